Context: an optimization exercise on an open-source flow, tuned for small area and a short achievable clock period. The choices shown serve that exercise and are no tape-out recipe.
At most, simulation tests tie the RTL to the original design; equivalence was not proved.
Runs are listed by start time; runs that overlapped did not see each other's results, and the first one shown may already differ from the original design.
Not every run is shown, and edits may drop behaviour that the tests do not exercise.
For runs 7 to 10, 21 to 25, 29 and 32, only the layout was checked, not whether the RTL still works.
The clock cells of runs 25 to 38 come from the design's own scripts or RTL, not from TritonCTS.
The clock input has no modelled driver; a real chip could not lean on it and would need a root buffer or a full tree.
Power figures rest on the tool's default switching activity, not on a simulated workload.

<file path="flow/constraint.sdc">
create_clock -name core_clock -period 10.0 [get_ports {clk}]
set_input_delay 2.0000 -clock core_clock [delete_from_list [all_inputs] [get_ports {clk}]]
set_output_delay 2.0000 -clock core_clock [all_outputs]
set_load 0.01 [all_outputs]
</file>
<file path="flow/config.mk">
export PLATFORM = sky130hd
export DESIGN_NAME = router_nport
export DESIGN_NICKNAME = router_nport
export VERILOG_FILES = /design/flow/design.v
export SDC_FILE = /design/flow/constraint.sdc
export NUM_CORES = 4
export LEC_CHECK = 0
export CAP_MARGIN = 20
export CORE_MARGIN = 2
export CORE_UTILIZATION = 30
export PLACE_DENSITY = 0.4
export SLEW_MARGIN = 20
</file>
<file path="flow/run.sh">
#!/bin/bash
# synth_recipe.tcl (not shown) runs the flow's synth.tcl, then flattens the netlist and writes it again
# the make line also repeats each setting of config.mk as NAME=value (left out here)
make -C /OpenROAD-flow-scripts/flow DESIGN_CONFIG=/design/flow/config.mk WORK_HOME=/design/flow/orfs CLKGATE_MAP_FILE= SYNTH_SCRIPT=/design/flow/synth_recipe.tcl finish
</file>
<file path="flow/design.v">
module router_nport #(
    parameter int NPORT  = 8,
    parameter int ADDR_W = $clog2(NPORT)
) (
    input  logic             clk,
    input  logic             reset_n,
    input  logic [NPORT-1:0] din,
    input  logic [NPORT-1:0] frame_n,
    input  logic [NPORT-1:0] valid_n,
    output logic [NPORT-1:0] busy_n,
    output logic [NPORT-1:0] dout,
    output logic [NPORT-1:0] valido_n,
    output logic [NPORT-1:0] frameo_n
);
    localparam int IDX_W = (NPORT > 1) ? $clog2(NPORT) : 1;
    typedef enum logic [2:0] {
        ST_IDLE,
        ST_ADDR,
        ST_ARB,
        ST_PASS,
        ST_DROP
    } state_t;
    state_t            r_state      [NPORT];
    state_t            w_stateNext  [NPORT];
    logic [ADDR_W-1:0] r_addr       [NPORT];
    logic [ADDR_W-1:0] w_addrShift  [NPORT];
    logic [7:0]        r_cnt        [NPORT];
    logic [NPORT-1:0]  w_addrDone;
    logic [NPORT-1:0]  w_addrLegal;
    logic [NPORT-1:0]  w_addrLoad;
    logic [NPORT-1:0]  r_armed;
    logic [NPORT-1:0]  r_busy_n;
    logic [NPORT-1:0]  w_busyNext_n;
    logic [NPORT-1:0]  w_granted;
    logic [NPORT-1:0]  r_ownerValid;
    logic [IDX_W-1:0]  r_owner      [NPORT];
    logic [IDX_W-1:0]  r_ptr        [NPORT];
    logic [NPORT-1:0]  w_grantValid;
    logic [IDX_W-1:0]  w_grantIdx   [NPORT];
    logic [NPORT-1:0]  w_release;
    logic [NPORT-1:0]  r_dout;
    logic [NPORT-1:0]  r_valido_n;
    logic [NPORT-1:0]  r_frameo_n;
    function automatic logic [IDX_W-1:0] rrIndex(input logic [IDX_W-1:0] ptr, input int k);
        int s;
        s = ptr + k;
        rrIndex = s % NPORT;
    endfunction
    always_comb begin
        for (int i = 0; i < NPORT; i++) begin
            if (r_state[i] == ST_IDLE) begin
                w_addrShift[i] = {din[i], {(ADDR_W-1){1'b0}}};
                w_addrDone[i]  = (ADDR_W == 1);
                w_addrLoad[i]  = !frame_n[i] && r_armed[i];
            end else begin
                w_addrShift[i] = (r_addr[i] >> 1) | ({din[i], {(ADDR_W-1){1'b0}}});
                w_addrDone[i]  = (r_cnt[i] == ADDR_W - 1);
                w_addrLoad[i]  = (r_state[i] == ST_ADDR) && !frame_n[i];
            end
            w_addrLegal[i] = w_addrShift[i] < NPORT;
        end
    end
    always_comb begin
        w_granted = '0;
        for (int d = 0; d < NPORT; d++) begin
            w_grantValid[d] = 1'b0;
            w_grantIdx[d]   = '0;
            if (!r_ownerValid[d]) begin
                for (int k = 0; k < NPORT; k++) begin
                    if (!w_grantValid[d] &&
                        r_state[rrIndex(r_ptr[d], k)] == ST_ARB &&
                        r_addr[rrIndex(r_ptr[d], k)] == d) begin
                        w_grantValid[d] = 1'b1;
                        w_grantIdx[d]   = rrIndex(r_ptr[d], k);
                        w_granted[rrIndex(r_ptr[d], k)] = 1'b1;
                    end
                end
            end
        end
    end
    always_comb begin
        for (int d = 0; d < NPORT; d++) begin
            w_release[d] = r_ownerValid[d] && frame_n[r_owner[d]];
        end
    end
    always_comb begin
        for (int i = 0; i < NPORT; i++) begin
            w_stateNext[i] = r_state[i];
            case (r_state[i])
                ST_IDLE: begin
                    if (w_addrLoad[i]) begin
                        if (w_addrDone[i]) begin
                            w_stateNext[i] = w_addrLegal[i] ? ST_ARB : ST_DROP;
                        end else begin
                            w_stateNext[i] = ST_ADDR;
                        end
                    end
                end
                ST_ADDR: begin
                    if (frame_n[i]) begin
                        w_stateNext[i] = ST_IDLE;
                    end else if (w_addrDone[i]) begin
                        w_stateNext[i] = w_addrLegal[i] ? ST_ARB : ST_DROP;
                    end
                end
                ST_ARB: begin
                    if (w_granted[i]) begin
                        w_stateNext[i] = ST_PASS;
                    end
                end
                ST_PASS: begin
                    if (frame_n[i]) begin
                        w_stateNext[i] = ST_IDLE;
                    end
                end
                ST_DROP: begin
                    if (frame_n[i]) begin
                        w_stateNext[i] = ST_IDLE;
                    end
                end
                default: w_stateNext[i] = ST_IDLE;
            endcase
        end
    end
    always_comb begin
        for (int i = 0; i < NPORT; i++) begin
            w_busyNext_n[i] = (w_stateNext[i] != ST_ARB);
        end
    end
    always_ff @(posedge clk or negedge reset_n) begin
        if (!reset_n) begin
            for (int i = 0; i < NPORT; i++) begin
                r_state[i] <= ST_IDLE;
            end
        end else begin
            for (int i = 0; i < NPORT; i++) begin
                r_state[i] <= w_stateNext[i];
            end
        end
    end
    always_ff @(posedge clk or negedge reset_n) begin
        if (!reset_n) begin
            r_armed  <= '0;
            r_busy_n <= '1;
            for (int i = 0; i < NPORT; i++) begin
                r_addr[i] <= '0;
                r_cnt[i]  <= '0;
            end
        end else begin
            r_armed  <= r_armed | frame_n;
            r_busy_n <= w_busyNext_n;
            for (int i = 0; i < NPORT; i++) begin
                if (w_addrLoad[i]) begin
                    r_addr[i] <= w_addrShift[i];
                    r_cnt[i]  <= (r_state[i] == ST_IDLE) ? 8'd1 : r_cnt[i] + 8'd1;
                end
            end
        end
    end
    always_ff @(posedge clk or negedge reset_n) begin
        if (!reset_n) begin
            r_ownerValid <= '0;
            for (int d = 0; d < NPORT; d++) begin
                r_owner[d] <= '0;
                r_ptr[d]   <= '0;
            end
        end else begin
            for (int d = 0; d < NPORT; d++) begin
                if (w_grantValid[d]) begin
                    r_ownerValid[d] <= 1'b1;
                    r_owner[d]      <= w_grantIdx[d];
                    r_ptr[d]        <= rrIndex(w_grantIdx[d], 1);
                end else if (w_release[d]) begin
                    r_ownerValid[d] <= 1'b0;
                end
            end
        end
    end
    always_ff @(posedge clk or negedge reset_n) begin
        if (!reset_n) begin
            r_dout     <= '0;
            r_valido_n <= '1;
            r_frameo_n <= '1;
        end else begin
            for (int d = 0; d < NPORT; d++) begin
                if (r_ownerValid[d]) begin
                    r_dout[d]     <= !valid_n[r_owner[d]] && din[r_owner[d]];
                    r_valido_n[d] <= valid_n[r_owner[d]];
                    r_frameo_n[d] <= frame_n[r_owner[d]];
                end else begin
                    r_dout[d]     <= 1'b0;
                    r_valido_n[d] <= 1'b1;
                    r_frameo_n[d] <= 1'b1;
                end
            end
        end
    end
    assign busy_n   = r_busy_n;
    assign dout     = r_dout;
    assign valido_n = r_valido_n;
    assign frameo_n = r_frameo_n;
endmodule
</file>
==> impl_results.md, run 1 <==
- Design Power: approximately 15 mW
- TritonCTS clock tree: built
- Largest net degree at the start of global routing: 75
- FF+latch count, synth: approximately 210
- Final period util: a little over two thirds
- Post-synthesis xor/xnor area fraction: under 10%
- Hold Crit Start: r_state[1][0]
- Synth Instances: approximately 5,000
- RSZ-0062 raised after global routing: no
- Yosys warnings: 9
- Synth top cells by count: nand2_1 (440), clkbuf_1 (331), nor2_1 (316), o21ai_0 (244), ha_1 (229)
- Achievable Freq: around 0.14 GHz
- CTS clk-pin slew, worst paths: roughly 0.06 ns
- Slew HR: between 10% and 20%
- Critical path arrival: around 7.5 ns
- IO buf count: between 50 and 60
- Adder-cell area share of the yosys netlist: ~7.7%
- I/O pins: 58
- Layout cell share with drive strength beyond 1: between 10 and 15%
- GRT Overall Usage: between 30% and 40%
- H-tree levels: 1
- Hold path depth: 1
- # clock sinks: approximately 210
- Setup TNS: 0 ns
- Initial Util: between 30% and 40%
- Area Overhead vs Synth: 7.67%
- CP Launch Type: flip-flop
- Final worst setup slack: slightly above 3 ns
- Top cell type's share of synthesized area: ~12%
- DR iter-0 viols: approximately 7,600
- DRC Markers: 0
- Post-synthesis simple-gate area fraction: roughly 25%
- Worst R2R End: r_state[5][0]
- Worst-Skew Late Latency: between 0.6 and 0.7 ns
- HPWL after DPL: about 160,000 um
- Initial antenna violation count: 17
- RR Startpoint: r_ptr[3][2]
- Leak: about 15 nW
- Layout fillers: about 13,000
- Post-Syn Area: 37,000 um^2
- Cell Rows: about 130
- Register area: roughly 5300 um^2
- Max Cap Violations: 0
- First-pass GRT wire length: about 320,000 um
- Crit-path max FO: 38
- Endpoint type of the worst setup path: flip-flop
- Die area: 126,000 um^2
- Final Wtd Congestion: 1.07
- Synth area leaders: dfrtp_1 (12%), ha_1 (7.7%), mux2i_1 (4.8%)
- Status: complete, no violations
- WP data required: 10.53 ns
- Register area share after synthesis: about 14%
- Predominant post-synthesis flop cell: dfrtp_1
- Drt total wl: roughly 230,000 um
- Worst-Margin Slew: around 1.2 ns
- Clk buf depth: 3
- FF-to-FF path depth: 15
- Nets: 4,906
- Pre-CTS worst setup slack: about 3.2 ns
- Worst Setup EP: r_state[5][0]
- Hold crit path type: reg -> reg
- Post-Route Skew: roughly 0.037 ns
- Mux contribution to synthesized area: between 10 and 15%
- Die Wd: 355 um
- Fin. Hold Viols: 0
- Post-synthesis async set-or-reset flop share: 100%
- Via density: 7.09
- Num CTS Buffers: 31
- Max IR drop VDD: 0.246 mV
- CTS Root Cell: clkbuf_16
- Die height: 355 um
- CP Class: reg -> reg
- Syn avg cell area: roughly 7.5 um^2
- Post-CTS Setup Bufs: 0
- GR Overflow Total: 0
- Main combinational cell family by area after synthesis: compound AO/OA/AOI/OAI gates
- Multi-input logic area: roughly 29,000 um^2
- Fin. max-slew vios: 0
- Hold Buf Count CTS: 0
- Vias after detailed routing: about 45,000
- Wire per inst: between 30 and 40 um
- Number of global-route vias before repair: approximately 42,000
- Largest area contributor in the synthesized netlist: dfrtp_1
- R2R Setup Slk: about 3 ns
- Crit path time final: roughly 7.0 ns
- P per Cell Area: 369 nW/um^2
- # setup viols final: 0
- Drt pass-1 iters: 13
- Setup crit start: r_ptr[3][2]
- Most numerous cell in the Yosys netlist: nand2_1
- Post-synth cell types: around 110
- CORE AREA: between 100,000 and 150,000 um^2
- Post-synth EDFFs: 0
- DRT antenna net count: 0
- Compound-gate portion of the synthesized area: between 30% and 40%
- Post-CTS sizing: 0
## routing by layer
metal | global-route usage (%) | part of all wire, % | routed length (um)
met1 | 46.7 | 41 | 94500
met2 | 50.1 | 41 | 93600
met3 | 7.78 | 11 | 24500
met4 | 19.6 | 6.8 | 15600
met5 | 0 | 0.033 | 76
## cell type report
| cell class | instances | area share (%) |
|---|---|---|
| inverters | 162 | 1.53 |
| multi-input cells | 3998 | 72.2 |
| well taps | 1625 | 5.10 |
| flip-flops and latches | 208 | 13.3 |
| diodes | 9 | 0.0565 |
| repair buffers | 250 | 5.12 |
| clock buffers | 41 | 2.17 |
| clock inverters | 17 | 0.506 |
## critical path, stage by stage (launching register included)
cell and delay [ns]:
dfrtp_1 0.82, clkinv_1 0.57, ha_1 0.45, buf_4 0.39, clkinv_1 0.47, mux2i_1 0.22
a22o_1 0.21, nor4_1 0.60, nand4bb_1 0.41, nor2_1 0.24, nand2_1 0.32, o21ai_0 0.33
a221o_1 0.43, a2111oi_0 0.51, nand4_1 0.45, a31o_2 0.38
## sequential cells by signal, summed over array words and instances (netlist names)
register / cells
r_ownerValid: 8
r_state: 24
r_valido_n: 8
r_dout: 8
r_ptr: 24
r_owner: 24
r_cnt: 64
r_addr: 24
r_armed: 8
r_frameo_n: 8
r_busy_n: 8
## report_power, final
part	total (mW)	internal, mW	switching (mW)
Clock	1.20	0.688	0.516
Combinational	11.7	3.63	8.09
Sequential	1.79	1.10	0.684
## stage by stage
step | std cells | instance area, um^2 | util, % | hold slack [ns]
after floorplan | 4936 | 37000 | - | 0.446
after global placement | 6242 | 38700 | 31.7 | 0.463
after detailed placement | 6243 | 38700 | 31.7 | 0.462
after CTS | 6301 | 39800 | 32.6 | 0.477
after global routing | 6303 | 39800 | 32.6 | 0.509
final | 6310 | 39800 | 32.6 | 0.472
## worst min path at each step
| stage | end | slack (ns) |
|---|---|---|
| global route | r_armed[1] | 0.51 |
| global placement | r_valido_n[4] | 0.46 |
| floorplan | r_armed[3] | 0.45 |
| finish | r_state[1][2] | 0.47 |
| detailed placement | r_armed[4] | 0.46 |
| CTS | r_armed[4] | 0.48 |
## layout by cell type (no fill, tap or decap), types with 104 or more instances in the layout
master / netlist / layout
nand2_1: 440 / 440
o21ai_0: 244 / 244
ha_1: 229 / 227
mux2_2: 122 / 122
nand3_1: 168 / 168
nor3_1: 147 / 145
mux2i_1: 179 / 179
a222oi_1: 114 / 114
inv_1: 146 / 146
nor2_1: 316 / 315
buf_4: 22 / 191
nand4_1: 107 / 107
a21oi_1: 208 / 208
dfrtp_1: 184 / 145
a22oi_1: 164 / 164
nor4_1: 106 / 104
## kinds of logic (layout without fill, tap and decap cells)
kind of cell             count (synthesis)  in the layout
AO/OA/AOI/OAI                         1606           1606
buffers and inverters                  730            470
adder cells (fa/ha/maj)                229            229
flip-flops                             208            208
multiplexers                           349            349
XOR/XNOR                                48             48
other                                    0              9
AND/OR/NAND/NOR                       1766           1766
==> run 2: changes to the inputs <==
==> flow/design.v (replaced) <==
module router_nport #(
    parameter int NPORT  = 8,
    parameter int ADDR_W = $clog2(NPORT)
) (
    input  logic             clk,
    input  logic             reset_n,
    input  logic [NPORT-1:0] din,
    input  logic [NPORT-1:0] frame_n,
    input  logic [NPORT-1:0] valid_n,
    output logic [NPORT-1:0] busy_n,
    output logic [NPORT-1:0] dout,
    output logic [NPORT-1:0] valido_n,
    output logic [NPORT-1:0] frameo_n
);
    localparam int N = 8;
    localparam int W = 3;
    logic [1:0]   r_ph    [N];
    logic [N-1:0] r_busy_n;
    logic [N-1:0] r_pass;
    logic [W-1:0] r_addr  [N];
    logic [N-1:0] r_ov;
    logic [W-1:0] r_ptr   [N];
    logic [N-1:0] r_dout, r_valido_n, r_frameo_n;
    logic [N-1:0] w_arb;
    logic [N-1:0] w_req   [N];    
    logic [N-1:0] w_gnt   [N];    
    logic [N-1:0] w_granted;
    logic [W-1:0] w_gidx  [N];
    logic [N-1:0] w_any;
    assign w_arb = ~r_busy_n;
    logic [N-1:0] w_dsh, w_vsh, w_fsh;
    always_comb begin
        for (int k = 0; k < N; k++) begin
            w_dsh[k] = !valid_n[(k+N-1)%N] && din[(k+N-1)%N];
            w_vsh[k] = valid_n[(k+N-1)%N];
            w_fsh[k] = frame_n[(k+N-1)%N];
        end
    end
    always_comb begin
        for (int d = 0; d < N; d++)
            for (int i = 0; i < N; i++)
                w_req[d][i] = w_arb[i] && (r_addr[i] == d) && !r_ov[d];
    end
    always_comb begin
        w_granted = '0;
        for (int d = 0; d < N; d++) begin
            logic [2*N-1:0] tok;
            logic [N-1:0]   st;
            for (int i = 0; i < N; i++) st[i] = (r_ptr[d] == i);
            tok[0] = st[0];
            for (int k = 1; k < 2*N; k++)
                tok[k] = (k < N && st[k]) || (tok[k-1] && !w_req[d][(k-1)%N]);
            for (int i = 0; i < N; i++)
                w_gnt[d][i] = w_req[d][i] && (tok[i] || tok[i+N]);
            w_any[d]  = (w_req[d] != 0);
            w_gidx[d] = '0;    
            for (int i = 0; i < N; i++)
                if (w_gnt[d][i]) w_gidx[d] = w_gidx[d] | W'((i + 1) % N);
            w_granted = w_granted | w_gnt[d];
        end
    end
    always_ff @(posedge clk or negedge reset_n) begin
        if (!reset_n) begin
            r_busy_n <= '1;
            r_pass   <= '0;
            for (int i = 0; i < N; i++) r_ph[i] <= 2'd3;
        end else begin
            for (int i = 0; i < N; i++) begin
                if (w_arb[i]) begin
                    if (w_granted[i]) begin
                        r_busy_n[i] <= 1'b1;
                        r_pass[i]   <= 1'b1;
                    end
                end else if (r_pass[i]) begin
                    if (frame_n[i]) r_pass[i] <= 1'b0;
                end else begin
                    case (r_ph[i])
                        2'd3: if (frame_n[i]) r_ph[i] <= 2'd0;
                        2'd2: begin
                            r_ph[i] <= 2'd0;
                            if (!frame_n[i]) r_busy_n[i] <= 1'b0;
                        end
                        default: r_ph[i] <= frame_n[i] ? 2'd0 : r_ph[i] + 2'd1;
                    endcase
                end
            end
        end
    end
    always_ff @(posedge clk) begin
        for (int i = 0; i < N; i++)
            if (!w_arb[i]) r_addr[i] <= {din[i], r_addr[i][W-1:1]};
    end
    always_ff @(posedge clk or negedge reset_n) begin
        if (!reset_n) begin
            r_ov       <= '0;
            r_dout     <= '0;
            r_valido_n <= '1;
            r_frameo_n <= '1;
            for (int d = 0; d < N; d++) r_ptr[d] <= '0;
        end else begin
            for (int d = 0; d < N; d++) begin
                if (r_ov[d]) begin
                    r_dout[d]     <= w_dsh[r_ptr[d]];
                    r_valido_n[d] <= w_vsh[r_ptr[d]];
                    r_frameo_n[d] <= w_fsh[r_ptr[d]];
                    r_ov[d]       <= !w_fsh[r_ptr[d]];
                end else begin
                    r_dout[d]     <= 1'b0;
                    r_valido_n[d] <= 1'b1;
                    r_frameo_n[d] <= 1'b1;
                    if (w_any[d]) begin
                        r_ov[d]  <= 1'b1;
                        r_ptr[d] <= w_gidx[d];
                    end
                end
            end
        end
    end
    assign busy_n   = r_busy_n;
    assign dout     = r_dout;
    assign valido_n = r_valido_n;
    assign frameo_n = r_frameo_n;
endmodule
==> run 2 against run 1 <==
Still clean. Synthesized cell count down 79%. Via count is 80% lower. Cell count is 77% lower. Critical endpoint is now busy_n[0]. Largest power group unchanged. Highest routed layer is now met4.
==> impl_results.md, run 2 <==
- Clk buf depth: 2
- Leak: about 3.8 nW
- GR Overflow Total: 0
- Design Power: between 3 and 4 mW
- Worst-Margin Slew: ~0.94 ns
- Endpoint type of the worst setup path: output pin
- Final period util: between 30% and 40%
- CTS Root Cell: clkbuf_16
- Hold crit path type: reg -> reg
- Max Cap Violations: 0
- Initial antenna violation count: 0
- H-tree levels: 3
- Post-CTS sizing: 0
- Fin. Hold Viols: 0
- Area of placed instances: roughly 10000 um^2
- Crit-path max FO: 15
- Max IR drop VDD: about 0.12 mV
- Post-synthesis async set-or-reset flop share: slightly below 80%
- Via density: around 6.2
- Fin. max-slew vios: 0
- Die height: roughly 180 um
- Cell family with most CP delay: flip-flops
- Setup TNS: 0 ns
- HPWL after DPL: a little under 30,000 um
- R2R Setup Slk: approximately 6.4 ns
- FF+latch count, synth: ~110
- Post-synth EDFFs: 24
- Post-CTS Setup Bufs: 0
- Largest area contributor in the synthesized netlist: dfrtp_1
- Worst R2R End: r_pass[4]
- P per Cell Area: between 300 and 400 nW/um^2
- Most numerous cell in the Yosys netlist: nand2_1
- Yosys warnings: slightly above 70
- Post-Syn Area: ~9000 um^2
- CP Class: reg -> out
- Die Wd: approximately 180 um
- DRT antenna net count: 0
- Final instance area: 10,300 um^2
- Post-synth cell types: between 80 and 90
- Hold Buf Count CTS: 0
- Synth top cells by count: nand2_1 (121), nor2_1 (88), a21oi_1 (66), nor3_1 (59)
- Drt total wl: 38,800 um
- Die area: 31,700 um^2
- # clock sinks: around 110
- CORE AREA: 29,700 um^2
- RSZ-0062 raised after global routing: no
- First-pass GRT wire length: 57,400 um
- Post-route non-filler standard cell count: between 1,000 and 1,500
- WP data required: 8.00 ns
- Initial Util: between 30% and 40%
- Register area share after synthesis: around 33%
- Top cell type's share of synthesized area: 13.2%
- RR Startpoint: r_addr[0][0]
- Largest net degree at the start of global routing: 49
- Synth area leaders: dfrtp_1 (13%), mux4_2 (12%), dfstp_2 (12%)
- IO buf count: 57
- Hold Crit Start: r_pass[0]
- GRT Overall Usage: 24.9%
- Slew HR: 36.3%
- Area Overhead vs Synth: 13.0%
- FF-to-FF path depth: 9
- Worst Path Buf+Inv: 1
- Hold path depth: 1
- Crit-path max cell delay: 0.74 ns
- CP cell instances: clkdlybuf4s50_1
- Critical path arrival: between 1.5 and 2 ns
- DRC Markers: 0
- Biggest regs: r_addr (24), r_ptr (24), r_ph (16)
- Min-Delay Endpoint: r_pass[0]
- Drt pass-1 iters: 5
- Commonest non-fill, non-tap cell in the layout: nand2_1
- Syn avg cell area: between 8 and 9 um^2
- Status: complete, no violations
- Number of global-route vias before repair: roughly 8,400
- Vias after detailed routing: around 9,000
- Synth Instances: between 1,000 and 1,500
- Most frequent cells in the layout: nand2_1 (121), nor2_1 (88), a21oi_1 (66)
- Worst-Skew Late Latency: 0.39 ns
- Crit path time final: 3.74 ns
- DR iter-0 viols: between 900 and 1,000
- Final Wtd Congestion: about 0.92
- I/O pins: slightly below 60
- # setup viols final: 0
- Achievable Freq: 0.268 GHz
- Num CTS Buffers: 9
- CP Launch Type: flip-flop
- Post-Route Skew: about 0.012 ns
- Cell Rows: 63
- TritonCTS clock tree: built
- Wire per inst: 26.9 um
- Antenna Cells: 0
- Layout cell share with drive strength beyond 1: 13.1%
- CTS clk-pin slew, worst paths: 0.08 ns
- Nets: 1,090
- # placed instances: approximately 1,400
- Predominant post-synthesis flop cell: dfrtp_1
- CP max-delay cell: dfstp_2
run 2: worst max path at each step:
stage               cells past startpoint  slack, ns          from         to
global placement                        5       5.97    frame_n[4]    r_ov[3]
finish                                  1       6.26   r_busy_n[0]  busy_n[0]
floorplan                               5       7.05    frame_n[5]    r_ov[7]
CTS                                     1       6.23   r_busy_n[6]  busy_n[6]
detailed placement                      5       5.92    frame_n[4]    r_ov[3]
global route                            9       6.13  r_addr[7][2]  r_pass[4]
run 2: where the power goes:
group	internal [mW]	switching, mW
combinational	0.751	0.897
sequential	0.734	0.522
clock	0.197	0.198
run 2: cell type report:
class / instances / area (um^2)
Inverter: 43 / 161
Multi-Input combinational cell: 823 / 5770
Clock buffer: 9 / 225
Clock inverter: 7 / 77.6
Sequential cell: 112 / 2970
Timing Repair Buffer: 59 / 583
Tap cell: 390 / 488
Fill cell: 3075 / 19400
run 2: cells by family after synthesis:
group	count (synthesis)	share of synthesized area, %
DFF	112	32.7
muxes	60	13.2
AOI/OAI and AO/OA	252	18.4
adders and majority gates	16	2.20
buffers and inverters	92	3.86
and+or+nand+nor	495	29.6
run 2: layer usage:
layer	vias to the layer above	global-route usage (%)	wire (um)
li1	3989	-	-
met2	390	36.5	16800
met1	4525	36.7	17900
met5	-	0	0
met3	46	4.35	2810
met4	0	8.81	1220
run 2: stage by stage:
step	hold slack, ns	worst slack [ns]	util, %
final	0.491	6.26	34.6
after global routing	0.523	6.13	34.6
after CTS	0.491	6.23	34.6
after detailed placement	0.467	5.92	33.6
after global placement	0.472	5.97	33.6
after floorplan	0.424	7.05	-
==> run 3: changes to the inputs <==
==> flow/design.v (replaced) <==
module router_nport #(
    parameter int NPORT  = 8,
    parameter int ADDR_W = $clog2(NPORT)
) (
    input  logic             clk,
    input  logic             reset_n,
    input  logic [NPORT-1:0] din,
    input  logic [NPORT-1:0] frame_n,
    input  logic [NPORT-1:0] valid_n,
    output logic [NPORT-1:0] busy_n,
    output logic [NPORT-1:0] dout,
    output logic [NPORT-1:0] valido_n,
    output logic [NPORT-1:0] frameo_n
);
    localparam int N = 8;
    localparam int W = 3;
    logic [1:0]   r_ph    [N];
    logic [N-1:0] r_busy_n;
    logic [W-1:0] r_addr  [N];
    logic [N-1:0] r_ov;
    logic [W-1:0] r_ptr   [N];
    logic [N-1:0] r_dout, r_valido_n, r_frameo_n;
    logic [N-1:0] w_arb;
    logic [N-1:0] w_req   [N];    
    logic [N-1:0] w_st    [N];    
    logic [N-1:0] w_gnt   [N];    
    logic [N-1:0] w_granted;
    logic [W-1:0] w_pnext [N];
    logic [N-1:0] w_any;
    logic [N-1:0] w_dsel, w_vsel, w_fsel;
    assign w_arb = ~r_busy_n;
    always_comb begin
        for (int d = 0; d < N; d++)
            for (int i = 0; i < N; i++) begin
                w_req[d][i] = w_arb[i] && (r_addr[i] == d);
                w_st[d][i]  = (r_ptr[d] == i);
            end
    end
    always_comb begin
        w_granted = '0;
        for (int d = 0; d < N; d++) begin
            logic [N-1:0] tok, above;
            logic         wrap;
            above[0] = w_st[d][0];
            for (int i = 1; i < N; i++) above[i] = above[i-1] || w_st[d][i];
            wrap   = (w_req[d] & above) == '0;
            tok[0] = w_st[d][0] || wrap;
            for (int i = 1; i < N; i++) tok[i] = w_st[d][i] || (tok[i-1] && !w_req[d][i-1]);
            w_gnt[d] = w_req[d] & tok & {N{!r_ov[d]}};
            w_any[d] = (w_req[d] != '0);
            w_pnext[d] = '0;    
            for (int i = 0; i < N; i++)
                if (w_gnt[d][i]) w_pnext[d] = w_pnext[d] | W'((i + 1) % N);
            w_granted = w_granted | w_gnt[d];
        end
    end
    always_comb begin
        for (int d = 0; d < N; d++) begin
            w_dsel[d] = 1'b0;
            w_vsel[d] = 1'b0;
            w_fsel[d] = 1'b0;
            for (int i = 0; i < N; i++) begin
                w_dsel[d] = w_dsel[d] | (w_st[d][(i + 1) % N] & din[i]);
                w_vsel[d] = w_vsel[d] | (w_st[d][(i + 1) % N] & valid_n[i]);
                w_fsel[d] = w_fsel[d] | (w_st[d][(i + 1) % N] & frame_n[i]);
            end
        end
    end
    always_ff @(posedge clk or negedge reset_n) begin
        if (!reset_n) begin
            r_busy_n <= '1;
            for (int i = 0; i < N; i++) r_ph[i] <= 2'd3;
        end else begin
            for (int i = 0; i < N; i++) begin
                if (w_arb[i]) begin
                    if (w_granted[i]) r_busy_n[i] <= 1'b1;
                end else begin
                    r_ph[i] <= frame_n[i] ? 2'd0 :
                               {r_ph[i][1] | r_ph[i][0], r_ph[i][1] | !r_ph[i][0]};
                    if (r_ph[i] == 2'd2 && !frame_n[i]) r_busy_n[i] <= 1'b0;
                end
            end
        end
    end
    always_ff @(posedge clk) begin
        for (int i = 0; i < N; i++)
            if (r_busy_n[i]) r_addr[i] <= {din[i], r_addr[i][W-1:1]};
    end
    always_ff @(posedge clk or negedge reset_n) begin
        if (!reset_n) begin
            r_ov       <= '0;
            r_dout     <= '0;
            r_valido_n <= '1;
            r_frameo_n <= '1;
            for (int d = 0; d < N; d++) r_ptr[d] <= '0;
        end else begin
            for (int d = 0; d < N; d++) begin
                if (r_ov[d]) begin
                    r_dout[d]     <= !w_vsel[d] && w_dsel[d];
                    r_valido_n[d] <= w_vsel[d];
                    r_frameo_n[d] <= w_fsel[d];
                    r_ov[d]       <= !w_fsel[d];
                end else begin
                    r_dout[d]     <= 1'b0;
                    r_valido_n[d] <= 1'b1;
                    r_frameo_n[d] <= 1'b1;
                    if (w_any[d]) begin
                        r_ov[d]  <= 1'b1;
                        r_ptr[d] <= w_pnext[d];
                    end
                end
            end
        end
    end
    assign busy_n   = r_busy_n;
    assign dout     = r_dout;
    assign valido_n = r_valido_n;
    assign frameo_n = r_frameo_n;
endmodule
==> run 3 against run 2 <==
Still clean on timing, DRC and antenna. Combinational power up 9.7%. Final area is 1.1% lower. Synthesized cell count rose by 5.1%. Hold slack gained 0.033 ns. Fmax down 5.4%. Sequential share of layout area shrank 1.6 points. Critical path depth unchanged. Via count rose by 4.8%. Critical path type unchanged. Largest power group unchanged. Highest routed layer unchanged.
==> impl_results.md, run 3 <==
- Layout fillers: roughly 3,100
- Max Cap Violations: 0
- Status: complete, no violations
- Worst-Margin Slew: between 1 and 1.5 ns
- Synth Instances: 1,079
- Die height: approximately 180 um
- Min-Delay Endpoint: r_ph[2][1]
- Pre-CTS worst setup slack: 5.81 ns
- Via density: 6.43
- Worst-Skew Late Latency: roughly 0.38 ns
- Predominant post-synthesis flop cell: dfstp_2
- I/O pins: a little under 60
- Critical path arrival: about 2.0 ns
- Sequential power share: approximately two fifths
- Drt pass-1 iters: 6
- Fin. Hold Viols: 0
- Syn avg cell area: around 8.4 um^2
- CTS Root Cell: clkbuf_16
- Top cell type's share of synthesized area: between 10 and 15%
- Clk buf depth: 2
- DR iter-0 viols: approximately 1,000
- CP max-delay cell: dfstp_2
- # setup viols final: 0
- Synth top cells by count: nor2_1 (115), nand2_1 (88), a21oi_1 (86), clkbuf_1 (63)
- Number of global-route vias before repair: ~9,000
- TritonCTS clock tree: built
- Slew HR: between 10% and 20%
- IO buf count: 57
- Most frequent cells in the layout: nor2_1 (115), nand2_1 (88), a21oi_1 (86)
- GRT Overall Usage: 26.7%
- Post-route non-filler standard cell count: roughly 1,500
- Nets: 1,089
- H-tree levels: 3
- Vias after detailed routing: 9,377
- CP cell instances: clkdlybuf4s50_1
- HPWL after DPL: between 20,000 and 30,000 um
- Worst Path Buf+Inv: 1
- Initial antenna violation count: 2
- Biggest regs: r_addr (24), r_ptr (24), r_ph (16)
- Area Overhead vs Synth: 11.9%
- Largest area contributor in the synthesized netlist: dfstp_2
- Cell family with most CP delay: flip-flops
- Largest net degree at the start of global routing: just under 50
- First-pass GRT wire length: 60,900 um
- Sw power: 1.84 mW
- Post-Syn Area: ~9100 um^2
- Final worst setup slack: between 6 and 7 ns
- Crit-path max cell delay: roughly 0.90 ns
- WP data required: 8.00 ns
- Worst R2R End: r_busy_n[5]
- GR Overflow Total: 0
- CP Class: reg -> out
- Post-synth EDFFs: 24
- Post-Route Skew: approximately 0.017 ns
- Yosys warnings: 8
- Design Power: approximately 3.6 mW
- R2R Setup Slk: 6.05 ns
- Post-CTS sizing: 0
- # placed instances: 1,442
- Achievable Freq: ~0.25 GHz
- Fin. max-slew vios: 0
- Endpoint type of the worst setup path: output pin
- Post-CTS Setup Bufs: 0
- Crit path time final: about 3.9 ns
- FF-to-FF path depth: 8
- Register area share after synthesis: a little under a third
- Die area: approximately 32,000 um^2
- Most numerous cell in the Yosys netlist: nor2_1
- Switch share: 51.3%
- Hold Buf Count CTS: 0
- Leak: between 3 and 4 nW
- Logic gate share of total power: approximately 50%
- DRC Markers: 0
- Cell Rows: 63
- RSZ-0062 raised after global routing: no
- Synth area leaders: dfstp_2 (12%), dfrtp_1 (11%), edfxtp_1 (7.9%)
- Post-synth cell types: 90
- Max IR drop VDD: 0.145 mV
- Die Wd: roughly 180 um
- Drt total wl: 41,900 um
- Clock network power share: roughly 11%
- P_int: between 1.5 and 2 mW
- Commonest non-fill, non-tap cell in the layout: nor2_1
- FF+latch count, synth: ~100
- Wire per inst: roughly 29 um
- Hold crit path type: reg -> reg
- CORE AREA: approximately 30,000 um^2
- CP Launch Type: flip-flop
- Num CTS Buffers: 9
- Area of placed instances: 9850 um^2
- Post-synthesis async set-or-reset flop share: 76.9%
- # clock sinks: around 100
- Layout cell share with drive strength beyond 1: 13.2%
- RR Startpoint: r_addr[3][2]
- Setup TNS: 0 ns
- CTS clk-pin slew, worst paths: 0.07 ns
- DRT antenna net count: 0
- Final instance area: 10,200 um^2
- P per Cell Area: between 300 and 400 nW/um^2
- Final period util: between 30% and 40%
- Final Wtd Congestion: 0.922
- Initial Util: 30.6%
- Hold path depth: 2
- Crit-path max FO: 19
- Hold Crit Start: r_ph[2][1]
run 3: layer usage:
layer	share of wire [%]	up-vias	wire, um	track usage, %
met2	45	395	18900	40.6
li1	-	4136	-	-
met5	0	-	0	0
met1	45	4770	18900	37.6
met4	3.9	0	1630	10.9
met3	6.0	76	2520	4.31
run 3: worst reg2reg max path, cell delays in order, from the launching register on:
cell,delay (ns)
edfxtp_1,0.73
nor2b_1,0.46
nand3_1,0.30
a221o_1,0.48
a41oi_1,0.47
o21ai_2,0.19
a21oi_1,0.46
nor4bb_1,0.63
a21oi_1,0.14
run 3: area by class of cell:
type	count	area, um^2	share of cell area, %
clock buffers	11	233	2.29
multi-input cells	852	5830	57.3
well taps	390	488	4.80
inverters	26	97.6	0.960
flip-flops and latches	104	2770	27.3
clock inverters	5	81.3	0.800
repair buffers	70	666	6.55
diodes	1	2.50	0.0246
run 3: power by group through the flow:
| stage | combinational (mW) | sequential (mW) | clock [mW] |
|---|---|---|---|
| floorplan | 1.55 | 0.858 | 0 |
| global placement | 1.80 | 1.36 | 0 |
| detailed placement | 1.78 | 1.35 | 0 |
| CTS | 1.79 | 1.35 | 0.412 |
| global route | 1.98 | 1.41 | 0.426 |
| finish | 1.81 | 1.37 | 0.399 |
run 3: cell families (layout without fill, tap and decap cells):
family / after synthesis / in the layout / synth area share, %
AOI/OAI and AO/OA: 325 / 325 / 24.7
xor gates and xnor gates: 1 / 1 / 0.0964
buffers and inverters: 123 / 112 / 5.34
DFF: 104 / 104 / 30.5
muxes: 70 / 70 / 10.8
other: 0 / 1 / 0
and+or+nand+nor: 456 / 456 / 28.6
run 3: worst max-delay path by stage:
stage                     cells past startpoint         to   startpoint  slack, ns
after global placement                        6    r_ov[2]   frame_n[3]       5.79
final                                         1  busy_n[3]  r_busy_n[3]       6.05
after floorplan                               6    r_ov[5]   frame_n[0]       6.89
after CTS                                     1  busy_n[4]  r_busy_n[4]       6.06
after detailed placement                      6    r_ov[2]   frame_n[3]       5.81
after global routing                          1  busy_n[4]  r_busy_n[4]       6.00
run 3: metrics by stage:
step | hold WS, ns | utilization [%]
after global placement | 0.513 | 33.1
after detailed placement | 0.511 | 33.1
after CTS | 0.525 | 34.2
after global routing | 0.548 | 34.2
final | 0.524 | 34.2
after floorplan | 0.424 | -
==> run 4: changes to the inputs <==
--- a/flow/config.mk
+++ b/flow/config.mk
@@ -6,4 +6,5 @@
 export NUM_CORES = 4
 export LEC_CHECK = 0
+export ABC_AREA = 1
 export CAP_MARGIN = 20
 export CORE_MARGIN = 2
==> run 4 against run 3 <==
Combinational power decreased by 3%. Clock skew decreased by 0.0045 ns. Via count decreased by 7.1%. Final area decreased by 9.9%. Cell count increased by 11%. Largest power group unchanged.
==> impl_results.md, run 4 <==
- Status: complete, no violations
- FF+latch count, synth: between 100 and 150
- Cell Rows: 59
- Vias after detailed routing: roughly 8,700
- Post-synth cell types: 44
- Post-Syn Area: 7950 um^2
- DRT antenna net count: 0
- Clk buf depth: 2
- Synth Instances: around 1,200
- Syn avg cell area: between 6 and 7 um^2
- Synth top cells by count: nand2_1 (343), inv_1 (213), nor2_1 (137), nand3_1 (92), a21oi_1 (41)
- RSZ-0062 raised after global routing: no
- CTS Root Cell: clkbuf_16
- Nets: between 1,000 and 1,500
- Post-synthesis async set-or-reset flop share: about three quarters
- Final Wtd Congestion: approximately 1
- Post-Route Skew: between 0.01 and 0.015 ns
- Max IR drop VDD: about 0.11 mV
- WP data required: 10.30 ns
- Critical path arrival: around 4.0 ns
- Largest net degree at the start of global routing: 43
- Synth area leaders: nand2_1 (16%), dfstp_2 (13%), dfrtp_1 (13%)
- Post-CTS Setup Bufs: 0
- P per Cell Area: ~340 nW/um^2
- Post-CTS sizing: 0
- Register area share after synthesis: a little over a third
- Initial antenna violation count: 0
- Wire per inst: 23.8 um
- Drt pass-1 iters: 5
- Crit-path max FO: 5
- Die height: between 150 and 200 um
- Worst-Skew Late Latency: 0.37 ns
- Area of placed instances: approximately 8900 um^2
- I/O pins: 58
- DR iter-0 viols: between 900 and 1,000
- Yosys warnings: 8
- Crit path time final: about 3.7 ns
- Top cell type's share of synthesized area: approximately 16%
- Layout cell share with drive strength beyond 1: 8.44%
- Initial Util: slightly above 30%
- GRT Overall Usage: between 20% and 30%
- Setup TNS: 0 ns
- # setup viols final: 0
- CORE AREA: approximately 26,000 um^2
- Predominant post-synthesis flop cell: dfstp_2
- TritonCTS clock tree: built
- Commonest non-fill, non-tap cell in the layout: nand2_1
- H-tree levels: 3
- # clock sinks: 104
- Max Cap Violations: 0
- Design Power: between 3 and 4 mW
- Layout Utilization: a little over a third
- GR Overflow Total: 0
- Antenna Cells: 0
- Hold Buf Count CTS: 0
- CP Launch Type: input port
- Post-synth EDFFs: 24
- First-pass GRT wire length: about 56,000 um
- Die Wd: 167 um
- Worst-Margin Slew: roughly 0.87 ns
- Area Overhead vs Synth: 15.3%
- Most numerous cell in the Yosys netlist: nand2_1
- CP Class: in -> reg
- Achievable Freq: about 0.27 GHz
- DRC Markers: 0
- Final instance area: between 9000 and 10,000 um^2
- Fin. max-slew vios: 0
- HPWL after DPL: about 31,000 um
- Num CTS Buffers: 9
- Fin. Hold Viols: 0
- CTS clk-pin slew, worst paths: approximately 0.090 ns
- Post-route non-filler standard cell count: between 1,500 and 2,000
- R2R Setup Slk: approximately 6.3 ns
- Biggest regs: r_addr (24), r_ptr (24), r_ph (16)
- Endpoint type of the worst setup path: flip-flop
- Most frequent cells in the layout: nand2_1 (343), inv_1 (213), nor2_1 (137)
- # placed instances: roughly 1,600
- Via density: roughly 5.4
- Largest area contributor in the synthesized netlist: nand2_1
- Final period util: around 37%
- Number of global-route vias before repair: 8,193
- Die area: approximately 28,000 um^2
- Slew HR: about two fifths
- Hold crit path type: reg -> reg
- Leak: 4.38 nW
- IO buf count: 57
- Drt total wl: around 38,000 um
-- run 4: cell count changes in the layout (fill, tap and decap cells not counted), moves of 20 or more --
cell / change
mux4_2: -20
inv_1: +187
a31oi_1: -23
nand2_1: +255
nand3_1: +63
inv_2: +20
nor2_1: +22
a21oi_1: -45
mux2i_1: -28
mux2_2: -22
-- run 4: metrics by stage --
stage	hold WS (ns)	worst slack [ns]
floorplan	0.450	7.05
global placement	0.460	5.99
detailed placement	0.469	5.93
CTS	0.487	6.31
global route	0.499	6.01
finish	0.484	6.31
-- run 4: layout make-up --
class | instances | area (um^2)
clock buffers | 9 | 225
clock inverters | 7 | 73.8
fillers | 2840 | 16900
inverters | 236 | 886
multi-input cells | 866 | 4210
flip-flops and latches | 104 | 2770
well taps | 335 | 419
repair buffers | 58 | 576
-- run 4: worst paths after layout --
kind	start	to	depth (start not counted)
setup / recovery	valid_n[2]	r_dout[2]	8
hold / removal	r_addr[5][2]	r_addr[5][1]	0
setup reg to reg	r_addr[1][2]	r_busy_n[4]	22
hold reg to reg	r_addr[5][2]	r_addr[5][1]	0
max in group asynchronous	reset_n	r_ptr[4][2]	2
min in group asynchronous	reset_n	r_ov[5]	1
-- run 4: kinds of logic after synthesis --
group                  share of synthesized area [%]
AO/OA/AOI/OAI                                   15.6
AND/OR/NAND/NOR                                 37.4
flip-flops                                      34.9
buffers and inverters                           12.1
-- run 4: critical path: stages --
cell             delay, ns
clkdlybuf4s50_1       0.63
inv_1                 0.32
o22ai_1               0.13
a221oi_1              0.25
o211ai_1              0.13
a21oi_1               0.16
o211ai_1              0.18
a21oi_1               0.18
-- run 4: power by group --
| part | switching, mW | leakage (nW) | internal, mW | total [mW] |
|---|---|---|---|---|
| clock | 0.209 | 0.147 | 0.179 | 0.387 |
| sequential | 0.234 | 1.17 | 0.696 | 0.930 |
| combinational | 1.18 | 3.06 | 0.573 | 1.75 |
-- run 4: layer usage --
metal	track usage, %	up-vias	share of wire (%)
li1	-	4131	-
met1	38.6	4142	46
met2	42.2	380	43
met3	4.99	62	6.8
met4	9.33	0	3.5
met5	0	-	0
==> run 5: changes to the inputs <==
==> flow/flow/run.sh (new file) <==
#!/bin/bash
# Own layout flow: the standard synthesis and layout, with the port
# buffers made from buf_2 cells instead of the default delay buffers and
# repair_timing aiming for a larger setup margin (the SDC is unchanged).
set -euo pipefail
bash standard.sh synth > synth.log 2>&1
export BUFFER_PORTS_ARGS="-buffer_cell sky130_fd_sc_hd__buf_2"
export SETUP_SLACK_MARGIN=7
bash standard.sh finish > layout.log 2>&1
==> flow/standard.sh (new file) <==
#!/bin/bash
# synth_recipe.tcl (not shown) runs the flow's synth.tcl, then flattens the netlist and writes it again
# the make line also repeats each setting of config.mk as NAME=value (left out here)
make -C /OpenROAD-flow-scripts/flow DESIGN_CONFIG=/design/flow/config.mk WORK_HOME=/design/flow/orfs CLKGATE_MAP_FILE= SYNTH_SCRIPT=/design/flow/synth_recipe.tcl "${@:-finish}"
--- a/flow/config.mk
+++ b/flow/config.mk
@@ -9,5 +9,5 @@
 export CAP_MARGIN = 20
 export CORE_MARGIN = 2
-export CORE_UTILIZATION = 30
-export PLACE_DENSITY = 0.4
+export CORE_UTILIZATION = 50
+export PLACE_DENSITY = 0.6
 export SLEW_MARGIN = 20
removed: flow/run.sh
==> run 5 against run 4 <==
Clock skew decreased by 0.0028 ns. Largest cell class unchanged. Sequential share of layout area shrank 1.0 points. Still clean on timing, DRC and antenna. Synthesized cell count stayed put. Flip-flop and latch count unchanged. Combinational power up 7%. Critical endpoint is now busy_n[1]. Cell count shrank 5.9%. Fmax up 20%. Die area down 39%.
==> impl_results.md, run 5 <==
- Worst hold-check slack: between 0.5 and 0.6 ns
- Slew HR: around 47%
- Initial Util: between 50% and 60%
- First-pass GRT wire length: about 48,000 um
- # clock sinks: roughly 100
- Yosys warnings: 8
- FF+latch count, synth: ~100
- Setup TNS: 0 ns
- Crit-path max cell delay: about 0.6 ns
- WP data required: 8.00 ns
- Layout cell share with drive strength beyond 1: 20.0%
- Cell family with most CP delay: flip-flops
- Biggest regs: r_addr (24), r_ptr (24), r_ph (16)
- Register area share after synthesis: between 30% and 40%
- Vias after detailed routing: ~9,200
- Area Overhead vs Synth: 19.3%
- CORE AREA: 15,700 um^2
- Syn avg cell area: about 6.5 um^2
- HPWL after DPL: 25,900 um
- Clk buf depth: 2
- Synth area leaders: nand2_1 (16%), dfstp_2 (13%), dfrtp_1 (13%)
- Most numerous cell in the Yosys netlist: nand2_1
- CTS clk-pin slew, worst paths: 0.08 ns
- Status: complete, no violations
- Die area: ~17,000 um^2
- Final worst setup slack: roughly 7 ns
- Pre-CTS worst setup slack: between 6 and 7 ns
- Max Cap Violations: 0
- Wire per inst: approximately 22 um
- I/O pins: 58
- Post-Syn Area: slightly below 8000 um^2
- Most frequent cells in the layout: nand2_1 (328), inv_1 (204), nor2_1 (95)
- Predominant post-synthesis flop cell: dfstp_2
- CP cell instances: buf_6
- Worst Path Buf+Inv: 1
- Drt pass-1 iters: 6
- Worst-Skew Late Latency: 0.37 ns
- Die Wd: between 100 and 150 um
- # setup viols final: 0
- Antenna Cells: 0
- Crit-path max FO: 4
- Hold Buf Count CTS: 0
- Largest net degree at the start of global routing: 49
- CTS Root Cell: clkbuf_16
- Drt total wl: around 33,000 um
- Fin. max-slew vios: 0
- Post-synth EDFFs: 24
- Cell Rows: 46
- Worst-Margin Slew: just under 0.8 ns
- Synth top cells by count: nand2_1 (343), inv_1 (213), nor2_1 (137), nand3_1 (92), a21oi_1 (41)
- Endpoint type of the worst setup path: output pin
- TritonCTS clock tree: built
- Critical path arrival: around 1.1 ns
- Hold crit path type: reg -> reg
- GRT Overall Usage: between 30% and 40%
- Commonest non-fill, non-tap cell in the layout: nand2_1
- Leak: 4.58 nW
- Post-Route Skew: around 0.010 ns
- GR Overflow Total: 0
- Crit path time final: around 3 ns
- # placed instances: about 1,500
- RSZ-0062 raised after global routing: yes
- Max IR drop VDD: ~0.18 mV
- Via density: between 6 and 7
- DR iter-0 viols: between 1,000 and 1,500
- Largest area contributor in the synthesized netlist: nand2_1
- Die height: between 100 and 150 um
- Post-synth cell types: 44
- CP max-delay cell: dfstp_2
- DRT antenna net count: 0
- R2R Setup Slk: roughly 7 ns
- Synth Instances: around 1,200
- P per Cell Area: roughly 330 nW/um^2
- Achievable Freq: about 0.32 GHz
- Post-route non-filler standard cell count: around 1,500
- Final Wtd Congestion: around 1.1
- CP Launch Type: flip-flop
- Top cell type's share of synthesized area: 16.2%
- IO buf count: 57
- Post-synthesis async set-or-reset flop share: between 70 and 80%
- Number of global-route vias before repair: approximately 8,200
- Fin. Hold Viols: 0
- Initial antenna violation count: 1
- DRC Markers: 0
- Final period util: a little under a third
- H-tree levels: 3
- Num CTS Buffers: 9
- Nets: 1,324
- CP Class: reg -> out
## run 5: changes by cell type in the layout (fill, tap and decap cells not counted), sizes merged
cell / previous run / this run
clkinv: 6 / 4
clkinvlp: 0 / 9
buf: 2 / 80
inv: 237 / 229
clkbuf: 9 / 11
clkdlybuf4s50: 56 / 0
## run 5: repair_timing
item | 4_1_cts | 5_1_grt
setup buffers | 9 | 14
gates cloned | 0 | 0
endpoints found under the setup margin | 26 | 62
pin swaps | 0 | 11
resized for setup | 24 | 118
hold endpoints to repair | 0 | 0
## run 5: power by group
| part | internal, mW | switching, mW | leakage, nW |
|---|---|---|---|
| clock | 0.176 | 0.180 | 0.139 |
| sequential | 0.696 | 0.214 | 1.17 |
| combinational | 0.621 | 1.24 | 3.27 |
## run 5: layer usage
metal	track usage [%]	wire length [um]	up-vias
met5	0	12	-
met4	24.2	2260	2
li1	-	-	4176
met1	51.1	12600	4211
met2	57.7	13800	692
met3	11.1	4560	139
## run 5: path summary, 6_finish.rpt
check,from,end,cells after the start
max reg2reg,r_addr[1][2],r_busy_n[4],22
min,r_addr[6][1],r_addr[6][0],0
min reg2reg,r_addr[6][1],r_addr[6][0],0
min in group asynchronous,reset_n,r_ptr[7][2],1
max,r_busy_n[1],busy_n[1],1
max in group asynchronous,reset_n,r_ptr[3][2],2
## run 5: kinds of logic after synthesis
group | synth area share [%]
AOI/OAI and AO/OA | 15.6
buffers and inverters | 12.1
DFF | 34.9
and+or+nand+nor | 37.4
## run 5: cell type report
| type | instances | area (um^2) |
|---|---|---|
| Fill cell | 1528 | 6230 |
| Inverter | 236 | 920 |
| Multi-Input combinational cell | 866 | 4590 |
| Timing Repair Buffer | 81 | 633 |
| Sequential cell | 104 | 2770 |
| Tap cell | 216 | 270 |
| Clock inverter | 6 | 61.3 |
| Clock buffer | 10 | 229 |
## run 5: stage by stage
step                util [%]  instance area [um^2]  total power, mW
floorplan                  -                  7950             2.04
global placement        53.7                  8440             2.51
detailed placement      53.7                  8440             2.51
CTS                     56.8                  8930             2.94
global route            60.3                  9480             3.36
finish                  60.3                  9480             3.13
==> run 6: changes to the inputs <==
==> flow/run.sh (new file) <==
#!/bin/bash
# synth_recipe.tcl (not shown) runs the flow's synth.tcl, then flattens the netlist and writes it again
# the make line also repeats each setting of config.mk as NAME=value (left out here)
make -C /OpenROAD-flow-scripts/flow DESIGN_CONFIG=/design/flow/config.mk WORK_HOME=/design/flow/orfs CLKGATE_MAP_FILE= SYNTH_SCRIPT=/design/flow/synth_recipe.tcl finish
removed: flow/flow/run.sh
removed: flow/standard.sh
==> run 6 against run 5 <==
Via count is 2.7% lower. Routed wire length is 1.1% lower. First-iteration DRC count is 6.1% lower. Final area is 4.8% lower. Total power is 3.8% lower. Flip-flop and latch count stayed put. Global-route usage is 0.086 points higher. Synthesized cell count stayed put. Sequential power is 2% higher. Critical endpoint is now r_busy_n[4].
==> impl_results.md, run 6 <==
- Status: complete, no violations
- P per Cell Area: between 300 and 400 nW/um^2
- Max Cap Violations: 0
- Setup TNS: 0 ns
- P_int: ~1.5 mW
- Antenna Cells: 0
- RR Startpoint: r_addr[5][1]
- # clock sinks: 104
- RSZ-0062 raised after global routing: no
- Final period util: 36.3%
- FF-to-FF path depth: 22
- Top cell type's share of synthesized area: between 10% and 20%
- IO buf count: 57
- Max IR drop VDD: around 0.15 mV
- Endpoint type of the worst setup path: flip-flop
- Worst-Skew Late Latency: around 0.37 ns
- Largest area contributor in the synthesized netlist: nand2_1
- Crit-path max cell delay: between 0.6 and 0.7 ns
- Register area share after synthesis: between 30% and 40%
- Layout cell share with drive strength beyond 1: under 10%
- Synth top cells by count: nand2_1 (343), inv_1 (213), nor2_1 (137), nand3_1 (92), a21oi_1 (41)
- Area of placed instances: between 8000 and 9000 um^2
- R2R Setup Slk: ~6.4 ns
- Hold Crit Start: r_addr[0][2]
- GRT Overall Usage: between 30% and 40%
- CORE AREA: ~16,000 um^2
- TritonCTS clock tree: built
- Drt pass-1 iters: 7
- Die area: around 17,000 um^2
- Wire per inst: roughly 22 um
- Achievable Freq: about 0.28 GHz
- Worst-Margin Slew: between 0.8 and 0.9 ns
- Post-Route Skew: 0.0119 ns
- CP cell instances: inv_1 -> nand2_1 -> nor2_1 -> nand2_1 -> nand2_1 -> nor2_1 -> nand2_1 -> nand2_1 -> nand2_1 -> nand2_1 -> nand2_1 -> nand2_1 -> nand2_1 -> nand2_1 -> nand2_1 -> nand2_1 -> nand3_1 -> nand3_1 -> nor3_1 -> nand4_1 -> a21oi_1 -> inv_1
- GR Overflow Total: 0
- Logic gate share of total power: 56.7%
- Nets: 1,301
- Die Wd: around 130 um
- Clk buf depth: 2
- Synth Instances: around 1,200
- Worst R2R End: r_busy_n[4]
- CP Class: reg -> reg
- Initial antenna violation count: 0
- DRT antenna net count: 0
- Die height: 130 um
- Drt total wl: between 30,000 and 40,000 um
- Post-synth cell types: 44
- Synth area leaders: nand2_1 (16%), dfstp_2 (13%), dfrtp_1 (13%)
- Biggest regs: r_addr (24), r_ptr (24), r_ph (16)
- Fin. max-slew vios: 0
- Post-synth EDFFs: 24
- Crit path time final: ~3.6 ns
- Largest net degree at the start of global routing: 80
- DRC Markers: 0
- Vias after detailed routing: 8,974
- Most frequent cells in the layout: nand2_1 (343), inv_1 (213), nor2_1 (137)
- CP Launch Type: flip-flop
- Leak: around 4.4 nW
- HPWL after DPL: 26,200 um
- Area Overhead vs Synth: 13.6%
- Post-CTS sizing: 0
- Sw power: between 1.5 and 2 mW
- Switch share: between 50% and 60%
- Crit-path max FO: 4
- Final Wtd Congestion: 1.06
- Hold crit path type: reg -> reg
- Most numerous cell in the Yosys netlist: nand2_1
- # setup viols final: 0
- Predominant post-synthesis flop cell: dfstp_2
- CTS clk-pin slew, worst paths: ~0.07 ns
- Cell Rows: 46
- Critical path arrival: 3.93 ns
- Post-Syn Area: ~7900 um^2
- Final instance area: 9030 um^2
- Initial Util: a little over 50%
- Number of global-route vias before repair: between 8,000 and 9,000
- Min-Delay Endpoint: r_addr[0][1]
- Sequential power share: between 30% and 40%
- Clock network power share: between 10 and 15%
- Slew HR: 40.9%
- Yosys warnings: 8
- Cell mode on critical path: nand2_1
- DR iter-0 viols: 1,144
- Hold Buf Count CTS: 0
- I/O pins: between 50 and 60
- WP data required: between 10 and 15 ns
- Hold path depth: 0
- H-tree levels: 3
- First-pass GRT wire length: 48,100 um
- Via density: approximately 6
- Post-CTS Setup Bufs: 0
- CTS Root Cell: clkbuf_16
- FF+latch count, synth: roughly 100
- Post-synthesis async set-or-reset flop share: 76.9%
- Commonest non-fill, non-tap cell in the layout: nand2_1
- Syn avg cell area: around 6.5 um^2
- Num CTS Buffers: 9
- Fin. Hold Viols: 0
- CP max-delay cell: nor3_1
run 6: cell counts after synthesis:
Identical to the previous run, type by type.
run 6: kinds of logic (layout without fill, tap and decap cells):
logic type	after synthesis	count (layout)	synth area share, %
AO/OA/AOI/OAI	188	188	15.6
buffers and inverters	250	310	12.1
flip-flops	104	104	34.9
AND/OR/NAND/NOR	678	678	37.4
run 6: how the worst max path moves through the flow:
stage,cells past startpoint,endpoint,from
after floorplan,7,r_dout[2],valid_n[0]
after global placement,5,r_dout[2],din[7]
after detailed placement,10,r_ov[1],frame_n[0]
after CTS,1,busy_n[1],r_busy_n[1]
after global routing,22,r_busy_n[4],r_busy_n[5]
final,22,r_busy_n[4],r_addr[5][1]
run 6: area by class of cell:
cell class	count	area, um^2
timing repair buffer	58	579
sequential	104	2770
fill	1587	6690
inverter	236	886
clock buffer	10	239
tap	216	270
clock inverter	6	67.6
multi-input combinational	866	4210
run 6: worst max-delay path, delay by kind of cell, from the launching register on:
kind,cells,cell delay [ns]
compound gates,1,0.18
buf+inv,2,0.16
simple gates,19,2.77
flops,1,0.47
run 6: power groups by stage:
stage | sequential [mW] | combinational [mW] | clock [mW]
2_1_floorplan | 0.859 | 1.18 | 0
3_3_place_gp | 0.925 | 1.65 | 0
3_5_place_dp | 0.926 | 1.65 | 0
4_1_cts | 0.921 | 1.66 | 0.379
5_1_grt | 0.956 | 1.89 | 0.392
6_report | 0.927 | 1.71 | 0.377
run 6: per-layer routing:
metal / up-vias / track usage, % / wire length, um
li1: 4138 / - / -
met1: 4132 / 51.1 / 12800
met2: 578 / 59.8 / 14000
met4: 0 / 23.4 / 2170
met3: 126 / 9.31 / 3840
met5: - / 0 / 0
run 6: through the flow:
step	setup slack, ns	total power [mW]	hold slack [ns]	util [%]	std cells
finish	6.37	3.01	0.480	57.4	1496
global route	6.22	3.23	0.504	57.4	1496
CTS	6.39	2.96	0.484	57.4	1496
detailed placement	6.14	2.58	0.466	55.5	1480
global placement	6.15	2.58	0.466	55.5	1480
floorplan	7.05	2.04	0.450	-	1220
==> run 7: changes to the inputs <==
--- a/flow/design.v
+++ b/flow/design.v
@@ -15,10 +15,10 @@
     localparam int N = 8;
     localparam int W = 3;
-    logic [1:0]   r_ph    [N];
-    logic [N-1:0] r_busy_n;
+    logic [1:0]   r_phn   [N];    
+    logic [N-1:0] r_arb;
     logic [W-1:0] r_addr  [N];
     logic [N-1:0] r_ov;
     logic [W-1:0] r_ptr   [N];
-    logic [N-1:0] r_dout, r_valido_n, r_frameo_n;
+    logic [N-1:0] r_dout, r_valido, r_frameo;
     logic [N-1:0] w_arb;
     logic [N-1:0] w_req   [N];    
@@ -29,5 +29,5 @@
     logic [N-1:0] w_any;
     logic [N-1:0] w_dsel, w_vsel, w_fsel;
-    assign w_arb = ~r_busy_n;
+    assign w_arb = r_arb;
     always_comb begin
         for (int d = 0; d < N; d++)
@@ -69,14 +69,14 @@
     always_ff @(posedge clk or negedge reset_n) begin
         if (!reset_n) begin
-            r_busy_n <= '1;
-            for (int i = 0; i < N; i++) r_ph[i] <= 2'd3;
+            r_arb <= '0;
+            for (int i = 0; i < N; i++) r_phn[i] <= 2'd0;
         end else begin
             for (int i = 0; i < N; i++) begin
                 if (w_arb[i]) begin
-                    if (w_granted[i]) r_busy_n[i] <= 1'b1;
+                    if (w_granted[i]) r_arb[i] <= 1'b0;
                 end else begin
-                    r_ph[i] <= frame_n[i] ? 2'd0 :
-                               {r_ph[i][1] | r_ph[i][0], r_ph[i][1] | !r_ph[i][0]};
-                    if (r_ph[i] == 2'd2 && !frame_n[i]) r_busy_n[i] <= 1'b0;
+                    r_phn[i] <= frame_n[i] ? 2'd3 :
+                                {r_phn[i][1] & r_phn[i][0], r_phn[i][1] & !r_phn[i][0]};
+                    if (r_phn[i] == 2'd1 && !frame_n[i]) r_arb[i] <= 1'b1;
                 end
             end
@@ -85,5 +85,5 @@
     always_ff @(posedge clk) begin
         for (int i = 0; i < N; i++)
-            if (r_busy_n[i]) r_addr[i] <= {din[i], r_addr[i][W-1:1]};
+            if (!r_arb[i]) r_addr[i] <= {din[i], r_addr[i][W-1:1]};
     end
     always_ff @(posedge clk or negedge reset_n) begin
@@ -91,6 +91,6 @@
             r_ov       <= '0;
             r_dout     <= '0;
-            r_valido_n <= '1;
-            r_frameo_n <= '1;
+            r_valido   <= '0;
+            r_frameo   <= '0;
             for (int d = 0; d < N; d++) r_ptr[d] <= '0;
         end else begin
@@ -98,11 +98,11 @@
                 if (r_ov[d]) begin
                     r_dout[d]     <= !w_vsel[d] && w_dsel[d];
-                    r_valido_n[d] <= w_vsel[d];
-                    r_frameo_n[d] <= w_fsel[d];
+                    r_valido[d]   <= !w_vsel[d];
+                    r_frameo[d]   <= !w_fsel[d];
                     r_ov[d]       <= !w_fsel[d];
                 end else begin
                     r_dout[d]     <= 1'b0;
-                    r_valido_n[d] <= 1'b1;
-                    r_frameo_n[d] <= 1'b1;
+                    r_valido[d]   <= 1'b0;
+                    r_frameo[d]   <= 1'b0;
                     if (w_any[d]) begin
                         r_ov[d]  <= 1'b1;
@@ -113,7 +113,7 @@
         end
     end
-    assign busy_n   = r_busy_n;
+    assign busy_n   = ~r_arb;
     assign dout     = r_dout;
-    assign valido_n = r_valido_n;
-    assign frameo_n = r_frameo_n;
+    assign valido_n = ~r_valido;
+    assign frameo_n = ~r_frameo;
 endmodule
==> flow/flow/run.sh (new file) <==
#!/bin/bash
# Own layout flow:
#  1. the standard synthesis (standard.sh synth);
#  2. the gates between the flip-flops re-mapped with an area-oriented ABC
#     script (flow/resynth.sh, flow/abc.script); flip-flops untouched;
#  3. the standard layout from that netlist, with small port buffers and
#     repair_timing aiming for a larger setup margin (the SDC is unchanged).
set -euo pipefail
work=$(pwd)
res=$work/orfs/results/sky130hd/router_nport/base
logs=$work/orfs/logs/sky130hd/router_nport/base
obj=$work/orfs/objects/sky130hd/router_nport/base
bash standard.sh synth > synth.log 2>&1
bash flow/resynth.sh "$res" "$logs" "$obj" "$work/flow/abc.script" > resynth_run.log 2>&1
mv "$res/1_2_yosys_new.v" "$res/1_2_yosys.v"
rm -f "$res/1_synth.odb" "$res/1_synth.sdc"
export BUFFER_PORTS_ARGS="-buffer_cell sky130_fd_sc_hd__buf_2"
export SETUP_SLACK_MARGIN=7
bash standard.sh finish > layout.log 2>&1
==> flow/flow/abc.script (new file) <==
&get -n
&st
&dch
&nf -R 1000
&put
topo
stime -c
==> flow/flow/resynth.sh (new file) <==
#!/bin/bash
# Re-map the combinational logic of the standard synthesis netlist with a
# different ABC script. Flip-flops are kept as they are (same instances,
# names and cell types); only the gates between them are rebuilt.
# usage: resynth.sh RESULTS_DIR LOG_DIR OBJECTS_DIR ABC_SCRIPT
set -euo pipefail
res=$1; logs=$2; obj=$3; scr=$4
lib=$FLOW_HOME/platforms/sky130hd/lib/sky130_fd_sc_hd__tt_025C_1v80.lib
yosys_bin=$(command -v yosys || echo "$FLOW_HOME/../tools/install/yosys/bin/yosys")

# every -dont_use argument of the standard synthesis' abc call
dont_use=$(grep -m1 '^abc ' "$logs/1_2_yosys.log" | grep -o -- '-dont_use [^ ]*' | tr '\n' ' ')
cp "$res/1_2_yosys.v" "$res/1_2_yosys_std.v"
cat > resynth.ys <<Y
read_liberty -overwrite -ignore_miss_func -setattr liberty_cell $lib
read_verilog $res/1_2_yosys_std.v
hierarchy -top $FLOW_TOP
setattr -mod -set keep_hierarchy 1 sky130_fd_sc_hd__df*
setattr -mod -set keep_hierarchy 1 sky130_fd_sc_hd__edf*
setattr -mod -set keep_hierarchy 1 sky130_fd_sc_hd__conb*
flatten
opt_clean
techmap
opt -fast
abc -script $scr -liberty $lib $dont_use -constr $obj/abc.constr
opt_clean -purge
hilomap -singleton -hicell sky130_fd_sc_hd__conb_1 HI -locell sky130_fd_sc_hd__conb_1 LO
splitnets
opt_clean -purge
stat -liberty $lib
select $FLOW_TOP
write_verilog -noattr -noexpr -nohex -nodec -selected $res/1_2_yosys_new.v
Y
"$yosys_bin" -l resynth.log resynth.ys > /dev/null
==> flow/standard.sh (new file) <==
#!/bin/bash
# synth_recipe.tcl (not shown) runs the flow's synth.tcl, then flattens the netlist and writes it again
# the make line also repeats each setting of config.mk as NAME=value (left out here)
make -C /OpenROAD-flow-scripts/flow DESIGN_CONFIG=/design/flow/config.mk WORK_HOME=/design/flow/orfs CLKGATE_MAP_FILE= SYNTH_SCRIPT=/design/flow/synth_recipe.tcl "${@:-finish}"
--- a/flow/config.mk
+++ b/flow/config.mk
@@ -9,5 +9,5 @@
 export CAP_MARGIN = 20
 export CORE_MARGIN = 2
-export CORE_UTILIZATION = 50
-export PLACE_DENSITY = 0.6
+export CORE_UTILIZATION = 30
+export PLACE_DENSITY = 0.45
 export SLEW_MARGIN = 20
removed: flow/run.sh
==> run 7 against run 6 <==
Largest cell class unchanged. Final area up 16%. First-iteration DRC count is 0.61% higher. Sequential share of layout area fell by 4.5 points. Routed wire length is 10% higher. Flip-flop and latch count did not move. Still clean. Register-to-register slack improved by 0.20 ns. Critical path depth decreased by 2. Clock-buffer cell count up 3.
==> impl_results.md, run 7 <==
- Status: complete, no violations
- CP max-delay cell: edfxtp_1
- DR iter-0 viols: 1,151
- Cell family with most CP delay: compound AO/OA/AOI/OAI gates
- Num CTS Buffers: 9
- CTS clk-pin slew, worst paths: ~0.08 ns
- Antenna Cells: 0
- # setup viols final: 0
- Achievable Freq: a little under 0.3 GHz
- Biggest regs: r_addr (24), r_ptr (24), r_phn (16)
- Vias after detailed routing: slightly below 9,000
- Worst-Skew Late Latency: between 0.3 and 0.4 ns
- Drt pass-1 iters: 6
- Crit-path max cell delay: around 0.50 ns
- Setup TNS: 0 ns
- Slew HR: between 30% and 40%
- H-tree levels: 3
- WL met1: approximately 14,000 um
- Final period util: 34.3%
- Final instance area: around 10,000 um^2
- Top Metal Used: met4
- FF-to-FF path depth: 20
- DRT antenna net count: 0
- RR Startpoint: r_addr[4][0]
- Cell depth of the worst setup path: 20
- Critical path arrival: approximately 3.7 ns
- Fin. Hold Viols: 0
- Nets: 1,140
- Die Wd: ~160 um
- P per Cell Area: 325 nW/um^2
- Most frequent cells in the layout: buf_4 (123), nand2_1 (119), nor2_1 (108)
- Max IR drop VDD: approximately 0.10 mV
- Hold crit path type: reg -> reg
- Setup crit start: r_addr[4][0]
- CP Class: reg -> reg
- Drt total wl: between 30,000 and 40,000 um
- Initial Util: a little under a third
- # clock sinks: ~100
- Largest net degree at the start of global routing: 42
- TritonCTS clock tree: built
- WP data required: 10.26 ns
- Hold path depth: 1
- Crit-path max FO: 5
- Die area: roughly 25,000 um^2
- Hold Crit Start: r_phn[0][1]
- Via density: about 6.1
- Hold Buf Count CTS: 0
- Clk buf depth: 2
- Number of global-route vias before repair: 7,771
- HPWL after DPL: 24,100 um
- RSZ-0062 raised after global routing: yes
- Area Overhead vs Synth: 47.7%
- Yosys warnings: 8
- R2R Setup Slk: approximately 6.6 ns
- Layout fillers: roughly 2,300
- GR Overflow Total: 0
- Worst Path Buf+Inv: 2
- Fin. max-slew vios: 0
- Post-Route Skew: ~0.01 ns
- Synth Instances: around 900
- Endpoint type of the worst setup path: flip-flop
- Layout Utilization: approximately 45%
- Final Wtd Congestion: about 1.0
- I/O pins: 58
- Crit path time final: 3.43 ns
- Wire per inst: about 25 um
- Max Cap Violations: 0
- Routed wl met2: ~16,000 um
- CTS Root Cell: clkbuf_16
- DRC Markers: 0
- CP cell instances: nor2_2 -> and3_4 -> a221oi_4 -> a21oi_2 -> nor2_1 -> nor2_1 -> nor2_1 -> nor2_1 -> inv_2 -> a21oi_2 -> a31oi_1 -> nor2_1 -> nor2_1 -> nor2_1 -> nor2_1 -> nor2_2 -> buf_12 -> a2111oi_4 -> nor3_2 -> a22o_1
- Leak: slightly above 4 nW
- Cell mode on critical path: nor2_1
- Worst-Margin Slew: between 0.9 and 1 ns
- CP Launch Type: flip-flop
- Routed wl met3: between 3000 and 4000 um
- Commonest non-fill, non-tap cell in the layout: buf_4
- Syn avg cell area: 7.86 um^2
- Initial antenna violation count: 0
- Post-Syn Area: approximately 7100 um^2
- First-pass GRT wire length: around 51,000 um
- Cell Rows: 56
- Area of placed instances: ~8000 um^2
- GRT Overall Usage: 28.2%
- Layout cell share with drive strength beyond 1: about 40%
- IO buf count: 57
- CORE AREA: 23,300 um^2
- Die height: ~160 um
[run 7: layout make-up]
type	instances	area, um^2	area share (%)
Clock inverter	3	18.8	0.179
Multi-Input combinational cell	753	5370	51.1
Timing Repair Buffer	199	1490	14.2
Tap cell	319	399	3.80
Inverter	47	215	2.05
Sequential cell	104	2750	26.2
Clock buffer	13	250	2.38
[run 7: path summary, 6_finish.rpt]
| kind | end |
|---|---|
| worst max-delay path | r_arb[7] |
| worst min-delay path | r_arb[0] |
| worst max register to register | r_arb[7] |
| worst min register to register | r_arb[0] |
| max in group asynchronous | r_ptr[3][1] |
| min in group asynchronous | r_valido[5] |
[run 7: through the flow]
step / worst slack, ns / hold slack (ns) / total power [mW] / std cells
3_3_place_gp: 6.07 / 0.485 / 2.28 / 1281
4_1_cts: 6.59 / 0.494 / 2.92 / 1363
3_5_place_dp: 6.10 / 0.481 / 2.25 / 1281
6_report: 6.57 / 0.493 / 3.41 / 1438
5_1_grt: 6.35 / 0.526 / 3.61 / 1438
2_1_floorplan: 6.98 / 0.447 / 1.80 / 904
[run 7: repair_timing]
item                       4_1_cts  5_1_grt
setup buffers                   66       75
pin swaps                       38       74
setup endpoints to repair       39       42
resized for setup              141      182
[run 7: per-layer routing]
metal	track usage, %	vias up
li1	-	3850
met1	37.9	4241
met2	42.2	537
met3	6.52	136
met4	14.7	0
met5	0	-
[run 7: report_power, final]
| group | switching (mW) | leakage, nW | internal (mW) |
|---|---|---|---|
| sequential | 0.295 | 1.21 | 0.645 |
| combinational | 1.17 | 2.81 | 0.948 |
| clock | 0.176 | 0.124 | 0.176 |
| total | 1.64 | 4.15 | 1.77 |
==> run 8: changes to the inputs <==
--- a/flow/flow/run.sh
+++ b/flow/flow/run.sh
@@ -16,4 +16,4 @@
 rm -f "$res/1_synth.odb" "$res/1_synth.sdc"
 export BUFFER_PORTS_ARGS="-buffer_cell sky130_fd_sc_hd__buf_2"
-export SETUP_SLACK_MARGIN=7
+export SETUP_SLACK_MARGIN=7.4
 bash standard.sh finish > layout.log 2>&1
==> run 8 against run 7 <==
Still clean. Flip-flop and latch count did not move. Hold slack lost 0.017 ns. Utilization rose by 2.4 points. Global-route usage increased by 0.66 points. Die area is the same. Sequential power about the same. Synthesized area is the same. Register-to-register slack got worse by 0.08 ns. Critical path type unchanged.
==> impl_results.md, run 8 <==
- Die Wd: approximately 160 um
- DR iter-0 viols: roughly 1,100
- CORE AREA: around 23,000 um^2
- Initial antenna violation count: 0
- Initial Util: between 30% and 40%
- Worst hold-check slack: roughly 0.48 ns
- Worst-Margin Slew: 0.883 ns
- WL met1: between 10,000 and 15,000 um
- Clock network power share: ~11%
- Most frequent cells in the layout: buf_4 (141), nand2_1 (117), nor2_1 (110)
- I/O pins: 58
- Vias after detailed routing: about 9,000
- Wire per inst: roughly 25 um
- Layout cell share with drive strength beyond 1: between 40% and 50%
- GR Overflow Total: 0
- Post-Syn Area: between 7000 and 8000 um^2
- Area Overhead vs Synth: 55.7%
- Synth Instances: ~900
- Hold crit path type: reg -> reg
- Achievable Freq: 0.285 GHz
- Status: complete, no violations
- Syn avg cell area: around 7.9 um^2
- CTS Root Cell: clkbuf_16
- Routed wl met3: ~4100 um
- Antenna Cells: 0
- CP Class: reg -> reg
- GRT Overall Usage: approximately 29%
- P_int: 1.90 mW
- Sw power: between 1.5 and 2 mW
- Top Metal Used: met4
- Final Wtd Congestion: 0.994
- Num CTS Buffers: 9
- Die height: 158 um
- Number of global-route vias before repair: between 7,000 and 8,000
- Fin. max-slew vios: 0
- H-tree levels: 3
- Endpoint type of the worst setup path: flip-flop
- Switch share: a little under half
- Sequential power share: around a quarter
- Leak: approximately 4.4 nW
- Yosys warnings: 8
- Worst-Skew Late Latency: between 0.3 and 0.4 ns
- Drt total wl: 37,000 um
- Commonest non-fill, non-tap cell in the layout: buf_4
- Nets: around 1,200
- DRC Markers: 0
- Max IR drop VDD: 0.0985 mV
- Cell Rows: 56
- Crit-path max FO: 5
- Routed wl met2: 15,800 um
- Fin. Hold Viols: 0
- Setup TNS: 0 ns
- Biggest regs: r_addr (24), r_ptr (24), r_phn (16)
- First-pass GRT wire length: 52,000 um
- CTS clk-pin slew, worst paths: approximately 0.080 ns
- HPWL after DPL: between 20,000 and 25,000 um
- Clk buf depth: 2
- Drt pass-1 iters: 6
- Post-Route Skew: ~0.012 ns
- Max Cap Violations: 0
- Slew HR: about two fifths
- Logic gate share of total power: between 60% and 70%
- WP data required: slightly above 10 ns
- Critical path arrival: 3.77 ns
- RSZ-0062 raised after global routing: yes
- Largest net degree at the start of global routing: 42
- DRT antenna net count: 0
- P per Cell Area: roughly 320 nW/um^2
- Die area: between 20,000 and 25,000 um^2
- # setup viols final: 0
- IO buf count: 57
- Final period util: a little over a third
- TritonCTS clock tree: built
- CP Launch Type: flip-flop
- Via density: 6.14
- Crit path time final: 3.50 ns
- # clock sinks: 104
[run 8: cell types whose count changed in the layout (fill, tap and decap cells not counted), moves of 8 or more]
cell,previous run,this run
buf_6,21,49
a211oi_2,3,15
clkinv_1,31,13
inv_2,9,20
a21oi_1,9,17
buf_4,123,141
a211oi_1,16,4
buf_2,50,14
[run 8: worst paths after layout]
check	from	end	slack (ns)	depth (start not counted)
hold reg to reg	r_phn[3][1]	r_arb[3]	0.48	1
hold / removal	r_phn[3][1]	r_arb[3]	0.48	1
setup reg to reg	r_addr[5][1]	r_arb[5]	6.50	19
min in group asynchronous	reset_n	r_dout[2]	1.54	1
max in group asynchronous	reset_n	r_ptr[5][1]	7.71	2
setup / recovery	r_addr[5][1]	r_arb[5]	6.50	19
[run 8: per-stage QoR]
stage | cells | power [mW] | util [%] | worst slack (ns) | instance area [um^2]
global route | 1459 | 3.78 | 47.4 | 6.39 | 11100
global placement | 1281 | 2.32 | 34.2 | 6.05 | 7990
CTS | 1399 | 3.15 | 42.6 | 6.63 | 9950
floorplan | 904 | 1.83 | - | 6.98 | 7290
detailed placement | 1281 | 2.29 | 34.2 | 6.13 | 7990
finish | 1459 | 3.57 | 47.4 | 6.50 | 11100
[run 8: power by group through the flow]
stage / sequential, mW / clock (mW) / combinational (mW)
2_1_floorplan: 0.878 / 0 / 0.956
3_3_place_gp: 0.976 / 0 / 1.34
3_5_place_dp: 0.968 / 0 / 1.32
4_1_cts: 0.929 / 0.415 / 1.81
5_1_grt: 0.972 / 0.429 / 2.38
6_report: 0.942 / 0.406 / 2.22
[run 8: layout make-up]
type	instances	area, um^2
fillers	2246	12300
clock inverters	7	103
inverters	47	226
flip-flops and latches	104	2760
well taps	319	399
multi-input cells	753	5350
repair buffers	220	2000
clock buffers	9	225
[run 8: metal layers]
layer	GRT usage, %	vias to the layer above
li1	-	3905
met3	8.08	126
met2	42.3	537
met5	0	-
met4	13.8	0
met1	39.0	4385
[run 8: repair_timing]
action	4_1_cts	5_1_grt
endpoints found under the setup margin	127	91
cloned	2	0
pin swaps	58	77
resized for setup	217	162
hold buffers	0	0
setup buffers	100	60
[run 8: worst max-delay path, cell delays in order, from the launching register on]
cell and delay, ns:
edfxtp_1 0.48, buf_4 0.20, nand3_2 0.16, nand2_2 0.11, a2111oi_4 0.37, a21oi_2 0.11, a31oi_1 0.22, or2_1 0.16
a21oi_2 0.07, nor2_1 0.12, nor2_1 0.07, nor2_1 0.16, nor2_1 0.09, inv_2 0.08, a21oi_2 0.06, buf_4 0.16
or3_4 0.36, nand2_1 0.14, nor4_4 0.05, a31o_1 0.21
==> run 9: changes to the inputs <==
--- a/flow/design.v
+++ b/flow/design.v
@@ -37,15 +37,19 @@
             end
     end
+    function automatic logic [N-1:0] prefixOr(input logic [N-1:0] x);
+        logic [N-1:0] p1, p2, p4;
+        p1 = x  | {x[N-2:0], 1'b0};
+        p2 = p1 | {p1[N-3:0], 2'b0};
+        p4 = p2 | {p2[N-5:0], 4'b0};
+        prefixOr = {p4[N-2:0], 1'b0};
+    endfunction
     always_comb begin
         w_granted = '0;
         for (int d = 0; d < N; d++) begin
-            logic [N-1:0] tok, above;
-            logic         wrap;
-            above[0] = w_st[d][0];
-            for (int i = 1; i < N; i++) above[i] = above[i-1] || w_st[d][i];
-            wrap   = (w_req[d] & above) == '0;
-            tok[0] = w_st[d][0] || wrap;
-            for (int i = 1; i < N; i++) tok[i] = w_st[d][i] || (tok[i-1] && !w_req[d][i-1]);
-            w_gnt[d] = w_req[d] & tok & {N{!r_ov[d]}};
+            logic [N-1:0] above, hi, x;
+            above = prefixOr(w_st[d]) | w_st[d];    
+            hi    = w_req[d] & above;
+            x     = (hi != '0) ? hi : w_req[d];
+            w_gnt[d] = x & ~prefixOr(x) & {N{!r_ov[d]}};
             w_any[d] = (w_req[d] != '0);
             w_pnext[d] = '0;    
--- a/flow/flow/run.sh
+++ b/flow/flow/run.sh
@@ -16,4 +16,4 @@
 rm -f "$res/1_synth.odb" "$res/1_synth.sdc"
 export BUFFER_PORTS_ARGS="-buffer_cell sky130_fd_sc_hd__buf_2"
-export SETUP_SLACK_MARGIN=7.4
+export SETUP_SLACK_MARGIN=7.1
 bash standard.sh finish > layout.log 2>&1
==> flow/flow/abc.script (replaced) <==
&get -n
&st
&dch
&nf -R 1000
&put
buffer -c
topo
upsize -c
dnsize -c
==> run 9 against run 8 <==
Sequential power increased by 7%. Sequential share of layout area increased by 3.6 points. Largest power group unchanged. Synthesized area up 7.2%. Fmax rose by 14%.
==> impl_results.md, run 9 <==
- Status: complete, no violations
- R2R Setup Slk: 6.98 ns
- Critical path arrival: 1.07 ns
- Endpoint type of the worst setup path: output pin
- Hold Crit Start: r_addr[1][2]
- DRC Markers: 0
- Switch share: around 50%
- Fin. Hold Viols: 0
- Worst Path Buf+Inv: 3
- Vias after detailed routing: roughly 8,700
- CTS clk-pin slew, worst paths: around 0.08 ns
- Fin. max-slew vios: 0
- Sequential power share: a little under a third
- Crit-path max cell delay: roughly 0.44 ns
- Cell family with most CP delay: flip-flops
- Layout fillers: between 2,000 and 3,000
- Worst hold-check slack: slightly below 0.5 ns
- Layout Utilization: between 30% and 40%
- GRT Overall Usage: approximately 27%
- Worst Setup EP: busy_n[5]
- FF-to-FF path depth: 12
- Area Overhead vs Synth: 26.8%
- Number of global-route vias before repair: between 8,000 and 9,000
- Die height: about 160 um
- Leak: between 3 and 4 nW
- Slew HR: 36.8%
- Final worst setup slack: about 7 ns
- Layout cell share with drive strength beyond 1: between 20% and 30%
- Die area: between 20,000 and 30,000 um^2
- Antenna Cells: 0
- RSZ-0062 raised after global routing: yes
- Clk buf depth: 2
- Syn avg cell area: roughly 7.7 um^2
- Most frequent cells in the layout: nand2_1 (154), nor2_1 (101), buf_4 (74)
- Max IR drop VDD: between 0.09 and 0.1 mV
- CP cell instances: buf_6 -> inv_4 -> buf_6
- Setup crit start: r_arb[5]
- CORE AREA: 25,000 um^2
- Worst-Skew Late Latency: 0.37 ns
- Final Wtd Congestion: just under 1
- Max Cap Violations: 0
- GR Overflow Total: 0
- Via density: around 6.1
- H-tree levels: 3
- Biggest regs: r_addr (24), r_ptr (24), r_phn (16)
- DR iter-0 viols: between 1,000 and 1,500
- CP Launch Type: flip-flop
- Initial antenna violation count: 0
- Post-Syn Area: 7620 um^2
- Crit path time final: roughly 3.1 ns
- Worst-Margin Slew: between 0.9 and 1 ns
- Setup TNS: 0 ns
- P per Cell Area: between 300 and 400 nW/um^2
- Synth Instances: 995
- Clock network power share: between 10% and 20%
- # clock sinks: roughly 100
- CP max-delay cell: dfrtp_2
- Hold crit path type: reg -> reg
- Logic gate share of total power: a little under three fifths
- Multi-input logic area: 5050 um^2
- IO buf count: 57
- RR Startpoint: r_arb[2]
- CP Class: reg -> out
- Commonest non-fill, non-tap cell in the layout: nand2_1
- First-pass GRT wire length: 52,400 um
- Register area: about 2800 um^2
- Worst R2R End: r_arb[5]
- Cell depth of the worst setup path: 3
- Cell Rows: 58
- Largest net degree at the start of global routing: 58
- Achievable Freq: roughly 0.33 GHz
- DRT antenna net count: 0
- Nets: about 1,100
- Drt total wl: between 30,000 and 40,000 um
- CTS Root Cell: clkbuf_16
- Hold Buf Count CTS: 0
- Initial Util: between 30% and 40%
- Sw power: 1.56 mW
- Num CTS Buffers: 9
- HPWL after DPL: ~27,000 um
- Die Wd: approximately 160 um
- Crit-path max FO: 4
- Wire per inst: roughly 26 um
- Post-Route Skew: about 0.013 ns
- TritonCTS clock tree: built
- I/O pins: just under 60
- Cell mode on critical path: buf_6
- P_int: about 1.6 mW
- WP data required: 8.00 ns
- # setup viols final: 0
- Drt pass-1 iters: 6
- Yosys warnings: 8
- Pre-CTS worst setup slack: approximately 6.6 ns
- Final period util: about 31%
-- run 9: layout make-up --
type | instances | share of cell area (%)
multi-input cells | 789 | 52.2
flip-flops and latches | 104 | 28.5
repair buffers | 132 | 9.92
well taps | 330 | 4.27
clock buffers | 12 | 2.66
inverters | 43 | 1.85
clock inverters | 4 | 0.557
-- run 9: what timing repair did --
item,CTS,global route
resized for setup,94,100
setup buffers,41,33
pin swaps,7,17
cloned,0,0
setup endpoints to repair,60,65
-- run 9: metal layers --
metal | global-route usage [%] | vias to the layer above | wire [um]
met1 | 37.0 | 4271 | 15200
met3 | 4.80 | 97 | 3190
met5 | 0 | - | 0
met2 | 41.0 | 477 | 16000
li1 | - | 3838 | -
met4 | 12.2 | 0 | 1660
-- run 9: per-stage QoR --
stage / std cells / instance area (um^2) / power, mW
final: 1414 / 9660 / 3.16
after global routing: 1414 / 9660 / 3.35
after CTS: 1381 / 9050 / 2.92
after detailed placement: 1324 / 8090 / 2.30
after global placement: 1324 / 8090 / 2.32
after floorplan: 995 / 7710 / 1.84
-- run 9: worst min-delay path by stage --
stage / slack, ns / endpoint / cells past startpoint
final: 0.49 / r_addr[1][1] / 0
after global routing: 0.50 / r_addr[1][1] / 0
after CTS: 0.49 / r_arb[0] / 1
after detailed placement: 0.47 / r_addr[1][1] / 0
after global placement: 0.46 / r_addr[1][1] / 0
after floorplan: 0.44 / r_addr[1][1] / 0
-- run 9: power by group through the flow --
stage / combinational [mW] / sequential [mW] / clock [mW]
after global placement: 1.33 / 0.991 / 0
after CTS: 1.54 / 0.977 / 0.397
after detailed placement: 1.31 / 0.988 / 0
final: 1.76 / 1.01 / 0.389
after floorplan: 1.07 / 0.767 / 0
after global routing: 1.90 / 1.04 / 0.412
==> run 10: changes to the inputs <==
==> flow/flow/run.sh (replaced) <==
#!/bin/bash
# Own layout flow: the standard synthesis and layout, with small port
# buffers and repair_timing aiming for a larger setup margin (the SDC is
# unchanged).
set -euo pipefail
bash standard.sh synth > synth.log 2>&1
export BUFFER_PORTS_ARGS="-buffer_cell sky130_fd_sc_hd__buf_2"
export SETUP_SLACK_MARGIN=7.1
bash standard.sh finish > layout.log 2>&1
removed: flow/flow/abc.script
removed: flow/flow/resynth.sh
==> run 10 against run 9 <==
Sequential power is 11% lower. Largest power group unchanged. Final area is 0.44% higher. Via count is 8.4% higher. Routed wire length is 5.7% higher. Flip-flop and latch count stayed put. Total power is 4.8% lower. Sequential share of layout area is 0.33 points lower. First-iteration DRC count is 6.3% lower. Die area is 9.8% higher. Clock-buffer cell count is 2 lower. Still clean on timing, DRC and antenna.
==> impl_results.md, run 10 <==
- Drt pass-1 iters: 6
- Initial antenna violation count: 1
- TritonCTS clock tree: built
- Setup crit start: r_arb[2]
- Cell Rows: 61
- DR iter-0 viols: approximately 1,000
- CTS Root Cell: clkbuf_16
- Endpoint type of the worst setup path: output pin
- Crit path time final: 2.97 ns
- Most frequent cells in the layout: nand2_1 (409), nor2_1 (192), inv_1 (163)
- FF+latch count, synth: 104
- Hold crit path type: reg -> reg
- Crit-path max FO: 2
- Synth area leaders: dfrtp_1 (24%), nand2_1 (18%), nor2_1 (8.8%)
- CTS clk-pin slew, worst paths: ~0.070 ns
- Min-Delay Endpoint: r_phn[6][0]
- WL met1: between 15,000 and 20,000 um
- Hold Buf Count CTS: 0
- Die height: 171 um
- Hold path depth: 2
- Post-Syn Area: 8380 um^2
- HPWL after DPL: slightly above 30,000 um
- # setup viols final: 0
- Yosys warnings: 8
- Predominant post-synthesis flop cell: dfrtp_1
- Worst hold-check slack: 0.483 ns
- Fin. max-slew vios: 0
- Die area: just under 30,000 um^2
- Max IR drop VDD: 0.113 mV
- I/O pins: slightly below 60
- DRC Markers: 0
- Area of placed instances: roughly 9000 um^2
- Register area: approximately 2700 um^2
- CP Launch Type: flip-flop
- Multi-input logic area: roughly 4800 um^2
- Register area share after synthesis: between 30% and 40%
- Max Cap Violations: 0
- Most numerous cell in the Yosys netlist: nand2_1
- DRT antenna net count: 0
- WP data required: about 8.0 ns
- Synth top cells by count: nand2_1 (410), nor2_1 (196), inv_1 (180), nand3_1 (83), dfrtp_1 (80)
- Critical path arrival: ~0.97 ns
- Pre-CTS worst setup slack: 6.50 ns
- Drt total wl: roughly 38,000 um
- FF-to-FF path depth: 12
- Post-synthesis async set-or-reset flop share: 76.9%
- Via density: 5.29
- Hold Crit Start: r_phn[6][1]
- P per Cell Area: just over 300 nW/um^2
- Post-synth EDFFs: 24
- Commonest non-fill, non-tap cell in the layout: nand2_1
- Achievable Freq: about 0.34 GHz
- Layout fillers: between 3,000 and 4,000
- Top cell type's share of synthesized area: around a quarter
- Largest area contributor in the synthesized netlist: dfrtp_1
- Nets: 1,423
- Vias after detailed routing: 9,412
- RSZ-0062 raised after global routing: yes
- Wire per inst: 21.4 um
- CP max-delay cell: dfrtp_2
- Fin. Hold Viols: 0
- CORE AREA: between 20,000 and 30,000 um^2
- Worst-Margin Slew: 0.779 ns
- Layout Utilization: between 30% and 40%
- Worst-Skew Late Latency: 0.38 ns
- CP Class: reg -> out
- R2R Setup Slk: 7.23 ns
- GRT Overall Usage: a little over a quarter
- GR Overflow Total: 0
- Final worst setup slack: about 7 ns
- Routed wl met3: approximately 2500 um
- Layout cell share with drive strength beyond 1: between 15 and 20%
- Post-Route Skew: roughly 0.014 ns
- Clk buf depth: 2
- Slew HR: a little under half
- Final instance area: roughly 9700 um^2
- Worst R2R End: r_arb[1]
- Routed wl met2: approximately 17,000 um
- Synth Instances: 1,331
- Die Wd: between 150 and 200 um
- First-pass GRT wire length: 56,000 um
- Num CTS Buffers: 9
- H-tree levels: 3
- Top Metal Used: met5
- Final Wtd Congestion: a little under 1
- IO buf count: 57
- Status: complete, no violations
- Final period util: between 20% and 30%
- Biggest regs: r_addr (24), r_ptr (24), r_phn (16)
- Number of global-route vias before repair: roughly 8,700
- CP cell instances: inv_4 -> buf_6
- Syn avg cell area: roughly 6.3 um^2
- Largest net degree at the start of global routing: between 40 and 50
- Crit-path max cell delay: about 0.43 ns
- Leak: 4.74 nW
- # clock sinks: roughly 100
- Antenna Cells: 0
- Post-synth cell types: approximately 50
- Initial Util: a little under a third
- Setup TNS: 0 ns
- RR Startpoint: r_arb[3]
- Area Overhead vs Synth: 15.7%
==> run 10: worst max-delay path by stage <==
| stage | slack [ns] | endpoint |
|---|---|---|
| final | 7.03 | busy_n[2] |
| after global routing | 6.99 | busy_n[2] |
| after CTS | 7.01 | busy_n[2] |
| after detailed placement | 6.50 | r_ov[4] |
| after global placement | 6.53 | r_ov[4] |
| after floorplan | 7.06 | r_ov[4] |
==> run 10: worst max-delay path: cells and delay by family (launching register included) <==
kind                   cells  cell delay, ns
buffers and inverters      2            0.18
flip-flops                 1            0.43
==> run 10: cell type report <==
class                           count  share of cell area [%]
Timing Repair Buffer               80                    5.80
Sequential cell                   104                    28.2
Tap cell                          378                    4.87
Clock buffer                       10                    2.46
Inverter                          195                    7.93
Multi-Input combinational cell   1007                    49.9
Clock inverter                      6                   0.851
==> run 10: cell families after synthesis <==
group | share of synthesized area, %
flip-flops | 32.5
AND/OR/NAND/NOR | 45.5
AO/OA/AOI/OAI | 11.4
buffers and inverters | 10.7
==> run 10: what timing repair did <==
| action | in CTS | in global routing |
|---|---|---|
| endpoints found under the hold margin | 0 | 0 |
| gates resized for setup | 42 | 29 |
| cloned | 0 | 0 |
| setup buffers | 18 | 4 |
| pin swaps | 0 | 1 |
| setup endpoints to repair | 42 | 46 |
==> run 10: per-stage QoR <==
stage                     instances  power (mW)
after floorplan                1331        1.96
after global placement         1742        2.48
after detailed placement       1742        2.46
after CTS                      1776        2.95
after global routing           1780        3.25
final                          1780        3.01
==> run 10: where the power goes <==
group	internal [mW]	switching, mW	leakage [nW]
sequential	0.645	0.250	1.22
combinational	0.572	1.14	3.36
clock	0.225	0.173	0.158
total	1.44	1.56	4.74
==> run 10: routing by layer <==
metal	global-route usage, %	up-vias
li1	-	4485
met1	36.8	4474
met2	40.3	381
met3	4.37	70
met4	11.1	2
met5	0	-
==> run 11: changes to the inputs <==
--- a/flow/design.v
+++ b/flow/design.v
@@ -15,7 +15,7 @@
     localparam int N = 8;
     localparam int W = 3;
-    logic [1:0]   r_phn   [N];    
-    logic [N-1:0] r_arb;
-    logic [W-1:0] r_addr  [N];
+    logic [W:0]   r_sr    [N];
+    logic [N-1:0] w_inArb;
+    logic [W-1:0] w_addr  [N];
     logic [N-1:0] r_ov;
     logic [W-1:0] r_ptr   [N];
@@ -29,9 +29,15 @@
     logic [N-1:0] w_any;
     logic [N-1:0] w_dsel, w_vsel, w_fsel;
-    assign w_arb = r_arb;
+    always_comb begin
+        for (int i = 0; i < N; i++) begin
+            w_inArb[i]  = r_sr[i][0];
+            w_addr[i] = r_sr[i][W:1];
+        end
+    end
+    assign w_arb = w_inArb;
     always_comb begin
         for (int d = 0; d < N; d++)
             for (int i = 0; i < N; i++) begin
-                w_req[d][i] = w_arb[i] && (r_addr[i] == d);
+                w_req[d][i] = w_arb[i] && (w_addr[i] == d);
                 w_st[d][i]  = (r_ptr[d] == i);
             end
@@ -73,21 +79,16 @@
     always_ff @(posedge clk or negedge reset_n) begin
         if (!reset_n) begin
-            r_arb <= '0;
-            for (int i = 0; i < N; i++) r_phn[i] <= 2'd0;
+            for (int i = 0; i < N; i++) r_sr[i] <= '0;
         end else begin
             for (int i = 0; i < N; i++) begin
-                if (w_arb[i]) begin
-                    if (w_granted[i]) r_arb[i] <= 1'b0;
-                end else begin
-                    r_phn[i] <= frame_n[i] ? 2'd3 :
-                                {r_phn[i][1] & r_phn[i][0], r_phn[i][1] & !r_phn[i][0]};
-                    if (r_phn[i] == 2'd1 && !frame_n[i]) r_arb[i] <= 1'b1;
+                if (r_sr[i][0]) begin
+                    if (w_granted[i]) r_sr[i] <= '0;           
+                end else if (frame_n[i]) begin
+                    r_sr[i] <= 4'b1000;                        
+                end else if (r_sr[i] != '0) begin
+                    r_sr[i] <= {din[i], r_sr[i][W:1]};         
                 end
             end
         end
-    end
-    always_ff @(posedge clk) begin
-        for (int i = 0; i < N; i++)
-            if (!r_arb[i]) r_addr[i] <= {din[i], r_addr[i][W-1:1]};
     end
     always_ff @(posedge clk or negedge reset_n) begin
@@ -117,5 +118,5 @@
         end
     end
-    assign busy_n   = ~r_arb;
+    assign busy_n   = ~w_inArb;
     assign dout     = r_dout;
     assign valido_n = ~r_valido;
==> flow/flow/run.sh (replaced) <==
#!/bin/bash
# Own layout flow:
#  1. the standard synthesis (standard.sh synth);
#  2. the gates between the flip-flops re-mapped with an area-oriented ABC
#     script (flow/resynth.sh, flow/abc.script); flip-flops untouched;
#  3. the standard layout from that netlist, with small port buffers and
#     repair_timing aiming for a larger setup margin (the SDC is unchanged).
set -euo pipefail
work=$(pwd)
res=$work/orfs/results/sky130hd/router_nport/base
logs=$work/orfs/logs/sky130hd/router_nport/base
obj=$work/orfs/objects/sky130hd/router_nport/base
bash standard.sh synth > synth.log 2>&1
bash flow/resynth.sh "$res" "$logs" "$obj" "$work/flow/abc.script" > resynth_run.log 2>&1
mv "$res/1_2_yosys_new.v" "$res/1_2_yosys.v"
rm -f "$res/1_synth.odb" "$res/1_synth.sdc"
export BUFFER_PORTS_ARGS="-buffer_cell sky130_fd_sc_hd__buf_2"
export SETUP_SLACK_MARGIN=7.0
bash standard.sh finish > layout.log 2>&1
==> flow/flow/abc.script (new file) <==
&get -n
&st
&dch
&nf -R 1000
&put
topo
stime -c
==> flow/flow/resynth.sh (new file) <==
#!/bin/bash
# Re-map the combinational logic of the standard synthesis netlist with a
# different ABC script. Flip-flops are kept as they are (same instances,
# names and cell types); only the gates between them are rebuilt.
# usage: resynth.sh RESULTS_DIR LOG_DIR OBJECTS_DIR ABC_SCRIPT
set -euo pipefail
res=$1; logs=$2; obj=$3; scr=$4
lib=$FLOW_HOME/platforms/sky130hd/lib/sky130_fd_sc_hd__tt_025C_1v80.lib
yosys_bin=$(command -v yosys || echo "$FLOW_HOME/../tools/install/yosys/bin/yosys")

# every -dont_use argument of the standard synthesis' abc call
dont_use=$(grep -m1 '^abc ' "$logs/1_2_yosys.log" | grep -o -- '-dont_use [^ ]*' | tr '\n' ' ')
cp "$res/1_2_yosys.v" "$res/1_2_yosys_std.v"
cat > resynth.ys <<Y
read_liberty -overwrite -ignore_miss_func -setattr liberty_cell $lib
read_verilog $res/1_2_yosys_std.v
hierarchy -top $FLOW_TOP
setattr -mod -set keep_hierarchy 1 sky130_fd_sc_hd__df*
setattr -mod -set keep_hierarchy 1 sky130_fd_sc_hd__edf*
setattr -mod -set keep_hierarchy 1 sky130_fd_sc_hd__conb*
flatten
opt_clean
techmap
opt -fast
abc -script $scr -liberty $lib $dont_use -constr $obj/abc.constr
opt_clean -purge
hilomap -singleton -hicell sky130_fd_sc_hd__conb_1 HI -locell sky130_fd_sc_hd__conb_1 LO
splitnets
opt_clean -purge
stat -liberty $lib
select $FLOW_TOP
write_verilog -noattr -noexpr -nohex -nodec -selected $res/1_2_yosys_new.v
Y
"$yosys_bin" -l resynth.log resynth.ys > /dev/null
==> run 11 against run 10 <==
Sequential share of layout area fell by 5.3 points. Fmax shrank 7.8%. Clock skew shrank 0.0048 ns. Hold slack gained 0.081 ns. Sequential power down 8.6%. Critical path depth increased by 11. Via count fell by 5.3%. Clock power down 9.3%. Flip-flop and latch count down 16. Largest cell class unchanged. Utilization grew 9.0 points.
==> impl_results.md, run 11 <==
- Status: complete, no violations
- Hold Buf Count CTS: 0
- Max Cap Violations: 0
- Cell Rows: 55
- # clock sinks: 88
- Clk buf depth: 2
- Crit-path max cell delay: around 0.64 ns
- DR iter-0 viols: ~1,000
- Worst Path Buf+Inv: 2
- DRC Markers: 0
- # setup viols final: 0
- Crit-path max FO: 7
- Worst-Skew Late Latency: roughly 0.37 ns
- RSZ-0062 raised after global routing: yes
- Final Wtd Congestion: about 1.0
- Post-Route Skew: around 0.0096 ns
- Logic gate share of total power: approximately 62%
- Clock network power share: between 10 and 15%
- Drt pass-1 iters: 6
- Nets: 1,173
- Sw power: between 1.5 and 2 mW
- Max IR drop VDD: between 0.1 and 0.15 mV
- Wire per inst: between 20 and 25 um
- HPWL after DPL: ~24,000 um
- Endpoint type of the worst setup path: flip-flop
- Post-Syn Area: slightly below 7000 um^2
- WP data required: 10.25 ns
- Yosys warnings: 8
- Layout cell share with drive strength beyond 1: 37.4%
- Synth Instances: around 940
- Die area: about 24,000 um^2
- Vias after detailed routing: just under 9,000
- Cell family with most CP delay: simple AND/OR/NAND/NOR gates
- Fin. Hold Viols: 0
- DRT antenna net count: 0
- Num CTS Buffers: 9
- P per Cell Area: approximately 310 nW/um^2
- Die height: between 150 and 200 um
- Crit path time final: around 3.2 ns
- CP max-delay cell: or4_1
- GR Overflow Total: 0
- Critical path arrival: between 3 and 4 ns
- Pre-CTS worst setup slack: between 6 and 7 ns
- Area Overhead vs Synth: 45.3%
- Final worst setup slack: 6.77 ns
- TritonCTS clock tree: built
- Setup TNS: 0 ns
- Most flop-heavy register: r_sr
- Final period util: approximately a third
- Antenna Cells: 0
- Initial Util: 30.4%
- Register area: roughly 2300 um^2
- CTS clk-pin slew, worst paths: about 0.070 ns
- Initial antenna violation count: 0
- Switch share: roughly half
- GRT Overall Usage: 28.9%
- CP Class: reg -> reg
- Max reg flops: 32
- Via density: roughly 6.2
- Sequential power share: 26.2%
- Layout fillers: approximately 2,300
- Hold crit path type: reg -> reg
- Leak: around 4.2 nW
- P_int: approximately 1.6 mW
- Commonest non-fill, non-tap cell in the layout: nand2_1
- Fin. max-slew vios: 0
- Slew HR: 50.1%
- IO buf count: 57
- CP Launch Type: flip-flop
- CORE AREA: 22,500 um^2
- CP cell instances: clkinv_2 -> nand2_1 -> nor2_1 -> nand2_1 -> nor4bb_4 -> buf_4 -> o21a_4 -> nor2_1 -> nand4_1 -> or4_1 -> nand3_1 -> nor2_4 -> a22o_1
- Worst hold-check slack: approximately 0.56 ns
- Drt total wl: roughly 36,000 um
- Most frequent cells in the layout: nand2_1 (138), buf_4 (130), nor2_1 (102)
- Largest net degree at the start of global routing: 50
- Syn avg cell area: 7.29 um^2
- Number of global-route vias before repair: 8,193
- Biggest regs: r_sr (32), r_ptr (24)
- Multi-input logic area: 5350 um^2
- I/O pins: 58
- H-tree levels: 3
- First-pass GRT wire length: just over 50,000 um
- Worst-Margin Slew: 0.747 ns
- Die Wd: 155 um
- Achievable Freq: 0.310 GHz
- CTS Root Cell: clkbuf_16
run 11: cell type report:
type	count	share of cell area, %
Clock buffer	9	2.27
Clock inverter	6	0.680
Inverter	48	2.12
Multi-Input combinational cell	802	53.8
Sequential cell	88	22.8
Tap cell	285	3.59
Timing Repair Buffer	198	14.7
run 11: path summary, 6_finish.rpt:
| kind | slack (ns) | to | startpoint | depth (start not counted) |
|---|---|---|---|---|
| min reg2reg | 0.56 | r_sr[0][2] | r_sr[0][3] | 2 |
| max | 6.77 | r_sr[6][2] | r_sr[0][1] | 13 |
| max reg2reg | 6.77 | r_sr[6][2] | r_sr[0][1] | 13 |
| min | 0.56 | r_sr[0][2] | r_sr[0][3] | 2 |
| min in group asynchronous | 1.62 | r_frameo[1] | reset_n | 1 |
| max in group asynchronous | 7.29 | r_sr[3][1] | reset_n | 2 |
run 11: timing repair:
| action | 4_1_cts | 5_1_grt |
|---|---|---|
| endpoints found under the setup margin | 57 | 51 |
| gates resized for setup | 201 | 110 |
| endpoints found under the hold margin | 0 | 0 |
| setup buffers | 102 | 38 |
| pin swaps | 37 | 37 |
run 11: metrics by stage:
| stage | total power [mW] | std cells | cell area, um^2 | utilization (%) |
|---|---|---|---|---|
| 6_report | 3.12 | 1436 | 9940 | 44.2 |
| 2_1_floorplan | 1.59 | 938 | 6890 | - |
| 5_1_grt | 3.31 | 1436 | 9940 | 44.2 |
| 3_5_place_dp | 2.02 | 1281 | 7540 | 33.5 |
| 4_1_cts | 2.83 | 1398 | 9260 | 41.2 |
| 3_3_place_gp | 2.04 | 1281 | 7540 | 33.5 |
run 11: power by group through the flow:
stage / logic (mW) / clock network, mW / registers [mW]
finish: 1.94 / 0.361 / 0.818
global route: 2.08 / 0.378 / 0.844
CTS: 1.67 / 0.366 / 0.798
detailed placement: 1.20 / 0 / 0.825
global placement: 1.22 / 0 / 0.825
floorplan: 0.865 / 0 / 0.725
run 11: worst register-to-register path, delay by kind of cell (launching register included):
kind | cells | cell delay (ns)
simple gates | 9 | 1.98
compound gates | 2 | 0.44
flops | 1 | 0.42
buf+inv | 2 | 0.28
run 11: layer usage:
| layer | part of all wire (%) | global-route usage [%] |
|---|---|---|
| met5 | 0 | 0 |
| met4 | 4.5 | 12.6 |
| met1 | 40 | 37.6 |
| met2 | 44 | 44.7 |
| met3 | 11 | 8.22 |
==> run 12: changes to the inputs <==
==> flow/flow/abc.script (replaced) <==
strash
dch
map -D 2000
topo
buffer -c
upsize -c
dnsize -c
==> run 12 against run 11 <==
Clock skew increased by 0.0036 ns. Critical path depth decreased by 10. Highest routed layer unchanged. First-iteration DRC count up 5.2%. Sequential power fell by 8.7%. Die area is 6.3% higher. Worst setup slack improved by 0.16 ns. Clock-buffer cell count unchanged.
==> impl_results.md, run 12 <==
- GRT Overall Usage: between 20% and 30%
- Drt total wl: 37,100 um
- RSZ-0062 raised after global routing: yes
- Nets: between 1,000 and 1,500
- P per Cell Area: approximately 320 nW/um^2
- Die height: between 150 and 200 um
- TritonCTS clock tree: built
- Final period util: 30.6%
- Final instance area: approximately 9500 um^2
- Setup crit start: r_sr[4][0]
- Design Power: approximately 3.0 mW
- Yosys warnings: 8
- Leak: roughly 4.2 nW
- Num CTS Buffers: 9
- Drt pass-1 iters: 6
- Vias after detailed routing: between 8,000 and 9,000
- Worst-Skew Late Latency: 0.36 ns
- Number of global-route vias before repair: roughly 8,000
- Register area: between 2000 and 2500 um^2
- Layout fillers: 2,575
- Layout Utilization: between 30% and 40%
- Die area: 25,500 um^2
- Initial Util: a little under a third
- DRC Markers: 0
- Synth Instances: 1,090
- Post-route non-filler standard cell count: ~1,500
- Via density: 5.85
- Slew HR: between 30% and 40%
- Logic gate share of total power: 62.3%
- Layout cell share with drive strength beyond 1: 28.8%
- IO buf count: 57
- FF-to-FF path depth: 15
- I/O pins: 58
- Sequential power share: between 20% and 30%
- Area Overhead vs Synth: 30.2%
- Fin. Hold Viols: 0
- P_int: 1.38 mW
- # setup viols final: 0
- HPWL after DPL: ~30,000 um
- # placed instances: about 1,500
- CORE AREA: 24,100 um^2
- Antenna Cells: 0
- Post-Syn Area: between 7000 and 8000 um^2
- First-pass GRT wire length: roughly 53,000 um
- Achievable Freq: between 0.3 and 0.4 GHz
- Final Wtd Congestion: between 1 and 1.5
- Switch share: 53.8%
- Max Cap Violations: 0
- Fin. max-slew vios: 0
- Area of placed instances: 7920 um^2
- Cell Rows: 57
- # clock sinks: 88
- Worst hold-check slack: roughly 0.55 ns
- Final worst setup slack: around 7 ns
- Initial antenna violation count: 1
- Clock network power share: about an eighth
- Crit-path max FO: 4
- Status: complete, no violations
- DRT antenna net count: 0
- GR Overflow Total: 0
- Max reg flops: 32
- DR iter-0 viols: approximately 1,100
- Most flop-heavy register: r_sr
- Hold Crit Start: r_sr[1][0]
- Biggest regs: r_sr (32), r_ptr (24)
- Most frequent cells in the layout: inv_1 (156), nor2_1 (138), nand2_1 (127)
- Commonest non-fill, non-tap cell in the layout: inv_1
- Worst-Margin Slew: around 0.99 ns
- Sw power: 1.61 mW
- Critical path arrival: approximately 1.1 ns
- Die Wd: about 160 um
- RR Startpoint: r_sr[3][1]
- H-tree levels: 3
- Syn avg cell area: ~6.7 um^2
- Multi-input logic area: roughly 5000 um^2
- CTS clk-pin slew, worst paths: 0.07 ns
- Hold crit path type: reg -> reg
- Clk buf depth: 2
- Pre-CTS worst setup slack: 6.43 ns
- Hold Buf Count CTS: 0
- Max IR drop VDD: 0.118 mV
- CTS Root Cell: clkbuf_16
- CP Launch Type: flip-flop
- Largest net degree at the start of global routing: 47
- Setup TNS: 0 ns
- Post-Route Skew: 0.0131 ns
- Crit path time final: just over 3 ns
- WP data required: 8.00 ns
- CP Class: reg -> out
- Hold path depth: 1
- Endpoint type of the worst setup path: output pin
- Wire per inst: approximately 24 um
run 12: changes by cell type in the layout (fill, tap and decap cells not counted), moves of 35 or more:
cell     delta
buf_4      -84
dfrtp_1    +35
dfrtp_2    -35
inv_1     +156
inv_2      +41
nor2_1     +36
o22ai_1    +35
run 12: final cells by class:
class	instances	area share, %
Multi-Input combinational cell	773	52.3
Sequential cell	88	23.4
Inverter	210	8.62
Timing Repair Buffer	106	7.93
Tap cell	324	4.28
Clock buffer	9	2.38
Clock inverter	7	1.00
run 12: repair_timing:
| action | in CTS | in global routing |
|---|---|---|
| resized for setup | 68 | 139 |
| pin swaps | 10 | 34 |
| setup buffers | 21 | 27 |
| endpoints found under the setup margin | 50 | 49 |
run 12: worst paths after layout:
path	to	slack, ns
setup / recovery	busy_n[4]	6.94
hold / removal	r_sr[1][3]	0.55
setup reg to reg	r_sr[6][1]	6.98
hold reg to reg	r_sr[1][3]	0.55
max in group asynchronous	r_ptr[4][1]	7.32
min in group asynchronous	r_ptr[2][1]	1.62
run 12: metal layers:
layer	vias up	share of wire (%)	wire [um]	GRT usage, %
li1	4008	-	-	-
met1	4298	43	15800	38.7
met2	476	45	16600	44.0
met3	98	8.1	3010	4.62
met4	0	4.6	1710	12.1
met5	-	0	0	0
run 12: critical path: stages, from the launching register on:
cell and delay [ns]:
dfrtp_1 0.41, inv_2 0.11, buf_6 0.10, buf_6 0.08
run 12: power by group through the flow:
stage          combinational, mW  sequential (mW)  clock (mW)
4_1_cts                     1.61            0.714       0.388
2_1_floorplan               1.11            0.630           0
3_5_place_dp                1.49            0.709           0
3_3_place_gp                1.53            0.718           0
5_1_grt                     2.02            0.768       0.405
6_report                    1.86            0.747       0.381
==> run 13: changes to the inputs <==
==> flow/flow/abc.script (replaced) <==
strash
dch
map -D 2000 -a
topo
buffer -c
upsize -c
dnsize -c
==> run 13 against run 12 <==
Still clean on timing, DRC and antenna. Register-to-register slack got worse by 0.07 ns. Sequential share of layout area fell by 0.46 points. Via count rose by 0.93%. Sequential power fell by 2%. Total power rose by 1.0%. Clock skew fell by 0.0066 ns. Worst setup slack got worse by 0.022 ns. Die area rose by 1.3%. Final area rose by 2.2%. Routed wire length rose by 0.38%. Flip-flop and latch count did not move. Synthesized cell count rose by 3.9%.
==> impl_results.md, run 13 <==
- Area Overhead vs Synth: 31.4%
- RSZ-0062 raised after global routing: yes
- TritonCTS clock tree: built
- H-tree levels: 3
- Number of global-route vias before repair: ~8,000
- P_int: approximately 1.4 mW
- Fin. Hold Viols: 0
- CP max-delay cell: dfrtp_1
- Initial Util: between 30% and 40%
- DRT antenna net count: 0
- Sw power: roughly 1.6 mW
- Clock network power share: a little over an eighth
- Initial antenna violation count: 1
- Via density: between 5 and 6
- DRC Markers: 0
- Critical path arrival: ~3.3 ns
- CP Launch Type: flip-flop
- Worst Path Buf+Inv: 7
- P per Cell Area: approximately 310 nW/um^2
- Final Wtd Congestion: between 0.9 and 1
- Cell family with most CP delay: simple AND/OR/NAND/NOR gates
- Biggest regs: r_sr (32), r_ptr (24)
- Leak: 4.31 nW
- Synth Instances: roughly 1,100
- Worst-Skew Late Latency: between 0.3 and 0.4 ns
- GR Overflow Total: 0
- Crit path time final: 3.09 ns
- Worst hold-check slack: 0.491 ns
- CORE AREA: roughly 24,000 um^2
- I/O pins: 58
- Endpoint type of the worst setup path: flip-flop
- Logic gate share of total power: ~62%
- Hold crit path type: reg -> reg
- Pre-CTS worst setup slack: around 6.4 ns
- Most frequent cells in the layout: inv_1 (187), nor2_1 (147), nand2_1 (125)
- Antenna Cells: 0
- Syn avg cell area: roughly 6.5 um^2
- Post-Syn Area: ~7400 um^2
- Cell Rows: 57
- Die area: 25,900 um^2
- Num CTS Buffers: 9
- DR iter-0 viols: roughly 1,000
- Fin. max-slew vios: 0
- # clock sinks: slightly below 90
- Wire per inst: between 20 and 25 um
- Drt pass-1 iters: 6
- Achievable Freq: around 0.32 GHz
- Final period util: 30.9%
- CP Class: reg -> reg
- Most flop-heavy register: r_sr
- Layout cell share with drive strength beyond 1: between 20% and 30%
- Commonest non-fill, non-tap cell in the layout: inv_1
- # setup viols final: 0
- CP cell instances: inv_2 -> nor2_4 -> inv_4 -> nor3_4 -> inv_2 -> o2111ai_2 -> nor2_4 -> o21ai_2 -> inv_1 -> nor2_2 -> inv_2 -> nor2_4 -> nand3b_4 -> inv_4 -> o2111ai_4 -> inv_4 -> nor3_4 -> nand3_2 -> nor2_2 -> nor2_2 -> o22ai_1
- GRT Overall Usage: between 20% and 30%
- Sequential power share: around a quarter
- Clk buf depth: 2
- Switch share: 54.1%
- Crit-path max FO: 7
- WP data required: 10.23 ns
- Max IR drop VDD: between 0.1 and 0.15 mV
- Drt total wl: 37,200 um
- Post-Route Skew: approximately 0.0065 ns
- Crit-path max cell delay: roughly 0.38 ns
- Setup TNS: 0 ns
- Nets: around 1,300
- Die Wd: roughly 160 um
- Vias after detailed routing: around 9,000
- Yosys warnings: 8
- CTS Root Cell: clkbuf_16
- Hold Buf Count CTS: 0
- Max Cap Violations: 0
- First-pass GRT wire length: between 50,000 and 60,000 um
- Die height: about 160 um
- CTS clk-pin slew, worst paths: ~0.070 ns
- Max reg flops: 32
- Largest net degree at the start of global routing: 54
- HPWL after DPL: approximately 30,000 um
- Final worst setup slack: 6.91 ns
- Worst-Margin Slew: between 0.8 and 0.9 ns
- Slew HR: between 40% and 50%
- Status: complete, no violations
- IO buf count: 57
## run 13: cell count changes in the layout (fill, tap and decap cells not counted), sizes merged, moves of 5 or more
cell,previous run,this run
o2111ai,9,15
nor2,174,195
nand4,30,24
nor4,8,13
nor3,61,83
inv,200,248
nand2,143,131
nand3,67,47
## run 13: worst reg2reg max path: stages, from the launching register on
cell and delay, ns:
dfrtp_1 0.38, inv_2 0.07, nor2_4 0.13, inv_4 0.06
nor3_4 0.37, inv_2 0.08, o2111ai_2 0.24, nor2_4 0.10
o21ai_2 0.19, inv_1 0.07, nor2_2 0.14, inv_2 0.07
nor2_4 0.15, nand3b_4 0.10, inv_4 0.08, o2111ai_4 0.12
inv_4 0.14, nor3_4 0.06, nand3_2 0.11, nor2_2 0.06
nor2_2 0.14, o22ai_1 0.10
## run 13: final timing paths
check	slack, ns	cells past startpoint	start	end
max in group asynchronous	7.18	2	reset_n	r_ptr[0][2]
min in group asynchronous	1.59	1	reset_n	r_sr[1][1]
max	6.91	21	r_sr[4][3]	r_sr[6][3]
min	0.49	1	r_sr[1][0]	r_sr[1][3]
min reg2reg	0.49	1	r_sr[1][0]	r_sr[1][3]
max reg2reg	6.91	21	r_sr[4][3]	r_sr[6][3]
## run 13: per-layer routing
layer / up-vias / part of all wire [%] / GRT usage (%)
li1: 4086 / - / -
met1: 4320 / 42 / 37.5
met2: 473 / 45 / 43.1
met3: 82 / 8.7 / 6.43
met4: 2 / 4.5 / 13.0
met5: - / 0.040 / 0
## run 13: layout make-up
class	count	area [um^2]
clock buffer	11	243
clock inverter	5	104
fill	2570	14600
inverter	259	1020
multi-input combinational	773	5010
sequential	88	2230
tap	324	405
timing repair buffer	101	687
## run 13: metrics by stage
| step | cell area (um^2) | utilization, % | instances | total power, mW |
|---|---|---|---|---|
| finish | 9690 | 40.0 | 1561 | 3.02 |
| global route | 9690 | 40.0 | 1561 | 3.23 |
| CTS | 8740 | 36.1 | 1529 | 2.71 |
| detailed placement | 8050 | 33.2 | 1503 | 2.20 |
| global placement | 8050 | 33.2 | 1503 | 2.24 |
| floorplan | 7400 | - | 1133 | 1.72 |
## run 13: power groups by stage
stage / registers (mW) / logic (mW) / clock network (mW)
after floorplan: 0.630 / 1.09 / 0
after global placement: 0.710 / 1.53 / 0
after detailed placement: 0.698 / 1.50 / 0
after CTS: 0.705 / 1.58 / 0.423
after global routing: 0.755 / 2.04 / 0.434
final: 0.735 / 1.87 / 0.415
## run 13: timing repair
action	4_1_cts	5_1_grt
gates resized for setup	58	185
setup buffers	10	32
cloned	0	0
setup endpoints to repair	52	58
pin swaps	8	39
==> run 14: changes to the inputs <==
==> flow/flow/run.sh (replaced) <==
#!/bin/bash
# Own layout flow: the standard synthesis and layout, with small port
# buffers and repair_timing aiming for a larger setup margin (the SDC is
# unchanged).
set -euo pipefail
bash standard.sh synth > synth.log 2>&1
export BUFFER_PORTS_ARGS="-buffer_cell sky130_fd_sc_hd__buf_2"
export SETUP_SLACK_MARGIN=7.0
bash standard.sh finish > layout.log 2>&1
removed: flow/flow/abc.script
removed: flow/flow/resynth.sh
==> run 14 against run 13 <==
Critical path depth shrank 16. First-iteration DRC count grew 6.0%. Global-route usage is essentially flat. Cell count grew 12%. Hold slack gained 0.057 ns. Routed wire length grew 6.6%. Sequential share of layout area grew 0.59 points. Worst setup slack gained 0.066 ns. Clock skew grew 0.0026 ns. Register-to-register slack gained 0.27 ns. Clock-buffer cell count grew 1. Critical path type is now in -> reg. Critical endpoint is now r_dout[2].
==> impl_results.md, run 14 <==
- Setup crit start: din[4]
- Die height: between 150 and 200 um
- Max reg flops: 32
- Register area share after synthesis: a little over a quarter
- CORE AREA: ~27,000 um^2
- I/O pins: 58
- HPWL after DPL: roughly 32,000 um
- Setup TNS: 0 ns
- Yosys warnings: 8
- Final worst setup slack: between 6 and 7 ns
- Post-synth cell types: 46
- Hold Buf Count CTS: 0
- Final period util: 30.2%
- Most flop-heavy register: r_sr
- Largest area contributor in the synthesized netlist: dfrtp_1
- Critical path arrival: 3.24 ns
- Worst hold-check slack: between 0.5 and 0.6 ns
- WP data required: 10.22 ns
- Area Overhead vs Synth: 15.5%
- Num CTS Buffers: 9
- P per Cell Area: roughly 310 nW/um^2
- Cell Rows: 60
- Synth top cells by count: nand2_1 (413), inv_1 (179), nor2_1 (178), nand3_1 (99), dfrtp_1 (88)
- DRT antenna net count: 0
- Largest net degree at the start of global routing: 46
- Fin. max-slew vios: 0
- Fin. Hold Viols: 0
- First-pass GRT wire length: 58,600 um
- Max Cap Violations: 0
- TritonCTS clock tree: built
- Die area: roughly 28,000 um^2
- Most numerous cell in the Yosys netlist: nand2_1
- Hold crit path type: reg -> reg
- H-tree levels: 3
- Worst-Skew Late Latency: between 0.3 and 0.4 ns
- Layout cell share with drive strength beyond 1: about 17%
- CTS clk-pin slew, worst paths: ~0.07 ns
- Top cell type's share of synthesized area: between 20% and 30%
- Achievable Freq: 0.331 GHz
- DR iter-0 viols: between 1,000 and 1,500
- Most frequent cells in the layout: nand2_1 (413), nor2_1 (171), inv_1 (167)
- Vias after detailed routing: 9,574
- Nets: around 1,400
- Crit-path max FO: 5
- CTS Root Cell: clkbuf_16
- Hold Crit Start: r_sr[4][0]
- Via density: between 5 and 6
- Wire per inst: 22.6 um
- Post-Syn Area: about 8000 um^2
- Predominant post-synthesis flop cell: dfrtp_1
- Max IR drop VDD: about 0.13 mV
- Initial antenna violation count: 0
- RR Startpoint: r_sr[1][0]
- GR Overflow Total: 0
- Crit path time final: 3.02 ns
- Design Power: about 2.9 mW
- Endpoint type of the worst setup path: flip-flop
- FF+latch count, synth: 88
- # setup viols final: 0
- Slew HR: ~47%
- CP Launch Type: input port
- Status: complete, no violations
- Leak: 4.71 nW
- Worst-Margin Slew: 0.790 ns
- IO buf count: 57
- Clk buf depth: 2
- Antenna Cells: 0
- GRT Overall Usage: about 28%
- DRC Markers: 0
- RSZ-0062 raised after global routing: yes
- Post-synth EDFFs: 0
- Drt pass-1 iters: 6
- Layout fillers: 2,976
- Syn avg cell area: just over 6 um^2
- Pre-CTS worst setup slack: a little over 6 ns
- Biggest regs: r_sr (32), r_ptr (24)
- Final Wtd Congestion: between 1 and 1.5
- Number of global-route vias before repair: around 9,000
- Synth Instances: ~1,300
- # clock sinks: just under 90
- Commonest non-fill, non-tap cell in the layout: nand2_1
- Synth area leaders: dfrtp_1 (27%), nand2_1 (19%), inv_1 (8.3%)
- CP Class: in -> reg
- Die Wd: 168 um
- Post-synthesis async set-or-reset flop share: between 90% and 100%
- Initial Util: 30.3%
- Drt total wl: between 30,000 and 40,000 um
- Post-Route Skew: 0.00912 ns
run 14: path summary, 6_finish.rpt:
path / endpoint / slack, ns / cells after the start
min reg2reg: r_sr[4][3] / 0.55 / 3
max in group asynchronous: r_frameo[4] / 7.25 / 2
max: r_dout[2] / 6.98 / 5
min: r_sr[4][3] / 0.55 / 3
min in group asynchronous: r_ptr[6][0] / 1.65 / 1
max reg2reg: r_sr[3][3] / 7.18 / 18
run 14: metrics by stage:
step	instances	cell area (um^2)	utilization, %
detailed placement	1720	8720	32.6
CTS	1746	9180	34.4
finish	1751	9360	35.0
global placement	1720	8720	32.6
global route	1751	9360	35.0
floorplan	1342	8110	-
run 14: power breakdown:
| group | total, mW | switching (mW) | internal (mW) |
|---|---|---|---|
| clock network | 0.393 | 0.165 | 0.228 |
| logic | 1.73 | 1.17 | 0.559 |
| registers | 0.760 | 0.247 | 0.513 |
run 14: logic make-up after synthesis:
group           Yosys count  share of synthesized area, %
compound gates          152                          12.7
flops                    88                          27.2
buf+inv                 220                          10.6
simple gates            882                          49.6
run 14: critical path, cell delays in order:
cell	delay [ns]
buf_2	0.18
inv_1	0.26
o22ai_1	0.13
a2111oi_0	0.55
nor3_1	0.11
run 14: per-layer routing:
metal	wire [um]	global-route usage [%]	vias up
met4	1540	9.07	0
li1	-	-	4522
met1	17800	38.8	4543
met3	2750	4.30	72
met2	17500	44.9	437
met5	0	0	-
run 14: repair_timing:
| item | in CTS | in global routing |
|---|---|---|
| pin swaps | 0 | 2 |
| endpoints found under the setup margin | 43 | 38 |
| setup buffers | 10 | 5 |
| resized for setup | 29 | 30 |
run 14: final cells by class:
cell class                      instances  area, um^2  share of cell area (%)
Multi-Input combinational cell       1034        5200                    55.6
Sequential cell                        88        2210                    23.6
Inverter                              199         766                    8.18
Timing Repair Buffer                   73         438                    4.68
Tap cell                              341         427                    4.56
Clock buffer                           12         246                    2.63
Clock inverter                          4        76.3                   0.815
==> run 15: changes to the inputs <==
--- a/flow/flow/run.sh
+++ b/flow/flow/run.sh
@@ -6,4 +6,4 @@
 bash standard.sh synth > synth.log 2>&1
 export BUFFER_PORTS_ARGS="-buffer_cell sky130_fd_sc_hd__buf_2"
-export SETUP_SLACK_MARGIN=7.0
+export SETUP_SLACK_MARGIN=7.3
 bash standard.sh finish > layout.log 2>&1
==> run 15 against run 14 <==
Via count is 2.1% higher. Final area is 14% higher. Sequential share of layout area is 2.8 points lower. Non-clock buffer count is 44 higher. Combinational power is 17% higher. Synthesized area stayed put. Sequential power is 2% higher. Clock-buffer cell count is 3 lower. Clock power is 1% lower. Total power is 11% higher. Register-to-register slack better by 0.23 ns. Critical path type is now reg -> out. Highest routed layer unchanged.
==> impl_results.md, run 15 <==
- Most flop-heavy register: r_sr
- Post-synthesis xor/xnor area fraction: 0%
- Adder-cell area share of the yosys netlist: 0%
- Design Power: roughly 3.2 mW
- Final Wtd Congestion: ~1.0
- Met3 usage: 4.30%
- Most numerous cell in the Yosys netlist: nand2_1
- Commonest non-fill, non-tap cell in the layout: nand2_1
- # placed instances: roughly 1,700
- Final worst setup slack: 7.03 ns
- IO buf count: 57
- Crit path time final: ~3 ns
- Post-synthesis simple-gate area fraction: approximately 50%
- Area Overhead vs Synth: 32.1%
- CP Class: reg -> out
- GRT Overall Usage: 28.2%
- Initial Util: between 30 and 40%
- Synth Instances: ~1,300
- Via density: 5.45
- CTS Root Cell: clkbuf_16
- GRT Max-Usage Layer: met2
- CTS clk-pin slew, worst paths: around 0.070 ns
- HPWL after DPL: 32,500 um
- Largest net degree at the start of global routing: 52
- Biggest regs: r_sr (32), r_ptr (24)
- Met1 Usage GRT: 39.8%
- Setup TNS: 0 ns
- DR iter-0 viols: 948
- Post-synth cell types: 46
- Critical path arrival: between 0.9 and 1 ns
- Layout cell share with drive strength beyond 1: between 20 and 30%
- Die area: about 28,000 um^2
- First-pass GRT wire length: about 59,000 um
- Max IR drop VDD: a little under 0.1 mV
- GR Overflow Total: 0
- Drt pass-1 iters: 5
- Largest area contributor in the synthesized netlist: dfrtp_1
- Layout fillers: between 2,000 and 3,000
- Drt total wl: between 40,000 and 50,000 um
- Syn avg cell area: about 6 um^2
- CORE AREA: approximately 27,000 um^2
- FF+latch count, synth: around 90
- Number of global-route vias before repair: slightly above 9,000
- Most frequent cells in the layout: nand2_1 (395), inv_1 (153), nor2_1 (134)
- TritonCTS clock tree: built
- DRT antenna net count: 0
- Synth top cells by count: nand2_1 (413), inv_1 (179), nor2_1 (178), nand3_1 (99), dfrtp_1 (88)
- Hold Buf Count CTS: 0
- Hold path depth: 3
- Max reg flops: 32
- CP Launch Type: flip-flop
- Fin. max-slew vios: 0
- Die Wd: 168 um
- Slew HR: between 20% and 30%
- RSZ-0062 raised after global routing: yes
- Top cell type's share of synthesized area: 27.2%
- Post-Route Skew: 0.00774 ns
- Wire per inst: 22.4 um
- Final period util: between 20 and 30%
- Fin. Hold Viols: 0
- Post-synth EDFFs: 0
- Synth area leaders: dfrtp_1 (27%), nand2_1 (19%), inv_1 (8.3%)
- DRC Markers: 0
- P per Cell Area: between 200 and 300 nW/um^2
- H-tree levels: 3
- Vias after detailed routing: approximately 9,800
- Layout Utilization: 40.1%
- Pre-CTS worst setup slack: about 6.5 ns
- Post-Syn Area: about 8100 um^2
- Num CTS Buffers: 9
- Yosys warnings: 8
- Worst-Skew Late Latency: 0.36 ns
- Met2 usage: between 40% and 50%
- Post-route non-filler standard cell count: approximately 1,800
- Compound-gate portion of the synthesized area: 12.7%
- Endpoint type of the worst setup path: output pin
- FF-to-FF path depth: 16
- # clock sinks: between 80 and 90
- Status: complete, no violations
- Achievable Freq: approximately 0.34 GHz
- Cell Rows: 60
- Max Cap Violations: 0
- Clk buf depth: 2
- WP data required: ~8 ns
- Mux contribution to synthesized area: 0%
- Register area share after synthesis: a little over a quarter
- Die height: 168 um
- Main combinational cell family by area after synthesis: simple AND/OR/NAND/NOR gates
- # setup viols final: 0
- Antenna Cells: 0
- Worst-Margin Slew: between 1 and 1.5 ns
- Predominant post-synthesis flop cell: dfrtp_1
- Post-synthesis async set-or-reset flop share: between 90% and 100%
- Nets: around 1,500
- Crit-path max FO: 2
- Leak: just over 5 nW
- Hold crit path type: reg -> reg
- I/O pins: 58
- Initial antenna violation count: 1
==> run 15: cell counts after synthesis <==
Identical to the previous run, type by type.
==> run 15: metrics by stage <==
stage	instance area, um^2	hold WS, ns
after global routing	10700	0.581
after floorplan	8300	0.502
after global placement	8860	0.541
after CTS	9980	0.563
final	10700	0.558
after detailed placement	8860	0.546
==> run 15: per-layer routing <==
metal	vias to the layer above	routed length (um)
met5	-	0
met4	0	1530
met3	70	2740
met2	414	17600
met1	4676	18300
li1	4616	-
==> run 15: cell type report <==
cell class	instances	area (um^2)	area share (%)
multi-input cells	1034	5920	55.3
clock inverters	7	96.3	0.900
well taps	341	427	3.98
flip-flops and latches	88	2220	20.7
inverters	199	835	7.79
repair buffers	117	982	9.17
clock buffers	9	225	2.10
==> run 15: logic make-up after synthesis <==
logic type,Yosys count
buffers and inverters,220
AND/OR/NAND/NOR,882
AO/OA/AOI/OAI,152
flip-flops,88
==> run 15: what timing repair did <==
action                     4_1_cts  5_1_grt
pin swaps                       30       29
setup buffers                   37       22
gates resized for setup        126      137
setup endpoints to repair      144      133
==> run 15: path summary, 6_finish.rpt <==
| check | start | to | slack, ns |
|---|---|---|---|
| worst max register to register | r_ptr[2][1] | r_sr[3][3] | 7.41 |
| worst min register to register | r_sr[4][0] | r_sr[4][3] | 0.56 |
| min in group asynchronous | reset_n | r_valido[7] | 1.64 |
| worst min-delay path | r_sr[4][0] | r_sr[4][3] | 0.56 |
| max in group asynchronous | reset_n | r_sr[5][3] | 7.52 |
| worst max-delay path | r_sr[1][0] | busy_n[1] | 7.03 |
==> run 15: critical path, stage by stage (launching register included) <==
cell and delay [ns]:
dfrtp_1 0.41, inv_2 0.10, buf_6 0.10
==> run 15: where the power goes <==
group          leakage [nW]  internal, mW  total [mW]  switching (mW)
registers              1.10         0.518       0.779           0.261
logic                  3.81         0.697        2.02            1.32
clock network         0.159         0.220       0.388           0.168
==> run 16: changes to the inputs <==
--- a/flow/flow/run.sh
+++ b/flow/flow/run.sh
@@ -6,4 +6,4 @@
 bash standard.sh synth > synth.log 2>&1
 export BUFFER_PORTS_ARGS="-buffer_cell sky130_fd_sc_hd__buf_2"
-export SETUP_SLACK_MARGIN=7.3
+export SETUP_SLACK_MARGIN=6.6
 bash standard.sh finish > layout.log 2>&1
==> run 16 against run 15 <==
Still clean on timing, DRC and antenna. Synthesized area unchanged. Register-to-register slack worse by 0.61 ns. Final area is 16% lower. Sequential share of layout area increased by 3.6 points. Critical endpoint is now r_ov[3]. Largest power group unchanged.
==> impl_results.md, run 16 <==
- # clock sinks: between 80 and 90
- Worst-Margin Slew: between 0.8 and 0.9 ns
- Area Overhead vs Synth: 11.6%
- Largest area contributor in the synthesized netlist: dfrtp_1
- Antenna Cells: 0
- Max reg flops: 32
- Most numerous cell in the Yosys netlist: nand2_1
- Worst R2R End: r_sr[0][1]
- R2R Setup Slk: about 6.8 ns
- GRT Overall Usage: 28.0%
- Top cell type's share of synthesized area: 27.2%
- CP max-delay cell: a2111oi_1
- Commonest non-fill, non-tap cell in the layout: nand2_1
- FF+latch count, synth: 88
- Wire per inst: approximately 23 um
- Pre-CTS worst setup slack: just over 6 ns
- Post-Syn Area: around 8100 um^2
- Max IR drop VDD: about 0.13 mV
- WP data required: roughly 10 ns
- CP Class: in -> reg
- Worst Path Buf+Inv: 2
- CP Launch Type: input port
- RR Startpoint: r_sr[3][0]
- Leak: 4.63 nW
- Worst-Skew Late Latency: between 0.3 and 0.4 ns
- Crit-path max FO: 8
- Initial Util: 30.3%
- Yosys warnings: 8
- Post-synth cell types: 46
- DRC Markers: 0
- Crit-path max cell delay: ~0.8 ns
- Number of global-route vias before repair: 8,853
- Hold crit path type: reg -> reg
- Most frequent cells in the layout: nand2_1 (413), inv_1 (179), nor2_1 (177)
- CP cell instances: buf_2 -> inv_1 -> o221ai_1 -> a2111oi_1 -> or2_2
- Drt total wl: around 39,000 um
- Register area share after synthesis: between 20 and 30%
- H-tree levels: 3
- Synth top cells by count: nand2_1 (413), inv_1 (179), nor2_1 (178), nand3_1 (99), dfrtp_1 (88)
- CORE AREA: around 27,000 um^2
- Synth area leaders: dfrtp_1 (27%), nand2_1 (19%), inv_1 (8.3%)
- Die area: between 20,000 and 30,000 um^2
- RSZ-0062 raised after global routing: no
- Min-Delay Endpoint: r_sr[4][2]
- GR Overflow Total: 0
- Post-synth EDFFs: 0
- Hold Buf Count CTS: 0
- Syn avg cell area: around 6 um^2
- CTS Root Cell: clkbuf_16
- Die Wd: 168 um
- Num CTS Buffers: 9
- FF-to-FF path depth: 12
- Post-synthesis async set-or-reset flop share: 100%
- Endpoint type of the worst setup path: flip-flop
- Crit path time final: around 3.4 ns
- Cell Rows: 60
- Final worst setup slack: 6.63 ns
- Achievable Freq: a little under 0.3 GHz
- Slew HR: 42.2%
- IO buf count: 57
- Setup TNS: 0 ns
- Hold path depth: 2
- Final period util: 33.7%
- CTS clk-pin slew, worst paths: 0.07 ns
- Max Cap Violations: 0
- HPWL after DPL: 32,400 um
- Critical path arrival: 3.68 ns
- I/O pins: 58
- Clk buf depth: 2
- Final Wtd Congestion: roughly 1.0
- Worst hold-check slack: 0.561 ns
- Cell family with most CP delay: compound AO/OA/AOI/OAI gates
- Die height: approximately 170 um
- Fin. Hold Viols: 0
- First-pass GRT wire length: 58,500 um
- Biggest regs: r_sr (32), r_ptr (24)
- # setup viols final: 0
- Hold Crit Start: r_sr[4][2]
- Nets: around 1,400
- Via density: 5.44
- Layout fillers: between 2,000 and 3,000
- TritonCTS clock tree: built
- DRT antenna net count: 0
- Post-CTS Setup Bufs: 0
- Layout cell share with drive strength beyond 1: a little over an eighth
- Post-Route Skew: ~0.0083 ns
- Largest net degree at the start of global routing: 46
- Post-CTS sizing: 1
- Predominant post-synthesis flop cell: dfrtp_1
- Vias after detailed routing: approximately 9,400
- Status: complete, no violations
- Fin. max-slew vios: 0
- Initial antenna violation count: 0
- DR iter-0 viols: 1,050
- Most flop-heavy register: r_sr
- Synth Instances: approximately 1,300
- P per Cell Area: between 300 and 400 nW/um^2
- Drt pass-1 iters: 6
-- run 16: metrics by stage --
| stage | utilization (%) | std cells | area, um^2 | power, mW |
|---|---|---|---|---|
| after floorplan | - | 1342 | 8110 | 1.86 |
| after global placement | 32.6 | 1720 | 8720 | 2.40 |
| after detailed placement | 32.6 | 1720 | 8720 | 2.37 |
| after CTS | 33.8 | 1736 | 9040 | 2.78 |
| after global routing | 33.8 | 1736 | 9050 | 3.03 |
| final | 33.8 | 1736 | 9050 | 2.80 |
-- run 16: worst reg2reg max path: cells and delay by family, from the launching register on --
kind,cells,cell delay [ns]
AOI/OAI and AO/OA,1,0.20
DFF,1,0.45
and+or+nand+nor,11,2.48
-- run 16: worst max-delay path by stage --
stage,depth (start not counted),to,startpoint
after floorplan,5,r_ov[5],frame_n[7]
after CTS,12,r_sr[0][1],r_sr[3][0]
final,5,r_ov[3],frame_n[7]
after global routing,8,r_dout[6],valid_n[0]
after detailed placement,5,r_ov[3],frame_n[7]
after global placement,5,r_ov[3],frame_n[7]
-- run 16: routing by layer --
metal	share of wire, %	up-vias	GRT usage (%)
met3	7.1	63	4.44
li1	-	4474	-
met1	45	4495	38.8
met4	3.4	0	9.41
met2	45	416	44.5
met5	0	-	0
-- run 16: final cells by class --
cell class                      count  area (um^2)  area share (%)
Tap cell                          341          427            4.72
Clock buffer                       12          246            2.72
Timing Repair Buffer               58          295            3.26
Clock inverter                      4         76.3           0.844
Sequential cell                    88         2200            24.3
Inverter                          199          747            8.26
Multi-Input combinational cell   1034         5050            55.9
-- run 16: power breakdown --
part           internal (mW)  switching (mW)
registers              0.511           0.261
clock network          0.228           0.166
logic                  0.508            1.13
-- run 16: kinds of logic after synthesis --
group / synth area share (%)
simple gates: 49.6
flops: 27.2
buf+inv: 10.6
compound gates: 12.7
==> run 17: changes to the inputs <==
--- a/flow/flow/run.sh
+++ b/flow/flow/run.sh
@@ -6,4 +6,4 @@
 bash standard.sh synth > synth.log 2>&1
 export BUFFER_PORTS_ARGS="-buffer_cell sky130_fd_sc_hd__buf_2"
-export SETUP_SLACK_MARGIN=6.6
+export SETUP_SLACK_MARGIN=6.85
 bash standard.sh finish > layout.log 2>&1
==> run 17 against run 16 <==
Global-route usage barely moved. Largest power group unchanged. Fmax increased by 8.1%. Cell count stayed put. Routed wire length grew 0.37%. Register-to-register slack improved by 0.29 ns. Hold slack worse by 0.0023 ns. Final area grew 0.59%. Sequential power barely moved. Critical path type unchanged. Die area unchanged. Synthesized area unchanged.
==> impl_results.md, run 17 <==
- Worst-Margin Slew: between 0.7 and 0.8 ns
- Nets: around 1,400
- Biggest regs: r_sr (32), r_ptr (24)
- GR Overflow Total: 0
- Max IR drop VDD: 0.132 mV
- DR iter-0 viols: roughly 1,200
- CTS Root Cell: clkbuf_16
- Cell Rows: 60
- Post-synthesis async set-or-reset flop share: between 90% and 100%
- P per Cell Area: between 300 and 400 nW/um^2
- H-tree levels: 3
- Most flop-heavy register: r_sr
- FF+latch count, synth: 88
- Min-Delay Endpoint: r_sr[4][1]
- Final Wtd Congestion: between 1 and 1.5
- Area Overhead vs Synth: 12.3%
- Fin. Hold Viols: 0
- Hold path depth: 2
- CTS clk-pin slew, worst paths: ~0.070 ns
- Final period util: 31.2%
- Crit-path max FO: 7
- Status: complete, no violations
- Most frequent cells in the layout: nand2_1 (413), nor2_1 (177), inv_1 (176)
- Post-synth cell types: between 40 and 50
- Layout Utilization: 34.0%
- Area of placed instances: 8720 um^2
- Register area: 2210 um^2
- HPWL after DPL: roughly 32,000 um
- Largest area contributor in the synthesized netlist: dfrtp_1
- Max Cap Violations: 0
- Yosys warnings: 8
- Post-Syn Area: 8110 um^2
- Leak: roughly 4.6 nW
- Drt total wl: ~40,000 um
- Setup crit start: din[6]
- Top cell type's share of synthesized area: 27.2%
- R2R Setup Slk: slightly above 7 ns
- Achievable Freq: 0.320 GHz
- Syn avg cell area: roughly 6.0 um^2
- GRT Overall Usage: about 28%
- Worst-Skew Late Latency: 0.36 ns
- Post-synth EDFFs: 0
- Fin. max-slew vios: 0
- Worst R2R End: r_sr[5][3]
- Post-route non-filler standard cell count: 1,736
- I/O pins: a little under 60
- Predominant post-synthesis flop cell: dfrtp_1
- # placed instances: about 1,700
- Die height: about 170 um
- Register area share after synthesis: between 20% and 30%
- Number of global-route vias before repair: a little under 9,000
- Final instance area: 9100 um^2
- # setup viols final: 0
- Layout fillers: 2,995
- Largest net degree at the start of global routing: between 40 and 50
- Endpoint type of the worst setup path: flip-flop
- Post-CTS Setup Bufs: 0
- Multi-input logic area: about 5000 um^2
- FF-to-FF path depth: 18
- Vias after detailed routing: about 9,500
- CP Launch Type: input port
- Die Wd: around 170 um
- Initial antenna violation count: 0
- Final worst setup slack: between 6 and 7 ns
- Num CTS Buffers: 9
- RR Startpoint: r_sr[3][3]
- DRC Markers: 0
- Design Power: 2.81 mW
- Hold crit path type: reg -> reg
- Layout cell share with drive strength beyond 1: around 15%
- Synth area leaders: dfrtp_1 (27%), nand2_1 (19%), inv_1 (8.3%)
- Setup TNS: 0 ns
- IO buf count: 57
- Pre-CTS worst setup slack: around 6.2 ns
- Commonest non-fill, non-tap cell in the layout: nand2_1
- Crit path time final: between 3 and 4 ns
- Most numerous cell in the Yosys netlist: nand2_1
- Hold Crit Start: r_sr[4][1]
- Max reg flops: 32
- Synth Instances: ~1,300
- RSZ-0062 raised after global routing: no
- Wire per inst: between 20 and 25 um
- WP data required: just over 10 ns
- Initial Util: 30.3%
- First-pass GRT wire length: slightly below 60,000 um
- Post-Route Skew: 0.00857 ns
- DRT antenna net count: 0
- Drt pass-1 iters: 6
- Via density: between 5 and 6
- Slew HR: 47.0%
- Die area: roughly 28,000 um^2
- Worst hold-check slack: 0.559 ns
- Synth top cells by count: nand2_1 (413), inv_1 (179), nor2_1 (178), nand3_1 (99), dfrtp_1 (88)
- TritonCTS clock tree: built
- CP Class: in -> reg
- # clock sinks: a little under 90
- Clk buf depth: 2
- CORE AREA: roughly 27,000 um^2
- Hold Buf Count CTS: 0
- Critical path arrival: roughly 3.4 ns
- Antenna Cells: 0
==> run 17: changes by cell type in the layout (fill, tap and decap cells not counted), moves of 3 or more <==
| cell | change |
|---|---|
| a2111oi_0 | -5 |
| a2111oi_1 | +3 |
| clkinvlp_4 | +3 |
| dfrtp_1 | -4 |
| dfrtp_2 | +4 |
| inv_1 | -3 |
==> run 17: how the worst max path moves through the flow <==
stage	end	slack, ns	cells past startpoint
2_1_floorplan	r_ov[5]	7.01	5
3_3_place_gp	r_ov[3]	6.13	5
4_1_cts	r_dout[6]	6.86	8
5_1_grt	r_dout[2]	6.86	5
3_5_place_dp	r_ov[3]	6.16	5
6_report	r_dout[0]	6.88	6
==> run 17: critical path, cell delays in order <==
cell and delay (ns):
buf_2 0.13, inv_1 0.34, o22ai_1 0.16, a2111oi_0 0.31, o21ai_0 0.23, nor3b_1 0.19
==> run 17: cell type report <==
| class | count | share of cell area (%) |
|---|---|---|
| repair buffers | 58 | 3.24 |
| clock buffers | 12 | 2.71 |
| clock inverters | 4 | 0.839 |
| multi-input cells | 1034 | 55.9 |
| well taps | 341 | 4.69 |
| inverters | 199 | 8.33 |
| flip-flops and latches | 88 | 24.3 |
==> run 17: routing by layer <==
| metal | vias up | wire [um] | track usage (%) |
|---|---|---|---|
| li1 | 4482 | - | - |
| met1 | 4512 | 17900 | 38.8 |
| met2 | 406 | 17500 | 44.5 |
| met3 | 70 | 2740 | 4.54 |
| met4 | 0 | 1430 | 9.26 |
| met5 | - | 0 | 0 |
==> run 17: logic make-up (layout without fill, tap and decap cells) <==
logic type             Yosys count  after routing  share of synthesized area (%)
AOI/OAI and AO/OA              152            152                           12.7
buffers and inverters          220            273                           10.6
and+or+nand+nor                882            882                           49.6
DFF                             88             88                           27.2
==> run 17: power by group <==
group	internal [mW]	total, mW	leakage, nW	switching, mW
combinational	0.514	1.64	3.35	1.13
clock	0.228	0.395	0.153	0.168
sequential	0.512	0.775	1.11	0.263
total	1.25	2.81	4.61	1.56
==> run 17: timing repair <==
action	CTS	global route
resized for setup	6	15
pin swaps	0	0
endpoints found under the hold margin	0	0
cloned	0	0
endpoints found under the setup margin	9	19
==> run 18: changes to the inputs <==
--- a/flow/flow/run.sh
+++ b/flow/flow/run.sh
@@ -6,4 +6,4 @@
 bash standard.sh synth > synth.log 2>&1
 export BUFFER_PORTS_ARGS="-buffer_cell sky130_fd_sc_hd__buf_2"
-export SETUP_SLACK_MARGIN=6.85
+export SETUP_SLACK_MARGIN=7.0
 bash standard.sh finish > layout.log 2>&1
--- a/flow/config.mk
+++ b/flow/config.mk
@@ -6,5 +6,5 @@
 export NUM_CORES = 4
 export LEC_CHECK = 0
-export ABC_AREA = 1
+export ABC_AREA = 0
 export CAP_MARGIN = 20
 export CORE_MARGIN = 2
==> run 18 against run 17 <==
Register-to-register slack got worse by 0.15 ns. Routed wire length grew 4.1%. Cell count decreased by 11%. Non-clock buffer count increased by 127. Sequential share of layout area decreased by 4.2 points. Global-route usage is 1.4 points lower. Largest power group unchanged. Final area up 24%. Clock skew grew 0.0089 ns. Clock power decreased by 11%. Sequential power is 27% higher. Die area grew 6.5%. Via count grew 2.6%. Still clean on timing, DRC and antenna.
==> impl_results.md, run 18 <==
- Crit-path max FO: 7
- Synth area leaders: dfrtp_1 (25%), nor2_1 (4.2%), mux4_2 (3.9%)
- Num CTS Buffers: 9
- Area of placed instances: 9090 um^2
- Commonest non-fill, non-tap cell in the layout: buf_4
- Wire per inst: about 27 um
- Slew HR: a little over a third
- FF+latch count, synth: just under 90
- # clock sinks: between 80 and 90
- Setup TNS: 0 ns
- DR iter-0 viols: between 1,000 and 1,500
- First-pass GRT wire length: about 60,000 um
- GR Overflow Total: 0
- Fin. Hold Viols: 0
- Post-synthesis async set-or-reset flop share: between 90% and 100%
- Critical path arrival: 1.07 ns
- Layout cell share with drive strength beyond 1: 37.2%
- Synth Instances: ~1,100
- P per Cell Area: roughly 310 nW/um^2
- I/O pins: between 50 and 60
- Post-synth cell types: 100
- CORE AREA: between 20,000 and 30,000 um^2
- Met3 usage: 5.26%
- CTS clk-pin slew, worst paths: around 0.080 ns
- Nets: 1,181
- Initial Util: a little under a third
- Max reg flops: 32
- Endpoint type of the worst setup path: output pin
- Max Cap Violations: 0
- Final instance area: around 11,000 um^2
- Initial antenna violation count: 3
- HPWL after DPL: 27,600 um
- TritonCTS clock tree: built
- Largest net degree at the start of global routing: 46
- Most numerous cell in the Yosys netlist: nor2_1
- Drt pass-1 iters: 6
- Met2 usage: between 30% and 40%
- Register area share after synthesis: between 20% and 30%
- Die area: 30,200 um^2
- Layout Utilization: 39.7%
- Vias after detailed routing: around 10,000
- Most flop-heavy register: r_sr
- Top cell type's share of synthesized area: 25.5%
- Post-Route Skew: between 0.015 and 0.02 ns
- Met1 Usage GRT: a little under two fifths
- Achievable Freq: approximately 0.33 GHz
- Biggest regs: r_sr (32), r_ptr (24)
- Most frequent cells in the layout: buf_4 (122), nor2_1 (95), nand2_1 (84)
- Predominant post-synthesis flop cell: dfrtp_1
- Synth top cells by count: nor2_1 (97), dfrtp_1 (88), nand2_1 (87), clkbuf_1 (58), inv_1 (51)
- Crit path time final: ~3 ns
- IO buf count: between 50 and 60
- Yosys warnings: 8
- DRT antenna net count: 0
- Syn avg cell area: between 8 and 9 um^2
- GRT Overall Usage: approximately a quarter
- Cell Rows: 62
- Fin. max-slew vios: 0
- Status: complete, no violations
- CTS Root Cell: clkbuf_16
- Final Wtd Congestion: ~0.98
- Drt total wl: ~41,000 um
- Largest area contributor in the synthesized netlist: dfrtp_1
- GRT Max-Usage Layer: met2
- # setup viols final: 0
- Area Overhead vs Synth: 30.9%
- CP Launch Type: flip-flop
- Hold crit path type: reg -> reg
- Final period util: a little under a third
- Worst-Margin Slew: roughly 0.97 ns
- Leak: around 4.5 nW
- Max IR drop VDD: 0.123 mV
- Worst-Skew Late Latency: 0.37 ns
- Post-synth EDFFs: 0
- Via density: around 6.3
- RSZ-0062 raised after global routing: yes
- Hold Buf Count CTS: 0
- Post-Syn Area: between 8000 and 9000 um^2
- CP Class: reg -> out
- Number of global-route vias before repair: about 8,900
- H-tree levels: 3
- Die Wd: between 150 and 200 um
- DRC Markers: 0
- Die height: around 170 um
- Clk buf depth: 2
- WP data required: 8.00 ns
run 18: cell types whose count changed in the layout (fill, tap and decap cells not counted), moves of 23 or more:
cell	delta
buf_4	+120
nand2_1	-329
nor3_1	-27
dfrtp_1	-49
inv_1	-134
dfrtp_2	+46
a22o_1	+23
mux2i_1	+30
nand3_1	-67
nor2_1	-82
nor2_2	-30
run 18: where the power goes:
| group | leakage, nW | switching [mW] | internal, mW |
|---|---|---|---|
| clock network | 0.145 | 0.172 | 0.180 |
| logic | 3.32 | 1.16 | 1.04 |
| registers | 1.07 | 0.463 | 0.524 |
| total | 4.54 | 1.80 | 1.74 |
run 18: worst max-delay path, cell delays in order (launching register included):
cell and delay (ns):
dfrtp_2 0.49, inv_2 0.10, buf_6 0.10
run 18: metrics by stage:
stage | setup slack, ns | hold slack [ns] | power, mW | instances
after CTS | 6.92 | 0.656 | 3.23 | 1497
after detailed placement | 6.25 | 0.650 | 2.52 | 1408
after global routing | 6.89 | 0.679 | 3.74 | 1544
final | 6.93 | 0.665 | 3.54 | 1545
after global placement | 6.18 | 0.652 | 2.55 | 1408
after floorplan | 6.89 | 0.544 | 2.05 | 1052
run 18: cell type report:
| cell class | instances | area [um^2] |
|---|---|---|
| Fill cell | 2910 | 17200 |
| Tap cell | 384 | 480 |
| Timing Repair Buffer | 185 | 1400 |
| Clock inverter | 6 | 51.3 |
| Antenna cell | 1 | 2.50 |
| Inverter | 52 | 201 |
| Sequential cell | 88 | 2280 |
| Clock buffer | 10 | 239 |
| Multi-Input combinational cell | 819 | 6670 |
run 18: cell families (layout without fill, tap and decap cells):
logic type	after synthesis	after routing	share of synthesized area, %
multiplexers	57	57	8.94
flip-flops	88	88	25.5
AND/OR/NAND/NOR	439	439	30.5
AO/OA/AOI/OAI	323	323	28.0
other	0	1	0
buffers and inverters	145	253	7.10
run 18: final timing paths:
path,from,to,slack [ns],depth (start not counted)
max,r_sr[6][0],busy_n[6],6.93,2
min,r_ov[3],r_valido[3],0.66,1
max reg2reg,r_sr[2][3],r_sr[5][3],6.94,11
min reg2reg,r_ov[3],r_valido[3],0.66,1
max in group asynchronous,reset_n,r_ptr[0][0],7.23,2
min in group asynchronous,reset_n,r_valido[3],1.64,1
run 18: what timing repair did:
action / in CTS / in global routing
gates resized for setup: 148 / 93
setup buffers: 73 / 47
pin swaps: 30 / 39
setup endpoints to repair: 64 / 58
run 18: per-layer routing:
layer	up-vias	wire [um]
met3	92	3810
met1	4762	17500
met2	584	17800
met4	0	2070
li1	4281	-
met5	-	0
==> run 19: changes to the inputs <==
--- a/flow/flow/run.sh
+++ b/flow/flow/run.sh
@@ -5,5 +5,5 @@
 set -euo pipefail
 bash standard.sh synth > synth.log 2>&1
-export BUFFER_PORTS_ARGS="-buffer_cell sky130_fd_sc_hd__buf_2"
+export BUFFER_PORTS_ARGS="-buffer_cell sky130_fd_sc_hd__buf_1"
 export SETUP_SLACK_MARGIN=7.0
 bash standard.sh finish > layout.log 2>&1
--- a/flow/config.mk
+++ b/flow/config.mk
@@ -6,5 +6,5 @@
 export NUM_CORES = 4
 export LEC_CHECK = 0
-export ABC_AREA = 0
+export ABC_AREA = 1
 export CAP_MARGIN = 20
 export CORE_MARGIN = 2
==> run 19 against run 18 <==
Critical path depth increased by 4. Global-route usage increased by 0.94 points. Non-clock buffer count decreased by 107. Synthesized area decreased by 6.3%. Synthesized cell count increased by 28%. Flip-flop and latch count unchanged. Largest cell class unchanged. Critical path type is now in -> reg.
==> impl_results.md, run 19 <==
- Sequential power share: a little over a quarter
- Cell Rows: 60
- CP Class: in -> reg
- Endpoint type of the worst setup path: flip-flop
- CP max-delay cell: a2111oi_1
- GRT Overall Usage: 27.5%
- Initial Util: 30.3%
- CORE AREA: 26,700 um^2
- Wire per inst: roughly 22 um
- IO buf count: between 50 and 60
- Predominant post-synthesis flop cell: dfrtp_1
- Initial antenna violation count: 0
- DRT antenna net count: 0
- RSZ-0062 raised after global routing: yes
- Post-Syn Area: a little over 8000 um^2
- Die area: 28,400 um^2
- Final Wtd Congestion: roughly 0.99
- Switch share: 55.8%
- Crit-path max FO: 8
- Worst-Skew Late Latency: about 0.37 ns
- Layout fillers: 3,044
- Number of global-route vias before repair: between 9,000 and 10,000
- Achievable Freq: 0.333 GHz
- Max Cap Violations: 0
- Pre-CTS worst setup slack: 6.07 ns
- H-tree levels: 3
- Clk buf depth: 2
- Setup TNS: 0 ns
- Max reg flops: 32
- DRC Markers: 0
- Layout Utilization: between 30% and 40%
- Top cell type's share of synthesized area: around 27%
- Critical path arrival: about 3.3 ns
- HPWL after DPL: between 30,000 and 40,000 um
- Clock network power share: about an eighth
- Register area: 2210 um^2
- Most frequent cells in the layout: nand2_1 (412), nor2_1 (172), inv_1 (164)
- Fin. Hold Viols: 0
- Via density: around 5.4
- WP data required: 10.24 ns
- TritonCTS clock tree: built
- Synth top cells by count: nand2_1 (413), inv_1 (179), nor2_1 (178), nand3_1 (99), dfrtp_1 (88)
- Max IR drop VDD: between 0.1 and 0.15 mV
- FF-to-FF path depth: 18
- Most flop-heavy register: r_sr
- Num CTS Buffers: 9
- Leak: 4.67 nW
- Post-synth EDFFs: 0
- Most numerous cell in the Yosys netlist: nand2_1
- Logic gate share of total power: 61.1%
- Final period util: 30.0%
- Final worst setup slack: around 7 ns
- Post-synth cell types: 46
- Crit-path max cell delay: about 0.38 ns
- Largest net degree at the start of global routing: 47
- Biggest regs: r_sr (32), r_ptr (24)
- Synth area leaders: dfrtp_1 (27%), nand2_1 (19%), inv_1 (8.3%)
- Design Power: roughly 2.8 mW
- Status: complete, no violations
- Hold path depth: 3
- First-pass GRT wire length: around 58,000 um
- Worst-Margin Slew: approximately 0.82 ns
- Antenna Cells: 0
- Syn avg cell area: 6.04 um^2
- Hold crit path type: reg -> reg
- I/O pins: 58
- Drt pass-1 iters: 8
- P per Cell Area: roughly 300 nW/um^2
- FF+latch count, synth: between 80 and 90
- Register area share after synthesis: 27.2%
- Worst hold-check slack: about 0.53 ns
- Slew HR: 44.7%
- # clock sinks: 88
- CP Launch Type: input port
- CTS clk-pin slew, worst paths: roughly 0.08 ns
- Largest area contributor in the synthesized netlist: dfrtp_1
- Hold Buf Count CTS: 0
- Multi-input logic area: 5270 um^2
- CTS Root Cell: clkbuf_16
- Yosys warnings: 8
- CP cell instances: buf_2 -> inv_1 -> o21ai_0 -> a2111oi_1 -> o21ai_1 -> nor3b_1
- Die height: around 170 um
- Crit path time final: ~3 ns
- Drt total wl: ~38,000 um
- Vias after detailed routing: 9,516
- # setup viols final: 0
- DR iter-0 viols: between 900 and 1,000
- Commonest non-fill, non-tap cell in the layout: nand2_1
- Post-Route Skew: 0.0116 ns
- Fin. max-slew vios: 0
- Sw power: about 1.6 mW
- P_int: 1.26 mW
- Synth Instances: between 1,000 and 1,500
- Nets: 1,436
- Die Wd: ~170 um
- GR Overflow Total: 0
- Layout cell share with drive strength beyond 1: 16.1%
- Post-synthesis async set-or-reset flop share: 100%
- Area Overhead vs Synth: 16.3%
[run 19: changes by cell type after synthesis, moves of 31 or more]
cell and delta:
nor2_1 +81, inv_1 +128, nand2_1 +326, nand3_1 +66
nor2_2 +31, clkbuf_1 -54
[run 19: cell families after synthesis]
logic type	share of synthesized area, %
buffers and inverters	10.6
AO/OA/AOI/OAI	12.7
AND/OR/NAND/NOR	49.6
flip-flops	27.2
[run 19: timing repair]
item | 4_1_cts | 5_1_grt
setup endpoints to repair | 41 | 79
resized for setup | 58 | 57
setup buffers | 10 | 10
pin swaps | 0 | 7
[run 19: critical path: cells and delay by family]
| family | cells | cell delay [ns] |
|---|---|---|
| buffers and inverters | 2 | 0.37 |
| AO/OA/AOI/OAI | 3 | 0.69 |
| AND/OR/NAND/NOR | 1 | 0.18 |
[run 19: area by class of cell]
class	count	share of cell area (%)
Tap cell	341	4.53
Sequential cell	88	23.4
Inverter	199	8.18
Multi-Input combinational cell	1034	55.9
Timing Repair Buffer	78	4.95
Clock buffer	11	2.57
Clock inverter	5	0.425
[run 19: power groups by stage]
| stage | clock network [mW] | logic (mW) | registers [mW] |
|---|---|---|---|
| floorplan | 0 | 1.22 | 0.637 |
| global placement | 0 | 1.60 | 0.778 |
| detailed placement | 0 | 1.58 | 0.768 |
| CTS | 0.350 | 1.66 | 0.752 |
| global route | 0.365 | 1.94 | 0.787 |
| finish | 0.345 | 1.74 | 0.763 |
[run 19: routing by layer]
layer | GRT usage, % | vias to the layer above | share of wire (%)
met5 | 0 | - | 0
met4 | 10.7 | 0 | 4.3
met3 | 5.03 | 79 | 6.5
met2 | 43.1 | 358 | 44
met1 | 37.5 | 4559 | 45
li1 | - | 4520 | -
[run 19: final timing paths]
check / endpoint / slack, ns / start
min reg2reg: r_sr[4][3] / 0.53 / r_sr[4][0]
min in group asynchronous: r_sr[3][1] / 1.68 / reset_n
max reg2reg: r_sr[3][1] / 7.18 / r_sr[3][0]
min: r_sr[4][3] / 0.53 / r_sr[4][0]
max in group asynchronous: r_frameo[3] / 7.41 / reset_n
max: r_dout[0] / 7.00 / din[5]
[run 19: stage by stage]
| step | instance area [um^2] | std cells |
|---|---|---|
| after floorplan | 8110 | 1342 |
| after global placement | 8650 | 1720 |
| after detailed placement | 8650 | 1720 |
| after CTS | 9110 | 1746 |
| after global routing | 9430 | 1756 |
| final | 9430 | 1756 |
==> run 20: changes to the inputs <==
--- a/flow/flow/run.sh
+++ b/flow/flow/run.sh
@@ -5,5 +5,5 @@
 set -euo pipefail
 bash standard.sh synth > synth.log 2>&1
-export BUFFER_PORTS_ARGS="-buffer_cell sky130_fd_sc_hd__buf_1"
+export BUFFER_PORTS_ARGS="-buffer_cell sky130_fd_sc_hd__buf_2"
 export SETUP_SLACK_MARGIN=7.0
 bash standard.sh finish > layout.log 2>&1
--- a/flow/config.mk
+++ b/flow/config.mk
@@ -10,4 +10,5 @@
 export CORE_MARGIN = 2
 export CORE_UTILIZATION = 30
+export CTS_BUF_LIST = sky130_fd_sc_hd__clkbuf_8
 export PLACE_DENSITY = 0.45
 export SLEW_MARGIN = 20
==> run 20 against run 19 <==
Total power fell by 0.97%. Still clean on timing, DRC and antenna. Cell count did not move. Synthesized area did not move. Sequential power barely moved. Flip-flop and latch count did not move. Largest power group unchanged. Die area did not move. Critical endpoint is now frameo_n[4]. Clock skew rose by 0.0058 ns. Critical path type is now reg -> out. Combinational power barely moved. Global-route usage rose by 0.74 points. Highest routed layer unchanged.
==> impl_results.md, run 20 <==
- Number of global-route vias before repair: between 8,000 and 9,000
- # setup viols final: 0
- Commonest non-fill, non-tap cell in the layout: nand2_1
- Synth area leaders: dfrtp_1 (27%), nand2_1 (19%), inv_1 (8.3%)
- Die Wd: between 150 and 200 um
- WP data required: about 8.0 ns
- Most numerous cell in the Yosys netlist: nand2_1
- Post-Route Skew: 0.0174 ns
- GRT Overall Usage: between 20 and 30%
- P per Cell Area: roughly 300 nW/um^2
- Vias after detailed routing: around 9,600
- TritonCTS clock tree: built
- Die area: about 28,000 um^2
- Post-synth cell types: 46
- Post-synth EDFFs: 0
- Top cell type's share of synthesized area: between 20% and 30%
- First-pass GRT wire length: slightly below 60,000 um
- Worst-Skew Late Latency: around 0.4 ns
- Crit-path max cell delay: 0.45 ns
- Cell Rows: 60
- Synth top cells by count: nand2_1 (413), inv_1 (179), nor2_1 (178), nand3_1 (99), dfrtp_1 (88)
- Biggest regs: r_sr (32), r_ptr (24)
- Initial antenna violation count: 0
- CP Class: reg -> out
- Cell family with most CP delay: flip-flops
- Endpoint type of the worst setup path: output pin
- Antenna Cells: 0
- Crit-path max FO: 1
- HPWL after DPL: between 30,000 and 40,000 um
- Initial Util: a little under a third
- Sw power: around 1.6 mW
- CP cell instances: inv_1 -> buf_2
- Yosys warnings: 8
- Status: complete, no violations
- Worst Path Buf+Inv: 2
- Sequential power share: approximately 27%
- Logic gate share of total power: between 60% and 70%
- Largest net degree at the start of global routing: 46
- GR Overflow Total: 0
- Nets: ~1,400
- Worst-Margin Slew: 0.803 ns
- Drt total wl: 39,700 um
- CTS clk-pin slew, worst paths: about 0.10 ns
- Synth Instances: between 1,000 and 1,500
- Predominant post-synthesis flop cell: dfrtp_1
- Fin. max-slew vios: 0
- Via density: 5.46
- CP max-delay cell: dfrtp_1
- Crit path time final: about 3.0 ns
- # clock sinks: between 80 and 90
- P_int: 1.24 mW
- CORE AREA: between 20,000 and 30,000 um^2
- # placed instances: about 1,700
- Most flop-heavy register: r_sr
- DRC Markers: 0
- DR iter-0 viols: approximately 1,200
- IO buf count: 57
- CP Launch Type: flip-flop
- Syn avg cell area: 6.04 um^2
- Max reg flops: 32
- Wire per inst: between 20 and 25 um
- Clk buf depth: 2
- Num CTS Buffers: 9
- Layout cell share with drive strength beyond 1: 17.7%
- Drt pass-1 iters: 5
- Post-Syn Area: 8110 um^2
- Layout Utilization: a little over a third
- Final period util: 30.5%
- Switch share: between 50% and 60%
- Max IR drop VDD: approximately 0.12 mV
- RSZ-0062 raised after global routing: yes
- Post-route non-filler standard cell count: about 1,800
- Most frequent cells in the layout: nand2_1 (413), nor2_1 (171), inv_1 (168)
- Largest area contributor in the synthesized netlist: dfrtp_1
- Slew HR: 45.8%
- I/O pins: 58
- Clock network power share: 10.7%
- Leak: ~4.7 nW
- Final Wtd Congestion: about 1.0
- Setup TNS: 0 ns
- Post-synthesis async set-or-reset flop share: 100%
- Max Cap Violations: 0
- Die height: 168 um
- CTS Root Cell: clkbuf_8
- Hold crit path type: reg -> reg
- H-tree levels: 3
- FF+latch count, synth: slightly below 90
- Achievable Freq: ~0.33 GHz
- Register area share after synthesis: about 27%
- Fin. Hold Viols: 0
- Area Overhead vs Synth: 15.3%
- Critical path arrival: 1.05 ns
- DRT antenna net count: 0
run 20: cell counts after synthesis:
No cell type changed its count.
run 20: logic make-up (layout without fill, tap and decap cells):
| family | count (synthesis) | after routing | synth area share, % |
|---|---|---|---|
| AND/OR/NAND/NOR | 882 | 882 | 49.6 |
| buffers and inverters | 220 | 293 | 10.6 |
| AO/OA/AOI/OAI | 152 | 152 | 12.7 |
| flip-flops | 88 | 88 | 27.2 |
run 20: cell type report:
| class | instances | area (um^2) |
|---|---|---|
| fill | 2984 | 17400 |
| multi-input combinational | 1034 | 5200 |
| sequential | 88 | 2210 |
| inverter | 199 | 768 |
| timing repair buffer | 78 | 520 |
| tap | 341 | 427 |
| clock buffer | 10 | 138 |
| clock inverter | 6 | 83.8 |
run 20: worst reg2reg max path, stage by stage (launching register included):
cell     delay [ns]
dfrtp_1        0.46
nor2_1         0.21
inv_1          0.14
nor2_1         0.34
nand2_1        0.15
nand2_1        0.10
nor2_2         0.08
nand3_1        0.08
nand2_1        0.10
inv_2          0.07
nand2_1        0.06
a21oi_1        0.43
nor3_1         0.12
nand3_1        0.21
nand2_1        0.08
nand2_1        0.06
nand2_1        0.05
run 20: timing repair:
item	in CTS	in global routing
setup endpoints to repair	37	44
hold buffers	0	0
setup buffers	14	6
pin swaps	0	3
gates resized for setup	32	35
run 20: worst paths after layout:
| check | cells past startpoint | endpoint | startpoint | slack [ns] |
|---|---|---|---|---|
| max | 2 | frameo_n[4] | r_frameo[4] | 6.95 |
| min in group asynchronous | 1 | r_ptr[6][0] | reset_n | 1.61 |
| min reg2reg | 3 | r_sr[4][3] | r_sr[4][0] | 0.56 |
| max reg2reg | 16 | r_sr[1][3] | r_sr[3][1] | 7.18 |
| max in group asynchronous | 2 | r_frameo[4] | reset_n | 7.31 |
| min | 3 | r_sr[4][3] | r_sr[4][0] | 0.56 |
run 20: power groups by stage:
| stage | Clock, mW | Combinational [mW] | Sequential, mW |
|---|---|---|---|
| after floorplan | 0 | 1.22 | 0.637 |
| after global placement | 0 | 1.62 | 0.774 |
| after detailed placement | 0 | 1.60 | 0.769 |
| after CTS | 0.313 | 1.68 | 0.751 |
| after global routing | 0.323 | 1.95 | 0.788 |
| final | 0.301 | 1.76 | 0.760 |
run 20: layer usage:
layer / GRT usage [%] / vias up / part of all wire [%]
met5: 0 / - / 0
met4: 9.75 / 0 / 4.0
met2: 44.9 / 435 / 44
met3: 4.33 / 81 / 7.9
li1: - / 4542 / -
met1: 39.1 / 4536 / 44
run 20: stage by stage:
step | area [um^2] | power (mW) | hold WS [ns] | setup slack (ns)
floorplan | 8110 | 1.86 | 0.502 | 7.01
global placement | 8720 | 2.40 | 0.537 | 6.13
detailed placement | 8720 | 2.37 | 0.547 | 6.16
CTS | 9140 | 2.74 | 0.553 | 6.94
global route | 9350 | 3.06 | 0.583 | 6.91
finish | 9350 | 2.82 | 0.555 | 6.95
==> run 21: changes to the inputs <==
--- a/flow/design.v
+++ b/flow/design.v
@@ -28,4 +28,5 @@
     logic [W-1:0] w_pnext [N];
     logic [N-1:0] w_any;
+    logic [N-1:0] w_osel  [N];    
     logic [N-1:0] w_dsel, w_vsel, w_fsel;
     always_comb begin
@@ -67,13 +68,11 @@
     always_comb begin
         for (int d = 0; d < N; d++) begin
-            w_dsel[d] = 1'b0;
-            w_vsel[d] = 1'b0;
-            w_fsel[d] = 1'b0;
-            for (int i = 0; i < N; i++) begin
-                w_dsel[d] = w_dsel[d] | (w_st[d][(i + 1) % N] & din[i]);
-                w_vsel[d] = w_vsel[d] | (w_st[d][(i + 1) % N] & valid_n[i]);
-                w_fsel[d] = w_fsel[d] | (w_st[d][(i + 1) % N] & frame_n[i]);
-            end
+            for (int i = 0; i < N; i++) w_osel[d][i] = w_st[d][(i + 1) % N];
         end
+    end
+    for (genvar d = 0; d < N; d++) begin : g_mux
+        router_onehot_mux #(.N(N)) u_dmux (.sel(w_osel[d]), .a(din),     .y(w_dsel[d]));
+        router_onehot_mux #(.N(N)) u_vmux (.sel(w_osel[d]), .a(valid_n), .y(w_vsel[d]));
+        router_onehot_mux #(.N(N)) u_fmux (.sel(w_osel[d]), .a(frame_n), .y(w_fsel[d]));
     end
     always_ff @(posedge clk or negedge reset_n) begin
@@ -123,2 +122,11 @@
     assign frameo_n = ~r_frameo;
 endmodule
+module router_onehot_mux #(
+    parameter int N = 8
+) (
+    input  logic [N-1:0] sel,
+    input  logic [N-1:0] a,
+    output logic         y
+);
+    assign y = |(sel & a);
+endmodule
--- a/flow/config.mk
+++ b/flow/config.mk
@@ -10,5 +10,6 @@
 export CORE_MARGIN = 2
 export CORE_UTILIZATION = 30
-export CTS_BUF_LIST = sky130_fd_sc_hd__clkbuf_8
 export PLACE_DENSITY = 0.45
 export SLEW_MARGIN = 20
+export SYNTH_HIERARCHICAL = 1
+export SYNTH_MINIMUM_KEEP_SIZE = 0
==> run 21 against run 20 <==
Critical endpoint is now busy_n[2]. Register-to-register slack gained 0.07 ns. Non-clock buffer count is 6 lower. Total power grew 3.2%. Clock-buffer cell count increased by 1. Hold slack worse by 0.010 ns. Via count increased by 3.5%. Largest power group unchanged. Still clean on timing, DRC and antenna. Highest routed layer unchanged.
==> impl_results.md, run 21 <==
- CTS Root Cell: clkbuf_16
- Final period util: 30.0%
- Die height: between 150 and 200 um
- Fin. Hold Viols: 0
- Largest area contributor in the synthesized netlist: nand2_1
- CORE AREA: 28,500 um^2
- CP Class: reg -> out
- Final instance area: between 9000 and 10,000 um^2
- Drt total wl: 37,700 um
- Register area share after synthesis: 25.5%
- Clk buf depth: 2
- GRT Overall Usage: 25.0%
- Max reg flops: 32
- Layout cell share with drive strength beyond 1: 15.7%
- Setup TNS: 0 ns
- TritonCTS clock tree: built
- Via density: between 4 and 5
- # setup viols final: 0
- # placed instances: ~2,000
- Hold crit path type: reg -> reg
- # clock sinks: between 80 and 90
- Largest net degree at the start of global routing: 62
- Slew HR: 55.7%
- Design Power: a little under 3 mW
- Post-synth EDFFs: 0
- Worst-Skew Late Latency: 0.37 ns
- I/O pins: 58
- Synth top cells by count: nand2_1 (668), nor2_1 (211), inv_1 (149), nand3_1 (91), dfrtp_1 (88)
- CP Launch Type: flip-flop
- DRC Markers: 0
- FF+latch count, synth: 88
- Synth area leaders: nand2_1 (29%), dfrtp_1 (25%), nor2_1 (9.2%)
- Num CTS Buffers: 9
- Top cell type's share of synthesized area: about 29%
- Status: complete, no violations
- Post-Syn Area: 8650 um^2
- Crit-path max FO: 2
- First-pass GRT wire length: roughly 56,000 um
- Cell Rows: 62
- Synth Instances: 1,534
- Worst-Margin Slew: approximately 0.66 ns
- CP cell instances: inv_2 -> buf_6
- Biggest regs: r_sr (32), r_ptr (24)
- CP max-delay cell: dfrtp_1
- Vias after detailed routing: roughly 9,900
- Syn avg cell area: between 5 and 6 um^2
- Commonest non-fill, non-tap cell in the layout: nand2_1
- DRT antenna net count: 0
- P per Cell Area: approximately 300 nW/um^2
- Pre-CTS worst setup slack: around 6.8 ns
- Most numerous cell in the Yosys netlist: nand2_1
- Post-Route Skew: 0.0123 ns
- Final worst setup slack: ~7.0 ns
- Post-route non-filler standard cell count: 1,995
- Initial Util: between 30% and 40%
- Number of global-route vias before repair: 8,965
- Yosys warnings: 23
- Most frequent cells in the layout: nand2_1 (668), nor2_1 (209), inv_1 (144)
- HPWL after DPL: 29,500 um
- WP data required: approximately 8.0 ns
- Hold Buf Count CTS: 0
- Predominant post-synthesis flop cell: dfrtp_1
- Initial antenna violation count: 0
- Nets: around 1,600
- Die area: approximately 30,000 um^2
- Crit-path max cell delay: ~0.40 ns
- Achievable Freq: between 0.3 and 0.4 GHz
- Fin. max-slew vios: 0
- Endpoint type of the worst setup path: output pin
- Post-synth cell types: 38
- Leak: ~5.5 nW
- Worst hold-check slack: 0.545 ns
- IO buf count: 57
- Critical path arrival: 1.00 ns
- GR Overflow Total: 0
- Post-synthesis async set-or-reset flop share: 100%
- Die Wd: ~170 um
- DR iter-0 viols: 1,073
- Most flop-heavy register: r_sr
- Area of placed instances: 9370 um^2
- Area Overhead vs Synth: 13.7%
- H-tree levels: 3
- RSZ-0062 raised after global routing: no
- Max IR drop VDD: 0.0858 mV
- Max Cap Violations: 0
- Final Wtd Congestion: ~0.93
- Drt pass-1 iters: 5
- CTS clk-pin slew, worst paths: ~0.070 ns
- Antenna Cells: 0
- Wire per inst: ~19 um
- Crit path time final: between 2 and 3 ns
- Layout Utilization: between 30 and 40%
run 21: changes by cell type in the layout (fill, tap and decap cells not counted), sizes merged, moves of 8 or more:
cell | before | now
a2111oi | 9 | 0
nor2 | 224 | 263
o2111ai | 11 | 0
o221ai | 10 | 0
nand3 | 113 | 104
a221oi | 14 | 0
o22ai | 21 | 4
inv | 194 | 173
nand2 | 445 | 726
a21oi | 35 | 27
run 21: logic make-up after synthesis:
logic type	Yosys count	synth area share, %
simple gates	1196	62.2
buf+inv	188	8.35
flops	88	25.5
compound gates	62	4.04
run 21: cell type report:
type / instances / area (um^2)
clock buffers: 11 / 233
clock inverters: 5 / 81.3
fillers: 3281 / 18700
inverters: 177 / 667
multi-input cells: 1258 / 5730
flip-flops and latches: 88 / 2210
well taps: 384 / 480
repair buffers: 72 / 435
run 21: final timing paths:
kind,slack (ns),cells past startpoint,startpoint,to
hold reg to reg,0.55,3,r_sr[4][0],r_sr[4][3]
min in group asynchronous,1.56,1,reset_n,r_sr[6][0]
max in group asynchronous,7.49,2,reset_n,r_sr[5][0]
setup / recovery,7.00,2,r_sr[2][0],busy_n[2]
hold / removal,0.55,3,r_sr[4][0],r_sr[4][3]
setup reg to reg,7.25,19,r_sr[2][0],r_sr[7][1]
run 21: critical path, delay by kind of cell, from the launching register on:
family | cells | cell delay (ns)
buf+inv | 2 | 0.24
flops | 1 | 0.40
run 21: layer usage:
metal / wire length [um] / track usage (%)
met1: 17800 / 35.6
met2: 16800 / 39.8
met3: 2020 / 2.32
met4: 1040 / 7.81
met5: 0 / 0
run 21: timing repair:
action,CTS,global route
gates resized for setup,7,10
hold endpoints to repair,0,0
pin swaps,0,0
endpoints found under the setup margin,8,12
setup buffers,9,5
run 21: where the power goes:
group          internal (mW)  switching [mW]  leakage [nW]
Clock                  0.220           0.170         0.150
Combinational          0.580            1.22          4.21
Sequential             0.512           0.212          1.12
Total                   1.31            1.60          5.48
==> run 22: changes to the inputs <==
--- a/flow/design.v
+++ b/flow/design.v
@@ -66,13 +66,16 @@
         end
     end
+    logic [N-1:0] w_xd, w_xv, w_xf;
+    assign w_xd = din & ~valid_n;
+    assign w_xv = ~valid_n;
+    assign w_xf = ~frame_n;
     always_comb begin
-        for (int d = 0; d < N; d++) begin
-            for (int i = 0; i < N; i++) w_osel[d][i] = w_st[d][(i + 1) % N];
-        end
+        for (int d = 0; d < N; d++)
+            for (int i = 0; i < N; i++) w_osel[d][i] = w_st[d][(i + 1) % N] & r_ov[d];
     end
     for (genvar d = 0; d < N; d++) begin : g_mux
-        router_onehot_mux #(.N(N)) u_dmux (.sel(w_osel[d]), .a(din),     .y(w_dsel[d]));
-        router_onehot_mux #(.N(N)) u_vmux (.sel(w_osel[d]), .a(valid_n), .y(w_vsel[d]));
-        router_onehot_mux #(.N(N)) u_fmux (.sel(w_osel[d]), .a(frame_n), .y(w_fsel[d]));
+        router_onehot_mux #(.N(N)) u_dmux (.sel(w_osel[d]), .a(w_xd), .y(w_dsel[d]));
+        router_onehot_mux #(.N(N)) u_vmux (.sel(w_osel[d]), .a(w_xv), .y(w_vsel[d]));
+        router_onehot_mux #(.N(N)) u_fmux (.sel(w_osel[d]), .a(w_xf), .y(w_fsel[d]));
     end
     always_ff @(posedge clk or negedge reset_n) begin
@@ -100,18 +103,9 @@
         end else begin
             for (int d = 0; d < N; d++) begin
-                if (r_ov[d]) begin
-                    r_dout[d]     <= !w_vsel[d] && w_dsel[d];
-                    r_valido[d]   <= !w_vsel[d];
-                    r_frameo[d]   <= !w_fsel[d];
-                    r_ov[d]       <= !w_fsel[d];
-                end else begin
-                    r_dout[d]     <= 1'b0;
-                    r_valido[d]   <= 1'b0;
-                    r_frameo[d]   <= 1'b0;
-                    if (w_any[d]) begin
-                        r_ov[d]  <= 1'b1;
-                        r_ptr[d] <= w_pnext[d];
-                    end
-                end
+                r_dout[d]   <= w_dsel[d];
+                r_valido[d] <= w_vsel[d];
+                r_frameo[d] <= w_fsel[d];
+                r_ov[d]     <= w_fsel[d] || (!r_ov[d] && w_any[d]);
+                if (!r_ov[d] && w_any[d]) r_ptr[d] <= w_pnext[d];
             end
         end
==> run 22 against run 21 <==
Critical path type unchanged. Clock-buffer cell count shrank 2. Critical endpoint is now busy_n[1]. Non-clock buffer count shrank 2. Routed wire length fell by 8.0%. Cell count increased by 1.4%. Worst setup slack gained 0.039 ns. Total power down 11%. Synthesized area grew 0.25%. Sequential power rose by 0.6%. Fmax is 1.3% higher. Clock skew decreased by 0.0044 ns.
==> impl_results.md, run 22 <==
- Status: complete, no violations
- Met3 usage: approximately 2.2%
- Clk buf depth: 2
- DRC Markers: 0
- # setup viols final: 0
- CP max-delay cell: dfrtp_1
- Max IR drop VDD: between 0.08 and 0.09 mV
- GR Overflow Total: 0
- Met2 usage: about 36%
- Fin. Hold Viols: 0
- Final instance area: ~9800 um^2
- DR iter-0 viols: roughly 850
- Hold crit path type: reg -> reg
- Slew HR: between 30 and 40%
- Post-Route Skew: 0.00786 ns
- Drt total wl: between 30,000 and 40,000 um
- Syn avg cell area: ~5.5 um^2
- Vias after detailed routing: between 9,000 and 10,000
- Pre-CTS worst setup slack: 6.79 ns
- HPWL after DPL: ~29,000 um
- Leak: roughly 5.5 nW
- Max reg flops: 32
- FF-to-FF path depth: 17
- Post-synth cell types: between 40 and 50
- Synth Instances: about 1,600
- Post-synthesis async set-or-reset flop share: 100%
- P_int: about 1.2 mW
- Max Cap Violations: 0
- GRT Overall Usage: ~23%
- Multi-input logic area: 5720 um^2
- Worst hold-check slack: between 0.5 and 0.6 ns
- Post-synth EDFFs: 0
- Cell Rows: between 60 and 70
- CP cell instances: inv_2 -> buf_6
- Initial antenna violation count: 0
- Register area share after synthesis: 25.4%
- Die height: 174 um
- Achievable Freq: approximately 0.34 GHz
- Critical path arrival: 0.96 ns
- Antenna Cells: 0
- Wire per inst: 17.1 um
- Die area: roughly 30,000 um^2
- CP Class: reg -> out
- Register area: roughly 2200 um^2
- Endpoint type of the worst setup path: output pin
- Num CTS Buffers: 9
- Crit-path max cell delay: 0.39 ns
- Yosys warnings: 23
- Number of global-route vias before repair: between 8,000 and 9,000
- Via density: slightly below 5
- RSZ-0062 raised after global routing: yes
- DRT antenna net count: 0
- Area of placed instances: 9370 um^2
- Drt pass-1 iters: 5
- Largest area contributor in the synthesized netlist: nand2_1
- CORE AREA: 28,500 um^2
- Final Wtd Congestion: between 1 and 1.5
- Area Overhead vs Synth: 12.7%
- Worst-Margin Slew: ~0.95 ns
- Layout cell share with drive strength beyond 1: between 10% and 20%
- Worst-Skew Late Latency: ~0.36 ns
- Final period util: ~30%
- Layout fillers: ~3,300
- Clock network power share: 13.6%
- # clock sinks: roughly 90
- Met1 Usage GRT: ~34%
- # placed instances: roughly 2,000
- Die Wd: 174 um
- Sequential power share: between 20% and 30%
- IO buf count: 57
- Commonest non-fill, non-tap cell in the layout: nand2_1
- H-tree levels: 3
- Hold path depth: 3
- Initial Util: a little under a third
- CTS clk-pin slew, worst paths: roughly 0.07 ns
- Synth top cells by count: nand2_1 (690), nor2_1 (253), inv_1 (172), dfrtp_1 (88), nand3_1 (78)
- Fin. max-slew vios: 0
- Largest net degree at the start of global routing: 54
- P per Cell Area: approximately 260 nW/um^2
- FF+latch count, synth: 88
- Switch share: a little under three fifths
- First-pass GRT wire length: roughly 53,000 um
- I/O pins: 58
- Biggest regs: r_sr (32), r_ptr (24)
- Nets: 1,660
- Design Power: roughly 2.6 mW
- Setup TNS: 0 ns
- GRT Max-Usage Layer: met2
- Logic gate share of total power: 58.3%
- Synth area leaders: nand2_1 (30%), dfrtp_1 (25%), nor2_1 (11%)
- CP Launch Type: flip-flop
- TritonCTS clock tree: built
- Top cell type's share of synthesized area: around 30%
- Crit path time final: between 2 and 3 ns
- Most flop-heavy register: r_sr
- CTS Root Cell: clkbuf_16
- Post-route non-filler standard cell count: just over 2,000
- Predominant post-synthesis flop cell: dfrtp_1
- Most numerous cell in the Yosys netlist: nand2_1
- Final worst setup slack: a little over 7 ns
- Most frequent cells in the layout: nand2_1 (690), nor2_1 (252), inv_1 (166)
- Layout Utilization: ~34%
- WP data required: around 8 ns
- Post-Syn Area: a little under 9000 um^2
- Crit-path max FO: 2
- Sw power: ~1.4 mW
==> run 22: cell types whose count changed after synthesis, moves of 13 or more <==
cell / before / now
inv_2: 24 / 8
nand2_1: 668 / 690
nor2_4: 24 / 10
inv_1: 149 / 172
nor2_1: 211 / 253
nand3_1: 91 / 78
nor3_1: 48 / 35
==> run 22: final cells by class <==
class	count	share of cell area, %
Clock buffer	9	2.30
Clock inverter	7	0.666
Inverter	181	6.95
Multi-Input combinational cell	1284	58.5
Sequential cell	88	22.6
Tap cell	384	4.92
Timing Repair Buffer	70	4.05
==> run 22: timing repair <==
| action | CTS | global route |
|---|---|---|
| endpoints found under the setup margin | 8 | 15 |
| hold buffers | 0 | 0 |
| setup buffers | 10 | 2 |
| resized for setup | 9 | 5 |
==> run 22: worst paths after layout <==
| path | from | end | slack [ns] |
|---|---|---|---|
| worst max-delay path | r_sr[1][0] | busy_n[1] | 7.04 |
| worst min-delay path | r_sr[6][0] | r_sr[6][3] | 0.55 |
| max in group asynchronous | reset_n | r_sr[3][0] | 7.50 |
| worst max register to register | r_sr[0][3] | r_sr[5][1] | 7.24 |
| worst min register to register | r_sr[6][0] | r_sr[6][3] | 0.55 |
| min in group asynchronous | reset_n | r_valido[7] | 1.58 |
==> run 22: cells by family (layout without fill, tap and decap cells) <==
| family | Yosys count | in the layout | synth area share [%] |
|---|---|---|---|
| AOI/OAI and AO/OA | 67 | 67 | 5.12 |
| DFF | 88 | 88 | 25.4 |
| buffers and inverters | 194 | 267 | 8.73 |
| and+or+nand+nor | 1217 | 1217 | 60.8 |
==> run 22: power by group through the flow <==
| stage | combinational (mW) | sequential [mW] | clock [mW] |
|---|---|---|---|
| 2_1_floorplan | 1.12 | 0.627 | 0 |
| 3_3_place_gp | 1.45 | 0.738 | 0 |
| 3_5_place_dp | 1.45 | 0.736 | 0 |
| 4_1_cts | 1.49 | 0.722 | 0.361 |
| 5_1_grt | 1.70 | 0.749 | 0.373 |
| 6_report | 1.51 | 0.728 | 0.351 |
==> run 22: critical path, delay by kind of cell, from the launching register on <==
kind                   cells  cell delay (ns)
DFF                        1             0.39
buffers and inverters      2             0.21
==> run 22: per-layer routing <==
metal	up-vias	wire length [um]
met1	4472	16900
met3	52	1770
met2	291	14900
li1	4992	-
met5	-	0
met4	0	1110
==> run 23: changes to the inputs <==
--- a/flow/flow/run.sh
+++ b/flow/flow/run.sh
@@ -6,4 +6,4 @@
 bash standard.sh synth > synth.log 2>&1
 export BUFFER_PORTS_ARGS="-buffer_cell sky130_fd_sc_hd__buf_2"
-export SETUP_SLACK_MARGIN=7.0
+export SETUP_SLACK_MARGIN=7.15
 bash standard.sh finish > layout.log 2>&1
==> run 23 against run 22 <==
Still clean. Synthesized area is the same. Clock power is essentially flat. Clock skew grew 0.00052 ns. Total power grew 2.1%. Fmax is essentially flat. Synthesized cell count is the same. Flip-flop and latch count is the same. Sequential power is essentially flat.
==> impl_results.md, run 23 <==
- WP data required: 8.00 ns
- Worst R2R End: r_sr[2][3]
- Most frequent cells in the layout: nand2_1 (689), nor2_1 (240), inv_1 (160)
- Die Wd: 174 um
- P_int: approximately 1.2 mW
- Hold crit path type: reg -> reg
- Final instance area: 10,000 um^2
- R2R Setup Slk: between 7 and 8 ns
- Commonest non-fill, non-tap cell in the layout: nand2_1
- CORE AREA: ~29,000 um^2
- Drt pass-1 iters: 5
- Initial Util: about 30%
- FF+latch count, synth: 88
- Layout Utilization: between 30% and 40%
- Layout cell share with drive strength beyond 1: around 17%
- Via density: roughly 5
- Worst-Margin Slew: 0.778 ns
- Post-synth EDFFs: 0
- Layout fillers: 3,301
- DRT antenna net count: 0
- Cell Rows: 62
- First-pass GRT wire length: around 53,000 um
- CP cell instances: inv_2 -> buf_6
- Most flop-heavy register: r_sr
- Final worst setup slack: between 7 and 8 ns
- Worst-Skew Late Latency: between 0.3 and 0.4 ns
- Yosys warnings: 23
- CTS clk-pin slew, worst paths: roughly 0.070 ns
- Max reg flops: 32
- IO buf count: 57
- Register area share after synthesis: 25.4%
- Status: complete, no violations
- Biggest regs: r_sr (32), r_ptr (24)
- Leak: roughly 5.6 nW
- DR iter-0 viols: a little over 1,000
- Post-synth cell types: 45
- Wire per inst: roughly 17 um
- Area Overhead vs Synth: 15.8%
- P per Cell Area: approximately 260 nW/um^2
- Post-Syn Area: 8670 um^2
- Largest area contributor in the synthesized netlist: nand2_1
- TritonCTS clock tree: built
- Antenna Cells: 0
- DRC Markers: 0
- Endpoint type of the worst setup path: output pin
- Worst Setup EP: busy_n[1]
- CP max-delay cell: dfrtp_1
- # setup viols final: 0
- Synth top cells by count: nand2_1 (690), nor2_1 (253), inv_1 (172), dfrtp_1 (88), nand3_1 (78)
- Largest net degree at the start of global routing: 54
- Area of placed instances: 9370 um^2
- Critical path arrival: 0.96 ns
- Top cell type's share of synthesized area: between 20% and 30%
- Sequential power share: between 20% and 30%
- GRT Overall Usage: 23.3%
- Clock network power share: 13.3%
- I/O pins: 58
- Num CTS Buffers: 9
- Achievable Freq: approximately 0.34 GHz
- Number of global-route vias before repair: around 8,900
- Synth Instances: around 1,600
- Slew HR: a little under half
- Pre-CTS worst setup slack: 6.79 ns
- Vias after detailed routing: slightly below 10,000
- Post-Route Skew: around 0.0084 ns
- FF-to-FF path depth: 15
- Sw power: roughly 1.4 mW
- Crit-path max cell delay: slightly below 0.4 ns
- Hold Buf Count CTS: 0
- CP Class: reg -> out
- Logic gate share of total power: 59.1%
- # clock sinks: 88
- Fin. Hold Viols: 0
- Crit-path max FO: 2
- Most numerous cell in the Yosys netlist: nand2_1
- GR Overflow Total: 0
- CTS Root Cell: clkbuf_16
- Fin. max-slew vios: 0
- Max Cap Violations: 0
- Synth area leaders: nand2_1 (30%), dfrtp_1 (25%), nor2_1 (11%)
- Setup TNS: 0 ns
- Final period util: 29.6%
- Drt total wl: approximately 36,000 um
- Setup crit start: r_sr[1][0]
- RR Startpoint: r_sr[1][0]
- Nets: 1,677
- Final Wtd Congestion: 1.00
- Clk buf depth: 2
- Design Power: around 2.6 mW
- Max IR drop VDD: just under 0.09 mV
- Die height: 174 um
- Post-synthesis async set-or-reset flop share: 100%
- Die area: a little over 30,000 um^2
- Crit path time final: 2.96 ns
- CP Launch Type: flip-flop
- Initial antenna violation count: 0
- HPWL after DPL: 29,100 um
- Predominant post-synthesis flop cell: dfrtp_1
- Switch share: between 50% and 60%
- Syn avg cell area: roughly 5.5 um^2
- RSZ-0062 raised after global routing: yes
- H-tree levels: 3
==> run 23: cell counts after synthesis <==
No cell type changed its count.
==> run 23: what timing repair did <==
action / 4_1_cts / 5_1_grt
endpoints found under the hold margin: 0 / 0
cloned: 0 / 1
gates resized for setup: 20 / 28
setup buffers: 14 / 14
pin swaps: 0 / 3
endpoints found under the setup margin: 32 / 110
==> run 23: worst min-delay path by stage <==
stage	start	to	slack, ns	cells past startpoint
2_1_floorplan	r_sr[1][3]	r_sr[1][3]	0.48	2
3_3_place_gp	r_sr[1][3]	r_sr[1][3]	0.53	2
3_5_place_dp	r_sr[2][1]	r_sr[2][0]	0.53	2
4_1_cts	r_sr[2][1]	r_sr[2][0]	0.54	2
5_1_grt	r_sr[4][2]	r_sr[4][2]	0.58	2
6_report	r_sr[6][0]	r_sr[6][3]	0.55	3
==> run 23: through the flow <==
stage	cells	hold slack, ns
6_report	2040	0.549
3_3_place_gp	1995	0.532
5_1_grt	2040	0.580
2_1_floorplan	1566	0.483
3_5_place_dp	1995	0.527
4_1_cts	2025	0.542
==> run 23: area by class of cell <==
cell class	count	area, um^2	area share [%]
multi-input cells	1284	5760	57.4
flip-flops and latches	88	2210	22.0
inverters	181	694	6.91
repair buffers	86	603	6.00
well taps	384	480	4.78
clock buffers	9	225	2.24
clock inverters	7	65.1	0.648
repair inverters	1	5.00	0.0498
==> run 23: routing by layer <==
metal / track usage, % / up-vias / share of wire [%] / wire [um]
li1: - / 5015 / - / -
met4: 8.58 / 0 / 3.4 / 1210
met2: 35.8 / 316 / 43 / 15300
met5: 0 / - / 0 / 0
met1: 33.7 / 4544 / 49 / 17400
met3: 2.19 / 59 / 4.7 / 1660
==> run 23: cell families (layout without fill, tap and decap cells) <==
| logic type | after synthesis | count (layout) | synth area share [%] |
|---|---|---|---|
| simple gates | 1217 | 1217 | 60.8 |
| buf+inv | 194 | 284 | 8.73 |
| flops | 88 | 88 | 25.4 |
| compound gates | 67 | 67 | 5.12 |
==> run 23: critical path, delay by kind of cell, from the launching register on <==
kind                   cells  cell delay (ns)
DFF                        1             0.39
buffers and inverters      2             0.21
==> run 23: power groups by stage <==
stage | Combinational (mW) | Sequential [mW] | Clock [mW]
2_1_floorplan | 1.12 | 0.627 | 0
3_3_place_gp | 1.45 | 0.738 | 0
3_5_place_dp | 1.45 | 0.736 | 0
4_1_cts | 1.52 | 0.722 | 0.361
5_1_grt | 1.75 | 0.750 | 0.373
6_report | 1.56 | 0.731 | 0.351
==> run 24: changes to the inputs <==
--- a/flow/flow/run.sh
+++ b/flow/flow/run.sh
@@ -6,4 +6,4 @@
 bash standard.sh synth > synth.log 2>&1
 export BUFFER_PORTS_ARGS="-buffer_cell sky130_fd_sc_hd__buf_2"
-export SETUP_SLACK_MARGIN=7.15
+export SETUP_SLACK_MARGIN=7.25
 bash standard.sh finish > layout.log 2>&1
==> run 24 against run 23 <==
Sequential share of layout area is 0.55 points lower. Die area unchanged. Final area grew 2.8%. Clock power increased by 6.6%. Largest cell class unchanged. Highest routed layer unchanged. Cell count is 0.49% higher.
==> impl_results.md, run 24 <==
- Synth top cells by count: nand2_1 (690), nor2_1 (253), inv_1 (172), dfrtp_1 (88), nand3_1 (78)
- Sequential power share: between 20% and 30%
- Clock network power share: ~14%
- Fin. max-slew vios: 0
- CP Launch Type: flip-flop
- H-tree levels: 3
- GR Overflow Total: 0
- Yosys warnings: 23
- Most flop-heavy register: r_sr
- Area Overhead vs Synth: 19.0%
- Crit path time final: just under 3 ns
- WP data required: approximately 8.0 ns
- Routed wl met3: ~1900 um
- Largest net degree at the start of global routing: 69
- Max reg flops: 32
- Hold Crit Start: r_sr[4][0]
- Vias after detailed routing: roughly 10,000
- Post-synth EDFFs: 0
- DRC Markers: 0
- Number of global-route vias before repair: a little over 9,000
- I/O pins: between 50 and 60
- Layout fillers: about 3,300
- Max IR drop VDD: approximately 0.09 mV
- Setup TNS: 0 ns
- WL met1: between 15,000 and 20,000 um
- CTS clk-pin slew, worst paths: 0.08 ns
- Most frequent cells in the layout: nand2_1 (682), nor2_1 (226), inv_1 (157)
- Post-Syn Area: 8670 um^2
- # setup viols final: 0
- Register area share after synthesis: between 20% and 30%
- Biggest regs: r_sr (32), r_ptr (24)
- RSZ-0062 raised after global routing: yes
- Predominant post-synthesis flop cell: dfrtp_1
- Routed wl met2: approximately 16,000 um
- Leak: 5.65 nW
- Most numerous cell in the Yosys netlist: nand2_1
- CTS Root Cell: clkbuf_16
- Via density: 4.89
- Initial Util: between 30% and 40%
- Layout Utilization: 36.2%
- Register area: 2210 um^2
- GRT Overall Usage: between 20% and 30%
- Final period util: ~30%
- Antenna Cells: 0
- CP cell instances: inv_2 -> buf_6
- Drt total wl: roughly 36,000 um
- CORE AREA: roughly 29,000 um^2
- Synth area leaders: nand2_1 (30%), dfrtp_1 (25%), nor2_1 (11%)
- Clk buf depth: 2
- DRT antenna net count: 0
- DR iter-0 viols: 1,048
- TritonCTS clock tree: built
- Final Wtd Congestion: around 0.98
- Logic gate share of total power: about three fifths
- Hold Buf Count CTS: 0
- HPWL after DPL: between 20,000 and 30,000 um
- Initial antenna violation count: 0
- Setup crit start: r_sr[1][0]
- CP max-delay cell: dfrtp_1
- P_int: approximately 1.2 mW
- Critical path arrival: roughly 0.97 ns
- Layout cell share with drive strength beyond 1: between 10% and 20%
- Post-synthesis async set-or-reset flop share: between 90% and 100%
- Switch share: approximately 54%
- Hold crit path type: reg -> reg
- Crit-path max cell delay: 0.39 ns
- First-pass GRT wire length: 54,400 um
- Num CTS Buffers: 9
- Top Metal Used: met4
- Syn avg cell area: 5.54 um^2
- CP Class: reg -> out
- Worst-Skew Late Latency: approximately 0.36 ns
- Post-synth cell types: 45
- Worst-Margin Slew: 0.924 ns
- Max Cap Violations: 0
- Die area: between 30,000 and 40,000 um^2
- Die height: approximately 170 um
- Crit-path max FO: 2
- Commonest non-fill, non-tap cell in the layout: nand2_1
- Wire per inst: about 18 um
- Cell family with most CP delay: flip-flops
- Largest area contributor in the synthesized netlist: nand2_1
- Post-Route Skew: 0.0109 ns
- # clock sinks: just under 90
- Slew HR: between 30% and 40%
- Synth Instances: 1,566
- Status: complete, no violations
- Top cell type's share of synthesized area: between 20% and 30%
- Cell Rows: 62
- Die Wd: 174 um
- IO buf count: 57
- P per Cell Area: 261 nW/um^2
- Endpoint type of the worst setup path: output pin
- RR Startpoint: r_sr[0][1]
- Multi-input logic area: between 5000 and 6000 um^2
- Fin. Hold Viols: 0
- Sw power: 1.46 mW
- FF+latch count, synth: slightly below 90
- Worst Path Buf+Inv: 2
- Achievable Freq: roughly 0.34 GHz
- Drt pass-1 iters: 5
- Nets: roughly 1,700
[run 24: cell types whose count changed in the layout (fill, tap and decap cells not counted), sizes merged]
cell / previous run / this run
buf: 84 / 95
bufinv: 0 / 1
clkinv: 4 / 3
clkinvlp: 6 / 8
inv: 179 / 176
[run 24: final timing paths]
path / end / slack (ns) / cells after the start
max: busy_n[1] / 7.03 / 2
min: r_sr[4][3] / 0.53 / 3
max reg2reg: r_sr[2][3] / 7.39 / 14
min reg2reg: r_sr[4][3] / 0.53 / 3
max in group asynchronous: r_sr[5][0] / 7.45 / 2
min in group asynchronous: r_valido[4] / 1.51 / 1
[run 24: cell families after synthesis]
family                 count (synthesis)  synth area share, %
and+or+nand+nor                     1217                 60.8
AOI/OAI and AO/OA                     67                 5.12
buffers and inverters                194                 8.73
DFF                                   88                 25.4
[run 24: layout make-up]
| type | instances | area share, % |
|---|---|---|
| Clock buffer | 9 | 2.18 |
| Clock inverter | 7 | 0.752 |
| Inverter | 181 | 6.84 |
| Multi-Input combinational cell | 1284 | 56.6 |
| Sequential cell | 88 | 21.4 |
| Tap cell | 384 | 4.65 |
| Timing Repair Buffer | 97 | 7.56 |
[run 24: timing repair]
| item | in CTS | in global routing |
|---|---|---|
| setup buffers | 25 | 12 |
| setup endpoints to repair | 115 | 71 |
| pin swaps | 0 | 10 |
| gates cloned | 0 | 2 |
| gates resized for setup | 32 | 51 |
[run 24: power groups by stage]
stage	clock, mW	combinational, mW	sequential (mW)
2_1_floorplan	0	1.12	0.627
3_3_place_gp	0	1.45	0.739
3_5_place_dp	0	1.44	0.738
4_1_cts	0.383	1.53	0.721
5_1_grt	0.392	1.77	0.757
6_report	0.374	1.59	0.732
[run 24: worst reg2reg max path, cell delays in order, from the launching register on]
cell and delay [ns]:
dfrtp_1 0.41, inv_1 0.13, nand2_1 0.13, nor2_2 0.31
nand2_1 0.09, nand2_1 0.13, nor2_2 0.09, nand2_4 0.11
nand2_2 0.09, a21oi_4 0.18, nand2_1 0.07, nor2_1 0.29
nor3_2 0.10, nand3_1 0.25, o21ai_1 0.10
[run 24: through the flow]
step | hold WS, ns | cells | instance area [um^2] | setup slack (ns) | power, mW
floorplan | 0.483 | 1566 | 8670 | 7.24 | 1.75
global placement | 0.521 | 1995 | 9370 | 6.74 | 2.19
detailed placement | 0.532 | 1995 | 9370 | 6.72 | 2.18
CTS | 0.531 | 2036 | 9990 | 7.01 | 2.63
global route | 0.584 | 2050 | 10300 | 7.00 | 2.92
finish | 0.529 | 2050 | 10300 | 7.03 | 2.69
[run 24: routing by layer]
| metal | track usage (%) | vias to the layer above |
|---|---|---|
| met3 | 2.71 | 44 |
| met1 | 33.8 | 4630 |
| li1 | - | 5040 |
| met5 | 0 | - |
| met4 | 7.56 | 0 |
| met2 | 36.8 | 304 |
==> run 25: changes to the inputs <==
==> flow/flow/run.sh (replaced) <==
#!/bin/bash
# Own layout flow: the standard synthesis and layout, with
#  - small port buffers (buf_2 instead of the default delay buffers),
#  - repair_timing aiming for a larger setup margin (the SDC is unchanged),
#  - a one-level clock tree (flow/cts_post.tcl, run as ORFS's POST_CTS_TCL
#    hook): four clkbuf_16 fed from the clock port, one per quadrant.
set -euo pipefail
work=$(pwd)
bash standard.sh synth > synth.log 2>&1
export BUFFER_PORTS_ARGS="-buffer_cell sky130_fd_sc_hd__buf_2"
export SETUP_SLACK_MARGIN=7.2
export POST_CTS_TCL=$work/flow/cts_post.tcl
bash standard.sh finish > layout.log 2>&1
==> flow/flow/cts_post.tcl (new file) <==
# POST_CTS hook: replace the clock tree that CTS built (a root buffer and
# eight leaf buffers, two levels) by one level of four clkbuf_16 buffers fed
# straight from the clock port. The flip-flops are split into four
# quadrants (by x, then each half by y) and each buffer sits at the centre of
# its quadrant's flip-flops, so every flip-flop's clock goes through exactly
# one buffer and arrives at about the same time.
set block [ord::get_db_block]
set clknet [$block findNet clk]

# Remove the buffers and nets that CTS made.
foreach inst [$block getInsts] {
  if {[string match "clkbuf_*" [$inst getName]]} { odb::dbInst_destroy $inst }
}
foreach net [$block getNets] {
  if {[string match "clknet_*" [$net getName]]} { odb::dbNet_destroy $net }
}

# Every flip-flop clock pin, now unconnected, goes back on the clock net.
set sinks {}
foreach inst [$block getInsts] {
  set it [$inst findITerm CLK]
  if {$it eq "NULL" || $it eq ""} { continue }
  if {[$it getNet] ne "NULL" && [$it getNet] ne ""} { $it disconnect }
  set loc [$inst getLocation]
  lappend sinks [list [lindex $loc 0] [lindex $loc 1] $it]
}
puts "cts_post: [llength $sinks] clock pins"

set master [[ord::get_db] findMaster sky130_fd_sc_hd__clkbuf_16]
set sinks [lsort -integer -index 0 $sinks]
set h [expr {[llength $sinks] / 2}]
set groups {}
foreach half [list [lrange $sinks 0 [expr {$h - 1}]] [lrange $sinks $h end]] {
  set half [lsort -integer -index 1 $half]
  set m [expr {[llength $half] / 2}]
  lappend groups [lrange $half 0 [expr {$m - 1}]] [lrange $half $m end]
}
set b 0
foreach part $groups {
  set net [odb::dbNet_create $block "clknet_q$b"]
  $net setSigType CLOCK
  set inst [odb::dbInst_create $block $master "clkbuf_q$b"]
  set sx 0
  set sy 0
  foreach s $part {
    [lindex $s 2] connect $net
    incr sx [lindex $s 0]
    incr sy [lindex $s 1]
  }
  [$inst findITerm A] connect $clknet
  [$inst findITerm X] connect $net
  $inst setLocation [expr {$sx / [llength $part]}] [expr {$sy / [llength $part]}]
  $inst setPlacementStatus PLACED
  incr b
}
detailed_placement
check_placement -verbose
estimate_parasitics -placement
report_clock_latency
==> run 25 against run 24 <==
Global-route usage down 0.56 points. Clock power shrank 52%. Register-to-register slack hardly changed. Utilization is 0.36 points lower. Worst setup slack better by 0.085 ns. Flip-flop and latch count unchanged. Total power is 6.7% lower. Critical endpoint is now r_ov[1]. Largest cell class unchanged. Largest power group unchanged.
==> impl_results.md, run 25 <==
- Worst Path Buf+Inv: 2
- # clock sinks: 88
- Die height: about 170 um
- CP Class: in -> reg
- DRT antenna net count: 0
- GRT Max-Usage Layer: met2
- Post-Syn Area: just under 9000 um^2
- Synth Instances: about 1,600
- DRC Markers: 0
- Most numerous cell in the Yosys netlist: nand2_1
- Crit path time final: approximately 2.9 ns
- Area Overhead vs Synth: 17.8%
- Biggest regs: r_sr (32), r_ptr (24)
- Largest area contributor in the synthesized netlist: nand2_1
- Met3 usage: under 10%
- Post-synth cell types: 45
- Achievable Freq: about 0.35 GHz
- Max IR drop VDD: 0.0889 mV
- Number of global-route vias before repair: approximately 8,900
- Layout cell share with drive strength beyond 1: approximately 19%
- RSZ-0062 raised after global routing: yes
- GRT Overall Usage: between 20% and 30%
- Nets: between 1,500 and 2,000
- Synth area leaders: nand2_1 (30%), dfrtp_1 (25%), nor2_1 (11%)
- WP data required: roughly 10 ns
- Vias after detailed routing: ~10,000
- Leak: roughly 5.6 nW
- CP max-delay cell: or2_4
- Drt pass-1 iters: 5
- CP cell instances: buf_12 -> clkinvlp_4 -> nand2_1 -> nand2_1 -> nor2_1 -> nand2_1 -> or2_4
- # setup viols final: 0
- Die Wd: between 150 and 200 um
- Commonest non-fill, non-tap cell in the layout: nand2_1
- Cell family with most CP delay: simple AND/OR/NAND/NOR gates
- Drt total wl: approximately 36,000 um
- Setup TNS: 0 ns
- Die area: 30,300 um^2
- Synth top cells by count: nand2_1 (690), nor2_1 (253), inv_1 (172), dfrtp_1 (88), nand3_1 (78)
- Cell mode on critical path: nand2_1
- Worst-Margin Slew: 0.752 ns
- Met1 Usage GRT: 33.3%
- Register area share after synthesis: between 20% and 30%
- Worst-Skew Late Latency: 0.17 ns
- Largest net degree at the start of global routing: 54
- Slew HR: 49.5%
- Final period util: just under 30%
- CP Launch Type: input port
- I/O pins: 58
- HPWL after DPL: roughly 29,000 um
- Endpoint type of the worst setup path: flip-flop
- Final Wtd Congestion: 1.00
- CTS clk-pin slew, worst paths: roughly 0.1 ns
- Most flop-heavy register: r_sr
- IO buf count: 57
- Syn avg cell area: ~5.5 um^2
- Met2 usage: between 30 and 40%
- Fin. max-slew vios: 0
- Status: complete, no violations
- Crit-path max FO: 5
- Post-Route Skew: between 0.01 and 0.015 ns
- Predominant post-synthesis flop cell: dfrtp_1
- Crit-path max cell delay: roughly 0.22 ns
- Wire per inst: between 15 and 20 um
- DR iter-0 viols: about 960
- Via density: 4.86
- Max Cap Violations: 0
- CORE AREA: ~29,000 um^2
- Post-synth EDFFs: 0
- Cell Rows: 62
- Most frequent cells in the layout: nand2_1 (683), nor2_1 (229), inv_1 (154)
- Critical path arrival: 2.95 ns
- Max reg flops: 32
- Yosys warnings: 23
- Top cell type's share of synthesized area: 29.9%
- Hold crit path type: reg -> reg
- GR Overflow Total: 0
- Initial antenna violation count: 0
- Layout Utilization: ~36%
- First-pass GRT wire length: ~53,000 um
- P per Cell Area: roughly 250 nW/um^2
- FF+latch count, synth: slightly below 90
- Initial Util: 30.4%
- Fin. Hold Viols: 0
- Post-synthesis async set-or-reset flop share: 100%
==> run 25: metrics by stage <==
stage                     cell area, um^2  setup slack, ns  power [mW]  cells  hold WS, ns
after detailed placement             9370             6.79        2.18   1995        0.527
after global routing                10200             7.09        2.74   2046        0.587
after global placement               9370             6.79        2.19   1995        0.532
final                               10200             7.11        2.51   2047        0.553
after floorplan                      8670             7.24        1.75   1566        0.483
==> run 25: power breakdown <==
group	internal, mW	total (mW)	switching [mW]
Sequential	0.509	0.732	0.223
Combinational	0.530	1.60	1.07
Clock	0.0739	0.181	0.108
Total	1.11	2.51	1.40
==> run 25: worst register-to-register path, stage by stage (launching register included) <==
cell     delay (ns)
dfrtp_1        0.42
inv_1          0.13
nand2_1        0.12
nor2_1         0.38
nand2_1        0.10
nand2_1        0.09
nor2_2         0.07
nand2_4        0.10
nand2_2        0.06
nand2_2        0.09
nand2_1        0.08
nor2_2         0.21
nand3_1        0.14
nand2_1        0.16
nor2_1         0.09
nand2_1        0.12
nand2_2        0.08
nand2_1        0.06
nand2_1        0.05
==> run 25: cell families (layout without fill, tap and decap cells) <==
family | Yosys count | after routing | synth area share, %
other | 0 | 1 | 0
flip-flops | 88 | 88 | 25.4
AO/OA/AOI/OAI | 67 | 67 | 5.12
buffers and inverters | 194 | 290 | 8.73
AND/OR/NAND/NOR | 1217 | 1217 | 60.8
==> run 25: area by class of cell <==
cell class / instances / area, um^2
multi-input combinational: 1284 / 5870
timing repair inverter: 9 / 80.1
tap: 384 / 480
sequential: 88 / 2210
timing repair buffer: 96 / 771
antenna: 1 / 2.50
inverter: 181 / 709
buffer: 4 / 100
fill: 3290 / 18300
==> run 25: layer usage <==
layer / share of wire [%] / wire [um]
met5: 0 / 0
met4: 3.3 / 1200
met3: 4.8 / 1710
met2: 44 / 15700
met1: 48 / 17300
==> run 25: final timing paths <==
path	start	endpoint	slack (ns)	cells past startpoint
max	frame_n[3]	r_ov[1]	7.11	7
min	r_sr[6][0]	r_sr[6][3]	0.55	3
max reg2reg	r_sr[0][1]	r_sr[5][1]	7.38	18
min reg2reg	r_sr[6][0]	r_sr[6][3]	0.55	3
max in group asynchronous	reset_n	r_sr[3][0]	7.40	2
min in group asynchronous	reset_n	r_valido[7]	1.77	1
==> run 26: changes to the inputs <==
==> flow/design.v: back to that of run 11 <==
--- a/flow/config.mk
+++ b/flow/config.mk
@@ -12,4 +12,2 @@
 export PLACE_DENSITY = 0.45
 export SLEW_MARGIN = 20
-export SYNTH_HIERARCHICAL = 1
-export SYNTH_MINIMUM_KEEP_SIZE = 0
==> run 26 against run 25 <==
Still clean on timing, DRC and antenna. Cell count down 13%. Hold slack better by 0.0068 ns. Global-route usage up 4.8 points. Worst setup slack worse by 0.18 ns. Die area down 6.4%. Combinational power up 23%. Total power up 16%. Clock skew up 0.0056 ns. Sequential share of layout area down 0.079 points. Largest cell class unchanged. Largest power group unchanged. Highest routed layer unchanged.
==> impl_results.md, run 26 <==
- RR Startpoint: r_sr[1][0]
- Leak: roughly 4.9 nW
- Most flop-heavy register: r_sr
- FF-to-FF path depth: 18
- Area of placed instances: 8790 um^2
- Final period util: 30.6%
- First-pass GRT wire length: 58,100 um
- Status: complete, no violations
- Initial Util: a little under a third
- Routed wl met3: 2920 um
- Largest area contributor in the synthesized netlist: dfrtp_1
- Clock network power share: between 6 and 7%
- Drt pass-1 iters: 5
- GRT Overall Usage: 27.7%
- Layout cell share with drive strength beyond 1: between 20% and 30%
- CORE AREA: about 27,000 um^2
- Crit path time final: between 3 and 4 ns
- Sw power: about 1.6 mW
- Predominant post-synthesis flop cell: dfrtp_1
- Die Wd: approximately 170 um
- Die height: roughly 170 um
- Design Power: between 2 and 3 mW
- Endpoint type of the worst setup path: flip-flop
- DR iter-0 viols: about 950
- Post-synthesis async set-or-reset flop share: 100%
- Setup TNS: 0 ns
- CP Launch Type: input port
- HPWL after DPL: approximately 32,000 um
- Critical path arrival: around 3.2 ns
- Hold path depth: 3
- # clock sinks: slightly below 90
- Logic gate share of total power: 67.6%
- Post-route non-filler standard cell count: 1,778
- FF+latch count, synth: 88
- Worst R2R End: r_sr[4][1]
- DRC Markers: 0
- Final instance area: 10,300 um^2
- Switch share: between 50% and 60%
- DRT antenna net count: 0
- Number of global-route vias before repair: 9,118
- Max IR drop VDD: between 0.09 and 0.1 mV
- GR Overflow Total: 0
- Initial antenna violation count: 1
- Min-Delay Endpoint: r_sr[4][3]
- Fin. max-slew vios: 0
- Drt total wl: 39,500 um
- WP data required: between 10 and 15 ns
- Top cell type's share of synthesized area: a little over a quarter
- Yosys warnings: 8
- Final Wtd Congestion: 1.04
- Area Overhead vs Synth: 26.5%
- Sequential power share: around a quarter
- Hold Crit Start: r_sr[4][0]
- Most numerous cell in the Yosys netlist: nand2_1
- Die area: approximately 28,000 um^2
- Vias after detailed routing: 9,662
- Max Cap Violations: 0
- Layout Utilization: 38.4%
- Most frequent cells in the layout: nand2_1 (407), inv_1 (155), nor2_1 (143)
- Top Metal Used: met4
- Max reg flops: 32
- Post-synth EDFFs: 0
- Crit-path max FO: 8
- R2R Setup Slk: 7.29 ns
- Fin. Hold Viols: 0
- Synth top cells by count: nand2_1 (413), inv_1 (179), nor2_1 (178), nand3_1 (99), dfrtp_1 (88)
- P per Cell Area: 284 nW/um^2
- RSZ-0062 raised after global routing: yes
- Worst-Skew Late Latency: 0.17 ns
- Cell Rows: 60
- Register area share after synthesis: 27.2%
- Slew HR: between 40% and 50%
- # placed instances: around 1,700
- I/O pins: 58
- Syn avg cell area: slightly above 6 um^2
- Synth Instances: 1,342
- Post-synth cell types: between 40 and 50
- Worst-Margin Slew: about 0.85 ns
- P_int: about 1.3 mW
- Wire per inst: roughly 22 um
- CTS clk-pin slew, worst paths: about 0.1 ns
- IO buf count: between 50 and 60
- Achievable Freq: 0.326 GHz
- Nets: 1,459
- # setup viols final: 0
- Largest net degree at the start of global routing: 46
- Post-Syn Area: 8110 um^2
- Routed wl met2: 17,500 um
- Commonest non-fill, non-tap cell in the layout: nand2_1
- Synth area leaders: dfrtp_1 (27%), nand2_1 (19%), inv_1 (8.3%)
- Biggest regs: r_sr (32), r_ptr (24)
- Via density: between 5 and 6
- WL met1: ~17,000 um
- CP Class: in -> reg
- Hold crit path type: reg -> reg
- Post-Route Skew: about 0.016 ns
-- run 26: cell count changes after synthesis, sizes merged, moves of 5 or more --
cell     previous run  this run
a221oi              0        14
inv               180       195
o221ai              0        10
nor3               37        51
o22ai               2        21
buf                12        17
nor2              293       224
o2111ai             2        11
nand2             749       445
o211ai              1         6
a2111oi             0         9
nand3              94       113
a21oi              22        35
-- run 26: metal layers --
metal  GRT usage (%)  vias up
met2            43.1      376
li1                -     4569
met5               0        -
met3            5.74       84
met1            37.3     4633
met4            12.0        0
-- run 26: final cells by class --
type                    instances  area [um^2]
diodes                          1         2.50
plain buffers                   4          100
fillers                      2950        16500
inverters                     199          823
multi-input cells            1034         5780
flip-flops and latches         88         2210
well taps                     341          427
repair buffers                107          868
repair inverters                4         47.5
-- run 26: worst max-delay path by stage --
stage | depth (start not counted) | startpoint | endpoint | slack, ns
global placement | 5 | din[4] | r_dout[1] | 6.22
detailed placement | 5 | din[4] | r_dout[1] | 6.37
floorplan | 7 | valid_n[0] | r_dout[6] | 7.05
finish | 8 | valid_n[1] | r_dout[5] | 6.94
global route | 8 | valid_n[0] | r_dout[5] | 6.87
-- run 26: critical path: stages --
cell,delay (ns)
buf_4,0.18
nand2_1,0.08
o211ai_1,0.11
a221oi_1,0.22
nand3_1,0.15
a21oi_1,0.13
nand2_1,0.08
a31oi_1,0.18
-- run 26: cells by family after synthesis --
family	after synthesis	synth area share (%)
AOI/OAI and AO/OA	152	12.7
buffers and inverters	220	10.6
DFF	88	27.2
and+or+nand+nor	882	49.6
-- run 26: power by group through the flow --
stage / clock network (mW) / registers, mW / logic (mW)
floorplan: 0 / 0.637 / 1.24
global placement: 0 / 0.774 / 1.64
detailed placement: 0 / 0.769 / 1.63
global route: 0.197 / 0.789 / 2.17
finish: 0.180 / 0.763 / 1.97
-- run 26: metrics by stage --
stage / setup slack [ns] / hold slack (ns)
global route: 6.87 / 0.605
finish: 6.94 / 0.560
floorplan: 7.05 / 0.502
detailed placement: 6.37 / 0.540
global placement: 6.22 / 0.535
==> run 27: changes to the inputs <==
--- a/flow/design.v
+++ b/flow/design.v
@@ -18,7 +18,8 @@
     logic [N-1:0] w_inArb;
     logic [W-1:0] w_addr  [N];
-    logic [N-1:0] r_ov;
+    logic [N-1:0] r_jg;      
+    logic [N-1:0] w_ov;      
     logic [W-1:0] r_ptr   [N];
-    logic [N-1:0] r_dout, r_valido, r_frameo;
+    logic [N-1:0] r_dout, r_valido_n, r_frameo_n;
     logic [N-1:0] w_arb;
     logic [N-1:0] w_req   [N];    
@@ -28,5 +29,6 @@
     logic [W-1:0] w_pnext [N];
     logic [N-1:0] w_any;
-    logic [N-1:0] w_dsel, w_vsel, w_fsel;
+    logic [N-1:0] w_osel  [N];    
+    logic [N-1:0] w_dm, w_vn, w_fn;
     always_comb begin
         for (int i = 0; i < N; i++) begin
@@ -57,5 +59,5 @@
             hi    = w_req[d] & above;
             x     = (hi != '0) ? hi : w_req[d];
-            w_gnt[d] = x & ~prefixOr(x) & {N{!r_ov[d]}};
+            w_gnt[d] = x & ~prefixOr(x) & {N{!w_ov[d]}};
             w_any[d] = (w_req[d] != '0);
             w_pnext[d] = '0;    
@@ -66,14 +68,11 @@
     end
     always_comb begin
-        for (int d = 0; d < N; d++) begin
-            w_dsel[d] = 1'b0;
-            w_vsel[d] = 1'b0;
-            w_fsel[d] = 1'b0;
-            for (int i = 0; i < N; i++) begin
-                w_dsel[d] = w_dsel[d] | (w_st[d][(i + 1) % N] & din[i]);
-                w_vsel[d] = w_vsel[d] | (w_st[d][(i + 1) % N] & valid_n[i]);
-                w_fsel[d] = w_fsel[d] | (w_st[d][(i + 1) % N] & frame_n[i]);
-            end
-        end
+        for (int d = 0; d < N; d++)
+            for (int i = 0; i < N; i++) w_osel[d][i] = w_st[d][(i + 1) % N];
+    end
+    for (genvar d = 0; d < N; d++) begin : g_mux
+        router_onehot_mux   u_dmux (.sel(w_osel[d]), .a(din),                    .y(w_dm[d]));
+        router_onehot_mux_e u_vmux (.sel(w_osel[d]), .a(valid_n), .e(!w_ov[d]), .y(w_vn[d]));
+        router_onehot_mux_e u_fmux (.sel(w_osel[d]), .a(frame_n), .e(!w_ov[d]), .y(w_fn[d]));
     end
     always_ff @(posedge clk or negedge reset_n) begin
@@ -92,27 +91,19 @@
         end
     end
+    assign w_ov = ~r_frameo_n | r_jg;
     always_ff @(posedge clk or negedge reset_n) begin
         if (!reset_n) begin
-            r_ov       <= '0;
+            r_jg       <= '0;
             r_dout     <= '0;
-            r_valido   <= '0;
-            r_frameo   <= '0;
+            r_valido_n <= '1;
+            r_frameo_n <= '1;
             for (int d = 0; d < N; d++) r_ptr[d] <= '0;
         end else begin
             for (int d = 0; d < N; d++) begin
-                if (r_ov[d]) begin
-                    r_dout[d]     <= !w_vsel[d] && w_dsel[d];
-                    r_valido[d]   <= !w_vsel[d];
-                    r_frameo[d]   <= !w_fsel[d];
-                    r_ov[d]       <= !w_fsel[d];
-                end else begin
-                    r_dout[d]     <= 1'b0;
-                    r_valido[d]   <= 1'b0;
-                    r_frameo[d]   <= 1'b0;
-                    if (w_any[d]) begin
-                        r_ov[d]  <= 1'b1;
-                        r_ptr[d] <= w_pnext[d];
-                    end
-                end
+                r_dout[d]     <= w_dm[d] && !w_vn[d];
+                r_valido_n[d] <= w_vn[d];
+                r_frameo_n[d] <= w_fn[d];
+                r_jg[d]       <= !w_ov[d] && w_any[d];
+                if (!w_ov[d] && w_any[d]) r_ptr[d] <= w_pnext[d];
             end
         end
@@ -120,5 +111,20 @@
     assign busy_n   = ~w_inArb;
     assign dout     = r_dout;
-    assign valido_n = ~r_valido;
-    assign frameo_n = ~r_frameo;
+    assign valido_n = r_valido_n;
+    assign frameo_n = r_frameo_n;
 endmodule
+module router_onehot_mux (
+    input  logic [7:0] sel,
+    input  logic [7:0] a,
+    output logic       y
+);
+    assign y = |(sel & a);
+endmodule
+module router_onehot_mux_e (
+    input  logic [7:0] sel,
+    input  logic [7:0] a,
+    input  logic       e,
+    output logic       y
+);
+    assign y = |(sel & a) | e;
+endmodule
--- a/flow/flow/run.sh
+++ b/flow/flow/run.sh
@@ -1,4 +1,6 @@
 #!/bin/bash
-# Own layout flow: the standard synthesis and layout, with
+# Own layout flow: the standard layout, with
+#  - synthesis by flow/my_synth.tcl: the standard synthesis script plus
+#    a hand-mapped one-hot multiplexer module (flow/mux_cells.v),
 #  - small port buffers (buf_2 instead of the default delay buffers),
 #  - repair_timing aiming for a larger setup margin (the SDC is unchanged),
@@ -7,5 +9,5 @@
 set -euo pipefail
 work=$(pwd)
-bash standard.sh synth > synth.log 2>&1
+bash standard.sh SYNTH_SCRIPT=$work/flow/my_synth.tcl synth > synth.log 2>&1
 export BUFFER_PORTS_ARGS="-buffer_cell sky130_fd_sc_hd__buf_2"
 export SETUP_SLACK_MARGIN=7.2
==> flow/flow/mux_cells.v (new file) <==
// Hand-mapped router_onehot_mux: y = |(sel & a) as four AND-OR-invert
// pairs and a NAND, two gate levels.
module router_onehot_mux (sel, a, y);
  input [7:0] sel;
  input [7:0] a;
  output y;
  wire [3:0] p;
  sky130_fd_sc_hd__a22oi_1 u_p0 (.A1(sel[0]), .A2(a[0]), .B1(sel[1]), .B2(a[1]), .Y(p[0]));
  sky130_fd_sc_hd__a22oi_1 u_p1 (.A1(sel[2]), .A2(a[2]), .B1(sel[3]), .B2(a[3]), .Y(p[1]));
  sky130_fd_sc_hd__a22oi_1 u_p2 (.A1(sel[4]), .A2(a[4]), .B1(sel[5]), .B2(a[5]), .Y(p[2]));
  sky130_fd_sc_hd__a22oi_1 u_p3 (.A1(sel[6]), .A2(a[6]), .B1(sel[7]), .B2(a[7]), .Y(p[3]));
  sky130_fd_sc_hd__nand4_1 u_or (.A(p[0]), .B(p[1]), .C(p[2]), .D(p[3]), .Y(y));
endmodule

// Hand-mapped router_onehot_mux_e: y = |(sel & a) | e, two gate levels.
module router_onehot_mux_e (sel, a, e, y);
  input [7:0] sel;
  input [7:0] a;
  input e;
  output y;
  wire [3:0] p;
  sky130_fd_sc_hd__a22oi_1  u_p0 (.A1(sel[0]), .A2(a[0]), .B1(sel[1]), .B2(a[1]), .Y(p[0]));
  sky130_fd_sc_hd__a22oi_1  u_p1 (.A1(sel[2]), .A2(a[2]), .B1(sel[3]), .B2(a[3]), .Y(p[1]));
  sky130_fd_sc_hd__a22oi_1  u_p2 (.A1(sel[4]), .A2(a[4]), .B1(sel[5]), .B2(a[5]), .Y(p[2]));
  sky130_fd_sc_hd__a221oi_1 u_p3 (.A1(sel[6]), .A2(a[6]), .B1(sel[7]), .B2(a[7]), .C1(e), .Y(p[3]));
  sky130_fd_sc_hd__nand4_1  u_or (.A(p[0]), .B(p[1]), .C(p[2]), .D(p[3]), .Y(y));
endmodule
==> flow/flow/my_synth.tcl (new file) <==
# synth_recipe.tcl (the standard synthesis script) with one step added
# before the design is flattened: the kept modules router_onehot_mux and
# router_onehot_mux_e, which ABC maps as four-level NAND trees, are replaced
# by the two-level hand-mapped netlists in mux_cells.v (same functions). Registers are not
# touched, so their names and cell types are those of the standard synthesis.
proc synth {args} { yosys synth -nofsm -noshare {*}$args }
source $::env(SCRIPTS_DIR)/synth.tcl
read_verilog -overwrite [file dirname $::env(SYNTH_SCRIPT)]/mux_cells.v
hierarchy -top $::env(DESIGN_NAME)
# left out here: clear keep_hierarchy, flatten, clean up, hide names made inside functions
tee -o $::env(REPORTS_DIR)/synth_stat_final.txt stat -liberty [lindex $::env(LIB_FILES) 0]
# left out here: write 1_2_yosys.v
--- a/flow/config.mk
+++ b/flow/config.mk
@@ -12,2 +12,4 @@
 export PLACE_DENSITY = 0.45
 export SLEW_MARGIN = 20
+export SYNTH_HIERARCHICAL = 1
+export SYNTH_MINIMUM_KEEP_SIZE = 0
==> run 27 against run 26 <==
Sequential power down 3.5%. Critical path type is now reg -> out. Total power fell by 8.4%. Sequential share of layout area increased by 2.9 points. Die area is 2.8% lower. Clock power about the same. Still clean. Cell count is 6.7% lower. Critical endpoint is now frameo_n[3]. Register-to-register slack hardly changed. Via count shrank 6.3%. Hold slack worse by 0.0026 ns. Largest cell class unchanged. Worst setup slack better by 0.20 ns. Utilization is 3.2 points lower. Clock skew is 0.0061 ns lower.
==> impl_results.md, run 27 <==
- Max IR drop VDD: 0.110 mV
- I/O pins: just under 60
- CP Launch Type: flip-flop
- DR iter-0 viols: between 1,000 and 1,500
- P per Cell Area: 293 nW/um^2
- Cell family with most CP delay: flip-flops
- Endpoint type of the worst setup path: output pin
- Leak: ~4.7 nW
- Sequential power share: between 20 and 30%
- DRT antenna net count: 0
- # setup viols final: 0
- Register area: approximately 2200 um^2
- Fin. Hold Viols: 0
- Setup crit start: r_frameo_n[3]
- Wire per inst: ~21 um
- Die height: 166 um
- DRC Markers: 0
- Multi-input logic area: just over 5000 um^2
- Logic gate share of total power: roughly two thirds
- Fin. max-slew vios: 0
- Sw power: roughly 1.5 mW
- CP Class: reg -> out
- Final Wtd Congestion: ~0.98
- Initial antenna violation count: 0
- Hold crit path type: reg -> reg
- CP max-delay cell: dfstp_2
- Layout fillers: 2,908
- Status: complete, no violations
- Largest net degree at the start of global routing: 46
- Synth Instances: 1,246
- Die Wd: between 150 and 200 um
- RSZ-0062 raised after global routing: yes
- Drt total wl: between 30,000 and 40,000 um
- Hold Crit Start: r_sr[3][0]
- Crit-path max FO: 2
- Vias after detailed routing: between 9,000 and 10,000
- Crit path time final: 2.87 ns
- Achievable Freq: between 0.3 and 0.4 GHz
- Final period util: roughly 29%
- P_int: roughly 1.2 mW
- Die area: roughly 28,000 um^2
- Area of placed instances: around 8500 um^2
- Post-Syn Area: between 7000 and 8000 um^2
- CTS clk-pin slew, worst paths: ~0.1 ns
- Antenna Cells: 0
- Final instance area: ~9100 um^2
- Worst Path Buf+Inv: 1
- # clock sinks: between 80 and 90
- Max reg flops: 32
- Via density: 5.46
- Syn avg cell area: 6.32 um^2
- Post-Route Skew: slightly above 0.01 ns
- HPWL after DPL: about 27,000 um
- Setup TNS: 0 ns
- WP data required: approximately 8 ns
- Initial Util: 30.4%
- Most frequent cells in the layout: nand2_1 (355), nor2_1 (147), inv_1 (143)
- Commonest non-fill, non-tap cell in the layout: nand2_1
- GR Overflow Total: 0
- CP cell instances: buf_6
- Worst-Skew Late Latency: roughly 0.17 ns
- First-pass GRT wire length: between 50,000 and 60,000 um
- Crit-path max cell delay: approximately 0.59 ns
- IO buf count: 57
- CORE AREA: 25,900 um^2
- Critical path arrival: about 0.87 ns
- Drt pass-1 iters: 6
- Cell Rows: between 50 and 60
- Worst-Margin Slew: 0.731 ns
- Biggest regs: r_sr (32), r_ptr (24)
- Slew HR: between 40% and 50%
- Switch share: 54.7%
- Nets: approximately 1,300
- Area Overhead vs Synth: 15.5%
- Yosys warnings: 23
- Layout Utilization: 35.1%
- Clock network power share: around 6.8%
- Most flop-heavy register: r_sr
- RR Startpoint: r_sr[6][0]
- GRT Overall Usage: 25.2%
- Number of global-route vias before repair: 8,603
- Layout cell share with drive strength beyond 1: about a fifth
- Max Cap Violations: 0
-- run 27: routing by layer --
layer,wire length (um),up-vias,GRT usage [%]
met5,0,-,0
met2,15400,430,39.8
li1,-,4327,-
met1,15300,4234,35.1
met4,1260,0,8.77
met3,3100,65,3.77
-- run 27: stage by stage --
stage	setup WS, ns	instances	hold WS [ns]	power [mW]
floorplan	7.37	1246	0.484	1.87
global placement	6.81	1632	0.532	2.35
detailed placement	6.79	1632	0.533	2.34
global route	7.12	1659	0.593	2.91
finish	7.13	1659	0.558	2.66
-- run 27: power groups by stage --
stage	combinational, mW	clock [mW]	sequential [mW]
global route	1.95	0.197	0.763
finish	1.75	0.180	0.736
floorplan	1.19	0	0.677
global placement	1.61	0	0.746
detailed placement	1.60	0	0.743
-- run 27: area by class of cell --
cell class | count | share of cell area [%]
Buffer | 4 | 1.10
Inverter | 164 | 6.76
Multi-Input combinational cell | 987 | 55.5
Sequential cell | 88 | 24.5
Tap cell | 335 | 4.60
Timing Repair Buffer | 77 | 6.76
Timing Repair inverter | 4 | 0.838
-- run 27: final timing paths --
check / cells after the start / slack, ns / to
max in group asynchronous: 2 / 7.43 / r_frameo_n[2]
min in group asynchronous: 1 / 1.74 / r_ptr[6][2]
hold reg to reg: 3 / 0.56 / r_sr[3][3]
setup reg to reg: 17 / 7.29 / r_sr[4][3]
hold / removal: 3 / 0.56 / r_sr[3][3]
setup / recovery: 1 / 7.13 / frameo_n[3]
==> run 28: changes to the inputs <==
--- a/flow/flow/cts_post.tcl
+++ b/flow/flow/cts_post.tcl
@@ -8,10 +8,23 @@
 set clknet [$block findNet clk]
 
-# Remove the buffers and nets that CTS made.
-foreach inst [$block getInsts] {
-  if {[string match "clkbuf_*" [$inst getName]]} { odb::dbInst_destroy $inst }
+# Remove the cells that CTS made (its buffers, and the dummy loads it hangs
+# on the tree to balance it) and the nets between them: every cell on a
+# CTS net other than at a flip-flop clock pin.
+set cts_insts {}
+foreach net [$block getNets] {
+  if {![string match "clknet_*" [$net getName]]} { continue }
+  foreach it [$net getITerms] {
+    if {[[$it getMTerm] getName] ne "CLK"} { lappend cts_insts [$it getInst] }
+  }
 }
+foreach it [$clknet getITerms] {
+  if {[[$it getMTerm] getName] ne "CLK"} { lappend cts_insts [$it getInst] }
+}
+foreach inst [lsort -unique $cts_insts] { odb::dbInst_destroy $inst }
 foreach net [$block getNets] {
   if {[string match "clknet_*" [$net getName]]} { odb::dbNet_destroy $net }
+}
+foreach inst [$block getInsts] {
+  if {[string match "clkload*" [$inst getName]]} { puts "cts_post: left over [$inst getName]" }
 }
 
==> run 28 against run 27 <==
Still clean. Hold slack is essentially flat. Synthesized cell count is the same. Routed wire length shrank 0.22%. Clock power is essentially flat. Flip-flop and latch count is the same. Largest cell class unchanged. Largest power group unchanged.
==> impl_results.md, run 28 <==
- Status: complete, no violations
- Top Metal Used: met4
- Worst Setup EP: frameo_n[3]
- Setup crit start: r_frameo_n[3]
- WP data required: around 8 ns
- Critical path arrival: 0.87 ns
- Post-Route Skew: 0.00896 ns
- First-pass GRT wire length: between 50,000 and 60,000 um
- Setup TNS: 0 ns
- Hold path depth: 3
- Initial Util: between 30% and 40%
- Commonest non-fill, non-tap cell in the layout: nand2_1
- # clock sinks: 88
- Crit-path max FO: 2
- Endpoint type of the worst setup path: output pin
- Worst-Skew Late Latency: approximately 0.17 ns
- I/O pins: 58
- Die Wd: between 150 and 200 um
- Number of global-route vias before repair: between 8,000 and 9,000
- Cell family with most CP delay: flip-flops
- CP Launch Type: flip-flop
- Leak: ~4.6 nW
- CP Class: reg -> out
- Largest net degree at the start of global routing: 46
- Wire per inst: 21.1 um
- Layout cell share with drive strength beyond 1: between 10% and 20%
- Final period util: between 20 and 30%
- Drt pass-1 iters: 6
- Vias after detailed routing: 9,021
- CTS clk-pin slew, worst paths: ~0.10 ns
- IO buf count: 57
- Most flop-heavy register: r_sr
- Max IR drop VDD: ~0.11 mV
- GRT Overall Usage: 25.2%
- Max Cap Violations: 0
- FF-to-FF path depth: 17
- Drt total wl: roughly 35,000 um
- Worst Path Buf+Inv: 1
- DRT antenna net count: 0
- Fin. Hold Viols: 0
- # setup viols final: 0
- Post-Syn Area: 7880 um^2
- Die area: roughly 28,000 um^2
- Via density: about 5.5
- P per Cell Area: slightly below 300 nW/um^2
- CORE AREA: approximately 26,000 um^2
- GR Overflow Total: 0
- # placed instances: between 1,500 and 2,000
- Pre-CTS worst setup slack: ~6.8 ns
- Syn avg cell area: 6.32 um^2
- Routed wl met3: around 3100 um
- Crit path time final: 2.87 ns
- Yosys warnings: 23
- R2R Setup Slk: around 7.3 ns
- CP max-delay cell: dfstp_2
- Biggest regs: r_sr (32), r_ptr (24)
- Cell depth of the worst setup path: 1
- Synth Instances: 1,246
- Final Wtd Congestion: between 0.9 and 1
- Post-route non-filler standard cell count: ~1,700
- Layout Utilization: a little over a third
- Die height: about 170 um
- Worst hold-check slack: between 0.5 and 0.6 ns
- RSZ-0062 raised after global routing: yes
- DRC Markers: 0
- Hold crit path type: reg -> reg
- Worst R2R End: r_sr[4][3]
- Fin. max-slew vios: 0
- Worst-Margin Slew: 0.746 ns
- Area Overhead vs Synth: 14.2%
- RR Startpoint: r_sr[6][0]
- Antenna Cells: 0
- Cell Rows: 59
- Slew HR: approximately half
- Nets: between 1,000 and 1,500
- Crit-path max cell delay: 0.59 ns
- WL met1: between 15,000 and 20,000 um
- Achievable Freq: ~0.35 GHz
- DR iter-0 viols: roughly 1,000
- Max reg flops: 32
- CP cell instances: buf_6
- Final worst setup slack: ~7 ns
- Initial antenna violation count: 0
- Most frequent cells in the layout: nand2_1 (355), nor2_1 (147), inv_1 (143)
- Routed wl met2: approximately 15,000 um
- HPWL after DPL: between 20,000 and 30,000 um
-- run 28: worst min-delay path by stage --
stage / start / end / slack [ns]
2_1_floorplan: r_sr[1][3] / r_sr[1][3] / 0.48
5_1_grt: r_sr[6][0] / r_sr[6][3] / 0.59
3_5_place_dp: r_sr[2][3] / r_sr[2][2] / 0.53
3_3_place_gp: r_sr[1][3] / r_sr[1][3] / 0.53
6_report: r_sr[3][0] / r_sr[3][3] / 0.56
-- run 28: where the power goes --
part,switching [mW],total (mW),internal (mW)
Combinational,1.15,1.74,0.597
Sequential,0.203,0.736,0.533
Clock,0.106,0.180,0.0739
Total,1.46,2.66,1.20
-- run 28: per-stage QoR --
step                      total power [mW]  instance area, um^2
after floorplan                       1.87                 7880
after global placement                2.35                 8550
after detailed placement              2.34                 8550
after global routing                  2.91                 8990
final                                 2.66                 8990
-- run 28: worst register-to-register path, delay by kind of cell, from the launching register on --
kind / cells / cell delay (ns)
simple gates: 15 / 2.01
flops: 1 / 0.38
buf+inv: 2 / 0.23
-- run 28: routing by layer --
layer  vias up  GRT usage, %
met5         -             0
met4         0          8.77
met3        64          3.77
met2       407          39.8
met1      4221          35.1
li1       4329             -
-- run 28: cell type report --
cell class,count,area (um^2)
flip-flops and latches,88,2230
repair buffers,74,584
inverters,164,616
fillers,2918,16900
well taps,335,419
multi-input cells,987,5050
plain buffers,4,100
==> run 29: changes to the inputs <==
--- a/flow/design.v
+++ b/flow/design.v
@@ -45,25 +45,16 @@
             end
     end
-    function automatic logic [N-1:0] prefixOr(input logic [N-1:0] x);
-        logic [N-1:0] p1, p2, p4;
-        p1 = x  | {x[N-2:0], 1'b0};
-        p2 = p1 | {p1[N-3:0], 2'b0};
-        p4 = p2 | {p2[N-5:0], 4'b0};
-        prefixOr = {p4[N-2:0], 1'b0};
-    endfunction
+    for (genvar d = 0; d < N; d++) begin : g_arb
+        logic [N-1:0] m;
+        always_comb for (int i = 0; i < N; i++) m[i] = (r_ptr[d] <= i);    
+        router_rr_arb u_arb (
+            .r(w_req[d]), .rn(~w_req[d]), .st(w_st[d]), .stn(~w_st[d]), .m(m),
+            .ov(w_ov[d]), .ovn(!w_ov[d]),
+            .g(w_gnt[d]), .pn(w_pnext[d]), .any(w_any[d])
+        );
+    end
     always_comb begin
         w_granted = '0;
-        for (int d = 0; d < N; d++) begin
-            logic [N-1:0] above, hi, x;
-            above = prefixOr(w_st[d]) | w_st[d];    
-            hi    = w_req[d] & above;
-            x     = (hi != '0) ? hi : w_req[d];
-            w_gnt[d] = x & ~prefixOr(x) & {N{!w_ov[d]}};
-            w_any[d] = (w_req[d] != '0);
-            w_pnext[d] = '0;    
-            for (int i = 0; i < N; i++)
-                if (w_gnt[d][i]) w_pnext[d] = w_pnext[d] | W'((i + 1) % N);
-            w_granted = w_granted | w_gnt[d];
-        end
+        for (int d = 0; d < N; d++) w_granted = w_granted | w_gnt[d];
     end
     always_comb begin
@@ -129,2 +120,37 @@
     assign y = |(sel & a) | e;
 endmodule
+module router_rr_arb (
+    input  logic [7:0] r,
+    input  logic [7:0] rn,
+    input  logic [7:0] st,
+    input  logic [7:0] stn,
+    input  logic [7:0] m,
+    input  logic       ov,
+    input  logic       ovn,
+    output logic [7:0] g,
+    output logic [2:0] pn,
+    output logic       any
+);
+    logic hi, t0, tn1, t2, tn3, t4, tn5, t6, tn7;
+    assign hi  = |(r & m);
+    assign t0  = !(stn[0] & hi);
+    assign tn1 = !((t0 & rn[0]) | st[1]);
+    assign t2  = !((tn1 | r[1]) & stn[2]);
+    assign tn3 = !((t2 & rn[2]) | st[3]);
+    assign t4  = !((tn3 | r[3]) & stn[4]);
+    assign tn5 = !((t4 & rn[4]) | st[5]);
+    assign t6  = !((tn5 | r[5]) & stn[6]);
+    assign tn7 = !((t6 & rn[6]) | st[7]);
+    assign g[0] = r[0] & t0 & ovn;
+    assign g[1] = !(rn[1] | tn1 | ov);
+    assign g[2] = r[2] & t2 & ovn;
+    assign g[3] = !(rn[3] | tn3 | ov);
+    assign g[4] = r[4] & t4 & ovn;
+    assign g[5] = !(rn[5] | tn5 | ov);
+    assign g[6] = r[6] & t6 & ovn;
+    assign g[7] = !(rn[7] | tn7 | ov);
+    assign pn[0] = g[0] | g[2] | g[4] | g[6];
+    assign pn[1] = g[1] | g[2] | g[5] | g[6];
+    assign pn[2] = g[3] | g[4] | g[5] | g[6];
+    assign any   = !(!(r[0] | r[1] | r[2] | r[3]) & !(r[4] | r[5] | r[6] | r[7]));
+endmodule
--- a/flow/flow/mux_cells.v
+++ b/flow/flow/mux_cells.v
@@ -26,2 +26,45 @@
   sky130_fd_sc_hd__nand4_1  u_or (.A(p[0]), .B(p[1]), .C(p[2]), .D(p[3]), .Y(y));
 endmodule
+
+// Hand-mapped router_rr_arb: the same gates as its RTL equations.
+module router_rr_arb (r, rn, st, stn, m, ov, ovn, g, pn, any);
+  input [7:0] r;
+  input [7:0] rn;
+  input [7:0] st;
+  input [7:0] stn;
+  input [7:0] m;
+  input ov;
+  input ovn;
+  output [7:0] g;
+  output [2:0] pn;
+  output any;
+  wire [3:0] p;
+  wire hi, t0, tn1, t2, tn3, t4, tn5, t6, tn7, q0, q1;
+  sky130_fd_sc_hd__a22oi_1 u_h0 (.A1(r[0]), .A2(m[0]), .B1(r[1]), .B2(m[1]), .Y(p[0]));
+  sky130_fd_sc_hd__a22oi_1 u_h1 (.A1(r[2]), .A2(m[2]), .B1(r[3]), .B2(m[3]), .Y(p[1]));
+  sky130_fd_sc_hd__a22oi_1 u_h2 (.A1(r[4]), .A2(m[4]), .B1(r[5]), .B2(m[5]), .Y(p[2]));
+  sky130_fd_sc_hd__a22oi_1 u_h3 (.A1(r[6]), .A2(m[6]), .B1(r[7]), .B2(m[7]), .Y(p[3]));
+  sky130_fd_sc_hd__nand4_1 u_hi (.A(p[0]), .B(p[1]), .C(p[2]), .D(p[3]), .Y(hi));
+  sky130_fd_sc_hd__nand2_1 u_t0 (.A(stn[0]), .B(hi), .Y(t0));
+  sky130_fd_sc_hd__a21oi_1 u_t1 (.A1(t0), .A2(rn[0]), .B1(st[1]), .Y(tn1));
+  sky130_fd_sc_hd__o21ai_1 u_t2 (.A1(tn1), .A2(r[1]), .B1(stn[2]), .Y(t2));
+  sky130_fd_sc_hd__a21oi_1 u_t3 (.A1(t2), .A2(rn[2]), .B1(st[3]), .Y(tn3));
+  sky130_fd_sc_hd__o21ai_1 u_t4 (.A1(tn3), .A2(r[3]), .B1(stn[4]), .Y(t4));
+  sky130_fd_sc_hd__a21oi_1 u_t5 (.A1(t4), .A2(rn[4]), .B1(st[5]), .Y(tn5));
+  sky130_fd_sc_hd__o21ai_1 u_t6 (.A1(tn5), .A2(r[5]), .B1(stn[6]), .Y(t6));
+  sky130_fd_sc_hd__a21oi_1 u_t7 (.A1(t6), .A2(rn[6]), .B1(st[7]), .Y(tn7));
+  sky130_fd_sc_hd__and3_1 u_g0 (.A(r[0]), .B(t0), .C(ovn), .X(g[0]));
+  sky130_fd_sc_hd__nor3_1 u_g1 (.A(rn[1]), .B(tn1), .C(ov), .Y(g[1]));
+  sky130_fd_sc_hd__and3_1 u_g2 (.A(r[2]), .B(t2), .C(ovn), .X(g[2]));
+  sky130_fd_sc_hd__nor3_1 u_g3 (.A(rn[3]), .B(tn3), .C(ov), .Y(g[3]));
+  sky130_fd_sc_hd__and3_1 u_g4 (.A(r[4]), .B(t4), .C(ovn), .X(g[4]));
+  sky130_fd_sc_hd__nor3_1 u_g5 (.A(rn[5]), .B(tn5), .C(ov), .Y(g[5]));
+  sky130_fd_sc_hd__and3_1 u_g6 (.A(r[6]), .B(t6), .C(ovn), .X(g[6]));
+  sky130_fd_sc_hd__nor3_1 u_g7 (.A(rn[7]), .B(tn7), .C(ov), .Y(g[7]));
+  sky130_fd_sc_hd__or4_1 u_pn0 (.A(g[0]), .B(g[2]), .C(g[4]), .D(g[6]), .X(pn[0]));
+  sky130_fd_sc_hd__or4_1 u_pn1 (.A(g[1]), .B(g[2]), .C(g[5]), .D(g[6]), .X(pn[1]));
+  sky130_fd_sc_hd__or4_1 u_pn2 (.A(g[3]), .B(g[4]), .C(g[5]), .D(g[6]), .X(pn[2]));
+  sky130_fd_sc_hd__nor4_1 u_q0 (.A(r[0]), .B(r[1]), .C(r[2]), .D(r[3]), .Y(q0));
+  sky130_fd_sc_hd__nor4_1 u_q1 (.A(r[4]), .B(r[5]), .C(r[6]), .D(r[7]), .Y(q1));
+  sky130_fd_sc_hd__nand2_1 u_any (.A(q0), .B(q1), .Y(any));
+endmodule
--- a/flow/flow/my_synth.tcl
+++ b/flow/flow/my_synth.tcl
@@ -1,6 +1,7 @@
 # synth_recipe.tcl (the standard synthesis script) with one step added
-# before the design is flattened: the kept modules router_onehot_mux and
-# router_onehot_mux_e, which ABC maps as four-level NAND trees, are replaced
-# by the two-level hand-mapped netlists in mux_cells.v (same functions). Registers are not
+# before the design is flattened: the kept modules router_onehot_mux,
+# router_onehot_mux_e and router_rr_arb are replaced by the hand-mapped
+# netlists in mux_cells.v (same functions, gate for gate as their RTL
+# equations; ABC maps the multiplexers as four-level NAND trees). Registers are not
 # touched, so their names and cell types are those of the standard synthesis.
 proc synth {args} { yosys synth -nofsm -noshare {*}$args }
==> run 29 against run 28 <==
Cell count down 2.0%. Combinational power rose by 6%. Hold slack lost 0.017 ns. First-iteration DRC count is 9.0% lower. Via count increased by 0.59%. Sequential power fell by about 10%. Clock skew is 0.0019 ns higher.
==> impl_results.md, run 29 <==
- Initial Util: a little over 30%
- Wire per inst: approximately 21 um
- Post-route non-filler standard cell count: roughly 1,600
- Sw power: ~1.4 mW
- Crit-path max FO: 5
- Nets: roughly 1,300
- Hold crit path type: reg -> reg
- P per Cell Area: ~260 nW/um^2
- Layout Utilization: 44.5%
- Hold Crit Start: r_sr[2][3]
- Worst-Margin Slew: 0.851 ns
- Max reg flops: 32
- Worst R2R End: r_sr[7][3]
- CP Launch Type: flip-flop
- Worst hold-check slack: ~0.54 ns
- P_int: around 1.3 mW
- Sequential power share: between 20 and 25%
- Switch share: between 50% and 60%
- IO buf count: 57
- WP data required: 10.07 ns
- Clock network power share: 6.5%
- Slew HR: between 40% and 50%
- Vias after detailed routing: roughly 9,000
- First-pass GRT wire length: ~50,000 um
- Final Wtd Congestion: around 0.97
- Fin. max-slew vios: 0
- HPWL after DPL: between 20,000 and 25,000 um
- Biggest regs: r_sr (32), r_ptr (24)
- Min-Delay Endpoint: r_sr[2][3]
- Most frequent cells in the layout: inv_1 (187), buf_4 (125), nand2_1 (118)
- Logic gate share of total power: slightly below 70%
- Fin. Hold Viols: 0
- Initial antenna violation count: 0
- Register area: about 2300 um^2
- Multi-input logic area: about 5300 um^2
- Max IR drop VDD: about 0.11 mV
- FF-to-FF path depth: 22
- Via density: about 5.6
- Post-Syn Area: around 7200 um^2
- Die height: between 150 and 200 um
- R2R Setup Slk: 7.00 ns
- Yosys warnings: 21
- Critical path arrival: just over 3 ns
- CP Class: reg -> reg
- Commonest non-fill, non-tap cell in the layout: inv_1
- Cell Rows: 56
- Most flop-heavy register: r_sr
- Achievable Freq: 0.334 GHz
- Leak: between 4 and 5 nW
- Layout cell share with drive strength beyond 1: about two fifths
- Hold path depth: 2
- Status: complete, no violations
- RR Startpoint: r_ptr[2][1]
- I/O pins: 58
- Post-Route Skew: approximately 0.011 ns
- Final period util: between 20% and 30%
- CTS clk-pin slew, worst paths: ~0.10 ns
- Max Cap Violations: 0
- Number of global-route vias before repair: 8,105
- Synth Instances: 1,100
- Worst-Skew Late Latency: about 0.16 ns
- GRT Overall Usage: around 26%
- Layout fillers: roughly 2,400
- Drt total wl: 34,700 um
- Area Overhead vs Synth: 45.2%
- DRC Markers: 0
- CORE AREA: ~23,000 um^2
- Endpoint type of the worst setup path: flip-flop
- Largest net degree at the start of global routing: 51
- Die Wd: 159 um
- # setup viols final: 0
- Die area: roughly 25,000 um^2
- DR iter-0 viols: 928
- # clock sinks: 88
- RSZ-0062 raised after global routing: yes
- # placed instances: 1,484
- Setup TNS: 0 ns
- Drt pass-1 iters: 5
- Syn avg cell area: roughly 6.5 um^2
- GR Overflow Total: 0
- Antenna Cells: 0
- DRT antenna net count: 0
- Crit path time final: ~3 ns
## run 29: cell count changes in the layout (fill, tap and decap cells not counted), moves of 26 or more
cell | previous run | this run
and3_1 | 0 | 26
nor2_4 | 20 | 77
nor2_1 | 147 | 96
inv_2 | 21 | 51
a22oi_1 | 80 | 106
nand3_1 | 92 | 16
nand2_1 | 355 | 118
inv_1 | 143 | 187
buf_4 | 16 | 125
## run 29: final cells by class
type / instances / share of cell area [%]
tap: 319 / 3.82
multi-input combinational: 772 / 50.5
timing repair buffer: 189 / 14.0
buffer: 4 / 0.959
inverter: 247 / 9.10
sequential: 88 / 21.6
## run 29: worst max path at each step
stage                     slack, ns        start           to  depth (start not counted)
after global placement         6.62   r_sr[4][2]   r_sr[7][3]                         21
after detailed placement       6.72   r_sr[4][2]   r_sr[7][3]                         21
final                          7.00  r_ptr[2][1]   r_sr[7][3]                         22
after global routing           6.80   r_sr[0][0]   r_sr[7][3]                         21
after floorplan                7.35  r_ptr[5][2]  r_ptr[5][0]                         16
## run 29: per-layer routing
metal	vias up	part of all wire, %	track usage [%]
met5	-	0	0
met4	0	4.1	9.47
met3	91	11	8.28
met2	470	44	38.3
met1	4350	41	34.7
li1	4163	-	-
## run 29: power groups by stage
stage,Combinational (mW),Sequential (mW),Clock [mW]
after floorplan,0.817,0.624,0
after global placement,1.22,0.630,0
after detailed placement,1.20,0.628,0
after global routing,2.00,0.678,0.197
final,1.85,0.660,0.175
## run 29: stage by stage
step	area (um^2)	power, mW	setup WS (ns)
final	10400	2.68	7.00
after global routing	10400	2.88	6.80
after detailed placement	7910	1.82	6.72
after global placement	7910	1.85	6.62
after floorplan	7220	1.44	7.35
## run 29: critical path, stage by stage (launching register included)
cell     delay [ns]
dfrtp_2        0.42
buf_4          0.15
nand2_2        0.08
nor2_4         0.15
inv_1          0.05
a22oi_1        0.24
nand4_1        0.13
nand2_1        0.10
a21oi_2        0.07
o21ai_2        0.18
a21oi_2        0.09
o21ai_2        0.19
a21oi_2        0.09
o21ai_2        0.19
a21oi_2        0.07
nor3_1         0.18
nor2_1         0.12
nand2_1        0.09
nor2_2         0.05
nand2_2        0.09
nand2_1        0.06
nand2_1        0.05
nand2_1        0.05
==> run 30: changes to the inputs <==
==> flow/design.v (replaced) <==
module router_nport #(
    parameter int NPORT  = 8,
    parameter int ADDR_W = $clog2(NPORT)
) (
    input  logic             clk,
    input  logic             reset_n,
    input  logic [NPORT-1:0] din,
    input  logic [NPORT-1:0] frame_n,
    input  logic [NPORT-1:0] valid_n,
    output logic [NPORT-1:0] busy_n,
    output logic [NPORT-1:0] dout,
    output logic [NPORT-1:0] valido_n,
    output logic [NPORT-1:0] frameo_n
);
    localparam int N = 8;
    localparam int W = 3;
    logic [W:0]   r_sr    [N];
    logic [N-1:0] w_inArb;
    logic [W-1:0] w_addr  [N];
    logic [N-1:0] r_jg;      
    logic [N-1:0] w_ov;      
    logic [W-1:0] r_ptr   [N];
    logic [N-1:0] r_dout, r_valido, r_frameo;    
    logic [N-1:0] w_arb;
    logic [N-1:0] w_req   [N];    
    logic [N-1:0] w_st    [N];    
    logic [N-1:0] w_gnt   [N];    
    logic [N-1:0] w_granted;
    logic [W-1:0] w_pnext [N];
    logic [N-1:0] w_any;
    logic [N-1:0] w_osel  [N];    
    logic [N-1:0] w_dm, w_v, w_f;
    always_comb begin
        for (int i = 0; i < N; i++) begin
            w_inArb[i]  = r_sr[i][0];
            w_addr[i] = r_sr[i][W:1];
        end
    end
    assign w_arb = w_inArb;
    always_comb begin
        for (int d = 0; d < N; d++)
            for (int i = 0; i < N; i++) begin
                w_req[d][i] = w_arb[i] && (w_addr[i] == d);
                w_st[d][i]  = (r_ptr[d] == i);
            end
    end
    function automatic logic [N-1:0] prefixOr(input logic [N-1:0] x);
        logic [N-1:0] p1, p2, p4;
        p1 = x  | {x[N-2:0], 1'b0};
        p2 = p1 | {p1[N-3:0], 2'b0};
        p4 = p2 | {p2[N-5:0], 4'b0};
        prefixOr = {p4[N-2:0], 1'b0};
    endfunction
    always_comb begin
        w_granted = '0;
        for (int d = 0; d < N; d++) begin
            logic [N-1:0] above, hi, x;
            above = prefixOr(w_st[d]) | w_st[d];    
            hi    = w_req[d] & above;
            x     = (hi != '0) ? hi : w_req[d];
            w_gnt[d] = x & ~prefixOr(x) & {N{!w_ov[d]}};
            w_any[d] = (w_req[d] != '0);
            w_pnext[d] = '0;    
            for (int i = 0; i < N; i++)
                if (w_gnt[d][i]) w_pnext[d] = w_pnext[d] | W'((i + 1) % N);
            w_granted = w_granted | w_gnt[d];
        end
    end
    always_comb begin
        for (int d = 0; d < N; d++)
            for (int i = 0; i < N; i++) w_osel[d][i] = w_st[d][(i + 1) % N];
    end
    for (genvar d = 0; d < N; d++) begin : g_mux
        router_onehot_mux   u_dmux (.sel(w_osel[d]), .a(din),                    .y(w_dm[d]));
        router_onehot_mux_en u_vmux (.sel(w_osel[d]), .a(valid_n), .e(!w_ov[d]), .y_n(w_v[d]));
        router_onehot_mux_en u_fmux (.sel(w_osel[d]), .a(frame_n), .e(!w_ov[d]), .y_n(w_f[d]));
    end
    always_ff @(posedge clk or negedge reset_n) begin
        if (!reset_n) begin
            for (int i = 0; i < N; i++) r_sr[i] <= '0;
        end else begin
            for (int i = 0; i < N; i++) begin
                if (r_sr[i][0]) begin
                    if (w_granted[i]) r_sr[i] <= '0;           
                end else if (frame_n[i]) begin
                    r_sr[i] <= 4'b1000;                        
                end else if (r_sr[i] != '0) begin
                    r_sr[i] <= {din[i], r_sr[i][W:1]};         
                end
            end
        end
    end
    assign w_ov = r_frameo | r_jg;
    always_ff @(posedge clk or negedge reset_n) begin
        if (!reset_n) begin
            r_jg       <= '0;
            r_dout     <= '0;
            r_valido   <= '0;
            r_frameo   <= '0;
            for (int d = 0; d < N; d++) r_ptr[d] <= '0;
        end else begin
            for (int d = 0; d < N; d++) begin
                r_dout[d]     <= w_dm[d] && w_v[d];
                r_valido[d]   <= w_v[d];
                r_frameo[d]   <= w_f[d];
                r_jg[d]       <= !w_ov[d] && w_any[d];
                if (!w_ov[d] && w_any[d]) r_ptr[d] <= w_pnext[d];
            end
        end
    end
    assign busy_n   = ~w_inArb;
    assign dout     = r_dout;
    assign valido_n = ~r_valido;
    assign frameo_n = ~r_frameo;
endmodule
module router_onehot_mux (
    input  logic [7:0] sel,
    input  logic [7:0] a,
    output logic       y
);
    assign y = |(sel & a);
endmodule
module router_onehot_mux_en (
    input  logic [7:0] sel,
    input  logic [7:0] a,
    input  logic       e,
    output logic       y_n
);
    assign y_n = !(|(sel & a) | e);
endmodule
--- a/flow/flow/run.sh
+++ b/flow/flow/run.sh
@@ -11,5 +11,5 @@
 bash standard.sh SYNTH_SCRIPT=$work/flow/my_synth.tcl synth > synth.log 2>&1
 export BUFFER_PORTS_ARGS="-buffer_cell sky130_fd_sc_hd__buf_2"
-export SETUP_SLACK_MARGIN=7.2
+export SETUP_SLACK_MARGIN=7.3
 export POST_CTS_TCL=$work/flow/cts_post.tcl
 bash standard.sh finish > layout.log 2>&1
==> flow/flow/mux_cells.v (replaced) <==
// Hand-mapped router_onehot_mux: y = |(sel & a) as four AND-OR-invert
// pairs and a NAND, two gate levels.
module router_onehot_mux (sel, a, y);
  input [7:0] sel;
  input [7:0] a;
  output y;
  wire [3:0] p;
  sky130_fd_sc_hd__a22oi_1 u_p0 (.A1(sel[0]), .A2(a[0]), .B1(sel[1]), .B2(a[1]), .Y(p[0]));
  sky130_fd_sc_hd__a22oi_1 u_p1 (.A1(sel[2]), .A2(a[2]), .B1(sel[3]), .B2(a[3]), .Y(p[1]));
  sky130_fd_sc_hd__a22oi_1 u_p2 (.A1(sel[4]), .A2(a[4]), .B1(sel[5]), .B2(a[5]), .Y(p[2]));
  sky130_fd_sc_hd__a22oi_1 u_p3 (.A1(sel[6]), .A2(a[6]), .B1(sel[7]), .B2(a[7]), .Y(p[3]));
  sky130_fd_sc_hd__nand4_1 u_or (.A(p[0]), .B(p[1]), .C(p[2]), .D(p[3]), .Y(y));
endmodule

// Hand-mapped router_onehot_mux_en: y_n = !(|(sel & a) | e), two gate levels.
module router_onehot_mux_en (sel, a, e, y_n);
  input [7:0] sel;
  input [7:0] a;
  input e;
  output y_n;
  wire [3:0] p;
  sky130_fd_sc_hd__a22oi_1  u_p0 (.A1(sel[0]), .A2(a[0]), .B1(sel[1]), .B2(a[1]), .Y(p[0]));
  sky130_fd_sc_hd__a22oi_1  u_p1 (.A1(sel[2]), .A2(a[2]), .B1(sel[3]), .B2(a[3]), .Y(p[1]));
  sky130_fd_sc_hd__a22oi_1  u_p2 (.A1(sel[4]), .A2(a[4]), .B1(sel[5]), .B2(a[5]), .Y(p[2]));
  sky130_fd_sc_hd__a221oi_1 u_p3 (.A1(sel[6]), .A2(a[6]), .B1(sel[7]), .B2(a[7]), .C1(e), .Y(p[3]));
  sky130_fd_sc_hd__and4_1   u_or (.A(p[0]), .B(p[1]), .C(p[2]), .D(p[3]), .X(y_n));
endmodule
==> flow/flow/my_synth.tcl (replaced) <==
# synth_recipe.tcl (the standard synthesis script) with one step added
# before the design is flattened: the kept modules router_onehot_mux and
# router_onehot_mux_en, which ABC maps as four-level NAND trees, are replaced
# by the two-level hand-mapped netlists in mux_cells.v (same functions). Registers are not
# touched, so their names and cell types are those of the standard synthesis.
proc synth {args} { yosys synth -nofsm -noshare {*}$args }
source $::env(SCRIPTS_DIR)/synth.tcl
read_verilog -overwrite [file dirname $::env(SYNTH_SCRIPT)]/mux_cells.v
hierarchy -top $::env(DESIGN_NAME)
# left out here: clear keep_hierarchy, flatten, clean up, hide names made inside functions
tee -o $::env(REPORTS_DIR)/synth_stat_final.txt stat -liberty [lindex $::env(LIB_FILES) 0]
# left out here: write 1_2_yosys.v
==> run 30 against run 29 <==
Critical path type is now reg -> out. Combinational power decreased by 2%. Utilization decreased by 8.3 points. Critical endpoint is now busy_n[1]. Synthesized cell count increased by 15%. First-iteration DRC count increased by 0.86%. Worst setup slack improved by 0.20 ns. Largest power group unchanged.
==> impl_results.md, run 30 <==
- Status: complete, no violations
- IO buf count: 57
- Synth Instances: between 1,000 and 1,500
- Worst Setup EP: busy_n[1]
- Post-Route Skew: between 0.01 and 0.015 ns
- I/O pins: 58
- Initial antenna violation count: 0
- Most frequent cells in the layout: nand2_1 (365), inv_1 (159), nor2_1 (119)
- Die height: 166 um
- Worst R2R End: r_sr[2][2]
- HPWL after DPL: ~27,000 um
- RR Startpoint: r_sr[2][0]
- Wire per inst: 20.9 um
- # clock sinks: 88
- Critical path arrival: approximately 0.8 ns
- FF-to-FF path depth: 14
- Max reg flops: 32
- R2R Setup Slk: roughly 7.4 ns
- Commonest non-fill, non-tap cell in the layout: nand2_1
- Final period util: between 20% and 30%
- Area Overhead vs Synth: 19.2%
- Max Cap Violations: 0
- Fin. max-slew vios: 0
- GR Overflow Total: 0
- P per Cell Area: slightly below 300 nW/um^2
- Cell Rows: approximately 60
- Drt total wl: approximately 35,000 um
- Setup crit start: r_sr[1][0]
- Crit-path max FO: 2
- Worst-Margin Slew: just over 0.9 ns
- Initial Util: between 30% and 40%
- Leak: 4.79 nW
- Slew HR: between 30% and 40%
- Antenna Cells: 0
- Endpoint type of the worst setup path: output pin
- Design Power: 2.72 mW
- Syn avg cell area: roughly 6.2 um^2
- Biggest regs: r_sr (32), r_ptr (24)
- Layout Utilization: 36.2%
- Final Wtd Congestion: around 0.90
- Die Wd: between 150 and 200 um
- # setup viols final: 0
- WP data required: approximately 8.0 ns
- Achievable Freq: 0.357 GHz
- Most flop-heavy register: r_sr
- Nets: about 1,400
- Fin. Hold Viols: 0
- DR iter-0 viols: 936
- First-pass GRT wire length: 53,000 um
- RSZ-0062 raised after global routing: yes
- Largest net degree at the start of global routing: 51
- GRT Overall Usage: between 20 and 30%
- Layout cell share with drive strength beyond 1: 21.1%
- Hold crit path type: reg -> reg
- Post-Syn Area: approximately 7900 um^2
- Drt pass-1 iters: 6
- DRC Markers: 0
- CP Class: reg -> out
- CORE AREA: about 26,000 um^2
- Max IR drop VDD: approximately 0.11 mV
- Number of global-route vias before repair: roughly 8,500
- CTS clk-pin slew, worst paths: approximately 0.11 ns
- Via density: between 5 and 6
- CP Launch Type: flip-flop
- Worst-Skew Late Latency: approximately 0.17 ns
- Crit path time final: 2.80 ns
- Die area: roughly 28,000 um^2
- Vias after detailed routing: ~9,200
- DRT antenna net count: 0
- Setup TNS: 0 ns
- Yosys warnings: 23
-- run 30: layout make-up --
type | count | area [um^2]
multi-input cells | 982 | 5300
fillers | 2848 | 16500
well taps | 335 | 419
repair buffers | 83 | 632
flip-flops and latches | 88 | 2210
plain buffers | 4 | 100
inverters | 189 | 722
-- run 30: how the worst min path moves through the flow --
stage	startpoint	endpoint	slack, ns	cells after the start
floorplan	r_sr[2][3]	r_sr[2][2]	0.48	2
global placement	r_sr[0][3]	r_sr[0][3]	0.52	2
detailed placement	r_sr[1][3]	r_sr[1][3]	0.52	2
global route	r_sr[2][1]	r_sr[2][0]	0.58	2
finish	r_sr[4][0]	r_sr[4][3]	0.55	3
-- run 30: through the flow --
stage	cells	setup slack, ns	hold slack, ns	instance area (um^2)
after floorplan	1267	7.32	0.480	7870
after global placement	1652	6.79	0.525	8540
after detailed placement	1652	6.80	0.519	8540
after global routing	1681	7.18	0.584	9380
final	1681	7.20	0.550	9380
-- run 30: where the power goes --
group          internal (mW)  switching [mW]
Sequential             0.514           0.207
Clock                 0.0741           0.112
Combinational          0.613            1.20
Total                   1.20            1.52
-- run 30: layer usage --
layer  track usage (%)  part of all wire (%)
met5                 0                     0
met4              6.77                   3.0
met3              4.89                   7.5
met2              40.7                    45
met1              34.6                    44
-- run 30: worst max-delay path, cell delays in order (launching register included) --
cell and delay (ns):
dfrtp_1 0.41, inv_2 0.11, buf_6 0.11
==> run 31: changes to the inputs <==
--- a/flow/flow/run.sh
+++ b/flow/flow/run.sh
@@ -11,5 +11,5 @@
 bash standard.sh SYNTH_SCRIPT=$work/flow/my_synth.tcl synth > synth.log 2>&1
 export BUFFER_PORTS_ARGS="-buffer_cell sky130_fd_sc_hd__buf_2"
-export SETUP_SLACK_MARGIN=7.3
+export SETUP_SLACK_MARGIN=7.1
 export POST_CTS_TCL=$work/flow/cts_post.tcl
 bash standard.sh finish > layout.log 2>&1
==> run 31 against run 30 <==
Synthesized cell count unchanged. Via count shrank 1.1%. Utilization decreased by 2.0 points. Register-to-register slack got worse by 0.16 ns. Sequential power down 0.6%. Synthesized area unchanged. Worst setup slack worse by 0.029 ns. Largest power group unchanged. Highest routed layer unchanged.
==> impl_results.md, run 31 <==
- Hold crit path type: reg -> reg
- Register area: around 2200 um^2
- WP data required: 10.09 ns
- Drt total wl: between 30,000 and 40,000 um
- # setup viols final: 0
- Setup TNS: 0 ns
- Antenna Cells: 0
- Largest net degree at the start of global routing: 51
- CTS clk-pin slew, worst paths: around 0.10 ns
- Biggest regs: r_sr (32), r_ptr (24)
- Die Wd: between 150 and 200 um
- Worst-Margin Slew: a little over 0.8 ns
- Fin. Hold Viols: 0
- Final instance area: 8860 um^2
- Achievable Freq: roughly 0.35 GHz
- CORE AREA: about 26,000 um^2
- Post-Route Skew: ~0.014 ns
- Design Power: between 2 and 3 mW
- Endpoint type of the worst setup path: flip-flop
- Die height: 166 um
- Worst-Skew Late Latency: about 0.17 ns
- Synth Instances: about 1,300
- CP Launch Type: input port
- Crit-path max FO: 10
- Status: complete, no violations
- Max reg flops: 32
- I/O pins: 58
- Number of global-route vias before repair: around 8,500
- Fin. max-slew vios: 0
- Final Wtd Congestion: about 0.9
- First-pass GRT wire length: around 53,000 um
- Yosys warnings: 23
- Die area: approximately 28,000 um^2
- Final period util: approximately 28%
- Critical path arrival: a little under 3 ns
- Layout cell share with drive strength beyond 1: 15.6%
- Via density: around 5.4
- DR iter-0 viols: approximately 1,100
- Wire per inst: 20.9 um
- Layout Utilization: about 34%
- GRT Overall Usage: between 20% and 30%
- Syn avg cell area: around 6.2 um^2
- Max Cap Violations: 0
- CP Class: in -> reg
- Slew HR: 44.8%
- HPWL after DPL: ~27,000 um
- P per Cell Area: ~290 nW/um^2
- RSZ-0062 raised after global routing: yes
- Leak: between 4 and 5 nW
- Multi-input logic area: 4940 um^2
- Nets: between 1,000 and 1,500
- Initial antenna violation count: 0
- Area of placed instances: around 8500 um^2
- Crit path time final: around 2.8 ns
- DRT antenna net count: 0
- # clock sinks: 88
- Vias after detailed routing: around 9,000
- IO buf count: between 50 and 60
- Max IR drop VDD: ~0.11 mV
- Initial Util: about 30%
- Most frequent cells in the layout: nand2_1 (374), inv_1 (160), nor2_1 (149)
- Layout fillers: around 2,900
- DRC Markers: 0
- Most flop-heavy register: r_sr
- Area Overhead vs Synth: 12.6%
- GR Overflow Total: 0
- Post-Syn Area: approximately 7900 um^2
- Cell Rows: 59
- Commonest non-fill, non-tap cell in the layout: nand2_1
- Drt pass-1 iters: 7
run 31: routing by layer:
metal  up-vias  wire (um)  GRT usage (%)
met4         0        979           6.62
met5         -          0              0
met3        57       3020           5.08
met2       423      15700           40.8
met1      4202      15400           34.5
li1       4367          -              -
run 31: cell type report:
cell class | count | area share (%)
multi-input cells | 982 | 55.8
flip-flops and latches | 88 | 24.9
inverters | 189 | 8.01
repair buffers | 74 | 5.44
well taps | 335 | 4.73
plain buffers | 4 | 1.13
run 31: critical path: stages:
cell,delay [ns]
buf_2,0.21
inv_1,0.08
nand2_1,0.09
or3_1,0.32
nand2_2,0.08
nand2_1,0.05
o21ai_0,0.08
run 31: worst paths after layout:
path	cells after the start	slack [ns]	start	to
hold / removal	3	0.55	r_sr[4][0]	r_sr[4][3]
max in group asynchronous	2	7.27	reset_n	r_sr[5][0]
setup reg to reg	16	7.25	r_sr[5][0]	r_sr[3][2]
hold reg to reg	3	0.55	r_sr[4][0]	r_sr[4][3]
setup / recovery	7	7.17	frame_n[1]	r_sr[1][3]
min in group asynchronous	1	1.80	reset_n	r_jg[5]
run 31: power breakdown:
group          internal (mW)  switching, mW
logic                  0.563           1.13
clock network         0.0741          0.112
registers              0.513          0.203
total                   1.15           1.44
run 31: stage by stage:
stage	setup WS, ns	hold WS [ns]	std cells
2_1_floorplan	7.32	0.480	1267
3_3_place_gp	6.79	0.525	1652
3_5_place_dp	6.80	0.519	1652
5_1_grt	7.05	0.584	1672
6_report	7.17	0.549	1672
==> run 32: changes to the inputs <==
--- a/flow/design.v
+++ b/flow/design.v
@@ -45,25 +45,16 @@
             end
     end
-    function automatic logic [N-1:0] prefixOr(input logic [N-1:0] x);
-        logic [N-1:0] p1, p2, p4;
-        p1 = x  | {x[N-2:0], 1'b0};
-        p2 = p1 | {p1[N-3:0], 2'b0};
-        p4 = p2 | {p2[N-5:0], 4'b0};
-        prefixOr = {p4[N-2:0], 1'b0};
-    endfunction
+    for (genvar d = 0; d < N; d++) begin : g_arb
+        logic [N-1:0] m;
+        always_comb for (int i = 0; i < N; i++) m[i] = (r_ptr[d] <= i);    
+        router_rr_arb u_arb (
+            .r(w_req[d]), .rn(~w_req[d]), .st(w_st[d]), .stn(~w_st[d]), .m(m),
+            .ov(w_ov[d]), .ovn(!w_ov[d]),
+            .g(w_gnt[d]), .pn(w_pnext[d]), .any(w_any[d])
+        );
+    end
     always_comb begin
         w_granted = '0;
-        for (int d = 0; d < N; d++) begin
-            logic [N-1:0] above, hi, x;
-            above = prefixOr(w_st[d]) | w_st[d];    
-            hi    = w_req[d] & above;
-            x     = (hi != '0) ? hi : w_req[d];
-            w_gnt[d] = x & ~prefixOr(x) & {N{!w_ov[d]}};
-            w_any[d] = (w_req[d] != '0);
-            w_pnext[d] = '0;    
-            for (int i = 0; i < N; i++)
-                if (w_gnt[d][i]) w_pnext[d] = w_pnext[d] | W'((i + 1) % N);
-            w_granted = w_granted | w_gnt[d];
-        end
+        for (int d = 0; d < N; d++) w_granted = w_granted | w_gnt[d];
     end
     always_comb begin
@@ -129,2 +120,41 @@
     assign y_n = !(|(sel & a) | e);
 endmodule
+module router_rr_arb (
+    input  logic [7:0] r,
+    input  logic [7:0] rn,
+    input  logic [7:0] st,
+    input  logic [7:0] stn,
+    input  logic [7:0] m,
+    input  logic       ov,
+    input  logic       ovn,
+    output logic [7:0] g,
+    output logic [2:0] pn,
+    output logic       any
+);
+    logic hi, t0, tn1, t2, tn3, q0, q1, a, b, t4n, t5, tn6, t7;
+    assign hi  = |(r & m);
+    assign t0  = !(stn[0] & hi);
+    assign tn1 = !((t0 & rn[0]) | st[1]);
+    assign t2  = !((tn1 | r[1]) & stn[2]);
+    assign tn3 = !((t2 & rn[2]) | st[3]);
+    assign q0  = !(r[0] | r[1] | r[2] | r[3]);
+    assign q1  = !(r[4] | r[5] | r[6] | r[7]);
+    assign a   = (rn[1] & st[1]) | st[2];
+    assign b   = (rn[2] & a) | st[3];
+    assign t4n = !((t0 & q0) | (rn[3] & b) | st[4]);
+    assign t5  = !((t4n | r[4]) & stn[5]);
+    assign tn6 = !((t5 & rn[5]) | st[6]);
+    assign t7  = !((tn6 | r[6]) & stn[7]);
+    assign g[0] = r[0] & t0 & ovn;
+    assign g[1] = !(rn[1] | tn1 | ov);
+    assign g[2] = r[2] & t2 & ovn;
+    assign g[3] = !(rn[3] | tn3 | ov);
+    assign g[4] = !(rn[4] | t4n | ov);
+    assign g[5] = r[5] & t5 & ovn;
+    assign g[6] = !(rn[6] | tn6 | ov);
+    assign g[7] = r[7] & t7 & ovn;
+    assign pn[0] = g[0] | g[2] | g[4] | g[6];
+    assign pn[1] = g[1] | g[2] | g[5] | g[6];
+    assign pn[2] = g[3] | g[4] | g[5] | g[6];
+    assign any   = !(q0 & q1);
+endmodule
--- a/flow/flow/run.sh
+++ b/flow/flow/run.sh
@@ -11,5 +11,5 @@
 bash standard.sh SYNTH_SCRIPT=$work/flow/my_synth.tcl synth > synth.log 2>&1
 export BUFFER_PORTS_ARGS="-buffer_cell sky130_fd_sc_hd__buf_2"
-export SETUP_SLACK_MARGIN=7.1
+export SETUP_SLACK_MARGIN=7.2
 export POST_CTS_TCL=$work/flow/cts_post.tcl
 bash standard.sh finish > layout.log 2>&1
--- a/flow/flow/mux_cells.v
+++ b/flow/flow/mux_cells.v
@@ -26,2 +26,47 @@
   sky130_fd_sc_hd__and4_1   u_or (.A(p[0]), .B(p[1]), .C(p[2]), .D(p[3]), .X(y_n));
 endmodule
+
+// Hand-mapped router_rr_arb: the same gates as its RTL equations.
+module router_rr_arb (r, rn, st, stn, m, ov, ovn, g, pn, any);
+  input [7:0] r;
+  input [7:0] rn;
+  input [7:0] st;
+  input [7:0] stn;
+  input [7:0] m;
+  input ov;
+  input ovn;
+  output [7:0] g;
+  output [2:0] pn;
+  output any;
+  wire [3:0] p;
+  wire hi, t0, tn1, t2, tn3, q0, q1, a, b, t4n, t5, tn6, t7;
+  sky130_fd_sc_hd__a22oi_1  u_h0 (.A1(r[0]), .A2(m[0]), .B1(r[1]), .B2(m[1]), .Y(p[0]));
+  sky130_fd_sc_hd__a22oi_1  u_h1 (.A1(r[2]), .A2(m[2]), .B1(r[3]), .B2(m[3]), .Y(p[1]));
+  sky130_fd_sc_hd__a22oi_1  u_h2 (.A1(r[4]), .A2(m[4]), .B1(r[5]), .B2(m[5]), .Y(p[2]));
+  sky130_fd_sc_hd__a22oi_1  u_h3 (.A1(r[6]), .A2(m[6]), .B1(r[7]), .B2(m[7]), .Y(p[3]));
+  sky130_fd_sc_hd__nand4_1  u_hi (.A(p[0]), .B(p[1]), .C(p[2]), .D(p[3]), .Y(hi));
+  sky130_fd_sc_hd__nand2_1  u_t0 (.A(stn[0]), .B(hi), .Y(t0));
+  sky130_fd_sc_hd__a21oi_1  u_t1 (.A1(t0), .A2(rn[0]), .B1(st[1]), .Y(tn1));
+  sky130_fd_sc_hd__o21ai_1  u_t2 (.A1(tn1), .A2(r[1]), .B1(stn[2]), .Y(t2));
+  sky130_fd_sc_hd__a21oi_1  u_t3 (.A1(t2), .A2(rn[2]), .B1(st[3]), .Y(tn3));
+  sky130_fd_sc_hd__nor4_1   u_q0 (.A(r[0]), .B(r[1]), .C(r[2]), .D(r[3]), .Y(q0));
+  sky130_fd_sc_hd__nor4_1   u_q1 (.A(r[4]), .B(r[5]), .C(r[6]), .D(r[7]), .Y(q1));
+  sky130_fd_sc_hd__a21o_1   u_a  (.A1(rn[1]), .A2(st[1]), .B1(st[2]), .X(a));
+  sky130_fd_sc_hd__a21o_1   u_b  (.A1(rn[2]), .A2(a), .B1(st[3]), .X(b));
+  sky130_fd_sc_hd__a221oi_1 u_t4 (.A1(t0), .A2(q0), .B1(rn[3]), .B2(b), .C1(st[4]), .Y(t4n));
+  sky130_fd_sc_hd__o21ai_1  u_t5 (.A1(t4n), .A2(r[4]), .B1(stn[5]), .Y(t5));
+  sky130_fd_sc_hd__a21oi_1  u_t6 (.A1(t5), .A2(rn[5]), .B1(st[6]), .Y(tn6));
+  sky130_fd_sc_hd__o21ai_1  u_t7 (.A1(tn6), .A2(r[6]), .B1(stn[7]), .Y(t7));
+  sky130_fd_sc_hd__and3_1   u_g0 (.A(r[0]), .B(t0), .C(ovn), .X(g[0]));
+  sky130_fd_sc_hd__nor3_1   u_g1 (.A(rn[1]), .B(tn1), .C(ov), .Y(g[1]));
+  sky130_fd_sc_hd__and3_1   u_g2 (.A(r[2]), .B(t2), .C(ovn), .X(g[2]));
+  sky130_fd_sc_hd__nor3_1   u_g3 (.A(rn[3]), .B(tn3), .C(ov), .Y(g[3]));
+  sky130_fd_sc_hd__nor3_1   u_g4 (.A(rn[4]), .B(t4n), .C(ov), .Y(g[4]));
+  sky130_fd_sc_hd__and3_1   u_g5 (.A(r[5]), .B(t5), .C(ovn), .X(g[5]));
+  sky130_fd_sc_hd__nor3_1   u_g6 (.A(rn[6]), .B(tn6), .C(ov), .Y(g[6]));
+  sky130_fd_sc_hd__and3_1   u_g7 (.A(r[7]), .B(t7), .C(ovn), .X(g[7]));
+  sky130_fd_sc_hd__or4_1    u_pn0 (.A(g[0]), .B(g[2]), .C(g[4]), .D(g[6]), .X(pn[0]));
+  sky130_fd_sc_hd__or4_1    u_pn1 (.A(g[1]), .B(g[2]), .C(g[5]), .D(g[6]), .X(pn[1]));
+  sky130_fd_sc_hd__or4_1    u_pn2 (.A(g[3]), .B(g[4]), .C(g[5]), .D(g[6]), .X(pn[2]));
+  sky130_fd_sc_hd__nand2_1  u_any (.A(q0), .B(q1), .Y(any));
+endmodule
--- a/flow/flow/my_synth.tcl
+++ b/flow/flow/my_synth.tcl
@@ -1,6 +1,7 @@
 # synth_recipe.tcl (the standard synthesis script) with one step added
-# before the design is flattened: the kept modules router_onehot_mux and
-# router_onehot_mux_en, which ABC maps as four-level NAND trees, are replaced
-# by the two-level hand-mapped netlists in mux_cells.v (same functions). Registers are not
+# before the design is flattened: the kept modules router_onehot_mux,
+# router_onehot_mux_en (which ABC maps as four-level NAND trees) and
+# router_rr_arb are replaced by the hand-mapped netlists in mux_cells.v (the
+# same functions, gate for gate as their RTL equations). Registers are not
 # touched, so their names and cell types are those of the standard synthesis.
 proc synth {args} { yosys synth -nofsm -noshare {*}$args }
==> run 32 against run 31 <==
Still clean. Critical endpoint is now r_frameo[7]. Highest routed layer unchanged. Global-route usage rose by 0.74 points. Sequential power decreased by 9.4%. Critical path type unchanged. Total power is 0.48% higher. Critical path depth shrank 4. First-iteration DRC count is 4.6% lower. Sequential share of layout area down 2.5 points. Utilization increased by 6.6 points. Synthesized cell count shrank 11%. Clock power about the same.
==> impl_results.md, run 32 <==
- Die height: around 160 um
- Max reg flops: 32
- Wire per inst: roughly 22 um
- FF-to-FF path depth: 18
- CP Launch Type: input port
- Status: complete, no violations
- DR iter-0 viols: around 1,000
- Post-Route Skew: ~0.010 ns
- Area Overhead vs Synth: 33.4%
- Cell family with most CP delay: compound AO/OA/AOI/OAI gates
- RR Startpoint: r_sr[1][2]
- Initial antenna violation count: 0
- Max IR drop VDD: 0.101 mV
- Endpoint type of the worst setup path: flip-flop
- Final period util: between 20% and 30%
- WP data required: 10.09 ns
- Hold crit path type: reg -> reg
- Synth Instances: about 1,100
- Antenna Cells: 0
- Die area: 26,100 um^2
- I/O pins: 58
- Worst-Skew Late Latency: 0.17 ns
- Fin. max-slew vios: 0
- Fin. Hold Viols: 0
- Crit path time final: approximately 2.8 ns
- Drt total wl: around 35,000 um
- Crit-path max FO: 10
- DRT antenna net count: 0
- Syn avg cell area: ~6.6 um^2
- Achievable Freq: roughly 0.36 GHz
- Worst Path Buf+Inv: 1
- Design Power: 2.60 mW
- Setup TNS: 0 ns
- Hold Crit Start: r_sr[1][3]
- Initial Util: a little under a third
- Worst R2R End: r_sr[7][2]
- GR Overflow Total: 0
- Hold path depth: 2
- Biggest regs: r_sr (32), r_ptr (24)
- CTS clk-pin slew, worst paths: 0.10 ns
- Worst-Margin Slew: 0.692 ns
- Commonest non-fill, non-tap cell in the layout: inv_1
- Nets: 1,297
- CP max-delay cell: a221oi_2
- Vias after detailed routing: 8,999
- Largest net degree at the start of global routing: 49
- First-pass GRT wire length: 51,000 um
- Slew HR: 53.7%
- P per Cell Area: ~260 nW/um^2
- Layout cell share with drive strength beyond 1: 32.5%
- GRT Overall Usage: between 20% and 30%
- Number of global-route vias before repair: around 8,400
- Final Wtd Congestion: between 0.9 and 1
- Final instance area: 9950 um^2
- Die Wd: 162 um
- Post-Syn Area: about 7500 um^2
- CP Class: in -> reg
- Yosys warnings: 21
- Area of placed instances: between 8000 and 9000 um^2
- Crit-path max cell delay: about 0.33 ns
- Cell Rows: between 50 and 60
- DRC Markers: 0
- CP cell instances: buf_2 -> a221oi_2 -> and4_1
- Most frequent cells in the layout: inv_1 (205), nand2_1 (140), a22oi_1 (108)
- R2R Setup Slk: just over 7 ns
- Via density: 5.65
- # setup viols final: 0
- Drt pass-1 iters: 8
- Leak: between 4 and 5 nW
- HPWL after DPL: approximately 25,000 um
- Min-Delay Endpoint: r_sr[1][3]
- CORE AREA: 24,400 um^2
- # clock sinks: 88
- Critical path arrival: around 2.9 ns
- Max Cap Violations: 0
- Most flop-heavy register: r_sr
- IO buf count: 57
- RSZ-0062 raised after global routing: yes
==> run 32: power breakdown <==
group          switching, mW  total, mW  leakage, nW  internal (mW)
logic                   1.12       1.77         3.18          0.655
clock network          0.109      0.183       0.0493         0.0740
registers              0.153      0.649         1.13          0.496
==> run 32: worst max path at each step <==
stage | from | to | slack (ns) | cells past startpoint
2_1_floorplan | valid_n[6] | r_dout[0] | 7.39 | 4
3_3_place_gp | r_sr[1][0] | r_sr[7][3] | 6.74 | 19
3_5_place_dp | r_sr[2][0] | r_sr[7][2] | 6.79 | 19
5_1_grt | r_ptr[0][2] | r_sr[7][3] | 7.01 | 18
6_report | frame_n[6] | r_frameo[7] | 7.19 | 3
==> run 32: worst min-delay path, stage by stage (launching register included) <==
cell and delay [ns]:
dfrtp_1 0.41, nand2_1 0.07, nand2_1 0.05
==> run 32: final cells by class <==
class / instances / area [um^2]
multi-input combinational: 793 / 5360
sequential: 88 / 2230
inverter: 252 / 951
fill: 2634 / 14400
timing repair buffer: 132 / 901
tap: 324 / 405
buffer: 4 / 100
==> run 32: layer usage <==
layer | up-vias | share of wire (%) | track usage [%]
met3 | 100 | 9.7 | 4.83
met2 | 499 | 46 | 42.9
met1 | 4265 | 40 | 34.4
li1 | 4135 | - | -
met5 | - | 0 | 0
met4 | 0 | 4.0 | 8.65
==> run 32: through the flow <==
| stage | hold WS, ns | utilization, % | std cells | setup WS (ns) |
|---|---|---|---|---|
| after global placement | 0.514 | 33.6 | 1515 | 6.74 |
| after floorplan | 0.483 | - | 1133 | 7.39 |
| after global routing | 0.607 | 40.8 | 1593 | 7.01 |
| after detailed placement | 0.515 | 33.6 | 1515 | 6.79 |
| final | 0.552 | 40.8 | 1593 | 7.19 |
==> run 33: changes to the inputs <==
==> flow/design.v: back to that of run 30 <==
==> flow/flow/mux_cells.v (replaced) <==
// Hand-mapped router_onehot_mux: y = |(sel & a) as four AND-OR-invert
// pairs and a NAND, two gate levels.
module router_onehot_mux (sel, a, y);
  input [7:0] sel;
  input [7:0] a;
  output y;
  wire [3:0] p;
  sky130_fd_sc_hd__a22oi_1 u_p0 (.A1(sel[0]), .A2(a[0]), .B1(sel[1]), .B2(a[1]), .Y(p[0]));
  sky130_fd_sc_hd__a22oi_1 u_p1 (.A1(sel[2]), .A2(a[2]), .B1(sel[3]), .B2(a[3]), .Y(p[1]));
  sky130_fd_sc_hd__a22oi_1 u_p2 (.A1(sel[4]), .A2(a[4]), .B1(sel[5]), .B2(a[5]), .Y(p[2]));
  sky130_fd_sc_hd__a22oi_1 u_p3 (.A1(sel[6]), .A2(a[6]), .B1(sel[7]), .B2(a[7]), .Y(p[3]));
  sky130_fd_sc_hd__nand4_1 u_or (.A(p[0]), .B(p[1]), .C(p[2]), .D(p[3]), .Y(y));
endmodule

// Hand-mapped router_onehot_mux_en: y_n = !(|(sel & a) | e), two gate levels.
module router_onehot_mux_en (sel, a, e, y_n);
  input [7:0] sel;
  input [7:0] a;
  input e;
  output y_n;
  wire [3:0] p;
  sky130_fd_sc_hd__a22oi_1  u_p0 (.A1(sel[0]), .A2(a[0]), .B1(sel[1]), .B2(a[1]), .Y(p[0]));
  sky130_fd_sc_hd__a22oi_1  u_p1 (.A1(sel[2]), .A2(a[2]), .B1(sel[3]), .B2(a[3]), .Y(p[1]));
  sky130_fd_sc_hd__a22oi_1  u_p2 (.A1(sel[4]), .A2(a[4]), .B1(sel[5]), .B2(a[5]), .Y(p[2]));
  sky130_fd_sc_hd__a221oi_1 u_p3 (.A1(sel[6]), .A2(a[6]), .B1(sel[7]), .B2(a[7]), .C1(e), .Y(p[3]));
  sky130_fd_sc_hd__and4_1   u_or (.A(p[0]), .B(p[1]), .C(p[2]), .D(p[3]), .X(y_n));
endmodule
==> flow/flow/my_synth.tcl (replaced) <==
# synth_recipe.tcl (the standard synthesis script) with one step added
# before the design is flattened: the kept modules router_onehot_mux and
# router_onehot_mux_en, which ABC maps as four-level NAND trees, are replaced
# by the two-level hand-mapped netlists in mux_cells.v (same functions). Registers are not
# touched, so their names and cell types are those of the standard synthesis.
proc synth {args} { yosys synth -nofsm -noshare {*}$args }
source $::env(SCRIPTS_DIR)/synth.tcl
read_verilog -overwrite [file dirname $::env(SYNTH_SCRIPT)]/mux_cells.v
hierarchy -top $::env(DESIGN_NAME)
# left out here: clear keep_hierarchy, flatten, clean up, hide names made inside functions
tee -o $::env(REPORTS_DIR)/synth_stat_final.txt stat -liberty [lindex $::env(LIB_FILES) 0]
# left out here: write 1_2_yosys.v
==> run 33 against run 32 <==
Via count up 1.8%. Clock power is 2% higher. Global-route usage decreased by 0.73 points. Combinational power decreased by 3%. Critical endpoint is now busy_n[6].
==> impl_results.md, run 33 <==
- Status: complete, no violations
- Worst-Skew Late Latency: 0.17 ns
- Achievable Freq: roughly 0.36 GHz
- Met2 usage: 40.9%
- Register area: ~2200 um^2
- DR iter-0 viols: 1,072
- Number of global-route vias before repair: between 8,000 and 9,000
- Met1 Usage GRT: about a third
- DRT antenna net count: 0
- Die Wd: between 150 and 200 um
- Hold crit path type: reg -> reg
- First-pass GRT wire length: 53,000 um
- Multi-input logic area: between 5000 and 6000 um^2
- P per Cell Area: between 200 and 300 nW/um^2
- Drt pass-1 iters: 6
- Wire per inst: about 21 um
- Crit-path max FO: 3
- Syn avg cell area: roughly 6.2 um^2
- Initial antenna violation count: 0
- Initial Util: between 30% and 40%
- Setup TNS: 0 ns
- Die area: about 28,000 um^2
- Biggest regs: r_sr (32), r_ptr (24)
- Worst-Margin Slew: around 0.82 ns
- # setup viols final: 0
- Final Wtd Congestion: 0.904
- Post-Syn Area: 7870 um^2
- HPWL after DPL: approximately 27,000 um
- Endpoint type of the worst setup path: output pin
- RSZ-0062 raised after global routing: yes
- Commonest non-fill, non-tap cell in the layout: nand2_1
- Final worst setup slack: approximately 7.2 ns
- Layout cell share with drive strength beyond 1: 17.2%
- Max IR drop VDD: approximately 0.11 mV
- Via density: around 5.5
- Crit path time final: 2.80 ns
- GRT Overall Usage: between 20% and 30%
- Max Cap Violations: 0
- Most flop-heavy register: r_sr
- Max reg flops: 32
- WP data required: ~8.0 ns
- Drt total wl: 35,000 um
- DRC Markers: 0
- GRT Max-Usage Layer: met2
- Area Overhead vs Synth: 14.0%
- IO buf count: 57
- Post-Route Skew: between 0.01 and 0.015 ns
- Antenna Cells: 0
- Cell Rows: between 50 and 60
- Slew HR: 45.0%
- Final period util: 28.0%
- Yosys warnings: 23
- Critical path arrival: ~0.8 ns
- CTS clk-pin slew, worst paths: roughly 0.11 ns
- Leak: 4.67 nW
- Layout fillers: 2,889
- Die height: around 170 um
- Nets: around 1,400
- GR Overflow Total: 0
- Pre-CTS worst setup slack: between 6 and 7 ns
- CP Launch Type: flip-flop
- CORE AREA: 25,900 um^2
- Largest net degree at the start of global routing: 51
- Fin. Hold Viols: 0
- Most frequent cells in the layout: nand2_1 (371), inv_1 (159), nor2_1 (133)
- Vias after detailed routing: between 9,000 and 10,000
- # clock sinks: between 80 and 90
- I/O pins: 58
- Met3 usage: under 10%
- Fin. max-slew vios: 0
- Synth Instances: 1,267
- CP Class: reg -> out
## run 33: cell type report
type	count	share of cell area, %
Multi-Input combinational cell	982	56.2
Sequential cell	88	24.6
Inverter	189	7.91
Timing Repair Buffer	75	5.53
Tap cell	335	4.67
Buffer	4	1.12
## run 33: layer usage
metal	vias up	part of all wire, %
met3	54	8.2
met1	4304	44
met4	0	2.2
met2	429	46
li1	4378	-
met5	-	0
## run 33: final timing paths
check                            from         end  slack [ns]  depth (start not counted)
min in group asynchronous     reset_n     r_jg[5]        1.81                          1
hold / removal             r_sr[0][3]  r_sr[0][3]        0.55                          2
max in group asynchronous     reset_n  r_sr[5][0]        7.37                          2
hold reg to reg            r_sr[0][3]  r_sr[0][3]        0.55                          2
setup reg to reg           r_sr[6][0]  r_sr[5][1]        7.36                         18
setup / recovery           r_sr[6][0]   busy_n[6]        7.20                          2
## run 33: through the flow
step	total power, mW	hold slack [ns]	cell area [um^2]	std cells	util, %
2_1_floorplan	1.83	0.480	7870	1267	-
6_report	2.62	0.547	8970	1673	34.6
3_5_place_dp	2.31	0.519	8540	1652	33.0
5_1_grt	2.86	0.584	8970	1673	34.6
3_3_place_gp	2.32	0.525	8540	1652	33.0
## run 33: power breakdown
group | total, mW | internal (mW) | switching [mW]
sequential | 0.718 | 0.513 | 0.205
combinational | 1.72 | 0.573 | 1.14
clock | 0.187 | 0.0741 | 0.113
## run 33: worst max-delay path: stages, from the launching register on
cell	delay, ns
dfrtp_2	0.43
inv_2	0.10
buf_6	0.11
==> run 34: changes to the inputs <==
--- a/flow/config.mk
+++ b/flow/config.mk
@@ -9,6 +9,6 @@
 export CAP_MARGIN = 20
 export CORE_MARGIN = 2
-export CORE_UTILIZATION = 30
-export PLACE_DENSITY = 0.45
+export CORE_UTILIZATION = 40
+export PLACE_DENSITY = 0.55
 export SLEW_MARGIN = 20
 export SYNTH_HIERARCHICAL = 1
==> run 34 against run 33 <==
Largest cell class unchanged. Global-route usage rose by 6.8 points. Sequential power fell by 0.8%. Utilization rose by 11 points. Critical path type is now in -> reg.
==> impl_results.md, run 34 <==
- # clock sinks: 88
- Worst Path Buf+Inv: 2
- Design Power: approximately 2.6 mW
- GRT Overall Usage: around a third
- Sw power: ~1.4 mW
- Worst-Margin Slew: around 0.70 ns
- Post-Syn Area: around 7900 um^2
- Crit-path max cell delay: about 0.36 ns
- FF-to-FF path depth: 18
- Synth Instances: 1,267
- Max Cap Violations: 0
- Switch share: 55.2%
- Leak: 4.66 nW
- Hold Crit Start: r_sr[2][3]
- Max IR drop VDD: roughly 0.13 mV
- Via density: 5.73
- Post-Route Skew: between 0.007 and 0.008 ns
- Layout Utilization: between 40% and 50%
- Fin. max-slew vios: 0
- Sequential power share: between 20% and 30%
- Area Overhead vs Synth: 12.1%
- Die Wd: roughly 140 um
- Clock network power share: a little over 7%
- Largest net degree at the start of global routing: 47
- Status: complete, no violations
- Number of global-route vias before repair: 8,379
- Endpoint type of the worst setup path: flip-flop
- P per Cell Area: approximately 290 nW/um^2
- Cell depth of the worst setup path: 4
- Critical path arrival: 2.95 ns
- DRC Markers: 0
- Drt total wl: roughly 33,000 um
- RSZ-0062 raised after global routing: yes
- Layout cell share with drive strength beyond 1: 16.0%
- CP cell instances: buf_2 -> a221oi_1 -> and4_1 -> buf_4
- Crit path time final: 2.83 ns
- Biggest regs: r_sr (32), r_ptr (24)
- Initial Util: between 40% and 50%
- Final period util: around 28%
- Final worst setup slack: ~7 ns
- CP max-delay cell: a221oi_1
- Die height: 144 um
- Commonest non-fill, non-tap cell in the layout: nand2_1
- I/O pins: 58
- WP data required: between 10 and 15 ns
- CP Class: in -> reg
- GR Overflow Total: 0
- Die area: around 21,000 um^2
- Nets: around 1,400
- DRT antenna net count: 0
- Pre-CTS worst setup slack: a little under 7 ns
- Crit-path max FO: 8
- Worst-Skew Late Latency: about 0.17 ns
- Worst R2R End: r_sr[4][3]
- RR Startpoint: r_sr[4][0]
- First-pass GRT wire length: approximately 49,000 um
- Cell family with most CP delay: compound AO/OA/AOI/OAI gates
- IO buf count: 57
- Drt pass-1 iters: 5
- P_int: between 1 and 1.5 mW
- Cell Rows: 51
- Yosys warnings: 23
- Hold path depth: 2
- R2R Setup Slk: 7.38 ns
- Setup TNS: 0 ns
- Slew HR: 52.9%
- CP Launch Type: input port
- Worst hold-check slack: between 0.5 and 0.6 ns
- Final Wtd Congestion: around 1.0
- Fin. Hold Viols: 0
- Most flop-heavy register: r_sr
- Wire per inst: a little over 20 um
- Achievable Freq: about 0.35 GHz
- Vias after detailed routing: roughly 9,200
- Antenna Cells: 0
- Initial antenna violation count: 0
- Hold crit path type: reg -> reg
- CORE AREA: 19,400 um^2
- Min-Delay Endpoint: r_sr[2][2]
- DR iter-0 viols: ~960
- Max reg flops: 32
- # setup viols final: 0
- Syn avg cell area: 6.21 um^2
- HPWL after DPL: 25,200 um
- Logic gate share of total power: between 60 and 70%
- Most frequent cells in the layout: nand2_1 (372), inv_1 (162), nor2_1 (146)
- CTS clk-pin slew, worst paths: 0.10 ns
run 34: power groups by stage:
stage,combinational (mW),clock [mW],sequential (mW)
3_3_place_gp,1.56,0,0.725
5_1_grt,1.89,0.199,0.733
3_5_place_dp,1.55,0,0.719
2_1_floorplan,1.19,0,0.637
6_report,1.68,0.183,0.712
run 34: final cells by class:
cell class	count	area, um^2
well taps	265	332
plain buffers	4	100
multi-input cells	982	4990
repair buffers	74	479
fillers	2136	10600
flip-flops and latches	88	2210
inverters	189	709
run 34: how the worst max path moves through the flow:
stage,from,end
floorplan,frame_n[1],r_sr[1][3]
global placement,reset_n,r_sr[5][0]
detailed placement,reset_n,r_sr[5][0]
global route,r_sr[5][1],r_sr[7][2]
finish,valid_n[6],r_valido[4]
run 34: per-stage QoR:
step / area (um^2) / std cells
detailed placement: 8450 / 1582
floorplan: 7870 / 1267
finish: 8820 / 1602
global placement: 8450 / 1582
global route: 8820 / 1602
run 34: worst register-to-register path, stage by stage (launching register included):
cell,delay [ns]
dfrtp_2,0.39
buf_4,0.14
nand2_1,0.10
nor2_1,0.39
nand2_1,0.13
nand2_1,0.10
nor2_2,0.06
nand2_2,0.10
nand2_1,0.07
nand2_1,0.11
nand2_2,0.09
inv_2,0.06
nand4_1,0.19
nand2_1,0.23
nor2_2,0.10
nand2_2,0.09
nand2_2,0.06
nand2_1,0.06
nand2_1,0.05
run 34: per-layer routing:
layer  up-vias  part of all wire (%)  GRT usage (%)
met3        92                   9.7           6.56
li1       4358                     -              -
met1      4273                    44           45.3
met5         -                     0              0
met4         0                   5.8           17.2
met2       459                    41           45.7
==> run 35: changes to the inputs <==
--- a/flow/config.mk
+++ b/flow/config.mk
@@ -7,9 +7,9 @@
 export LEC_CHECK = 0
 export ABC_AREA = 1
-export CAP_MARGIN = 20
+export CAP_MARGIN = 0
 export CORE_MARGIN = 2
-export CORE_UTILIZATION = 40
-export PLACE_DENSITY = 0.55
-export SLEW_MARGIN = 20
+export CORE_UTILIZATION = 30
+export PLACE_DENSITY = 0.45
+export SLEW_MARGIN = 0
 export SYNTH_HIERARCHICAL = 1
 export SYNTH_MINIMUM_KEEP_SIZE = 0
==> run 35 against run 34 <==
Synthesized cell count unchanged. Hold slack improved by 0.012 ns. Worst setup slack improved by 0.034 ns. Flip-flop and latch count unchanged. Synthesized area unchanged. Global-route usage decreased by 6.8 points. Fmax increased by 1.2%. Sequential share of layout area decreased by 0.40 points. Via count decreased by 0.19%.
==> impl_results.md, run 35 <==
- Hold path depth: 2
- Post-route non-filler standard cell count: 1,673
- Hold Crit Start: r_sr[0][3]
- Synth Instances: between 1,000 and 1,500
- Via density: about 5.5
- I/O pins: 58
- Commonest non-fill, non-tap cell in the layout: nand2_1
- Pre-CTS worst setup slack: approximately 6.8 ns
- Logic gate share of total power: around two thirds
- Vias after detailed routing: between 9,000 and 10,000
- Post-Syn Area: 7870 um^2
- Worst-Skew Late Latency: approximately 0.17 ns
- DR iter-0 viols: about 1,100
- Max reg flops: 32
- P per Cell Area: roughly 300 nW/um^2
- Endpoint type of the worst setup path: output pin
- Clock network power share: 7.1%
- Drt pass-1 iters: 6
- Final period util: between 20 and 30%
- # placed instances: between 1,500 and 2,000
- Biggest regs: r_sr (32), r_ptr (24)
- CP max-delay cell: dfrtp_2
- Design Power: 2.62 mW
- Final instance area: between 8000 and 9000 um^2
- Slew HR: a little under half
- Worst hold-check slack: about 0.55 ns
- Post-Route Skew: 0.0103 ns
- HPWL after DPL: ~27,000 um
- Area Overhead vs Synth: 14.0%
- P_int: between 1 and 1.5 mW
- Leak: 4.67 nW
- Worst-Margin Slew: roughly 0.82 ns
- GRT Overall Usage: around a quarter
- Layout Utilization: between 30% and 40%
- Nets: about 1,400
- Syn avg cell area: 6.21 um^2
- Max Cap Violations: 0
- FF-to-FF path depth: 18
- # clock sinks: approximately 90
- Cell Rows: 59
- Final Wtd Congestion: 0.904
- DRC Markers: 0
- Initial antenna violation count: 0
- Most frequent cells in the layout: nand2_1 (371), inv_1 (159), nor2_1 (133)
- Critical path arrival: approximately 0.80 ns
- RSZ-0062 raised after global routing: yes
- Drt total wl: approximately 35,000 um
- Layout fillers: just under 3,000
- Yosys warnings: 23
- Crit path time final: 2.80 ns
- IO buf count: 57
- Sw power: approximately 1.5 mW
- GR Overflow Total: 0
- Fin. max-slew vios: 0
- Initial Util: a little under a third
- Crit-path max FO: 3
- Wire per inst: ~21 um
- R2R Setup Slk: 7.36 ns
- Status: complete, no violations
- Switch share: 55.7%
- Max IR drop VDD: ~0.11 mV
- # setup viols final: 0
- Crit-path max cell delay: between 0.4 and 0.5 ns
- WP data required: approximately 8 ns
- Hold crit path type: reg -> reg
- Achievable Freq: ~0.36 GHz
- Die height: between 150 and 200 um
- Antenna Cells: 0
- Cell family with most CP delay: flip-flops
- Die area: about 28,000 um^2
- RR Startpoint: r_sr[6][0]
- CORE AREA: approximately 26,000 um^2
- Number of global-route vias before repair: between 8,000 and 9,000
- Setup TNS: 0 ns
- First-pass GRT wire length: between 50,000 and 60,000 um
- CP Launch Type: flip-flop
- DRT antenna net count: 0
- CP Class: reg -> out
- Largest net degree at the start of global routing: 51
- Worst R2R End: r_sr[5][1]
- Min-Delay Endpoint: r_sr[0][3]
- Final worst setup slack: around 7.2 ns
- Worst Path Buf+Inv: 2
- Fin. Hold Viols: 0
- Layout cell share with drive strength beyond 1: approximately 17%
- Sequential power share: a little over a quarter
- CP cell instances: inv_2 -> buf_6
- Area of placed instances: roughly 8500 um^2
- CTS clk-pin slew, worst paths: 0.11 ns
- Die Wd: 166 um
- Most flop-heavy register: r_sr
-- run 35: cell types whose count changed in the layout (fill, tap and decap cells not counted), moves of 3 or more --
cell    previous run  this run
inv_1            162       159
nor2_1           146       133
nor2_4            16        19
nor2_2            33        43
inv_2             26        29
-- run 35: how the worst max path moves through the flow --
stage,start,end,cells past startpoint
2_1_floorplan,frame_n[1],r_sr[1][3],5
3_3_place_gp,reset_n,r_ptr[4][0],2
3_5_place_dp,reset_n,r_ptr[4][2],2
5_1_grt,valid_n[6],r_dout[2],5
6_report,r_sr[6][0],busy_n[6],2
-- run 35: power groups by stage --
stage / sequential [mW] / clock (mW) / combinational [mW]
2_1_floorplan: 0.637 / 0 / 1.19
3_3_place_gp: 0.736 / 0 / 1.59
3_5_place_dp: 0.729 / 0 / 1.58
5_1_grt: 0.741 / 0.205 / 1.92
6_report: 0.718 / 0.187 / 1.72
-- run 35: worst min-delay path: stages (launching register included) --
cell and delay (ns):
dfrtp_1 0.41, nand2_1 0.07, nand2_1 0.04
-- run 35: area by class of cell --
cell class / count / area [um^2] / share of cell area (%)
Sequential cell: 88 / 2210 / 24.6
Multi-Input combinational cell: 982 / 5030 / 56.2
Buffer: 4 / 100 / 1.12
Timing Repair Buffer: 75 / 495 / 5.53
Tap cell: 335 / 419 / 4.67
Inverter: 189 / 709 / 7.91
-- run 35: layer usage --
| layer | track usage [%] | part of all wire [%] | up-vias | routed length (um) |
|---|---|---|---|---|
| met2 | 40.9 | 46 | 429 | 16000 |
| li1 | - | - | 4378 | - |
| met4 | 6.35 | 2.2 | 0 | 779 |
| met5 | 0 | 0 | - | 0 |
| met3 | 4.86 | 8.2 | 54 | 2870 |
| met1 | 34.7 | 44 | 4304 | 15400 |
==> run 36: changes to the inputs <==
--- a/flow/config.mk
+++ b/flow/config.mk
@@ -7,9 +7,10 @@
 export LEC_CHECK = 0
 export ABC_AREA = 1
-export CAP_MARGIN = 0
+export CAP_MARGIN = 20
 export CORE_MARGIN = 2
 export CORE_UTILIZATION = 30
+export GPL_TIMING_DRIVEN = 1
 export PLACE_DENSITY = 0.45
-export SLEW_MARGIN = 0
+export SLEW_MARGIN = 20
 export SYNTH_HIERARCHICAL = 1
 export SYNTH_MINIMUM_KEEP_SIZE = 0
==> run 36 against run 35 <==
Still clean. Total power unchanged. Synthesized area unchanged. Sequential share of layout area unchanged. Hold slack unchanged. Flip-flop and latch count unchanged. Global-route usage unchanged. Utilization unchanged. Sequential power about the same. Cell count unchanged. Clock power about the same. Via count unchanged. Worst setup slack unchanged. Critical endpoint unchanged.
==> impl_results.md, run 36 <==
- DRT antenna net count: 0
- Pre-CTS worst setup slack: approximately 7 ns
- CTS clk-pin slew, worst paths: about 0.11 ns
- DRC Markers: 0
- Syn avg cell area: slightly above 6 um^2
- # setup viols final: 0
- Max IR drop VDD: between 0.1 and 0.15 mV
- Most frequent cells in the layout: nand2_1 (371), inv_1 (159), nor2_1 (133)
- Area of placed instances: between 8000 and 9000 um^2
- DR iter-0 viols: 1,072
- RR Startpoint: r_sr[6][0]
- Fin. max-slew vios: 0
- Die Wd: between 150 and 200 um
- Max reg flops: 32
- Post-Route Skew: between 0.01 and 0.015 ns
- Layout Utilization: 34.6%
- Slew HR: a little under half
- RSZ-0062 raised after global routing: yes
- CORE AREA: roughly 26,000 um^2
- Final period util: between 20 and 30%
- Biggest regs: r_sr (32), r_ptr (24)
- Worst-Skew Late Latency: between 0.15 and 0.2 ns
- Final Wtd Congestion: 0.904
- Synth Instances: 1,267
- Die area: approximately 28,000 um^2
- Sw power: roughly 1.5 mW
- Endpoint type of the worst setup path: output pin
- Most flop-heavy register: r_sr
- CP Launch Type: flip-flop
- Final worst setup slack: just over 7 ns
- CP Class: reg -> out
- Clock network power share: 7.1%
- Hold Crit Start: r_sr[0][3]
- Initial antenna violation count: 0
- CP cell instances: inv_2 -> buf_6
- Worst-Margin Slew: 0.822 ns
- Critical path arrival: 0.80 ns
- Yosys warnings: 23
- Achievable Freq: ~0.36 GHz
- Final instance area: 8970 um^2
- Antenna Cells: 0
- Layout cell share with drive strength beyond 1: roughly 17%
- First-pass GRT wire length: 53,000 um
- Cell Rows: 59
- I/O pins: just under 60
- # clock sinks: 88
- Largest net degree at the start of global routing: 51
- Crit-path max FO: 3
- IO buf count: 57
- Worst Setup EP: busy_n[6]
- Logic gate share of total power: between 60% and 70%
- P_int: 1.16 mW
- P per Cell Area: 292 nW/um^2
- Switch share: a little under three fifths
- Initial Util: 30.4%
- R2R Setup Slk: between 7 and 8 ns
- Nets: around 1,400
- Setup crit start: r_sr[6][0]
- Hold crit path type: reg -> reg
- Wire per inst: around 21 um
- Commonest non-fill, non-tap cell in the layout: nand2_1
- Setup TNS: 0 ns
- Number of global-route vias before repair: 8,543
- Worst R2R End: r_sr[5][1]
- Drt total wl: roughly 35,000 um
- WP data required: around 8.0 ns
- Sequential power share: between 20% and 30%
- Crit path time final: between 2 and 3 ns
- FF-to-FF path depth: 18
- HPWL after DPL: between 20,000 and 30,000 um
- Leak: roughly 4.7 nW
- Max Cap Violations: 0
- Drt pass-1 iters: 6
- Post-Syn Area: approximately 8000 um^2
- Area Overhead vs Synth: 14.0%
- Crit-path max cell delay: 0.43 ns
- GR Overflow Total: 0
- Vias after detailed routing: between 9,000 and 10,000
- CP max-delay cell: dfrtp_2
- Layout fillers: about 2,900
- Status: complete, no violations
- Fin. Hold Viols: 0
- Die height: approximately 170 um
- GRT Overall Usage: 25.3%
- Via density: roughly 5.5
-- run 36: cell counts in the layout (fill, tap and decap cells not counted) --
No cell type changed its count.
-- run 36: stage by stage --
| step | hold WS, ns | cells | total power [mW] |
|---|---|---|---|
| global placement | 0.525 | 1652 | 2.32 |
| global route | 0.584 | 1673 | 2.86 |
| detailed placement | 0.519 | 1652 | 2.31 |
| finish | 0.547 | 1673 | 2.62 |
| floorplan | 0.480 | 1267 | 1.83 |
-- run 36: cell type report --
| cell class | count | area [um^2] | area share [%] |
|---|---|---|---|
| well taps | 335 | 419 | 4.67 |
| plain buffers | 4 | 100 | 1.12 |
| multi-input cells | 982 | 5030 | 56.2 |
| inverters | 189 | 709 | 7.91 |
| repair buffers | 75 | 495 | 5.53 |
| flip-flops and latches | 88 | 2210 | 24.6 |
-- run 36: worst min-delay path by stage --
stage | end | slack [ns] | cells after the start
after floorplan | r_sr[2][2] | 0.48 | 2
after global placement | r_sr[0][3] | 0.52 | 2
after detailed placement | r_sr[1][3] | 0.52 | 2
after global routing | r_sr[2][0] | 0.58 | 2
final | r_sr[0][3] | 0.55 | 2
-- run 36: layer usage --
layer  vias to the layer above  routed length (um)  global-route usage [%]
met1                      4304               15400                    34.7
li1                       4378                   -                       -
met2                       429               16000                    40.9
met3                        54                2870                    4.86
met4                         0                 779                    6.35
met5                         -                   0                       0
-- run 36: worst max-delay path, delay by kind of cell (launching register included) --
family | cells | cell delay, ns
flip-flops | 1 | 0.43
buffers and inverters | 2 | 0.21
-- run 36: power groups by stage --
| stage | clock network, mW | logic [mW] | registers, mW |
|---|---|---|---|
| after floorplan | 0 | 1.19 | 0.637 |
| after global placement | 0 | 1.59 | 0.736 |
| after detailed placement | 0 | 1.58 | 0.729 |
| after global routing | 0.205 | 1.92 | 0.741 |
| final | 0.187 | 1.72 | 0.718 |
==> run 37: changes to the inputs <==
==> flow/flow/run.sh (replaced) <==
#!/bin/bash
# Own layout flow: the standard layout, with
#  - synthesis by flow/my_synth.tcl: the standard synthesis script plus
#    a hand-mapped one-hot multiplexer module (flow/mux_cells.v),
#  - small port buffers (buf_1 instead of the default delay buffers),
#  - repair_timing aiming for a larger setup margin (the SDC is unchanged),
#  - a one-level clock tree (flow/cts_post.tcl, run as ORFS's POST_CTS_TCL
#    hook): four clkbuf_16 fed from the clock port, one per quadrant.
set -euo pipefail
work=$(pwd)
bash standard.sh SYNTH_SCRIPT=$work/flow/my_synth.tcl synth > synth.log 2>&1
export BUFFER_PORTS_ARGS="-buffer_cell sky130_fd_sc_hd__buf_1"
export SETUP_SLACK_MARGIN=7.2
export POST_CTS_TCL=$work/flow/cts_post.tcl
bash standard.sh finish > layout.log 2>&1
--- a/flow/config.mk
+++ b/flow/config.mk
@@ -10,5 +10,4 @@
 export CORE_MARGIN = 2
 export CORE_UTILIZATION = 30
-export GPL_TIMING_DRIVEN = 1
 export PLACE_DENSITY = 0.45
 export SLEW_MARGIN = 20
==> run 37 against run 36 <==
Sequential share of layout area decreased by 0.12 points. Total power increased by 0.51%. Hold slack got worse by 0.0065 ns. Via count increased by 0.35%. Critical path type unchanged. Critical endpoint is now busy_n[1]. Largest cell class unchanged.
==> impl_results.md, run 37 <==
- Fin. max-slew vios: 0
- Cell Rows: 59
- Logic gate share of total power: approximately two thirds
- Wire per inst: 20.9 um
- Post-Route Skew: approximately 0.011 ns
- Synth Instances: ~1,300
- Register area: about 2200 um^2
- Number of global-route vias before repair: 8,774
- Worst-Skew Late Latency: between 0.15 and 0.2 ns
- Yosys warnings: 23
- Sequential power share: between 20 and 30%
- Initial Util: between 30% and 40%
- Switch share: a little under three fifths
- Drt total wl: between 30,000 and 40,000 um
- CP Launch Type: flip-flop
- Via density: between 5 and 6
- HPWL after DPL: about 27,000 um
- Max reg flops: 32
- RSZ-0062 raised after global routing: yes
- Crit-path max FO: 2
- Nets: between 1,000 and 1,500
- Hold crit path type: reg -> reg
- First-pass GRT wire length: around 53,000 um
- Max IR drop VDD: between 0.09 and 0.1 mV
- Post-route non-filler standard cell count: between 1,500 and 2,000
- Area Overhead vs Synth: 14.6%
- GR Overflow Total: 0
- Slew HR: a little under half
- DRC Markers: 0
- Most flop-heavy register: r_sr
- DR iter-0 viols: between 900 and 1,000
- Crit path time final: between 2 and 3 ns
- Achievable Freq: around 0.36 GHz
- Endpoint type of the worst setup path: output pin
- Largest net degree at the start of global routing: 56
- # clock sinks: 88
- Sw power: ~1.5 mW
- Final period util: between 20% and 30%
- Commonest non-fill, non-tap cell in the layout: nand2_1
- Status: complete, no violations
- Drt pass-1 iters: 5
- Syn avg cell area: roughly 6.2 um^2
- CORE AREA: 25,900 um^2
- P_int: around 1.2 mW
- Layout cell share with drive strength beyond 1: approximately 17%
- Final Wtd Congestion: 0.974
- Clock network power share: under 10%
- IO buf count: between 50 and 60
- Fin. Hold Viols: 0
- Leak: between 4 and 5 nW
- WP data required: about 8.0 ns
- Worst-Margin Slew: 0.794 ns
- Critical path arrival: approximately 0.80 ns
- # setup viols final: 0
- Most frequent cells in the layout: nand2_1 (373), inv_1 (161), nor2_1 (138)
- GRT Overall Usage: 25.2%
- # placed instances: ~1,700
- Antenna Cells: 0
- I/O pins: 58
- DRT antenna net count: 0
- CP Class: reg -> out
- Max Cap Violations: 0
- Setup TNS: 0 ns
- Post-Syn Area: between 7000 and 8000 um^2
- Initial antenna violation count: 0
- Biggest regs: r_sr (32), r_ptr (24)
- CTS clk-pin slew, worst paths: 0.10 ns
- Multi-input logic area: just over 5000 um^2
- Die height: approximately 170 um
- Die Wd: 166 um
- Vias after detailed routing: approximately 9,200
- P per Cell Area: about 290 nW/um^2
- Die area: ~28,000 um^2
- Layout fillers: about 2,900
run 37: area by class of cell:
type / count / area share (%)
well taps: 335 / 4.65
inverters: 189 / 7.87
plain buffers: 4 / 1.11
multi-input cells: 982 / 56.0
repair buffers: 79 / 5.84
flip-flops and latches: 88 / 24.5
run 37: through the flow:
stage / total power [mW] / hold slack [ns] / worst slack (ns) / utilization, % / area, um^2
3_5_place_dp: 2.30 / 0.533 / 6.70 / 32.7 / 8470
6_report: 2.63 / 0.541 / 7.20 / 34.8 / 9010
3_3_place_gp: 2.30 / 0.521 / 6.71 / 32.7 / 8470
5_1_grt: 2.87 / 0.588 / 7.13 / 34.8 / 9010
2_1_floorplan: 1.83 / 0.480 / 7.32 / - / 7870
run 37: worst max-delay path, stage by stage (launching register included):
cell and delay [ns]:
dfrtp_1 0.41, inv_2 0.12, buf_6 0.12
run 37: final timing paths:
check | end | startpoint | depth (start not counted) | slack, ns
worst min register to register | r_sr[2][0] | r_sr[2][1] | 2 | 0.54
worst min-delay path | r_sr[2][0] | r_sr[2][1] | 2 | 0.54
max in group asynchronous | r_sr[6][0] | reset_n | 2 | 7.43
worst max-delay path | busy_n[1] | r_sr[1][0] | 2 | 7.20
worst max register to register | r_sr[5][3] | r_sr[5][0] | 18 | 7.27
min in group asynchronous | r_jg[5] | reset_n | 1 | 1.82
run 37: power groups by stage:
stage	logic (mW)	clock network [mW]	registers, mW
5_1_grt	1.92	0.201	0.748
6_report	1.73	0.184	0.722
3_3_place_gp	1.56	0	0.741
2_1_floorplan	1.19	0	0.637
3_5_place_dp	1.56	0	0.736
run 37: per-layer routing:
| layer | GRT usage, % | up-vias | part of all wire [%] | wire, um |
|---|---|---|---|---|
| li1 | - | 4363 | - | - |
| met1 | 34.3 | 4317 | 44 | 15300 |
| met2 | 40.2 | 443 | 45 | 15700 |
| met3 | 4.05 | 74 | 7.8 | 2740 |
| met4 | 9.83 | 0 | 3.9 | 1370 |
| met5 | 0 | - | 0 | 0 |
==> run 38: changes to the inputs <==
==> flow/flow/run.sh (replaced) <==
#!/bin/bash
# Own layout flow: the standard layout, with
#  - synthesis by flow/my_synth.tcl: the standard synthesis script plus
#    a hand-mapped one-hot multiplexer module (flow/mux_cells.v),
#  - small port buffers (buf_4 instead of the default delay buffers),
#  - repair_timing aiming for a larger setup margin (the SDC is unchanged),
#  - a one-level clock tree (flow/cts_post.tcl, run as ORFS's POST_CTS_TCL
#    hook): four clkbuf_16 fed from the clock port, one per quadrant.
set -euo pipefail
work=$(pwd)
bash standard.sh SYNTH_SCRIPT=$work/flow/my_synth.tcl synth > synth.log 2>&1
export BUFFER_PORTS_ARGS="-buffer_cell sky130_fd_sc_hd__buf_4"
export SETUP_SLACK_MARGIN=7.2
export POST_CTS_TCL=$work/flow/cts_post.tcl
bash standard.sh finish > layout.log 2>&1
==> run 38 against run 37 <==
Still clean. Global-route usage about the same. Clock skew increased by 0.0054 ns. Sequential share of layout area decreased by 0.27 points. Die area unchanged. Critical path depth unchanged. Flip-flop and latch count unchanged. Critical endpoint unchanged. Synthesized area unchanged. Final area increased by 0.99%. Clock power about the same. Synthesized cell count unchanged. Cell count decreased by 0.12%. Worst setup slack improved by 0.0058 ns.
==> impl_results.md, run 38 <==
- Antenna Cells: 0
- Design Power: approximately 2.6 mW
- CP cell instances: inv_2 -> buf_6
- Max IR drop VDD: between 0.1 and 0.15 mV
- # clock sinks: between 80 and 90
- Worst-Skew Late Latency: 0.17 ns
- Drt pass-1 iters: 6
- Die area: about 28,000 um^2
- Die Wd: 166 um
- Cell Rows: 59
- Via density: about 5.4
- CORE AREA: 25,900 um^2
- Worst hold-check slack: between 0.5 and 0.6 ns
- Hold crit path type: reg -> reg
- Slew HR: 50.8%
- GRT Overall Usage: 25.2%
- Commonest non-fill, non-tap cell in the layout: nand2_1
- Cell depth of the worst setup path: 2
- Setup TNS: 0 ns
- Pre-CTS worst setup slack: 6.81 ns
- Max Cap Violations: 0
- Endpoint type of the worst setup path: output pin
- RR Startpoint: r_sr[4][0]
- Synth Instances: 1,267
- Worst R2R End: r_sr[0][3]
- Final period util: 28.0%
- GR Overflow Total: 0
- Leak: 4.73 nW
- Final worst setup slack: between 7 and 8 ns
- Initial antenna violation count: 0
- FF-to-FF path depth: 17
- Crit-path max FO: 2
- Crit path time final: approximately 2.8 ns
- Post-route non-filler standard cell count: roughly 1,700
- Vias after detailed routing: ~9,100
- HPWL after DPL: 27,200 um
- Worst Setup EP: busy_n[1]
- Cell family with most CP delay: flip-flops
- Number of global-route vias before repair: 8,718
- Largest net degree at the start of global routing: between 50 and 60
- Area Overhead vs Synth: 15.7%
- # placed instances: between 1,500 and 2,000
- DRC Markers: 0
- Nets: around 1,400
- Layout Utilization: a little over a third
- DRT antenna net count: 0
- Initial Util: 30.4%
- Critical path arrival: 0.80 ns
- Layout cell share with drive strength beyond 1: 16.8%
- Most frequent cells in the layout: nand2_1 (372), inv_1 (159), nor2_1 (142)
- Yosys warnings: 23
- Most flop-heavy register: r_sr
- # setup viols final: 0
- R2R Setup Slk: 7.30 ns
- Final instance area: ~9000 um^2
- Syn avg cell area: approximately 6.2 um^2
- Max reg flops: 32
- Status: complete, no violations
- P per Cell Area: 290 nW/um^2
- Drt total wl: about 35,000 um
- Post-Syn Area: 7870 um^2
- Achievable Freq: 0.358 GHz
- Layout fillers: around 2,900
- Wire per inst: around 21 um
- RSZ-0062 raised after global routing: yes
- Final Wtd Congestion: 0.916
- Worst-Margin Slew: around 0.74 ns
- Fin. Hold Viols: 0
- Die height: 166 um
- Fin. max-slew vios: 0
- CP max-delay cell: dfrtp_1
- CP Class: reg -> out
- Worst Path Buf+Inv: 2
- Post-Route Skew: ~0.017 ns
- WP data required: 8.00 ns
- Biggest regs: r_sr (32), r_ptr (24)
- I/O pins: 58
- Hold Crit Start: r_sr[2][1]
- Crit-path max cell delay: around 0.42 ns
- First-pass GRT wire length: around 53,000 um
- CTS clk-pin slew, worst paths: 0.11 ns
- IO buf count: 57
- CP Launch Type: flip-flop
- Area of placed instances: slightly below 9000 um^2
- Setup crit start: r_sr[1][0]
- DR iter-0 viols: around 1,100
==> run 38: worst register-to-register path, delay by kind of cell (launching register included) <==
family        cells  cell delay (ns)
simple gates     15             2.03
buf+inv           2             0.23
flops             1             0.39
==> run 38: worst min-delay path by stage <==
| stage | slack [ns] | depth (start not counted) | endpoint |
|---|---|---|---|
| 6_report | 0.54 | 2 | r_sr[2][0] |
| 5_1_grt | 0.59 | 2 | r_sr[2][0] |
| 3_5_place_dp | 0.51 | 2 | r_sr[2][0] |
| 3_3_place_gp | 0.52 | 2 | r_sr[2][0] |
| 2_1_floorplan | 0.48 | 2 | r_sr[2][2] |
==> run 38: power breakdown <==
group | internal [mW] | switching (mW) | total (mW)
logic | 0.603 | 1.14 | 1.75
clock network | 0.0741 | 0.112 | 0.186
registers | 0.513 | 0.199 | 0.712
==> run 38: cell type report <==
cell class / instances / area [um^2] / area share, %
plain buffers: 4 / 100 / 1.10
inverters: 189 / 712 / 7.82
multi-input cells: 982 / 5000 / 55.0
flip-flops and latches: 88 / 2210 / 24.2
well taps: 335 / 419 / 4.60
repair buffers: 77 / 661 / 7.26
==> run 38: per-layer routing <==
layer / share of wire (%) / track usage (%) / vias to the layer above
li1: - / - / 4365
met1: 42 / 33.4 / 4230
met2: 45 / 40.6 / 423
met3: 8.6 / 4.81 / 83
met4: 4.1 / 9.60 / 0
met5: 0 / 0 / -

-- port drivers added, routing unchanged --
In the flow no input, the clock included, has a driving cell. The finished layouts below were timed again as built, in two steps. Step 1 assumes that a clkbuf_16 drives the clock port and a buf_2 every other input. Step 2 times the ports against the registers' clock, not the clock port: input delays grow and output delays shrink by t, the midpoint of the rising clock arrivals with the driver on. Three values: no drivers, after step 1, after step 2; two values: the first two.
run	t (ns)	setup WS [ns]	hold WS [ns]	worst setup path after step 2	slew at the worst register clock pin (ns)
run 1	0.730	3.049 / 3.049 / 3.049	0.472 / 0.472 / 0.472	register to register	0.08 / 0.08
run 2	0.433	6.263 / 6.213 / 5.963	0.491 / 0.491 / 0.491	input to register	0.09 / 0.09
run 3	0.425	6.051 / 6.001 / 5.784	0.524 / 0.524 / 0.524	input to register	0.08 / 0.08
run 4	0.414	6.307 / 6.317 / 5.917	0.484 / 0.484 / 0.484	input to register	0.09 / 0.09
run 5	0.414	6.917 / 6.871 / 6.639	0.516 / 0.516 / 0.516	input to register	0.08 / 0.08
run 6	0.409	6.368 / 6.345 / 6.056	0.480 / 0.480 / 0.480	input to register	0.08 / 0.08
run 7	0.414	6.572 / 6.572 / 6.572	0.493 / 0.493 / 0.493	register to register	0.08 / 0.08
run 8	0.410	6.497 / 6.497 / 6.497	0.476 / 0.476 / 0.476	register to register	0.08 / 0.08
run 9	0.415	6.926 / 6.878 / 6.704	0.489 / 0.489 / 0.489	input to register	0.08 / 0.08
run 10	0.416	7.026 / 6.978 / 6.691	0.483 / 0.483 / 0.483	input to register	0.08 / 0.08
run 11	0.408	6.775 / 6.775 / 6.620	0.564 / 0.564 / 0.564	input to register	0.08 / 0.08
run 12	0.403	6.936 / 6.888 / 6.607	0.551 / 0.551 / 0.551	input to register	0.07 / 0.07
run 13	0.404	6.914 / 6.914 / 6.621	0.491 / 0.491 / 0.491	input to register	0.07 / 0.07
run 14	0.409	6.980 / 6.941 / 6.600	0.548 / 0.548 / 0.548	input to register	0.07 / 0.07
run 15	0.404	7.035 / 6.986 / 6.697	0.558 / 0.558 / 0.558	input to register	0.08 / 0.08
run 16	0.410	6.625 / 6.649 / 6.239	0.561 / 0.561 / 0.561	input to register	0.07 / 0.07
run 17	0.412	6.878 / 6.842 / 6.498	0.559 / 0.559 / 0.559	input to register	0.07 / 0.07
run 18	0.415	6.926 / 6.873 / 6.637	0.665 / 0.665 / 0.665	input to register	0.08 / 0.08
run 19	0.413	6.996 / 6.965 / 6.601	0.531 / 0.531 / 0.531	input to register	0.08 / 0.08
run 20	0.446	6.950 / 6.901 / 6.544	0.555 / 0.555 / 0.555	input to register	0.11 / 0.11
run 21	0.412	7.004 / 6.953 / 6.950	0.545 / 0.545 / 0.545	input to register	0.08 / 0.08
run 22	0.406	7.043 / 6.996 / 6.761	0.546 / 0.546 / 0.546	input to register	0.08 / 0.08
run 23	0.406	7.041 / 6.993 / 6.661	0.549 / 0.549 / 0.549	input to register	0.08 / 0.08
run 24	0.408	7.029 / 6.978 / 6.883	0.529 / 0.529 / 0.529	input to register	0.08 / 0.08
run 25	0.262	7.114 / 7.124 / 6.892	0.553 / 0.553 / 0.553	input to register	0.10 / 0.10
run 26	0.268	6.936 / 6.991 / 6.723	0.560 / 0.560 / 0.560	input to register	0.11 / 0.11
run 27	0.267	7.133 / 7.029 / 6.994	0.558 / 0.558 / 0.558	input to register	0.10 / 0.10
run 28	0.267	7.134 / 7.030 / 6.990	0.558 / 0.558 / 0.558	input to register	0.10 / 0.10
run 29	0.263	7.004 / 7.004 / 6.979	0.541 / 0.541 / 0.541	input to register	0.10 / 0.10
run 30	0.271	7.201 / 7.096 / 7.085	0.550 / 0.550 / 0.550	input to register	0.11 / 0.11
run 31	0.272	7.172 / 7.099 / 6.983	0.549 / 0.549 / 0.549	input to register	0.11 / 0.11
run 32	0.266	7.189 / 7.097 / 6.999	0.552 / 0.552 / 0.552	input to register	0.10 / 0.10
run 33	0.272	7.200 / 7.094 / 7.033	0.547 / 0.547 / 0.547	input to register	0.11 / 0.11
run 34	0.263	7.166 / 7.074 / 6.978	0.536 / 0.536 / 0.536	input to register	0.11 / 0.11
run 35	0.272	7.200 / 7.094 / 7.033	0.547 / 0.547 / 0.547	input to register	0.11 / 0.11
run 36	0.272	7.200 / 7.094 / 7.033	0.547 / 0.547 / 0.547	input to register	0.11 / 0.11
run 37	0.270	7.198 / 7.093 / 7.032	0.541 / 0.541 / 0.541	input to register	0.11 / 0.11
run 38	0.270	7.204 / 7.100 / 7.070	0.538 / 0.538 / 0.538	input to register	0.11 / 0.11
After both steps setup and hold are still met in every run listed. For run 20, which loses most, drivers alone change the setup slack by -0.049 ns; drivers and shift together by -0.406 ns.
